This is an optimization exercise on Yosys and OpenROAD, whose aim is small area, a short achievable clock period and few clock cycles per item, not a production implementation.
At most, simulation tests tie the RTL to the original design; equivalence was not proved.
The runs stand in the order in which they began. Some may have run side by side, so a run need not build on the results above it, and the first need not be the original design.
Not every run is shown, and edits may drop behaviour that the tests do not exercise.
Only the layout flow was run in runs 1 to 3, 5, 6, 11 to 14, 19, 20, 22, 26 and 29 to 32; the RTL was not checked for function there.
No activity file was given, so power comes from the tool's default toggle rates.

File: flow/config.mk
export PLATFORM = sky130hd
export DESIGN_NAME = cordic_park_engine
export DESIGN_NICKNAME = cordic_park_engine
export VERILOG_FILES = /design/flow/design.v
export SDC_FILE = /design/flow/constraint.sdc
export NUM_CORES = 4
export LEC_CHECK = 0
export CAP_MARGIN = 20
export CORE_MARGIN = 2
export CORE_UTILIZATION = 40
export SLEW_MARGIN = 20
File: flow/constraint.sdc
create_clock -name core_clock -period 10.0 [get_ports {clk}]
set_input_delay 2.0000 -clock core_clock [delete_from_list [all_inputs] [get_ports {clk}]]
set_output_delay 2.0000 -clock core_clock [all_outputs]
set_load 0.01 [all_outputs]
File: flow/design.v
module cordic_park_engine #(
  parameter int WIDTH       = 16,
  parameter int ANGLE_WIDTH = 16,
  parameter int ITERATIONS  = 14,
  parameter int GUARD_BITS  = 3,
  parameter int GAIN_BITS   = 15,
  parameter int TAG_WIDTH   = 2,
  parameter int MPS         = 2
) (
  input  logic                          clk,
  input  logic                          rst,
  input  logic                          in_valid,
  output logic                          in_ready,
  input  logic                          mode,
  input  logic signed [WIDTH-1:0]       in_x,
  input  logic signed [WIDTH-1:0]       in_y,
  input  logic [ANGLE_WIDTH-1:0]        angle,
  input  logic [TAG_WIDTH-1:0]          in_tag,
  output logic                          out_valid,
  input  logic                          out_ready,
  output logic signed [WIDTH-1:0]       out_x,
  output logic signed [WIDTH-1:0]       out_y,
  output logic [TAG_WIDTH-1:0]          out_tag,
  output logic                          busy
);
  localparam int XW = WIDTH + 2 + GUARD_BITS;
  localparam int ZW = ANGLE_WIDTH + 1;
  localparam int SH = GAIN_BITS + GUARD_BITS;
  localparam int PW = XW + GAIN_BITS + 1;
  localparam int NS = (ITERATIONS + MPS - 1) / MPS;
  function automatic logic [ZW-1:0] atan_entry(input int i);
    case (i)
      0:  atan_entry = ZW'(8192);
      1:  atan_entry = ZW'(4836);
      2:  atan_entry = ZW'(2555);
      3:  atan_entry = ZW'(1297);
      4:  atan_entry = ZW'(651);
      5:  atan_entry = ZW'(326);
      6:  atan_entry = ZW'(163);
      7:  atan_entry = ZW'(81);
      8:  atan_entry = ZW'(41);
      9:  atan_entry = ZW'(20);
      10: atan_entry = ZW'(10);
      11: atan_entry = ZW'(5);
      12: atan_entry = ZW'(3);
      13: atan_entry = ZW'(1);
      default: atan_entry = '0;
    endcase
  endfunction
  localparam int                     K_INT = 19898;
  localparam logic signed [GAIN_BITS:0] K  = (GAIN_BITS + 1)'(K_INT);
  localparam logic signed [ZW-1:0]   P_Q   = ZW'(64'd1 << (ANGLE_WIDTH - 2));
  localparam logic signed [PW-1:0]   HALF  = PW'(64'd1 << (SH - 1));
  localparam logic signed [PW-1:0]   MAXV  = PW'((64'd1 << (WIDTH - 1)) - 64'd1);
  localparam logic signed [PW-1:0]   MINV  = -MAXV - PW'(1);
  function automatic logic signed [WIDTH-1:0] sat(input logic signed [PW-1:0] v);
    if (v > MAXV) sat = MAXV[WIDTH-1:0];
    else if (v < MINV) sat = MINV[WIDTH-1:0];
    else sat = v[WIDTH-1:0];
  endfunction
  function automatic logic signed [WIDTH-1:0] scale(input logic signed [XW-1:0] v);
    logic signed [PW-1:0] p;
    p = PW'(v) * PW'(K);
    scale = sat((p + HALF) >>> SH);
  endfunction
  logic en;
  logic                          v0_q;
  logic                          m0_q;
  logic signed [WIDTH-1:0]       x0_q, y0_q;
  logic [ANGLE_WIDTH-1:0]        a0_q;
  logic [TAG_WIDTH-1:0]          t0_q;
  always_ff @(posedge clk or posedge rst) begin
    if (rst) v0_q <= 1'b0;
    else if (en) v0_q <= in_valid;
  end
  always_ff @(posedge clk) begin
    if (en) begin
      m0_q <= mode;
      x0_q <= in_x;
      y0_q <= in_y;
      a0_q <= angle;
      t0_q <= in_tag;
    end
  end
  logic signed [ANGLE_WIDTH-1:0] phi;
  logic signed [ZW-1:0]          phi_ext, zp;
  logic signed [XW-1:0]          xin, yin, xp, yp;
  always_comb begin
    phi     = m0_q ? $signed(a0_q) : $signed(-a0_q);
    phi_ext = ZW'(phi);
    xin     = XW'(x0_q) <<< GUARD_BITS;
    yin     = XW'(y0_q) <<< GUARD_BITS;
    xp      = xin;
    yp      = yin;
    zp      = phi_ext;
    if (phi_ext >= P_Q) begin
      xp = -yin;
      yp = xin;
      zp = phi_ext - P_Q;
    end else if (phi_ext < -P_Q) begin
      xp = yin;
      yp = -xin;
      zp = phi_ext + P_Q;
    end
  end
  logic signed [XW-1:0] xs_q [1:NS];
  logic signed [XW-1:0] ys_q [1:NS];
  logic signed [ZW-1:0] zs_q [1:NS];
  logic [TAG_WIDTH-1:0] ts_q [1:NS];
  logic                 vs_q [1:NS];
  for (genvar s = 1; s <= NS; s++) begin : g_stage
    logic signed [XW-1:0] xi, yi, xo, yo;
    logic signed [ZW-1:0] zi, zo;
    logic [TAG_WIDTH-1:0] ti;
    logic                 vi;
    if (s == 1) begin : g_first
      assign xi = xp;
      assign yi = yp;
      assign zi = zp;
      assign ti = t0_q;
      assign vi = v0_q;
    end else begin : g_next
      assign xi = xs_q[s-1];
      assign yi = ys_q[s-1];
      assign zi = zs_q[s-1];
      assign ti = ts_q[s-1];
      assign vi = vs_q[s-1];
    end
    always_comb begin
      logic signed [XW-1:0] x, y, xsh, ysh, xn, yn;
      logic                 sub;
      logic signed [ZW-1:0] z;
      x = xi;
      y = yi;
      z = zi;
      for (int i = (s - 1) * MPS; i < s * MPS && i < ITERATIONS; i++) begin
        sub = !z[ZW-1];
        xsh = x >>> i;
        ysh = y >>> i;
        xn  = x + (ysh ^ {XW{sub}}) + XW'(sub);
        yn  = y + (xsh ^ {XW{!sub}}) + XW'(!sub);
        z   = z + ($signed(atan_entry(i)) ^ {ZW{sub}}) + ZW'(sub);
        x   = xn;
        y   = yn;
      end
      xo = x;
      yo = y;
      zo = z;
    end
    always_ff @(posedge clk or posedge rst) begin
      if (rst) vs_q[s] <= 1'b0;
      else if (en) vs_q[s] <= vi;
    end
    always_ff @(posedge clk) begin
      if (en) begin
        xs_q[s] <= xo;
        ys_q[s] <= yo;
        zs_q[s] <= zo;
        ts_q[s] <= ti;
      end
    end
  end
  logic signed [WIDTH-1:0] rx, ry;
  assign rx = scale(xs_q[NS]);
  assign ry = scale(ys_q[NS]);
  logic                    ov_q, kv_q;
  logic signed [WIDTH-1:0] ox_q, oy_q, kx_q, ky_q;
  logic [TAG_WIDTH-1:0]    ot_q, kt_q;
  logic                    take;
  assign en   = !kv_q;
  assign take = ov_q && out_ready;
  always_ff @(posedge clk or posedge rst) begin
    if (rst) begin
      ov_q <= 1'b0;
      kv_q <= 1'b0;
    end else if (kv_q) begin
      if (take) kv_q <= 1'b0;
    end else if (!ov_q || take) begin
      ov_q <= vs_q[NS];
    end else if (vs_q[NS]) begin
      kv_q <= 1'b1;
    end
  end
  always_ff @(posedge clk) begin
    if (kv_q) begin
      if (take) begin
        ox_q <= kx_q;
        oy_q <= ky_q;
        ot_q <= kt_q;
      end
    end else if (!ov_q || take) begin
      if (vs_q[NS]) begin
        ox_q <= rx;
        oy_q <= ry;
        ot_q <= ts_q[NS];
      end
    end else if (vs_q[NS]) begin
      kx_q <= rx;
      ky_q <= ry;
      kt_q <= ts_q[NS];
    end
  end
  logic any_v;
  always_comb begin
    any_v = v0_q | ov_q | kv_q;
    for (int s = 1; s <= NS; s++) any_v = any_v | vs_q[s];
  end
  assign in_ready  = !kv_q && !rst;
  assign out_valid = ov_q;
  assign busy      = any_v;
  assign out_x     = ox_q;
  assign out_y     = oy_q;
  assign out_tag   = ot_q;
endmodule
File: flow/run.sh
#!/bin/bash
# synth_recipe.tcl (not shown) runs the flow's synth.tcl, then flattens the netlist and writes it again
# the make line also repeats each setting of config.mk as NAME=value (left out here)
make -C /OpenROAD-flow-scripts/flow DESIGN_CONFIG=/design/flow/config.mk WORK_HOME=/design/flow/orfs CLKGATE_MAP_FILE= SYNTH_SCRIPT=/design/flow/synth_recipe.tcl finish
==> results.yml, run 1 <==
layout:
  final_nets: 8782
  syn2layout_area_growth_pct: 8.83
  final_common_cell: "ha_1"
  drive_gt1_share_pct: 3.81
  final_cell_mix: "ha_1 (1,009), xnor2_1 (768), inv_1 (654)"
  utilization_pct: 43.8
  diodes: 0
  finalNonFillerCells: 9697
min_path:
  min_path_type: "reg2reg"
  holdPathStages: 0
global_route:
  grt_antenna_before_repair: 0
  grtUsageTotal_pct: 18.2
  grt-ovfl-total: 0
  grt_pass1_vias: 52071
  grt_pass1_wl_um: 263000
  grt_max_degree: 188
yosys:
  yosys_register_bits: 535
  synth_ff_type: "edfxtp_1"
  synth_warnings: 6
  synth_edf_count: 525
  ys_async_sr_fraction_pct: 1.87
  syn_nets: 8668
  yosysUniqueCellTypes: 100
  synth_area_per_cell_um2: 9.32
  synthesis.area_mm2: 0.0681
  syn_inst: 7313
  ys_seq_area_share_pct: 23.5
place:
  place_inst: 9573
  routabilityCongestion: 0.921
  hpwl_um: 131000
  io_buffers: 91
clock_tree:
  root_buffer: "clkbuf_16"
  cts_hold_repair.buffers: 0
  cts_max_level: 3
  cts_sinks: 535
  clockBufferDepth: 3
  cts_buffers: 68
  clk_pin_slew_ns: 0.06
  clk_latency_ns: 0.68
  post_cts_resized: 0
  cts_tree: "built"
  cts_setup_buffers: 0
timing:
  rsz0062_at_grt: "false"
  tightest_slew_ns: 1.24
  min_period_ns: 8.83
  finalSetupViolCount: 0
  timing.fmax_mhz: 113
  finalCritPeriodShare_pct: 88.3
  slew_violations: 0
  hold_viol: 0
  tns_ns: 0
  maxSlewHeadroom_pct: 17.6
  fin_skew_ns: 0.0337
die:
  start_util_pct: 40.2
  dieArea_mm2: 0.174
  ios: 92
  die_y_um: 417
  die-width_um: 417
  rows: 151
  coreArea_mm2: 0.169
run_status:
  status: "timing/DRC/antenna clean"
detailed_routing:
  routedWlPerCell_um: 16.5
  drcViolationCount: 0
  drt_wl_total_um: 160000
  drt_iter0_markers: 2667
  detail-route-antenna-nets: 0
  vias_per_cell: 5.44
  firstDrtPassIters: 5
  vias: 52710
worst_setup_path:
  r2r_cells: 33
  slowest_stage: "nor4_1"
  worst_setup_path_end_kind: "flop"
  crit_type: "reg2reg"
  crit_required_ns: 10.40
  start_kind: "flop"
  crit_fanout: 36
  critPathMaxStageDelay_ns: 0.63
  cp_data_arrival_time_ns: 9.23
job:
  maxCapViolCount: 0
## cell type report
cell class	count	area (µm²)
clock inverter	44	465
inverter	661	2490
tap	2218	2780
clock buffer	78	1780
timing repair buffer	130	1230
fill	16395	95100
multi-input combinational	6031	49400
sequential	535	16000
## metal layers
layer	global-route usage [%]	share of wire (%)	vias to the layer above
li1	-	-	26657
met1	22.7	45	25113
met2	33.1	50	724
met3	1.95	2.6	216
met4	4.90	2.7	0
met5	0	0	-
## worst max-delay path, delay by kind of cell, from the launching register on
family                   cells  cell delay (ns)
AND/OR/NAND/NOR             13             2.93
flip-flops                   1             0.42
AO/OA/AOI/OAI               11             2.95
adder cells (fa/ha/maj)      3             0.92
XOR/XNOR                     4             0.85
buffers and inverters        2             0.49
## sequential cells by signal (all words and copies together), names as in the netlist, 2 cells and up
name and cells:
t0_q 2, ys_q 145, xs_q 145, zs_q 102, kx_q 16, oy_q 16, ts_q 14, y0_q 16
vs_q 7, x0_q 16, ky_q 16, ox_q 16, a0_q 16, kt_q 2, ot_q 2
## final timing paths
check	slack, ns	endpoint	from
setup / recovery	1.17	ys_q[1][20]	a0_q[9]
hold / removal	0.42	ts_q[7][0]	ts_q[6][0]
setup reg to reg	1.17	ys_q[1][20]	a0_q[9]
hold reg to reg	0.42	ts_q[7][0]	ts_q[6][0]
max in group asynchronous	8.07	ov_q	rst
min in group asynchronous	1.66	vs_q[2]	rst
## Yosys cell counts (all sizes together), types with 16 or more instances
library cell     n  area (µm²)
a31o            22         193
mux2i           34         340
o31ai           28         234
o41ai           22         219
ha            1009       12600
a31oi           73         457
o21bai         107         803
nor2           490        1840
o311ai          16         140
or3             57         362
a221oi          24         216
buf             37         170
a21o           202        1520
nor3           237        1200
xor2           312        2730
xnor2          768        6730
nor2b          110         688
a211oi          68         515
or2             22         138
o2bb2ai         16         184
nand2b          77         482
a21boi          56         420
fa             291        5830
o31a            24         210
and3            64         400
o2111ai         21         184
inv            660        2480
o21a            80         601
o211a           17         170
a2111oi         21         184
a41oi           21         184
nor4            25         171
nand2          356        1340
o21ai          365        1830
nand4           50         313
clkbuf          50         188
o211ai          35         263
a21oi          527        2640
mux2            42         499
nand3          141         706
and2            32         200
edfxtp         525       15800
## stage by stage
stage / setup slack [ns] / area [µm²] / hold slack, ns
global placement: 1.17 / 71900 / 0.404
detailed placement: 0.904 / 71900 / 0.406
finish: 1.17 / 74100 / 0.417
CTS: 0.875 / 74100 / 0.421
floorplan: 0.693 / 68100 / 0.400
global route: 0.122 / 74100 / 0.434
## kinds of logic (layout without fill, tap and decap cells)
| group | count (synthesis) | in the layout | synth area share (%) |
|---|---|---|---|
| AOI/OAI and AO/OA | 1849 | 1850 | 17.8 |
| xor gates and xnor gates | 1080 | 1080 | 13.9 |
| adders and majority gates | 1300 | 1300 | 27.1 |
| buffers and inverters | 748 | 913 | 4.17 |
| DFF | 535 | 535 | 23.5 |
| muxes | 76 | 76 | 1.23 |
| and+or+nand+nor | 1725 | 1725 | 12.3 |
Power of run 1 is not shown: the default activity estimate is doubtful for this run.
==> inputs of run 2 (changes only) <==
--- a/flow/design.v
+++ b/flow/design.v
@@ -6,5 +6,5 @@
   parameter int GAIN_BITS   = 15,
   parameter int TAG_WIDTH   = 2,
-  parameter int MPS         = 2
+  parameter int MPS         = 3
 ) (
   input  logic                          clk,
==> run 2 against run 1 <==
Hold slack gained 0.0016 ns. Synthesized area shrank 7.7%. Register-to-register slack lost 0.96 ns. Worst setup slack lost 0.96 ns. Sequential share of layout area shrank 3.9 points. Clock skew grew 0.039 ns. Maximum frequency shrank 9.8%. Utilization grew 1.1 points.
==> results.yml, run 2 <==
yosys:
  netlist.area_leader.share_pct: 19.4
  yosysMostFrequentCell: "ha_1"
  synth_ff_type: "edfxtp_1"
  yosys_register_bits: 415
  syn_inst: 6991
  ys_top_cells_by_count: "ha_1 (971), xnor2_1 (808), inv_1 (766), nor2_1 (548), a21oi_1 (456)"
  synth_area_per_cell_um2: 8.99
  syn_nets: 8330
  yosys.area.top_type: "edfxtp_1"
  ys_seq_area_share_pct: 19.8
  yosysUniqueCellTypes: 99
  synth_warnings: 6
  synthesis.area_mm2: 0.0629
  synth_edf_count: 407
  ys_async_sr_fraction_pct: 1.93
  synth.area.top_cells: "edfxtp_1 (19%), ha_1 (19%), xnor2_1 (11%)"
worst_setup_path:
  critPathMaxStageDelay_ns: 0.43
  crit_type: "reg2reg"
  critPathLaunch: "a0_q[8]"
  worst_setup_path_end_kind: "flop"
  r2r-start: "a0_q[8]"
  crit_top_cell: "a21oi_2"
  slowest_stage: "edfxtp_1"
  crit_fanout: 6
  start_kind: "flop"
  cp_data_arrival_time_ns: 10.16
  crit_required_ns: 10.37
global_route:
  grt_max_degree: 103
  top_usage_layer: "met2"
  grt_pass1_wl_um: 238000
  use_met1_pct: 20.6
  grtUsageTotal_pct: 17.6
  grt_use_met2_pct: 33.9
  grt_pass1_vias: 49054
  grt-ovfl-total: 0
  grt_antenna_before_repair: 0
  grt_use_met3_pct: 1.49
layout:
  final_nets: 8571
  drive_gt1_share_pct: 7.12
  syn2layout_area_growth_pct: 11.5
  final_common_cell: "ha_1"
  reg.largest.list: "xs_q: 105 flops, ys_q: 105 flops, zs_q: 68 flops"
  final_cell_mix: "ha_1 (962), xnor2_1 (799), inv_1 (761)"
  diodes: 0
clock_tree:
  cts_sinks: 415
  clockBufferDepth: 3
  clk_pin_slew_ns: 0.06
  cts_tree: "built"
  clk_latency_ns: 0.68
  cts_buffers: 55
  cts_max_level: 2
  root_buffer: "clkbuf_16"
place:
  routabilityCongestion: 0.877
  pre_cts_ws_ns: -0.00667
  hpwl_um: 121000
  io_buffers: 91
timing:
  fin_skew_ns: 0.0728
  tns_ns: 0
  min_period_ns: 9.80
  slew_violations: 0
  rsz0062_at_grt: "true"
  tightest_slew_ns: 1.05
  timing.fmax_mhz: 102
  setup_ws_ns: 0.205
  hold_viol: 0
  maxSlewHeadroom_pct: 30.3
  finalCritPeriodShare_pct: 98.0
  finalSetupViolCount: 0
run_status:
  status: "timing/DRC/antenna clean"
detailed_routing:
  drcViolationCount: 0
  detail-route-antenna-nets: 0
  drt_iter0_markers: 2137
  drt_wl_total_um: 144000
  firstDrtPassIters: 5
  routedWlPerCell_um: 15.4
  vias_per_cell: 5.25
  vias: 48991
die:
  die_y_um: 400
  rows: 145
  dieArea_mm2: 0.160
  die-width_um: 400
  start_util_pct: 40.2
  coreArea_mm2: 0.156
  ios: 92
min_path:
  hold_start: "ts_q[4][1]"
  min_path_type: "reg2reg"
job:
  maxCapViolCount: 0
## run 2: cell count changes after synthesis, sizes merged, moves of 32 or more
cell and delta:
nor3 -41, o21a +64, nor2 +58, nand2 -44, inv +112, xnor2 +41, edfxtp -118, xor2 -70
a21oi -70, nand4 -32, ha -38, a21o -35
## run 2: area by class of cell
type,instances,area [µm²]
Fill cell,14982,86100
Multi-Input combinational cell,5709,47900
Sequential cell,415,12400
Inverter,774,2930
Tap cell,2058,2570
Timing Repair Buffer,277,2390
Clock buffer,62,1400
Clock inverter,39,444
## run 2: worst paths after layout
check                               to  slack, ns  depth (start not counted)
min reg2reg                 ts_q[5][1]       0.42                          0
min in group asynchronous         ov_q       1.62                          2
max                        ys_q[1][20]       0.20                         52
min                         ts_q[5][1]       0.42                          0
max in group asynchronous      vs_q[2]       8.13                          2
max reg2reg                ys_q[1][20]       0.20                         52
## run 2: through the flow
step / hold WS (ns) / cells / utilization (%) / area, µm²
after floorplan: 0.400 / 6991 / - / 63100
after global placement: 0.403 / 9188 / 43.1 / 67300
after detailed placement: 0.405 / 9188 / 43.1 / 67300
after CTS: 0.418 / 9290 / 44.3 / 69100
after global routing: 0.430 / 9334 / 44.9 / 70100
final: 0.419 / 9334 / 44.9 / 70100
## run 2: kinds of logic after synthesis
| kind of cell | after synthesis | synth area share [%] |
|---|---|---|
| buf+inv | 867 | 5.20 |
| mux | 63 | 1.09 |
| compound gates | 1693 | 17.7 |
| simple gates | 1616 | 12.2 |
| fa+ha+maj | 1285 | 29.3 |
| flops | 415 | 19.8 |
| xor+xnor | 1052 | 14.7 |
## run 2: repair_timing
item | in CTS | in global routing
pin swaps | 1 | 72
endpoints found under the setup margin | 2 | 37
hold buffers | 0 | 0
gates resized for setup | 3 | 138
setup buffers | 1 | 46
gates cloned | 0 | 0
## run 2: per-layer routing
metal  share of wire [%]  up-vias
met4                 2.7        0
li1                    -    25146
met2                  52      550
met5                   0        -
met3                 2.2      208
met1                  43    23087
## run 2: critical path: cells and delay by family (launching register included)
kind	cells	cell delay, ns
adder cells (fa/ha/maj)	4	1.17
buffers and inverters	4	0.37
AO/OA/AOI/OAI	31	5.39
AND/OR/NAND/NOR	10	1.77
flip-flops	1	0.43
XOR/XNOR	3	0.36
Power of run 2 is not shown: the default activity estimate is doubtful for this run.
==> inputs of run 3 (changes only) <==
--- a/flow/design.v
+++ b/flow/design.v
@@ -6,5 +6,5 @@
   parameter int GAIN_BITS   = 15,
   parameter int TAG_WIDTH   = 2,
-  parameter int MPS         = 3
+  parameter int MPS         = 2
 ) (
   input  logic                          clk,
@@ -48,4 +48,11 @@
     endcase
   endfunction
+  function automatic int zw_at(input int i);
+    case (i)
+      0: zw_at = 15;  1: zw_at = 14;  2: zw_at = 14;  3: zw_at = 13;  4: zw_at = 12;
+      5: zw_at = 11;  6: zw_at = 10;  7: zw_at = 9;   8: zw_at = 8;   9: zw_at = 7;
+      10: zw_at = 6;  11: zw_at = 5;  12: zw_at = 4;  13: zw_at = 3;  default: zw_at = 1;
+    endcase
+  endfunction
   localparam int                     K_INT = 19898;
   localparam logic signed [GAIN_BITS:0] K  = (GAIN_BITS + 1)'(K_INT);
@@ -60,7 +67,9 @@
   endfunction
   function automatic logic signed [WIDTH-1:0] scale(input logic signed [XW-1:0] v);
-    logic signed [PW-1:0] p;
-    p = PW'(v) * PW'(K);
-    scale = sat((p + HALF) >>> SH);
+    logic signed [PW-1:0] w, t3, p;
+    w  = PW'(v);
+    t3 = w + (w <<< 1);
+    p  = (w <<< 14) + (t3 <<< 10) + (w <<< 9) - (w <<< 6) - (t3 <<< 1) + HALF;
+    scale = sat(p >>> SH);
   endfunction
   logic en;
@@ -106,5 +115,5 @@
   logic signed [XW-1:0] xs_q [1:NS];
   logic signed [XW-1:0] ys_q [1:NS];
-  logic signed [ZW-1:0] zs_q [1:NS];
+  logic signed [ZW-1:0] zs_q [1:NS];   
   logic [TAG_WIDTH-1:0] ts_q [1:NS];
   logic                 vs_q [1:NS];
@@ -152,12 +161,15 @@
       else if (en) vs_q[s] <= vi;
     end
+    localparam int ZR = zw_at(s * MPS);
+    logic signed [ZR-1:0] zr_q;
     always_ff @(posedge clk) begin
       if (en) begin
         xs_q[s] <= xo;
         ys_q[s] <= yo;
-        zs_q[s] <= zo;
+        zr_q    <= zo[ZR-1:0];
         ts_q[s] <= ti;
       end
     end
+    assign zs_q[s] = ZW'(zr_q);
   end
   logic signed [WIDTH-1:0] rx, ry;
--- a/flow/config.mk
+++ b/flow/config.mk
@@ -6,6 +6,8 @@
 export NUM_CORES = 4
 export LEC_CHECK = 0
+export ABC_CLOCK_PERIOD_IN_PS = 5000
 export CAP_MARGIN = 20
 export CORE_MARGIN = 2
 export CORE_UTILIZATION = 40
+export SETUP_SLACK_MARGIN = 5
 export SLEW_MARGIN = 20
==> run 3 against run 2 <==
Synthesized cell count down 11%. Synthesized area shrank 8.9%. Design area up 13%. Global-route usage is 2.8 points higher. Wire length is 11% higher. Critical path type unchanged. Still clean. Highest routed layer unchanged.
==> results.yml, run 3 <==
yosys:
  synthesis.area_mm2: 0.0573
  ys_async_sr_fraction_pct: 2.05
  yosysMostFrequentCell: "ha_1"
  ys_top_cells_by_count: "ha_1 (849), xnor2_1 (767), a21oi_1 (532), inv_1 (485), edfxtp_1 (477)"
  yosys.area.top_type: "edfxtp_1"
  netlist.area_leader.share_pct: 25.0
  synth_ff_type: "edfxtp_1"
  syn_inst: 6191
  synth_warnings: 6
  yosys_register_bits: 487
  synth.area.top_cells: "edfxtp_1 (25%), ha_1 (19%), xnor2_1 (12%)"
  syn_nets: 7236
  yosysUniqueCellTypes: 100
  synth_area_per_cell_um2: 9.25
  ys_seq_area_share_pct: 25.4
  synth_edf_count: 477
die:
  start_util_pct: 40.4
  dieArea_mm2: 0.146
  rows: 138
  coreArea_mm2: 0.142
  die-width_um: 382
  ios: 92
  die_y_um: 382
detailed_routing:
  drcViolationCount: 0
  drt_iter0_markers: 2374
  routedWlPerCell_um: 17.5
  detail-route-antenna-nets: 0
  firstDrtPassIters: 5
  drt_wl_total_um: 160000
  vias: 49602
  vias_per_cell: 5.41
place:
  place_inst: 8113
  io_buffers: 91
  routabilityCongestion: 0.871
  hpwl_um: 107000
clock_tree:
  cts_max_level: 2
  cts_sinks: 487
  cts_hold_repair.buffers: 0
  cts_buffers: 60
  cts_tree: "built"
  root_buffer: "clkbuf_16"
  clockBufferDepth: 3
  clk_pin_slew_ns: 0.06
  clk_latency_ns: 0.69
layout:
  finalNonFillerCells: 9164
  final_nets: 8270
  reg.largest.list: "xs_q: 145 flops, ys_q: 145 flops, g_stage.zr_q: 54 flops"
  multiInputGateArea_mm2: 0.0487
  drive_gt1_share_pct: 32.0
  utilization_pct: 55.8
  fillers: 11912
  syn2layout_area_growth_pct: 38.2
  diodes: 0
  regArea_mm2: 0.0146
  final_common_cell: "ha_1"
  final_cell_mix: "ha_1 (725), buf_4 (716), xnor2_1 (600)"
worst_setup_path:
  slowest_stage: "or4_4"
  start_kind: "flop"
  cp_data_arrival_time_ns: 8.17
  crit_required_ns: 10.41
  crit_type: "reg2reg"
  worst_setup_path_end_kind: "flop"
  crit_fanout: 7
  critPathMaxStageDelay_ns: 0.56
global_route:
  grt_pass1_vias: 48967
  grtUsageTotal_pct: 20.4
  grt_antenna_before_repair: 0
  grt_pass1_wl_um: 248000
  grt-ovfl-total: 0
  grt_max_degree: 147
min_path:
  min_path_type: "reg2reg"
timing:
  finalSetupViolCount: 0
  maxSlewHeadroom_pct: 32.0
  rsz0062_at_grt: "true"
  tns_ns: 0
  tightest_slew_ns: 1.02
  finalCritPeriodShare_pct: 77.7
  fin_skew_ns: 0.0465
  slew_violations: 0
  timing.fmax_mhz: 129
  min_period_ns: 7.77
  hold_viol: 0
run_status:
  status: "timing/DRC/antenna clean"
job:
  maxCapViolCount: 0
==> run 3: cells by family (layout without fill, tap and decap cells) <==
family                     after synthesis  after routing  synth area share (%)
AOI/OAI and AO/OA                     1703           1703                  19.1
and+or+nand+nor                       1351           1357                  11.5
xor gates and xnor gates              1028           1028                  15.7
adders and majority gates              992            992                  23.5
buffers and inverters                  580           1657                  3.82
DFF                                    487            487                  25.4
muxes                                   50             50                 0.937
==> run 3: worst paths after layout <==
kind                            start           to  slack (ns)  depth (start not counted)
setup / recovery              a0_q[1]  ys_q[1][20]        2.23                         39
setup reg to reg              a0_q[1]  ys_q[1][20]        2.23                         39
min in group asynchronous         rst         ov_q        1.64                          2
hold reg to reg            ts_q[3][1]   ts_q[4][1]        0.42                          0
max in group asynchronous         rst         v0_q        8.09                          2
hold / removal             ts_q[3][1]   ts_q[4][1]        0.42                          0
==> run 3: metal layers <==
metal	wire, µm	track usage (%)	share of wire, %	up-vias
met5	0	0	0	-
met4	5840	6.50	3.6	0
met3	4470	1.72	2.8	310
met2	83400	38.1	52	859
met1	66500	24.4	42	23965
li1	-	-	-	24468
==> run 3: through the flow <==
stage	setup WS, ns	hold WS [ns]	instance area, µm²
2_1_floorplan	2.36	0.400	58200
3_3_place_gp	1.20	0.401	61300
3_5_place_dp	1.05	0.407	61300
4_1_cts	2.13	0.421	73600
5_1_grt	1.92	0.421	79200
6_report	2.23	0.418	79200
==> run 3: repair_timing <==
| action | 4_1_cts | 5_1_grt |
|---|---|---|
| endpoints found under the setup margin | 320 | 251 |
| gates resized for setup | 1065 | 678 |
| pin swaps | 671 | 668 |
| cloned | 24 | 0 |
| setup buffers | 623 | 293 |
==> run 3: worst max-delay path: cells and delay by family, from the launching register on <==
kind / cells / cell delay [ns]
compound gates: 12 / 1.78
xor+xnor: 4 / 0.65
fa+ha+maj: 3 / 0.68
buf+inv: 3 / 0.43
flops: 1 / 0.46
simple gates: 17 / 3.49
==> run 3: final cells by class <==
class                   instances  area share (%)
clock buffers                  69            1.94
clock inverters                42           0.540
inverters                     493            2.45
multi-input cells            5130            61.5
flip-flops and latches        487            18.4
well taps                    1890            2.99
repair buffers               1050            12.1
repair inverters                3          0.0427
Power of run 3 is not shown: the default activity estimate is doubtful for this run.
==> inputs of run 4 (changes only) <==
--- a/flow/design.v
+++ b/flow/design.v
@@ -6,5 +6,5 @@
   parameter int GAIN_BITS   = 15,
   parameter int TAG_WIDTH   = 2,
-  parameter int MPS         = 2
+  parameter int MPS         = 1
 ) (
   input  logic                          clk,
==> run 4 against run 3 <==
Still clean. Clock-buffer cell count grew 45. Sequential share of layout area up 14 points. Utilization decreased by 9.7 points. Via count fell by 2.6%. Maximum frequency up 8.7%. Largest cell class unchanged.
==> results.yml, run 4 <==
clock_tree:
  clk_pin_slew_ns: 0.06
  clockBufferDepth: 3
  cts_tree: "built"
  clk_latency_ns: 0.75
  cts_max_level: 3
  root_buffer: "clkbuf_16"
  cts_buffers: 100
  cts_sinks: 855
layout:
  final_common_cell: "edfxtp_1"
  reg.largest.list: "ys_q: 289 flops, xs_q: 288 flops, g_stage.zr_q: 114 flops"
  final_nets: 7881
  top_register: "ys_q"
  fillers: 15394
  syn2layout_area_growth_pct: 14.7
  drive_gt1_share_pct: 9.94
  regArea_mm2: 0.0256
  finalNonFillerCells: 9130
  final_cell_mix: "edfxtp_1 (838), ha_1 (834), xnor2_1 (703)"
  largest_reg_flops: 289
  multiInputGateArea_mm2: 0.0417
yosys:
  ys_top_cells_by_count: "ha_1 (854), edfxtp_1 (838), xnor2_1 (708), a21oi_1 (510), inv_1 (479)"
  synth_edf_count: 838
  synth_ff_type: "edfxtp_1"
  syn_inst: 6515
  synth_area_per_cell_um2: 10.4
  synth_mux_area_share_pct: 0.631
  yosysUniqueCellTypes: 85
  syn_nets: 7564
  ys_seq_area_share_pct: 37.6
  synth.area.top_cells: "edfxtp_1 (37%), ha_1 (16%), xnor2_1 (9.1%)"
  netlist.area_leader.share_pct: 37.0
  synth_xor_area_share_pct: 13.9
  synth_comb_area_leader: "adder cells"
  ys_async_sr_fraction_pct: 1.99
  synth_warnings: 6
  synthesis.area_mm2: 0.0680
  yosys_register_bits: 855
  yosysMostFrequentCell: "ha_1"
  synth_compound_area_share_pct: 14.7
  yosys.area.top_type: "edfxtp_1"
  synthAdderAreaFrac_pct: 19.8
  synth_simple_gate_area_share_pct: 10.1
timing:
  tns_ns: 0
  maxSlewHeadroom_pct: 34.6
  hold_viol: 0
  fin_skew_ns: 0.0415
  rsz0062_at_grt: "true"
  timing.fmax_mhz: 140
  min_period_ns: 7.15
  finalSetupViolCount: 0
  tightest_slew_ns: 0.974
  finalCritPeriodShare_pct: 71.5
  slew_violations: 0
place:
  routabilityCongestion: 0.850
  io_buffers: 91
  place_inst: 8765
  hpwl_um: 113000
detailed_routing:
  drcViolationCount: 0
  firstDrtPassIters: 7
  drt_iter0_markers: 2671
  vias: 48298
  detail-route-antenna-nets: 0
  vias_per_cell: 5.29
  routedWlPerCell_um: 16.4
  drt_wl_total_um: 150000
worst_setup_path:
  crit_required_ns: 10.45
  crit_cells: 31
  rr_endpoint: "ox_q[1]"
  cp_data_arrival_time_ns: 7.59
  crit_fanout: 8
  critPathMaxStageDelay_ns: 0.52
  worst_setup_path_end_kind: "flop"
  crit_type: "reg2reg"
  critPathLaunch: "xs_q[14][1]"
  r2r_cells: 31
  endpoint: "ox_q[1]"
  path_delay_family: "compound AO/OA/AOI/OAI gates"
  slowest_stage: "fa_1"
  path_buf_inv: 2
  start_kind: "flop"
  r2r_setup_slack_ns: 2.85
  r2r-start: "xs_q[14][1]"
die:
  start_util_pct: 40.2
  die_y_um: 416
  ios: 92
  die-width_um: 416
  coreArea_mm2: 0.169
  rows: 151
  dieArea_mm2: 0.173
run_status:
  status: "timing/DRC/antenna clean"
global_route:
  grt_use_met3_pct: 2.17
  top_usage_layer: "met2"
  grt_antenna_before_repair: 1
  grt-ovfl-total: 0
  grt_max_degree: 164
  use_met1_pct: 20.9
  grt_pass1_vias: 48264
  grtUsageTotal_pct: 17.0
  grt_use_met2_pct: 30.9
  grt_pass1_wl_um: 245000
min_path:
  min_path_type: "reg2reg"
job:
  maxCapViolCount: 0
-- run 4: cell count changes in the layout (fill, tap and decap cells not counted), sizes merged, moves of 49 or more --
cell / change
buf: -741
edfxtp: +361
xor2: +109
nor3: +74
o21ai: -65
o21a: -61
xnor2: -60
clkbuf: +50
nand2: +49
-- run 4: logic make-up after synthesis --
logic type                 Yosys count
DFF                                855
muxes                               39
xor gates and xnor gates          1077
AOI/OAI and AO/OA                 1535
buffers and inverters              577
and+or+nand+nor                   1438
adders and majority gates          994
-- run 4: per-layer routing --
layer | wire length (µm) | vias to the layer above | part of all wire [%]
li1 | - | 24440 | -
met1 | 66100 | 22862 | 44
met2 | 75100 | 756 | 50
met3 | 4660 | 240 | 3.1
met4 | 4150 | 0 | 2.8
met5 | 0 | - | 0
-- run 4: what timing repair did --
| item | 4_1_cts | 5_1_grt |
|---|---|---|
| cloned | 6 | 6 |
| resized for setup | 163 | 112 |
| setup buffers | 114 | 56 |
| hold buffers | 0 | 0 |
| pin swaps | 108 | 94 |
| setup endpoints to repair | 100 | 82 |
-- run 4: worst min-delay path by stage --
stage                             startpoint                   to  slack (ns)  depth (start not counted)
final                     g_stage[1].zr_q[1]   g_stage[2].zr_q[1]        0.41                          0
after global routing             ts_q[12][0]          ts_q[13][0]        0.42                          0
after CTS                 g_stage[1].zr_q[1]   g_stage[2].zr_q[1]        0.42                          0
after detailed placement         ts_q[13][0]          ts_q[14][0]        0.40                          0
after global placement           ts_q[11][1]          ts_q[12][1]        0.40                          0
after floorplan           g_stage[9].zr_q[0]  g_stage[10].zr_q[0]        0.40                          0
-- run 4: layout make-up --
cell class	count	area share, %
Antenna cell	1	0.00321
Clock buffer	114	3.28
Clock inverter	67	0.871
Inverter	481	2.33
Multi-Input combinational cell	5088	53.5
Sequential cell	855	32.8
Tap cell	2218	3.56
Timing Repair Buffer	306	3.61
-- run 4: stage by stage --
stage | util [%] | area [µm²] | setup WS [ns] | hold WS, ns
2_1_floorplan | - | 68300 | 2.94 | 0.400
3_3_place_gp | 42.5 | 71900 | 1.91 | 0.401
3_5_place_dp | 42.5 | 71900 | 1.86 | 0.405
4_1_cts | 45.5 | 76900 | 2.93 | 0.417
5_1_grt | 46.1 | 78000 | 2.48 | 0.423
6_report | 46.1 | 78000 | 2.85 | 0.415
Testbench counts for the RTL of run 4, summed over its fixed seeds: cycles 2,528, items 2,400.
Power of run 4 is not shown: the default activity estimate is doubtful for this run.
## Run 5: large edit since run 4, in outline
flow/design.v: 226 -> 2782 lines; modules unchanged: 0
  cordic_park_engine: edited, 226 -> 2782 lines, shown in part
==> module cordic_park_engine as of run 5, first 52 of 2782 lines <==
module cordic_park_engine #(
  parameter int WIDTH       = 16,
  parameter int ANGLE_WIDTH = 16,
  parameter int ITERATIONS  = 14,
  parameter int GUARD_BITS  = 3,
  parameter int GAIN_BITS   = 15,
  parameter int TAG_WIDTH   = 2
) (
  input  logic                          clk,
  input  logic                          rst,
  input  logic                          in_valid,
  output logic                          in_ready,
  input  logic                          mode,
  input  logic signed [WIDTH-1:0]       in_x,
  input  logic signed [WIDTH-1:0]       in_y,
  input  logic [ANGLE_WIDTH-1:0]        angle,
  input  logic [TAG_WIDTH-1:0]          in_tag,
  output logic                          out_valid,
  input  logic                          out_ready,
  output logic signed [WIDTH-1:0]       out_x,
  output logic signed [WIDTH-1:0]       out_y,
  output logic [TAG_WIDTH-1:0]          out_tag,
  output logic                          busy
);
  logic en;
  logic [7:0] v_q;
  logic [1:0] t_q [0:7];
  always_ff @(posedge clk or posedge rst) begin
    if (rst) v_q <= '0;
    else if (en) v_q <= {v_q[6:0], in_valid};
  end
  always_ff @(posedge clk) begin
    if (en) begin
      t_q[0] <= in_tag;
      for (int s = 1; s <= 7; s++) t_q[s] <= t_q[s-1];
    end
  end
  logic signed [16:0] s0_q, d0_q;
  logic        [15:0] phi0_q;
  always_ff @(posedge clk) begin
    if (en) begin
      s0_q   <= 17'(in_x) + 17'(in_y);
      d0_q   <= 17'(in_x) - 17'(in_y);
      phi0_q <= mode ? angle : 16'd0 - angle;
    end
  end
  wire [1:0]         q1  = phi0_q[15:14];
  wire signed [16:0] px1 = q1[0] ? s0_q : d0_q;
  wire signed [16:0] py1 = q1[0] ? d0_q : s0_q;
  wire               nx1 = q1[1] ^ q1[0];
  wire               ny1 = q1[1];
  wire               p1  = phi0_q[13];
==> run 5 against run 4 <==
Global-route usage up 0.94 points. Highest routed layer unchanged. Clock skew decreased by 0.015 ns. Largest cell class unchanged. Critical path type unchanged. Hold slack improved by 0.0024 ns. Critical endpoint is now x1_q[19]. Final cell count fell by 15%.
==> results.yml, run 5 <==
run_status:
  status: "timing/DRC/antenna clean"
min_path:
  min_path_type: "reg2reg"
worst_setup_path:
  crit_top_cell: "buf_6"
  cp_data_arrival_time_ns: 5.91
  rr_endpoint: "x1_q[19]"
  start_kind: "flop"
  r2r-start: "phi0_q[13]"
  path_delay_family: "compound AO/OA/AOI/OAI gates"
  crit_required_ns: 10.48
  r2r_cells: 23
  crit_fanout: 6
  critPathLaunch: "phi0_q[13]"
  slowest_stage: "fa_1"
  r2r_setup_slack_ns: 4.56
  path_buf_inv: 6
  crit_type: "reg2reg"
  critPathMaxStageDelay_ns: 0.52
  cp_cell_sequence: "buf_6, ha_4, o211ai_1, o21ai_2, o311ai_4, nand2_4, buf_6, xor2_4, buf_6, xnor2_2, fa_1, inv_2, fa_1, inv_2, ha_4, a21o_1, a21o_1, a21oi_2, o21a_1, a211oi_2, buf_4, or3_4, a221oi_2"
  endpoint: "x1_q[19]"
  worst_setup_path_end_kind: "flop"
  crit_cells: 23
clock_tree:
  cts_tree: "built"
  cts_hold_repair.buffers: 0
  clk_latency_ns: 0.66
  cts_sinks: 510
  cts_max_level: 3
  clockBufferDepth: 3
  root_buffer: "clkbuf_16"
  cts_buffers: 66
  clk_pin_slew_ns: 0.06
die:
  rows: 140
  dieArea_mm2: 0.149
  start_util_pct: 40.2
  coreArea_mm2: 0.145
  ios: 92
  die_y_um: 386
  die-width_um: 386
detailed_routing:
  detail-route-antenna-nets: 0
  vias_per_cell: 5.02
  drcViolationCount: 0
  drt_wl_total_um: 135000
  route.met3.wl_um: 4030
  vias: 38916
  routedWlPerCell_um: 17.4
  dr_wl_met2_um: 68700
  drt_iter0_markers: 1840
  wl_met1_um: 58000
  top_layer: "met4"
  firstDrtPassIters: 7
place:
  hpwl_um: 104000
  io_buffers: 91
  routabilityCongestion: 0.876
timing:
  timing.fmax_mhz: 184
  rsz0062_at_grt: "true"
  tns_ns: 0
  hold_viol: 0
  finalSetupViolCount: 0
  tightest_slew_ns: 1.01
  fin_skew_ns: 0.0265
  maxSlewHeadroom_pct: 30.7
  slew_violations: 0
  min_period_ns: 5.44
  finalCritPeriodShare_pct: 54.4
global_route:
  grtUsageTotal_pct: 17.9
  grt_max_degree: 153
  grt_pass1_vias: 40143
  grt_antenna_before_repair: 0
  grt-ovfl-total: 0
  grt_pass1_wl_um: 213000
layout:
  final_cell_mix: "inv_1 (954), fa_1 (637), ha_1 (612)"
  final_common_cell: "inv_1"
  final_nets: 7153
  diodes: 0
  syn2layout_area_growth_pct: 16.2
  drive_gt1_share_pct: 11.9
yosys:
  synthesis.area_mm2: 0.0584
  yosys_register_bits: 510
  ys_top_cells_by_count: "inv_1 (975), ha_1 (664), fa_1 (649), xnor2_1 (557), edfxtp_1 (500)"
  synth_ff_type: "edfxtp_1"
  yosysMostFrequentCell: "inv_1"
  netlist.area_leader.share_pct: 25.7
  synth_edf_count: 500
  yosys.area.top_type: "edfxtp_1"
  ys_async_sr_fraction_pct: 1.96
  yosysUniqueCellTypes: 82
  synth.area.top_cells: "edfxtp_1 (26%), fa_1 (22%), ha_1 (14%)"
  synth_warnings: 2
  syn_inst: 5508
  ys_seq_area_share_pct: 26.1
  syn_nets: 6876
  synth_area_per_cell_um2: 10.6
job:
  maxCapViolCount: 0
==> run 5: layer usage <==
metal  GRT usage [%]  up-vias
met4            5.38        0
met2            32.3      630
li1                -    18844
met5               0        -
met3            2.09      203
met1            22.4    19239
==> run 5: layout make-up <==
cell class	instances	area (µm²)
Fill cell	13258	77400
Timing Repair Buffer	319	3190
Multi-Input combinational cell	3913	41100
Clock inverter	41	539
Clock buffer	76	1690
Sequential cell	510	15300
Inverter	975	3690
Tap cell	1917	2400
==> run 5: kinds of logic (layout without fill, tap and decap cells) <==
kind of cell / after synthesis / in the layout / share of synthesized area (%)
and+or+nand+nor: 729 / 729 / 6.04
DFF: 510 / 510 / 26.1
adders and majority gates: 1313 / 1313 / 36.5
AOI/OAI and AO/OA: 987 / 987 / 10.9
muxes: 35 / 35 / 0.632
xor gates and xnor gates: 849 / 849 / 12.7
buffers and inverters: 1085 / 1411 / 7.07
==> run 5: worst min-delay path by stage <==
stage / startpoint / to / slack (ns) / cells after the start
CTS: t_q[2][1] / t_q[3][1] / 0.42 / 0
global route: t_q[3][1] / t_q[4][1] / 0.42 / 0
floorplan: t_q[0][0] / t_q[1][0] / 0.40 / 0
detailed placement: t_q[2][1] / t_q[3][1] / 0.40 / 0
finish: t_q[4][0] / t_q[5][0] / 0.42 / 0
global placement: t_q[2][1] / t_q[3][1] / 0.40 / 0
==> run 5: what timing repair did <==
action                     in CTS  in global routing
pin swaps                     101                155
resized for setup             194                205
setup buffers                  87                 94
setup endpoints to repair     119                 87
gates cloned                    3                  8
hold endpoints to repair        0                  0
==> run 5: through the flow <==
stage / std cells / instance area [µm²] / hold slack [ns] / utilization (%) / worst slack (ns)
after floorplan: 5508 / 58800 / 0.400 / - / 4.85
after global placement: 7442 / 61900 / 0.403 / 42.6 / 3.70
after detailed placement: 7442 / 61900 / 0.405 / 42.6 / 3.59
after CTS: 7649 / 65900 / 0.418 / 45.4 / 4.72
after global routing: 7751 / 67900 / 0.423 / 46.7 / 4.40
final: 7751 / 67900 / 0.417 / 46.7 / 4.56
Power of run 5 is not shown: the default activity estimate is doubtful for this run.
==> inputs of run 6 (changes only) <==
--- a/flow/design.v
+++ b/flow/design.v
@@ -36,33 +36,42 @@
     end
   end
+  logic [15:0]        phi;
+  logic signed [13:0] z1, z2;
+  logic               p1, t1, nx1, ny1;
+  assign phi = mode ? angle : 16'd0 - angle;
+  assign z1  = {~phi[13], phi[12:0]};
+  assign p1  = phi[13];
+  assign z2  = z1 + (p1 ? -14'sd4836 : 14'sd4836);
+  assign t1  = ~z2[13];
+  assign nx1 = phi[15] ^ phi[14];
+  assign ny1 = phi[15];
   logic signed [16:0] s0_q, d0_q;
-  logic        [15:0] phi0_q;
+  logic               q0_q;
+  logic [7:0]         n0_q;
+  logic signed [13:0] z0_q;
   always_ff @(posedge clk) begin
     if (en) begin
-      s0_q   <= 17'(in_x) + 17'(in_y);
-      d0_q   <= 17'(in_x) - 17'(in_y);
-      phi0_q <= mode ? angle : 16'd0 - angle;
+      s0_q <= 17'(in_x) + 17'(in_y);
+      d0_q <= 17'(in_x) - 17'(in_y);
+      q0_q <= phi[14];
+      n0_q <= {~(p1 ^ t1 ^ ny1), ~t1 ^ nx1, ~p1 ^ nx1, ny1,
+               ~(p1 ^ t1 ^ nx1), t1 ^ ny1, p1 ^ ny1, nx1};
+      z0_q <= z2;
     end
   end
-  wire [1:0]         q1  = phi0_q[15:14];
-  wire signed [16:0] px1 = q1[0] ? s0_q : d0_q;
-  wire signed [16:0] py1 = q1[0] ? d0_q : s0_q;
-  wire               nx1 = q1[1] ^ q1[0];
-  wire               ny1 = q1[1];
-  wire               p1  = phi0_q[13];
-  wire signed [13:0] z1  = {~phi0_q[13], phi0_q[12:0]};
-  wire signed [13:0] z2  = z1 + (p1 ? -14'sd4836 : 14'sd4836);
-  wire               t1  = ~z2[13];
-  wire signed [13:0] z3  = z2 + (t1 ? -14'sd2555 : 14'sd2555);
+  wire signed [16:0] px1 = q0_q ? s0_q : d0_q;
+  wire signed [16:0] py1 = q0_q ? d0_q : s0_q;
+  wire               nxa = n0_q[0];
+  wire               nxb = n0_q[1];
+  wire               nxc = n0_q[2];
+  wire               nxd = n0_q[3];
+  wire               nya = n0_q[4];
+  wire               nyb = n0_q[5];
+  wire               nyc = n0_q[6];
+  wire               nyd = n0_q[7];
+  wire               t1s = ~z0_q[13];
+  wire signed [13:0] z3  = z0_q + (t1s ? -14'sd2555 : 14'sd2555);
   wire               p3  = ~z3[13];
   wire signed [13:0] z4  = z3 + (p3 ? -14'sd1297 : 14'sd1297);
-  wire nxa = nx1;                  
-  wire nxb = p1 ^ ny1;             
-  wire nxc = t1 ^ ny1;             
-  wire nxd = ~(p1 ^ t1 ^ nx1);     
-  wire nya = ny1;                  
-  wire nyb = ~p1 ^ nx1;            
-  wire nyc = ~t1 ^ nx1;            
-  wire nyd = ~(p1 ^ t1 ^ ny1);     
   wire s_1 = nxa ^ (px1[0] ^ nxa);
   wire c_2 = nxa & (px1[0] ^ nxa);
@@ -95,68 +104,68 @@
   wire s_29 = nxb ^ (py1[0] ^ nxb);
   wire c_30 = nxb & (py1[0] ^ nxb);
-  wire s_31 = (py1[1] ^ nxb) ^ s_1 ^ (py1[2] ^ nxc);
-  wire c_32 = ((py1[1] ^ nxb) & s_1) | ((py1[1] ^ nxb) & (py1[2] ^ nxc)) | (s_1 & (py1[2] ^ nxc));
-  wire s_33 = c_2 ^ s_3 ^ (py1[3] ^ nxc);
-  wire c_34 = (c_2 & s_3) | (c_2 & (py1[3] ^ nxc)) | (s_3 & (py1[3] ^ nxc));
-  wire s_35 = c_4 ^ s_5 ^ (py1[4] ^ nxc);
-  wire c_36 = (c_4 & s_5) | (c_4 & (py1[4] ^ nxc)) | (s_5 & (py1[4] ^ nxc));
-  wire s_37 = c_6 ^ s_7 ^ (py1[5] ^ nxc);
-  wire c_38 = (c_6 & s_7) | (c_6 & (py1[5] ^ nxc)) | (s_7 & (py1[5] ^ nxc));
-  wire s_39 = c_8 ^ s_9 ^ (py1[6] ^ nxc);
-  wire c_40 = (c_8 & s_9) | (c_8 & (py1[6] ^ nxc)) | (s_9 & (py1[6] ^ nxc));
-  wire s_41 = c_10 ^ s_11 ^ (py1[7] ^ nxc);
-  wire c_42 = (c_10 & s_11) | (c_10 & (py1[7] ^ nxc)) | (s_11 & (py1[7] ^ nxc));
-  wire s_43 = c_12 ^ s_13 ^ (py1[8] ^ nxc);
-  wire c_44 = (c_12 & s_13) | (c_12 & (py1[8] ^ nxc)) | (s_13 & (py1[8] ^ nxc));
-  wire s_45 = c_14 ^ s_15 ^ (py1[9] ^ nxc);
-  wire c_46 = (c_14 & s_15) | (c_14 & (py1[9] ^ nxc)) | (s_15 & (py1[9] ^ nxc));
-  wire s_47 = c_16 ^ s_17 ^ (py1[10] ^ nxc);
-  wire c_48 = (c_16 & s_17) | (c_16 & (py1[10] ^ nxc)) | (s_17 & (py1[10] ^ nxc));
-  wire s_49 = c_18 ^ s_19 ^ (py1[11] ^ nxc);
-  wire c_50 = (c_18 & s_19) | (c_18 & (py1[11] ^ nxc)) | (s_19 & (py1[11] ^ nxc));
-  wire s_51 = c_20 ^ s_21 ^ (py1[12] ^ nxc);
-  wire c_52 = (c_20 & s_21) | (c_20 & (py1[12] ^ nxc)) | (s_21 & (py1[12] ^ nxc));
-  wire s_53 = c_22 ^ s_23 ^ (py1[13] ^ nxc);
-  wire c_54 = (c_22 & s_23) | (c_22 & (py1[13] ^ nxc)) | (s_23 & (py1[13] ^ nxc));
-  wire s_55 = c_24 ^ s_25 ^ (py1[14] ^ nxc);
-  wire c_56 = (c_24 & s_25) | (c_24 & (py1[14] ^ nxc)) | (s_25 & (py1[14] ^ nxc));
-  wire s_57 = c_26 ^ s_27 ^ (py1[15] ^ nxc);
-  wire c_58 = (c_26 & s_27) | (c_26 & (py1[15] ^ nxc)) | (s_27 & (py1[15] ^ nxc));
-  wire s_59 = (px1[14] ^ nxa) ^ (py1[15] ^ nxb) ^ c_28;
-  wire c_60 = ((px1[14] ^ nxa) & (py1[15] ^ nxb)) | ((px1[14] ^ nxa) & c_28) | ((py1[15] ^ nxb) & c_28);
+  wire s_31 = (py1[1] ^ nxb) ^ (py1[2] ^ nxc) ^ (px1[3] ^ nxd);
+  wire c_32 = ((py1[1] ^ nxb) & (py1[2] ^ nxc)) | ((py1[1] ^ nxb) & (px1[3] ^ nxd)) | ((py1[2] ^ nxc) & (px1[3] ^ nxd));
+  wire s_33 = (py1[3] ^ nxc) ^ (px1[4] ^ nxd) ^ c_2;
+  wire c_34 = ((py1[3] ^ nxc) & (px1[4] ^ nxd)) | ((py1[3] ^ nxc) & c_2) | ((px1[4] ^ nxd) & c_2);
+  wire s_35 = (py1[4] ^ nxc) ^ (px1[5] ^ nxd) ^ c_4;
+  wire c_36 = ((py1[4] ^ nxc) & (px1[5] ^ nxd)) | ((py1[4] ^ nxc) & c_4) | ((px1[5] ^ nxd) & c_4);
+  wire s_37 = (py1[5] ^ nxc) ^ (px1[6] ^ nxd) ^ c_6;
+  wire c_38 = ((py1[5] ^ nxc) & (px1[6] ^ nxd)) | ((py1[5] ^ nxc) & c_6) | ((px1[6] ^ nxd) & c_6);
+  wire s_39 = (py1[6] ^ nxc) ^ (px1[7] ^ nxd) ^ c_8;
+  wire c_40 = ((py1[6] ^ nxc) & (px1[7] ^ nxd)) | ((py1[6] ^ nxc) & c_8) | ((px1[7] ^ nxd) & c_8);
+  wire s_41 = (py1[7] ^ nxc) ^ (px1[8] ^ nxd) ^ c_10;
+  wire c_42 = ((py1[7] ^ nxc) & (px1[8] ^ nxd)) | ((py1[7] ^ nxc) & c_10) | ((px1[8] ^ nxd) & c_10);
+  wire s_43 = (py1[8] ^ nxc) ^ (px1[9] ^ nxd) ^ c_12;
+  wire c_44 = ((py1[8] ^ nxc) & (px1[9] ^ nxd)) | ((py1[8] ^ nxc) & c_12) | ((px1[9] ^ nxd) & c_12);
+  wire s_45 = (py1[9] ^ nxc) ^ (px1[10] ^ nxd) ^ c_14;
+  wire c_46 = ((py1[9] ^ nxc) & (px1[10] ^ nxd)) | ((py1[9] ^ nxc) & c_14) | ((px1[10] ^ nxd) & c_14);
+  wire s_47 = (py1[10] ^ nxc) ^ (px1[11] ^ nxd) ^ c_16;
+  wire c_48 = ((py1[10] ^ nxc) & (px1[11] ^ nxd)) | ((py1[10] ^ nxc) & c_16) | ((px1[11] ^ nxd) & c_16);
+  wire s_49 = (py1[11] ^ nxc) ^ (px1[12] ^ nxd) ^ c_18;
+  wire c_50 = ((py1[11] ^ nxc) & (px1[12] ^ nxd)) | ((py1[11] ^ nxc) & c_18) | ((px1[12] ^ nxd) & c_18);
+  wire s_51 = (py1[12] ^ nxc) ^ (px1[13] ^ nxd) ^ c_20;
+  wire c_52 = ((py1[12] ^ nxc) & (px1[13] ^ nxd)) | ((py1[12] ^ nxc) & c_20) | ((px1[13] ^ nxd) & c_20);
+  wire s_53 = (py1[13] ^ nxc) ^ (px1[14] ^ nxd) ^ c_22;
+  wire c_54 = ((py1[13] ^ nxc) & (px1[14] ^ nxd)) | ((py1[13] ^ nxc) & c_22) | ((px1[14] ^ nxd) & c_22);
+  wire s_55 = (py1[14] ^ nxc) ^ (px1[15] ^ nxd) ^ c_24;
+  wire c_56 = ((py1[14] ^ nxc) & (px1[15] ^ nxd)) | ((py1[14] ^ nxc) & c_24) | ((px1[15] ^ nxd) & c_24);
+  wire s_57 = (py1[15] ^ nxc) ^ ~(px1[16] ^ nxd) ^ c_26;
+  wire c_58 = ((py1[15] ^ nxc) & ~(px1[16] ^ nxd)) | ((py1[15] ^ nxc) & c_26) | (~(px1[16] ^ nxd) & c_26);
+  wire s_59 = (px1[14] ^ nxa) ^ (py1[15] ^ nxb) ^ ~(py1[16] ^ nxc);
+  wire c_60 = ((px1[14] ^ nxa) & (py1[15] ^ nxb)) | ((px1[14] ^ nxa) & ~(py1[16] ^ nxc)) | ((py1[15] ^ nxb) & ~(py1[16] ^ nxc));
   wire s_61 = nxc ^ (py1[0] ^ nxc);
   wire c_62 = nxc & (py1[0] ^ nxc);
-  wire s_63 = s_29 ^ (py1[1] ^ nxc) ^ (px1[2] ^ nxd);
-  wire c_64 = (s_29 & (py1[1] ^ nxc)) | (s_29 & (px1[2] ^ nxd)) | ((py1[1] ^ nxc) & (px1[2] ^ nxd));
-  wire s_65 = c_30 ^ (px1[3] ^ nxd) ^ s_31;
-  wire c_66 = (c_30 & (px1[3] ^ nxd)) | (c_30 & s_31) | ((px1[3] ^ nxd) & s_31);
-  wire s_67 = (px1[4] ^ nxd) ^ c_32 ^ s_33;
-  wire c_68 = ((px1[4] ^ nxd) & c_32) | ((px1[4] ^ nxd) & s_33) | (c_32 & s_33);
-  wire s_69 = (px1[5] ^ nxd) ^ c_34 ^ s_35;
-  wire c_70 = ((px1[5] ^ nxd) & c_34) | ((px1[5] ^ nxd) & s_35) | (c_34 & s_35);
-  wire s_71 = (px1[6] ^ nxd) ^ c_36 ^ s_37;
-  wire c_72 = ((px1[6] ^ nxd) & c_36) | ((px1[6] ^ nxd) & s_37) | (c_36 & s_37);
-  wire s_73 = (px1[7] ^ nxd) ^ c_38 ^ s_39;
-  wire c_74 = ((px1[7] ^ nxd) & c_38) | ((px1[7] ^ nxd) & s_39) | (c_38 & s_39);
-  wire s_75 = (px1[8] ^ nxd) ^ c_40 ^ s_41;
-  wire c_76 = ((px1[8] ^ nxd) & c_40) | ((px1[8] ^ nxd) & s_41) | (c_40 & s_41);
-  wire s_77 = (px1[9] ^ nxd) ^ c_42 ^ s_43;
-  wire c_78 = ((px1[9] ^ nxd) & c_42) | ((px1[9] ^ nxd) & s_43) | (c_42 & s_43);
-  wire s_79 = (px1[10] ^ nxd) ^ c_44 ^ s_45;
-  wire c_80 = ((px1[10] ^ nxd) & c_44) | ((px1[10] ^ nxd) & s_45) | (c_44 & s_45);
-  wire s_81 = (px1[11] ^ nxd) ^ c_46 ^ s_47;
-  wire c_82 = ((px1[11] ^ nxd) & c_46) | ((px1[11] ^ nxd) & s_47) | (c_46 & s_47);
-  wire s_83 = (px1[12] ^ nxd) ^ c_48 ^ s_49;
-  wire c_84 = ((px1[12] ^ nxd) & c_48) | ((px1[12] ^ nxd) & s_49) | (c_48 & s_49);
-  wire s_85 = (px1[13] ^ nxd) ^ c_50 ^ s_51;
-  wire c_86 = ((px1[13] ^ nxd) & c_50) | ((px1[13] ^ nxd) & s_51) | (c_50 & s_51);
-  wire s_87 = (px1[14] ^ nxd) ^ c_52 ^ s_53;
-  wire c_88 = ((px1[14] ^ nxd) & c_52) | ((px1[14] ^ nxd) & s_53) | (c_52 & s_53);
-  wire s_89 = (px1[15] ^ nxd) ^ c_54 ^ s_55;
-  wire c_90 = ((px1[15] ^ nxd) & c_54) | ((px1[15] ^ nxd) & s_55) | (c_54 & s_55);
-  wire s_91 = ~(px1[16] ^ nxd) ^ c_56 ^ s_57;
-  wire c_92 = (~(px1[16] ^ nxd) & c_56) | (~(px1[16] ^ nxd) & s_57) | (c_56 & s_57);
-  wire s_93 = s_59 ^ ~(py1[16] ^ nxc) ^ c_58;
-  wire c_94 = (s_59 & ~(py1[16] ^ nxc)) | (s_59 & c_58) | (~(py1[16] ^ nxc) & c_58);
+  wire s_63 = (py1[1] ^ nxc) ^ (px1[2] ^ nxd) ^ s_29;
+  wire c_64 = ((py1[1] ^ nxc) & (px1[2] ^ nxd)) | ((py1[1] ^ nxc) & s_29) | ((px1[2] ^ nxd) & s_29);
+  wire s_65 = c_30 ^ s_1 ^ s_31;
+  wire c_66 = (c_30 & s_1) | (c_30 & s_31) | (s_1 & s_31);
+  wire s_67 = s_3 ^ c_32 ^ s_33;
+  wire c_68 = (s_3 & c_32) | (s_3 & s_33) | (c_32 & s_33);
+  wire s_69 = s_5 ^ c_34 ^ s_35;
+  wire c_70 = (s_5 & c_34) | (s_5 & s_35) | (c_34 & s_35);
+  wire s_71 = s_7 ^ c_36 ^ s_37;
+  wire c_72 = (s_7 & c_36) | (s_7 & s_37) | (c_36 & s_37);
+  wire s_73 = s_9 ^ c_38 ^ s_39;
+  wire c_74 = (s_9 & c_38) | (s_9 & s_39) | (c_38 & s_39);
+  wire s_75 = s_11 ^ c_40 ^ s_41;
+  wire c_76 = (s_11 & c_40) | (s_11 & s_41) | (c_40 & s_41);
+  wire s_77 = s_13 ^ c_42 ^ s_43;
+  wire c_78 = (s_13 & c_42) | (s_13 & s_43) | (c_42 & s_43);
+  wire s_79 = s_15 ^ c_44 ^ s_45;
+  wire c_80 = (s_15 & c_44) | (s_15 & s_45) | (c_44 & s_45);
+  wire s_81 = s_17 ^ c_46 ^ s_47;
+  wire c_82 = (s_17 & c_46) | (s_17 & s_47) | (c_46 & s_47);
+  wire s_83 = s_19 ^ c_48 ^ s_49;
+  wire c_84 = (s_19 & c_48) | (s_19 & s_49) | (c_48 & s_49);
+  wire s_85 = s_21 ^ c_50 ^ s_51;
+  wire c_86 = (s_21 & c_50) | (s_21 & s_51) | (c_50 & s_51);
+  wire s_87 = s_23 ^ c_52 ^ s_53;
+  wire c_88 = (s_23 & c_52) | (s_23 & s_53) | (c_52 & s_53);
+  wire s_89 = s_25 ^ c_54 ^ s_55;
+  wire c_90 = (s_25 & c_54) | (s_25 & s_55) | (c_54 & s_55);
+  wire s_91 = s_27 ^ c_56 ^ s_57;
+  wire c_92 = (s_27 & c_56) | (s_27 & s_57) | (c_56 & s_57);
+  wire s_93 = c_28 ^ s_59 ^ c_58;
+  wire c_94 = (c_28 & s_59) | (c_28 & c_58) | (s_59 & c_58);
   wire s_95 = (px1[15] ^ nxa) ^ ~(py1[16] ^ nxb) ^ c_60;
   wire c_96 = ((px1[15] ^ nxa) & ~(py1[16] ^ nxb)) | ((px1[15] ^ nxa) & c_60) | (~(py1[16] ^ nxb) & c_60);
@@ -164,6 +173,6 @@
   assign h1x_ra[0] = nxd;
   assign h1x_rb[0] = (px1[0] ^ nxd);
-  assign h1x_ra[1] = s_61;
-  assign h1x_rb[1] = (px1[1] ^ nxd);
+  assign h1x_ra[1] = (px1[1] ^ nxd);
+  assign h1x_rb[1] = s_61;
   assign h1x_ra[2] = c_62;
   assign h1x_rb[2] = s_63;
@@ -235,68 +244,68 @@
   wire s_125 = nyb ^ (px1[0] ^ nyb);
   wire c_126 = nyb & (px1[0] ^ nyb);
-  wire s_127 = (px1[1] ^ nyb) ^ s_97 ^ (px1[2] ^ nyc);
-  wire c_128 = ((px1[1] ^ nyb) & s_97) | ((px1[1] ^ nyb) & (px1[2] ^ nyc)) | (s_97 & (px1[2] ^ nyc));
-  wire s_129 = c_98 ^ s_99 ^ (px1[3] ^ nyc);
-  wire c_130 = (c_98 & s_99) | (c_98 & (px1[3] ^ nyc)) | (s_99 & (px1[3] ^ nyc));
-  wire s_131 = c_100 ^ s_101 ^ (px1[4] ^ nyc);
-  wire c_132 = (c_100 & s_101) | (c_100 & (px1[4] ^ nyc)) | (s_101 & (px1[4] ^ nyc));
-  wire s_133 = c_102 ^ s_103 ^ (px1[5] ^ nyc);
-  wire c_134 = (c_102 & s_103) | (c_102 & (px1[5] ^ nyc)) | (s_103 & (px1[5] ^ nyc));
-  wire s_135 = c_104 ^ s_105 ^ (px1[6] ^ nyc);
-  wire c_136 = (c_104 & s_105) | (c_104 & (px1[6] ^ nyc)) | (s_105 & (px1[6] ^ nyc));
-  wire s_137 = c_106 ^ s_107 ^ (px1[7] ^ nyc);
-  wire c_138 = (c_106 & s_107) | (c_106 & (px1[7] ^ nyc)) | (s_107 & (px1[7] ^ nyc));
-  wire s_139 = c_108 ^ s_109 ^ (px1[8] ^ nyc);
-  wire c_140 = (c_108 & s_109) | (c_108 & (px1[8] ^ nyc)) | (s_109 & (px1[8] ^ nyc));
-  wire s_141 = c_110 ^ s_111 ^ (px1[9] ^ nyc);
-  wire c_142 = (c_110 & s_111) | (c_110 & (px1[9] ^ nyc)) | (s_111 & (px1[9] ^ nyc));
-  wire s_143 = c_112 ^ s_113 ^ (px1[10] ^ nyc);
-  wire c_144 = (c_112 & s_113) | (c_112 & (px1[10] ^ nyc)) | (s_113 & (px1[10] ^ nyc));
-  wire s_145 = c_114 ^ s_115 ^ (px1[11] ^ nyc);
-  wire c_146 = (c_114 & s_115) | (c_114 & (px1[11] ^ nyc)) | (s_115 & (px1[11] ^ nyc));
-  wire s_147 = c_116 ^ s_117 ^ (px1[12] ^ nyc);
-  wire c_148 = (c_116 & s_117) | (c_116 & (px1[12] ^ nyc)) | (s_117 & (px1[12] ^ nyc));
-  wire s_149 = c_118 ^ s_119 ^ (px1[13] ^ nyc);
-  wire c_150 = (c_118 & s_119) | (c_118 & (px1[13] ^ nyc)) | (s_119 & (px1[13] ^ nyc));
-  wire s_151 = c_120 ^ s_121 ^ (px1[14] ^ nyc);
-  wire c_152 = (c_120 & s_121) | (c_120 & (px1[14] ^ nyc)) | (s_121 & (px1[14] ^ nyc));
-  wire s_153 = c_122 ^ s_123 ^ (px1[15] ^ nyc);
-  wire c_154 = (c_122 & s_123) | (c_122 & (px1[15] ^ nyc)) | (s_123 & (px1[15] ^ nyc));
-  wire s_155 = (py1[14] ^ nya) ^ (px1[15] ^ nyb) ^ c_124;
-  wire c_156 = ((py1[14] ^ nya) & (px1[15] ^ nyb)) | ((py1[14] ^ nya) & c_124) | ((px1[15] ^ nyb) & c_124);
+  wire s_127 = (px1[1] ^ nyb) ^ (px1[2] ^ nyc) ^ (py1[3] ^ nyd);
+  wire c_128 = ((px1[1] ^ nyb) & (px1[2] ^ nyc)) | ((px1[1] ^ nyb) & (py1[3] ^ nyd)) | ((px1[2] ^ nyc) & (py1[3] ^ nyd));
+  wire s_129 = (px1[3] ^ nyc) ^ (py1[4] ^ nyd) ^ c_98;
+  wire c_130 = ((px1[3] ^ nyc) & (py1[4] ^ nyd)) | ((px1[3] ^ nyc) & c_98) | ((py1[4] ^ nyd) & c_98);
+  wire s_131 = (px1[4] ^ nyc) ^ (py1[5] ^ nyd) ^ c_100;
+  wire c_132 = ((px1[4] ^ nyc) & (py1[5] ^ nyd)) | ((px1[4] ^ nyc) & c_100) | ((py1[5] ^ nyd) & c_100);
+  wire s_133 = (px1[5] ^ nyc) ^ (py1[6] ^ nyd) ^ c_102;
+  wire c_134 = ((px1[5] ^ nyc) & (py1[6] ^ nyd)) | ((px1[5] ^ nyc) & c_102) | ((py1[6] ^ nyd) & c_102);
+  wire s_135 = (px1[6] ^ nyc) ^ (py1[7] ^ nyd) ^ c_104;
+  wire c_136 = ((px1[6] ^ nyc) & (py1[7] ^ nyd)) | ((px1[6] ^ nyc) & c_104) | ((py1[7] ^ nyd) & c_104);
+  wire s_137 = (px1[7] ^ nyc) ^ (py1[8] ^ nyd) ^ c_106;
+  wire c_138 = ((px1[7] ^ nyc) & (py1[8] ^ nyd)) | ((px1[7] ^ nyc) & c_106) | ((py1[8] ^ nyd) & c_106);
+  wire s_139 = (px1[8] ^ nyc) ^ (py1[9] ^ nyd) ^ c_108;
+  wire c_140 = ((px1[8] ^ nyc) & (py1[9] ^ nyd)) | ((px1[8] ^ nyc) & c_108) | ((py1[9] ^ nyd) & c_108);
+  wire s_141 = (px1[9] ^ nyc) ^ (py1[10] ^ nyd) ^ c_110;
+  wire c_142 = ((px1[9] ^ nyc) & (py1[10] ^ nyd)) | ((px1[9] ^ nyc) & c_110) | ((py1[10] ^ nyd) & c_110);
+  wire s_143 = (px1[10] ^ nyc) ^ (py1[11] ^ nyd) ^ c_112;
+  wire c_144 = ((px1[10] ^ nyc) & (py1[11] ^ nyd)) | ((px1[10] ^ nyc) & c_112) | ((py1[11] ^ nyd) & c_112);
+  wire s_145 = (px1[11] ^ nyc) ^ (py1[12] ^ nyd) ^ c_114;
+  wire c_146 = ((px1[11] ^ nyc) & (py1[12] ^ nyd)) | ((px1[11] ^ nyc) & c_114) | ((py1[12] ^ nyd) & c_114);
+  wire s_147 = (px1[12] ^ nyc) ^ (py1[13] ^ nyd) ^ c_116;
+  wire c_148 = ((px1[12] ^ nyc) & (py1[13] ^ nyd)) | ((px1[12] ^ nyc) & c_116) | ((py1[13] ^ nyd) & c_116);
+  wire s_149 = (px1[13] ^ nyc) ^ (py1[14] ^ nyd) ^ c_118;
+  wire c_150 = ((px1[13] ^ nyc) & (py1[14] ^ nyd)) | ((px1[13] ^ nyc) & c_118) | ((py1[14] ^ nyd) & c_118);
+  wire s_151 = (px1[14] ^ nyc) ^ (py1[15] ^ nyd) ^ c_120;
+  wire c_152 = ((px1[14] ^ nyc) & (py1[15] ^ nyd)) | ((px1[14] ^ nyc) & c_120) | ((py1[15] ^ nyd) & c_120);
+  wire s_153 = (px1[15] ^ nyc) ^ ~(py1[16] ^ nyd) ^ c_122;
+  wire c_154 = ((px1[15] ^ nyc) & ~(py1[16] ^ nyd)) | ((px1[15] ^ nyc) & c_122) | (~(py1[16] ^ nyd) & c_122);
+  wire s_155 = (py1[14] ^ nya) ^ (px1[15] ^ nyb) ^ ~(px1[16] ^ nyc);
+  wire c_156 = ((py1[14] ^ nya) & (px1[15] ^ nyb)) | ((py1[14] ^ nya) & ~(px1[16] ^ nyc)) | ((px1[15] ^ nyb) & ~(px1[16] ^ nyc));
   wire s_157 = nyc ^ (px1[0] ^ nyc);
   wire c_158 = nyc & (px1[0] ^ nyc);
-  wire s_159 = s_125 ^ (px1[1] ^ nyc) ^ (py1[2] ^ nyd);
-  wire c_160 = (s_125 & (px1[1] ^ nyc)) | (s_125 & (py1[2] ^ nyd)) | ((px1[1] ^ nyc) & (py1[2] ^ nyd));
-  wire s_161 = c_126 ^ (py1[3] ^ nyd) ^ s_127;
-  wire c_162 = (c_126 & (py1[3] ^ nyd)) | (c_126 & s_127) | ((py1[3] ^ nyd) & s_127);
-  wire s_163 = (py1[4] ^ nyd) ^ c_128 ^ s_129;
-  wire c_164 = ((py1[4] ^ nyd) & c_128) | ((py1[4] ^ nyd) & s_129) | (c_128 & s_129);
-  wire s_165 = (py1[5] ^ nyd) ^ c_130 ^ s_131;
-  wire c_166 = ((py1[5] ^ nyd) & c_130) | ((py1[5] ^ nyd) & s_131) | (c_130 & s_131);
-  wire s_167 = (py1[6] ^ nyd) ^ c_132 ^ s_133;
-  wire c_168 = ((py1[6] ^ nyd) & c_132) | ((py1[6] ^ nyd) & s_133) | (c_132 & s_133);
-  wire s_169 = (py1[7] ^ nyd) ^ c_134 ^ s_135;
-  wire c_170 = ((py1[7] ^ nyd) & c_134) | ((py1[7] ^ nyd) & s_135) | (c_134 & s_135);
-  wire s_171 = (py1[8] ^ nyd) ^ c_136 ^ s_137;
-  wire c_172 = ((py1[8] ^ nyd) & c_136) | ((py1[8] ^ nyd) & s_137) | (c_136 & s_137);
-  wire s_173 = (py1[9] ^ nyd) ^ c_138 ^ s_139;
-  wire c_174 = ((py1[9] ^ nyd) & c_138) | ((py1[9] ^ nyd) & s_139) | (c_138 & s_139);
-  wire s_175 = (py1[10] ^ nyd) ^ c_140 ^ s_141;
-  wire c_176 = ((py1[10] ^ nyd) & c_140) | ((py1[10] ^ nyd) & s_141) | (c_140 & s_141);
-  wire s_177 = (py1[11] ^ nyd) ^ c_142 ^ s_143;
-  wire c_178 = ((py1[11] ^ nyd) & c_142) | ((py1[11] ^ nyd) & s_143) | (c_142 & s_143);
-  wire s_179 = (py1[12] ^ nyd) ^ c_144 ^ s_145;
-  wire c_180 = ((py1[12] ^ nyd) & c_144) | ((py1[12] ^ nyd) & s_145) | (c_144 & s_145);
-  wire s_181 = (py1[13] ^ nyd) ^ c_146 ^ s_147;
-  wire c_182 = ((py1[13] ^ nyd) & c_146) | ((py1[13] ^ nyd) & s_147) | (c_146 & s_147);
-  wire s_183 = (py1[14] ^ nyd) ^ c_148 ^ s_149;
-  wire c_184 = ((py1[14] ^ nyd) & c_148) | ((py1[14] ^ nyd) & s_149) | (c_148 & s_149);
-  wire s_185 = (py1[15] ^ nyd) ^ c_150 ^ s_151;
-  wire c_186 = ((py1[15] ^ nyd) & c_150) | ((py1[15] ^ nyd) & s_151) | (c_150 & s_151);
-  wire s_187 = ~(py1[16] ^ nyd) ^ c_152 ^ s_153;
-  wire c_188 = (~(py1[16] ^ nyd) & c_152) | (~(py1[16] ^ nyd) & s_153) | (c_152 & s_153);
-  wire s_189 = s_155 ^ ~(px1[16] ^ nyc) ^ c_154;
-  wire c_190 = (s_155 & ~(px1[16] ^ nyc)) | (s_155 & c_154) | (~(px1[16] ^ nyc) & c_154);
+  wire s_159 = (px1[1] ^ nyc) ^ (py1[2] ^ nyd) ^ s_125;
+  wire c_160 = ((px1[1] ^ nyc) & (py1[2] ^ nyd)) | ((px1[1] ^ nyc) & s_125) | ((py1[2] ^ nyd) & s_125);
+  wire s_161 = c_126 ^ s_97 ^ s_127;
+  wire c_162 = (c_126 & s_97) | (c_126 & s_127) | (s_97 & s_127);
+  wire s_163 = s_99 ^ c_128 ^ s_129;
+  wire c_164 = (s_99 & c_128) | (s_99 & s_129) | (c_128 & s_129);
+  wire s_165 = s_101 ^ c_130 ^ s_131;
+  wire c_166 = (s_101 & c_130) | (s_101 & s_131) | (c_130 & s_131);
+  wire s_167 = s_103 ^ c_132 ^ s_133;
+  wire c_168 = (s_103 & c_132) | (s_103 & s_133) | (c_132 & s_133);
+  wire s_169 = s_105 ^ c_134 ^ s_135;
+  wire c_170 = (s_105 & c_134) | (s_105 & s_135) | (c_134 & s_135);
+  wire s_171 = s_107 ^ c_136 ^ s_137;
+  wire c_172 = (s_107 & c_136) | (s_107 & s_137) | (c_136 & s_137);
+  wire s_173 = s_109 ^ c_138 ^ s_139;
+  wire c_174 = (s_109 & c_138) | (s_109 & s_139) | (c_138 & s_139);
+  wire s_175 = s_111 ^ c_140 ^ s_141;
+  wire c_176 = (s_111 & c_140) | (s_111 & s_141) | (c_140 & s_141);
+  wire s_177 = s_113 ^ c_142 ^ s_143;
+  wire c_178 = (s_113 & c_142) | (s_113 & s_143) | (c_142 & s_143);
+  wire s_179 = s_115 ^ c_144 ^ s_145;
+  wire c_180 = (s_115 & c_144) | (s_115 & s_145) | (c_144 & s_145);
+  wire s_181 = s_117 ^ c_146 ^ s_147;
+  wire c_182 = (s_117 & c_146) | (s_117 & s_147) | (c_146 & s_147);
+  wire s_183 = s_119 ^ c_148 ^ s_149;
+  wire c_184 = (s_119 & c_148) | (s_119 & s_149) | (c_148 & s_149);
+  wire s_185 = s_121 ^ c_150 ^ s_151;
+  wire c_186 = (s_121 & c_150) | (s_121 & s_151) | (c_150 & s_151);
+  wire s_187 = s_123 ^ c_152 ^ s_153;
+  wire c_188 = (s_123 & c_152) | (s_123 & s_153) | (c_152 & s_153);
+  wire s_189 = c_124 ^ s_155 ^ c_154;
+  wire c_190 = (c_124 & s_155) | (c_124 & c_154) | (s_155 & c_154);
   wire s_191 = (py1[15] ^ nya) ^ ~(px1[16] ^ nyb) ^ c_156;
   wire c_192 = ((py1[15] ^ nya) & ~(px1[16] ^ nyb)) | ((py1[15] ^ nya) & c_156) | (~(px1[16] ^ nyb) & c_156);
@@ -304,6 +313,6 @@
   assign h1y_ra[0] = nyd;
   assign h1y_rb[0] = (py1[0] ^ nyd);
-  assign h1y_ra[1] = s_157;
-  assign h1y_rb[1] = (py1[1] ^ nyd);
+  assign h1y_ra[1] = (py1[1] ^ nyd);
+  assign h1y_rb[1] = s_157;
   assign h1y_ra[2] = c_158;
   assign h1y_rb[2] = s_159;
==> flow/flow/run.sh (new file) <==
#!/bin/bash
bash standard.sh SETUP_SLACK_MARGIN=5.6 finish > standard.log 2>&1
==> flow/standard.sh (new file) <==
#!/bin/bash
# synth_recipe.tcl (not shown) runs the flow's synth.tcl, then flattens the netlist and writes it again
# the make line also repeats each setting of config.mk as NAME=value (left out here)
make -C /OpenROAD-flow-scripts/flow DESIGN_CONFIG=/design/flow/config.mk WORK_HOME=/design/flow/orfs CLKGATE_MAP_FILE= SYNTH_SCRIPT=/design/flow/synth_recipe.tcl "${@:-finish}"
removed: flow/run.sh
==> run 6 against run 5 <==
Final cell count up 4.6%. Hold slack hardly changed. Global-route usage rose by 0.30 points. Synthesized area grew 0.98%. Critical path depth down 5. Via count grew 3.0%.
==> results.yml, run 6 <==
die:
  start_util_pct: 40.4
  dieArea_mm2: 0.150
  coreArea_mm2: 0.146
  die-width_um: 388
  ios: 92
  die_y_um: 388
  rows: 140
clock_tree:
  cts_max_level: 2
  cts_tree: "built"
  clk_pin_slew_ns: 0.06
  cts_buffers: 61
  root_buffer: "clkbuf_16"
  clk_latency_ns: 0.69
  cts_sinks: 518
  clockBufferDepth: 3
  cts_hold_repair.buffers: 0
worst_setup_path:
  start_kind: "flop"
  worst_setup_path_end_kind: "flop"
  path_delay_family: "adder cells"
  crit_required_ns: 10.44
  critPathMaxStageDelay_ns: 0.57
  cp_cell_sequence: "buf_12, buf_12, xor2_1, ha_1, inv_2, fa_1, inv_1, fa_2, ha_4, and3_4, a221o_1, a311o_1, nand4_1, a311oi_2, o21a_1, o21a_1, mux2i_1, nand2_1"
  path_buf_inv: 4
  slowest_stage: "fa_2"
  crit_type: "reg2reg"
  crit_fanout: 7
  r2r_setup_slack_ns: 5.22
  cp_data_arrival_time_ns: 5.22
yosys:
  synth_edf_count: 508
  syn_nets: 6982
  synthesis.area_mm2: 0.0590
  yosysUniqueCellTypes: 79
  syn_inst: 5611
  synth_warnings: 2
  synth_area_per_cell_um2: 10.5
  netlist.area_leader.share_pct: 25.9
  synth_ff_type: "edfxtp_1"
  ys_top_cells_by_count: "inv_1 (1,105), ha_1 (676), fa_1 (640), xnor2_1 (568), edfxtp_1 (508)"
  synth.area.top_cells: "edfxtp_1 (26%), fa_1 (22%), ha_1 (14%)"
  yosys.area.top_type: "edfxtp_1"
  yosysMostFrequentCell: "inv_1"
  ys_seq_area_share_pct: 26.3
  yosys_register_bits: 518
  ys_async_sr_fraction_pct: 1.93
layout:
  fillers: 12759
  multiInputGateArea_mm2: 0.0431
  final_cell_mix: "inv_1 (1,041), fa_1 (597), ha_1 (568)"
  syn2layout_area_growth_pct: 23.5
  drive_gt1_share_pct: 20.1
  diodes: 0
  fin_area_mm2: 0.0728
  regArea_mm2: 0.0155
  final_nets: 7509
  finalNonFillerCells: 8107
  final_common_cell: "inv_1"
global_route:
  grt_max_degree: 146
  grtUsageTotal_pct: 18.3
  grt-ovfl-total: 0
  grt_antenna_before_repair: 0
  grt_pass1_wl_um: 222000
  grt_pass1_vias: 42315
place:
  hpwl_um: 103000
  io_buffers: 91
  routabilityCongestion: 0.868
  place_inst: 7545
  place_area_mm2: 0.0626
timing:
  tightest_slew_ns: 1.02
  hold_viol: 0
  maxSlewHeadroom_pct: 31.9
  rsz0062_at_grt: "true"
  slew_violations: 0
  timing.fmax_mhz: 209
  fin_skew_ns: 0.0248
  finalSetupViolCount: 0
  finalCritPeriodShare_pct: 47.8
  min_period_ns: 4.78
  tns_ns: 0
detailed_routing:
  vias: 40081
  drcViolationCount: 0
  routedWlPerCell_um: 17.2
  firstDrtPassIters: 5
  drt_wl_total_um: 139000
  drt_iter0_markers: 1895
  vias_per_cell: 4.94
  detail-route-antenna-nets: 0
power_and_ir_drop:
  power_density_mw_per_mm2: 67.4
  ir_drop_mv: 0.138
  leakage_uw: 0.0317
min_path:
  min_path_type: "reg2reg"
job:
  maxCapViolCount: 0
run_status:
  status: "timing/DRC/antenna clean"
run 6: final timing paths:
check / start / to / depth (start not counted)
max: p2_q / x3_q[19] / 18
min: t_q[3][1] / t_q[4][1] / 0
max reg2reg: p2_q / x3_q[19] / 18
min reg2reg: t_q[3][1] / t_q[4][1] / 0
max in group asynchronous: rst / kv_q / 2
min in group asynchronous: rst / v_q[4] / 2
run 6: timing repair:
item	in CTS	in global routing
setup buffers	281	151
resized for setup	525	376
gates cloned	14	0
pin swaps	252	324
setup endpoints to repair	191	129
run 6: stage by stage:
step | hold WS, ns | util [%] | power, µW | setup WS (ns)
after floorplan | 0.400 | - | 2560 | 4.74
after global placement | 0.401 | 42.9 | 2610 | 3.77
after detailed placement | 0.405 | 42.9 | 2620 | 3.76
after global routing | 0.424 | 49.9 | 5080 | 5.02
final | 0.418 | 49.9 | 4910 | 5.22
after CTS | 0.420 | 47.8 | 4970 | 5.30
run 6: per-layer routing:
metal	track usage, %	vias to the layer above	wire (µm)
li1	-	19482	-
met1	21.4	19836	57300
met2	34.8	533	74000
met3	1.60	230	2970
met4	5.70	0	5040
met5	0	-	0
run 6: logic make-up (layout without fill, tap and decap cells):
logic type	count (synthesis)	count (layout)	share of synthesized area [%]
AND/OR/NAND/NOR	704	704	5.79
AO/OA/AOI/OAI	957	957	10.4
adder cells (fa/ha/maj)	1316	1316	36.1
XOR/XNOR	858	858	12.8
flip-flops	518	518	26.3
multiplexers	50	50	0.881
buffers and inverters	1208	1787	7.72
run 6: final cells by class:
type | instances | area share, %
Multi-Input combinational cell | 3885 | 59.2
Sequential cell | 518 | 21.3
Timing Repair Buffer | 567 | 7.55
Inverter | 1105 | 5.78
Tap cell | 1917 | 3.29
Clock buffer | 69 | 2.14
Clock inverter | 46 | 0.704
run 6: power breakdown:
part           internal, µW  switching (µW)
sequential             2370           0.138
combinational           124             118
clock                  1330             969
==> inputs of run 7 (changes only) <==
--- a/flow/design.v
+++ b/flow/design.v
@@ -2745,45 +2745,24 @@
   wire [15:0] rx = sat18(r8x[18:1]);
   wire [15:0] ry = sat18(r8y[18:1]);
-  logic        ov_q, kv_q;
-  logic [15:0] ox_q, oy_q, kx_q, ky_q;
-  logic [1:0]  ot_q, kt_q;
-  logic        take, vin;
-  assign en   = !kv_q;
-  assign take = ov_q && out_ready;
-  assign vin  = v_q[7];
+  logic        ov_q;
+  logic [15:0] ox_q, oy_q;
+  logic [1:0]  ot_q;
+  logic        vin;
+  assign en  = !ov_q || out_ready;
+  assign vin = v_q[7];
   always_ff @(posedge clk or posedge rst) begin
-    if (rst) begin
-      ov_q <= 1'b0;
-      kv_q <= 1'b0;
-    end else if (kv_q) begin
-      if (take) kv_q <= 1'b0;
-    end else if (!ov_q || take) begin
-      ov_q <= vin;
-    end else if (vin) begin
-      kv_q <= 1'b1;
-    end
+    if (rst) ov_q <= 1'b0;
+    else if (en) ov_q <= vin;
   end
   always_ff @(posedge clk) begin
-    if (kv_q) begin
-      if (take) begin
-        ox_q <= kx_q;
-        oy_q <= ky_q;
-        ot_q <= kt_q;
-      end
-    end else if (!ov_q || take) begin
-      if (vin) begin
-        ox_q <= rx;
-        oy_q <= ry;
-        ot_q <= t_q[7];
-      end
-    end else if (vin) begin
-      kx_q <= rx;
-      ky_q <= ry;
-      kt_q <= t_q[7];
+    if (en && vin) begin
+      ox_q <= rx;
+      oy_q <= ry;
+      ot_q <= t_q[7];
     end
   end
-  assign in_ready  = !kv_q && !rst;
+  assign in_ready  = en && !rst;
   assign out_valid = ov_q;
-  assign busy      = (|v_q) | ov_q | kv_q;
+  assign busy      = (|v_q) | ov_q;
   assign out_x     = ox_q;
   assign out_y     = oy_q;
==> flow/run.sh (new file) <==
#!/bin/bash
# synth_recipe.tcl (not shown) runs the flow's synth.tcl, then flattens the netlist and writes it again
# the make line also repeats each setting of config.mk as NAME=value (left out here)
make -C /OpenROAD-flow-scripts/flow DESIGN_CONFIG=/design/flow/config.mk WORK_HOME=/design/flow/orfs CLKGATE_MAP_FILE= SYNTH_SCRIPT=/design/flow/synth_recipe.tcl finish
removed: flow/flow/run.sh
removed: flow/standard.sh
==> run 7 against run 6 <==
Synthesized area shrank 2.8%. First-iteration DRC count shrank 13%. Utilization shrank 4.1 points. Hold slack lost 0.0057 ns. Highest routed layer unchanged.
==> results.yml, run 7 <==
yosys:
  ys_top_cells_by_count: "inv_1 (1,097), ha_1 (675), fa_1 (640), xnor2_1 (553), edfxtp_1 (474)"
  synth.area.top_cells: "edfxtp_1 (25%), fa_1 (22%), ha_1 (15%)"
  syn_nets: 6837
  synth_area_per_cell_um2: 10.5
  netlist.area_leader.share_pct: 24.8
  synthesis.area_mm2: 0.0573
  ys_async_sr_fraction_pct: 1.86
  synth_ff_type: "edfxtp_1"
  synth_edf_count: 474
  yosysMostFrequentCell: "inv_1"
  yosysUniqueCellTypes: 71
  synth_warnings: 2
  ys_seq_area_share_pct: 25.2
  yosys_register_bits: 483
  yosys.area.top_type: "edfxtp_1"
  syn_inst: 5467
die:
  rows: 138
  die_y_um: 382
  die-width_um: 382
  dieArea_mm2: 0.146
  coreArea_mm2: 0.142
  start_util_pct: 40.4
  ios: 92
detailed_routing:
  wl_met1_um: 52200
  drcViolationCount: 0
  dr_wl_met2_um: 67200
  detail-route-antenna-nets: 0
  vias: 37624
  routedWlPerCell_um: 16.6
  vias_per_cell: 4.94
  drt_iter0_markers: 1652
  drt_wl_total_um: 127000
  top_layer: "met4"
  firstDrtPassIters: 5
  route.met3.wl_um: 3330
place:
  hpwl_um: 101000
  io_buffers: 91
  routabilityCongestion: 0.871
min_path:
  min_path_type: "reg2reg"
  hold_start: "t_q[2][1]"
worst_setup_path:
  critPathMaxStageDelay_ns: 0.33
  worst_setup_path_end_kind: "output pin"
  r2r-start: "q0_q"
  cp_data_arrival_time_ns: 2.89
  critPathLaunch: "out_ready"
  start_kind: "input port"
  crit_top_cell: "dlygate4sd2_1"
  cp_cell_sequence: "dlygate4sd2_1, nand2b_4, and2_4, dlygate4sd2_1"
  crit_fanout: 3
  crit_type: "in2out"
  crit_required_ns: 8.00
  r2r_setup_slack_ns: 5.11
  slowest_stage: "dlygate4sd2_1"
timing:
  hold_viol: 0
  finalCritPeriodShare_pct: 48.9
  rsz0062_at_grt: "true"
  tightest_slew_ns: 1.00
  slew_violations: 0
  finalSetupViolCount: 0
  maxSlewHeadroom_pct: 33.2
  fin_skew_ns: 0.0365
  timing.fmax_mhz: 204
  tns_ns: 0
  min_period_ns: 4.89
clock_tree:
  root_buffer: "clkbuf_16"
  clk_pin_slew_ns: 0.06
  clockBufferDepth: 3
  cts_tree: "built"
  cts_buffers: 67
  cts_max_level: 3
  cts_sinks: 483
  clk_latency_ns: 0.67
global_route:
  grtUsageTotal_pct: 17.3
  grt_pass1_wl_um: 204000
  grt_antenna_before_repair: 0
  grt_max_degree: 149
  grt-ovfl-total: 0
  grt_pass1_vias: 39194
run_status:
  status: "timing/DRC/antenna clean"
layout:
  diodes: 0
  final_common_cell: "inv_1"
  syn2layout_area_growth_pct: 13.4
  final_nets: 7047
  drive_gt1_share_pct: 7.54
  final_cell_mix: "inv_1 (1,089), ha_1 (666), fa_1 (633)"
job:
  maxCapViolCount: 0
run 7: cell types whose count changed in the layout (fill, tap and decap cells not counted), moves of 35 or more:
| cell | delta |
|---|---|
| a21oi_1 | +74 |
| a21oi_2 | -62 |
| buf_4 | -244 |
| buf_6 | -57 |
| fa_1 | +36 |
| fa_2 | -36 |
| ha_1 | +98 |
| ha_4 | -69 |
| inv_1 | +48 |
| inv_2 | -45 |
| xnor2_1 | +41 |
| xnor2_2 | -41 |
| xor2_1 | +35 |
run 7: final cells by class:
type | instances | area, µm²
fillers | 13190 | 76800
multi-input cells | 3799 | 39400
flip-flops and latches | 483 | 14500
inverters | 1097 | 4140
well taps | 1890 | 2360
repair buffers | 229 | 2310
clock buffers | 74 | 1770
clock inverters | 45 | 520
run 7: repair_timing:
action / in CTS / in global routing
setup buffers: 32 / 73
pin swaps: 5 / 52
setup endpoints to repair: 89 / 80
resized for setup: 101 / 127
hold buffers: 0 / 0
gates cloned: 6 / 5
run 7: cell families (layout without fill, tap and decap cells):
group	after synthesis	after routing	synth area share, %
AO/OA/AOI/OAI	887	887	9.90
XOR/XNOR	854	854	13.1
adder cells (fa/ha/maj)	1315	1315	37.1
buffers and inverters	1187	1445	7.79
flip-flops	483	483	25.2
multiplexers	49	49	0.882
AND/OR/NAND/NOR	692	694	6.01
run 7: worst max-delay path, delay by kind of cell:
kind / cells / cell delay (ns)
buffers and inverters: 2 / 0.59
AND/OR/NAND/NOR: 2 / 0.31
run 7: path summary, 6_finish.rpt:
check | to | depth (start not counted)
max in group asynchronous | v_q[5] | 3
max reg2reg | y1_q[17] | 20
min | t_q[3][1] | 0
min in group asynchronous | ov_q | 3
min reg2reg | t_q[3][1] | 0
max | in_ready | 4
run 7: per-stage QoR:
stage               std cells  cell area, µm²  hold WS, ns  setup WS (ns)  utilization [%]
floorplan                5467           57400        0.400           4.38                -
global placement         7382           60500        0.400           4.14             42.7
detailed placement       7382           60500        0.405           4.08             42.7
CTS                      7539           63700        0.414           4.92             44.9
global route             7617           65000        0.423           4.85             45.8
finish                   7617           65000        0.412           5.11             45.8
run 7: routing by layer:
metal  track usage [%]  up-vias
li1                  -    18375
met1              20.3    18573
met2              32.9      495
met3              2.08      181
met4              5.13        0
met5                 0        -
Testbench counts for the RTL of run 7, summed over its fixed seeds: cycles 2,472, items 2,400.
Power of run 7 is left out: the tool's default activity adds up to more than one toggle a clock period on the data nets, which glitch-free logic cannot reach.
==> inputs of run 8 (changes only) <==
--- a/flow/config.mk
+++ b/flow/config.mk
@@ -9,5 +9,6 @@
 export CAP_MARGIN = 20
 export CORE_MARGIN = 2
-export CORE_UTILIZATION = 40
+export CORE_UTILIZATION = 60
+export PLACE_DENSITY = 0.72
 export SETUP_SLACK_MARGIN = 5
 export SLEW_MARGIN = 20
==> run 8 against run 7 <==
Global-route usage increased by 8.5 points. Largest cell class unchanged. First-iteration DRC count increased by 17%. Wire length decreased by 0.47%. Die area decreased by 33%. Clock skew decreased by 0.0072 ns. Sequential share of layout area increased by 0.43 points. Synthesized area unchanged. Clock-buffer cell count decreased by 3. Highest routed layer is now met5. Synthesized cell count unchanged. Register-to-register slack got worse by 0.04 ns.
==> results.yml, run 8 <==
yosys:
  ys_top_cells_by_count: "inv_1 (1,097), ha_1 (675), fa_1 (640), xnor2_1 (553), edfxtp_1 (474)"
  ys_seq_area_share_pct: 25.2
  synthesis.area_mm2: 0.0573
  yosysUniqueCellTypes: 71
  syn_nets: 6837
  synth_ff_type: "edfxtp_1"
  yosys.area.top_type: "edfxtp_1"
  synth_area_per_cell_um2: 10.5
  yosysMostFrequentCell: "inv_1"
  ys_async_sr_fraction_pct: 1.86
  syn_inst: 5467
  netlist.area_leader.share_pct: 24.8
  synth_warnings: 2
  synth_edf_count: 474
  synth.area.top_cells: "edfxtp_1 (25%), fa_1 (22%), ha_1 (15%)"
  yosys_register_bits: 483
layout:
  drive_gt1_share_pct: 7.31
  final_cell_mix: "inv_1 (1,084), ha_1 (664), fa_1 (632)"
  multiInputGateArea_mm2: 0.0393
  fillers: 7301
  diodes: 0
  final_nets: 7040
  final_common_cell: "inv_1"
  syn2layout_area_growth_pct: 11.3
  regArea_mm2: 0.0145
min_path:
  hold_start: "t_q[6][1]"
  min_path_type: "reg2reg"
  holdPathStages: 0
  hold_end: "t_q[7][1]"
run_status:
  status: "timing/DRC/antenna clean"
timing:
  slew_violations: 0
  fin_skew_ns: 0.0293
  timing.fmax_mhz: 203
  tightest_slew_ns: 0.937
  finalCritPeriodShare_pct: 49.3
  tns_ns: 0
  finalSetupViolCount: 0
  hold_viol: 0
  maxSlewHeadroom_pct: 37.6
  min_period_ns: 4.93
  rsz0062_at_grt: "true"
global_route:
  grt_pass1_wl_um: 203000
  grt_max_degree: 167
  top_usage_layer: "met2"
  grtUsageTotal_pct: 25.9
  grt-ovfl-total: 0
  grt_use_met2_pct: 47.8
  grt_use_met3_pct: 3.08
  use_met1_pct: 30.5
  grt_antenna_before_repair: 1
  grt_pass1_vias: 39980
clock_tree:
  clockBufferDepth: 3
  cts_tree: "built"
  root_buffer: "clkbuf_16"
  cts_buffers: 58
  clk_latency_ns: 0.66
  cts_max_level: 2
  clk_pin_slew_ns: 0.06
  cts_sinks: 483
detailed_routing:
  drt_wl_total_um: 126000
  drt_iter0_markers: 1935
  drcViolationCount: 0
  vias: 38122
  vias_per_cell: 5.46
  firstDrtPassIters: 5
  detail-route-antenna-nets: 0
  routedWlPerCell_um: 18.1
worst_setup_path:
  cp_data_arrival_time_ns: 5.31
  r2r_cells: 16
  rr_endpoint: "y5_q[13]"
  r2r_setup_slack_ns: 5.07
  crit_fanout: 8
  crit_type: "reg2reg"
  worst_setup_path_end_kind: "flop"
  r2r-start: "p4_q"
  start_kind: "flop"
  crit_required_ns: 10.38
die:
  ios: 92
  rows: 113
  dieArea_mm2: 0.0980
  start_util_pct: 60.4
  coreArea_mm2: 0.0949
  die-width_um: 313
  die_y_um: 313
job:
  maxCapViolCount: 0
place:
  hpwl_um: 99700
  io_buffers: 91
  routabilityCongestion: 0.925
## run 8: logic make-up (layout without fill, tap and decap cells)
| family | count (synthesis) | count (layout) | synth area share [%] |
|---|---|---|---|
| AOI/OAI and AO/OA | 887 | 887 | 9.90 |
| xor gates and xnor gates | 854 | 854 | 13.1 |
| adders and majority gates | 1315 | 1315 | 37.1 |
| buffers and inverters | 1187 | 1433 | 7.79 |
| DFF | 483 | 483 | 25.2 |
| muxes | 49 | 49 | 0.882 |
| and+or+nand+nor | 692 | 694 | 6.01 |
## run 8: critical path, cell delays in order (launching register included)
cell and delay, ns:
edfxtp_1 0.44, buf_12 0.19, buf_8 0.14, xor2_1 0.19
xnor2_1 0.48, fa_1 0.54, fa_2 0.59, ha_1 0.24
a21o_1 0.18, a21o_1 0.19, a21oi_1 0.20, o21ai_0 0.16
a41o_1 0.33, a211o_1 0.35, a21o_1 0.20, a21oi_1 0.16
xnor2_1 0.08
## run 8: what timing repair did
action	4_1_cts	5_1_grt
setup buffers	32	73
setup endpoints to repair	86	75
gates resized for setup	103	122
gates cloned	5	6
pin swaps	18	63
hold buffers	0	0
## run 8: worst max-delay path by stage
stage	cells after the start	slack, ns	start	end
2_1_floorplan	3	4.38	out_ready	in_ready
3_3_place_gp	12	4.22	in_y[2]	d0_q[14]
3_5_place_dp	23	4.03	p4_q	x5_q[20]
4_1_cts	24	4.93	p4_q	x5_q[20]
5_1_grt	21	4.77	z2_q[9]	z3_q[7]
6_report	16	5.07	p4_q	y5_q[13]
## run 8: metal layers
| layer | vias up | share of wire (%) |
|---|---|---|
| li1 | 18349 | - |
| met1 | 18793 | 39 |
| met2 | 720 | 53 |
| met3 | 258 | 3.3 |
| met4 | 2 | 4.4 |
| met5 | - | 0.0095 |
## run 8: area by class of cell
| class | count | area share, % |
|---|---|---|
| inverter | 1097 | 6.51 |
| tap | 1265 | 2.48 |
| sequential | 483 | 22.7 |
| clock buffer | 71 | 2.39 |
| timing repair buffer | 231 | 3.62 |
| multi-input combinational | 3799 | 61.7 |
| clock inverter | 34 | 0.648 |
## run 8: metrics by stage
stage                     setup slack, ns  area (µm²)  hold WS [ns]  util [%]  cells
after floorplan                      4.38       57400         0.400         -   5467
after global placement               4.22       59800         0.401      63.0   6759
after detailed placement             4.03       59800         0.405      63.0   6759
after CTS                            4.93       62500         0.419      65.9   6901
after global routing                 4.77       63700         0.423      67.2   6980
final                                5.07       63700         0.418      67.2   6980
Power of run 8 is left out for the same reason.
==> inputs of run 9 (changes only) <==
--- a/flow/config.mk
+++ b/flow/config.mk
@@ -10,4 +10,5 @@
 export CORE_MARGIN = 2
 export CORE_UTILIZATION = 60
+export CTS_BUF_LIST = sky130_fd_sc_hd__clkbuf_4 sky130_fd_sc_hd__clkbuf_8
 export PLACE_DENSITY = 0.72
 export SETUP_SLACK_MARGIN = 5
==> run 9 against run 8 <==
Still clean. Flip-flop and latch count is the same. Synthesized cell count is the same. Clock skew increased by 0.0027 ns. Design area down 0.29%. Global-route usage up 0.19 points. First-iteration DRC count is 7.4% lower. Highest routed layer unchanged.
==> results.yml, run 9 <==
min_path:
  holdPathStages: 0
  min_path_type: "reg2reg"
yosys:
  synthAdderAreaFrac_pct: 37.1
  synth_edf_count: 474
  synth_ff_type: "edfxtp_1"
  synth_comb_area_leader: "adder cells"
  synth_compound_area_share_pct: 9.90
  yosys_register_bits: 483
  synth_mux_area_share_pct: 0.882
  synthesis.area_mm2: 0.0573
  yosys.area.top_type: "edfxtp_1"
  synth_simple_gate_area_share_pct: 6.01
  ys_async_sr_fraction_pct: 1.86
  yosysUniqueCellTypes: 71
  synth_warnings: 2
  netlist.area_leader.share_pct: 24.8
  synth.area.top_cells: "edfxtp_1 (25%), fa_1 (22%), ha_1 (15%)"
  ys_top_cells_by_count: "inv_1 (1,097), ha_1 (675), fa_1 (640), xnor2_1 (553), edfxtp_1 (474)"
  synth_area_per_cell_um2: 10.5
  yosysMostFrequentCell: "inv_1"
  synth_xor_area_share_pct: 13.1
  syn_inst: 5467
  ys_seq_area_share_pct: 25.2
  syn_nets: 6837
global_route:
  grtUsageTotal_pct: 26.0
  grt_pass1_wl_um: 204000
  grt_antenna_before_repair: 2
  grt_pass1_vias: 40483
  grt_max_degree: 167
  grt-ovfl-total: 0
worst_setup_path:
  start_kind: "input port"
  cp_data_arrival_time_ns: 2.90
  worst_setup_path_end_kind: "output pin"
  slowest_stage: "dlygate4sd2_1"
  crit_required_ns: 8.00
  crit_fanout: 3
  cp_cell_sequence: "dlygate4sd2_1, nand2b_4, and2_4, dlygate4sd2_1"
  crit_top_cell: "dlygate4sd2_1"
  crit_type: "in2out"
  critPathMaxStageDelay_ns: 0.33
  r2r_cells: 22
timing:
  rsz0062_at_grt: "true"
  finalCritPeriodShare_pct: 49.0
  tns_ns: 0
  fin_skew_ns: 0.0320
  tightest_slew_ns: 0.919
  min_period_ns: 4.90
  slew_violations: 0
  maxSlewHeadroom_pct: 38.8
  hold_viol: 0
  finalSetupViolCount: 0
  timing.fmax_mhz: 204
clock_tree:
  root_buffer: "clkbuf_8"
  cts_max_level: 3
  clk_latency_ns: 0.76
  cts_sinks: 483
  cts_hold_repair.buffers: 0
  cts_buffers: 88
  clk_pin_slew_ns: 0.06
  clockBufferDepth: 3
  cts_tree: "built"
detailed_routing:
  routedWlPerCell_um: 18.0
  drt_iter0_markers: 1791
  vias_per_cell: 5.44
  detail-route-antenna-nets: 0
  drcViolationCount: 0
  vias: 38254
  firstDrtPassIters: 5
  drt_wl_total_um: 126000
layout:
  utilization_pct: 67.0
  final_common_cell: "inv_1"
  fillers: 7343
  final_cell_mix: "inv_1 (1,086), ha_1 (665), fa_1 (634)"
  syn2layout_area_growth_pct: 10.9
  drive_gt1_share_pct: 7.89
  final_nets: 7066
place:
  hpwl_um: 99700
  io_buffers: 91
  routabilityCongestion: 0.925
run_status:
  status: "timing/DRC/antenna clean"
die:
  die-width_um: 313
  dieArea_mm2: 0.0980
  rows: 113
  coreArea_mm2: 0.0949
  start_util_pct: 60.4
  ios: 92
  die_y_um: 313
job:
  maxCapViolCount: 0
-- run 9: cell count changes in the layout (fill, tap and decap cells not counted), moves of 4 or more --
| cell | previous run | this run |
|---|---|---|
| buf_4 | 113 | 108 |
| clkbuf_1 | 12 | 0 |
| clkbuf_16 | 65 | 7 |
| clkbuf_4 | 0 | 21 |
| clkbuf_8 | 0 | 89 |
| clkinv_1 | 4 | 23 |
| clkinv_2 | 6 | 12 |
| clkinv_4 | 4 | 0 |
| clkinvlp_4 | 17 | 7 |
-- run 9: cell families after synthesis --
kind of cell    after synthesis
flops                       483
simple gates                692
fa+ha+maj                  1315
buf+inv                    1187
xor+xnor                    854
mux                          49
compound gates              887
-- run 9: worst paths after layout --
check	to	slack [ns]	startpoint
max	in_ready	5.10	out_ready
max in group asynchronous	v_q[1]	8.46	rst
min reg2reg	t_q[7][1]	0.42	t_q[6][1]
max reg2reg	x6_q[20]	5.13	p5_q
min in group asynchronous	v_q[6]	1.39	rst
min	t_q[7][1]	0.42	t_q[6][1]
-- run 9: critical path, delay by kind of cell --
kind,cells,cell delay [ns]
and+or+nand+nor,2,0.31
buffers and inverters,2,0.59
-- run 9: metal layers --
| layer | routed length (µm) | vias up | GRT usage, % |
|---|---|---|---|
| li1 | - | 18411 | - |
| met1 | 49500 | 18796 | 30.3 |
| met2 | 67000 | 765 | 48.3 |
| met3 | 4650 | 280 | 3.30 |
| met4 | 5280 | 2 | 10.8 |
| met5 | 11 | - | 0 |
-- run 9: timing repair --
| action | CTS | global route |
|---|---|---|
| pin swaps | 11 | 55 |
| setup buffers | 34 | 66 |
| resized for setup | 98 | 119 |
| cloned | 5 | 7 |
| setup endpoints to repair | 85 | 74 |
-- run 9: stage by stage --
stage	area (µm²)	hold slack [ns]	setup WS, ns	cells
5_1_grt	63500	0.423	4.82	7030
3_3_place_gp	59800	0.401	4.22	6759
3_5_place_dp	59800	0.405	4.03	6759
6_report	63500	0.417	5.10	7030
2_1_floorplan	57400	0.400	4.38	5467
4_1_cts	62400	0.419	4.87	6956
-- run 9: area by class of cell --
type / instances / area, µm² / share of cell area (%)
multi-input cells: 3799 / 39300 / 61.8
clock inverters: 49 / 433 / 0.681
well taps: 1265 / 1580 / 2.49
inverters: 1097 / 4140 / 6.52
clock buffers: 109 / 1370 / 2.15
flip-flops and latches: 483 / 14500 / 22.8
repair buffers: 227 / 2290 / 3.61
diodes: 1 / 2.50 / 0.00394
Power of run 9 is left out for the same reason.
==> inputs of run 10 (changes only) <==
--- a/flow/config.mk
+++ b/flow/config.mk
@@ -6,4 +6,5 @@
 export NUM_CORES = 4
 export LEC_CHECK = 0
+export ABC_AREA = 1
 export ABC_CLOCK_PERIOD_IN_PS = 5000
 export CAP_MARGIN = 20
==> run 10 against run 9 <==
Still clean. Synthesized area rose by 6.1%. Worst setup slack got worse by 0.017 ns. Via count rose by 17%. Register-to-register slack got worse by 0.05 ns. First-iteration DRC count rose by 58%.
==> results.yml, run 10 <==
run_status:
  status: "timing/DRC/antenna clean"
clock_tree:
  cts_hold_repair.buffers: 0
  root_buffer: "clkbuf_8"
  cts_sinks: 483
  cts_tree: "built"
  clockBufferDepth: 3
  clk_latency_ns: 0.75
  clk_pin_slew_ns: 0.06
  cts_max_level: 3
  cts_buffers: 87
worst_setup_path:
  rr_endpoint: "c7x_q"
  r2r_setup_slack_ns: 5.08
  critPathLaunch: "p6_q"
  start_kind: "flop"
  r2r-start: "p6_q"
  crit_required_ns: 10.49
  cp_data_arrival_time_ns: 5.41
  crit_type: "reg2reg"
  crit_fanout: 25
  worst_setup_path_end_kind: "flop"
  r2r_cells: 17
yosys:
  syn_inst: 6668
  synth.area.top_cells: "edfxtp_1 (23%), fa_1 (21%), ha_1 (14%)"
  synth_area_per_cell_um2: 9.12
  synth_warnings: 2
  yosysMostFrequentCell: "inv_1"
  netlist.area_leader.share_pct: 23.4
  ys_top_cells_by_count: "inv_1 (1,359), nand2_1 (923), ha_1 (675), fa_1 (640), xor2_1 (598)"
  synthesis.area_mm2: 0.0608
  synth_ff_type: "edfxtp_1"
  ys_seq_area_share_pct: 23.8
  synth_edf_count: 474
  yosysUniqueCellTypes: 57
  yosys_register_bits: 483
  syn_nets: 8038
  ys_async_sr_fraction_pct: 1.86
  yosys.area.top_type: "edfxtp_1"
detailed_routing:
  drt_iter0_markers: 2825
  route.met3.wl_um: 9160
  vias: 44743
  drcViolationCount: 0
  detail-route-antenna-nets: 0
  wl_met1_um: 64200
  top_layer: "met4"
  vias_per_cell: 5.44
  dr_wl_met2_um: 68700
  firstDrtPassIters: 8
  routedWlPerCell_um: 17.9
  drt_wl_total_um: 147000
timing:
  hold_viol: 0
  min_period_ns: 4.92
  slew_violations: 0
  timing.fmax_mhz: 203
  fin_skew_ns: 0.0389
  maxSlewHeadroom_pct: 31.7
  finalCritPeriodShare_pct: 49.2
  tns_ns: 0
  rsz0062_at_grt: "true"
  finalSetupViolCount: 0
  tightest_slew_ns: 1.02
layout:
  utilization_pct: 64.9
  final_cell_mix: "inv_1 (1,357), nand2_1 (922), ha_1 (675)"
  drive_gt1_share_pct: 3.16
  multiInputGateArea_mm2: 0.0408
  fin_area_mm2: 0.0650
  regArea_mm2: 0.0145
  fillers: 8382
  final_nets: 8167
  syn2layout_area_growth_pct: 7.00
  final_common_cell: "inv_1"
  finalNonFillerCells: 8222
place:
  io_buffers: 91
  place_inst: 8057
  hpwl_um: 123000
  routabilityCongestion: 0.978
  place_area_mm2: 0.0632
min_path:
  holdPathStages: 0
  hold_start: "t_q[0][1]"
  min_path_type: "reg2reg"
  hold_end: "t_q[1][1]"
die:
  ios: 92
  die-width_um: 322
  dieArea_mm2: 0.104
  start_util_pct: 60.6
  die_y_um: 322
  coreArea_mm2: 0.100
  rows: 116
global_route:
  grt_antenna_before_repair: 1
  grt_pass1_vias: 45215
  grt_pass1_wl_um: 237000
  grtUsageTotal_pct: 28.9
  grt_max_degree: 190
  grt-ovfl-total: 0
job:
  maxCapViolCount: 0
==> run 10: cell types whose count changed after synthesis, sizes merged, moves of 169 or more <==
cell / before / now
xor2: 301 / 600
nand3: 65 / 245
nor2: 190 / 359
nand2: 135 / 934
inv: 1097 / 1366
xnor2: 553 / 262
==> run 10: how the worst max path moves through the flow <==
| stage | to | slack (ns) | depth (start not counted) |
|---|---|---|---|
| 2_1_floorplan | c7y_q | 5.16 | 18 |
| 3_3_place_gp | in_ready | 4.28 | 4 |
| 3_5_place_dp | in_ready | 4.26 | 4 |
| 4_1_cts | c7y_q | 5.06 | 17 |
| 5_1_grt | c7x_q | 4.77 | 19 |
| 6_report | c7x_q | 5.08 | 17 |
==> run 10: kinds of logic after synthesis <==
family                   after synthesis  synth area share, %
AO/OA/AOI/OAI                        854                 7.88
XOR/XNOR                             862                 12.5
adder cells (fa/ha/maj)             1315                 35.0
buffers and inverters               1447                 9.11
flip-flops                           483                 23.8
AND/OR/NAND/NOR                     1707                 11.8
==> run 10: cell type report <==
class	instances	area share (%)
well taps	1357	2.61
inverters	1367	7.91
clock inverters	50	0.598
clock buffers	106	2.06
repair buffers	120	1.81
diodes	1	0.00385
multi-input cells	4738	62.8
flip-flops and latches	483	22.2
==> run 10: metrics by stage <==
stage               hold WS [ns]  setup WS, ns
floorplan                  0.400          5.16
global placement           0.406          4.28
detailed placement         0.405          4.26
CTS                        0.420          5.06
global route               0.435          4.77
finish                     0.419          5.08
==> run 10: worst max-delay path, stage by stage (launching register included) <==
cell and delay, ns:
edfxtp_1 0.37, buf_6 0.22, xnor2_1 0.70, inv_1 0.31, fa_1 0.56, inv_1 0.06
fa_1 0.46, fa_1 0.56, inv_1 0.06, fa_1 0.52, inv_1 0.04, ha_1 0.30
nand2_1 0.07, inv_1 0.03, o21ai_0 0.14, nand2_1 0.07, a21oi_1 0.11, nand3_1 0.08
==> run 10: routing by layer <==
layer | up-vias | global-route usage, %
li1 | 21553 | -
met2 | 1337 | 47.5
met5 | - | 0
met4 | 0 | 10.4
met3 | 258 | 4.07
met1 | 21595 | 39.3
==> run 10: repair_timing <==
item	in CTS	in global routing
resized for setup	4	11
pin swaps	1	0
setup buffers	3	4
setup endpoints to repair	3	21
Power of run 10 is left out for the same reason.
==> run 11: too many edits to list; what changed since run 10 <==
flow/design.v: 2770 -> 2498 lines; modules unchanged: 0
  cordic_park_engine: edited, 2770 -> 2498 lines, shown in part
==> module cordic_park_engine, changes in run 11, first 31 of 1464 lines <==
@@ -1846,437 +1846,303 @@
     end
   end
-  wire s_1117 = 1'b0 ^ x6_q[0] ^ ~x6_q[1];
-  wire c_1118 = (1'b0 & x6_q[0]) | (1'b0 & ~x6_q[1]) | (x6_q[0] & ~x6_q[1]);
-  wire s_1119 = ~1'b0 ^ ~x6_q[1];
-  wire c_1120 = ~1'b0 & ~x6_q[1];
-  wire s_1121 = 1'b0 ^ ~x6_q[0] ^ x6_q[2];
-  wire c_1122 = (1'b0 & ~x6_q[0]) | (1'b0 & x6_q[2]) | (~x6_q[0] & x6_q[2]);
-  wire s_1123 = ~x6_q[3] ^ x6_q[6] ^ x6_q[9];
-  wire c_1124 = (~x6_q[3] & x6_q[6]) | (~x6_q[3] & x6_q[9]) | (x6_q[6] & x6_q[9]);
-  wire s_1125 = x6_q[1] ^ ~x6_q[3] ^ x6_q[4];
-  wire c_1126 = (x6_q[1] & ~x6_q[3]) | (x6_q[1] & x6_q[4]) | (~x6_q[3] & x6_q[4]);
-  wire s_1127 = ~x6_q[7] ^ ~x6_q[10];
-  wire c_1128 = ~x6_q[7] & ~x6_q[10];
-  wire s_1129 = ~1'b0 ^ x6_q[0] ^ x6_q[2];
-  wire c_1130 = (~1'b0 & x6_q[0]) | (~1'b0 & x6_q[2]) | (x6_q[0] & x6_q[2]);
-  wire s_1131 = x6_q[4] ^ ~x6_q[5] ^ x6_q[8];
-  wire c_1132 = (x6_q[4] & ~x6_q[5]) | (x6_q[4] & x6_q[8]) | (~x6_q[5] & x6_q[8]);
-  wire s_1133 = ~x6_q[11] ^ x6_q[13] ^ p6_q;
-  wire c_1134 = (~x6_q[11] & x6_q[13]) | (~x6_q[11] & p6_q) | (x6_q[13] & p6_q);
-  wire s_1135 = ~1'b0 ^ x6_q[1] ^ x6_q[3];
-  wire c_1136 = (~1'b0 & x6_q[1]) | (~1'b0 & x6_q[3]) | (x6_q[1] & x6_q[3]);
-  wire s_1137 = x6_q[5] ^ ~x6_q[6] ^ x6_q[9];
-  wire c_1138 = (x6_q[5] & ~x6_q[6]) | (x6_q[5] & x6_q[9]) | (~x6_q[6] & x6_q[9]);
-  wire s_1139 = ~x6_q[12] ^ x6_q[14] ^ (y6_q[14] ^ p6_q);
-  wire c_1140 = (~x6_q[12] & x6_q[14]) | (~x6_q[12] & (y6_q[14] ^ p6_q)) | (x6_q[14] & (y6_q[14] ^ p6_q));
-  wire s_1141 = x6_q[2] ^ x6_q[4] ^ ~x6_q[6];
-  wire c_1142 = (x6_q[2] & x6_q[4]) | (x6_q[2] & ~x6_q[6]) | (x6_q[4] & ~x6_q[6]);
-  wire s_1143 = ~x6_q[7] ^ x6_q[10] ^ x6_q[13];
-  wire c_1144 = (~x6_q[7] & x6_q[10]) | (~x6_q[7] & x6_q[13]) | (x6_q[10] & x6_q[13]);
--- a/flow/config.mk
+++ b/flow/config.mk
@@ -6,5 +6,4 @@
 export NUM_CORES = 4
 export LEC_CHECK = 0
-export ABC_AREA = 1
 export ABC_CLOCK_PERIOD_IN_PS = 5000
 export CAP_MARGIN = 20
==> run 11 against run 10 <==
Sequential share of layout area up 0.21 points. Synthesized cell count down 19%. Worst setup slack worse by 0.31 ns. Global-route usage down 2.5 points. Via count down 14%.
==> results.yml, run 11 <==
yosys:
  yosysMostFrequentCell: "inv_1"
  yosys_register_bits: 483
  yosysUniqueCellTypes: 83
  ys_top_cells_by_count: "inv_1 (892), ha_1 (727), xnor2_1 (624), fa_1 (507), edfxtp_1 (474)"
  synth_area_per_cell_um2: 10.4
  yosys.area.top_type: "edfxtp_1"
  synth_ff_type: "edfxtp_1"
  syn_nets: 6670
  netlist.area_leader.share_pct: 25.5
  synth_edf_count: 474
  synthesis.area_mm2: 0.0559
  synth.area.top_cells: "edfxtp_1 (25%), fa_1 (18%), ha_1 (16%)"
  ys_async_sr_fraction_pct: 1.86
  ys_seq_area_share_pct: 25.9
  syn_inst: 5381
  synth_warnings: 2
layout:
  syn2layout_area_growth_pct: 15.4
  fillers: 6775
  final_nets: 7000
  drive_gt1_share_pct: 13.2
  multiInputGateArea_mm2: 0.0398
  final_common_cell: "inv_1"
  final_cell_mix: "inv_1 (867), ha_1 (700), xnor2_1 (582)"
  regArea_mm2: 0.0145
detailed_routing:
  detail-route-antenna-nets: 0
  vias_per_cell: 5.50
  firstDrtPassIters: 7
  drt_wl_total_um: 126000
  vias: 38688
  routedWlPerCell_um: 17.9
  drcViolationCount: 0
  drt_iter0_markers: 1907
worst_setup_path:
  cp_data_arrival_time_ns: 5.69
  crit_fanout: 11
  slowest_stage: "fa_1"
  crit_required_ns: 10.46
  worst_setup_path_end_kind: "flop"
  cp_cell_sequence: "buf_12, xnor2_2, ha_1, nor2b_1, o31a_1, o41ai_4, o211ai_1, buf_4, a2111oi_4, or2_4, nor2b_1, o21ai_1, nand2b_1, xnor2_4, fa_2, fa_1, inv_1, fa_1"
  start_kind: "flop"
  crit_type: "reg2reg"
  critPathMaxStageDelay_ns: 0.53
die:
  start_util_pct: 60.8
  rows: 111
  die_y_um: 309
  ios: 92
  die-width_um: 309
  coreArea_mm2: 0.0919
  dieArea_mm2: 0.0956
timing:
  fin_skew_ns: 0.0534
  finalCritPeriodShare_pct: 52.2
  maxSlewHeadroom_pct: 28.6
  finalSetupViolCount: 0
  min_period_ns: 5.22
  rsz0062_at_grt: "true"
  tightest_slew_ns: 1.07
  timing.fmax_mhz: 191
  tns_ns: 0
  hold_viol: 0
  slew_violations: 0
global_route:
  grt_max_degree: 171
  grt_antenna_before_repair: 1
  grt-ovfl-total: 0
  grt_pass1_vias: 39874
  grt_pass1_wl_um: 201000
  grtUsageTotal_pct: 26.4
clock_tree:
  cts_max_level: 3
  clk_pin_slew_ns: 0.07
  cts_buffers: 88
  cts_sinks: 483
  clockBufferDepth: 3
  clk_latency_ns: 0.76
  cts_tree: "built"
  root_buffer: "clkbuf_8"
  cts_hold_repair.buffers: 0
run_status:
  status: "timing/DRC/antenna clean"
place:
  hpwl_um: 95200
  io_buffers: 91
  routabilityCongestion: 0.907
min_path:
  min_path_type: "reg2reg"
job:
  maxCapViolCount: 0
## run 11: logic make-up (layout without fill, tap and decap cells)
group,count (synthesis),in the layout,synth area share (%)
buf+inv,991,1395,6.71
xor+xnor,925,925,14.6
simple gates,717,719,6.18
fa+ha+maj,1234,1234,34.4
flops,483,483,25.9
other cells,0,1,0
compound gates,984,984,11.3
mux,47,47,0.891
## run 11: final cells by class
class	count	share of cell area [%]
clock inverters	58	0.808
well taps	1243	2.41
flip-flops and latches	483	22.4
inverters	892	5.21
diodes	1	0.00388
repair buffers	337	5.24
multi-input cells	3909	61.7
clock buffers	108	2.14
## run 11: worst max-delay path, delay by kind of cell, from the launching register on
family,cells,cell delay (ns)
flops,1,0.43
simple gates,4,0.55
compound gates,5,1.35
xor+xnor,2,0.43
buf+inv,3,0.41
fa+ha+maj,4,1.77
## run 11: path summary, 6_finish.rpt
path | slack, ns | endpoint | startpoint | cells after the start
min reg2reg | 0.42 | t_q[7][0] | t_q[6][0] | 0
max | 4.78 | hb7y_q[1] | p6_q | 18
min | 0.42 | t_q[7][0] | t_q[6][0] | 0
min in group asynchronous | 1.42 | v_q[7] | rst | 3
max reg2reg | 4.78 | hb7y_q[1] | p6_q | 18
max in group asynchronous | 8.44 | v_q[0] | rst | 3
## run 11: per-stage QoR
stage	instances	hold WS, ns	area, µm²	worst slack, ns	utilization [%]
finish	7031	0.420	64500	4.78	70.1
global route	7031	0.425	64500	4.58	70.1
CTS	6900	0.411	62400	4.79	67.8
detailed placement	6637	0.405	58500	3.77	63.6
global placement	6637	0.400	58500	3.82	63.6
floorplan	5381	0.400	56300	4.38	-
## run 11: timing repair
action	CTS	global route
setup endpoints to repair	324	120
pin swaps	55	139
cloned	11	6
setup buffers	86	123
gates resized for setup	188	199
## run 11: per-layer routing
| metal | track usage (%) | vias up | wire length, µm |
|---|---|---|---|
| met1 | 30.7 | 18978 | 49700 |
| met4 | 10.9 | 0 | 5760 |
| met5 | 0 | - | 0 |
| li1 | - | 18647 | - |
| met2 | 49.1 | 763 | 65600 |
| met3 | 2.95 | 300 | 4510 |
Power of run 11 is left out for the same reason.
==> inputs of run 12 (changes only) <==
--- a/flow/config.mk
+++ b/flow/config.mk
@@ -11,4 +11,6 @@
 export CORE_UTILIZATION = 60
 export CTS_BUF_LIST = sky130_fd_sc_hd__clkbuf_4 sky130_fd_sc_hd__clkbuf_8
+export CTS_CLUSTER_DIAMETER = 60
+export CTS_CLUSTER_SIZE = 30
 export PLACE_DENSITY = 0.72
 export SETUP_SLACK_MARGIN = 5
==> run 12 against run 11 <==
Sequential share of layout area rose by 0.15 points. Via count fell by 0.42%. Final cell count fell by 0.68%. Hold slack improved by 0.0072 ns. Synthesized cell count did not move. Die area did not move. Non-clock buffer count rose by 13. Register-to-register slack barely moved.
==> results.yml, run 12 <==
timing:
  finalCritPeriodShare_pct: 52.2
  finalSetupViolCount: 0
  timing.fmax_mhz: 192
  tns_ns: 0
  maxSlewHeadroom_pct: 31.5
  hold_viol: 0
  min_period_ns: 5.22
  fin_skew_ns: 0.0261
  tightest_slew_ns: 1.03
  rsz0062_at_grt: "true"
  slew_violations: 0
place:
  routabilityCongestion: 0.907
  io_buffers: 91
  hpwl_um: 95200
yosys:
  yosysMostFrequentCell: "inv_1"
  synth_area_per_cell_um2: 10.4
  synth_ff_type: "edfxtp_1"
  syn_nets: 6670
  netlist.area_leader.share_pct: 25.5
  syn_inst: 5381
  ys_top_cells_by_count: "inv_1 (892), ha_1 (727), xnor2_1 (624), fa_1 (507), edfxtp_1 (474)"
  ys_seq_area_share_pct: 25.9
  yosys_register_bits: 483
  yosysUniqueCellTypes: 83
  yosys.area.top_type: "edfxtp_1"
  synth_warnings: 2
  ys_async_sr_fraction_pct: 1.86
  synth.area.top_cells: "edfxtp_1 (25%), fa_1 (18%), ha_1 (16%)"
  synthesis.area_mm2: 0.0559
  synth_edf_count: 474
clock_tree:
  cts_hold_repair.buffers: 0
  cts_tree: "built"
  clk_latency_ns: 0.78
  clk_pin_slew_ns: 0.11
  cts_max_level: 2
  clockBufferDepth: 3
  cts_buffers: 56
  root_buffer: "clkbuf_8"
  cts_sinks: 483
detailed_routing:
  routedWlPerCell_um: 17.9
  drt_iter0_markers: 2100
  detail-route-antenna-nets: 0
  vias_per_cell: 5.52
  firstDrtPassIters: 5
  drcViolationCount: 0
  vias: 38524
  drt_wl_total_um: 125000
min_path:
  min_path_type: "reg2reg"
worst_setup_path:
  crit_required_ns: 10.51
  endpoint: "c7y_q"
  r2r-start: "p6_q"
  crit_type: "reg2reg"
  r2r_cells: 21
  critPathLaunch: "p6_q"
  start_kind: "flop"
  r2r_setup_slack_ns: 4.78
  worst_setup_path_end_kind: "flop"
  rr_endpoint: "c7y_q"
  crit_fanout: 11
  cp_data_arrival_time_ns: 5.72
global_route:
  grt_antenna_before_repair: 1
  grtUsageTotal_pct: 26.1
  grt_pass1_wl_um: 199000
  grt_max_degree: 171
  grt-ovfl-total: 0
  grt_pass1_vias: 39474
die:
  coreArea_mm2: 0.0919
  die_y_um: 309
  dieArea_mm2: 0.0956
  die-width_um: 309
  ios: 92
  start_util_pct: 60.8
  rows: 111
layout:
  final_common_cell: "inv_1"
  syn2layout_area_growth_pct: 14.6
  final_nets: 6981
  final_cell_mix: "inv_1 (870), ha_1 (697), xnor2_1 (580)"
  drive_gt1_share_pct: 12.7
job:
  maxCapViolCount: 0
run_status:
  status: "timing/DRC/antenna clean"
run 12: cell counts after synthesis:
Identical to the previous run, type by type.
run 12: per-layer routing:
metal  GRT usage, %  part of all wire, %  vias up
li1               -                    -    18596
met1           30.7                   40    18911
met2           48.9                   53      745
met3           2.29                  3.2      272
met4           10.8                  4.3        0
met5              0                    0        -
run 12: cells by family (layout without fill, tap and decap cells):
family                     count (synthesis)  after routing  synth area share, %
xor gates and xnor gates                 925            925                 14.6
muxes                                     47             47                0.891
adders and majority gates               1234           1234                 34.4
AOI/OAI and AO/OA                        984            984                 11.3
buffers and inverters                    991           1347                 6.71
and+or+nand+nor                          717            719                 6.18
other                                      0              1                    0
DFF                                      483            483                 25.9
run 12: critical path: stages, from the launching register on:
cell and delay, ns:
edfxtp_1 0.45, buf_12 0.19, xnor2_2 0.14, ha_1 0.30
nor2b_1 0.15, o31a_1 0.30, o41ai_4 0.40, o211ai_1 0.17
and2_4 0.19, a21o_1 0.21, a21oi_4 0.18, xnor2_4 0.15
inv_2 0.09, fa_2 0.36, fa_2 0.54, inv_1 0.05
fa_1 0.36, ha_1 0.30, o21ai_1 0.15, nand2b_1 0.08
a21oi_1 0.16, a21oi_1 0.06
run 12: how the worst min path moves through the flow:
stage                     startpoint        end  depth (start not counted)  slack, ns
final                      t_q[0][0]  t_q[1][0]                          0       0.43
after global routing       t_q[2][1]  t_q[3][1]                          0       0.43
after CTS                  t_q[2][1]  t_q[3][1]                          0       0.43
after detailed placement   t_q[4][1]  t_q[5][1]                          0       0.41
after global placement     t_q[1][1]  t_q[2][1]                          0       0.40
after floorplan            t_q[7][0]    ot_q[0]                          0       0.40
run 12: timing repair:
item / 4_1_cts / 5_1_grt
setup endpoints to repair: 320 / 120
pin swaps: 56 / 111
gates cloned: 11 / 5
setup buffers: 92 / 131
resized for setup: 197 / 190
run 12: area by class of cell:
| class | instances | area, µm² |
|---|---|---|
| diodes | 1 | 2.50 |
| clock buffers | 57 | 785 |
| clock inverters | 48 | 566 |
| fillers | 6799 | 27900 |
| inverters | 892 | 3360 |
| multi-input cells | 3909 | 39800 |
| flip-flops and latches | 483 | 14500 |
| well taps | 1243 | 1560 |
| repair buffers | 350 | 3460 |
run 12: metrics by stage:
stage | instance area (µm²) | hold slack (ns) | setup WS, ns | utilization (%) | cells
4_1_cts | 61900 | 0.425 | 4.79 | 67.4 | 6845
2_1_floorplan | 56300 | 0.400 | 4.38 | - | 5381
5_1_grt | 64000 | 0.435 | 4.60 | 69.6 | 6983
6_report | 64000 | 0.428 | 4.78 | 69.6 | 6983
3_5_place_dp | 58500 | 0.405 | 3.77 | 63.6 | 6637
3_3_place_gp | 58500 | 0.400 | 3.82 | 63.6 | 6637
Power of run 12 is left out for the same reason.
==> run 13: too many edits to list; what changed since run 12 <==
flow/design.v: 2498 -> 2756 lines; modules unchanged: 0
  cordic_park_engine: edited, 2498 -> 2756 lines, shown in part
==> module cordic_park_engine, changes in run 13, first 36 of 1498 lines <==
@@ -1846,303 +1846,437 @@
     end
   end
-  wire [21:0] x14t = {x6_q, 1'b1} + ({{13{y6_q[20]}}, y6_q[20:13], 1'b0} ^ {22{p6_q}});
-  wire [21:0] y14t = {y6_q, 1'b1} + ({{13{x6_q[20]}}, x6_q[20:13], 1'b0} ^ {22{~p6_q}});
-  wire [20:0] x14 = x14t[21:1];
-  wire [20:0] y14 = y14t[21:1];
-  wire s_1117 = x14[0] ^ x14[2];
-  wire c_1118 = x14[0] & x14[2];
-  wire s_1119 = x14[1] ^ x14[3] ^ ~x14[5];
-  wire c_1120 = (x14[1] & x14[3]) | (x14[1] & ~x14[5]) | (x14[3] & ~x14[5]);
-  wire s_1121 = x14[2] ^ x14[4] ^ ~x14[6];
-  wire c_1122 = (x14[2] & x14[4]) | (x14[2] & ~x14[6]) | (x14[4] & ~x14[6]);
-  wire s_1123 = ~1'b0 ^ x14[3] ^ x14[5];
-  wire c_1124 = (~1'b0 & x14[3]) | (~1'b0 & x14[5]) | (x14[3] & x14[5]);
-  wire s_1125 = ~x14[7] ^ x14[8];
-  wire c_1126 = ~x14[7] & x14[8];
-  wire s_1127 = x14[4] ^ x14[6] ^ ~x14[8];
-  wire c_1128 = (x14[4] & x14[6]) | (x14[4] & ~x14[8]) | (x14[6] & ~x14[8]);
-  wire s_1129 = x14[9] ^ ~x14[12];
-  wire c_1130 = x14[9] & ~x14[12];
-  wire s_1131 = x14[5] ^ x14[7] ^ ~x14[9];
-  wire c_1132 = (x14[5] & x14[7]) | (x14[5] & ~x14[9]) | (x14[7] & ~x14[9]);
-  wire s_1133 = x14[10] ^ ~x14[13];
-  wire c_1134 = x14[10] & ~x14[13];
-  wire s_1135 = x14[6] ^ x14[8] ^ ~x14[10];
-  wire c_1136 = (x14[6] & x14[8]) | (x14[6] & ~x14[10]) | (x14[8] & ~x14[10]);
-  wire s_1137 = x14[11] ^ ~x14[14];
-  wire c_1138 = x14[11] & ~x14[14];
-  wire s_1139 = ~1'b0 ^ x14[7] ^ x14[9];
-  wire c_1140 = (~1'b0 & x14[7]) | (~1'b0 & x14[9]) | (x14[7] & x14[9]);
-  wire s_1141 = x14[11] ^ ~x14[12] ^ x14[15];
-  wire c_1142 = (x14[11] & ~x14[12]) | (x14[11] & x14[15]) | (~x14[12] & x14[15]);
-  wire s_1143 = ~1'b0 ^ x14[8] ^ x14[10];
-  wire c_1144 = (~1'b0 & x14[8]) | (~1'b0 & x14[10]) | (x14[8] & x14[10]);
-  wire s_1145 = ~x14[12] ^ x14[13];
--- a/flow/config.mk
+++ b/flow/config.mk
@@ -11,6 +11,4 @@
 export CORE_UTILIZATION = 60
 export CTS_BUF_LIST = sky130_fd_sc_hd__clkbuf_4 sky130_fd_sc_hd__clkbuf_8
-export CTS_CLUSTER_DIAMETER = 60
-export CTS_CLUSTER_SIZE = 30
 export PLACE_DENSITY = 0.72
 export SETUP_SLACK_MARGIN = 5
==> run 13 against run 12 <==
Still clean on timing, DRC and antenna. Non-clock buffer count decreased by 99. Clock skew increased by 0.015 ns. Maximum frequency decreased by 6.1%. First-iteration DRC count decreased by 3.6%. Wire length increased by 2.1%. Clock-buffer cell count increased by 55. Synthesized area increased by 0.66%. Synthesized cell count increased by 0.80%. Utilization decreased by 1.9 points. Flip-flop and latch count decreased by 35. Global-route usage increased by 0.74 points. Register-to-register slack improved by 0.16 ns. Critical path type is now reg2out. Highest routed layer is now met5.
==> results.yml, run 13 <==
run_status:
  status: "timing/DRC/antenna clean"
min_path:
  min_path_type: "reg2reg"
  holdPathStages: 0
yosys:
  synth_simple_gate_area_share_pct: 5.74
  yosysMostFrequentCell: "inv_1"
  synth_xor_area_share_pct: 13.4
  ys_seq_area_share_pct: 23.9
  syn_inst: 5424
  synth_area_per_cell_um2: 10.4
  synth_compound_area_share_pct: 10.4
  yosysUniqueCellTypes: 82
  synthesis.area_mm2: 0.0562
  ys_top_cells_by_count: "inv_1 (1,091), ha_1 (675), fa_1 (640), xnor2_1 (568), edfxtp_1 (440)"
  synth_mux_area_share_pct: 0.825
  synth_warnings: 2
  synthAdderAreaFrac_pct: 37.8
  synth_edf_count: 440
  syn_nets: 6794
  synth_ff_type: "edfxtp_1"
  yosys_register_bits: 448
  yosys.area.top_type: "edfxtp_1"
  ys_async_sr_fraction_pct: 1.79
  netlist.area_leader.share_pct: 23.5
  synth_comb_area_leader: "adder cells"
  synth.area.top_cells: "edfxtp_1 (23%), fa_1 (23%), ha_1 (15%)"
layout:
  final_nets: 7042
  final_cell_mix: "inv_1 (1,081), ha_1 (658), fa_1 (632)"
  drive_gt1_share_pct: 10.0
  fillers: 7194
  finalNonFillerCells: 7001
  syn2layout_area_growth_pct: 12.1
  final_common_cell: "inv_1"
detailed_routing:
  routedWlPerCell_um: 18.2
  firstDrtPassIters: 6
  drcViolationCount: 0
  route.met3.wl_um: 4820
  detail-route-antenna-nets: 0
  wl_met1_um: 51900
  drt_wl_total_um: 127000
  top_layer: "met5"
  dr_wl_met2_um: 65900
  drt_iter0_markers: 2024
  vias: 38252
  vias_per_cell: 5.46
global_route:
  grtUsageTotal_pct: 26.9
  grt_antenna_before_repair: 4
  grt-ovfl-total: 0
  grt_pass1_vias: 39791
  grt_pass1_wl_um: 203000
  grt_max_degree: 171
place:
  place_inst: 6701
  io_buffers: 91
  routabilityCongestion: 0.906
  hpwl_um: 99400
clock_tree:
  cts_tree: "built"
  clk_pin_slew_ns: 0.06
  cts_buffers: 84
  cts_max_level: 3
  cts_sinks: 448
  clk_latency_ns: 0.76
  root_buffer: "clkbuf_8"
  clockBufferDepth: 3
timing:
  min_period_ns: 5.56
  fin_skew_ns: 0.0412
  hold_viol: 0
  tns_ns: 0
  tightest_slew_ns: 1.08
  slew_violations: 0
  finalSetupViolCount: 0
  rsz0062_at_grt: "true"
  maxSlewHeadroom_pct: 28.0
  timing.fmax_mhz: 180
  finalCritPeriodShare_pct: 55.6
die:
  rows: 112
  die_y_um: 310
  dieArea_mm2: 0.0962
  die-width_um: 310
  start_util_pct: 60.4
  coreArea_mm2: 0.0930
  ios: 92
worst_setup_path:
  r2r-start: "p5_q"
  crit_required_ns: 8.00
  start_kind: "flop"
  r2r_cells: 22
  cp_data_arrival_time_ns: 3.56
  crit_type: "reg2out"
  crit_fanout: 6
  critPathLaunch: "hb7x_q[1]"
  worst_setup_path_end_kind: "output pin"
  slowest_stage: "edfxtp_1"
  r2r_setup_slack_ns: 4.94
  cp_cell_sequence: "ha_4, nor2b_4, o31ai_4, a21oi_2, a311oi_2, o21ai_2, a221o_1, a21o_4, buf_6, a21oi_4, o21ai_1, buf_2"
  rr_endpoint: "y6_q[20]"
  endpoint: "out_x[12]"
  critPathMaxStageDelay_ns: 0.43
job:
  maxCapViolCount: 0
-- run 13: worst min path at each step --
stage / start / endpoint / slack, ns
after floorplan: t_q[0][0] / t_q[1][0] / 0.40
after global placement: t_q[5][1] / t_q[6][1] / 0.40
after detailed placement: t_q[2][1] / t_q[3][1] / 0.40
after CTS: t_q[3][0] / t_q[4][0] / 0.41
after global routing: t_q[6][0] / t_q[7][0] / 0.42
final: t_q[3][0] / t_q[4][0] / 0.41
-- run 13: routing by layer --
metal | vias up | GRT usage, %
met3 | 258 | 3.42
met4 | 2 | 10.6
met5 | - | 0
li1 | 18287 | -
met2 | 737 | 48.6
met1 | 18968 | 32.5
-- run 13: critical path, delay by kind of cell (launching register included) --
family | cells | cell delay (ns)
AO/OA/AOI/OAI | 8 | 1.68
adder cells (fa/ha/maj) | 1 | 0.28
buffers and inverters | 2 | 0.27
flip-flops | 1 | 0.43
AND/OR/NAND/NOR | 1 | 0.14
-- run 13: what timing repair did --
action / in CTS / in global routing
gates cloned: 8 / 7
pin swaps: 64 / 89
hold buffers: 0 / 0
setup buffers: 61 / 63
setup endpoints to repair: 86 / 100
resized for setup: 278 / 162
-- run 13: final cells by class --
type	count	area (µm²)	share of cell area, %
clock buffers	112	1390	2.21
inverters	1091	4110	6.52
well taps	1254	1570	2.49
diodes	7	17.5	0.0278
clock inverters	42	370	0.587
repair buffers	251	2400	3.80
multi-input cells	3796	39800	63.1
flip-flops and latches	448	13400	21.3
-- run 13: cell families after synthesis --
group | after synthesis
xor gates and xnor gates | 861
adders and majority gates | 1315
buffers and inverters | 1186
AOI/OAI and AO/OA | 904
and+or+nand+nor | 665
muxes | 45
DFF | 448
-- run 13: per-stage QoR --
stage	setup WS (ns)	area (µm²)	hold WS [ns]	util (%)
final	4.44	63000	0.410	67.8
after floorplan	4.40	56400	0.400	-
after global placement	4.08	58700	0.401	63.1
after CTS	4.42	61500	0.413	66.1
after detailed placement	3.99	58700	0.405	63.1
after global routing	4.31	63000	0.420	67.7
Power of run 13 is left out for the same reason.
==> inputs of run 14 (changes only) <==
--- a/flow/config.mk
+++ b/flow/config.mk
@@ -6,5 +6,5 @@
 export NUM_CORES = 4
 export LEC_CHECK = 0
-export ABC_CLOCK_PERIOD_IN_PS = 5000
+export ABC_CLOCK_PERIOD_IN_PS = 4500
 export CAP_MARGIN = 20
 export CORE_MARGIN = 2
==> run 14 against run 13 <==
Critical endpoint unchanged. Die area did not move. Clock-buffer cell count did not move. Design area did not move.
==> results.yml, run 14 <==
run_status:
  status: "timing/DRC/antenna clean"
worst_setup_path:
  path_buf_inv: 2
  worst_setup_path_end_kind: "output pin"
  crit_type: "reg2out"
  critPathMaxStageDelay_ns: 0.43
  slowest_stage: "edfxtp_1"
  crit_fanout: 6
  cp_cell_sequence: "ha_4, nor2b_4, o31ai_4, a21oi_2, a311oi_2, o21ai_2, a221o_1, a21o_4, buf_6, a21oi_4, o21ai_1, buf_2"
  cp_data_arrival_time_ns: 3.56
  path_delay_family: "compound AO/OA/AOI/OAI gates"
  start_kind: "flop"
  crit_required_ns: 8.00
layout:
  syn2layout_area_growth_pct: 12.1
  fillers: 7194
  final_common_cell: "inv_1"
  drive_gt1_share_pct: 10.0
  final_cell_mix: "inv_1 (1,081), ha_1 (658), fa_1 (632)"
  final_nets: 7042
yosys:
  synthesis.area_mm2: 0.0562
  yosysMostFrequentCell: "inv_1"
  synth_ff_type: "edfxtp_1"
  synth_warnings: 2
  yosys_register_bits: 448
  synth_edf_count: 440
  ys_async_sr_fraction_pct: 1.79
  syn_nets: 6794
  syn_inst: 5424
  ys_top_cells_by_count: "inv_1 (1,091), ha_1 (675), fa_1 (640), xnor2_1 (568), edfxtp_1 (440)"
  synth.area.top_cells: "edfxtp_1 (23%), fa_1 (23%), ha_1 (15%)"
  synth_area_per_cell_um2: 10.4
  yosysUniqueCellTypes: 82
  netlist.area_leader.share_pct: 23.5
  ys_seq_area_share_pct: 23.9
  yosys.area.top_type: "edfxtp_1"
min_path:
  min_path_type: "reg2reg"
die:
  coreArea_mm2: 0.0930
  start_util_pct: 60.4
  rows: 112
  dieArea_mm2: 0.0962
  die_y_um: 310
  ios: 92
  die-width_um: 310
clock_tree:
  cts_tree: "built"
  clk_latency_ns: 0.76
  clk_pin_slew_ns: 0.06
  cts_buffers: 84
  clockBufferDepth: 3
  cts_sinks: 448
  cts_max_level: 3
  cts_hold_repair.buffers: 0
  root_buffer: "clkbuf_8"
detailed_routing:
  drcViolationCount: 0
  drt_iter0_markers: 2024
  drt_wl_total_um: 127000
  vias: 38252
  vias_per_cell: 5.46
  detail-route-antenna-nets: 0
  firstDrtPassIters: 6
  routedWlPerCell_um: 18.2
timing:
  fin_skew_ns: 0.0412
  timing.fmax_mhz: 180
  min_period_ns: 5.56
  slew_violations: 0
  tightest_slew_ns: 1.08
  finalCritPeriodShare_pct: 55.6
  tns_ns: 0
  maxSlewHeadroom_pct: 28.0
  rsz0062_at_grt: "true"
  finalSetupViolCount: 0
  hold_viol: 0
global_route:
  grt-ovfl-total: 0
  grt_use_met3_pct: 3.42
  grt_pass1_wl_um: 203000
  use_met1_pct: 32.5
  grtUsageTotal_pct: 26.9
  grt_max_degree: 171
  grt_pass1_vias: 39791
  top_usage_layer: "met2"
  grt_antenna_before_repair: 4
  grt_use_met2_pct: 48.6
place:
  hpwl_um: 99400
  io_buffers: 91
  routabilityCongestion: 0.906
job:
  maxCapViolCount: 0
-- run 14: cell counts in the layout (fill, tap and decap cells not counted) --
No cell type changed its count.
-- run 14: path summary, 6_finish.rpt --
path	startpoint	endpoint	slack [ns]	cells past startpoint
worst min register to register	t_q[3][0]	t_q[4][0]	0.41	0
min in group asynchronous	rst	v_q[3]	1.58	3
worst max register to register	p5_q	y6_q[20]	4.94	22
max in group asynchronous	rst	v_q[1]	8.28	3
worst max-delay path	hb7x_q[1]	out_x[12]	4.44	12
worst min-delay path	t_q[3][0]	t_q[4][0]	0.41	0
-- run 14: cell type report --
cell class                      instances  area, µm²  area share [%]
Antenna cell                            7       17.5          0.0278
Clock buffer                          112       1390            2.21
Clock inverter                         42        370           0.587
Inverter                             1091       4110            6.52
Multi-Input combinational cell       3796      39800            63.1
Sequential cell                       448      13400            21.3
Tap cell                             1254       1570            2.49
Timing Repair Buffer                  251       2400            3.80
-- run 14: stage by stage --
| step | hold slack (ns) | instance area, µm² | cells | util, % | setup slack (ns) |
|---|---|---|---|---|---|
| 3_3_place_gp | 0.401 | 58700 | 6701 | 63.1 | 4.08 |
| 2_1_floorplan | 0.400 | 56400 | 5424 | - | 4.40 |
| 4_1_cts | 0.413 | 61500 | 6924 | 66.1 | 4.42 |
| 6_report | 0.410 | 63000 | 7001 | 67.8 | 4.44 |
| 3_5_place_dp | 0.405 | 58700 | 6701 | 63.1 | 3.99 |
| 5_1_grt | 0.420 | 63000 | 7000 | 67.7 | 4.31 |
-- run 14: cells by family (layout without fill, tap and decap cells) --
group	after synthesis	in the layout	share of synthesized area (%)
other cells	0	7	0
mux	45	45	0.825
flops	448	448	23.9
fa+ha+maj	1315	1315	37.8
xor+xnor	861	862	13.4
buf+inv	1186	1496	7.94
simple gates	665	667	5.74
compound gates	904	907	10.4
-- run 14: what timing repair did --
action,4_1_cts,5_1_grt
pin swaps,64,89
setup endpoints to repair,86,100
resized for setup,278,162
cloned,8,7
setup buffers,61,63
-- run 14: routing by layer --
| layer | share of wire [%] | routed length (µm) | vias up |
|---|---|---|---|
| li1 | - | - | 18287 |
| met1 | 41 | 51900 | 18968 |
| met2 | 52 | 65900 | 737 |
| met3 | 3.8 | 4820 | 258 |
| met4 | 3.8 | 4870 | 2 |
| met5 | 0.0086 | 11 | - |
Power of run 14 is left out for the same reason.
==> run 15: too many edits to list; what changed since run 14 <==
flow/design.v: 2756 -> 2654 lines; modules unchanged: 0
  cordic_park_engine: edited, 2756 -> 2654 lines, shown in part
==> module cordic_park_engine as of run 15, first 53 of 2654 lines <==
module cordic_park_engine #(
  parameter int WIDTH       = 16,
  parameter int ANGLE_WIDTH = 16,
  parameter int ITERATIONS  = 14,
  parameter int GUARD_BITS  = 3,
  parameter int GAIN_BITS   = 15,
  parameter int TAG_WIDTH   = 2
) (
  input  logic                          clk,
  input  logic                          rst,
  input  logic                          in_valid,
  output logic                          in_ready,
  input  logic                          mode,
  input  logic signed [WIDTH-1:0]       in_x,
  input  logic signed [WIDTH-1:0]       in_y,
  input  logic [ANGLE_WIDTH-1:0]        angle,
  input  logic [TAG_WIDTH-1:0]          in_tag,
  output logic                          out_valid,
  input  logic                          out_ready,
  output logic signed [WIDTH-1:0]       out_x,
  output logic signed [WIDTH-1:0]       out_y,
  output logic [TAG_WIDTH-1:0]          out_tag,
  output logic                          busy
);
  logic en;
  logic [7:0] v_q;
  logic [1:0] t_q [0:7];
  always_ff @(posedge clk or posedge rst) begin
    if (rst) v_q <= '0;
    else if (en) v_q <= {v_q[6:0], in_valid};
  end
  always_ff @(posedge clk) begin
    if (en) begin
      t_q[0] <= in_tag;
      for (int s = 1; s <= 7; s++) t_q[s] <= t_q[s-1];
    end
  end
  logic [15:0]        phi;
  logic signed [13:0] z1, z2;
  logic               p1, t1, nx1, ny1;
  assign phi = mode ? angle : 16'd0 - angle;
  assign z1  = {~phi[13], phi[12:0]};
  assign p1  = phi[13];
  assign z2  = z1 + (p1 ? -14'sd4836 : 14'sd4836);
  assign t1  = ~z2[13];
  assign nx1 = phi[15] ^ phi[14];
  assign ny1 = phi[15];
  logic signed [16:0] s0_q, d0_q;
  logic               q0_q;
  logic [7:0]         n0_q;
  logic signed [13:0] z0_q;
  always_ff @(posedge clk) begin
    if (en) begin
--- a/flow/config.mk
+++ b/flow/config.mk
@@ -6,5 +6,5 @@
 export NUM_CORES = 4
 export LEC_CHECK = 0
-export ABC_CLOCK_PERIOD_IN_PS = 4500
+export ABC_CLOCK_PERIOD_IN_PS = 5000
 export CAP_MARGIN = 20
 export CORE_MARGIN = 2
==> run 15 against run 14 <==
Still clean. Synthesized area is 1.4% lower. Sequential share of layout area is 2.0 points higher. Design area is 1.6% lower. First-iteration DRC count is 12% lower. Hold slack better by 0.0053 ns. Die area is 1.3% lower. Non-clock buffer count is 15 lower.
==> results.yml, run 15 <==
run_status:
  status: "timing/DRC/antenna clean"
yosys:
  yosys_register_bits: 483
  syn_inst: 5237
  ys_async_sr_fraction_pct: 1.86
  syn_nets: 6552
  synth_warnings: 2
  synthesis.area_mm2: 0.0555
  yosys.area.top_type: "edfxtp_1"
  synth.area.top_cells: "edfxtp_1 (26%), fa_1 (21%), ha_1 (15%)"
  yosysUniqueCellTypes: 91
  yosysMostFrequentCell: "inv_1"
  netlist.area_leader.share_pct: 25.7
  synth_edf_count: 474
  synth_area_per_cell_um2: 10.6
  ys_top_cells_by_count: "inv_1 (989), ha_1 (679), fa_1 (581), xnor2_1 (567), edfxtp_1 (474)"
  synth_ff_type: "edfxtp_1"
  ys_seq_area_share_pct: 26.1
timing:
  min_period_ns: 4.96
  tightest_slew_ns: 1.08
  timing.fmax_mhz: 201
  finalCritPeriodShare_pct: 49.6
  rsz0062_at_grt: "true"
  maxSlewHeadroom_pct: 27.8
  fin_skew_ns: 0.0416
  finalSetupViolCount: 0
  hold_viol: 0
  slew_violations: 0
  tns_ns: 0
worst_setup_path:
  r2r_cells: 19
  start_kind: "flop"
  crit_fanout: 12
  r2r-start: "p3_q"
  worst_setup_path_end_kind: "flop"
  crit_type: "reg2reg"
  crit_required_ns: 10.55
  cp_data_arrival_time_ns: 5.52
  rr_endpoint: "x4_q[20]"
  critPathLaunch: "p3_q"
  r2r_setup_slack_ns: 5.04
global_route:
  grt_pass1_vias: 38484
  grtUsageTotal_pct: 25.8
  grt_antenna_before_repair: 1
  grt_pass1_wl_um: 194000
  grt_max_degree: 166
  grt-ovfl-total: 0
clock_tree:
  cts_sinks: 483
  root_buffer: "clkbuf_8"
  cts_tree: "built"
  cts_buffers: 90
  clockBufferDepth: 3
  clk_latency_ns: 0.76
  clk_pin_slew_ns: 0.06
  cts_max_level: 3
detailed_routing:
  drt_iter0_markers: 1780
  detail-route-antenna-nets: 0
  vias_per_cell: 5.49
  firstDrtPassIters: 5
  vias: 37008
  routedWlPerCell_um: 17.9
  drt_wl_total_um: 121000
  drcViolationCount: 0
layout:
  final_nets: 6792
  fin_area_mm2: 0.0621
  final_common_cell: "inv_1"
  finalNonFillerCells: 6737
  fillers: 7003
  final_cell_mix: "inv_1 (982), ha_1 (669), fa_1 (575)"
  drive_gt1_share_pct: 8.76
  syn2layout_area_growth_pct: 11.9
place:
  hpwl_um: 94200
  place_inst: 6446
  routabilityCongestion: 0.907
  place_area_mm2: 0.0578
  io_buffers: 91
min_path:
  min_path_type: "reg2reg"
  hold_start: "t_q[4][1]"
  holdPathStages: 0
  hold_end: "t_q[5][1]"
die:
  ios: 92
  rows: 111
  dieArea_mm2: 0.0949
  coreArea_mm2: 0.0917
  die_y_um: 308
  die-width_um: 308
  start_util_pct: 60.5
job:
  maxCapViolCount: 0
==> run 15: cell types whose count changed in the layout (fill, tap and decap cells not counted), sizes merged, moves of 12 or more <==
| cell | previous run | this run |
|---|---|---|
| xor2 | 293 | 281 |
| a31oi | 30 | 16 |
| inv | 1092 | 988 |
| clkbuf | 119 | 103 |
| buf | 183 | 134 |
| a21oi | 306 | 286 |
| edfxtp | 440 | 474 |
| clkdlybuf4s50 | 57 | 85 |
| fa | 640 | 581 |
| clkinv | 32 | 47 |
==> run 15: timing repair <==
action / in CTS / in global routing
resized for setup: 106 / 142
pin swaps: 22 / 85
gates cloned: 9 / 4
setup buffers: 25 / 87
setup endpoints to repair: 93 / 79
hold buffers: 0 / 0
==> run 15: worst max-delay path, cell delays in order (launching register included) <==
cell	delay, ns
edfxtp_1	0.45
buf_4	0.19
clkbuf_16	0.16
xnor2_1	0.16
buf_6	0.21
xnor2_1	0.17
fa_1	0.45
fa_1	0.52
inv_1	0.05
ha_1	0.33
nor2b_1	0.15
o21ai_1	0.16
a21o_1	0.22
a31oi_4	0.13
a2111oi_4	0.41
o31ai_2	0.14
and4_1	0.19
a2111oi_4	0.30
a21oi_2	0.11
xnor2_1	0.26
==> run 15: metal layers <==
| metal | GRT usage, % | vias to the layer above | wire length (µm) |
|---|---|---|---|
| met4 | 9.22 | 0 | 4340 |
| met5 | 0 | - | 0 |
| met3 | 2.69 | 238 | 4280 |
| met2 | 49.0 | 710 | 64900 |
| li1 | - | 17773 | - |
| met1 | 29.9 | 18287 | 47400 |
==> run 15: how the worst max path moves through the flow <==
stage                           to  slack (ns)  depth (start not counted)
after CTS                 in_ready        4.98                          4
after global placement     n0_q[3]        3.81                         18
final                     x4_q[20]        5.04                         19
after global routing      x4_q[20]        4.85                         25
after floorplan           in_ready        4.38                          3
after detailed placement   n0_q[3]        3.70                         18
==> run 15: metrics by stage <==
| stage | setup WS (ns) | hold WS (ns) | util, % |
|---|---|---|---|
| 2_1_floorplan | 4.38 | 0.400 | - |
| 3_3_place_gp | 3.81 | 0.401 | 63.1 |
| 3_5_place_dp | 3.70 | 0.406 | 63.1 |
| 4_1_cts | 4.98 | 0.420 | 66.2 |
| 5_1_grt | 4.85 | 0.424 | 67.7 |
| 6_report | 5.04 | 0.415 | 67.7 |
==> run 15: cell families (layout without fill, tap and decap cells) <==
family / after synthesis / after routing / share of synthesized area [%]
mux: 49 / 49 / 0.918
fa+ha+maj: 1261 / 1261 / 36.3
other cells: 0 / 1 / 0
simple gates: 659 / 661 / 5.82
buf+inv: 1079 / 1390 / 7.34
compound gates: 856 / 856 / 10.1
xor+xnor: 850 / 850 / 13.5
flops: 483 / 483 / 26.1
==> run 15: cell type report <==
| class | count | area, µm² | share of cell area, % |
|---|---|---|---|
| clock buffers | 99 | 1310 | 2.10 |
| flip-flops and latches | 483 | 14500 | 23.3 |
| repair buffers | 236 | 2460 | 3.97 |
| diodes | 1 | 2.50 | 0.00403 |
| multi-input cells | 3677 | 38000 | 61.2 |
| inverters | 989 | 3730 | 6.02 |
| well taps | 1186 | 1480 | 2.39 |
| clock inverters | 66 | 614 | 0.990 |
Testbench counts for the RTL of run 15, summed over its fixed seeds: cycles 2,472, items 2,400.
Power of run 15 is left out for the same reason.
==> inputs of run 16 (changes only) <==
--- a/flow/config.mk
+++ b/flow/config.mk
@@ -11,4 +11,6 @@
 export CORE_UTILIZATION = 60
 export CTS_BUF_LIST = sky130_fd_sc_hd__clkbuf_4 sky130_fd_sc_hd__clkbuf_8
+export CTS_CLUSTER_DIAMETER = 50
+export CTS_CLUSTER_SIZE = 20
 export PLACE_DENSITY = 0.72
 export SETUP_SLACK_MARGIN = 5
==> run 16 against run 15 <==
Worst setup slack worse by 0.020 ns. Flip-flop and latch count stayed put. Hold slack better by 0.011 ns. Clock skew is 0.020 ns higher. Critical path depth is 5 higher. Die area stayed put. Final cell count is 0.70% lower. Sequential share of layout area is 0.11 points higher. Non-clock buffer count is 20 lower. Wire length is 0.75% lower.
==> results.yml, run 16 <==
timing:
  timing.hold.ws_ns: 0.426
  min_period_ns: 4.98
  fin_skew_ns: 0.0619
  rsz0062_at_grt: "true"
  slew_violations: 0
  tns_ns: 0
  setup_ws_ns: 5.02
  finalCritPeriodShare_pct: 49.8
  timing.fmax_mhz: 201
  finalSetupViolCount: 0
  maxSlewHeadroom_pct: 28.7
  tightest_slew_ns: 1.07
  hold_viol: 0
die:
  coreArea_mm2: 0.0917
  dieArea_mm2: 0.0949
  rows: 111
  die-width_um: 308
  ios: 92
  die_y_um: 308
  start_util_pct: 60.5
yosys:
  synth_ff_type: "edfxtp_1"
  yosysMostFrequentCell: "inv_1"
  netlist.area_leader.share_pct: 25.7
  synthesis.area_mm2: 0.0555
  synth_simple_gate_area_share_pct: 5.82
  ys_async_sr_fraction_pct: 1.86
  yosys_register_bits: 483
  synth_area_per_cell_um2: 10.6
  synth_mux_area_share_pct: 0.918
  synth_comb_area_leader: "adder cells"
  synthAdderAreaFrac_pct: 36.3
  synth.area.top_cells: "edfxtp_1 (26%), fa_1 (21%), ha_1 (15%)"
  yosys.area.top_type: "edfxtp_1"
  synth_warnings: 2
  ys_seq_area_share_pct: 26.1
  ys_top_cells_by_count: "inv_1 (989), ha_1 (679), fa_1 (581), xnor2_1 (567), edfxtp_1 (474)"
  yosysUniqueCellTypes: 91
  synth_xor_area_share_pct: 13.5
  synth_compound_area_share_pct: 10.1
  syn_nets: 6552
  syn_inst: 5237
  synth_edf_count: 474
clock_tree:
  cts_buffers: 75
  cts_hold_repair.buffers: 0
  clockBufferDepth: 3
  clk_latency_ns: 0.76
  cts_tree: "built"
  cts_sinks: 483
  root_buffer: "clkbuf_8"
  cts_max_level: 3
  clk_pin_slew_ns: 0.09
worst_setup_path:
  worst_setup_path_end_kind: "flop"
  crit_type: "reg2reg"
  cp_data_arrival_time_ns: 5.49
  crit_fanout: 6
  start_kind: "flop"
  crit_required_ns: 10.51
place:
  hpwl_um: 94200
  io_buffers: 91
  place_inst: 6446
  routabilityCongestion: 0.907
  pre_cts_ws_ns: 3.70
detailed_routing:
  detail-route-antenna-nets: 0
  drcViolationCount: 0
  vias_per_cell: 5.50
  vias: 36828
  drt_wl_total_um: 120000
  drt_iter0_markers: 1558
  firstDrtPassIters: 6
  routedWlPerCell_um: 17.9
global_route:
  grt_pass1_wl_um: 193000
  grtUsageTotal_pct: 25.6
  grt_pass1_vias: 38344
  grt_antenna_before_repair: 1
  grt-ovfl-total: 0
  grt_max_degree: 166
layout:
  final_cell_mix: "inv_1 (977), ha_1 (665), fa_1 (574)"
  final_nets: 6757
  fillers: 7013
  syn2layout_area_growth_pct: 11.4
  finalNonFillerCells: 6690
  drive_gt1_share_pct: 8.81
  final_common_cell: "inv_1"
job:
  maxCapViolCount: 0
min_path:
  min_path_type: "reg2reg"
run_status:
  status: "timing/DRC/antenna clean"
run 16: cell count changes in the layout (fill, tap and decap cells not counted), moves of 9 or more:
cell	before	now
clkinv_2	16	6
buf_4	115	91
clkinvlp_4	9	19
bufinv_16	11	2
clkinv_1	29	4
clkbuf_8	90	78
inv_6	2	14
run 16: final cells by class:
cell class	instances	area, µm²	share of cell area, %
inverter	989	3730	6.04
multi-input combinational	3677	38100	61.7
clock inverter	55	514	0.833
timing repair buffer	216	2370	3.84
tap	1186	1480	2.40
antenna	1	2.50	0.00405
clock buffer	83	1110	1.80
sequential	483	14500	23.4
run 16: critical path: stages (launching register included):
cell and delay [ns]:
edfxtp_1 0.50, buf_12 0.18, clkbuf_16 0.16, mux2_2 0.28
a21oi_2 0.14, o21bai_1 0.11, a21oi_2 0.21, o41ai_2 0.08
a21oi_1 0.15, o21ai_1 0.10, a21o_1 0.19, a21oi_4 0.23
xnor2_2 0.08, ha_2 0.21, fa_2 0.40, a21oi_2 0.17
o21bai_2 0.10, a21oi_2 0.20, o21ai_2 0.09, a221o_1 0.34
a311o_1 0.36, o2111ai_2 0.12, o21ai_2 0.09, a21oi_2 0.15
xnor2_1 0.08
run 16: routing by layer:
layer	routed length [µm]	share of wire [%]	GRT usage, %	vias up
met5	0	0	0	-
met4	4650	3.9	9.90	0
met3	3780	3.1	2.51	248
met2	64400	54	48.4	671
met1	47200	39	29.7	18219
li1	-	-	-	17690
run 16: repair_timing:
item / CTS / global route
pin swaps: 20 / 97
gates resized for setup: 106 / 158
setup endpoints to repair: 93 / 80
setup buffers: 29 / 60
gates cloned: 9 / 7
run 16: kinds of logic (layout without fill, tap and decap cells):
| group | count (synthesis) | count (layout) |
|---|---|---|
| XOR/XNOR | 850 | 850 |
| AND/OR/NAND/NOR | 659 | 661 |
| AO/OA/AOI/OAI | 856 | 856 |
| buffers and inverters | 1079 | 1343 |
| other | 0 | 1 |
| multiplexers | 49 | 49 |
| adder cells (fa/ha/maj) | 1261 | 1261 |
| flip-flops | 483 | 483 |
run 16: final timing paths:
| path | cells past startpoint | endpoint | start | slack (ns) |
|---|---|---|---|---|
| setup / recovery | 24 | y6_q[20] | p5_q | 5.02 |
| hold / removal | 0 | t_q[4][0] | t_q[3][0] | 0.43 |
| setup reg to reg | 24 | y6_q[20] | p5_q | 5.02 |
| hold reg to reg | 0 | t_q[4][0] | t_q[3][0] | 0.43 |
| max in group asynchronous | 3 | v_q[7] | rst | 8.53 |
| min in group asynchronous | 3 | v_q[1] | rst | 1.33 |
run 16: per-stage QoR:
step                      utilization (%)  cell area [µm²]
final                                67.4            61800
after global routing                 67.4            61800
after CTS                            65.9            60400
after detailed placement             63.1            57800
after global placement               63.1            57800
after floorplan                         -            55600
Power of run 16 is left out for the same reason.
==> inputs of run 17 (changes only) <==
--- a/flow/config.mk
+++ b/flow/config.mk
@@ -7,5 +7,5 @@
 export LEC_CHECK = 0
 export ABC_CLOCK_PERIOD_IN_PS = 5000
-export CAP_MARGIN = 20
+export CAP_MARGIN = 5
 export CORE_MARGIN = 2
 export CORE_UTILIZATION = 60
@@ -15,3 +15,3 @@
 export PLACE_DENSITY = 0.72
 export SETUP_SLACK_MARGIN = 5
-export SLEW_MARGIN = 20
+export SLEW_MARGIN = 5
==> run 17 against run 16 <==
Still clean. Clock-buffer cell count stayed put. First-iteration DRC count stayed put. Sequential share of layout area stayed put.
==> results.yml, run 17 <==
place:
  pre_cts_ws_ns: 3.70
  hpwl_um: 94200
  io_buffers: 91
  routabilityCongestion: 0.907
  place_area_mm2: 0.0578
timing:
  timing.fmax_mhz: 201
  maxSlewHeadroom_pct: 28.7
  finalCritPeriodShare_pct: 49.8
  setup_ws_ns: 5.02
  rsz0062_at_grt: "true"
  tns_ns: 0
  slew_violations: 0
  finalSetupViolCount: 0
  fin_skew_ns: 0.0619
  min_period_ns: 4.98
  tightest_slew_ns: 1.07
  hold_viol: 0
die:
  ios: 92
  coreArea_mm2: 0.0917
  start_util_pct: 60.5
  rows: 111
  die-width_um: 308
  dieArea_mm2: 0.0949
  die_y_um: 308
clock_tree:
  clk_pin_slew_ns: 0.09
  cts_max_level: 3
  cts_tree: "built"
  cts_buffers: 75
  cts_sinks: 483
  root_buffer: "clkbuf_8"
  clockBufferDepth: 3
  clk_latency_ns: 0.76
  cts_hold_repair.buffers: 0
yosys:
  synth.area.top_cells: "edfxtp_1 (26%), fa_1 (21%), ha_1 (15%)"
  yosysUniqueCellTypes: 91
  syn_nets: 6552
  yosys.area.top_type: "edfxtp_1"
  ys_top_cells_by_count: "inv_1 (989), ha_1 (679), fa_1 (581), xnor2_1 (567), edfxtp_1 (474)"
  synth_edf_count: 474
  synthesis.area_mm2: 0.0555
  synth_area_per_cell_um2: 10.6
  syn_inst: 5237
  synth_ff_type: "edfxtp_1"
  yosysMostFrequentCell: "inv_1"
  synth_warnings: 2
  ys_async_sr_fraction_pct: 1.86
  netlist.area_leader.share_pct: 25.7
  yosys_register_bits: 483
  ys_seq_area_share_pct: 26.1
layout:
  final_common_cell: "inv_1"
  syn2layout_area_growth_pct: 11.4
  fillers: 7013
  final_nets: 6757
  multiInputGateArea_mm2: 0.0381
  final_cell_mix: "inv_1 (977), ha_1 (665), fa_1 (574)"
  fin_area_mm2: 0.0618
  drive_gt1_share_pct: 8.81
  utilization_pct: 67.4
  regArea_mm2: 0.0145
global_route:
  grt_antenna_before_repair: 1
  grtUsageTotal_pct: 25.6
  grt_max_degree: 166
  grt_use_met2_pct: 48.4
  grt-ovfl-total: 0
  top_usage_layer: "met2"
  grt_pass1_vias: 38344
  grt_pass1_wl_um: 193000
  grt_use_met3_pct: 2.51
  use_met1_pct: 29.7
detailed_routing:
  firstDrtPassIters: 6
  detail-route-antenna-nets: 0
  routedWlPerCell_um: 17.9
  drt_iter0_markers: 1558
  drt_wl_total_um: 120000
  vias: 36828
  drcViolationCount: 0
  vias_per_cell: 5.50
worst_setup_path:
  cp_cell_sequence: "buf_12, clkbuf_16, mux2_2, a21oi_2, o21bai_1, a21oi_2, o41ai_2, a21oi_1, o21ai_1, a21o_1, a21oi_4, xnor2_2, ha_2, fa_2, a21oi_2, o21bai_2, a21oi_2, o21ai_2, a221o_1, a311o_1, o2111ai_2, o21ai_2, a21oi_2, xnor2_1"
  worst_setup_path_end_kind: "flop"
  start_kind: "flop"
  crit_top_cell: "a21oi_2"
  critPathMaxStageDelay_ns: 0.50
  cp_data_arrival_time_ns: 5.49
  slowest_stage: "edfxtp_1"
  crit_type: "reg2reg"
  crit_required_ns: 10.51
  crit_fanout: 6
  r2r_cells: 24
min_path:
  holdPathStages: 0
  min_path_type: "reg2reg"
job:
  maxCapViolCount: 0
run_status:
  status: "timing/DRC/antenna clean"
-- run 17: cell counts after synthesis --
No cell type changed its count.
-- run 17: kinds of logic (layout without fill, tap and decap cells) --
logic type      count (synthesis)  after routing  share of synthesized area [%]
mux                            49             49                          0.918
buf+inv                      1079           1343                           7.34
simple gates                  659            661                           5.82
flops                         483            483                           26.1
compound gates                856            856                           10.1
other cells                     0              1                              0
xor+xnor                      850            850                           13.5
fa+ha+maj                    1261           1261                           36.3
-- run 17: what timing repair did --
item,4_1_cts,5_1_grt
pin swaps,20,97
setup buffers,29,60
gates resized for setup,106,158
endpoints found under the setup margin,93,80
gates cloned,9,7
-- run 17: metal layers --
layer  part of all wire [%]  vias up
met4                    3.9        0
met1                     39    18219
met5                      0        -
met2                     54      671
li1                       -    17690
met3                    3.1      248
-- run 17: worst paths after layout --
| kind | start | end | slack (ns) |
|---|---|---|---|
| min in group asynchronous | rst | v_q[1] | 1.33 |
| hold reg to reg | t_q[3][0] | t_q[4][0] | 0.43 |
| max in group asynchronous | rst | v_q[7] | 8.53 |
| hold / removal | t_q[3][0] | t_q[4][0] | 0.43 |
| setup reg to reg | p5_q | y6_q[20] | 5.02 |
| setup / recovery | p5_q | y6_q[20] | 5.02 |
-- run 17: stage by stage --
step | hold slack, ns | instances
floorplan | 0.400 | 5237
global placement | 0.401 | 6446
detailed placement | 0.406 | 6446
CTS | 0.427 | 6622
global route | 0.434 | 6690
finish | 0.426 | 6690
-- run 17: final cells by class --
class,count,area share (%)
Multi-Input combinational cell,3677,61.7
Inverter,989,6.04
Clock buffer,83,1.80
Clock inverter,55,0.833
Antenna cell,1,0.00405
Sequential cell,483,23.4
Tap cell,1186,2.40
Timing Repair Buffer,216,3.84
-- run 17: critical path: cells and delay by family (launching register included) --
kind / cells / cell delay (ns)
xor gates and xnor gates: 2 / 0.16
DFF: 1 / 0.50
muxes: 1 / 0.28
adders and majority gates: 2 / 0.61
buffers and inverters: 2 / 0.34
AOI/OAI and AO/OA: 17 / 2.83
Power of run 17 is left out for the same reason.
==> inputs of run 18 (changes only) <==
==> flow/flow/run.sh (new file) <==
#!/bin/bash
bash standard.sh SETUP_SLACK_MARGIN=5.3 finish > standard.log 2>&1
==> flow/standard.sh (new file) <==
#!/bin/bash
# synth_recipe.tcl (not shown) runs the flow's synth.tcl, then flattens the netlist and writes it again
# the make line also repeats each setting of config.mk as NAME=value (left out here)
make -C /OpenROAD-flow-scripts/flow DESIGN_CONFIG=/design/flow/config.mk WORK_HOME=/design/flow/orfs CLKGATE_MAP_FILE= SYNTH_SCRIPT=/design/flow/synth_recipe.tcl "${@:-finish}"
--- a/flow/config.mk
+++ b/flow/config.mk
@@ -7,5 +7,5 @@
 export LEC_CHECK = 0
 export ABC_CLOCK_PERIOD_IN_PS = 5000
-export CAP_MARGIN = 5
+export CAP_MARGIN = 20
 export CORE_MARGIN = 2
 export CORE_UTILIZATION = 60
@@ -15,3 +15,3 @@
 export PLACE_DENSITY = 0.72
 export SETUP_SLACK_MARGIN = 5
-export SLEW_MARGIN = 5
+export SLEW_MARGIN = 20
removed: flow/run.sh
==> run 18 against run 17 <==
Critical endpoint is now x6_q[20]. Still clean on timing, DRC and antenna. Flip-flop and latch count is the same. Synthesized cell count is the same. Design area grew 5.3%. Hold slack lost 0.0023 ns. Non-clock buffer count grew 179. Clock-buffer cell count shrank 3.
==> results.yml, run 18 <==
yosys:
  synth_comb_area_leader: "adder cells"
  synth_ff_type: "edfxtp_1"
  synth_compound_area_share_pct: 10.1
  synthAdderAreaFrac_pct: 36.3
  ys_seq_area_share_pct: 26.1
  ys_top_cells_by_count: "inv_1 (989), ha_1 (679), fa_1 (581), xnor2_1 (567), edfxtp_1 (474)"
  synthesis.area_mm2: 0.0555
  syn_nets: 6552
  synth.area.top_cells: "edfxtp_1 (26%), fa_1 (21%), ha_1 (15%)"
  netlist.area_leader.share_pct: 25.7
  yosys_register_bits: 483
  synth_mux_area_share_pct: 0.918
  yosysUniqueCellTypes: 91
  synth_xor_area_share_pct: 13.5
  synth_simple_gate_area_share_pct: 5.82
  yosysMostFrequentCell: "inv_1"
  ys_async_sr_fraction_pct: 1.86
  synth_edf_count: 474
  synth_warnings: 2
  yosys.area.top_type: "edfxtp_1"
  synth_area_per_cell_um2: 10.6
  syn_inst: 5237
clock_tree:
  root_buffer: "clkbuf_8"
  clk_latency_ns: 0.76
  cts_max_level: 3
  clk_pin_slew_ns: 0.08
  clockBufferDepth: 3
  cts_buffers: 72
  cts_tree: "built"
  cts_sinks: 483
  cts_hold_repair.buffers: 0
layout:
  fillers: 6420
  syn2layout_area_growth_pct: 17.3
  final_common_cell: "inv_1"
  final_nets: 6933
  drive_gt1_share_pct: 15.9
  final_cell_mix: "inv_1 (952), ha_1 (627), fa_1 (558)"
  finalNonFillerCells: 6864
worst_setup_path:
  crit_required_ns: 10.49
  cp_data_arrival_time_ns: 5.37
  crit_type: "reg2reg"
  critPathMaxStageDelay_ns: 0.45
  crit_fanout: 5
  slowest_stage: "edfxtp_1"
  start_kind: "flop"
  cp_cell_sequence: "buf_12, xor2_4, ha_4, a21oi_2, o21bai_1, a21oi_1, o21bai_1, a21oi_1, o21ai_1, a221oi_2, xnor2_1, ha_2, fa_2, a21oi_2, o21bai_2, a21oi_2, o21ai_2, a221o_1, a311o_1, o2111ai_2, o21ai_1, a21oi_1, xnor2_1"
  worst_setup_path_end_kind: "flop"
global_route:
  grtUsageTotal_pct: 26.7
  grt_max_degree: 163
  grt_antenna_before_repair: 1
  grt_pass1_vias: 39354
  grt-ovfl-total: 0
  grt_pass1_wl_um: 199000
detailed_routing:
  detail-route-antenna-nets: 0
  drcViolationCount: 0
  drt_wl_total_um: 129000
  vias: 38153
  firstDrtPassIters: 6
  drt_iter0_markers: 1895
  vias_per_cell: 5.56
  routedWlPerCell_um: 18.8
timing:
  min_period_ns: 4.87
  tns_ns: 0
  fin_skew_ns: 0.0542
  finalSetupViolCount: 0
  tightest_slew_ns: 1.02
  setup_ws_ns: 5.13
  timing.hold.ws_ns: 0.424
  hold_viol: 0
  maxSlewHeadroom_pct: 32.1
  slew_violations: 0
  timing.fmax_mhz: 205
  finalCritPeriodShare_pct: 48.7
  rsz0062_at_grt: "true"
run_status:
  status: "timing/DRC/antenna clean"
die:
  rows: 111
  dieArea_mm2: 0.0949
  ios: 92
  coreArea_mm2: 0.0917
  die_y_um: 308
  die-width_um: 308
  start_util_pct: 60.5
place:
  routabilityCongestion: 0.916
  pre_cts_ws_ns: 3.70
  place_inst: 6445
  hpwl_um: 94600
  io_buffers: 91
min_path:
  min_path_type: "reg2reg"
job:
  maxCapViolCount: 0
==> run 18: final timing paths <==
path | start | end | slack [ns] | cells past startpoint
max | p5_q | x6_q[20] | 5.13 | 23
min | t_q[7][0] | ot_q[0] | 0.42 | 0
max reg2reg | p5_q | x6_q[20] | 5.13 | 23
min reg2reg | t_q[7][0] | ot_q[0] | 0.42 | 0
max in group asynchronous | rst | v_q[5] | 8.41 | 4
min in group asynchronous | rst | v_q[6] | 1.45 | 4
==> run 18: cell type report <==
type	count	area [µm²]	area share (%)
Clock buffer	80	1060	1.64
Antenna cell	1	2.50	0.00385
Inverter	989	3740	5.74
Sequential cell	483	14500	22.2
Tap cell	1186	1480	2.28
Clock inverter	53	589	0.906
Multi-Input combinational cell	3677	39700	61.1
Timing Repair Buffer	395	4000	6.14
==> run 18: per-stage QoR <==
stage | util, % | cell area [µm²]
final | 71.0 | 65000
after global routing | 71.0 | 65000
after CTS | 68.1 | 62400
after detailed placement | 63.1 | 57900
after global placement | 63.1 | 57900
after floorplan | - | 55800
==> run 18: what timing repair did <==
item / 4_1_cts / 5_1_grt
resized for setup: 279 / 362
setup endpoints to repair: 142 / 104
hold endpoints to repair: 0 / 0
cloned: 17 / 1
pin swaps: 143 / 253
setup buffers: 148 / 119
==> run 18: cells by family after synthesis <==
kind of cell,after synthesis
adder cells (fa/ha/maj),1261
buffers and inverters,1079
AO/OA/AOI/OAI,856
XOR/XNOR,850
AND/OR/NAND/NOR,659
flip-flops,483
multiplexers,49
==> run 18: critical path, delay by kind of cell (launching register included) <==
family | cells | cell delay, ns
compound gates | 16 | 2.68
buf+inv | 1 | 0.19
fa+ha+maj | 3 | 0.84
flops | 1 | 0.45
xor+xnor | 3 | 0.47
==> run 18: layer usage <==
layer	vias to the layer above	GRT usage, %	wire length, µm
li1	18072	-	-
met1	18884	30.5	50000
met2	856	49.5	67500
met3	341	3.20	4730
met4	0	12.3	6770
met5	-	0	0
Power of run 18 is left out for the same reason.
==> inputs of run 19 (changes only) <==
--- a/flow/design.v
+++ b/flow/design.v
@@ -2224,10 +2224,10 @@
   assign h7x_rb[35] = 1'b0;
   wire [18:0] lo7x = {1'b0, h7x_ra[17:0]} + {1'b0, h7x_rb[17:0]};
-  logic [17:0] ha7x_q, hb7x_q;
+  wire [17:0] hs7x = h7x_ra[35:18] + h7x_rb[35:18];
+  logic [17:0] hs7x_q;
   logic        c7x_q;
   always_ff @(posedge clk) begin
     if (en) begin
-      ha7x_q <= h7x_ra[35:18];
-      hb7x_q <= h7x_rb[35:18];
+      hs7x_q <= hs7x;
       c7x_q  <= lo7x[18];
     end
@@ -2611,10 +2611,10 @@
   assign h7y_rb[35] = 1'b0;
   wire [18:0] lo7y = {1'b0, h7y_ra[17:0]} + {1'b0, h7y_rb[17:0]};
-  logic [17:0] ha7y_q, hb7y_q;
+  wire [17:0] hs7y = h7y_ra[35:18] + h7y_rb[35:18];
+  logic [17:0] hs7y_q;
   logic        c7y_q;
   always_ff @(posedge clk) begin
     if (en) begin
-      ha7y_q <= h7y_ra[35:18];
-      hb7y_q <= h7y_rb[35:18];
+      hs7y_q <= hs7y;
       c7y_q  <= lo7y[18];
     end
@@ -2625,8 +2625,8 @@
     else sat18 = 16'h7fff;
   endfunction
-  wire [18:0] r8x = {ha7x_q, 1'b1} + {hb7x_q, c7x_q};
-  wire [18:0] r8y = {ha7y_q, 1'b1} + {hb7y_q, c7y_q};
-  wire [15:0] rx = sat18(r8x[18:1]);
-  wire [15:0] ry = sat18(r8y[18:1]);
+  wire [17:0] r8x = hs7x_q + 18'(c7x_q);
+  wire [17:0] r8y = hs7y_q + 18'(c7y_q);
+  wire [15:0] rx = sat18(r8x);
+  wire [15:0] ry = sat18(r8y);
   logic        ov_q;
   logic [15:0] ox_q, oy_q;
==> flow/run.sh (new file) <==
#!/bin/bash
# synth_recipe.tcl (not shown) runs the flow's synth.tcl, then flattens the netlist and writes it again
# the make line also repeats each setting of config.mk as NAME=value (left out here)
make -C /OpenROAD-flow-scripts/flow DESIGN_CONFIG=/design/flow/config.mk WORK_HOME=/design/flow/orfs CLKGATE_MAP_FILE= SYNTH_SCRIPT=/design/flow/synth_recipe.tcl finish
removed: flow/flow/run.sh
removed: flow/standard.sh
==> run 19 against run 18 <==
Still clean on timing, DRC and antenna. Register-to-register slack got worse by 0.33 ns. Critical path depth is 4 lower. Flip-flop and latch count down 32. Final cell count decreased by 0.70%. Sequential share of layout area is 0.30 points lower. Synthesized cell count increased by 1.7%. Synthesized area fell by 0.72%. Clock-buffer cell count is 10 lower. Highest routed layer unchanged.
==> results.yml, run 19 <==
run_status:
  status: "timing/DRC/antenna clean"
worst_setup_path:
  start_kind: "flop"
  crit_fanout: 6
  r2r-start: "p6_q"
  crit_required_ns: 10.47
  crit_type: "reg2reg"
  cp_data_arrival_time_ns: 5.68
  critPathLaunch: "p6_q"
  worst_setup_path_end_kind: "flop"
detailed_routing:
  vias: 37113
  firstDrtPassIters: 7
  drcViolationCount: 0
  drt_wl_total_um: 121000
  vias_per_cell: 5.44
  detail-route-antenna-nets: 0
  routedWlPerCell_um: 17.8
  drt_iter0_markers: 2112
min_path:
  min_path_type: "reg2reg"
  hold_start: "t_q[3][1]"
yosys:
  synth.area.top_cells: "edfxtp_1 (24%), fa_1 (21%), ha_1 (16%)"
  synth_warnings: 2
  yosys.area.top_type: "edfxtp_1"
  yosysMostFrequentCell: "inv_1"
  netlist.area_leader.share_pct: 24.1
  yosys_register_bits: 451
  synth_area_per_cell_um2: 10.3
  ys_seq_area_share_pct: 24.5
  ys_top_cells_by_count: "inv_1 (1,007), ha_1 (692), xnor2_1 (615), fa_1 (569), edfxtp_1 (442)"
  synth_ff_type: "edfxtp_1"
  synthesis.area_mm2: 0.0551
  syn_nets: 6643
  syn_inst: 5327
  yosysUniqueCellTypes: 92
  ys_async_sr_fraction_pct: 2.00
  synth_edf_count: 442
clock_tree:
  clockBufferDepth: 3
  cts_tree: "built"
  clk_latency_ns: 0.74
  cts_buffers: 67
  cts_sinks: 451
  cts_max_level: 3
  root_buffer: "clkbuf_8"
  clk_pin_slew_ns: 0.08
  cts_hold_repair.buffers: 0
place:
  hpwl_um: 96400
  routabilityCongestion: 0.920
  io_buffers: 91
layout:
  syn2layout_area_growth_pct: 11.8
  drive_gt1_share_pct: 9.29
  final_common_cell: "inv_1"
  final_cell_mix: "inv_1 (989), ha_1 (677), xnor2_1 (597)"
  final_nets: 6889
die:
  ios: 92
  rows: 111
  dieArea_mm2: 0.0942
  coreArea_mm2: 0.0912
  die-width_um: 307
  start_util_pct: 60.4
  die_y_um: 307
global_route:
  grt_pass1_vias: 37669
  top_usage_layer: "met2"
  grt_antenna_before_repair: 1
  use_met1_pct: 33.9
  grt_max_degree: 81
  grt_pass1_wl_um: 194000
  grt_use_met2_pct: 44.5
  grt-ovfl-total: 0
  grt_use_met3_pct: 3.36
  grtUsageTotal_pct: 25.9
timing:
  slew_violations: 0
  finalCritPeriodShare_pct: 52.1
  tightest_slew_ns: 1.01
  fin_skew_ns: 0.0446
  timing.fmax_mhz: 192
  maxSlewHeadroom_pct: 32.6
  tns_ns: 0
  min_period_ns: 5.21
  hold_viol: 0
  finalSetupViolCount: 0
  rsz0062_at_grt: "true"
job:
  maxCapViolCount: 0
==> run 19: cell count changes after synthesis, sizes merged, moves of 10 or more <==
cell	change
ha	+13
nor3	-18
nor2	+45
a21o	-13
nand2	+14
xnor2	+49
fa	-12
o21ai	+23
o21bai	+14
o21a	-10
edfxtp	-32
inv	+19
nor2b	-17
==> run 19: cell type report <==
cell class,count,area [µm²]
antenna,2,5.00
clock buffer,70,957
multi-input combinational,3781,38700
fill,7071,29700
inverter,1010,3810
timing repair buffer,262,2560
sequential,451,13500
tap,1186,1480
clock inverter,54,576
==> run 19: worst max-delay path, cell delays in order (launching register included) <==
cell	delay, ns
edfxtp_1	0.51
buf_6	0.18
buf_16	0.13
xnor2_4	0.23
fa_1	0.47
fa_2	0.36
fa_2	0.57
inv_2	0.04
fa_2	0.34
ha_4	0.18
fa_2	0.38
a21o_1	0.17
a21oi_2	0.16
o21bai_2	0.10
a211oi_2	0.26
o31ai_2	0.10
o41ai_2	0.39
o21ai_1	0.10
a21oi_1	0.18
xnor2_1	0.07
==> run 19: path summary, 6_finish.rpt <==
check / to / slack [ns] / depth (start not counted)
min in group asynchronous: v_q[7] / 1.32 / 3
worst max-delay path: hs7x_q[16] / 4.79 / 19
worst max register to register: hs7x_q[16] / 4.79 / 19
worst min register to register: t_q[4][1] / 0.42 / 0
worst min-delay path: t_q[4][1] / 0.42 / 0
max in group asynchronous: v_q[3] / 8.54 / 3
==> run 19: what timing repair did <==
item,4_1_cts,5_1_grt
setup endpoints to repair,106,78
pin swaps,25,84
resized for setup,93,138
setup buffers,66,63
gates cloned,6,5
==> run 19: through the flow <==
stage               area (µm²)  util, %  std cells  worst slack (ns)  hold slack (ns)
CTS                      60300     66.1       6746              4.83            0.423
global placement         57700     63.2       6550              4.03            0.401
global route             61600     67.5       6816              4.55            0.432
finish                   61600     67.5       6816              4.79            0.421
detailed placement       57700     63.2       6550              3.92            0.405
floorplan                55400        -       5327              4.46            0.400
==> run 19: cells by family after synthesis <==
logic type      count (synthesis)  share of synthesized area, %
fa+ha+maj                    1263                          36.4
buf+inv                      1097                          7.50
xor+xnor                      906                          14.4
compound gates                879                          10.3
simple gates                  686                          5.95
flops                         451                          24.5
mux                            45                         0.845
==> run 19: routing by layer <==
| metal | vias to the layer above | part of all wire [%] | routed length (µm) |
|---|---|---|---|
| met5 | - | 0 | 0 |
| met1 | 18168 | 43 | 52400 |
| met4 | 0 | 3.1 | 3790 |
| li1 | 17986 | - | - |
| met2 | 771 | 49 | 59600 |
| met3 | 188 | 4.6 | 5600 |
Power of run 19 is left out for the same reason.
==> inputs of run 20 (changes only) <==
--- a/flow/config.mk
+++ b/flow/config.mk
@@ -10,7 +10,7 @@
 export CORE_MARGIN = 2
 export CORE_UTILIZATION = 60
-export CTS_BUF_LIST = sky130_fd_sc_hd__clkbuf_4 sky130_fd_sc_hd__clkbuf_8
-export CTS_CLUSTER_DIAMETER = 50
-export CTS_CLUSTER_SIZE = 20
+export CTS_BUF_LIST = sky130_fd_sc_hd__clkbuf_8 sky130_fd_sc_hd__clkbuf_16
+export CTS_CLUSTER_DIAMETER = 100
+export CTS_CLUSTER_SIZE = 30
 export PLACE_DENSITY = 0.72
 export SETUP_SLACK_MARGIN = 5
==> run 20 against run 19 <==
Synthesized cell count unchanged. Clock skew down 0.021 ns. Synthesized area unchanged. Utilization about the same. Global-route usage down 0.36 points. Sequential share of layout area about the same. Critical endpoint is now hs7x_q[14].
==> results.yml, run 20 <==
run_status:
  status: "timing/DRC/antenna clean"
die:
  coreArea_mm2: 0.0912
  ios: 92
  die-width_um: 307
  die_y_um: 307
  start_util_pct: 60.4
  rows: 111
  dieArea_mm2: 0.0942
timing:
  timing.hold.ws_ns: 0.425
  slew_violations: 0
  maxSlewHeadroom_pct: 33.0
  finalCritPeriodShare_pct: 51.9
  tightest_slew_ns: 1.00
  timing.fmax_mhz: 193
  finalSetupViolCount: 0
  fin_skew_ns: 0.0232
  tns_ns: 0
  min_period_ns: 5.19
  hold_viol: 0
  rsz0062_at_grt: "true"
global_route:
  grt_pass1_wl_um: 192000
  grt_max_degree: 81
  grt_antenna_before_repair: 0
  grtUsageTotal_pct: 25.5
  grt-ovfl-total: 0
  grt_pass1_vias: 37254
detailed_routing:
  drcViolationCount: 0
  vias_per_cell: 5.47
  firstDrtPassIters: 7
  vias: 37047
  detail-route-antenna-nets: 0
  drt_wl_total_um: 122000
  routedWlPerCell_um: 18.0
  drt_iter0_markers: 2130
yosys:
  yosysUniqueCellTypes: 92
  syn_nets: 6643
  yosys_register_bits: 451
  synth_warnings: 2
  synth.area.top_cells: "edfxtp_1 (24%), fa_1 (21%), ha_1 (16%)"
  synth_edf_count: 442
  syn_inst: 5327
  synth_ff_type: "edfxtp_1"
  synth_area_per_cell_um2: 10.3
  ys_seq_area_share_pct: 24.5
  yosysMostFrequentCell: "inv_1"
  netlist.area_leader.share_pct: 24.1
  yosys.area.top_type: "edfxtp_1"
  ys_async_sr_fraction_pct: 2.00
  synthesis.area_mm2: 0.0551
  ys_top_cells_by_count: "inv_1 (1,007), ha_1 (692), xnor2_1 (615), fa_1 (569), edfxtp_1 (442)"
worst_setup_path:
  crit_type: "reg2reg"
  worst_setup_path_end_kind: "flop"
  r2r_setup_slack_ns: 4.81
  start_kind: "flop"
  crit_required_ns: 10.39
  cp_data_arrival_time_ns: 5.58
  crit_fanout: 6
clock_tree:
  clk_latency_ns: 0.63
  clk_pin_slew_ns: 0.10
  cts_sinks: 451
  root_buffer: "clkbuf_16"
  cts_hold_repair.buffers: 0
  cts_tree: "built"
  cts_max_level: 1
  clockBufferDepth: 3
  cts_buffers: 27
layout:
  final_nets: 6885
  drive_gt1_share_pct: 9.07
  fillers: 6994
  diodes: 0
  final_cell_mix: "inv_1 (988), ha_1 (672), xnor2_1 (596)"
  final_common_cell: "inv_1"
  syn2layout_area_growth_pct: 11.7
job:
  maxCapViolCount: 0
place:
  hpwl_um: 96400
  io_buffers: 91
  routabilityCongestion: 0.920
min_path:
  min_path_type: "reg2reg"
## run 20: kinds of logic (layout without fill, tap and decap cells)
kind of cell / count (synthesis) / count (layout) / synth area share, %
AO/OA/AOI/OAI: 879 / 879 / 10.3
AND/OR/NAND/NOR: 686 / 688 / 5.95
adder cells (fa/ha/maj): 1263 / 1263 / 36.4
XOR/XNOR: 906 / 906 / 14.4
multiplexers: 45 / 45 / 0.845
flip-flops: 451 / 451 / 24.5
buffers and inverters: 1097 / 1357 / 7.50
## run 20: final timing paths
check / startpoint / endpoint / depth (start not counted)
max in group asynchronous: rst / v_q[5] / 3
worst max register to register: p6_q / hs7x_q[14] / 19
worst min register to register: t_q[4][1] / t_q[5][1] / 0
min in group asynchronous: rst / v_q[7] / 3
worst max-delay path: p6_q / hs7x_q[14] / 19
worst min-delay path: t_q[4][1] / t_q[5][1] / 0
## run 20: metrics by stage
stage / util (%) / area [µm²] / worst slack (ns) / instances
after global placement: 63.2 / 57700 / 4.03 / 6550
after global routing: 67.4 / 61500 / 4.56 / 6775
after detailed placement: 63.2 / 57700 / 3.92 / 6550
final: 67.4 / 61500 / 4.81 / 6775
after floorplan: - / 55400 / 4.46 / 5327
after CTS: 65.6 / 59900 / 4.84 / 6676
## run 20: final cells by class
type / instances / area [µm²] / area share (%)
Multi-Input combinational cell: 3781 / 38800 / 63.1
Sequential cell: 451 / 13500 / 21.9
Inverter: 1010 / 3810 / 6.20
Timing Repair Buffer: 298 / 2920 / 4.74
Tap cell: 1186 / 1480 / 2.41
Clock buffer: 27 / 676 / 1.10
Clock inverter: 22 / 287 / 0.466
## run 20: what timing repair did
item                                    CTS  global route
gates cloned                              7             5
endpoints found under the setup margin  108            75
gates resized for setup                  97           167
pin swaps                                27           119
setup buffers                            70            94
## run 20: worst max-delay path, stage by stage, from the launching register on
cell and delay, ns:
edfxtp_1 0.51, buf_6 0.18, buf_16 0.13, xnor2_4 0.24, fa_1 0.48, fa_2 0.40, fa_2 0.53, inv_2 0.04
fa_2 0.34, ha_4 0.17, fa_2 0.34, a21o_1 0.19, a21oi_2 0.16, o21bai_2 0.09, a211oi_2 0.27, o31ai_2 0.13
o41ai_2 0.39, o21bai_1 0.15, a21oi_2 0.15, xnor2_1 0.07
## run 20: per-layer routing
| layer | track usage, % | routed length [µm] | up-vias |
|---|---|---|---|
| met1 | 34.0 | 52600 | 18181 |
| met2 | 45.0 | 61000 | 732 |
| li1 | - | - | 17956 |
| met5 | 0 | 0 | - |
| met3 | 2.41 | 5270 | 178 |
| met4 | 6.10 | 3340 | 0 |
Power of run 20 is left out for the same reason.
==> inputs of run 21 (changes only) <==
--- a/flow/design.v
+++ b/flow/design.v
@@ -2224,10 +2224,10 @@
   assign h7x_rb[35] = 1'b0;
   wire [18:0] lo7x = {1'b0, h7x_ra[17:0]} + {1'b0, h7x_rb[17:0]};
-  wire [17:0] hs7x = h7x_ra[35:18] + h7x_rb[35:18];
-  logic [17:0] hs7x_q;
+  logic [17:0] ha7x_q, hb7x_q;
   logic        c7x_q;
   always_ff @(posedge clk) begin
     if (en) begin
-      hs7x_q <= hs7x;
+      ha7x_q <= h7x_ra[35:18];
+      hb7x_q <= h7x_rb[35:18];
       c7x_q  <= lo7x[18];
     end
@@ -2611,10 +2611,10 @@
   assign h7y_rb[35] = 1'b0;
   wire [18:0] lo7y = {1'b0, h7y_ra[17:0]} + {1'b0, h7y_rb[17:0]};
-  wire [17:0] hs7y = h7y_ra[35:18] + h7y_rb[35:18];
-  logic [17:0] hs7y_q;
+  logic [17:0] ha7y_q, hb7y_q;
   logic        c7y_q;
   always_ff @(posedge clk) begin
     if (en) begin
-      hs7y_q <= hs7y;
+      ha7y_q <= h7y_ra[35:18];
+      hb7y_q <= h7y_rb[35:18];
       c7y_q  <= lo7y[18];
     end
@@ -2625,8 +2625,8 @@
     else sat18 = 16'h7fff;
   endfunction
-  wire [17:0] r8x = hs7x_q + 18'(c7x_q);
-  wire [17:0] r8y = hs7y_q + 18'(c7y_q);
-  wire [15:0] rx = sat18(r8x);
-  wire [15:0] ry = sat18(r8y);
+  wire [18:0] r8x = {ha7x_q, 1'b1} + {hb7x_q, c7x_q};
+  wire [18:0] r8y = {ha7y_q, 1'b1} + {hb7y_q, c7y_q};
+  wire [15:0] rx = sat18(r8x[18:1]);
+  wire [15:0] ry = sat18(r8y[18:1]);
   logic        ov_q;
   logic [15:0] ox_q, oy_q;
--- a/flow/config.mk
+++ b/flow/config.mk
@@ -9,9 +9,9 @@
 export CAP_MARGIN = 20
 export CORE_MARGIN = 2
-export CORE_UTILIZATION = 60
-export CTS_BUF_LIST = sky130_fd_sc_hd__clkbuf_8 sky130_fd_sc_hd__clkbuf_16
-export CTS_CLUSTER_DIAMETER = 100
-export CTS_CLUSTER_SIZE = 30
-export PLACE_DENSITY = 0.72
+export CORE_UTILIZATION = 70
+export CTS_BUF_LIST = sky130_fd_sc_hd__clkbuf_4 sky130_fd_sc_hd__clkbuf_8
+export CTS_CLUSTER_DIAMETER = 50
+export CTS_CLUSTER_SIZE = 20
+export PLACE_DENSITY = 0.8
 export SETUP_SLACK_MARGIN = 5
 export SLEW_MARGIN = 20
==> run 21 against run 20 <==
Critical path type unchanged. Worst setup slack improved by 0.22 ns. Wire length rose by 0.75%. Flip-flop and latch count increased by 32. Design area is 0.45% higher. Maximum frequency grew 4.5%. Critical path depth grew 5. Utilization is 11 points higher. Register-to-register slack improved by 0.22 ns. Die area fell by 13%. Clock skew rose by 0.025 ns. Final cell count fell by 3.1%. Non-clock buffer count decreased by 69.
==> results.yml, run 21 <==
worst_setup_path:
  cp_data_arrival_time_ns: 5.40
  crit_type: "reg2reg"
  r2r-start: "p2_q"
  crit_top_cell: "a21o_1"
  crit_required_ns: 10.43
  start_kind: "flop"
  crit_fanout: 8
  worst_setup_path_end_kind: "flop"
  critPathMaxStageDelay_ns: 0.44
  cp_cell_sequence: "buf_12, buf_4, xnor2_2, ha_1, a21o_1, a21o_1, a21oi_1, o21ai_0, a21oi_1, xnor2_2, ha_1, inv_1, fa_2, nor2b_2, o21ai_2, a21boi_2, o221ai_4, o211ai_1, nand2b_1, buf_4, o211ai_1, a21o_1, a31oi_1, xnor2_1"
  critPathLaunch: "p2_q"
  slowest_stage: "edfxtp_1"
clock_tree:
  cts_sinks: 483
  cts_max_level: 3
  cts_tree: "built"
  clk_pin_slew_ns: 0.08
  clk_latency_ns: 0.70
  cts_buffers: 75
  root_buffer: "clkbuf_8"
  clockBufferDepth: 3
detailed_routing:
  detail-route-antenna-nets: 0
  drcViolationCount: 0
  routedWlPerCell_um: 18.8
  firstDrtPassIters: 6
  vias: 37617
  drt_wl_total_um: 123000
  drt_iter0_markers: 2105
  vias_per_cell: 5.73
place:
  routabilityCongestion: 0.947
  hpwl_um: 94100
  io_buffers: 91
  place_area_mm2: 0.0576
yosys:
  synth_warnings: 2
  syn_inst: 5237
  ys_top_cells_by_count: "inv_1 (989), ha_1 (679), fa_1 (581), xnor2_1 (567), edfxtp_1 (474)"
  ys_async_sr_fraction_pct: 1.86
  synth_xor_area_share_pct: 13.5
  netlist.area_leader.share_pct: 25.7
  ys_seq_area_share_pct: 26.1
  yosys_register_bits: 483
  synth_comb_area_leader: "adder cells"
  syn_nets: 6552
  synth.area.top_cells: "edfxtp_1 (26%), fa_1 (21%), ha_1 (15%)"
  synth_compound_area_share_pct: 10.1
  synth_ff_type: "edfxtp_1"
  synthAdderAreaFrac_pct: 36.3
  synth_edf_count: 474
  synthesis.area_mm2: 0.0555
  yosysMostFrequentCell: "inv_1"
  yosys.area.top_type: "edfxtp_1"
  synth_mux_area_share_pct: 0.918
  synth_simple_gate_area_share_pct: 5.82
  synth_area_per_cell_um2: 10.6
  yosysUniqueCellTypes: 91
global_route:
  grt-ovfl-total: 0
  grt_pass1_vias: 39025
  grtUsageTotal_pct: 30.1
  grt_use_met3_pct: 3.73
  use_met1_pct: 36.2
  grt_antenna_before_repair: 2
  grt_use_met2_pct: 54.4
  grt_pass1_wl_um: 195000
  grt_max_degree: 187
  top_usage_layer: "met2"
timing:
  timing.hold.ws_ns: 0.421
  rsz0062_at_grt: "true"
  maxSlewHeadroom_pct: 25.0
  tns_ns: 0
  slew_violations: 0
  finalSetupViolCount: 0
  fin_skew_ns: 0.0479
  min_period_ns: 4.97
  timing.fmax_mhz: 201
  finalCritPeriodShare_pct: 49.7
  tightest_slew_ns: 1.12
  hold_viol: 0
die:
  coreArea_mm2: 0.0787
  die_y_um: 285
  start_util_pct: 70.4
  rows: 103
  dieArea_mm2: 0.0815
  die-width_um: 285
  ios: 92
layout:
  drive_gt1_share_pct: 9.39
  fin_area_mm2: 0.0618
  final_cell_mix: "inv_1 (978), ha_1 (660), fa_1 (567)"
  final_nets: 6770
  fillers: 4991
  final_common_cell: "inv_1"
  syn2layout_area_growth_pct: 11.4
  utilization_pct: 78.5
job:
  maxCapViolCount: 0
min_path:
  hold_start: "t_q[7][0]"
  min_path_type: "reg2reg"
run_status:
  status: "timing/DRC/antenna clean"
## run 21: cell types whose count changed after synthesis, sizes merged, moves of 14 or more
cell | before | now
xnor2 | 617 | 568
nor2 | 243 | 198
edfxtp | 442 | 474
o21ai | 172 | 149
inv | 1008 | 989
nor3 | 53 | 71
nor2b | 46 | 63
nand2 | 132 | 118
o21bai | 69 | 55
## run 21: cells by family after synthesis
| group | after synthesis |
|---|---|
| AO/OA/AOI/OAI | 856 |
| XOR/XNOR | 850 |
| adder cells (fa/ha/maj) | 1261 |
| buffers and inverters | 1079 |
| flip-flops | 483 |
| multiplexers | 49 |
| AND/OR/NAND/NOR | 659 |
## run 21: area by class of cell
| type | count | area, µm² | area share (%) |
|---|---|---|---|
| multi-input cells | 3677 | 38200 | 61.8 |
| flip-flops and latches | 483 | 14500 | 23.4 |
| inverters | 989 | 3730 | 6.04 |
| repair buffers | 229 | 2410 | 3.90 |
| well taps | 1050 | 1310 | 2.13 |
| clock buffers | 81 | 1100 | 1.77 |
| clock inverters | 57 | 576 | 0.931 |
| diodes | 2 | 5.00 | 0.00810 |
## run 21: routing by layer
| layer | vias up | share of wire, % | wire length [µm] |
|---|---|---|---|
| li1 | 17718 | - | - |
| met1 | 18579 | 39 | 47700 |
| met2 | 1000 | 52 | 63800 |
| met3 | 320 | 4.5 | 5580 |
| met4 | 0 | 4.9 | 6060 |
| met5 | - | 0 | 0 |
## run 21: final timing paths
path                            cells after the start  slack, ns        to
worst max-delay path                               24       5.03  x3_q[18]
worst min-delay path                                0       0.42   ot_q[0]
worst max register to register                     24       5.03  x3_q[18]
worst min register to register                      0       0.42   ot_q[0]
max in group asynchronous                           3       8.23    v_q[2]
min in group asynchronous                           3       1.63      ov_q
## run 21: through the flow
stage | cells | setup slack (ns)
after floorplan | 5237 | 4.38
final | 6568 | 5.03
after global placement | 6308 | 3.80
after CTS | 6482 | 4.92
after global routing | 6568 | 4.81
after detailed placement | 6308 | 3.62
## run 21: what timing repair did
item | CTS | global route
setup endpoints to repair | 101 | 78
setup buffers | 28 | 78
pin swaps | 19 | 117
cloned | 8 | 6
resized for setup | 113 | 188
hold buffers | 0 | 0
## run 21: worst max-delay path: cells and delay by family (launching register included)
family,cells,cell delay [ns]
compound gates,12,1.97
flops,1,0.44
simple gates,2,0.30
fa+ha+maj,3,0.90
xor+xnor,3,0.52
buf+inv,4,0.56
Testbench counts for the RTL of run 21, summed over its fixed seeds: cycles 2,472, items 2,400.
Power of run 21 is left out for the same reason.
==> inputs of run 22 (changes only) <==
--- a/flow/design.v
+++ b/flow/design.v
@@ -2620,4 +2620,386 @@
     end
   end
+  wire r8x_h_0 = ha7x_q[0] ^ hb7x_q[0];
+  wire r8x_g0_0 = (ha7x_q[0] & hb7x_q[0]) | (r8x_h_0 & c7x_q);
+  wire r8x_p0_0 = r8x_h_0;
+  wire r8x_h_1 = ha7x_q[1] ^ hb7x_q[1];
+  wire r8x_g0_1 = ha7x_q[1] & hb7x_q[1];
+  wire r8x_p0_1 = r8x_h_1;
+  wire r8x_h_2 = ha7x_q[2] ^ hb7x_q[2];
+  wire r8x_g0_2 = ha7x_q[2] & hb7x_q[2];
+  wire r8x_p0_2 = r8x_h_2;
+  wire r8x_h_3 = ha7x_q[3] ^ hb7x_q[3];
+  wire r8x_g0_3 = ha7x_q[3] & hb7x_q[3];
+  wire r8x_p0_3 = r8x_h_3;
+  wire r8x_h_4 = ha7x_q[4] ^ hb7x_q[4];
+  wire r8x_g0_4 = ha7x_q[4] & hb7x_q[4];
+  wire r8x_p0_4 = r8x_h_4;
+  wire r8x_h_5 = ha7x_q[5] ^ hb7x_q[5];
+  wire r8x_g0_5 = ha7x_q[5] & hb7x_q[5];
+  wire r8x_p0_5 = r8x_h_5;
+  wire r8x_h_6 = ha7x_q[6] ^ hb7x_q[6];
+  wire r8x_g0_6 = ha7x_q[6] & hb7x_q[6];
+  wire r8x_p0_6 = r8x_h_6;
+  wire r8x_h_7 = ha7x_q[7] ^ hb7x_q[7];
+  wire r8x_g0_7 = ha7x_q[7] & hb7x_q[7];
+  wire r8x_p0_7 = r8x_h_7;
+  wire r8x_h_8 = ha7x_q[8] ^ hb7x_q[8];
+  wire r8x_g0_8 = ha7x_q[8] & hb7x_q[8];
+  wire r8x_p0_8 = r8x_h_8;
+  wire r8x_h_9 = ha7x_q[9] ^ hb7x_q[9];
+  wire r8x_g0_9 = ha7x_q[9] & hb7x_q[9];
+  wire r8x_p0_9 = r8x_h_9;
+  wire r8x_h_10 = ha7x_q[10] ^ hb7x_q[10];
+  wire r8x_g0_10 = ha7x_q[10] & hb7x_q[10];
+  wire r8x_p0_10 = r8x_h_10;
+  wire r8x_h_11 = ha7x_q[11] ^ hb7x_q[11];
+  wire r8x_g0_11 = ha7x_q[11] & hb7x_q[11];
+  wire r8x_p0_11 = r8x_h_11;
+  wire r8x_h_12 = ha7x_q[12] ^ hb7x_q[12];
+  wire r8x_g0_12 = ha7x_q[12] & hb7x_q[12];
+  wire r8x_p0_12 = r8x_h_12;
+  wire r8x_h_13 = ha7x_q[13] ^ hb7x_q[13];
+  wire r8x_g0_13 = ha7x_q[13] & hb7x_q[13];
+  wire r8x_p0_13 = r8x_h_13;
+  wire r8x_h_14 = ha7x_q[14] ^ hb7x_q[14];
+  wire r8x_g0_14 = ha7x_q[14] & hb7x_q[14];
+  wire r8x_p0_14 = r8x_h_14;
+  wire r8x_h_15 = ha7x_q[15] ^ hb7x_q[15];
+  wire r8x_g0_15 = ha7x_q[15] & hb7x_q[15];
+  wire r8x_p0_15 = r8x_h_15;
+  wire r8x_h_16 = ha7x_q[16] ^ hb7x_q[16];
+  wire r8x_g0_16 = ha7x_q[16] & hb7x_q[16];
+  wire r8x_p0_16 = r8x_h_16;
+  wire r8x_h_17 = ha7x_q[17] ^ hb7x_q[17];
+  wire r8x_g0_17 = ha7x_q[17] & hb7x_q[17];
+  wire r8x_p0_17 = r8x_h_17;
+  wire r8x_g1_1 = r8x_g0_1 | (r8x_p0_1 & r8x_g0_0);
+  wire r8x_p1_1 = r8x_p0_1 & r8x_p0_0;
+  wire r8x_g1_2 = r8x_g0_2 | (r8x_p0_2 & r8x_g0_1);
+  wire r8x_p1_2 = r8x_p0_2 & r8x_p0_1;
+  wire r8x_g1_3 = r8x_g0_3 | (r8x_p0_3 & r8x_g0_2);
+  wire r8x_p1_3 = r8x_p0_3 & r8x_p0_2;
+  wire r8x_g1_4 = r8x_g0_4 | (r8x_p0_4 & r8x_g0_3);
+  wire r8x_p1_4 = r8x_p0_4 & r8x_p0_3;
+  wire r8x_g1_5 = r8x_g0_5 | (r8x_p0_5 & r8x_g0_4);
+  wire r8x_p1_5 = r8x_p0_5 & r8x_p0_4;
+  wire r8x_g1_6 = r8x_g0_6 | (r8x_p0_6 & r8x_g0_5);
+  wire r8x_p1_6 = r8x_p0_6 & r8x_p0_5;
+  wire r8x_g1_7 = r8x_g0_7 | (r8x_p0_7 & r8x_g0_6);
+  wire r8x_p1_7 = r8x_p0_7 & r8x_p0_6;
+  wire r8x_g1_8 = r8x_g0_8 | (r8x_p0_8 & r8x_g0_7);
+  wire r8x_p1_8 = r8x_p0_8 & r8x_p0_7;
+  wire r8x_g1_9 = r8x_g0_9 | (r8x_p0_9 & r8x_g0_8);
+  wire r8x_p1_9 = r8x_p0_9 & r8x_p0_8;
+  wire r8x_g1_10 = r8x_g0_10 | (r8x_p0_10 & r8x_g0_9);
+  wire r8x_p1_10 = r8x_p0_10 & r8x_p0_9;
+  wire r8x_g1_11 = r8x_g0_11 | (r8x_p0_11 & r8x_g0_10);
+  wire r8x_p1_11 = r8x_p0_11 & r8x_p0_10;
+  wire r8x_g1_12 = r8x_g0_12 | (r8x_p0_12 & r8x_g0_11);
+  wire r8x_p1_12 = r8x_p0_12 & r8x_p0_11;
+  wire r8x_g1_13 = r8x_g0_13 | (r8x_p0_13 & r8x_g0_12);
+  wire r8x_p1_13 = r8x_p0_13 & r8x_p0_12;
+  wire r8x_g1_14 = r8x_g0_14 | (r8x_p0_14 & r8x_g0_13);
+  wire r8x_p1_14 = r8x_p0_14 & r8x_p0_13;
+  wire r8x_g1_15 = r8x_g0_15 | (r8x_p0_15 & r8x_g0_14);
+  wire r8x_p1_15 = r8x_p0_15 & r8x_p0_14;
+  wire r8x_g1_16 = r8x_g0_16 | (r8x_p0_16 & r8x_g0_15);
+  wire r8x_p1_16 = r8x_p0_16 & r8x_p0_15;
+  wire r8x_g1_17 = r8x_g0_17 | (r8x_p0_17 & r8x_g0_16);
+  wire r8x_p1_17 = r8x_p0_17 & r8x_p0_16;
+  wire r8x_g2_2 = r8x_g1_2 | (r8x_p1_2 & r8x_g0_0);
+  wire r8x_p2_2 = r8x_p1_2 & r8x_p0_0;
+  wire r8x_g2_3 = r8x_g1_3 | (r8x_p1_3 & r8x_g1_1);
+  wire r8x_p2_3 = r8x_p1_3 & r8x_p1_1;
+  wire r8x_g2_4 = r8x_g1_4 | (r8x_p1_4 & r8x_g1_2);
+  wire r8x_p2_4 = r8x_p1_4 & r8x_p1_2;
+  wire r8x_g2_5 = r8x_g1_5 | (r8x_p1_5 & r8x_g1_3);
+  wire r8x_p2_5 = r8x_p1_5 & r8x_p1_3;
+  wire r8x_g2_6 = r8x_g1_6 | (r8x_p1_6 & r8x_g1_4);
+  wire r8x_p2_6 = r8x_p1_6 & r8x_p1_4;
+  wire r8x_g2_7 = r8x_g1_7 | (r8x_p1_7 & r8x_g1_5);
+  wire r8x_p2_7 = r8x_p1_7 & r8x_p1_5;
+  wire r8x_g2_8 = r8x_g1_8 | (r8x_p1_8 & r8x_g1_6);
+  wire r8x_p2_8 = r8x_p1_8 & r8x_p1_6;
+  wire r8x_g2_9 = r8x_g1_9 | (r8x_p1_9 & r8x_g1_7);
+  wire r8x_p2_9 = r8x_p1_9 & r8x_p1_7;
+  wire r8x_g2_10 = r8x_g1_10 | (r8x_p1_10 & r8x_g1_8);
+  wire r8x_p2_10 = r8x_p1_10 & r8x_p1_8;
+  wire r8x_g2_11 = r8x_g1_11 | (r8x_p1_11 & r8x_g1_9);
+  wire r8x_p2_11 = r8x_p1_11 & r8x_p1_9;
+  wire r8x_g2_12 = r8x_g1_12 | (r8x_p1_12 & r8x_g1_10);
+  wire r8x_p2_12 = r8x_p1_12 & r8x_p1_10;
+  wire r8x_g2_13 = r8x_g1_13 | (r8x_p1_13 & r8x_g1_11);
+  wire r8x_p2_13 = r8x_p1_13 & r8x_p1_11;
+  wire r8x_g2_14 = r8x_g1_14 | (r8x_p1_14 & r8x_g1_12);
+  wire r8x_p2_14 = r8x_p1_14 & r8x_p1_12;
+  wire r8x_g2_15 = r8x_g1_15 | (r8x_p1_15 & r8x_g1_13);
+  wire r8x_p2_15 = r8x_p1_15 & r8x_p1_13;
+  wire r8x_g2_16 = r8x_g1_16 | (r8x_p1_16 & r8x_g1_14);
+  wire r8x_p2_16 = r8x_p1_16 & r8x_p1_14;
+  wire r8x_g2_17 = r8x_g1_17 | (r8x_p1_17 & r8x_g1_15);
+  wire r8x_p2_17 = r8x_p1_17 & r8x_p1_15;
+  wire r8x_g3_4 = r8x_g2_4 | (r8x_p2_4 & r8x_g0_0);
+  wire r8x_p3_4 = r8x_p2_4 & r8x_p0_0;
+  wire r8x_g3_5 = r8x_g2_5 | (r8x_p2_5 & r8x_g1_1);
+  wire r8x_p3_5 = r8x_p2_5 & r8x_p1_1;
+  wire r8x_g3_6 = r8x_g2_6 | (r8x_p2_6 & r8x_g2_2);
+  wire r8x_p3_6 = r8x_p2_6 & r8x_p2_2;
+  wire r8x_g3_7 = r8x_g2_7 | (r8x_p2_7 & r8x_g2_3);
+  wire r8x_p3_7 = r8x_p2_7 & r8x_p2_3;
+  wire r8x_g3_8 = r8x_g2_8 | (r8x_p2_8 & r8x_g2_4);
+  wire r8x_p3_8 = r8x_p2_8 & r8x_p2_4;
+  wire r8x_g3_9 = r8x_g2_9 | (r8x_p2_9 & r8x_g2_5);
+  wire r8x_p3_9 = r8x_p2_9 & r8x_p2_5;
+  wire r8x_g3_10 = r8x_g2_10 | (r8x_p2_10 & r8x_g2_6);
+  wire r8x_p3_10 = r8x_p2_10 & r8x_p2_6;
+  wire r8x_g3_11 = r8x_g2_11 | (r8x_p2_11 & r8x_g2_7);
+  wire r8x_p3_11 = r8x_p2_11 & r8x_p2_7;
+  wire r8x_g3_12 = r8x_g2_12 | (r8x_p2_12 & r8x_g2_8);
+  wire r8x_p3_12 = r8x_p2_12 & r8x_p2_8;
+  wire r8x_g3_13 = r8x_g2_13 | (r8x_p2_13 & r8x_g2_9);
+  wire r8x_p3_13 = r8x_p2_13 & r8x_p2_9;
+  wire r8x_g3_14 = r8x_g2_14 | (r8x_p2_14 & r8x_g2_10);
+  wire r8x_p3_14 = r8x_p2_14 & r8x_p2_10;
+  wire r8x_g3_15 = r8x_g2_15 | (r8x_p2_15 & r8x_g2_11);
+  wire r8x_p3_15 = r8x_p2_15 & r8x_p2_11;
+  wire r8x_g3_16 = r8x_g2_16 | (r8x_p2_16 & r8x_g2_12);
+  wire r8x_p3_16 = r8x_p2_16 & r8x_p2_12;
+  wire r8x_g3_17 = r8x_g2_17 | (r8x_p2_17 & r8x_g2_13);
+  wire r8x_p3_17 = r8x_p2_17 & r8x_p2_13;
+  wire r8x_g4_8 = r8x_g3_8 | (r8x_p3_8 & r8x_g0_0);
+  wire r8x_p4_8 = r8x_p3_8 & r8x_p0_0;
+  wire r8x_g4_9 = r8x_g3_9 | (r8x_p3_9 & r8x_g1_1);
+  wire r8x_p4_9 = r8x_p3_9 & r8x_p1_1;
+  wire r8x_g4_10 = r8x_g3_10 | (r8x_p3_10 & r8x_g2_2);
+  wire r8x_p4_10 = r8x_p3_10 & r8x_p2_2;
+  wire r8x_g4_11 = r8x_g3_11 | (r8x_p3_11 & r8x_g2_3);
+  wire r8x_p4_11 = r8x_p3_11 & r8x_p2_3;
+  wire r8x_g4_12 = r8x_g3_12 | (r8x_p3_12 & r8x_g3_4);
+  wire r8x_p4_12 = r8x_p3_12 & r8x_p3_4;
+  wire r8x_g4_13 = r8x_g3_13 | (r8x_p3_13 & r8x_g3_5);
+  wire r8x_p4_13 = r8x_p3_13 & r8x_p3_5;
+  wire r8x_g4_14 = r8x_g3_14 | (r8x_p3_14 & r8x_g3_6);
+  wire r8x_p4_14 = r8x_p3_14 & r8x_p3_6;
+  wire r8x_g4_15 = r8x_g3_15 | (r8x_p3_15 & r8x_g3_7);
+  wire r8x_p4_15 = r8x_p3_15 & r8x_p3_7;
+  wire r8x_g4_16 = r8x_g3_16 | (r8x_p3_16 & r8x_g3_8);
+  wire r8x_p4_16 = r8x_p3_16 & r8x_p3_8;
+  wire r8x_g4_17 = r8x_g3_17 | (r8x_p3_17 & r8x_g3_9);
+  wire r8x_p4_17 = r8x_p3_17 & r8x_p3_9;
+  wire r8x_g5_16 = r8x_g4_16 | (r8x_p4_16 & r8x_g0_0);
+  wire r8x_p5_16 = r8x_p4_16 & r8x_p0_0;
+  wire r8x_g5_17 = r8x_g4_17 | (r8x_p4_17 & r8x_g1_1);
+  wire r8x_p5_17 = r8x_p4_17 & r8x_p1_1;
+  wire [17:0] r8x;
+  assign r8x[0] = r8x_h_0 ^ c7x_q;
+  assign r8x[1] = r8x_h_1 ^ r8x_g0_0;
+  assign r8x[2] = r8x_h_2 ^ r8x_g1_1;
+  assign r8x[3] = r8x_h_3 ^ r8x_g2_2;
+  assign r8x[4] = r8x_h_4 ^ r8x_g2_3;
+  assign r8x[5] = r8x_h_5 ^ r8x_g3_4;
+  assign r8x[6] = r8x_h_6 ^ r8x_g3_5;
+  assign r8x[7] = r8x_h_7 ^ r8x_g3_6;
+  assign r8x[8] = r8x_h_8 ^ r8x_g3_7;
+  assign r8x[9] = r8x_h_9 ^ r8x_g4_8;
+  assign r8x[10] = r8x_h_10 ^ r8x_g4_9;
+  assign r8x[11] = r8x_h_11 ^ r8x_g4_10;
+  assign r8x[12] = r8x_h_12 ^ r8x_g4_11;
+  assign r8x[13] = r8x_h_13 ^ r8x_g4_12;
+  assign r8x[14] = r8x_h_14 ^ r8x_g4_13;
+  assign r8x[15] = r8x_h_15 ^ r8x_g4_14;
+  assign r8x[16] = r8x_h_16 ^ r8x_g4_15;
+  assign r8x[17] = r8x_h_17 ^ r8x_g5_16;
+  wire r8y_h_0 = ha7y_q[0] ^ hb7y_q[0];
+  wire r8y_g0_0 = (ha7y_q[0] & hb7y_q[0]) | (r8y_h_0 & c7y_q);
+  wire r8y_p0_0 = r8y_h_0;
+  wire r8y_h_1 = ha7y_q[1] ^ hb7y_q[1];
+  wire r8y_g0_1 = ha7y_q[1] & hb7y_q[1];
+  wire r8y_p0_1 = r8y_h_1;
+  wire r8y_h_2 = ha7y_q[2] ^ hb7y_q[2];
+  wire r8y_g0_2 = ha7y_q[2] & hb7y_q[2];
+  wire r8y_p0_2 = r8y_h_2;
+  wire r8y_h_3 = ha7y_q[3] ^ hb7y_q[3];
+  wire r8y_g0_3 = ha7y_q[3] & hb7y_q[3];
+  wire r8y_p0_3 = r8y_h_3;
+  wire r8y_h_4 = ha7y_q[4] ^ hb7y_q[4];
+  wire r8y_g0_4 = ha7y_q[4] & hb7y_q[4];
+  wire r8y_p0_4 = r8y_h_4;
+  wire r8y_h_5 = ha7y_q[5] ^ hb7y_q[5];
+  wire r8y_g0_5 = ha7y_q[5] & hb7y_q[5];
+  wire r8y_p0_5 = r8y_h_5;
+  wire r8y_h_6 = ha7y_q[6] ^ hb7y_q[6];
+  wire r8y_g0_6 = ha7y_q[6] & hb7y_q[6];
+  wire r8y_p0_6 = r8y_h_6;
+  wire r8y_h_7 = ha7y_q[7] ^ hb7y_q[7];
+  wire r8y_g0_7 = ha7y_q[7] & hb7y_q[7];
+  wire r8y_p0_7 = r8y_h_7;
+  wire r8y_h_8 = ha7y_q[8] ^ hb7y_q[8];
+  wire r8y_g0_8 = ha7y_q[8] & hb7y_q[8];
+  wire r8y_p0_8 = r8y_h_8;
+  wire r8y_h_9 = ha7y_q[9] ^ hb7y_q[9];
+  wire r8y_g0_9 = ha7y_q[9] & hb7y_q[9];
+  wire r8y_p0_9 = r8y_h_9;
+  wire r8y_h_10 = ha7y_q[10] ^ hb7y_q[10];
+  wire r8y_g0_10 = ha7y_q[10] & hb7y_q[10];
+  wire r8y_p0_10 = r8y_h_10;
+  wire r8y_h_11 = ha7y_q[11] ^ hb7y_q[11];
+  wire r8y_g0_11 = ha7y_q[11] & hb7y_q[11];
+  wire r8y_p0_11 = r8y_h_11;
+  wire r8y_h_12 = ha7y_q[12] ^ hb7y_q[12];
+  wire r8y_g0_12 = ha7y_q[12] & hb7y_q[12];
+  wire r8y_p0_12 = r8y_h_12;
+  wire r8y_h_13 = ha7y_q[13] ^ hb7y_q[13];
+  wire r8y_g0_13 = ha7y_q[13] & hb7y_q[13];
+  wire r8y_p0_13 = r8y_h_13;
+  wire r8y_h_14 = ha7y_q[14] ^ hb7y_q[14];
+  wire r8y_g0_14 = ha7y_q[14] & hb7y_q[14];
+  wire r8y_p0_14 = r8y_h_14;
+  wire r8y_h_15 = ha7y_q[15] ^ hb7y_q[15];
+  wire r8y_g0_15 = ha7y_q[15] & hb7y_q[15];
+  wire r8y_p0_15 = r8y_h_15;
+  wire r8y_h_16 = ha7y_q[16] ^ hb7y_q[16];
+  wire r8y_g0_16 = ha7y_q[16] & hb7y_q[16];
+  wire r8y_p0_16 = r8y_h_16;
+  wire r8y_h_17 = ha7y_q[17] ^ hb7y_q[17];
+  wire r8y_g0_17 = ha7y_q[17] & hb7y_q[17];
+  wire r8y_p0_17 = r8y_h_17;
+  wire r8y_g1_1 = r8y_g0_1 | (r8y_p0_1 & r8y_g0_0);
+  wire r8y_p1_1 = r8y_p0_1 & r8y_p0_0;
+  wire r8y_g1_2 = r8y_g0_2 | (r8y_p0_2 & r8y_g0_1);
+  wire r8y_p1_2 = r8y_p0_2 & r8y_p0_1;
+  wire r8y_g1_3 = r8y_g0_3 | (r8y_p0_3 & r8y_g0_2);
+  wire r8y_p1_3 = r8y_p0_3 & r8y_p0_2;
+  wire r8y_g1_4 = r8y_g0_4 | (r8y_p0_4 & r8y_g0_3);
+  wire r8y_p1_4 = r8y_p0_4 & r8y_p0_3;
+  wire r8y_g1_5 = r8y_g0_5 | (r8y_p0_5 & r8y_g0_4);
+  wire r8y_p1_5 = r8y_p0_5 & r8y_p0_4;
+  wire r8y_g1_6 = r8y_g0_6 | (r8y_p0_6 & r8y_g0_5);
+  wire r8y_p1_6 = r8y_p0_6 & r8y_p0_5;
+  wire r8y_g1_7 = r8y_g0_7 | (r8y_p0_7 & r8y_g0_6);
+  wire r8y_p1_7 = r8y_p0_7 & r8y_p0_6;
+  wire r8y_g1_8 = r8y_g0_8 | (r8y_p0_8 & r8y_g0_7);
+  wire r8y_p1_8 = r8y_p0_8 & r8y_p0_7;
+  wire r8y_g1_9 = r8y_g0_9 | (r8y_p0_9 & r8y_g0_8);
+  wire r8y_p1_9 = r8y_p0_9 & r8y_p0_8;
+  wire r8y_g1_10 = r8y_g0_10 | (r8y_p0_10 & r8y_g0_9);
+  wire r8y_p1_10 = r8y_p0_10 & r8y_p0_9;
+  wire r8y_g1_11 = r8y_g0_11 | (r8y_p0_11 & r8y_g0_10);
+  wire r8y_p1_11 = r8y_p0_11 & r8y_p0_10;
+  wire r8y_g1_12 = r8y_g0_12 | (r8y_p0_12 & r8y_g0_11);
+  wire r8y_p1_12 = r8y_p0_12 & r8y_p0_11;
+  wire r8y_g1_13 = r8y_g0_13 | (r8y_p0_13 & r8y_g0_12);
+  wire r8y_p1_13 = r8y_p0_13 & r8y_p0_12;
+  wire r8y_g1_14 = r8y_g0_14 | (r8y_p0_14 & r8y_g0_13);
+  wire r8y_p1_14 = r8y_p0_14 & r8y_p0_13;
+  wire r8y_g1_15 = r8y_g0_15 | (r8y_p0_15 & r8y_g0_14);
+  wire r8y_p1_15 = r8y_p0_15 & r8y_p0_14;
+  wire r8y_g1_16 = r8y_g0_16 | (r8y_p0_16 & r8y_g0_15);
+  wire r8y_p1_16 = r8y_p0_16 & r8y_p0_15;
+  wire r8y_g1_17 = r8y_g0_17 | (r8y_p0_17 & r8y_g0_16);
+  wire r8y_p1_17 = r8y_p0_17 & r8y_p0_16;
+  wire r8y_g2_2 = r8y_g1_2 | (r8y_p1_2 & r8y_g0_0);
+  wire r8y_p2_2 = r8y_p1_2 & r8y_p0_0;
+  wire r8y_g2_3 = r8y_g1_3 | (r8y_p1_3 & r8y_g1_1);
+  wire r8y_p2_3 = r8y_p1_3 & r8y_p1_1;
+  wire r8y_g2_4 = r8y_g1_4 | (r8y_p1_4 & r8y_g1_2);
+  wire r8y_p2_4 = r8y_p1_4 & r8y_p1_2;
+  wire r8y_g2_5 = r8y_g1_5 | (r8y_p1_5 & r8y_g1_3);
+  wire r8y_p2_5 = r8y_p1_5 & r8y_p1_3;
+  wire r8y_g2_6 = r8y_g1_6 | (r8y_p1_6 & r8y_g1_4);
+  wire r8y_p2_6 = r8y_p1_6 & r8y_p1_4;
+  wire r8y_g2_7 = r8y_g1_7 | (r8y_p1_7 & r8y_g1_5);
+  wire r8y_p2_7 = r8y_p1_7 & r8y_p1_5;
+  wire r8y_g2_8 = r8y_g1_8 | (r8y_p1_8 & r8y_g1_6);
+  wire r8y_p2_8 = r8y_p1_8 & r8y_p1_6;
+  wire r8y_g2_9 = r8y_g1_9 | (r8y_p1_9 & r8y_g1_7);
+  wire r8y_p2_9 = r8y_p1_9 & r8y_p1_7;
+  wire r8y_g2_10 = r8y_g1_10 | (r8y_p1_10 & r8y_g1_8);
+  wire r8y_p2_10 = r8y_p1_10 & r8y_p1_8;
+  wire r8y_g2_11 = r8y_g1_11 | (r8y_p1_11 & r8y_g1_9);
+  wire r8y_p2_11 = r8y_p1_11 & r8y_p1_9;
+  wire r8y_g2_12 = r8y_g1_12 | (r8y_p1_12 & r8y_g1_10);
+  wire r8y_p2_12 = r8y_p1_12 & r8y_p1_10;
+  wire r8y_g2_13 = r8y_g1_13 | (r8y_p1_13 & r8y_g1_11);
+  wire r8y_p2_13 = r8y_p1_13 & r8y_p1_11;
+  wire r8y_g2_14 = r8y_g1_14 | (r8y_p1_14 & r8y_g1_12);
+  wire r8y_p2_14 = r8y_p1_14 & r8y_p1_12;
+  wire r8y_g2_15 = r8y_g1_15 | (r8y_p1_15 & r8y_g1_13);
+  wire r8y_p2_15 = r8y_p1_15 & r8y_p1_13;
+  wire r8y_g2_16 = r8y_g1_16 | (r8y_p1_16 & r8y_g1_14);
+  wire r8y_p2_16 = r8y_p1_16 & r8y_p1_14;
+  wire r8y_g2_17 = r8y_g1_17 | (r8y_p1_17 & r8y_g1_15);
+  wire r8y_p2_17 = r8y_p1_17 & r8y_p1_15;
+  wire r8y_g3_4 = r8y_g2_4 | (r8y_p2_4 & r8y_g0_0);
+  wire r8y_p3_4 = r8y_p2_4 & r8y_p0_0;
+  wire r8y_g3_5 = r8y_g2_5 | (r8y_p2_5 & r8y_g1_1);
+  wire r8y_p3_5 = r8y_p2_5 & r8y_p1_1;
+  wire r8y_g3_6 = r8y_g2_6 | (r8y_p2_6 & r8y_g2_2);
+  wire r8y_p3_6 = r8y_p2_6 & r8y_p2_2;
+  wire r8y_g3_7 = r8y_g2_7 | (r8y_p2_7 & r8y_g2_3);
+  wire r8y_p3_7 = r8y_p2_7 & r8y_p2_3;
+  wire r8y_g3_8 = r8y_g2_8 | (r8y_p2_8 & r8y_g2_4);
+  wire r8y_p3_8 = r8y_p2_8 & r8y_p2_4;
+  wire r8y_g3_9 = r8y_g2_9 | (r8y_p2_9 & r8y_g2_5);
+  wire r8y_p3_9 = r8y_p2_9 & r8y_p2_5;
+  wire r8y_g3_10 = r8y_g2_10 | (r8y_p2_10 & r8y_g2_6);
+  wire r8y_p3_10 = r8y_p2_10 & r8y_p2_6;
+  wire r8y_g3_11 = r8y_g2_11 | (r8y_p2_11 & r8y_g2_7);
+  wire r8y_p3_11 = r8y_p2_11 & r8y_p2_7;
+  wire r8y_g3_12 = r8y_g2_12 | (r8y_p2_12 & r8y_g2_8);
+  wire r8y_p3_12 = r8y_p2_12 & r8y_p2_8;
+  wire r8y_g3_13 = r8y_g2_13 | (r8y_p2_13 & r8y_g2_9);
+  wire r8y_p3_13 = r8y_p2_13 & r8y_p2_9;
+  wire r8y_g3_14 = r8y_g2_14 | (r8y_p2_14 & r8y_g2_10);
+  wire r8y_p3_14 = r8y_p2_14 & r8y_p2_10;
+  wire r8y_g3_15 = r8y_g2_15 | (r8y_p2_15 & r8y_g2_11);
+  wire r8y_p3_15 = r8y_p2_15 & r8y_p2_11;
+  wire r8y_g3_16 = r8y_g2_16 | (r8y_p2_16 & r8y_g2_12);
+  wire r8y_p3_16 = r8y_p2_16 & r8y_p2_12;
+  wire r8y_g3_17 = r8y_g2_17 | (r8y_p2_17 & r8y_g2_13);
+  wire r8y_p3_17 = r8y_p2_17 & r8y_p2_13;
+  wire r8y_g4_8 = r8y_g3_8 | (r8y_p3_8 & r8y_g0_0);
+  wire r8y_p4_8 = r8y_p3_8 & r8y_p0_0;
+  wire r8y_g4_9 = r8y_g3_9 | (r8y_p3_9 & r8y_g1_1);
+  wire r8y_p4_9 = r8y_p3_9 & r8y_p1_1;
+  wire r8y_g4_10 = r8y_g3_10 | (r8y_p3_10 & r8y_g2_2);
+  wire r8y_p4_10 = r8y_p3_10 & r8y_p2_2;
+  wire r8y_g4_11 = r8y_g3_11 | (r8y_p3_11 & r8y_g2_3);
+  wire r8y_p4_11 = r8y_p3_11 & r8y_p2_3;
+  wire r8y_g4_12 = r8y_g3_12 | (r8y_p3_12 & r8y_g3_4);
+  wire r8y_p4_12 = r8y_p3_12 & r8y_p3_4;
+  wire r8y_g4_13 = r8y_g3_13 | (r8y_p3_13 & r8y_g3_5);
+  wire r8y_p4_13 = r8y_p3_13 & r8y_p3_5;
+  wire r8y_g4_14 = r8y_g3_14 | (r8y_p3_14 & r8y_g3_6);
+  wire r8y_p4_14 = r8y_p3_14 & r8y_p3_6;
+  wire r8y_g4_15 = r8y_g3_15 | (r8y_p3_15 & r8y_g3_7);
+  wire r8y_p4_15 = r8y_p3_15 & r8y_p3_7;
+  wire r8y_g4_16 = r8y_g3_16 | (r8y_p3_16 & r8y_g3_8);
+  wire r8y_p4_16 = r8y_p3_16 & r8y_p3_8;
+  wire r8y_g4_17 = r8y_g3_17 | (r8y_p3_17 & r8y_g3_9);
+  wire r8y_p4_17 = r8y_p3_17 & r8y_p3_9;
+  wire r8y_g5_16 = r8y_g4_16 | (r8y_p4_16 & r8y_g0_0);
+  wire r8y_p5_16 = r8y_p4_16 & r8y_p0_0;
+  wire r8y_g5_17 = r8y_g4_17 | (r8y_p4_17 & r8y_g1_1);
+  wire r8y_p5_17 = r8y_p4_17 & r8y_p1_1;
+  wire [17:0] r8y;
+  assign r8y[0] = r8y_h_0 ^ c7y_q;
+  assign r8y[1] = r8y_h_1 ^ r8y_g0_0;
+  assign r8y[2] = r8y_h_2 ^ r8y_g1_1;
+  assign r8y[3] = r8y_h_3 ^ r8y_g2_2;
+  assign r8y[4] = r8y_h_4 ^ r8y_g2_3;
+  assign r8y[5] = r8y_h_5 ^ r8y_g3_4;
+  assign r8y[6] = r8y_h_6 ^ r8y_g3_5;
+  assign r8y[7] = r8y_h_7 ^ r8y_g3_6;
+  assign r8y[8] = r8y_h_8 ^ r8y_g3_7;
+  assign r8y[9] = r8y_h_9 ^ r8y_g4_8;
+  assign r8y[10] = r8y_h_10 ^ r8y_g4_9;
+  assign r8y[11] = r8y_h_11 ^ r8y_g4_10;
+  assign r8y[12] = r8y_h_12 ^ r8y_g4_11;
+  assign r8y[13] = r8y_h_13 ^ r8y_g4_12;
+  assign r8y[14] = r8y_h_14 ^ r8y_g4_13;
+  assign r8y[15] = r8y_h_15 ^ r8y_g4_14;
+  assign r8y[16] = r8y_h_16 ^ r8y_g4_15;
+  assign r8y[17] = r8y_h_17 ^ r8y_g5_16;
   function automatic logic [15:0] sat18(input logic [17:0] r);
     if (r[17:15] == 3'b000 || r[17:15] == 3'b111) sat18 = r[15:0];
@@ -2625,30 +3007,12 @@
     else sat18 = 16'h7fff;
   endfunction
-  wire [18:0] r8x = {ha7x_q, 1'b1} + {hb7x_q, c7x_q};
-  wire [18:0] r8y = {ha7y_q, 1'b1} + {hb7y_q, c7y_q};
-  wire [15:0] rx = sat18(r8x[18:1]);
-  wire [15:0] ry = sat18(r8y[18:1]);
-  logic        ov_q;
-  logic [15:0] ox_q, oy_q;
-  logic [1:0]  ot_q;
-  logic        vin;
-  assign en  = !ov_q || out_ready;
+  logic vin;
   assign vin = v_q[7];
-  always_ff @(posedge clk or posedge rst) begin
-    if (rst) ov_q <= 1'b0;
-    else if (en) ov_q <= vin;
-  end
-  always_ff @(posedge clk) begin
-    if (en && vin) begin
-      ox_q <= rx;
-      oy_q <= ry;
-      ot_q <= t_q[7];
-    end
-  end
+  assign en  = !vin || out_ready;
   assign in_ready  = en && !rst;
-  assign out_valid = ov_q;
-  assign busy      = (|v_q) | ov_q;
-  assign out_x     = ox_q;
-  assign out_y     = oy_q;
-  assign out_tag   = ot_q;
+  assign out_valid = vin;
+  assign busy      = |v_q;
+  assign out_x     = sat18(r8x);
+  assign out_y     = sat18(r8y);
+  assign out_tag   = t_q[7];
 endmodule
--- a/flow/config.mk
+++ b/flow/config.mk
@@ -9,9 +9,9 @@
 export CAP_MARGIN = 20
 export CORE_MARGIN = 2
-export CORE_UTILIZATION = 70
+export CORE_UTILIZATION = 60
 export CTS_BUF_LIST = sky130_fd_sc_hd__clkbuf_4 sky130_fd_sc_hd__clkbuf_8
 export CTS_CLUSTER_DIAMETER = 50
 export CTS_CLUSTER_SIZE = 20
-export PLACE_DENSITY = 0.8
+export PLACE_DENSITY = 0.72
 export SETUP_SLACK_MARGIN = 5
 export SLEW_MARGIN = 20
==> run 22 against run 21 <==
Utilization is 11 points lower. Non-clock buffer count is 11 higher. Final cell count is 1.7% higher. Design area is 1.6% lower. Worst setup slack worse by 1.0 ns. Flip-flop and latch count is 35 lower. Clock-buffer cell count is 17 lower.
==> results.yml, run 22 <==
clock_tree:
  clk_latency_ns: 0.74
  cts_buffers: 60
  root_buffer: "clkbuf_8"
  clockBufferDepth: 3
  cts_tree: "built"
  clk_pin_slew_ns: 0.09
  cts_max_level: 2
  cts_sinks: 448
layout:
  regArea_mm2: 0.0134
  fin_area_mm2: 0.0608
  finalNonFillerCells: 6679
  final_common_cell: "inv_1"
  drive_gt1_share_pct: 9.80
  syn2layout_area_growth_pct: 11.4
  final_cell_mix: "inv_1 (988), ha_1 (663), fa_1 (574)"
  final_nets: 6765
  multiInputGateArea_mm2: 0.0382
  fillers: 6864
detailed_routing:
  drcViolationCount: 0
  vias_per_cell: 5.51
  firstDrtPassIters: 5
  detail-route-antenna-nets: 0
  vias: 36812
  routedWlPerCell_um: 18.3
  drt_iter0_markers: 2194
  drt_wl_total_um: 122000
worst_setup_path:
  worst_setup_path_end_kind: "output pin"
  crit_type: "reg2out"
  critPathLaunch: "ha7x_q[0]"
  r2r-start: "p5_q"
  cp_data_arrival_time_ns: 4.01
  start_kind: "flop"
  slowest_stage: "edfxtp_1"
  path_buf_inv: 7
  crit_required_ns: 8.00
  r2r_setup_slack_ns: 4.95
  critPathMaxStageDelay_ns: 0.38
  cp_cell_sequence: "inv_2, fa_2, inv_2, fa_2, nand3_2, a31oi_4, a311o_1, a31oi_4, o21ai_2, mux2i_2, buf_4, nor4_4, a211oi_4, buf_6, buf_16, buf_6, o21a_1, buf_2"
  path_delay_family: "compound AO/OA/AOI/OAI gates"
  crit_fanout: 5
global_route:
  grt_max_degree: 172
  grt-ovfl-total: 0
  grtUsageTotal_pct: 26.0
  grt_antenna_before_repair: 1
  grt_pass1_vias: 37422
  grt_pass1_wl_um: 195000
yosys:
  yosys.area.top_type: "edfxtp_1"
  yosysMostFrequentCell: "inv_1"
  synth_area_per_cell_um2: 10.4
  netlist.area_leader.share_pct: 24.2
  yosys_register_bits: 448
  synth_edf_count: 440
  synth_warnings: 2
  synth_ff_type: "edfxtp_1"
  ys_seq_area_share_pct: 24.6
  ys_top_cells_by_count: "inv_1 (1,002), ha_1 (677), fa_1 (583), xnor2_1 (533), edfxtp_1 (440)"
  ys_async_sr_fraction_pct: 1.79
  syn_nets: 6549
  synth.area.top_cells: "edfxtp_1 (24%), fa_1 (21%), ha_1 (16%)"
  synthesis.area_mm2: 0.0546
  yosysUniqueCellTypes: 88
  syn_inst: 5234
die:
  rows: 110
  start_util_pct: 60.6
  coreArea_mm2: 0.0901
  die_y_um: 306
  ios: 92
  dieArea_mm2: 0.0934
  die-width_um: 306
place:
  routabilityCongestion: 0.916
  place_area_mm2: 0.0569
  place_inst: 6433
  hpwl_um: 96400
  io_buffers: 91
timing:
  hold_viol: 0
  timing.hold.ws_ns: 0.421
  rsz0062_at_grt: "true"
  slew_violations: 0
  finalSetupViolCount: 0
  tns_ns: 0
  min_period_ns: 6.01
  tightest_slew_ns: 1.03
  fin_skew_ns: 0.0441
  timing.fmax_mhz: 167
  maxSlewHeadroom_pct: 31.0
  finalCritPeriodShare_pct: 60.1
job:
  maxCapViolCount: 0
run_status:
  status: "timing/DRC/antenna clean"
min_path:
  hold_start: "t_q[4][1]"
  min_path_type: "reg2reg"
-- run 22: metrics by stage --
| step | utilization, % | setup slack (ns) |
|---|---|---|
| floorplan | - | 4.40 |
| global placement | 63.1 | 4.05 |
| detailed placement | 63.1 | 4.00 |
| CTS | 65.9 | 3.93 |
| global route | 67.5 | 3.82 |
| finish | 67.5 | 3.99 |
-- run 22: cell families (layout without fill, tap and decap cells) --
group / Yosys count / in the layout / synth area share (%)
DFF: 448 / 448 / 24.6
and+or+nand+nor: 682 / 684 / 6.27
adders and majority gates: 1261 / 1261 / 36.9
buffers and inverters: 1090 / 1355 / 7.53
other: 0 / 2 / 0
AOI/OAI and AO/OA: 854 / 854 / 10.1
muxes: 47 / 47 / 0.887
xor gates and xnor gates: 852 / 852 / 13.7
-- run 22: path summary, 6_finish.rpt --
path,end,depth (start not counted)
max reg2reg,x6_q[20],22
min reg2reg,t_q[5][1],0
max in group asynchronous,v_q[4],3
max,out_x[12],18
min in group asynchronous,v_q[1],3
min,t_q[5][1],0
-- run 22: per-layer routing --
metal | up-vias | global-route usage (%) | wire length, µm
li1 | 17732 | - | -
met1 | 18107 | 34.8 | 52900
met2 | 787 | 45.2 | 60600
met3 | 186 | 2.71 | 5440
met4 | 0 | 7.03 | 3580
met5 | - | 0 | 0
-- run 22: timing repair --
action                                  in CTS  in global routing
setup buffers                               49                 65
pin swaps                                   44                 81
cloned                                       9                  8
hold endpoints to repair                     0                  0
resized for setup                          247                174
endpoints found under the setup margin     103                120
hold buffers                                 0                  0
-- run 22: worst reg2reg max path, delay by kind of cell, from the launching register on --
kind / cells / cell delay, ns
compound gates: 13 / 2.50
xor+xnor: 2 / 0.37
fa+ha+maj: 3 / 0.84
buf+inv: 1 / 0.19
flops: 1 / 0.48
simple gates: 3 / 0.52
-- run 22: layout make-up --
type                       count  share of cell area [%]
multi-input combinational   3698                    62.9
sequential                   448                    22.1
inverter                    1002                    6.20
timing repair buffer         240                    3.98
tap                         1176                    2.42
clock buffer                  64                    1.41
clock inverter                49                    1.05
antenna                        2                 0.00823
Power of run 22 is left out for the same reason.
==> inputs of run 23 (changes only) <==
==> flow/design.v: back to that of run 15 <==
--- a/flow/config.mk
+++ b/flow/config.mk
@@ -13,4 +13,6 @@
 export CTS_CLUSTER_DIAMETER = 50
 export CTS_CLUSTER_SIZE = 20
+export GPL_ROUTABILITY_DRIVEN = 0
+export GPL_TIMING_DRIVEN = 1
 export PLACE_DENSITY = 0.72
 export SETUP_SLACK_MARGIN = 5
==> run 23 against run 22 <==
Still clean on timing, DRC and antenna. Synthesized cell count hardly changed. Clock-buffer cell count up 7. Design area grew 1.5%.
==> results.yml, run 23 <==
clock_tree:
  cts_max_level: 3
  clockBufferDepth: 3
  cts_buffers: 68
  cts_tree: "built"
  cts_sinks: 483
  clk_latency_ns: 0.71
  root_buffer: "clkbuf_8"
  clk_pin_slew_ns: 0.09
worst_setup_path:
  crit_cells: 25
  path_delay_family: "compound AO/OA/AOI/OAI gates"
  critPathLaunch: "p5_q"
  critPathMaxStageDelay_ns: 0.45
  path_buf_inv: 2
  rr_endpoint: "y6_q[20]"
  slowest_stage: "edfxtp_1"
  endpoint: "y6_q[20]"
  crit_required_ns: 10.46
  crit_fanout: 6
  crit_type: "reg2reg"
  r2r-start: "p5_q"
  crit_top_cell: "a21oi_2"
  r2r_cells: 25
  start_kind: "flop"
  cp_data_arrival_time_ns: 5.44
  r2r_setup_slack_ns: 5.02
  worst_setup_path_end_kind: "flop"
yosys:
  synthesis.area_mm2: 0.0555
  netlist.area_leader.share_pct: 25.7
  synth_edf_count: 474
  yosysUniqueCellTypes: 91
  ys_async_sr_fraction_pct: 1.86
  syn_nets: 6552
  syn_inst: 5237
  ys_seq_area_share_pct: 26.1
  yosys.area.top_type: "edfxtp_1"
  yosys_register_bits: 483
  ys_top_cells_by_count: "inv_1 (989), ha_1 (679), fa_1 (581), xnor2_1 (567), edfxtp_1 (474)"
  synth.area.top_cells: "edfxtp_1 (26%), fa_1 (21%), ha_1 (15%)"
  synth_warnings: 2
  synth_area_per_cell_um2: 10.6
  yosysMostFrequentCell: "inv_1"
  synth_ff_type: "edfxtp_1"
layout:
  regArea_mm2: 0.0145
  fillers: 6948
  final_common_cell: "inv_1"
  drive_gt1_share_pct: 8.74
  final_cell_mix: "inv_1 (982), ha_1 (664), fa_1 (569)"
  syn2layout_area_growth_pct: 11.3
  final_nets: 6765
  multiInputGateArea_mm2: 0.0380
timing:
  hold_viol: 0
  min_period_ns: 4.98
  fin_skew_ns: 0.0358
  maxSlewHeadroom_pct: 29.2
  finalSetupViolCount: 0
  finalCritPeriodShare_pct: 49.8
  timing.fmax_mhz: 201
  slew_violations: 0
  tightest_slew_ns: 1.04
  rsz0062_at_grt: "true"
  tns_ns: 0
global_route:
  grt_antenna_before_repair: 1
  grt-ovfl-total: 0
  grt_max_degree: 88
  grt_pass1_vias: 37672
  grtUsageTotal_pct: 24.9
  grt_pass1_wl_um: 189000
detailed_routing:
  firstDrtPassIters: 7
  drt_iter0_markers: 1551
  wl_met1_um: 46600
  detail-route-antenna-nets: 0
  vias_per_cell: 5.50
  drcViolationCount: 0
  top_layer: "met4"
  drt_wl_total_um: 118000
  route.met3.wl_um: 3920
  dr_wl_met2_um: 62500
  vias: 36820
  routedWlPerCell_um: 17.6
run_status:
  status: "timing/DRC/antenna clean"
die:
  dieArea_mm2: 0.0949
  coreArea_mm2: 0.0917
  rows: 111
  die-width_um: 308
  start_util_pct: 60.5
  die_y_um: 308
  ios: 92
job:
  maxCapViolCount: 0
place:
  io_buffers: 91
  hpwl_um: 93400
min_path:
  min_path_type: "reg2reg"
[run 23: per-stage QoR]
step	hold WS, ns	std cells	setup WS [ns]	instance area, µm²	utilization (%)
floorplan	0.400	5237	4.38	55600	-
global placement	0.401	6449	3.82	57800	63.1
detailed placement	0.407	6449	3.73	57800	63.1
CTS	0.430	6600	4.98	60200	65.6
global route	0.432	6690	4.76	61700	67.3
finish	0.427	6690	5.02	61700	67.3
[run 23: routing by layer]
metal / track usage [%] / up-vias
li1: - / 17694
met1: 29.1 / 18163
met2: 46.6 / 709
met3: 2.58 / 254
met4: 10.0 / 0
met5: 0 / -
[run 23: area by class of cell]
cell class | instances | area share, %
inverter | 989 | 6.05
multi-input combinational | 3675 | 61.6
clock inverter | 52 | 0.924
antenna | 1 | 0.00405
timing repair buffer | 233 | 3.99
sequential | 483 | 23.4
clock buffer | 71 | 1.56
tap | 1186 | 2.40
[run 23: cells by family (layout without fill, tap and decap cells)]
family          Yosys count  after routing  share of synthesized area (%)
flops                   483            483                           26.1
buf+inv                1079           1345                           7.34
fa+ha+maj              1261           1261                           36.3
xor+xnor                850            850                           13.5
mux                      49             49                          0.918
simple gates            659            659                           5.82
compound gates          856            856                           10.1
other cells               0              1                              0
[run 23: timing repair]
| item | in CTS | in global routing |
|---|---|---|
| endpoints found under the setup margin | 89 | 152 |
| gates cloned | 7 | 5 |
| resized for setup | 91 | 171 |
| pin swaps | 15 | 98 |
| setup buffers | 21 | 83 |
| hold buffers | 0 | 0 |
[run 23: worst min path at each step]
stage	to	slack [ns]	startpoint	depth (start not counted)
after floorplan	ot_q[0]	0.40	t_q[7][0]	0
after global placement	ot_q[0]	0.40	t_q[7][0]	0
after detailed placement	t_q[7][1]	0.41	t_q[6][1]	0
after CTS	ot_q[0]	0.43	t_q[7][0]	0
after global routing	ot_q[0]	0.43	t_q[7][0]	0
final	ot_q[0]	0.43	t_q[7][0]	0
[run 23: worst reg2reg max path, delay by kind of cell (launching register included)]
family                   cells  cell delay, ns
AO/OA/AOI/OAI               15            2.55
XOR/XNOR                     3            0.37
adder cells (fa/ha/maj)      3            0.92
buffers and inverters        2            0.23
flip-flops                   1            0.45
AND/OR/NAND/NOR              2            0.19
Testbench counts for the RTL of run 23, summed over its fixed seeds: cycles 2,472, items 2,400.
Power of run 23 is left out for the same reason.
## Run 24: large edit since run 23, in outline
flow/design.v: 2654 -> 2420 lines; modules unchanged: 0
  cordic_park_engine: edited, 2654 -> 2420 lines, shown in part
==> module cordic_park_engine as of run 24, first 53 of 2420 lines <==
module cordic_park_engine #(
  parameter int WIDTH       = 16,
  parameter int ANGLE_WIDTH = 16,
  parameter int ITERATIONS  = 14,
  parameter int GUARD_BITS  = 3,
  parameter int GAIN_BITS   = 15,
  parameter int TAG_WIDTH   = 2
) (
  input  logic                          clk,
  input  logic                          rst,
  input  logic                          in_valid,
  output logic                          in_ready,
  input  logic                          mode,
  input  logic signed [WIDTH-1:0]       in_x,
  input  logic signed [WIDTH-1:0]       in_y,
  input  logic [ANGLE_WIDTH-1:0]        angle,
  input  logic [TAG_WIDTH-1:0]          in_tag,
  output logic                          out_valid,
  input  logic                          out_ready,
  output logic signed [WIDTH-1:0]       out_x,
  output logic signed [WIDTH-1:0]       out_y,
  output logic [TAG_WIDTH-1:0]          out_tag,
  output logic                          busy
);
  logic en;
  logic [7:0] v_q;
  logic [1:0] t_q [0:7];
  always_ff @(posedge clk or posedge rst) begin
    if (rst) v_q <= '0;
    else if (en) v_q <= {v_q[6:0], in_valid};
  end
  always_ff @(posedge clk) begin
    if (en) begin
      t_q[0] <= in_tag;
      for (int s = 1; s <= 7; s++) t_q[s] <= t_q[s-1];
    end
  end
  logic [15:0]        phi;
  logic signed [13:0] z1, z2;
  logic               p1, t1, nx1, ny1;
  assign phi = mode ? angle : 16'd0 - angle;
  assign z1  = {~phi[13], phi[12:0]};
  assign p1  = phi[13];
  assign z2  = z1 + (p1 ? -14'sd4836 : 14'sd4836);
  assign t1  = ~z2[13];
  assign nx1 = phi[15] ^ phi[14];
  assign ny1 = phi[15];
  logic signed [16:0] s0_q, d0_q;
  logic               q0_q;
  logic [7:0]         n0_q;
  logic signed [13:0] z0_q;
  always_ff @(posedge clk) begin
    if (en) begin
--- a/flow/config.mk
+++ b/flow/config.mk
@@ -13,6 +13,4 @@
 export CTS_CLUSTER_DIAMETER = 50
 export CTS_CLUSTER_SIZE = 20
-export GPL_ROUTABILITY_DRIVEN = 0
-export GPL_TIMING_DRIVEN = 1
 export PLACE_DENSITY = 0.72
 export SETUP_SLACK_MARGIN = 5
==> run 24 against run 23 <==
Critical path depth down 21. Via count up 0.74%. Maximum frequency up 2.6%. Sequential share of layout area up 0.47 points. Flip-flop and latch count unchanged. Clock-buffer cell count up 4. Wire length up 2.6%. Design area down 2.0%. Non-clock buffer count down 48. Critical path type is now in2out. Critical endpoint is now in_ready.
==> results.yml, run 24 <==
yosys:
  synthesis.area_mm2: 0.0554
  synth_edf_count: 474
  synth_area_per_cell_um2: 10.4
  synth.area.top_cells: "edfxtp_1 (26%), fa_1 (21%), ha_1 (13%)"
  ys_async_sr_fraction_pct: 1.86
  netlist.area_leader.share_pct: 25.7
  synth_warnings: 2
  syn_inst: 5306
  yosys_register_bits: 483
  synth_ff_type: "edfxtp_1"
  yosysMostFrequentCell: "inv_1"
  ys_seq_area_share_pct: 26.1
  ys_top_cells_by_count: "inv_1 (963), ha_1 (585), xnor2_1 (581), fa_1 (573), edfxtp_1 (474)"
  syn_nets: 6519
  yosysUniqueCellTypes: 91
  yosys.area.top_type: "edfxtp_1"
clock_tree:
  cts_sinks: 483
  clockBufferDepth: 3
  cts_buffers: 72
  cts_max_level: 3
  clk_latency_ns: 0.74
  root_buffer: "clkbuf_8"
  cts_tree: "built"
  clk_pin_slew_ns: 0.08
worst_setup_path:
  r2r-start: "p3_q"
  cp_data_arrival_time_ns: 2.85
  crit_type: "in2out"
  crit_fanout: 3
  r2r_cells: 19
  r2r_setup_slack_ns: 5.18
  crit_required_ns: 8.00
  rr_endpoint: "y4_q[13]"
  start_kind: "input port"
  worst_setup_path_end_kind: "output pin"
timing:
  tns_ns: 0
  fin_skew_ns: 0.0566
  finalCritPeriodShare_pct: 48.5
  hold_viol: 0
  rsz0062_at_grt: "true"
  maxSlewHeadroom_pct: 33.0
  timing.fmax_mhz: 206
  finalSetupViolCount: 0
  tightest_slew_ns: 1.00
  timing.hold.ws_ns: 0.416
  slew_violations: 0
  min_period_ns: 4.85
die:
  rows: 111
  die_y_um: 308
  ios: 92
  coreArea_mm2: 0.0915
  die-width_um: 308
  start_util_pct: 60.5
  dieArea_mm2: 0.0948
global_route:
  use_met1_pct: 31.3
  grt_pass1_vias: 38496
  grt_antenna_before_repair: 1
  grt_use_met3_pct: 2.86
  grt_pass1_wl_um: 195000
  grt_max_degree: 193
  grtUsageTotal_pct: 26.1
  grt-ovfl-total: 0
  top_usage_layer: "met2"
  grt_use_met2_pct: 48.0
detailed_routing:
  routedWlPerCell_um: 18.0
  vias: 37091
  firstDrtPassIters: 5
  drcViolationCount: 0
  drt_iter0_markers: 1966
  vias_per_cell: 5.52
  detail-route-antenna-nets: 0
  drt_wl_total_um: 121000
layout:
  final_nets: 6695
  fin_area_mm2: 0.0605
  final_cell_mix: "inv_1 (956), ha_1 (585), fa_1 (572)"
  final_common_cell: "inv_1"
  drive_gt1_share_pct: 6.55
  syn2layout_area_growth_pct: 9.25
place:
  hpwl_um: 97900
  io_buffers: 91
  routabilityCongestion: 0.937
  place_area_mm2: 0.0577
min_path:
  min_path_type: "reg2reg"
  hold_start: "t_q[0][0]"
  hold_end: "t_q[1][0]"
  holdPathStages: 0
run_status:
  status: "timing/DRC/antenna clean"
job:
  maxCapViolCount: 0
-- run 24: layout make-up --
type | instances | area (µm²)
Inverter | 965 | 3640
Clock buffer | 75 | 1020
Multi-Input combinational cell | 3775 | 37500
Tap cell | 1186 | 1480
Timing Repair Buffer | 185 | 1790
Fill cell | 7187 | 31000
Sequential cell | 483 | 14500
Clock inverter | 55 | 584
Antenna cell | 1 | 2.50
-- run 24: metal layers --
metal	vias to the layer above	share of wire, %
met5	-	0
met4	0	3.4
met3	206	3.2
met2	633	52
met1	18219	41
li1	18033	-
-- run 24: repair_timing --
item                                    in CTS  in global routing
pin swaps                                    1                 16
setup buffers                               25                 37
resized for setup                           48                100
gates cloned                                 2                  2
endpoints found under the setup margin      42                 68
hold buffers                                 0                  0
hold endpoints to repair                     0                  0
-- run 24: logic make-up (layout without fill, tap and decap cells) --
logic type,Yosys count,count (layout),share of synthesized area [%]
adder cells (fa/ha/maj),1160,1160,34.0
buffers and inverters,1050,1280,7.15
AO/OA/AOI/OAI,921,921,11.1
XOR/XNOR,872,872,13.8
AND/OR/NAND/NOR,764,766,6.86
flip-flops,483,483,26.1
multiplexers,56,56,1.04
other,0,1,0
-- run 24: how the worst max path moves through the flow --
stage,startpoint,to,slack [ns],cells after the start
2_1_floorplan,out_ready,in_ready,4.38,3
3_3_place_gp,out_ready,in_ready,4.16,4
3_5_place_dp,angle[5],n0_q[2],4.14,16
4_1_cts,rst,in_ready,4.98,4
5_1_grt,q0_q,x1_q[18],4.90,19
6_report,out_ready,in_ready,5.15,4
-- run 24: worst max-delay path, stage by stage --
cell	delay (ns)
dlygate4sd2_1	0.28
nand2b_4	0.16
and2_4	0.13
dlygate4sd2_1	0.27
-- run 24: metrics by stage --
step / instances / worst slack [ns] / util, %
6_report: 6725 / 5.15 / 66.1
5_1_grt: 6725 / 4.90 / 66.1
4_1_cts: 6684 / 4.98 / 65.3
3_5_place_dp: 6527 / 4.14 / 63.1
3_3_place_gp: 6527 / 4.16 / 63.1
2_1_floorplan: 5306 / 4.38 / -
Testbench counts for the RTL of run 24, summed over its fixed seeds: cycles 2,472, items 2,400.
Power of run 24 is left out for the same reason.
==> inputs of run 25 (changes only) <==
==> flow/flow/run.sh (new file) <==
#!/bin/bash
bash standard.sh SETUP_SLACK_MARGIN=5.4 finish > standard.log 2>&1
==> flow/standard.sh (new file) <==
#!/bin/bash
# synth_recipe.tcl (not shown) runs the flow's synth.tcl, then flattens the netlist and writes it again
# the make line also repeats each setting of config.mk as NAME=value (left out here)
make -C /OpenROAD-flow-scripts/flow DESIGN_CONFIG=/design/flow/config.mk WORK_HOME=/design/flow/orfs CLKGATE_MAP_FILE= SYNTH_SCRIPT=/design/flow/synth_recipe.tcl "${@:-finish}"
removed: flow/run.sh
==> run 25 against run 24 <==
Synthesized cell count did not move. Final cell count rose by 1.9%. Design area rose by 4.6%. Clock skew fell by 0.0017 ns. Synthesized area did not move. Non-clock buffer count rose by 122. Critical path type is now reg2reg. Maximum frequency rose by 4.2%. Critical path depth rose by 18. Wire length rose by 6.8%. First-iteration DRC count rose by 12%.
==> results.yml, run 25 <==
run_status:
  status: "timing/DRC/antenna clean"
detailed_routing:
  drt_wl_total_um: 129000
  firstDrtPassIters: 7
  vias: 38117
  detail-route-antenna-nets: 0
  vias_per_cell: 5.56
  drcViolationCount: 0
  drt_iter0_markers: 2197
  routedWlPerCell_um: 18.9
layout:
  drive_gt1_share_pct: 12.0
  final_cell_mix: "inv_1 (950), fa_1 (565), ha_1 (550)"
  fillers: 6789
  multiInputGateArea_mm2: 0.0391
  syn2layout_area_growth_pct: 14.3
  final_nets: 6818
  regArea_mm2: 0.0145
  final_common_cell: "inv_1"
yosys:
  synth_simple_gate_area_share_pct: 6.86
  synth.area.top_cells: "edfxtp_1 (26%), fa_1 (21%), ha_1 (13%)"
  synth_edf_count: 474
  synth_warnings: 2
  syn_inst: 5306
  ys_seq_area_share_pct: 26.1
  synth_area_per_cell_um2: 10.4
  yosysUniqueCellTypes: 91
  syn_nets: 6519
  yosys.area.top_type: "edfxtp_1"
  synth_xor_area_share_pct: 13.8
  synthesis.area_mm2: 0.0554
  synth_ff_type: "edfxtp_1"
  yosysMostFrequentCell: "inv_1"
  ys_top_cells_by_count: "inv_1 (963), ha_1 (585), xnor2_1 (581), fa_1 (573), edfxtp_1 (474)"
  netlist.area_leader.share_pct: 25.7
  yosys_register_bits: 483
  synth_comb_area_leader: "adder cells"
  synthAdderAreaFrac_pct: 34.0
  synth_mux_area_share_pct: 1.04
  synth_compound_area_share_pct: 11.1
  ys_async_sr_fraction_pct: 1.86
die:
  rows: 111
  dieArea_mm2: 0.0948
  die-width_um: 308
  coreArea_mm2: 0.0915
  start_util_pct: 60.5
  ios: 92
  die_y_um: 308
timing:
  fin_skew_ns: 0.0549
  min_period_ns: 4.66
  maxSlewHeadroom_pct: 35.1
  rsz0062_at_grt: "true"
  slew_violations: 0
  timing.fmax_mhz: 215
  setup_ws_ns: 5.34
  tightest_slew_ns: 0.974
  finalCritPeriodShare_pct: 46.6
  tns_ns: 0
  finalSetupViolCount: 0
  hold_viol: 0
place:
  hpwl_um: 98100
  routabilityCongestion: 0.936
  io_buffers: 91
  pre_cts_ws_ns: 4.31
clock_tree:
  cts_sinks: 483
  clockBufferDepth: 3
  cts_tree: "built"
  cts_buffers: 73
  clk_pin_slew_ns: 0.08
  root_buffer: "clkbuf_8"
  clk_latency_ns: 0.75
  cts_max_level: 3
  cts_hold_repair.buffers: 0
global_route:
  grt_max_degree: 147
  grt_pass1_vias: 39375
  grt-ovfl-total: 0
  grt_pass1_wl_um: 203000
  grt_antenna_before_repair: 2
  grtUsageTotal_pct: 27.2
worst_setup_path:
  start_kind: "flop"
  worst_setup_path_end_kind: "flop"
  crit_type: "reg2reg"
  crit_fanout: 4
  cp_data_arrival_time_ns: 5.25
  crit_required_ns: 10.60
min_path:
  min_path_type: "reg2reg"
job:
  maxCapViolCount: 0
## run 25: cell types whose count changed in the layout (fill, tap and decap cells not counted), moves of 15 or more
cell	delta
buf_4	+101
a21oi_1	-34
xnor2_2	+16
ha_4	+24
xnor2_1	-27
a21oi_2	+32
o21ai_0	-17
ha_1	-35
o21ai_2	+16
xor2_1	-15
## run 25: kinds of logic after synthesis
| kind of cell | Yosys count |
|---|---|
| compound gates | 921 |
| xor+xnor | 872 |
| fa+ha+maj | 1160 |
| buf+inv | 1050 |
| flops | 483 |
| mux | 56 |
| simple gates | 764 |
## run 25: final cells by class
cell class	count	share of cell area [%]
multi-input cells	3775	61.7
well taps	1186	2.34
repair buffers	307	4.76
flip-flops and latches	483	22.8
diodes	1	0.00395
clock inverters	52	0.883
clock buffers	82	1.72
inverters	965	5.76
## run 25: stage by stage
stage | cell area (µm²) | utilization (%) | hold slack (ns) | std cells
after floorplan | 55800 | - | 0.400 | 5306
after global placement | 58000 | 63.3 | 0.401 | 6526
after detailed placement | 58000 | 63.3 | 0.405 | 6526
after CTS | 61300 | 67.0 | 0.422 | 6757
after global routing | 63300 | 69.2 | 0.432 | 6851
final | 63300 | 69.2 | 0.421 | 6851
## run 25: path summary, 6_finish.rpt
check / from / to / slack, ns / depth (start not counted)
worst max-delay path: p4_q / y5_q[19] / 5.34 / 22
worst min-delay path: t_q[3][1] / t_q[4][1] / 0.42 / 0
worst max register to register: p4_q / y5_q[19] / 5.34 / 22
worst min register to register: t_q[3][1] / t_q[4][1] / 0.42 / 0
max in group asynchronous: rst / v_q[5] / 8.51 / 4
min in group asynchronous: rst / v_q[1] / 1.35 / 4
## run 25: what timing repair did
item	4_1_cts	5_1_grt
setup endpoints to repair	122	98
gates cloned	7	6
pin swaps	29	113
gates resized for setup	158	241
setup buffers	90	86
## run 25: layer usage
metal	vias to the layer above	routed length, µm	track usage (%)
li1	18281	-	-
met1	18793	51200	31.9
met2	773	68300	50.8
met3	268	4620	2.89
met4	2	5250	10.2
met5	-	12	0
## run 25: critical path, cell delays in order (launching register included)
cell and delay [ns]:
edfxtp_1 0.43, buf_12 0.16, buf_12 0.14, xnor2_4 0.16, inv_2 0.06, ha_4 0.21, a21o_1 0.15, a211o_1 0.30
a21oi_2 0.17, inv_1 0.07, a21oi_2 0.17, xnor2_2 0.09, fa_2 0.35, a21o_1 0.17, a21oi_2 0.15, o21bai_1 0.10
a2111o_1 0.49, nand3_4 0.15, a21oi_4 0.07, o21ai_2 0.20, a21oi_2 0.09, or4_1 0.53, nand3_1 0.10
Power of run 25 is left out for the same reason.
==> inputs of run 26 (changes only) <==
--- a/flow/design.v
+++ b/flow/design.v
@@ -37,11 +37,10 @@
   end
   logic [15:0]        phi;
-  logic signed [13:0] z1, z2;
+  logic signed [13:0] z1;
   logic               p1, t1, nx1, ny1;
   assign phi = mode ? angle : 16'd0 - angle;
   assign z1  = {~phi[13], phi[12:0]};
   assign p1  = phi[13];
-  assign z2  = z1 + (p1 ? -14'sd4836 : 14'sd4836);
-  assign t1  = ~z2[13];
+  assign t1  = p1 ? (z1 >= 14'sd4836) : (z1 >= -14'sd4836);
   assign nx1 = phi[15] ^ phi[14];
   assign ny1 = phi[15];
@@ -57,5 +56,5 @@
       n0_q <= {~(p1 ^ t1 ^ ny1), ~t1 ^ nx1, ~p1 ^ nx1, ny1,
                ~(p1 ^ t1 ^ nx1), t1 ^ ny1, p1 ^ ny1, nx1};
-      z0_q <= z2;
+      z0_q <= z1;
     end
   end
@@ -70,6 +69,7 @@
   wire               nyc = n0_q[6];
   wire               nyd = n0_q[7];
-  wire               t1s = ~z0_q[13];
-  wire signed [13:0] z3  = z0_q + (t1s ? -14'sd2555 : 14'sd2555);
+  wire signed [13:0] z2  = z0_q + (~z0_q[13] ? -14'sd4836 : 14'sd4836);
+  wire               t1s = ~z2[13];
+  wire signed [13:0] z3  = z2 + (t1s ? -14'sd2555 : 14'sd2555);
   wire               p3  = ~z3[13];
   wire signed [13:0] z4  = z3 + (p3 ? -14'sd1297 : 14'sd1297);
==> flow/run.sh (new file) <==
#!/bin/bash
# synth_recipe.tcl (not shown) runs the flow's synth.tcl, then flattens the netlist and writes it again
# the make line also repeats each setting of config.mk as NAME=value (left out here)
make -C /OpenROAD-flow-scripts/flow DESIGN_CONFIG=/design/flow/config.mk WORK_HOME=/design/flow/orfs CLKGATE_MAP_FILE= SYNTH_SCRIPT=/design/flow/synth_recipe.tcl finish
removed: flow/flow/run.sh
removed: flow/standard.sh
==> run 26 against run 25 <==
Clock skew hardly changed. Design area is 2.8% lower. Non-clock buffer count is 77 lower. Synthesized cell count is 0.58% higher. Hold slack better by 0.00072 ns. Final cell count is 0.74% lower. Register-to-register slack worse by 0.74 ns. First-iteration DRC count is 6.6% lower. Maximum frequency is 14% lower. Clock-buffer cell count is 5 lower.
==> results.yml, run 26 <==
worst_setup_path:
  start_kind: "flop"
  crit_type: "reg2reg"
  worst_setup_path_end_kind: "flop"
  crit_required_ns: 10.45
  cp_data_arrival_time_ns: 5.85
  crit_fanout: 7
yosys:
  synth_area_per_cell_um2: 10.4
  syn_inst: 5337
  ys_seq_area_share_pct: 26.1
  synth_ff_type: "edfxtp_1"
  synth_simple_gate_area_share_pct: 7.15
  yosys_register_bits: 483
  synth_xor_area_share_pct: 13.4
  synth_comb_area_leader: "adder cells"
  synth_compound_area_share_pct: 10.4
  netlist.area_leader.share_pct: 25.7
  ys_async_sr_fraction_pct: 1.86
  synth_edf_count: 474
  synth_mux_area_share_pct: 1.03
  syn_nets: 6556
  synthesis.area_mm2: 0.0553
  yosysUniqueCellTypes: 77
  synthAdderAreaFrac_pct: 34.4
  ys_top_cells_by_count: "inv_1 (1,019), fa_1 (592), ha_1 (572), xnor2_1 (560), edfxtp_1 (474)"
  synth.area.top_cells: "edfxtp_1 (26%), fa_1 (21%), ha_1 (13%)"
  yosys.area.top_type: "edfxtp_1"
  yosysMostFrequentCell: "inv_1"
  synth_warnings: 2
place:
  hpwl_um: 95500
  io_buffers: 91
  place_inst: 6548
  pre_cts_ws_ns: 3.76
  routabilityCongestion: 0.903
die:
  ios: 92
  die_y_um: 308
  dieArea_mm2: 0.0946
  rows: 111
  die-width_um: 308
  coreArea_mm2: 0.0915
  start_util_pct: 60.4
clock_tree:
  clk_pin_slew_ns: 0.11
  cts_max_level: 3
  cts_buffers: 72
  cts_tree: "built"
  cts_sinks: 483
  root_buffer: "clkbuf_8"
  clk_latency_ns: 0.73
  clockBufferDepth: 3
  cts_hold_repair.buffers: 0
detailed_routing:
  routedWlPerCell_um: 17.6
  drt_iter0_markers: 2053
  firstDrtPassIters: 5
  drt_wl_total_um: 120000
  detail-route-antenna-nets: 0
  vias: 37680
  vias_per_cell: 5.54
  drcViolationCount: 0
layout:
  final_common_cell: "inv_1"
  finalNonFillerCells: 6800
  drive_gt1_share_pct: 8.36
  syn2layout_area_growth_pct: 11.3
  final_cell_mix: "inv_1 (1,011), fa_1 (591), ha_1 (551)"
  final_nets: 6773
timing:
  finalSetupViolCount: 0
  finalCritPeriodShare_pct: 54.0
  min_period_ns: 5.40
  tightest_slew_ns: 1.04
  maxSlewHeadroom_pct: 30.9
  rsz0062_at_grt: "true"
  hold_viol: 0
  tns_ns: 0
  fin_skew_ns: 0.0549
  timing.fmax_mhz: 185
  slew_violations: 0
  setup_ws_ns: 4.60
global_route:
  grt_max_degree: 129
  grt_pass1_vias: 38499
  grt_antenna_before_repair: 2
  grt-ovfl-total: 0
  grt_pass1_wl_um: 193000
  grtUsageTotal_pct: 25.6
run_status:
  status: "timing/DRC/antenna clean"
min_path:
  min_path_type: "reg2reg"
job:
  maxCapViolCount: 0
## run 26: cell count changes in the layout (fill, tap and decap cells not counted), sizes merged, moves of 10 or more
| cell | change |
|---|---|
| inv | +60 |
| a21oi | -16 |
| a21o | -22 |
| ha | -13 |
| buf | -75 |
| nand2b | -10 |
| and3 | +13 |
| fa | +19 |
| nand3 | +12 |
| xnor2 | -21 |
## run 26: final timing paths
check | startpoint | to | slack [ns] | depth (start not counted)
worst min register to register | t_q[7][0] | ot_q[0] | 0.42 | 0
worst max register to register | z0_q[13] | z1_q[9] | 4.60 | 27
min in group asynchronous | rst | v_q[5] | 1.44 | 3
worst min-delay path | t_q[7][0] | ot_q[0] | 0.42 | 0
worst max-delay path | z0_q[13] | z1_q[9] | 4.60 | 27
max in group asynchronous | rst | v_q[0] | 8.43 | 3
## run 26: cell type report
cell class                 instances  area, µm²
multi-input combinational       3748      37800
fill                            6977      30000
sequential                       483      14500
inverter                        1019       3840
timing repair buffer             230       2270
tap                             1186       1480
clock buffer                      77       1040
clock inverter                    55        609
antenna                            2       5.00
## run 26: routing by layer
metal	GRT usage [%]	vias up	wire length [µm]
met2	47.2	736	62600
met3	2.91	248	4340
met4	9.77	0	4870
met5	0	-	0
met1	30.5	18547	48000
li1	-	18149	-
## run 26: worst max-delay path, stage by stage (launching register included)
cell and delay, ns:
edfxtp_1 0.46, buf_6 0.17, ha_2 0.31, a21oi_2 0.17, o21ai_2 0.09, a221o_1 0.38
nor2_4 0.16, inv_4 0.05, ha_4 0.26, a41oi_2 0.10, a32oi_2 0.28, o2111ai_2 0.20
a2111oi_4 0.40, and2b_2 0.29, inv_4 0.08, ha_4 0.20, nor2b_4 0.12, o21ai_2 0.18
a21oi_2 0.08, o21ai_1 0.17, nand2b_1 0.11, a21oi_2 0.19, o21ai_2 0.08, buf_4 0.14
buf_6 0.11, buf_6 0.10, buf_6 0.10, xor2_2 0.13
## run 26: cells by family (layout without fill, tap and decap cells)
group,Yosys count,in the layout
other cells,0,2
xor+xnor,844,844
buf+inv,1108,1381
compound gates,883,883
simple gates,800,802
mux,55,55
fa+ha+maj,1164,1164
flops,483,483
## run 26: repair_timing
item,CTS,global route
cloned,3,3
pin swaps,24,60
gates resized for setup,86,160
setup buffers,45,67
setup endpoints to repair,60,72
## run 26: stage by stage
stage | utilization, % | area [µm²] | hold slack [ns]
after global routing | 67.2 | 61500 | 0.430
after CTS | 65.7 | 60100 | 0.423
final | 67.2 | 61500 | 0.422
after floorplan | - | 55500 | 0.400
after global placement | 63.0 | 57700 | 0.400
after detailed placement | 63.0 | 57700 | 0.405
Power of run 26 is left out for the same reason.
==> inputs of run 27 (changes only) <==
--- a/flow/design.v
+++ b/flow/design.v
@@ -49,4 +49,5 @@
   logic [7:0]         n0_q;
   logic signed [13:0] z0_q;
+  logic               t0_q;
   always_ff @(posedge clk) begin
     if (en) begin
@@ -57,4 +58,5 @@
                ~(p1 ^ t1 ^ nx1), t1 ^ ny1, p1 ^ ny1, nx1};
       z0_q <= z1;
+      t0_q <= t1;
     end
   end
@@ -69,7 +71,14 @@
   wire               nyc = n0_q[6];
   wire               nyd = n0_q[7];
-  wire signed [13:0] z2  = z0_q + (~z0_q[13] ? -14'sd4836 : 14'sd4836);
-  wire               t1s = ~z2[13];
-  wire signed [13:0] z3  = z2 + (t1s ? -14'sd2555 : 14'sd2555);
+  logic signed [13:0] c3, z3;
+  always_comb begin
+    case ({~z0_q[13], t0_q})
+      2'b11:   c3 = -14'sd7391;
+      2'b10:   c3 = -14'sd2281;
+      2'b01:   c3 = 14'sd2281;
+      default: c3 = 14'sd7391;
+    endcase
+  end
+  assign z3 = z0_q + c3;
   wire               p3  = ~z3[13];
   wire signed [13:0] z4  = z3 + (p3 ? -14'sd1297 : 14'sd1297);
==> run 27 against run 26 <==
Critical path type is now in2out. Still clean on timing, DRC and antenna. Maximum frequency up 12%. First-iteration DRC count down 7.1%. Worst setup slack better by 0.57 ns. Flip-flop and latch count up 1.
==> results.yml, run 27 <==
run_status:
  status: "timing/DRC/antenna clean"
timing:
  setup_ws_ns: 5.17
  finalSetupViolCount: 0
  rsz0062_at_grt: "true"
  tns_ns: 0
  min_period_ns: 4.83
  hold_viol: 0
  maxSlewHeadroom_pct: 28.2
  tightest_slew_ns: 1.08
  finalCritPeriodShare_pct: 48.3
  fin_skew_ns: 0.0499
  slew_violations: 0
  timing.fmax_mhz: 207
global_route:
  grt_max_degree: 87
  grt_use_met3_pct: 2.95
  grt_antenna_before_repair: 1
  top_usage_layer: "met2"
  grt_pass1_wl_um: 188000
  grtUsageTotal_pct: 25.0
  grt_use_met2_pct: 43.8
  grt-ovfl-total: 0
  grt_pass1_vias: 37373
  use_met1_pct: 31.9
yosys:
  yosys.area.top_type: "edfxtp_1"
  synth_edf_count: 475
  synth_area_per_cell_um2: 10.4
  ys_top_cells_by_count: "inv_1 (1,019), fa_1 (584), ha_1 (567), xnor2_1 (539), edfxtp_1 (475)"
  synth_warnings: 2
  netlist.area_leader.share_pct: 26.0
  ys_seq_area_share_pct: 26.4
  ys_async_sr_fraction_pct: 1.86
  syn_nets: 6481
  synth_ff_type: "edfxtp_1"
  yosysMostFrequentCell: "inv_1"
  yosys_register_bits: 484
  yosysUniqueCellTypes: 84
  synthesis.area_mm2: 0.0549
  syn_inst: 5275
  synth.area.top_cells: "edfxtp_1 (26%), fa_1 (21%), ha_1 (13%)"
worst_setup_path:
  worst_setup_path_end_kind: "output pin"
  slowest_stage: "clkdlybuf4s50_1"
  crit_fanout: 2
  crit_required_ns: 8.00
  cp_cell_sequence: "clkdlybuf4s50_1, inv_4, and2_4, dlymetal6s2s_1"
  start_kind: "input port"
  crit_type: "in2out"
  critPathMaxStageDelay_ns: 0.50
  cp_data_arrival_time_ns: 2.83
clock_tree:
  root_buffer: "clkbuf_8"
  clk_latency_ns: 0.73
  cts_tree: "built"
  cts_hold_repair.buffers: 0
  cts_sinks: 484
  clockBufferDepth: 3
  clk_pin_slew_ns: 0.07
  cts_buffers: 72
  cts_max_level: 3
die:
  start_util_pct: 60.8
  dieArea_mm2: 0.0939
  coreArea_mm2: 0.0903
  ios: 92
  rows: 110
  die-width_um: 306
  die_y_um: 306
detailed_routing:
  routedWlPerCell_um: 17.3
  vias: 36590
  firstDrtPassIters: 7
  drt_wl_total_um: 116000
  drt_iter0_markers: 1908
  vias_per_cell: 5.47
  drcViolationCount: 0
  detail-route-antenna-nets: 0
layout:
  final_cell_mix: "inv_1 (1,016), fa_1 (583), ha_1 (566)"
  final_nets: 6667
  final_common_cell: "inv_1"
  syn2layout_area_growth_pct: 9.69
  drive_gt1_share_pct: 6.72
place:
  hpwl_um: 91600
  io_buffers: 91
  routabilityCongestion: 0.886
  pre_cts_ws_ns: 4.01
job:
  maxCapViolCount: 0
min_path:
  min_path_type: "reg2reg"
## run 27: changes by cell type after synthesis, moves of 14 or more
cell	before	now
o21ai_1	7	45
xor2_1	284	311
a21oi_1	258	294
o22ai_1	5	23
o21ai_0	153	104
a21o_1	134	154
nor2_1	215	201
xnor2_1	560	539
nor3_1	81	59
and3_1	48	21
nand3_1	83	54
## run 27: final cells by class
class | count | area (µm²)
Antenna cell | 1 | 2.50
Clock buffer | 76 | 1030
Clock inverter | 55 | 509
Fill cell | 7058 | 30100
Inverter | 1023 | 3850
Multi-Input combinational cell | 3680 | 36900
Sequential cell | 484 | 14500
Tap cell | 1176 | 1470
Timing Repair Buffer | 200 | 1960
## run 27: timing repair
action | CTS | global route
gates cloned | 2 | 7
setup endpoints to repair | 206 | 51
resized for setup | 52 | 95
setup buffers | 18 | 56
pin swaps | 1 | 18
## run 27: stage by stage
| step | hold slack (ns) | area [µm²] | instances | utilization (%) |
|---|---|---|---|---|
| after floorplan | 0.400 | 55000 | 5275 | - |
| after CTS | 0.418 | 59200 | 6630 | 65.5 |
| final | 0.417 | 60200 | 6695 | 66.7 |
| after detailed placement | 0.405 | 57200 | 6479 | 63.4 |
| after global routing | 0.426 | 60200 | 6695 | 66.7 |
| after global placement | 0.401 | 57200 | 6479 | 63.4 |
## run 27: critical path, delay by kind of cell
family / cells / cell delay [ns]
simple gates: 1 / 0.14
buf+inv: 3 / 0.70
## run 27: path summary, 6_finish.rpt
| kind | slack (ns) | cells after the start | end | start |
|---|---|---|---|---|
| worst max-delay path | 5.17 | 4 | in_ready | rst |
| worst min-delay path | 0.42 | 0 | t_q[2][0] | t_q[1][0] |
| worst max register to register | 5.17 | 20 | x4_q[19] | p3_q |
| worst min register to register | 0.42 | 0 | t_q[2][0] | t_q[1][0] |
| max in group asynchronous | 8.26 | 3 | v_q[7] | rst |
| min in group asynchronous | 1.60 | 3 | ov_q | rst |
## run 27: cells by family (layout without fill, tap and decap cells)
| group | Yosys count | in the layout | share of synthesized area (%) |
|---|---|---|---|
| simple gates | 689 | 691 | 6.11 |
| mux | 54 | 54 | 1.02 |
| compound gates | 931 | 931 | 11.0 |
| other cells | 0 | 1 | 0 |
| buf+inv | 1113 | 1354 | 7.62 |
| xor+xnor | 852 | 852 | 13.6 |
| fa+ha+maj | 1152 | 1152 | 34.2 |
| flops | 484 | 484 | 26.4 |
## run 27: per-layer routing
| layer | vias up | routed length [µm] |
|---|---|---|
| li1 | 17845 | - |
| met1 | 17972 | 50200 |
| met2 | 591 | 57700 |
| met3 | 182 | 4110 |
| met4 | 0 | 3860 |
| met5 | - | 0 |
Testbench counts for the RTL of run 27, summed over its fixed seeds: cycles 2,472, items 2,400.
Power of run 27 is left out for the same reason.
==> inputs of run 28 (changes only) <==
--- a/flow/config.mk
+++ b/flow/config.mk
@@ -9,9 +9,11 @@
 export CAP_MARGIN = 20
 export CORE_MARGIN = 2
-export CORE_UTILIZATION = 60
+export CORE_UTILIZATION = 55
 export CTS_BUF_LIST = sky130_fd_sc_hd__clkbuf_4 sky130_fd_sc_hd__clkbuf_8
 export CTS_CLUSTER_DIAMETER = 50
 export CTS_CLUSTER_SIZE = 20
-export PLACE_DENSITY = 0.72
+export GPL_ROUTABILITY_DRIVEN = 0
+export GPL_TIMING_DRIVEN = 1
+export PLACE_DENSITY = 0.68
 export SETUP_SLACK_MARGIN = 5
 export SLEW_MARGIN = 20
==> run 28 against run 27 <==
Critical path depth did not move. Synthesized area did not move. Global-route usage fell by 1.8 points. Flip-flop and latch count did not move. Design area rose by 0.53%. Critical endpoint unchanged. Non-clock buffer count fell by 9. Sequential share of layout area fell by 0.13 points. Clock skew fell by 0.0046 ns. Worst setup slack got worse by 0.048 ns. Register-to-register slack barely moved. Synthesized cell count did not move. Maximum frequency fell by 0.98%.
==> results.yml, run 28 <==
clock_tree:
  root_buffer: "clkbuf_8"
  cts_max_level: 3
  clk_latency_ns: 0.73
  clk_pin_slew_ns: 0.09
  cts_buffers: 73
  cts_sinks: 484
  cts_tree: "built"
  clockBufferDepth: 3
min_path:
  min_path_type: "reg2reg"
timing:
  rsz0062_at_grt: "false"
  finalSetupViolCount: 0
  hold_viol: 0
  timing.hold.ws_ns: 0.386
  fin_skew_ns: 0.0453
  min_period_ns: 4.88
  timing.fmax_mhz: 205
  maxSlewHeadroom_pct: 29.5
  finalCritPeriodShare_pct: 48.8
  tightest_slew_ns: 1.06
  slew_violations: 0
  tns_ns: 0
die:
  die-width_um: 320
  die_y_um: 320
  ios: 92
  rows: 115
  coreArea_mm2: 0.0987
  start_util_pct: 55.6
  dieArea_mm2: 0.102
detailed_routing:
  detail-route-antenna-nets: 0
  drt_wl_total_um: 117000
  vias_per_cell: 5.37
  vias: 36527
  drt_iter0_markers: 1765
  drcViolationCount: 0
  routedWlPerCell_um: 17.2
  firstDrtPassIters: 7
worst_setup_path:
  cp_cell_sequence: "clkdlybuf4s15_2, nand2b_4, and2_4, dlygate4sd2_1"
  slowest_stage: "clkdlybuf4s15_2"
  critPathMaxStageDelay_ns: 0.28
  path_delay_family: "buffers and inverters"
  crit_required_ns: 8.00
  crit_type: "in2out"
  crit_fanout: 3
  start_kind: "input port"
  worst_setup_path_end_kind: "output pin"
  cp_data_arrival_time_ns: 2.88
  path_buf_inv: 2
yosys:
  synthesis.area_mm2: 0.0549
  synth_edf_count: 475
  ys_top_cells_by_count: "inv_1 (1,019), fa_1 (584), ha_1 (567), xnor2_1 (539), edfxtp_1 (475)"
  yosysUniqueCellTypes: 84
  synth.area.top_cells: "edfxtp_1 (26%), fa_1 (21%), ha_1 (13%)"
  synth_area_per_cell_um2: 10.4
  ys_async_sr_fraction_pct: 1.86
  synth_ff_type: "edfxtp_1"
  yosys.area.top_type: "edfxtp_1"
  syn_nets: 6481
  yosysMostFrequentCell: "inv_1"
  ys_seq_area_share_pct: 26.4
  syn_inst: 5275
  synth_warnings: 2
  yosys_register_bits: 484
  netlist.area_leader.share_pct: 26.0
global_route:
  grt_max_degree: 184
  grt_antenna_before_repair: 2
  grt_pass1_vias: 37925
  grt-ovfl-total: 0
  grtUsageTotal_pct: 23.1
  grt_pass1_wl_um: 190000
run_status:
  status: "timing/DRC/antenna clean"
layout:
  syn2layout_area_growth_pct: 10.3
  final_common_cell: "inv_1"
  drive_gt1_share_pct: 6.86
  fin_area_mm2: 0.0605
  final_cell_mix: "inv_1 (1,014), fa_1 (582), ha_1 (563)"
  final_nets: 6659
place:
  io_buffers: 91
  hpwl_um: 92900
  place_area_mm2: 0.0573
job:
  maxCapViolCount: 0
-- run 28: cell counts after synthesis --
No cell type changed its count.
-- run 28: cell families (layout without fill, tap and decap cells) --
logic type | count (synthesis) | after routing | synth area share (%)
adder cells (fa/ha/maj) | 1152 | 1152 | 34.2
buffers and inverters | 1113 | 1349 | 7.62
AO/OA/AOI/OAI | 931 | 931 | 11.0
XOR/XNOR | 852 | 852 | 13.6
AND/OR/NAND/NOR | 689 | 691 | 6.11
flip-flops | 484 | 484 | 26.4
multiplexers | 54 | 54 | 1.02
other | 0 | 1 | 0
-- run 28: path summary, 6_finish.rpt --
path                            from   endpoint  slack (ns)  cells past startpoint
max reg2reg                  z4_q[5]   y5_q[19]        5.17                     17
min                        t_q[0][1]  t_q[1][1]        0.39                      0
min reg2reg                t_q[0][1]  t_q[1][1]        0.39                      0
max in group asynchronous        rst       ov_q        8.53                      3
max                        out_ready   in_ready        5.12                      4
min in group asynchronous        rst     v_q[0]        1.33                      3
-- run 28: what timing repair did --
item / CTS / global route
hold buffers: 0 / 0
pin swaps: 5 / 20
gates cloned: 2 / 6
resized for setup: 68 / 93
setup endpoints to repair: 67 / 53
setup buffers: 11 / 57
-- run 28: final cells by class --
cell class	count	area (µm²)
clock inverter	57	618
timing repair buffer	191	1910
tap	1287	1610
sequential	484	14500
antenna	1	2.50
inverter	1023	3850
fill	8228	38200
multi-input combinational	3680	37000
clock buffer	78	1050
-- run 28: stage by stage --
stage	setup slack [ns]	std cells	util [%]
2_1_floorplan	4.37	5275	-
3_3_place_gp	4.03	6589	58.1
3_5_place_dp	4.01	6589	58.1
4_1_cts	4.96	6737	60.3
5_1_grt	4.98	6801	61.3
6_report	5.12	6801	61.3
-- run 28: per-layer routing --
layer  vias to the layer above  wire length, µm  track usage, %
li1                      17814                -               -
met3                       178             3590            2.46
met1                     17995            50500            28.9
met5                         -                0               0
met2                       540            59300            41.7
met4                         0             3780            7.67
Power of run 28 is left out for the same reason.
==> inputs of run 29 (changes only) <==
--- a/flow/design.v
+++ b/flow/design.v
@@ -45,6 +45,7 @@
   assign nx1 = phi[15] ^ phi[14];
   assign ny1 = phi[15];
-  logic signed [16:0] s0_q, d0_q;
-  logic               q0_q;
+  logic signed [16:0] s0_q, d0_q;    
+  wire  signed [16:0] sI = 17'(in_x) + 17'(in_y);
+  wire  signed [16:0] dI = 17'(in_x) - 17'(in_y);
   logic [7:0]         n0_q;
   logic signed [13:0] z0_q;
@@ -52,7 +53,6 @@
   always_ff @(posedge clk) begin
     if (en) begin
-      s0_q <= 17'(in_x) + 17'(in_y);
-      d0_q <= 17'(in_x) - 17'(in_y);
-      q0_q <= phi[14];
+      s0_q <= phi[14] ? sI : dI;
+      d0_q <= phi[14] ? dI : sI;
       n0_q <= {~(p1 ^ t1 ^ ny1), ~t1 ^ nx1, ~p1 ^ nx1, ny1,
                ~(p1 ^ t1 ^ nx1), t1 ^ ny1, p1 ^ ny1, nx1};
@@ -61,6 +61,6 @@
     end
   end
-  wire signed [16:0] px1 = q0_q ? s0_q : d0_q;
-  wire signed [16:0] py1 = q0_q ? d0_q : s0_q;
+  wire signed [16:0] px1 = s0_q;
+  wire signed [16:0] py1 = d0_q;
   wire               nxa = n0_q[0];
   wire               nxb = n0_q[1];
--- a/flow/config.mk
+++ b/flow/config.mk
@@ -9,11 +9,9 @@
 export CAP_MARGIN = 20
 export CORE_MARGIN = 2
-export CORE_UTILIZATION = 55
+export CORE_UTILIZATION = 60
 export CTS_BUF_LIST = sky130_fd_sc_hd__clkbuf_4 sky130_fd_sc_hd__clkbuf_8
 export CTS_CLUSTER_DIAMETER = 50
 export CTS_CLUSTER_SIZE = 20
-export GPL_ROUTABILITY_DRIVEN = 0
-export GPL_TIMING_DRIVEN = 1
-export PLACE_DENSITY = 0.68
+export PLACE_DENSITY = 0.72
 export SETUP_SLACK_MARGIN = 5
 export SLEW_MARGIN = 20
==> run 29 against run 28 <==
Die area is 8.1% lower. Critical path depth stayed put. Clock skew is 0.020 ns higher. Global-route usage is 2.3 points higher.
==> results.yml, run 29 <==
run_status:
  status: "timing/DRC/antenna clean"
yosys:
  synth.area.top_cells: "edfxtp_1 (26%), fa_1 (21%), ha_1 (13%)"
  synth_warnings: 2
  synth_mux_area_share_pct: 0.813
  synth_edf_count: 474
  netlist.area_leader.share_pct: 25.9
  synth_comb_area_leader: "adder cells"
  ys_top_cells_by_count: "inv_1 (1,017), fa_1 (584), ha_1 (574), xnor2_1 (488), edfxtp_1 (474)"
  syn_nets: 6502
  synth_area_per_cell_um2: 10.4
  synth_ff_type: "edfxtp_1"
  synthAdderAreaFrac_pct: 34.4
  synth_simple_gate_area_share_pct: 6.43
  synth_compound_area_share_pct: 10.7
  synthesis.area_mm2: 0.0550
  yosysUniqueCellTypes: 78
  synth_xor_area_share_pct: 13.8
  yosysMostFrequentCell: "inv_1"
  ys_async_sr_fraction_pct: 1.86
  syn_inst: 5289
  ys_seq_area_share_pct: 26.3
  yosys.area.top_type: "edfxtp_1"
  yosys_register_bits: 483
clock_tree:
  cts_tree: "built"
  cts_max_level: 3
  clk_pin_slew_ns: 0.09
  clk_latency_ns: 0.73
  cts_sinks: 483
  cts_buffers: 68
  cts_hold_repair.buffers: 0
  clockBufferDepth: 3
  root_buffer: "clkbuf_8"
worst_setup_path:
  r2r-start: "y6_q[17]"
  worst_setup_path_end_kind: "output pin"
  path_delay_family: "buffers and inverters"
  path_buf_inv: 2
  cp_data_arrival_time_ns: 2.89
  crit_cells: 4
  cp_cell_sequence: "clkdlybuf4s50_1, nand2b_4, and2_4, clkbuf_2"
  crit_required_ns: 8.00
  critPathLaunch: "out_ready"
  critPathMaxStageDelay_ns: 0.51
  endpoint: "in_ready"
  r2r_cells: 13
  r2r_setup_slack_ns: 5.13
  crit_fanout: 2
  rr_endpoint: "c7x_q"
  crit_type: "in2out"
  slowest_stage: "clkdlybuf4s50_1"
  start_kind: "input port"
timing:
  tightest_slew_ns: 1.03
  finalCritPeriodShare_pct: 48.9
  fin_skew_ns: 0.0657
  hold_viol: 0
  maxSlewHeadroom_pct: 31.3
  tns_ns: 0
  rsz0062_at_grt: "true"
  finalSetupViolCount: 0
  min_period_ns: 4.89
  slew_violations: 0
  timing.fmax_mhz: 204
place:
  hpwl_um: 94000
  routabilityCongestion: 0.913
  io_buffers: 91
global_route:
  grtUsageTotal_pct: 25.5
  grt_pass1_vias: 38028
  grt_antenna_before_repair: 1
  grt_pass1_wl_um: 192000
  grt_max_degree: 150
  grt-ovfl-total: 0
detailed_routing:
  drt_iter0_markers: 2356
  detail-route-antenna-nets: 0
  vias: 36521
  vias_per_cell: 5.46
  routedWlPerCell_um: 17.5
  firstDrtPassIters: 7
  drt_wl_total_um: 117000
  drcViolationCount: 0
die:
  die_y_um: 307
  dieArea_mm2: 0.0940
  ios: 92
  start_util_pct: 60.2
  die-width_um: 307
  rows: 111
  coreArea_mm2: 0.0912
layout:
  drive_gt1_share_pct: 6.43
  final_common_cell: "inv_1"
  final_cell_mix: "inv_1 (1,012), fa_1 (580), ha_1 (573)"
  final_nets: 6661
  fillers: 7187
  syn2layout_area_growth_pct: 9.31
min_path:
  min_path_type: "reg2reg"
job:
  maxCapViolCount: 0
[run 29: cell count changes after synthesis, sizes merged, moves of 9 or more]
cell    before  now
xnor2      541  490
o21ai      149  191
mux2i       40   30
o22ai       23    2
o21bai      61   52
nand2      145  135
nor2       201  223
a21o       154  130
xor2       311  375
a21oi      296  279
[run 29: cells by family after synthesis]
kind of cell               count (synthesis)
DFF                                      483
buffers and inverters                   1109
AOI/OAI and AO/OA                        908
xor gates and xnor gates                 865
adders and majority gates               1160
and+or+nand+nor                          721
muxes                                     43
[run 29: layout make-up]
cell class	instances	area, µm²	area share, %
timing repair buffer	180	1780	2.96
sequential	483	14500	24.1
clock inverter	46	531	0.883
tap	1186	1480	2.47
antenna	2	5.00	0.00833
clock buffer	79	1040	1.73
inverter	1017	3830	6.38
multi-input combinational	3698	36900	61.5
[run 29: worst min-delay path by stage]
stage	start	end	slack, ns	depth (start not counted)
after floorplan	t_q[7][0]	ot_q[0]	0.40	0
after global placement	t_q[2][0]	t_q[3][0]	0.40	0
after detailed placement	t_q[4][0]	t_q[5][0]	0.41	0
after CTS	t_q[1][1]	t_q[2][1]	0.42	0
after global routing	t_q[1][1]	t_q[2][1]	0.42	0
final	t_q[1][1]	t_q[2][1]	0.41	0
[run 29: what timing repair did]
| item | 4_1_cts | 5_1_grt |
|---|---|---|
| setup endpoints to repair | 63 | 141 |
| setup buffers | 33 | 25 |
| gates resized for setup | 50 | 94 |
| gates cloned | 2 | 4 |
| pin swaps | 4 | 20 |
[run 29: stage by stage]
step / hold WS [ns] / util (%) / setup WS, ns / std cells / cell area (µm²)
after CTS: 0.417 / 65.1 / 4.92 / 6660 / 59400
after detailed placement: 0.405 / 62.8 / 4.28 / 6500 / 57300
after global routing: 0.425 / 65.8 / 4.85 / 6691 / 60100
final: 0.412 / 65.8 / 5.11 / 6691 / 60100
after floorplan: 0.400 / - / 4.38 / 5289 / 55100
after global placement: 0.401 / 62.8 / 4.36 / 6500 / 57300
[run 29: metal layers]
layer	vias to the layer above	share of wire (%)	global-route usage, %	wire [µm]
met4	0	3.3	8.31	3820
met1	17899	43	32.3	49900
met5	-	0	0	0
met2	637	51	45.7	59000
li1	17792	-	-	-
met3	193	3.5	2.61	4100
Power of run 29 is left out for the same reason.
==> inputs of run 30 (changes only) <==
--- a/flow/config.mk
+++ b/flow/config.mk
@@ -9,9 +9,11 @@
 export CAP_MARGIN = 20
 export CORE_MARGIN = 2
-export CORE_UTILIZATION = 60
-export CTS_BUF_LIST = sky130_fd_sc_hd__clkbuf_4 sky130_fd_sc_hd__clkbuf_8
-export CTS_CLUSTER_DIAMETER = 50
-export CTS_CLUSTER_SIZE = 20
-export PLACE_DENSITY = 0.72
+export CORE_UTILIZATION = 55
+export CTS_BUF_LIST = sky130_fd_sc_hd__clkbuf_2 sky130_fd_sc_hd__clkbuf_4
+export CTS_CLUSTER_DIAMETER = 40
+export CTS_CLUSTER_SIZE = 15
+export GPL_ROUTABILITY_DRIVEN = 0
+export GPL_TIMING_DRIVEN = 1
+export PLACE_DENSITY = 0.68
 export SETUP_SLACK_MARGIN = 5
 export SLEW_MARGIN = 20
==> run 30 against run 29 <==
Still clean on timing, DRC and antenna. Worst setup slack got worse by 0.016 ns. Maximum frequency decreased by 0.33%. Clock skew decreased by 0.011 ns. Synthesized cell count unchanged. Register-to-register slack improved by 0.02 ns. Non-clock buffer count decreased by 1. Final cell count increased by 2.2%. Hold slack improved by 0.0036 ns. Sequential share of layout area decreased by 0.069 points. Critical path type unchanged.
==> results.yml, run 30 <==
yosys:
  synth_edf_count: 474
  netlist.area_leader.share_pct: 25.9
  synthesis.area_mm2: 0.0550
  ys_seq_area_share_pct: 26.3
  synth_ff_type: "edfxtp_1"
  synth_area_per_cell_um2: 10.4
  yosysMostFrequentCell: "inv_1"
  yosys_register_bits: 483
  syn_nets: 6502
  ys_async_sr_fraction_pct: 1.86
  syn_inst: 5289
  ys_top_cells_by_count: "inv_1 (1,017), fa_1 (584), ha_1 (574), xnor2_1 (488), edfxtp_1 (474)"
  synth.area.top_cells: "edfxtp_1 (26%), fa_1 (21%), ha_1 (13%)"
  synth_warnings: 2
  yosysUniqueCellTypes: 78
  yosys.area.top_type: "edfxtp_1"
global_route:
  grt_max_degree: 195
  grt_pass1_wl_um: 192000
  grtUsageTotal_pct: 23.3
  grt_pass1_vias: 38040
  grt_antenna_before_repair: 2
  grt-ovfl-total: 0
place:
  hpwl_um: 93100
  io_buffers: 91
  place_area_mm2: 0.0574
worst_setup_path:
  start_kind: "input port"
  rr_endpoint: "c7y_q"
  crit_fanout: 2
  cp_data_arrival_time_ns: 2.91
  crit_required_ns: 8.00
  worst_setup_path_end_kind: "output pin"
  r2r_cells: 14
  crit_type: "in2out"
  r2r-start: "p6_q"
  r2r_setup_slack_ns: 5.15
clock_tree:
  cts_buffers: 92
  cts_tree: "built"
  clockBufferDepth: 3
  root_buffer: "clkbuf_4"
  clk_latency_ns: 0.99
  cts_sinks: 483
  cts_max_level: 3
  cts_hold_repair.buffers: 0
  clk_pin_slew_ns: 0.09
timing:
  fin_skew_ns: 0.0545
  maxSlewHeadroom_pct: 29.1
  hold_viol: 0
  tightest_slew_ns: 1.06
  slew_violations: 0
  min_period_ns: 4.91
  tns_ns: 0
  rsz0062_at_grt: "true"
  finalSetupViolCount: 0
  finalCritPeriodShare_pct: 49.1
  timing.fmax_mhz: 204
detailed_routing:
  drcViolationCount: 0
  detail-route-antenna-nets: 0
  routedWlPerCell_um: 17.1
  drt_iter0_markers: 1729
  firstDrtPassIters: 5
  vias_per_cell: 5.36
  vias: 36686
  drt_wl_total_um: 117000
layout:
  final_nets: 6685
  syn2layout_area_growth_pct: 9.63
  final_common_cell: "inv_1"
  final_cell_mix: "inv_1 (1,013), fa_1 (581), ha_1 (572)"
  drive_gt1_share_pct: 6.94
  fin_area_mm2: 0.0602
job:
  maxCapViolCount: 0
run_status:
  status: "timing/DRC/antenna clean"
die:
  rows: 115
  coreArea_mm2: 0.0987
  die-width_um: 320
  dieArea_mm2: 0.102
  start_util_pct: 55.7
  ios: 92
  die_y_um: 320
min_path:
  holdPathStages: 0
  hold_end: "t_q[7][1]"
  min_path_type: "reg2reg"
  hold_start: "t_q[6][1]"
-- run 30: per-stage QoR --
stage | setup WS, ns | std cells | utilization [%] | hold WS [ns]
floorplan | 4.38 | 5289 | - | 0.400
global placement | 4.16 | 6598 | 58.2 | 0.403
detailed placement | 4.15 | 6598 | 58.2 | 0.405
CTS | 4.78 | 6804 | 60.3 | 0.418
global route | 4.79 | 6839 | 61.0 | 0.420
finish | 5.09 | 6839 | 61.0 | 0.415
-- run 30: worst max-delay path by stage --
stage / start / end / slack (ns)
floorplan: out_ready / in_ready / 4.38
global placement: out_ready / in_ready / 4.16
finish: rst / in_ready / 5.09
global route: t0_q / z1_q[11] / 4.79
detailed placement: out_ready / in_ready / 4.15
CTS: rst / in_ready / 4.78
-- run 30: kinds of logic (layout without fill, tap and decap cells) --
logic type	after synthesis	count (layout)	synth area share, %
multiplexers	43	43	0.813
other	0	1	0
AO/OA/AOI/OAI	908	908	10.7
AND/OR/NAND/NOR	721	723	6.43
XOR/XNOR	865	865	13.8
adder cells (fa/ha/maj)	1160	1160	34.4
buffers and inverters	1109	1369	7.60
flip-flops	483	483	26.3
-- run 30: metal layers --
layer / GRT usage [%] / up-vias / routed length (µm)
met5: 0 / - / 13
met2: 41.5 / 679 / 59100
met1: 29.4 / 17912 / 49800
met4: 8.30 / 2 / 3990
li1: - / 17888 / -
met3: 2.52 / 205 / 4310
-- run 30: worst max-delay path, cell delays in order --
cell and delay, ns:
clkdlybuf4s50_1 0.50, clkinvlp_4 0.10, and2_4 0.15, dlymetal6s2s_1 0.16
-- run 30: area by class of cell --
class,instances,area [µm²]
Antenna cell,1,2.50
Clock buffer,95,713
Sequential cell,483,14500
Clock inverter,78,955
Fill cell,8183,38500
Multi-Input combinational cell,3699,36900
Timing Repair Buffer,179,1800
Tap cell,1287,1610
Inverter,1017,3830
-- run 30: repair_timing --
action,in CTS,in global routing
endpoints found under the setup margin,56,52
pin swaps,5,14
resized for setup,47,83
hold endpoints to repair,0,0
setup buffers,30,30
cloned,3,4
Power of run 30 is left out for the same reason.
==> inputs of run 31 (changes only) <==
--- a/flow/config.mk
+++ b/flow/config.mk
@@ -10,7 +10,7 @@
 export CORE_MARGIN = 2
 export CORE_UTILIZATION = 55
-export CTS_BUF_LIST = sky130_fd_sc_hd__clkbuf_2 sky130_fd_sc_hd__clkbuf_4
-export CTS_CLUSTER_DIAMETER = 40
-export CTS_CLUSTER_SIZE = 15
+export CTS_BUF_LIST = sky130_fd_sc_hd__clkbuf_4 sky130_fd_sc_hd__clkbuf_8
+export CTS_CLUSTER_DIAMETER = 50
+export CTS_CLUSTER_SIZE = 20
 export GPL_ROUTABILITY_DRIVEN = 0
 export GPL_TIMING_DRIVEN = 1
==> run 31 against run 30 <==
Maximum frequency barely moved. Die area did not move. Largest cell class unchanged. Via count fell by 0.49%. Sequential share of layout area barely moved. Clock skew rose by 0.016 ns. Wire length rose by 0.28%. Synthesized cell count did not move. Utilization rose by 0.051 points. Critical path depth did not move. Still clean. Worst setup slack got worse by 0.00059 ns. Synthesized area did not move.
==> results.yml, run 31 <==
run_status:
  status: "timing/DRC/antenna clean"
worst_setup_path:
  crit_required_ns: 8.00
  r2r_setup_slack_ns: 5.12
  start_kind: "input port"
  worst_setup_path_end_kind: "output pin"
  critPathLaunch: "rst"
  crit_fanout: 2
  crit_type: "in2out"
  cp_data_arrival_time_ns: 2.91
  r2r-start: "p4_q"
detailed_routing:
  drcViolationCount: 0
  firstDrtPassIters: 5
  routedWlPerCell_um: 17.3
  drt_iter0_markers: 1774
  drt_wl_total_um: 118000
  vias: 36505
  vias_per_cell: 5.37
  detail-route-antenna-nets: 0
clock_tree:
  clk_pin_slew_ns: 0.07
  cts_sinks: 483
  cts_max_level: 3
  cts_buffers: 71
  clockBufferDepth: 3
  root_buffer: "clkbuf_8"
  clk_latency_ns: 0.75
  cts_tree: "built"
timing:
  slew_violations: 0
  tightest_slew_ns: 1.07
  finalCritPeriodShare_pct: 49.1
  timing.fmax_mhz: 204
  min_period_ns: 4.91
  tns_ns: 0
  finalSetupViolCount: 0
  hold_viol: 0
  rsz0062_at_grt: "true"
  fin_skew_ns: 0.0707
  maxSlewHeadroom_pct: 28.4
place:
  hpwl_um: 93100
  io_buffers: 91
  place_inst: 6598
yosys:
  ys_top_cells_by_count: "inv_1 (1,017), fa_1 (584), ha_1 (574), xnor2_1 (488), edfxtp_1 (474)"
  yosysUniqueCellTypes: 78
  ys_seq_area_share_pct: 26.3
  synth.area.top_cells: "edfxtp_1 (26%), fa_1 (21%), ha_1 (13%)"
  synthesis.area_mm2: 0.0550
  synth_area_per_cell_um2: 10.4
  synth_warnings: 2
  synth_ff_type: "edfxtp_1"
  syn_nets: 6502
  yosysMostFrequentCell: "inv_1"
  synth_edf_count: 474
  yosys.area.top_type: "edfxtp_1"
  yosys_register_bits: 483
  ys_async_sr_fraction_pct: 1.86
  syn_inst: 5289
  netlist.area_leader.share_pct: 25.9
layout:
  fillers: 8156
  final_nets: 6669
  syn2layout_area_growth_pct: 9.72
  final_cell_mix: "inv_1 (1,012), fa_1 (581), ha_1 (572)"
  final_common_cell: "inv_1"
  finalNonFillerCells: 6800
  drive_gt1_share_pct: 6.51
  multiInputGateArea_mm2: 0.0370
  regArea_mm2: 0.0145
die:
  die_y_um: 320
  die-width_um: 320
  coreArea_mm2: 0.0987
  start_util_pct: 55.7
  rows: 115
  dieArea_mm2: 0.102
  ios: 92
global_route:
  grt_pass1_wl_um: 192000
  grt_max_degree: 195
  grt-ovfl-total: 0
  grt_pass1_vias: 37889
  grt_antenna_before_repair: 1
  grtUsageTotal_pct: 23.3
min_path:
  hold_start: "t_q[2][0]"
  min_path_type: "reg2reg"
job:
  maxCapViolCount: 0
==> run 31: cell type report <==
type	instances	share of cell area [%]
inverters	1017	6.36
clock buffers	84	1.82
well taps	1287	2.67
multi-input cells	3699	61.3
repair buffers	184	3.08
flip-flops and latches	483	24.0
diodes	2	0.00830
clock inverters	44	0.764
==> run 31: stage by stage <==
stage	instance area [µm²]	utilization, %	hold slack [ns]	setup WS [ns]
floorplan	55100	-	0.400	4.38
global placement	57400	58.2	0.403	4.16
CTS	59500	60.3	0.412	4.78
detailed placement	57400	58.2	0.405	4.15
finish	60300	61.1	0.415	5.09
global route	60300	61.1	0.421	4.87
==> run 31: worst paths after layout <==
path,end,depth (start not counted)
min in group asynchronous,v_q[7],3
setup / recovery,in_ready,4
hold reg to reg,t_q[3][0],0
hold / removal,t_q[3][0],0
setup reg to reg,y5_q[19],19
max in group asynchronous,v_q[2],3
==> run 31: cell families (layout without fill, tap and decap cells) <==
| group | after synthesis | count (layout) | share of synthesized area [%] |
|---|---|---|---|
| adder cells (fa/ha/maj) | 1160 | 1160 | 34.4 |
| buffers and inverters | 1109 | 1329 | 7.60 |
| AO/OA/AOI/OAI | 908 | 908 | 10.7 |
| XOR/XNOR | 865 | 865 | 13.8 |
| AND/OR/NAND/NOR | 721 | 723 | 6.43 |
| flip-flops | 483 | 483 | 26.3 |
| multiplexers | 43 | 43 | 0.813 |
| other | 0 | 2 | 0 |
==> run 31: layer usage <==
metal	share of wire, %	global-route usage (%)
met5	0	0
met4	3.1	7.79
met3	3.5	2.51
met2	51	41.7
met1	43	29.3
==> run 31: critical path, cell delays in order <==
cell and delay [ns]:
clkdlybuf4s50_1 0.50, clkinvlp_4 0.10, and2_4 0.15, dlymetal6s2s_1 0.16
==> run 31: repair_timing <==
item | 4_1_cts | 5_1_grt
cloned | 3 | 4
setup buffers | 30 | 35
setup endpoints to repair | 61 | 52
hold buffers | 0 | 0
resized for setup | 55 | 95
pin swaps | 4 | 15
Power of run 31 is left out for the same reason.
==> inputs of run 32 (changes only) <==
==> flow/flow/run.sh (new file) <==
#!/bin/bash
# The standard layout, with the port buffers made from buf_2 cells instead of OpenROAD's
# default choice (a delay buffer). Every port still gets its own buffer.
bash standard.sh "BUFFER_PORTS_ARGS=-buffer_cell sky130_fd_sc_hd__buf_2" finish > standard.log 2>&1
==> flow/standard.sh (new file) <==
#!/bin/bash
# synth_recipe.tcl (not shown) runs the flow's synth.tcl, then flattens the netlist and writes it again
# the make line also repeats each setting of config.mk as NAME=value (left out here)
make -C /OpenROAD-flow-scripts/flow DESIGN_CONFIG=/design/flow/config.mk WORK_HOME=/design/flow/orfs CLKGATE_MAP_FILE= SYNTH_SCRIPT=/design/flow/synth_recipe.tcl "${@:-finish}"
removed: flow/run.sh
==> run 32 against run 31 <==
Still clean. Maximum frequency is 1.2% higher. Worst setup slack better by 0.059 ns. Synthesized area stayed put. Final cell count hardly changed. Sequential share of layout area is 0.20 points higher. Wire length is 0.28% lower. Clock skew is 0.0026 ns lower. Via count is 0.13% lower. Global-route usage is 0.13 points higher. Synthesized cell count stayed put. Largest cell class unchanged. Die area stayed put. Clock-buffer cell count is 10 lower.
==> results.yml, run 32 <==
run_status:
  status: "timing/DRC/antenna clean"
yosys:
  synth_edf_count: 474
  synth_comb_area_leader: "adder cells"
  synthAdderAreaFrac_pct: 34.4
  ys_seq_area_share_pct: 26.3
  synth_warnings: 2
  yosys.area.top_type: "edfxtp_1"
  syn_inst: 5289
  synth_mux_area_share_pct: 0.813
  synth_area_per_cell_um2: 10.4
  synthesis.area_mm2: 0.0550
  yosys_register_bits: 483
  ys_top_cells_by_count: "inv_1 (1,017), fa_1 (584), ha_1 (574), xnor2_1 (488), edfxtp_1 (474)"
  synth_simple_gate_area_share_pct: 6.43
  yosysMostFrequentCell: "inv_1"
  syn_nets: 6502
  synth.area.top_cells: "edfxtp_1 (26%), fa_1 (21%), ha_1 (13%)"
  synth_xor_area_share_pct: 13.8
  synth_compound_area_share_pct: 10.7
  yosysUniqueCellTypes: 78
  ys_async_sr_fraction_pct: 1.86
  netlist.area_leader.share_pct: 25.9
  synth_ff_type: "edfxtp_1"
detailed_routing:
  routedWlPerCell_um: 17.2
  vias: 36456
  drt_wl_total_um: 117000
  drt_iter0_markers: 1859
  vias_per_cell: 5.36
  firstDrtPassIters: 5
  detail-route-antenna-nets: 0
  drcViolationCount: 0
global_route:
  grt_pass1_vias: 38118
  grt_antenna_before_repair: 1
  grt-ovfl-total: 0
  grt_pass1_wl_um: 193000
  grtUsageTotal_pct: 23.4
  grt_max_degree: 86
die:
  coreArea_mm2: 0.0987
  die_y_um: 320
  ios: 92
  dieArea_mm2: 0.102
  rows: 115
  die-width_um: 320
  start_util_pct: 55.7
worst_setup_path:
  rr_endpoint: "x4_q[19]"
  crit_fanout: 17
  start_kind: "flop"
  worst_setup_path_end_kind: "flop"
  cp_data_arrival_time_ns: 5.31
  r2r_setup_slack_ns: 5.15
  crit_required_ns: 10.46
  crit_type: "reg2reg"
  r2r_cells: 21
  r2r-start: "p3_q"
clock_tree:
  root_buffer: "clkbuf_8"
  clk_latency_ns: 0.75
  clockBufferDepth: 3
  cts_sinks: 483
  cts_tree: "built"
  cts_buffers: 69
  clk_pin_slew_ns: 0.10
  cts_max_level: 3
timing:
  fin_skew_ns: 0.0681
  finalSetupViolCount: 0
  finalCritPeriodShare_pct: 48.5
  timing.fmax_mhz: 206
  tightest_slew_ns: 0.901
  hold_viol: 0
  slew_violations: 0
  timing.hold.ws_ns: 0.399
  setup_ws_ns: 5.15
  maxSlewHeadroom_pct: 39.9
  min_period_ns: 4.85
  rsz0062_at_grt: "true"
  tns_ns: 0
place:
  io_buffers: 91
  hpwl_um: 93900
  pre_cts_ws_ns: 4.37
  place_inst: 6603
layout:
  fillers: 8229
  final_cell_mix: "inv_1 (1,014), fa_1 (581), ha_1 (572)"
  final_common_cell: "inv_1"
  drive_gt1_share_pct: 7.95
  finalNonFillerCells: 6799
  syn2layout_area_growth_pct: 8.82
  final_nets: 6668
min_path:
  holdPathStages: 0
  hold_end: "t_q[1][1]"
  hold_start: "t_q[0][1]"
  min_path_type: "reg2reg"
job:
  maxCapViolCount: 0
-- run 32: cell count changes in the layout (fill, tap and decap cells not counted), sizes merged, moves of 2 or more --
cell | before | now
clkinv | 18 | 14
clkdlybuf4s50 | 88 | 0
clkbuf | 89 | 79
bufinv | 4 | 6
clkinvlp | 9 | 14
buf | 87 | 180
inv | 1030 | 1036
dlymetal6s2s | 2 | 0
-- run 32: area by class of cell --
cell class                 instances  area [µm²]  share of cell area [%]
multi-input combinational       3698       36900                    61.7
clock inverter                    53         629                    1.05
timing repair buffer             186        1400                    2.33
antenna                            1        2.50                 0.00418
tap                             1287        1610                    2.69
sequential                       483       14500                    24.2
clock buffer                      74         993                    1.66
inverter                        1017        3830                    6.40
-- run 32: through the flow --
step,util (%),area (µm²)
finish,60.6,59800
global route,60.6,59800
CTS,59.8,59000
detailed placement,57.7,57000
global placement,57.7,57000
floorplan,-,55100
-- run 32: worst max path at each step --
stage / endpoint / cells past startpoint / from
2_1_floorplan: in_ready / 3 / out_ready
5_1_grt: c7y_q / 15 / p6_q
3_3_place_gp: x3_q[18] / 5 / out_ready
4_1_cts: x4_q[19] / 21 / p3_q
3_5_place_dp: x3_q[18] / 5 / out_ready
6_report: x4_q[19] / 21 / p3_q
-- run 32: logic make-up (layout without fill, tap and decap cells) --
| logic type | after synthesis | count (layout) |
|---|---|---|
| adders and majority gates | 1160 | 1160 |
| buffers and inverters | 1109 | 1330 |
| AOI/OAI and AO/OA | 908 | 908 |
| xor gates and xnor gates | 865 | 865 |
| and+or+nand+nor | 721 | 722 |
| DFF | 483 | 483 |
| muxes | 43 | 43 |
| other | 0 | 1 |
-- run 32: worst max-delay path: stages, from the launching register on --
cell and delay [ns]:
edfxtp_1 0.45, buf_12 0.21, xnor2_4 0.20, ha_1 0.27, a21o_1 0.16, a21oi_1 0.13, o21ai_1 0.12, a211oi_2 0.25
buf_4 0.17, xnor2_1 0.15, fa_2 0.26, nor2b_1 0.05, o21ai_2 0.15, a21boi_1 0.13, o211ai_1 0.17, a21boi_1 0.12
o2111ai_1 0.19, nand3_1 0.14, o41a_1 0.38, a221o_1 0.35, o41a_1 0.34, xor2_1 0.16
-- run 32: per-layer routing --
layer / vias to the layer above / wire (µm) / GRT usage, %
met2: 706 / 60100 / 43.0
met3: 189 / 4620 / 2.77
met4: 0 / 3270 / 6.37
met1: 17774 / 49200 / 29.0
li1: 17787 / - / -
met5: - / 0 / 0
-- run 32: what timing repair did --
| action | in CTS | in global routing |
|---|---|---|
| hold endpoints to repair | 0 | 0 |
| pin swaps | 3 | 17 |
| setup buffers | 30 | 31 |
| cloned | 2 | 5 |
| resized for setup | 37 | 91 |
| hold buffers | 0 | 0 |
| setup endpoints to repair | 53 | 63 |
Power of run 32 is left out for the same reason.

-- port drivers added, routing unchanged --
How much do the figures lean on ideal ports? The routed layouts below were timed once more, with nothing changed but the port constraints. Step 1: set_driving_cell puts a clkbuf_16 on clk and a buf_2 on each other input, an assumption about the parent block. Step 2, shift: input delay + t, output delay - t, t = (earliest + latest rising clock arrival at the registers) / 2. This alone moves slack from input paths to output paths. Slacks: ideal ports / drivers / drivers and shift; pairs: ideal ports / drivers.
run | t (ns) | setup slack, ns | latest minus earliest clock arrival (ns) | worst slew at a driven data input, ns | pins driven straight from the clock port
run 1 | 0.739 | 1.166 / 1.166 / 1.166 | 0.037 / 0.038 | 0.05 | 1
run 2 | 0.724 | 0.205 / 0.205 / 0.205 | 0.073 / 0.073 | 0.06 | 1
run 3 | 0.741 | 2.235 / 2.235 / 2.235 | 0.049 / 0.048 | 0.05 | 1
run 4 | 0.805 | 2.855 / 2.855 / 2.855 | 0.042 / 0.042 | 0.05 | 1
run 5 | 0.726 | 4.564 / 4.564 / 4.485 | 0.030 / 0.029 | 0.07 | 1
run 6 | 0.762 | 5.222 / 5.222 / 4.743 | 0.033 / 0.033 | 0.07 | 1
run 7 | 0.717 | 5.106 / 5.085 / 4.470 | 0.040 / 0.040 | 0.08 | 1
run 8 | 0.706 | 5.071 / 5.071 / 4.498 | 0.032 / 0.032 | 0.05 | 1
run 9 | 0.811 | 5.098 / 5.079 / 4.397 | 0.036 / 0.037 | 0.05 | 1
run 10 | 0.797 | 5.081 / 5.081 / 4.774 | 0.047 / 0.047 | 0.06 | 1
run 11 | 0.799 | 4.776 / 4.776 / 4.435 | 0.054 / 0.053 | 0.06 | 1
run 12 | 0.825 | 4.783 / 4.783 / 4.444 | 0.042 / 0.042 | 0.05 | 1
run 13 | 0.799 | 4.441 / 4.377 / 4.354 | 0.041 / 0.041 | 0.08 | 1
run 14 | 0.799 | 4.441 / 4.377 / 4.354 | 0.041 / 0.041 | 0.08 | 1
run 15 | 0.795 | 5.036 / 5.036 / 4.468 | 0.049 / 0.050 | 0.06 | 1
run 16 | 0.783 | 5.016 / 5.016 / 4.551 | 0.070 / 0.069 | 0.06 | 1
run 17 | 0.783 | 5.016 / 5.016 / 4.551 | 0.070 / 0.069 | 0.06 | 1
run 18 | 0.800 | 5.126 / 5.126 / 4.577 | 0.060 / 0.060 | 0.05 | 1
run 19 | 0.791 | 4.794 / 4.794 / 4.420 | 0.045 / 0.045 | 0.05 | 1
run 20 | 0.691 | 4.808 / 4.808 / 4.547 | 0.025 / 0.024 | 0.05 | 1
run 21 | 0.737 | 5.030 / 5.019 / 4.466 | 0.056 / 0.056 | 0.04 | 1
run 22 | 0.783 | 3.995 / 3.935 / 4.378 | 0.051 / 0.052 | 0.04 | 1
run 23 | 0.756 | 5.025 / 5.006 / 4.471 | 0.046 / 0.045 | 0.06 | 1
run 24 | 0.769 | 5.149 / 5.130 / 4.435 | 0.059 / 0.060 | 0.05 | 1
run 25 | 0.780 | 5.344 / 5.344 / 4.806 | 0.063 / 0.063 | 0.05 | 1
run 26 | 0.776 | 4.600 / 4.600 / 4.532 | 0.055 / 0.055 | 0.05 | 1
run 27 | 0.766 | 5.167 / 5.146 / 4.538 | 0.055 / 0.055 | 0.06 | 1
run 28 | 0.765 | 5.120 / 5.099 / 4.548 | 0.046 / 0.046 | 0.04 | 1
run 29 | 0.756 | 5.110 / 5.087 / 4.552 | 0.069 / 0.069 | 0.04 | 1
run 30 | 1.020 | 5.094 / 5.072 / 4.355 | 0.061 / 0.061 | 0.04 | 1
run 31 | 0.779 | 5.093 / 5.071 / 4.478 | 0.071 / 0.071 | 0.04 | 1
run 32 | 0.766 | 5.153 / 5.153 / 4.830 | 0.083 / 0.083 | 0.04 | 1
After both steps setup and hold are still met in every run listed. For run 30, which loses most, drivers alone change the setup slack by -0.022 ns; drivers and shift together by -0.739 ns.
